Background: an optimization exercise with open tools, aiming at small area, a short achievable clock period and few clock cycles. Do not read the settings as production practice. The RTL was checked by simulation tests, not by an equivalence proof against the original design. Runs are listed by start time; runs that overlapped did not see each other's results, and the first one shown may already differ from the original design. Not every run is shown, and edits may drop behaviour that the tests do not exercise. Power is estimated from default activity; no workload was simulated.

==> design.v <==
`timescale 1ns/100ps
`default_nettype none
package dur_pkg;
	typedef logic [3:0] rate_code_t;
	typedef logic [3:0] rate_idx_t;
	typedef logic [15:0] dur_t;         
	typedef logic [11:0] frame_len_t;   
	typedef logic [7:0]  resp_len_t;    
	typedef enum logic {
		dur_bcast  = 1'b0,
		dur_single = 1'b1
	} dur_kind_t;
	localparam int NUM_RATES      = 12;
	localparam int FIRST_OFDM_IDX = 4;
	localparam int OFDM_PREAMBLE_US = 16;
	localparam int OFDM_SIGNAL_US   = 4;
	localparam int OFDM_SYMBOL_US   = 4;
	localparam int SIGNAL_EXT_US    = 6;
	localparam int SERVICE_BITS     = 16;
	localparam int TAIL_BITS        = 6;
	localparam int CCK_LONG_PLCP_US  = 192;
	localparam int CCK_SHORT_PLCP_US = 96;
	localparam int INV_FRAC_BITS = 8;  
	function automatic rate_idx_t rate_code_to_index(input rate_code_t code);
		rate_idx_t idx;
		if (code[3]) begin
			idx = rate_idx_t'(code[1:0]);  
		end else begin
			case (code[2:0])
				3'd0: idx = 4'd10;  
				3'd1: idx = 4'd8;   
				3'd2: idx = 4'd6;   
				3'd3: idx = 4'd4;   
				3'd4: idx = 4'd11;  
				3'd5: idx = 4'd9;   
				3'd6: idx = 4'd7;   
				default: idx = 4'd5;  
			endcase
		end
		rate_code_to_index = idx;
	endfunction
endpackage
`default_nettype wire
`timescale 1ns/100ps
`default_nettype none
module basic_rate_sel (
	input  dur_pkg::rate_idx_t            data_idx,
	input  wire logic [dur_pkg::NUM_RATES-1:0] basic_rate_set,
	output dur_pkg::rate_idx_t                 resp_idx
);
	dur_pkg::rate_idx_t floor_idx;
	assign floor_idx = (data_idx < dur_pkg::rate_idx_t'(dur_pkg::FIRST_OFDM_IDX)) ?
		dur_pkg::rate_idx_t'(0) : dur_pkg::rate_idx_t'(dur_pkg::FIRST_OFDM_IDX);
	always_comb begin
		resp_idx = floor_idx;
		for (int i = 0; i < dur_pkg::NUM_RATES; i++) begin
			if (basic_rate_set[i] && dur_pkg::rate_idx_t'(i) >= floor_idx &&
				dur_pkg::rate_idx_t'(i) <= data_idx)
				resp_idx = dur_pkg::rate_idx_t'(i);  
		end
	end
endmodule
`default_nettype wire
`timescale 1ns/100ps
`default_nettype none
module rate_table_rd #(
	parameter int INV_W = 16
) (
	input  wire logic             clk,
	input  wire logic             arst_n,
	input  wire logic             rd_req,
	input  dur_pkg::rate_idx_t        rd_idx,
	output logic                  tab_en,
	output dur_pkg::rate_idx_t             tab_addr,
	input  wire logic [INV_W-1:0] tab_data,
	output logic                  rd_ack,
	output logic [INV_W-1:0]      inv
);
	logic [INV_W-1:0] inv_q;
	always_ff @(posedge clk or negedge arst_n) begin
		if (!arst_n) begin
			tab_en <= 1'b0;
			rd_ack <= 1'b0;
		end else begin
			tab_en <= rd_req;
			rd_ack <= tab_en;
		end
	end
	always_ff @(posedge clk) begin
		if (rd_req)
			tab_addr <= rd_idx;
		if (rd_ack)
			inv_q <= tab_data;  
	end
	assign inv = rd_ack ? tab_data : inv_q;
endmodule
`default_nettype wire
`timescale 1ns/100ps
`default_nettype none
module frame_airtime #(
	parameter int INV_W = 16
) (
	input  wire logic             clk,
	input  wire logic             arst_n,
	input  wire logic             calc,
	input  dur_pkg::frame_len_t       len,
	input  dur_pkg::rate_idx_t        idx,
	input  wire logic [INV_W-1:0] inv,
	input  wire logic             long_pre,
	output logic                  air_done,
	output dur_pkg::dur_t                  air_us
);
	localparam int PW = 16 + INV_W;             
	localparam int QW = PW - dur_pkg::INV_FRAC_BITS + 1;  
	logic          is_cck;
	logic [15:0]   nbits;
	logic [PW-1:0] prod;
	logic [QW-1:0] q;
	dur_pkg::dur_t          air_nxt;
	assign is_cck = idx < dur_pkg::rate_idx_t'(dur_pkg::FIRST_OFDM_IDX);
	always_comb begin
		if (is_cck)
			nbits = {1'b0, len, 3'b000};
		else
			nbits = 16'(dur_pkg::SERVICE_BITS + dur_pkg::TAIL_BITS) + {1'b0, len, 3'b000};
		prod = PW'(nbits) * PW'(inv);
		q = QW'(prod[PW-1:dur_pkg::INV_FRAC_BITS]) + QW'(|prod[dur_pkg::INV_FRAC_BITS-1:0]);
		if (is_cck) begin
			air_nxt = dur_pkg::dur_t'(q) +
				dur_pkg::dur_t'(long_pre ? dur_pkg::CCK_LONG_PLCP_US : dur_pkg::CCK_SHORT_PLCP_US);
		end else begin
			air_nxt = dur_pkg::dur_t'(dur_pkg::OFDM_PREAMBLE_US + dur_pkg::OFDM_SIGNAL_US + dur_pkg::SIGNAL_EXT_US) +
				dur_pkg::dur_t'(q) * dur_pkg::dur_t'(dur_pkg::OFDM_SYMBOL_US);
		end
	end
	always_ff @(posedge clk or negedge arst_n) begin
		if (!arst_n)
			air_done <= 1'b0;
		else
			air_done <= calc;
	end
	always_ff @(posedge clk) begin
		if (calc)
			air_us <= air_nxt;
	end
endmodule
`default_nettype wire
`timescale 1ns/100ps
`default_nettype none
module dur_ctrl #(
	parameter int INV_W = 16
) (
	input  wire logic             clk,
	input  wire logic             arst_n,
	input  wire logic             start,
	input  dur_pkg::dur_kind_t        dur_kind,
	input  dur_pkg::rate_code_t       data_rate,
	input  dur_pkg::resp_len_t        resp_len,
	input  dur_pkg::frame_len_t       next_len,
	input  wire logic             long_pre,
	input  dur_pkg::dur_t             sifs,
	input  dur_pkg::rate_idx_t        resp_idx,
	output logic                  rd_req,
	output dur_pkg::rate_idx_t             rd_idx,
	input  wire logic             rd_ack,
	input  wire logic [INV_W-1:0] inv,
	output logic                  calc,
	output dur_pkg::frame_len_t            calc_len,
	output dur_pkg::rate_idx_t             calc_idx,
	output logic [INV_W-1:0]      inv_out,
	output logic                  calc_long_pre,
	input  wire logic             air_done,
	input  dur_pkg::dur_t             air_us,
	output dur_pkg::rate_idx_t             data_idx,
	output logic                  dur_valid,
	output dur_pkg::dur_t                  dur,
	output dur_pkg::rate_idx_t             resp_rate
);
	typedef enum logic [2:0] {
		st_idle,
		st_resp,   
		st_frag,   
		st_wait,   
		st_done
	} state_t;
	state_t     state;
	logic       frag_ph;    
	dur_pkg::resp_len_t  resp_len_q;
	dur_pkg::frame_len_t next_len_q;
	dur_pkg::dur_t       sifs_q;
	dur_pkg::rate_idx_t  resp_q;
	dur_pkg::dur_t       acc;
	always_ff @(posedge clk or negedge arst_n) begin
		if (!arst_n) begin
			state     <= st_idle;
			frag_ph   <= 1'b0;
			rd_req    <= 1'b0;
			calc      <= 1'b0;
			dur_valid <= 1'b0;
		end else begin
			rd_req    <= 1'b0;
			calc      <= 1'b0;
			dur_valid <= 1'b0;
			case (state)
				st_idle: begin
					if (start) begin
						if (dur_kind == dur_pkg::dur_bcast)
							dur_valid <= 1'b1;  
						else
							state <= st_resp;
					end
				end
				st_resp: begin
					frag_ph <= 1'b0;
					if (resp_len_q != '0) begin
						rd_req <= 1'b1;
						state  <= st_wait;
					end else begin
						state <= st_frag;
					end
				end
				st_frag: begin
					frag_ph <= 1'b1;
					if (next_len_q != '0) begin
						rd_req <= 1'b1;
						state  <= st_wait;
					end else begin
						state <= st_done;
					end
				end
				st_wait: begin
					if (rd_ack)
						calc <= 1'b1;
					if (air_done)
						state <= frag_ph ? st_done : st_frag;
				end
				default: begin
					dur_valid <= 1'b1;
					state     <= st_idle;
				end
			endcase
		end
	end
	always_ff @(posedge clk) begin
		if (state == st_idle && start) begin
			data_idx      <= dur_pkg::rate_code_to_index(data_rate);
			resp_len_q    <= resp_len;
			next_len_q    <= next_len;
			calc_long_pre <= long_pre;
			sifs_q        <= sifs;
			if (dur_kind == dur_pkg::dur_bcast) begin
				dur       <= '0;
				resp_rate <= '0;
			end
		end
		if (state == st_resp) begin
			resp_q   <= resp_idx;  
			rd_idx   <= resp_idx;
			calc_idx <= resp_idx;
			calc_len <= dur_pkg::frame_len_t'(resp_len_q);
			acc      <= '0;
		end
		if (state == st_frag) begin
			rd_idx   <= data_idx;
			calc_idx <= data_idx;
			calc_len <= next_len_q;
			if (next_len_q != '0)
				acc <= (acc << 1) + sifs_q;  
		end
		if (state == st_wait) begin
			if (rd_ack)
				inv_out <= inv;
			if (air_done)
				acc <= acc + air_us + (frag_ph ? dur_pkg::dur_t'(0) : sifs_q);
		end
		if (state == st_done) begin
			dur       <= acc;
			resp_rate <= resp_q;
		end
	end
endmodule
`default_nettype wire
`timescale 1ns/100ps
`default_nettype none
module tx_duration #(
	parameter int INV_W = 16
) (
	input  wire logic                 clk,
	input  wire logic                 arst_n,
	input  wire logic                 start,
	input  dur_pkg::dur_kind_t            dur_kind,
	input  dur_pkg::rate_code_t           data_rate,
	input  dur_pkg::resp_len_t            resp_len,
	input  dur_pkg::frame_len_t           next_len,
	input  wire logic                 long_pre,
	input  wire logic [dur_pkg::NUM_RATES-1:0] basic_rate_set,
	input  dur_pkg::dur_t                 sifs,
	output logic                      tab_en,
	output dur_pkg::rate_idx_t                 tab_addr,
	input  wire logic [INV_W-1:0]     tab_data,
	output logic                      dur_valid,
	output dur_pkg::dur_t                      dur,
	output dur_pkg::rate_idx_t                 resp_rate
);
	dur_pkg::rate_idx_t        data_idx;
	dur_pkg::rate_idx_t        resp_idx;
	logic             rd_req;
	dur_pkg::rate_idx_t        rd_idx;
	logic             rd_ack;
	logic [INV_W-1:0] inv;
	logic             calc;
	dur_pkg::frame_len_t       calc_len;
	dur_pkg::rate_idx_t        calc_idx;
	logic [INV_W-1:0] calc_inv;
	logic             calc_long_pre;
	logic             air_done;
	dur_pkg::dur_t             air_us;
	dur_ctrl #(.INV_W(INV_W)) ctrl0 (
		.clk(clk), .arst_n(arst_n), .start(start), .dur_kind(dur_kind),
		.data_rate(data_rate), .resp_len(resp_len), .next_len(next_len),
		.long_pre(long_pre), .sifs(sifs), .resp_idx(resp_idx),
		.rd_req(rd_req), .rd_idx(rd_idx), .rd_ack(rd_ack), .inv(inv),
		.calc(calc), .calc_len(calc_len), .calc_idx(calc_idx), .inv_out(calc_inv),
		.calc_long_pre(calc_long_pre), .air_done(air_done), .air_us(air_us),
		.data_idx(data_idx), .dur_valid(dur_valid), .dur(dur), .resp_rate(resp_rate)
	);
	basic_rate_sel sel0 (
		.data_idx(data_idx), .basic_rate_set(basic_rate_set), .resp_idx(resp_idx)
	);
	rate_table_rd #(.INV_W(INV_W)) rd0 (
		.clk(clk), .arst_n(arst_n), .rd_req(rd_req), .rd_idx(rd_idx),
		.tab_en(tab_en), .tab_addr(tab_addr), .tab_data(tab_data),
		.rd_ack(rd_ack), .inv(inv)
	);
	frame_airtime #(.INV_W(INV_W)) air0 (
		.clk(clk), .arst_n(arst_n), .calc(calc), .len(calc_len), .idx(calc_idx),
		.inv(calc_inv), .long_pre(calc_long_pre), .air_done(air_done), .air_us(air_us)
	);
endmodule
`default_nettype wire
==> run.sh <==
#!/bin/bash
# synth_recipe.tcl (not shown) runs the flow's synth.tcl, then flattens the netlist and writes it again
# the make line also repeats each setting of config.mk as NAME=value (left out here)
make -C /OpenROAD-flow-scripts/flow DESIGN_CONFIG=/design/flow/config.mk WORK_HOME=/design/flow/orfs CLKGATE_MAP_FILE= SYNTH_SCRIPT=/design/flow/synth_recipe.tcl finish
==> config.mk <==
export PLATFORM = sky130hd
export DESIGN_NAME = tx_duration
export DESIGN_NICKNAME = tx_duration
export VERILOG_FILES = /design/flow/design.v
export SDC_FILE = /design/flow/constraint.sdc
export NUM_CORES = 4
export LEC_CHECK = 0
export CAP_MARGIN = 20
export CORE_MARGIN = 2
export CORE_UTILIZATION = 40
export SLEW_MARGIN = 20
==> constraint.sdc <==
create_clock -name core_clock -period 9.0 [get_ports {clk}]
set_input_delay 1.8000 -clock core_clock [delete_from_list [all_inputs] [get_ports {clk}]]
set_output_delay 1.8000 -clock core_clock [all_outputs]
set_load 0.01 [all_outputs]
==> impl_metrics.prom, run 1 <==
# TYPE chip_impl_metric gauge
chip_impl_info{name="run_status",value="timing/DRC/antenna clean"} 1
chip_impl_metric{name="dpl.cell_count",unit=""} 2062
chip_impl_metric{name="final_max_slew_viol_count",unit=""} 0
chip_impl_metric{name="vias",unit=""} 10965
chip_impl_metric{name="final.period_utilization",unit="%"} 94.1
chip_impl_metric{name="route.final.wire_length",unit="um"} 37200
chip_impl_metric{name="cts_max_level",unit=""} 4
chip_impl_metric{name="number_of_remaining_drc_errors",unit=""} 0
chip_impl_metric{name="layoutNonFillerInstCount",unit=""} 2097
chip_impl_metric{name="synth_seq_cells",unit=""} 143
chip_impl_metric{name="fraction_of_registers_with_async_set_reset",unit="%"} 6.99
chip_impl_metric{name="synth-edff-count",unit=""} 117
chip_impl_metric{name="required",unit="ns"} 9.18
chip_impl_metric{name="number_of_filler_cells_placed_in_the_layout",unit=""} 3435
chip_impl_info{name="critical_path.startpoint_type",value="register"} 1
chip_impl_metric{name="total_area_of_sequential_cells",unit="um^2"} 4080
chip_impl_info{name="synth.most_common_cell",value="sky130_fd_sc_hd__inv_1"} 1
chip_impl_metric{name="design.die.area",unit="um^2"} 38900
chip_impl_metric{name="seq_area_frac_synth",unit="%"} 27.4
chip_impl_metric{name="first_global_vias",unit=""} 11383
chip_impl_metric{name="antenna_cells",unit=""} 0
chip_impl_metric{name="nets",unit=""} 1963
chip_impl_metric{name="global_route_wire_length_before_repair",unit="um"} 60900
chip_impl_info{name="endpoint_kind",value="register"} 1
chip_impl_metric{name="grt_overflow_total",unit=""} 0
chip_impl_metric{name="worst_slew_pin_slew",unit="ns"} 0.914
chip_impl_metric{name="grt_util_all_layers",unit="%"} 20.2
chip_impl_metric{name="multi_input_area",unit="um^2"} 9810
chip_impl_metric{name="floorplan.rows",unit=""} 70
chip_impl_metric{name="gp_congestion",unit=""} 0.894
chip_impl_metric{name="coreArea",unit="um^2"} 36700
chip_impl_metric{name="postSynthAreaPerCell",unit="um^2"} 9.73
chip_impl_metric{name="synth.distinct_cells",unit=""} 85
chip_impl_info{name="post-synth-top-area-cell",value="sky130_fd_sc_hd__edfxtp_1"} 1
chip_impl_metric{name="post-synth-top-area-fraction",unit="%"} 23.5
chip_impl_metric{name="post_cts_hold_buffer_count",unit=""} 0
chip_impl_metric{name="numCtsBuffers",unit=""} 17
chip_impl_info{name="origin_of_the_worst_min_delay_path",value="rd0.tab_en"} 1
chip_impl_metric{name="dieHeight",unit="um"} 197
chip_impl_metric{name="route.detailed.vias_per_inst",unit=""} 5.23
chip_impl_metric{name="die_x",unit="um"} 197
chip_impl_metric{name="cts_clk_pin_slew_worst_paths",unit="ns"} 0.07
chip_impl_metric{name="final_period_minus_worst_setup_slack",unit="ns"} 8.47
chip_impl_info{name="clock_tree.root_cell",value="sky130_fd_sc_hd__clkbuf_16"} 1
chip_impl_metric{name="setup-tns-final",unit="ns"} 0
chip_impl_metric{name="timing.critical_path.arrival",unit="ns"} 8.65
chip_impl_metric{name="max_cap_violations",unit=""} 0
chip_impl_metric{name="detailed_place_hpwl",unit="um"} 29100
chip_impl_info{name="critical_path_class",value="reg2reg"} 1
chip_impl_metric{name="postRouteAntennaNets",unit=""} 0
chip_impl_metric{name="rr_worst_depth",unit=""} 26
chip_impl_info{name="tritoncts",value="done"} 1
chip_impl_metric{name="detail_route.iter0.violations",unit=""} 730
chip_impl_info{name="post_synth_main_area_contributors",value="sky130_fd_sc_hd__edfxtp_1, sky130_fd_sc_hd__fa_1, sky130_fd_sc_hd__ha_1, sky130_fd_sc_hd__inv_1, sky130_fd_sc_hd__nand2_1"} 1
chip_impl_metric{name="cts_sink_cnt",unit=""} 143
chip_impl_metric{name="finalHoldViolations",unit=""} 0
chip_impl_metric{name="drt_first_pass_iters",unit=""} 5
chip_impl_metric{name="post_route_cells_drive_above_1_share",unit="%"} 6.57
chip_impl_metric{name="skew",unit="ns"} 0.0286
chip_impl_metric{name="syn_area",unit="um^2"} 14900
chip_impl_info{name="timing.hold.worst.class",value="reg2reg"} 1
chip_impl_metric{name="clk-insertion-delay-late",unit="ns"} 0.46
chip_impl_metric{name="critPathMaxFanout",unit=""} 12
chip_impl_metric{name="timing.final.setup_violations",unit=""} 0
chip_impl_info{name="r2r_end",value="air0.air_us[13]"} 1
chip_impl_metric{name="floorplan.initialDensity",unit="%"} 40.7
chip_impl_metric{name="max_slew_margin",unit="%"} 39.1
chip_impl_metric{name="post_synth_inst_count",unit=""} 1533
chip_impl_metric{name="buffer_ports.inserted",unit=""} 96
chip_impl_metric{name="synthesis.yosys.warnings",unit=""} 4
chip_impl_metric{name="reg2reg_slack",unit="ns"} 0.53
chip_impl_metric{name="hold-path-cell-count",unit=""} 0
chip_impl_info{name="whs_endpoint",value="rd0.rd_ack"} 1
chip_impl_metric{name="timing.fmax",unit="MHz"} 118
chip_impl_metric{name="antenna_violations_before_repair",unit=""} 0
chip_impl_metric{name="largest_net_degree_at_the_start_of_global_routing",unit=""} 38
chip_impl_metric{name="io_pins",unit=""} 99
chip_impl_info{name="ys_top_cells_by_count",value="sky130_fd_sc_hd__inv_1, sky130_fd_sc_hd__nand2_1, sky130_fd_sc_hd__fa_1"} 1
chip_impl_metric{name="cts_max_path_bufs",unit=""} 2
chip_impl_metric{name="areaGrowthSynthToFinish",unit="%"} 14.7
chip_impl_info{name="rsz0062_at_grt",value="false"} 1
chip_impl_info{name="r2r-start",value="ctrl0.rd_idx[3]"} 1
chip_impl_metric{name="wire_per_inst",unit="um"} 17.7
chip_impl_info{name="synth_top_flop_cell",value="sky130_fd_sc_hd__edfxtp_1"} 1
==> logic make-up after synthesis <==
logic type | count (synthesis) | share of synthesized area (%)
compound gates | 224 | 10.1
xor+xnor | 86 | 5.29
fa+ha+maj | 275 | 31.7
buf+inv | 285 | 7.28
flops | 143 | 27.4
mux | 10 | 0.704
simple gates | 510 | 17.6
==> worst max-delay path, stage by stage (launching register included) <==
cell	delay, ns
sky130_fd_sc_hd__edfxtp_1	0.48
sky130_fd_sc_hd__o2111ai_1	0.60
sky130_fd_sc_hd__nor2_1	0.23
sky130_fd_sc_hd__xnor2_1	0.18
sky130_fd_sc_hd__buf_4	0.25
sky130_fd_sc_hd__nand2_1	0.11
sky130_fd_sc_hd__fa_1	0.59
sky130_fd_sc_hd__fa_1	0.45
sky130_fd_sc_hd__fa_1	0.52
sky130_fd_sc_hd__inv_1	0.05
sky130_fd_sc_hd__fa_1	0.48
sky130_fd_sc_hd__fa_1	0.55
sky130_fd_sc_hd__inv_1	0.06
sky130_fd_sc_hd__fa_1	0.53
sky130_fd_sc_hd__inv_1	0.05
sky130_fd_sc_hd__ha_1	0.25
sky130_fd_sc_hd__or2_2	0.34
sky130_fd_sc_hd__a211o_1	0.36
sky130_fd_sc_hd__a2111oi_1	0.51
sky130_fd_sc_hd__or3_1	0.22
sky130_fd_sc_hd__nand4_1	0.18
sky130_fd_sc_hd__or3_1	0.40
sky130_fd_sc_hd__a221oi_2	0.36
sky130_fd_sc_hd__buf_4	0.18
sky130_fd_sc_hd__nand2_1	0.05
sky130_fd_sc_hd__xor2_1	0.15
sky130_fd_sc_hd__o21ai_1	0.08
==> per-stage QoR <==
stage               hold slack, ns  area [um^2]  util, %  setup slack [ns]
finish                       0.396        17100     46.6             0.533
global route                 0.406        17100     46.6            0.0268
CTS                          0.394        17000     46.4             0.353
detailed placement           0.367        16400     44.7             0.394
global placement             0.364        16400     44.7             0.547
floorplan                    0.400        14900        -              1.01
==> registers in the layout, summed over array words and instances (netlist names), 3 cells and up <==
register          cells
ctrl0.data_idx        4
ctrl0.acc            16
ctrl0.resp_len_q      8
ctrl0.resp_rate       4
rd0.tab_addr          4
ctrl0.inv_out        16
ctrl0.state           3
ctrl0.calc_len       12
ctrl0.dur            16
ctrl0.sifs_q         16
ctrl0.rd_idx          4
ctrl0.next_len_q     12
air0.air_us          16
ctrl0.resp_q          4
==> final cells by class <==
cell class | count | area share (%)
Clock inverter | 13 | 0.812
Inverter | 226 | 4.96
Sequential cell | 143 | 23.9
Timing Repair Buffer | 123 | 6.80
Multi-Input combinational cell | 1105 | 57.3
Clock buffer | 19 | 2.78
Tap cell | 468 | 3.42
==> metal layers <==
| layer | share of wire, % | GRT usage [%] |
|---|---|---|
| met1 | 47 | 28.4 |
| met2 | 47 | 33.2 |
| met3 | 4.3 | 2.73 |
| met4 | 1.6 | 4.71 |
| met5 | 0 | 0 |
==> how the worst max path moves through the flow <==
stage	cells after the start	end	slack (ns)	start
2_1_floorplan	32	air0.air_us[14]	1.01	ctrl0.calc_len[1]
3_3_place_gp	29	air0.air_us[14]	0.55	ctrl0.rd_idx[3]
3_5_place_dp	29	air0.air_us[14]	0.39	ctrl0.rd_idx[3]
4_1_cts	30	air0.air_us[14]	0.35	ctrl0.calc_len[1]
5_1_grt	29	air0.air_us[13]	0.03	ctrl0.rd_idx[2]
6_report	26	air0.air_us[13]	0.53	ctrl0.rd_idx[3]
==> repair_timing <==
item                       4_1_cts  5_1_grt
setup buffers                    0        3
gates resized for setup          0        9
setup endpoints to repair        0        8
==> placed cells by master (no fill, tap or decap), drive strengths merged, types with 16 or more instances in the layout <==
cell type and instances:
a21oi 52, and2 93, and3 32, buf 27
clkbuf 19, clkdlybuf4s50 96, dfxtp 16, edfxtp 117
fa 171, ha 103, inv 234, nand2 186
nand3 25, nor2 59, nor2b 22, nor3 19
o21ai 51, xnor2 55, xor2 30
Testbench counts, summed over its fixed seeds: cycles 23,689.
Power of run 1 is left out: the tool's default activity adds up to more than one toggle a clock period on the data nets, which glitch-free logic cannot reach.
==> run 2, diff against run 1 <==
==> design.v (replaced) <==
`timescale 1ns/100ps
`default_nettype none
package dur_pkg;
	typedef logic [3:0] rate_code_t;
	typedef logic [3:0] rate_idx_t;
	typedef logic [15:0] dur_t;         
	typedef logic [11:0] frame_len_t;   
	typedef logic [7:0]  resp_len_t;    
	typedef enum logic {
		dur_bcast  = 1'b0,
		dur_single = 1'b1
	} dur_kind_t;
	localparam int NUM_RATES      = 12;
	localparam int FIRST_OFDM_IDX = 4;
	localparam int OFDM_PREAMBLE_US = 16;
	localparam int OFDM_SIGNAL_US   = 4;
	localparam int OFDM_SYMBOL_US   = 4;
	localparam int SIGNAL_EXT_US    = 6;
	localparam int SERVICE_BITS     = 16;
	localparam int TAIL_BITS        = 6;
	localparam int CCK_LONG_PLCP_US  = 192;
	localparam int CCK_SHORT_PLCP_US = 96;
	localparam int INV_FRAC_BITS = 8;  
	function automatic rate_idx_t rate_code_to_index(input rate_code_t code);
		rate_idx_t idx;
		if (code[3]) begin
			idx = rate_idx_t'(code[1:0]);  
		end else begin
			case (code[2:0])
				3'd0: idx = 4'd10;  
				3'd1: idx = 4'd8;   
				3'd2: idx = 4'd6;   
				3'd3: idx = 4'd4;   
				3'd4: idx = 4'd11;  
				3'd5: idx = 4'd9;   
				3'd6: idx = 4'd7;   
				default: idx = 4'd5;  
			endcase
		end
		rate_code_to_index = idx;
	endfunction
endpackage
`default_nettype wire
`timescale 1ns/100ps
`default_nettype none
module basic_rate_sel (
	input  dur_pkg::rate_idx_t            data_idx,
	input  wire logic [dur_pkg::NUM_RATES-1:0] basic_rate_set,
	output dur_pkg::rate_idx_t                 resp_idx
);
	dur_pkg::rate_idx_t floor_idx;
	assign floor_idx = (data_idx < dur_pkg::rate_idx_t'(dur_pkg::FIRST_OFDM_IDX)) ?
		dur_pkg::rate_idx_t'(0) : dur_pkg::rate_idx_t'(dur_pkg::FIRST_OFDM_IDX);
	always_comb begin
		resp_idx = floor_idx;
		for (int i = 0; i < dur_pkg::NUM_RATES; i++) begin
			if (basic_rate_set[i] && dur_pkg::rate_idx_t'(i) >= floor_idx &&
				dur_pkg::rate_idx_t'(i) <= data_idx)
				resp_idx = dur_pkg::rate_idx_t'(i);  
		end
	end
endmodule
`default_nettype wire
`timescale 1ns/100ps
`timescale 1ns/100ps
`default_nettype none
module frame_airtime (
	input  wire logic [18:0] nb,
	input  wire logic [1:0]  s,
	input  wire logic [15:0] inv,
	input  wire logic [15:0] y,
	output dur_pkg::dur_t    out
);
	logic [23:0] k, a;
	logic [15:0] lomask;
	always_comb begin
		lomask = ~(16'hffff << s);
		k      = {y & ~lomask, 8'h00} | (24'hff << s);
		a      = 24'(nb) * 24'(inv) + k;
		out    = (a[23:8] & ~lomask) | (y & lomask);
	end
endmodule
`default_nettype wire
`timescale 1ns/100ps
`timescale 1ns/100ps
`default_nettype none
module tx_duration #(
	parameter int INV_W = 16
) (
	input  wire logic                 clk,
	input  wire logic                 arst_n,
	input  wire logic                 start,
	input  dur_pkg::dur_kind_t            dur_kind,
	input  dur_pkg::rate_code_t           data_rate,
	input  dur_pkg::resp_len_t            resp_len,
	input  dur_pkg::frame_len_t           next_len,
	input  wire logic                 long_pre,
	input  wire logic [dur_pkg::NUM_RATES-1:0] basic_rate_set,
	input  dur_pkg::dur_t                 sifs,
	output logic                      tab_en,
	output dur_pkg::rate_idx_t                 tab_addr,
	input  wire logic [INV_W-1:0]     tab_data,
	output logic                      dur_valid,
	output dur_pkg::dur_t                      dur,
	output dur_pkg::rate_idx_t                 resp_rate
);
	dur_pkg::rate_idx_t data_idx;
	dur_pkg::rate_idx_t resp_idx;
	logic s_rd;    
	logic s_d1;    
	logic s_d2;    
	logic idle;
	logic has_resp, has_next, both, go;
	logic is_ofdm;
	logic nxt_resp, nxt_dbl;
	dur_pkg::frame_len_t nxt_len;
	logic [15:0] nbits;
	logic [18:0] nb_q;
	dur_pkg::dur_t cst, part, pre, sum;
	assign data_idx = dur_pkg::rate_code_to_index(data_rate);
	basic_rate_sel sel0 (
		.data_idx(data_idx), .basic_rate_set(basic_rate_set), .resp_idx(resp_idx)
	);
	assign has_resp = |resp_len;
	assign has_next = |next_len;
	assign both     = has_resp & has_next;
	assign idle     = ~(s_rd | s_d1 | s_d2);
	assign go       = idle & start & (dur_kind == dur_pkg::dur_single) & (has_resp | has_next);
	assign is_ofdm  = ~data_rate[3];
	always_ff @(posedge clk or negedge arst_n) begin
		if (!arst_n) begin
			s_rd      <= 1'b0;
			s_d1      <= 1'b0;
			s_d2      <= 1'b0;
			tab_en    <= 1'b0;
			dur_valid <= 1'b0;
		end else begin
			s_rd      <= go;
			s_d1      <= s_rd;
			s_d2      <= s_d1 & both;
			tab_en    <= go | (s_rd & both);
			dur_valid <= (idle & start & ~go) | (s_d1 & ~both) | s_d2;
		end
	end
	assign nxt_resp = s_d1 | ~has_next;    
	assign nxt_dbl  = s_d1;
	assign nxt_len  = nxt_resp ? dur_pkg::frame_len_t'(resp_len) : next_len;
	assign nbits    = {1'b0, nxt_len, 3'b000} + (is_ofdm ? 16'd22 : 16'd0);
	assign cst      = is_ofdm ? 16'd26 : (long_pre ? 16'd192 : 16'd96);
	assign part     = cst + sifs;
	assign pre      = both ? part + {part[14:0], 1'b0} : part;
	always_ff @(posedge clk) begin
		nb_q <= 19'(nbits) << {is_ofdm, nxt_dbl};
	end
	frame_airtime air0 (
		.nb(nb_q), .s({is_ofdm, s_d2}), .inv(tab_data), .y(dur), .out(sum)
	);
	always_ff @(posedge clk) begin
		if (idle)
			tab_addr <= (dur_kind == dur_pkg::dur_bcast) ? dur_pkg::rate_idx_t'(0) :
				(has_next ? data_idx : resp_idx);
		else
			tab_addr <= resp_idx;
		if (s_d1 | s_d2)
			dur <= sum;
		else if (s_rd)
			dur <= pre;
		else
			dur <= '0;
	end
	assign resp_rate = tab_addr;
endmodule
`default_nettype wire
==> run 2 against run 1 <==
Net effect: sequential share of layout area down 16 points; still clean on timing, DRC and antenna; register-to-register slack better by 2.3 ns; die area down 28%.
==> impl_metrics.prom, run 2 <==
# TYPE chip_impl_metric gauge
chip_impl_metric{name="postRouteAntennaNets",unit=""} 0
chip_impl_metric{name="reg2reg_slack",unit="ns"} 2.81
chip_impl_metric{name="final.period_utilization",unit="%"} 87.9
chip_impl_info{name="endpoint_kind",value="register"} 1
chip_impl_info{name="synth.most_common_cell",value="sky130_fd_sc_hd__inv_1"} 1
chip_impl_metric{name="largest_net_degree_at_the_start_of_global_routing",unit=""} 34
chip_impl_metric{name="synth.distinct_cells",unit=""} 67
chip_impl_metric{name="dieHeight",unit="um"} 167
chip_impl_metric{name="setup-tns-final",unit="ns"} 0
chip_impl_metric{name="post_route_cells_drive_above_1_share",unit="%"} 2.97
chip_impl_metric{name="number_of_remaining_drc_errors",unit=""} 0
chip_impl_metric{name="global_route_wire_length_before_repair",unit="um"} 44400
chip_impl_metric{name="floorplan.initialDensity",unit="%"} 40.8
chip_impl_metric{name="post_cts_hold_buffer_count",unit=""} 0
chip_impl_info{name="run_status",value="timing/DRC/antenna clean"} 1
chip_impl_metric{name="route.final.wire_length",unit="um"} 25600
chip_impl_metric{name="gp_congestion",unit=""} 0.879
chip_impl_metric{name="buffer_ports.inserted",unit=""} 96
chip_impl_info{name="layout.cells.most_common_list",value="sky130_fd_sc_hd__inv_1, sky130_fd_sc_hd__fa_1, sky130_fd_sc_hd__nand2_1"} 1
chip_impl_info{name="synth_comb_area_leader",value="adder cells"} 1
chip_impl_info{name="clock_tree.root_cell",value="sky130_fd_sc_hd__clkbuf_16"} 1
chip_impl_metric{name="final_design_area_no_fill",unit="um^2"} 12000
chip_impl_info{name="synth_top_flop_cell",value="sky130_fd_sc_hd__dfxtp_1"} 1
chip_impl_metric{name="grt_util_all_layers",unit="%"} 19.5
chip_impl_metric{name="detailed_place_hpwl",unit="um"} 21600
chip_impl_metric{name="io_pins",unit=""} 99
chip_impl_metric{name="areaGrowthSynthToFinish",unit="%"} 13.0
chip_impl_metric{name="post_synth_inst_count",unit=""} 1254
chip_impl_metric{name="number_of_filler_cells_placed_in_the_layout",unit=""} 2629
chip_impl_metric{name="final_max_slew_viol_count",unit=""} 0
chip_impl_metric{name="first_global_vias",unit=""} 8661
chip_impl_metric{name="synth_seq_cells",unit=""} 43
chip_impl_metric{name="timing.fmax",unit="MHz"} 126
chip_impl_metric{name="fraction_of_the_mapped_netlist_area_in_compound_gates",unit="%"} 8.72
chip_impl_metric{name="largest_register_ffs",unit=""} 18
chip_impl_metric{name="cts_clk_pin_slew_worst_paths",unit="ns"} 0.06
chip_impl_metric{name="cts_max_path_bufs",unit=""} 2
chip_impl_metric{name="synthAdderAreaFrac",unit="%"} 45.3
chip_impl_metric{name="clk-insertion-delay-late",unit="ns"} 0.29
chip_impl_metric{name="grt_overflow_total",unit=""} 0
chip_impl_info{name="critical-path-top-cell-by-count",value="sky130_fd_sc_hd__fa_1"} 1
chip_impl_metric{name="antenna_cells",unit=""} 0
chip_impl_metric{name="dpl-instance-area",unit="um^2"} 11900
chip_impl_metric{name="drt_first_pass_iters",unit=""} 5
chip_impl_metric{name="skew",unit="ns"} 0.00618
chip_impl_metric{name="floorplan.rows",unit=""} 59
chip_impl_metric{name="synthesis.yosys.warnings",unit=""} 3
chip_impl_metric{name="yosys.area_share.xor_xnor",unit="%"} 6.49
chip_impl_metric{name="detail_route.iter0.violations",unit=""} 409
chip_impl_info{name="worst_path_max_delay_cell",value="sky130_fd_sc_hd__clkdlybuf4s50_1"} 1
chip_impl_metric{name="critPathMaxFanout",unit=""} 17
chip_impl_metric{name="required",unit="ns"} 9.15
chip_impl_metric{name="fraction_of_registers_with_async_set_reset",unit="%"} 11.6
chip_impl_metric{name="cts_sink_cnt",unit=""} 43
chip_impl_metric{name="route.detailed.vias_per_inst",unit=""} 4.92
chip_impl_info{name="layout_commonest_cell",value="sky130_fd_sc_hd__inv_1"} 1
chip_impl_metric{name="timing.final.setup_violations",unit=""} 0
chip_impl_info{name="critical_path.startpoint_type",value="primary input"} 1
chip_impl_metric{name="syn_area",unit="um^2"} 10600
chip_impl_metric{name="dpl.cell_count",unit=""} 1642
chip_impl_metric{name="finalHoldViolations",unit=""} 0
chip_impl_metric{name="design.die.area",unit="um^2"} 27900
chip_impl_metric{name="worst_slew_pin_slew",unit="ns"} 0.931
chip_impl_metric{name="wire_per_inst",unit="um"} 15.5
chip_impl_info{name="timing.hold.worst.class",value="reg2reg"} 1
chip_impl_info{name="biggestRegsByFlops",value="nb_q (18), dur (13), tab_addr (4)"} 1
chip_impl_metric{name="antenna_violations_before_repair",unit=""} 0
chip_impl_metric{name="coreArea",unit="um^2"} 26100
chip_impl_metric{name="synth_simple_gate_area_share",unit="%"} 17.4
chip_impl_metric{name="synth-edff-count",unit=""} 3
chip_impl_metric{name="post_synth_mux_area_share",unit="%"} 1.82
chip_impl_info{name="tritoncts",value="done"} 1
chip_impl_metric{name="cts_max_level",unit=""} 2
chip_impl_metric{name="layoutNonFillerInstCount",unit=""} 1650
chip_impl_info{name="post-synth-top-area-cell",value="sky130_fd_sc_hd__fa_1"} 1
chip_impl_metric{name="vias",unit=""} 8116
chip_impl_metric{name="numCtsBuffers",unit=""} 5
chip_impl_metric{name="cts_setup_buffers",unit=""} 0
chip_impl_metric{name="post_cts.resized_instances",unit=""} 0
chip_impl_metric{name="max_cap_violations",unit=""} 0
chip_impl_info{name="ys_top_cells_by_count",value="sky130_fd_sc_hd__inv_1, sky130_fd_sc_hd__fa_1, sky130_fd_sc_hd__nand2_1"} 1
chip_impl_metric{name="seq_area_frac_synth",unit="%"} 8.61
chip_impl_metric{name="timing.critical_path.slowest_cell_delay",unit="ns"} 0.80
chip_impl_metric{name="post-synth-top-area-fraction",unit="%"} 35.0
chip_impl_metric{name="max_slew_margin",unit="%"} 37.9
chip_impl_metric{name="postSynthAreaPerCell",unit="um^2"} 8.49
chip_impl_metric{name="timing.critical_path.arrival",unit="ns"} 8.06
chip_impl_info{name="post_synth_main_area_contributors",value="sky130_fd_sc_hd__fa_1, sky130_fd_sc_hd__ha_1, sky130_fd_sc_hd__inv_1, sky130_fd_sc_hd__dfxtp_1, sky130_fd_sc_hd__nand2_1"} 1
chip_impl_info{name="worstPathCellList",value="clkdlybuf4s50_1 > and2_1 > fa_1 > inv_1 > fa_1 > fa_1 > fa_1 > inv_1 > fa_1 > inv_1 > fa_1 > inv_1 > ha_1 > o21ai_0 > a21oi_1 > nand4_1 > o21a_1 > o21ai_0 > a31o_2 > xnor2_1 > o22ai_1"} 1
chip_impl_info{name="largest_register",value="nb_q"} 1
chip_impl_info{name="rsz0062_at_grt",value="false"} 1
chip_impl_metric{name="die_x",unit="um"} 167
chip_impl_info{name="critical_path_class",value="in2reg"} 1
chip_impl_metric{name="nets",unit=""} 1661
chip_impl_metric{name="final_period_minus_worst_setup_slack",unit="ns"} 7.91
==> run 2: changes by cell type after synthesis, sizes merged, moves of 12 or more <==
cell,before,now
a21oi,52,37
and3,32,8
clkbuf,54,39
dfxtp,16,35
edfxtp,117,3
fa,171,186
ha,103,88
inv,226,274
nand2,186,169
nor2,59,37
nor2b,22,4
o21ai,51,35
or3,15,3
==> run 2: cell families (layout without fill, tap and decap cells) <==
logic type | count (synthesis) | after routing
flip-flops | 43 | 43
AO/OA/AOI/OAI | 140 | 140
buffers and inverters | 324 | 383
adder cells (fa/ha/maj) | 274 | 274
multiplexers | 19 | 19
XOR/XNOR | 78 | 78
AND/OR/NAND/NOR | 375 | 375
other | 1 | 3
==> run 2: worst max-delay path: cells and delay by family <==
| kind | cells | cell delay (ns) |
|---|---|---|
| adders and majority gates | 7 | 3.44 |
| xor gates and xnor gates | 1 | 0.12 |
| AOI/OAI and AO/OA | 6 | 1.12 |
| and+or+nand+nor | 2 | 0.54 |
| buffers and inverters | 5 | 1.03 |
==> run 2: worst paths after layout <==
check | start | to | depth (start not counted)
max | tab_data[6] | dur[15] | 21
min | s_rd | s_d1 | 0
max reg2reg | nb_q[5] | dur[15] | 17
min reg2reg | s_rd | s_d1 | 0
max in group asynchronous | arst_n | s_d1 | 1
min in group asynchronous | arst_n | dur_valid | 1
==> run 2: layout make-up <==
type	instances	area, um^2	area share, %
Clock inverter	2	13.8	0.114
Tap cell	335	419	3.49
Multi-Input combinational cell	889	8500	70.7
Inverter	274	1030	8.55
Clock buffer	6	150	1.25
Sequential cell	43	917	7.63
Timing Repair Buffer	101	998	8.30
==> run 2: metal layers <==
layer | routed length (um) | global-route usage, % | part of all wire [%] | vias up
met5 | 0 | 0 | 0 | -
met4 | 252 | 3.75 | 0.99 | 0
met3 | 1100 | 2.27 | 4.3 | 16
met2 | 11500 | 31.0 | 45 | 173
met1 | 12700 | 28.9 | 50 | 3961
li1 | - | - | - | 3966
==> run 2: through the flow <==
stage / util [%] / hold slack, ns / worst slack [ns]
2_1_floorplan: - / 0.446 / 1.89
3_3_place_gp: 45.5 / 0.498 / 0.828
3_5_place_dp: 45.5 / 0.509 / 0.788
4_1_cts: 46.1 / 0.521 / 1.05
5_1_grt: 46.1 / 0.538 / 0.648
6_report: 46.1 / 0.525 / 1.09
Testbench counts for the RTL of run 2, summed over its fixed seeds: cycles 7,504.
Power of run 2 is left out for the same reason.
==> run 3, diff against run 2 <==
--- a/design.v
+++ b/design.v
@@ -67,16 +67,1201 @@
 module frame_airtime (
-	input  wire logic [18:0] nb,
-	input  wire logic [1:0]  s,
-	input  wire logic [15:0] inv,
-	input  wire logic [15:0] y,
-	output dur_pkg::dur_t    out
+	input  wire logic [18:3] nb,
+	input  wire logic [15:0] w,
+	input  wire logic [23:0] k,
+	output logic [23:0] a
 );
-	logic [23:0] k, a;
-	logic [15:0] lomask;
-	always_comb begin
-		lomask = ~(16'hffff << s);
-		k      = {y & ~lomask, 8'h00} | (24'hff << s);
-		a      = 24'(nb) * 24'(inv) + k;
-		out    = (a[23:8] & ~lomask) | (y & lomask);
-	end
+	logic p3_0;
+	logic p3_1;
+	logic p3_2;
+	logic p3_3;
+	logic p3_4;
+	logic p3_5;
+	logic p3_6;
+	logic p3_7;
+	logic p3_8;
+	logic p3_9;
+	logic p3_10;
+	logic p3_11;
+	logic p3_12;
+	logic p3_13;
+	logic p3_14;
+	logic p3_15;
+	logic p4_0;
+	logic p4_1;
+	logic p4_2;
+	logic p4_3;
+	logic p4_4;
+	logic p4_5;
+	logic p4_6;
+	logic p4_7;
+	logic p4_8;
+	logic p4_9;
+	logic p4_10;
+	logic p4_11;
+	logic p4_12;
+	logic p4_13;
+	logic p4_14;
+	logic p4_15;
+	logic p5_0;
+	logic p5_1;
+	logic p5_2;
+	logic p5_3;
+	logic p5_4;
+	logic p5_5;
+	logic p5_6;
+	logic p5_7;
+	logic p5_8;
+	logic p5_9;
+	logic p5_10;
+	logic p5_11;
+	logic p5_12;
+	logic p5_13;
+	logic p5_14;
+	logic p5_15;
+	logic p6_0;
+	logic p6_1;
+	logic p6_2;
+	logic p6_3;
+	logic p6_4;
+	logic p6_5;
+	logic p6_6;
+	logic p6_7;
+	logic p6_8;
+	logic p6_9;
+	logic p6_10;
+	logic p6_11;
+	logic p6_12;
+	logic p6_13;
+	logic p6_14;
+	logic p6_15;
+	logic p7_0;
+	logic p7_1;
+	logic p7_2;
+	logic p7_3;
+	logic p7_4;
+	logic p7_5;
+	logic p7_6;
+	logic p7_7;
+	logic p7_8;
+	logic p7_9;
+	logic p7_10;
+	logic p7_11;
+	logic p7_12;
+	logic p7_13;
+	logic p7_14;
+	logic p7_15;
+	logic p8_0;
+	logic p8_1;
+	logic p8_2;
+	logic p8_3;
+	logic p8_4;
+	logic p8_5;
+	logic p8_6;
+	logic p8_7;
+	logic p8_8;
+	logic p8_9;
+	logic p8_10;
+	logic p8_11;
+	logic p8_12;
+	logic p8_13;
+	logic p8_14;
+	logic p8_15;
+	logic p9_0;
+	logic p9_1;
+	logic p9_2;
+	logic p9_3;
+	logic p9_4;
+	logic p9_5;
+	logic p9_6;
+	logic p9_7;
+	logic p9_8;
+	logic p9_9;
+	logic p9_10;
+	logic p9_11;
+	logic p9_12;
+	logic p9_13;
+	logic p9_14;
+	logic p10_0;
+	logic p10_1;
+	logic p10_2;
+	logic p10_3;
+	logic p10_4;
+	logic p10_5;
+	logic p10_6;
+	logic p10_7;
+	logic p10_8;
+	logic p10_9;
+	logic p10_10;
+	logic p10_11;
+	logic p10_12;
+	logic p10_13;
+	logic p11_0;
+	logic p11_1;
+	logic p11_2;
+	logic p11_3;
+	logic p11_4;
+	logic p11_5;
+	logic p11_6;
+	logic p11_7;
+	logic p11_8;
+	logic p11_9;
+	logic p11_10;
+	logic p11_11;
+	logic p11_12;
+	logic p12_0;
+	logic p12_1;
+	logic p12_2;
+	logic p12_3;
+	logic p12_4;
+	logic p12_5;
+	logic p12_6;
+	logic p12_7;
+	logic p12_8;
+	logic p12_9;
+	logic p12_10;
+	logic p12_11;
+	logic p13_0;
+	logic p13_1;
+	logic p13_2;
+	logic p13_3;
+	logic p13_4;
+	logic p13_5;
+	logic p13_6;
+	logic p13_7;
+	logic p13_8;
+	logic p13_9;
+	logic p13_10;
+	logic p14_0;
+	logic p14_1;
+	logic p14_2;
+	logic p14_3;
+	logic p14_4;
+	logic p14_5;
+	logic p14_6;
+	logic p14_7;
+	logic p14_8;
+	logic p14_9;
+	logic p15_0;
+	logic p15_1;
+	logic p15_2;
+	logic p15_3;
+	logic p15_4;
+	logic p15_5;
+	logic p15_6;
+	logic p15_7;
+	logic p15_8;
+	logic p16_0;
+	logic p16_1;
+	logic p16_2;
+	logic p16_3;
+	logic p16_4;
+	logic p16_5;
+	logic p16_6;
+	logic p16_7;
+	logic p17_0;
+	logic p17_1;
+	logic p17_2;
+	logic p17_3;
+	logic p17_4;
+	logic p17_5;
+	logic p17_6;
+	logic p18_0;
+	logic p18_1;
+	logic p18_2;
+	logic p18_3;
+	logic p18_4;
+	logic p18_5;
+	logic kn0;
+	logic kn1;
+	logic kn2;
+	logic kn3;
+	logic kn4;
+	logic kn5;
+	logic kn6;
+	logic kn7;
+	logic kn8;
+	logic kn9;
+	logic kn10;
+	logic kn11;
+	logic kn12;
+	logic kn13;
+	logic kn14;
+	logic kn15;
+	logic kn16;
+	logic kn17;
+	logic kn18;
+	logic kn19;
+	logic kn20;
+	logic kn21;
+	logic kn22;
+	logic kn23;
+	logic s1;
+	logic c1;
+	logic s2;
+	logic c2;
+	logic s3;
+	logic c3;
+	logic s4;
+	logic c4;
+	logic s5;
+	logic c5;
+	logic s6;
+	logic c6;
+	logic s7;
+	logic c7;
+	logic s8;
+	logic c8;
+	logic s9;
+	logic c9;
+	logic s10;
+	logic c10;
+	logic s11;
+	logic c11;
+	logic s12;
+	logic c12;
+	logic s13;
+	logic c13;
+	logic s14;
+	logic c14;
+	logic s15;
+	logic c15;
+	logic s16;
+	logic c16;
+	logic s17;
+	logic c17;
+	logic s18;
+	logic c18;
+	logic s19;
+	logic c19;
+	logic s20;
+	logic c20;
+	logic s21;
+	logic c21;
+	logic s22;
+	logic c22;
+	logic s23;
+	logic c23;
+	logic s24;
+	logic c24;
+	logic s25;
+	logic c25;
+	logic s26;
+	logic c26;
+	logic s27;
+	logic c27;
+	logic s28;
+	logic c28;
+	logic s29;
+	logic c29;
+	logic s30;
+	logic c30;
+	logic s31;
+	logic c31;
+	logic s32;
+	logic c32;
+	logic s33;
+	logic c33;
+	logic s34;
+	logic c34;
+	logic s35;
+	logic c35;
+	logic s36;
+	logic c36;
+	logic s37;
+	logic c37;
+	logic s38;
+	logic c38;
+	logic s39;
+	logic c39;
+	logic s40;
+	logic c40;
+	logic s41;
+	logic c41;
+	logic s42;
+	logic c42;
+	logic s43;
+	logic c43;
+	logic s44;
+	logic c44;
+	logic s45;
+	logic c45;
+	logic s46;
+	logic c46;
+	logic s47;
+	logic c47;
+	logic s48;
+	logic c48;
+	logic s49;
+	logic c49;
+	logic s50;
+	logic c50;
+	logic s51;
+	logic c51;
+	logic s52;
+	logic c52;
+	logic s53;
+	logic c53;
+	logic s54;
+	logic c54;
+	logic s55;
+	logic c55;
+	logic s56;
+	logic c56;
+	logic s57;
+	logic c57;
+	logic s58;
+	logic c58;
+	logic s59;
+	logic c59;
+	logic s60;
+	logic c60;
+	logic s61;
+	logic c61;
+	logic s62;
+	logic c62;
+	logic s63;
+	logic c63;
+	logic s64;
+	logic c64;
+	logic s65;
+	logic c65;
+	logic s66;
+	logic c66;
+	logic s67;
+	logic c67;
+	logic s68;
+	logic c68;
+	logic s69;
+	logic c69;
+	logic s70;
+	logic c70;
+	logic s71;
+	logic c71;
+	logic s72;
+	logic c72;
+	logic s73;
+	logic c73;
+	logic s74;
+	logic c74;
+	logic s75;
+	logic c75;
+	logic s76;
+	logic c76;
+	logic s77;
+	logic c77;
+	logic s78;
+	logic c78;
+	logic s79;
+	logic c79;
+	logic s80;
+	logic c80;
+	logic s81;
+	logic c81;
+	logic s82;
+	logic c82;
+	logic s83;
+	logic c83;
+	logic s84;
+	logic c84;
+	logic s85;
+	logic c85;
+	logic s86;
+	logic c86;
+	logic s87;
+	logic c87;
+	logic s88;
+	logic c88;
+	logic s89;
+	logic c89;
+	logic s90;
+	logic c90;
+	logic s91;
+	logic c91;
+	logic s92;
+	logic c92;
+	logic s93;
+	logic c93;
+	logic s94;
+	logic c94;
+	logic s95;
+	logic c95;
+	logic s96;
+	logic c96;
+	logic s97;
+	logic c97;
+	logic s98;
+	logic c98;
+	logic s99;
+	logic c99;
+	logic s100;
+	logic c100;
+	logic s101;
+	logic c101;
+	logic s102;
+	logic c102;
+	logic s103;
+	logic c103;
+	logic s104;
+	logic c104;
+	logic s105;
+	logic c105;
+	logic s106;
+	logic c106;
+	logic s107;
+	logic c107;
+	logic s108;
+	logic c108;
+	logic s109;
+	logic c109;
+	logic s110;
+	logic c110;
+	logic s111;
+	logic c111;
+	logic s112;
+	logic c112;
+	logic s113;
+	logic c113;
+	logic s114;
+	logic c114;
+	logic s115;
+	logic c115;
+	logic s116;
+	logic c116;
+	logic s117;
+	logic c117;
+	logic s118;
+	logic c118;
+	logic s119;
+	logic c119;
+	logic s120;
+	logic c120;
+	logic s121;
+	logic c121;
+	logic s122;
+	logic c122;
+	logic s123;
+	logic c123;
+	logic s124;
+	logic c124;
+	logic s125;
+	logic c125;
+	logic s126;
+	logic c126;
+	logic s127;
+	logic c127;
+	logic s128;
+	logic c128;
+	logic s129;
+	logic c129;
+	logic s130;
+	logic c130;
+	logic s131;
+	logic c131;
+	logic s132;
+	logic c132;
+	logic s133;
+	logic c133;
+	logic s134;
+	logic c134;
+	logic s135;
+	logic c135;
+	logic s136;
+	logic c136;
+	logic s137;
+	logic c137;
+	logic s138;
+	logic c138;
+	logic s139;
+	logic c139;
+	logic s140;
+	logic c140;
+	logic s141;
+	logic c141;
+	logic s142;
+	logic c142;
+	logic s143;
+	logic c143;
+	logic s144;
+	logic c144;
+	logic s145;
+	logic c145;
+	logic s146;
+	logic c146;
+	logic s147;
+	logic c147;
+	logic s148;
+	logic c148;
+	logic s149;
+	logic c149;
+	logic s150;
+	logic c150;
+	logic s151;
+	logic c151;
+	logic s152;
+	logic c152;
+	logic s153;
+	logic c153;
+	logic s154;
+	logic c154;
+	logic s155;
+	logic c155;
+	logic s156;
+	logic c156;
+	logic s157;
+	logic c157;
+	logic s158;
+	logic c158;
+	logic s159;
+	logic c159;
+	logic s160;
+	logic c160;
+	logic s161;
+	logic c161;
+	logic s162;
+	logic c162;
+	logic s163;
+	logic c163;
+	logic s164;
+	logic c164;
+	logic s165;
+	logic c165;
+	logic s166;
+	logic c166;
+	logic s167;
+	logic c167;
+	logic s168;
+	logic c168;
+	logic s169;
+	logic c169;
+	logic s170;
+	logic c170;
+	logic s171;
+	logic c171;
+	logic s172;
+	logic c172;
+	logic s173;
+	logic c173;
+	logic s174;
+	logic c174;
+	logic s175;
+	logic c175;
+	logic s176;
+	logic c176;
+	logic s177;
+	logic c177;
+	logic s178;
+	logic c178;
+	logic s179;
+	logic c179;
+	logic s180;
+	logic c180;
+	logic s181;
+	logic c181;
+	logic s182;
+	logic c182;
+	logic s183;
+	logic c183;
+	logic s184;
+	logic c184;
+	logic s185;
+	logic c185;
+	assign p3_0 = ~(nb[3] & w[0]);
+	assign p3_1 = ~(nb[3] & w[1]);
+	assign p3_2 = ~(nb[3] & w[2]);
+	assign p3_3 = ~(nb[3] & w[3]);
+	assign p3_4 = ~(nb[3] & w[4]);
+	assign p3_5 = ~(nb[3] & w[5]);
+	assign p3_6 = ~(nb[3] & w[6]);
+	assign p3_7 = ~(nb[3] & w[7]);
+	assign p3_8 = ~(nb[3] & w[8]);
+	assign p3_9 = ~(nb[3] & w[9]);
+	assign p3_10 = ~(nb[3] & w[10]);
+	assign p3_11 = ~(nb[3] & w[11]);
+	assign p3_12 = ~(nb[3] & w[12]);
+	assign p3_13 = ~(nb[3] & w[13]);
+	assign p3_14 = ~(nb[3] & w[14]);
+	assign p3_15 = ~(nb[3] & w[15]);
+	assign p4_0 = ~(nb[4] & w[0]);
+	assign p4_1 = ~(nb[4] & w[1]);
+	assign p4_2 = ~(nb[4] & w[2]);
+	assign p4_3 = ~(nb[4] & w[3]);
+	assign p4_4 = ~(nb[4] & w[4]);
+	assign p4_5 = ~(nb[4] & w[5]);
+	assign p4_6 = ~(nb[4] & w[6]);
+	assign p4_7 = ~(nb[4] & w[7]);
+	assign p4_8 = ~(nb[4] & w[8]);
+	assign p4_9 = ~(nb[4] & w[9]);
+	assign p4_10 = ~(nb[4] & w[10]);
+	assign p4_11 = ~(nb[4] & w[11]);
+	assign p4_12 = ~(nb[4] & w[12]);
+	assign p4_13 = ~(nb[4] & w[13]);
+	assign p4_14 = ~(nb[4] & w[14]);
+	assign p4_15 = ~(nb[4] & w[15]);
+	assign p5_0 = ~(nb[5] & w[0]);
+	assign p5_1 = ~(nb[5] & w[1]);
+	assign p5_2 = ~(nb[5] & w[2]);
+	assign p5_3 = ~(nb[5] & w[3]);
+	assign p5_4 = ~(nb[5] & w[4]);
+	assign p5_5 = ~(nb[5] & w[5]);
+	assign p5_6 = ~(nb[5] & w[6]);
+	assign p5_7 = ~(nb[5] & w[7]);
+	assign p5_8 = ~(nb[5] & w[8]);
+	assign p5_9 = ~(nb[5] & w[9]);
+	assign p5_10 = ~(nb[5] & w[10]);
+	assign p5_11 = ~(nb[5] & w[11]);
+	assign p5_12 = ~(nb[5] & w[12]);
+	assign p5_13 = ~(nb[5] & w[13]);
+	assign p5_14 = ~(nb[5] & w[14]);
+	assign p5_15 = ~(nb[5] & w[15]);
+	assign p6_0 = ~(nb[6] & w[0]);
+	assign p6_1 = ~(nb[6] & w[1]);
+	assign p6_2 = ~(nb[6] & w[2]);
+	assign p6_3 = ~(nb[6] & w[3]);
+	assign p6_4 = ~(nb[6] & w[4]);
+	assign p6_5 = ~(nb[6] & w[5]);
+	assign p6_6 = ~(nb[6] & w[6]);
+	assign p6_7 = ~(nb[6] & w[7]);
+	assign p6_8 = ~(nb[6] & w[8]);
+	assign p6_9 = ~(nb[6] & w[9]);
+	assign p6_10 = ~(nb[6] & w[10]);
+	assign p6_11 = ~(nb[6] & w[11]);
+	assign p6_12 = ~(nb[6] & w[12]);
+	assign p6_13 = ~(nb[6] & w[13]);
+	assign p6_14 = ~(nb[6] & w[14]);
+	assign p6_15 = ~(nb[6] & w[15]);
+	assign p7_0 = ~(nb[7] & w[0]);
+	assign p7_1 = ~(nb[7] & w[1]);
+	assign p7_2 = ~(nb[7] & w[2]);
+	assign p7_3 = ~(nb[7] & w[3]);
+	assign p7_4 = ~(nb[7] & w[4]);
+	assign p7_5 = ~(nb[7] & w[5]);
+	assign p7_6 = ~(nb[7] & w[6]);
+	assign p7_7 = ~(nb[7] & w[7]);
+	assign p7_8 = ~(nb[7] & w[8]);
+	assign p7_9 = ~(nb[7] & w[9]);
+	assign p7_10 = ~(nb[7] & w[10]);
+	assign p7_11 = ~(nb[7] & w[11]);
+	assign p7_12 = ~(nb[7] & w[12]);
+	assign p7_13 = ~(nb[7] & w[13]);
+	assign p7_14 = ~(nb[7] & w[14]);
+	assign p7_15 = ~(nb[7] & w[15]);
+	assign p8_0 = ~(nb[8] & w[0]);
+	assign p8_1 = ~(nb[8] & w[1]);
+	assign p8_2 = ~(nb[8] & w[2]);
+	assign p8_3 = ~(nb[8] & w[3]);
+	assign p8_4 = ~(nb[8] & w[4]);
+	assign p8_5 = ~(nb[8] & w[5]);
+	assign p8_6 = ~(nb[8] & w[6]);
+	assign p8_7 = ~(nb[8] & w[7]);
+	assign p8_8 = ~(nb[8] & w[8]);
+	assign p8_9 = ~(nb[8] & w[9]);
+	assign p8_10 = ~(nb[8] & w[10]);
+	assign p8_11 = ~(nb[8] & w[11]);
+	assign p8_12 = ~(nb[8] & w[12]);
+	assign p8_13 = ~(nb[8] & w[13]);
+	assign p8_14 = ~(nb[8] & w[14]);
+	assign p8_15 = ~(nb[8] & w[15]);
+	assign p9_0 = ~(nb[9] & w[0]);
+	assign p9_1 = ~(nb[9] & w[1]);
+	assign p9_2 = ~(nb[9] & w[2]);
+	assign p9_3 = ~(nb[9] & w[3]);
+	assign p9_4 = ~(nb[9] & w[4]);
+	assign p9_5 = ~(nb[9] & w[5]);
+	assign p9_6 = ~(nb[9] & w[6]);
+	assign p9_7 = ~(nb[9] & w[7]);
+	assign p9_8 = ~(nb[9] & w[8]);
+	assign p9_9 = ~(nb[9] & w[9]);
+	assign p9_10 = ~(nb[9] & w[10]);
+	assign p9_11 = ~(nb[9] & w[11]);
+	assign p9_12 = ~(nb[9] & w[12]);
+	assign p9_13 = ~(nb[9] & w[13]);
+	assign p9_14 = ~(nb[9] & w[14]);
+	assign p10_0 = ~(nb[10] & w[0]);
+	assign p10_1 = ~(nb[10] & w[1]);
+	assign p10_2 = ~(nb[10] & w[2]);
+	assign p10_3 = ~(nb[10] & w[3]);
+	assign p10_4 = ~(nb[10] & w[4]);
+	assign p10_5 = ~(nb[10] & w[5]);
+	assign p10_6 = ~(nb[10] & w[6]);
+	assign p10_7 = ~(nb[10] & w[7]);
+	assign p10_8 = ~(nb[10] & w[8]);
+	assign p10_9 = ~(nb[10] & w[9]);
+	assign p10_10 = ~(nb[10] & w[10]);
+	assign p10_11 = ~(nb[10] & w[11]);
+	assign p10_12 = ~(nb[10] & w[12]);
+	assign p10_13 = ~(nb[10] & w[13]);
+	assign p11_0 = ~(nb[11] & w[0]);
+	assign p11_1 = ~(nb[11] & w[1]);
+	assign p11_2 = ~(nb[11] & w[2]);
+	assign p11_3 = ~(nb[11] & w[3]);
+	assign p11_4 = ~(nb[11] & w[4]);
+	assign p11_5 = ~(nb[11] & w[5]);
+	assign p11_6 = ~(nb[11] & w[6]);
+	assign p11_7 = ~(nb[11] & w[7]);
+	assign p11_8 = ~(nb[11] & w[8]);
+	assign p11_9 = ~(nb[11] & w[9]);
+	assign p11_10 = ~(nb[11] & w[10]);
+	assign p11_11 = ~(nb[11] & w[11]);
+	assign p11_12 = ~(nb[11] & w[12]);
+	assign p12_0 = ~(nb[12] & w[0]);
+	assign p12_1 = ~(nb[12] & w[1]);
+	assign p12_2 = ~(nb[12] & w[2]);
+	assign p12_3 = ~(nb[12] & w[3]);
+	assign p12_4 = ~(nb[12] & w[4]);
+	assign p12_5 = ~(nb[12] & w[5]);
+	assign p12_6 = ~(nb[12] & w[6]);
+	assign p12_7 = ~(nb[12] & w[7]);
+	assign p12_8 = ~(nb[12] & w[8]);
+	assign p12_9 = ~(nb[12] & w[9]);
+	assign p12_10 = ~(nb[12] & w[10]);
+	assign p12_11 = ~(nb[12] & w[11]);
+	assign p13_0 = ~(nb[13] & w[0]);
+	assign p13_1 = ~(nb[13] & w[1]);
+	assign p13_2 = ~(nb[13] & w[2]);
+	assign p13_3 = ~(nb[13] & w[3]);
+	assign p13_4 = ~(nb[13] & w[4]);
+	assign p13_5 = ~(nb[13] & w[5]);
+	assign p13_6 = ~(nb[13] & w[6]);
+	assign p13_7 = ~(nb[13] & w[7]);
+	assign p13_8 = ~(nb[13] & w[8]);
+	assign p13_9 = ~(nb[13] & w[9]);
+	assign p13_10 = ~(nb[13] & w[10]);
+	assign p14_0 = ~(nb[14] & w[0]);
+	assign p14_1 = ~(nb[14] & w[1]);
+	assign p14_2 = ~(nb[14] & w[2]);
+	assign p14_3 = ~(nb[14] & w[3]);
+	assign p14_4 = ~(nb[14] & w[4]);
+	assign p14_5 = ~(nb[14] & w[5]);
+	assign p14_6 = ~(nb[14] & w[6]);
+	assign p14_7 = ~(nb[14] & w[7]);
+	assign p14_8 = ~(nb[14] & w[8]);
+	assign p14_9 = ~(nb[14] & w[9]);
+	assign p15_0 = ~(nb[15] & w[0]);
+	assign p15_1 = ~(nb[15] & w[1]);
+	assign p15_2 = ~(nb[15] & w[2]);
+	assign p15_3 = ~(nb[15] & w[3]);
+	assign p15_4 = ~(nb[15] & w[4]);
+	assign p15_5 = ~(nb[15] & w[5]);
+	assign p15_6 = ~(nb[15] & w[6]);
+	assign p15_7 = ~(nb[15] & w[7]);
+	assign p15_8 = ~(nb[15] & w[8]);
+	assign p16_0 = ~(nb[16] & w[0]);
+	assign p16_1 = ~(nb[16] & w[1]);
+	assign p16_2 = ~(nb[16] & w[2]);
+	assign p16_3 = ~(nb[16] & w[3]);
+	assign p16_4 = ~(nb[16] & w[4]);
+	assign p16_5 = ~(nb[16] & w[5]);
+	assign p16_6 = ~(nb[16] & w[6]);
+	assign p16_7 = ~(nb[16] & w[7]);
+	assign p17_0 = ~(nb[17] & w[0]);
+	assign p17_1 = ~(nb[17] & w[1]);
+	assign p17_2 = ~(nb[17] & w[2]);
+	assign p17_3 = ~(nb[17] & w[3]);
+	assign p17_4 = ~(nb[17] & w[4]);
+	assign p17_5 = ~(nb[17] & w[5]);
+	assign p17_6 = ~(nb[17] & w[6]);
+	assign p18_0 = ~(nb[18] & w[0]);
+	assign p18_1 = ~(nb[18] & w[1]);
+	assign p18_2 = ~(nb[18] & w[2]);
+	assign p18_3 = ~(nb[18] & w[3]);
+	assign p18_4 = ~(nb[18] & w[4]);
+	assign p18_5 = ~(nb[18] & w[5]);
+	assign kn0 = ~k[0];
+	assign kn1 = ~k[1];
+	assign kn2 = ~k[2];
+	assign kn3 = ~k[3];
+	assign kn4 = ~k[4];
+	assign kn5 = ~k[5];
+	assign kn6 = ~k[6];
+	assign kn7 = ~k[7];
+	assign kn8 = ~k[8];
+	assign kn9 = ~k[9];
+	assign kn10 = ~k[10];
+	assign kn11 = ~k[11];
+	assign kn12 = ~k[12];
+	assign kn13 = ~k[13];
+	assign kn14 = ~k[14];
+	assign kn15 = ~k[15];
+	assign kn16 = ~k[16];
+	assign kn17 = ~k[17];
+	assign kn18 = ~k[18];
+	assign kn19 = ~k[19];
+	assign kn20 = ~k[20];
+	assign kn21 = ~k[21];
+	assign kn22 = ~k[22];
+	assign kn23 = ~k[23];
+	assign s1 = ~(kn15 ^ p3_12);
+	assign c1 = kn15 | p3_12;
+	assign s2 = kn16 ^ p3_13 ^ p4_12;
+	assign c2 = (kn16 & p3_13) | (kn16 & p4_12) | (p3_13 & p4_12);
+	assign s3 = ~(p5_11 ^ p6_10);
+	assign c3 = p5_11 | p6_10;
+	assign s4 = kn17 ^ p3_14 ^ p4_13;
+	assign c4 = (kn17 & p3_14) | (kn17 & p4_13) | (p3_14 & p4_13);
+	assign s5 = p5_12 ^ p6_11 ^ p7_10;
+	assign c5 = (p5_12 & p6_11) | (p5_12 & p7_10) | (p6_11 & p7_10);
+	assign s6 = ~(p8_9 ^ p9_8);
+	assign c6 = p8_9 | p9_8;
+	assign s7 = kn18 ^ p3_15 ^ p4_14;
+	assign c7 = (kn18 & p3_15) | (kn18 & p4_14) | (p3_15 & p4_14);
+	assign s8 = p5_13 ^ p6_12 ^ p7_11;
+	assign c8 = (p5_13 & p6_12) | (p5_13 & p7_11) | (p6_12 & p7_11);
+	assign s9 = p8_10 ^ p9_9 ^ p10_8;
+	assign c9 = (p8_10 & p9_9) | (p8_10 & p10_8) | (p9_9 & p10_8);
+	assign s10 = ~(p11_7 ^ p12_6);
+	assign c10 = p11_7 | p12_6;
+	assign s11 = kn19 ^ p4_15 ^ p5_14;
+	assign c11 = (kn19 & p4_15) | (kn19 & p5_14) | (p4_15 & p5_14);
+	assign s12 = p6_13 ^ p7_12 ^ p8_11;
+	assign c12 = (p6_13 & p7_12) | (p6_13 & p8_11) | (p7_12 & p8_11);
+	assign s13 = p9_10 ^ p10_9 ^ p11_8;
+	assign c13 = (p9_10 & p10_9) | (p9_10 & p11_8) | (p10_9 & p11_8);
+	assign s14 = ~(p12_7 ^ p13_6);
+	assign c14 = p12_7 | p13_6;
+	assign s15 = kn20 ^ p5_15 ^ p6_14;
+	assign c15 = (kn20 & p5_15) | (kn20 & p6_14) | (p5_15 & p6_14);
+	assign s16 = p7_13 ^ p8_12 ^ p9_11;
+	assign c16 = (p7_13 & p8_12) | (p7_13 & p9_11) | (p8_12 & p9_11);
+	assign s17 = p10_10 ^ p11_9 ^ p12_8;
+	assign c17 = (p10_10 & p11_9) | (p10_10 & p12_8) | (p11_9 & p12_8);
+	assign s18 = kn21 ^ p6_15 ^ p7_14;
+	assign c18 = (kn21 & p6_15) | (kn21 & p7_14) | (p6_15 & p7_14);
+	assign s19 = p8_13 ^ p9_12 ^ p10_11;
+	assign c19 = (p8_13 & p9_12) | (p8_13 & p10_11) | (p9_12 & p10_11);
+	assign s20 = kn22 ^ p7_15 ^ p8_14;
+	assign c20 = (kn22 & p7_15) | (kn22 & p8_14) | (p7_15 & p8_14);
+	assign s21 = ~(kn11 ^ p3_8);
+	assign c21 = kn11 | p3_8;
+	assign s22 = kn12 ^ p3_9 ^ p4_8;
+	assign c22 = (kn12 & p3_9) | (kn12 & p4_8) | (p3_9 & p4_8);
+	assign s23 = ~(p5_7 ^ p6_6);
+	assign c23 = p5_7 | p6_6;
+	assign s24 = kn13 ^ p3_10 ^ p4_9;
+	assign c24 = (kn13 & p3_10) | (kn13 & p4_9) | (p3_10 & p4_9);
+	assign s25 = p5_8 ^ p6_7 ^ p7_6;
+	assign c25 = (p5_8 & p6_7) | (p5_8 & p7_6) | (p6_7 & p7_6);
+	assign s26 = ~(p8_5 ^ p9_4);
+	assign c26 = p8_5 | p9_4;
+	assign s27 = kn14 ^ p3_11 ^ p4_10;
+	assign c27 = (kn14 & p3_11) | (kn14 & p4_10) | (p3_11 & p4_10);
+	assign s28 = p5_9 ^ p6_8 ^ p7_7;
+	assign c28 = (p5_9 & p6_8) | (p5_9 & p7_7) | (p6_8 & p7_7);
+	assign s29 = p8_6 ^ p9_5 ^ p10_4;
+	assign c29 = (p8_6 & p9_5) | (p8_6 & p10_4) | (p9_5 & p10_4);
+	assign s30 = ~(p11_3 ^ p12_2);
+	assign c30 = p11_3 | p12_2;
+	assign s31 = p4_11 ^ p5_10 ^ p6_9;
+	assign c31 = (p4_11 & p5_10) | (p4_11 & p6_9) | (p5_10 & p6_9);
+	assign s32 = p7_8 ^ p8_7 ^ p9_6;
+	assign c32 = (p7_8 & p8_7) | (p7_8 & p9_6) | (p8_7 & p9_6);
+	assign s33 = p10_5 ^ p11_4 ^ p12_3;
+	assign c33 = (p10_5 & p11_4) | (p10_5 & p12_3) | (p11_4 & p12_3);
+	assign s34 = p13_2 ^ p14_1 ^ p15_0;
+	assign c34 = (p13_2 & p14_1) | (p13_2 & p15_0) | (p14_1 & p15_0);
+	assign s35 = p7_9 ^ p8_8 ^ p9_7;
+	assign c35 = (p7_9 & p8_8) | (p7_9 & p9_7) | (p8_8 & p9_7);
+	assign s36 = p10_6 ^ p11_5 ^ p12_4;
+	assign c36 = (p10_6 & p11_5) | (p10_6 & p12_4) | (p11_5 & p12_4);
+	assign s37 = p13_3 ^ p14_2 ^ p15_1;
+	assign c37 = (p13_3 & p14_2) | (p13_3 & p15_1) | (p14_2 & p15_1);
+	assign s38 = p16_0 ^ c1 ^ s2;
+	assign c38 = (p16_0 & c1) | (p16_0 & s2) | (c1 & s2);
+	assign s39 = p10_7 ^ p11_6 ^ p12_5;
+	assign c39 = (p10_7 & p11_6) | (p10_7 & p12_5) | (p11_6 & p12_5);
+	assign s40 = p13_4 ^ p14_3 ^ p15_2;
+	assign c40 = (p13_4 & p14_3) | (p13_4 & p15_2) | (p14_3 & p15_2);
+	assign s41 = p16_1 ^ p17_0 ^ c2;
+	assign c41 = (p16_1 & p17_0) | (p16_1 & c2) | (p17_0 & c2);
+	assign s42 = c3 ^ s4 ^ s5;
+	assign c42 = (c3 & s4) | (c3 & s5) | (s4 & s5);
+	assign s43 = p13_5 ^ p14_4 ^ p15_3;
+	assign c43 = (p13_5 & p14_4) | (p13_5 & p15_3) | (p14_4 & p15_3);
+	assign s44 = p16_2 ^ p17_1 ^ p18_0;
+	assign c44 = (p16_2 & p17_1) | (p16_2 & p18_0) | (p17_1 & p18_0);
+	assign s45 = c4 ^ c5 ^ c6;
+	assign c45 = (c4 & c5) | (c4 & c6) | (c5 & c6);
+	assign s46 = s7 ^ s8 ^ s9;
+	assign c46 = (s7 & s8) | (s7 & s9) | (s8 & s9);
+	assign s47 = p14_5 ^ p15_4 ^ p16_3;
+	assign c47 = (p14_5 & p15_4) | (p14_5 & p16_3) | (p15_4 & p16_3);
+	assign s48 = p17_2 ^ p18_1 ^ c7;
+	assign c48 = (p17_2 & p18_1) | (p17_2 & c7) | (p18_1 & c7);
+	assign s49 = c8 ^ c9 ^ c10;
+	assign c49 = (c8 & c9) | (c8 & c10) | (c9 & c10);
+	assign s50 = s11 ^ s12 ^ s13;
+	assign c50 = (s11 & s12) | (s11 & s13) | (s12 & s13);
+	assign s51 = p13_7 ^ p14_6 ^ p15_5;
+	assign c51 = (p13_7 & p14_6) | (p13_7 & p15_5) | (p14_6 & p15_5);
+	assign s52 = p16_4 ^ p17_3 ^ p18_2;
+	assign c52 = (p16_4 & p17_3) | (p16_4 & p18_2) | (p17_3 & p18_2);
+	assign s53 = c11 ^ c12 ^ c13;
+	assign c53 = (c11 & c12) | (c11 & c13) | (c12 & c13);
+	assign s54 = c14 ^ s15 ^ s16;
+	assign c54 = (c14 & s15) | (c14 & s16) | (s15 & s16);
+	assign s55 = p11_10 ^ p12_9 ^ p13_8;
+	assign c55 = (p11_10 & p12_9) | (p11_10 & p13_8) | (p12_9 & p13_8);
+	assign s56 = p14_7 ^ p15_6 ^ p16_5;
+	assign c56 = (p14_7 & p15_6) | (p14_7 & p16_5) | (p15_6 & p16_5);
+	assign s57 = p17_4 ^ p18_3 ^ c15;
+	assign c57 = (p17_4 & p18_3) | (p17_4 & c15) | (p18_3 & c15);
+	assign s58 = c16 ^ c17 ^ s18;
+	assign c58 = (c16 & c17) | (c16 & s18) | (c17 & s18);
+	assign s59 = p9_13 ^ p10_12 ^ p11_11;
+	assign c59 = (p9_13 & p10_12) | (p9_13 & p11_11) | (p10_12 & p11_11);
+	assign s60 = p12_10 ^ p13_9 ^ p14_8;
+	assign c60 = (p12_10 & p13_9) | (p12_10 & p14_8) | (p13_9 & p14_8);
+	assign s61 = p15_7 ^ p16_6 ^ p17_5;
+	assign c61 = (p15_7 & p16_6) | (p15_7 & p17_5) | (p16_6 & p17_5);
+	assign s62 = p18_4 ^ c18 ^ c19;
+	assign c62 = (p18_4 & c18) | (p18_4 & c19) | (c18 & c19);
+	assign s63 = kn23 ^ p8_15 ^ p9_14;
+	assign c63 = (kn23 & p8_15) | (kn23 & p9_14) | (p8_15 & p9_14);
+	assign s64 = p10_13 ^ p11_12 ^ p12_11;
+	assign c64 = (p10_13 & p11_12) | (p10_13 & p12_11) | (p11_12 & p12_11);
+	assign s65 = p13_10 ^ p14_9 ^ p15_8;
+	assign c65 = (p13_10 & p14_9) | (p13_10 & p15_8) | (p14_9 & p15_8);
+	assign s66 = p16_7 ^ p17_6 ^ p18_5;
+	assign c66 = (p16_7 & p17_6) | (p16_7 & p18_5) | (p17_6 & p18_5);
+	assign s67 = ~(kn8 ^ p3_5);
+	assign c67 = kn8 | p3_5;
+	assign s68 = kn9 ^ p3_6 ^ p4_5;
+	assign c68 = (kn9 & p3_6) | (kn9 & p4_5) | (p3_6 & p4_5);
+	assign s69 = ~(p5_4 ^ p6_3);
+	assign c69 = p5_4 | p6_3;
+	assign s70 = kn10 ^ p3_7 ^ p4_6;
+	assign c70 = (kn10 & p3_7) | (kn10 & p4_6) | (p3_7 & p4_6);
+	assign s71 = p5_5 ^ p6_4 ^ p7_3;
+	assign c71 = (p5_5 & p6_4) | (p5_5 & p7_3) | (p6_4 & p7_3);
+	assign s72 = ~(p8_2 ^ p9_1);
+	assign c72 = p8_2 | p9_1;
+	assign s73 = p4_7 ^ p5_6 ^ p6_5;
+	assign c73 = (p4_7 & p5_6) | (p4_7 & p6_5) | (p5_6 & p6_5);
+	assign s74 = p7_4 ^ p8_3 ^ p9_2;
+	assign c74 = (p7_4 & p8_3) | (p7_4 & p9_2) | (p8_3 & p9_2);
+	assign s75 = p10_1 ^ p11_0 ^ s21;
+	assign c75 = (p10_1 & p11_0) | (p10_1 & s21) | (p11_0 & s21);
+	assign s76 = p7_5 ^ p8_4 ^ p9_3;
+	assign c76 = (p7_5 & p8_4) | (p7_5 & p9_3) | (p8_4 & p9_3);
+	assign s77 = p10_2 ^ p11_1 ^ p12_0;
+	assign c77 = (p10_2 & p11_1) | (p10_2 & p12_0) | (p11_1 & p12_0);
+	assign s78 = c21 ^ s22 ^ s23;
+	assign c78 = (c21 & s22) | (c21 & s23) | (s22 & s23);
+	assign s79 = p10_3 ^ p11_2 ^ p12_1;
+	assign c79 = (p10_3 & p11_2) | (p10_3 & p12_1) | (p11_2 & p12_1);
+	assign s80 = p13_0 ^ c22 ^ c23;
+	assign c80 = (p13_0 & c22) | (p13_0 & c23) | (c22 & c23);
+	assign s81 = s24 ^ s25 ^ s26;
+	assign c81 = (s24 & s25) | (s24 & s26) | (s25 & s26);
+	assign s82 = p13_1 ^ p14_0 ^ c24;
+	assign c82 = (p13_1 & p14_0) | (p13_1 & c24) | (p14_0 & c24);
+	assign s83 = c25 ^ c26 ^ s27;
+	assign c83 = (c25 & c26) | (c25 & s27) | (c26 & s27);
+	assign s84 = s28 ^ s29 ^ s30;
+	assign c84 = (s28 & s29) | (s28 & s30) | (s29 & s30);
+	assign s85 = c27 ^ c28 ^ c29;
+	assign c85 = (c27 & c28) | (c27 & c29) | (c28 & c29);
+	assign s86 = c30 ^ s31 ^ s32;
+	assign c86 = (c30 & s31) | (c30 & s32) | (s31 & s32);
+	assign s87 = s33 ^ s34 ^ s1;
+	assign c87 = (s33 & s34) | (s33 & s1) | (s34 & s1);
+	assign s88 = c31 ^ c32 ^ c33;
+	assign c88 = (c31 & c32) | (c31 & c33) | (c32 & c33);
+	assign s89 = c34 ^ s35 ^ s36;
+	assign c89 = (c34 & s35) | (c34 & s36) | (s35 & s36);
+	assign s90 = s37 ^ s3 ^ s38;
+	assign c90 = (s37 & s3) | (s37 & s38) | (s3 & s38);
+	assign s91 = c35 ^ c36 ^ c37;
+	assign c91 = (c35 & c36) | (c35 & c37) | (c36 & c37);
+	assign s92 = s39 ^ s40 ^ s6;
+	assign c92 = (s39 & s40) | (s39 & s6) | (s40 & s6);
+	assign s93 = c38 ^ s41 ^ s42;
+	assign c93 = (c38 & s41) | (c38 & s42) | (s41 & s42);
+	assign s94 = c39 ^ c40 ^ s43;
+	assign c94 = (c39 & c40) | (c39 & s43) | (c40 & s43);
+	assign s95 = s44 ^ s10 ^ c41;
+	assign c95 = (s44 & s10) | (s44 & c41) | (s10 & c41);
+	assign s96 = c42 ^ s45 ^ s46;
+	assign c96 = (c42 & s45) | (c42 & s46) | (s45 & s46);
+	assign s97 = c43 ^ c44 ^ s47;
+	assign c97 = (c43 & c44) | (c43 & s47) | (c44 & s47);
+	assign s98 = s14 ^ c45 ^ c46;
+	assign c98 = (s14 & c45) | (s14 & c46) | (c45 & c46);
+	assign s99 = s48 ^ s49 ^ s50;
+	assign c99 = (s48 & s49) | (s48 & s50) | (s49 & s50);
+	assign s100 = c47 ^ s51 ^ s52;
+	assign c100 = (c47 & s51) | (c47 & s52) | (s51 & s52);
+	assign s101 = s17 ^ c48 ^ c49;
+	assign c101 = (s17 & c48) | (s17 & c49) | (c48 & c49);
+	assign s102 = c50 ^ s53 ^ s54;
+	assign c102 = (c50 & s53) | (c50 & s54) | (s53 & s54);
+	assign s103 = c51 ^ c52 ^ s55;
+	assign c103 = (c51 & c52) | (c51 & s55) | (c52 & s55);
+	assign s104 = s56 ^ s19 ^ c53;
+	assign c104 = (s56 & s19) | (s56 & c53) | (s19 & c53);
+	assign s105 = c54 ^ s57 ^ s58;
+	assign c105 = (c54 & s57) | (c54 & s58) | (s57 & s58);
+	assign s106 = c55 ^ c56 ^ s59;
+	assign c106 = (c55 & c56) | (c55 & s59) | (c56 & s59);
+	assign s107 = s60 ^ s61 ^ s20;
+	assign c107 = (s60 & s61) | (s60 & s20) | (s61 & s20);
+	assign s108 = c57 ^ c58 ^ s62;
+	assign c108 = (c57 & c58) | (c57 & s62) | (c58 & s62);
+	assign s109 = c59 ^ c60 ^ c61;
+	assign c109 = (c59 & c60) | (c59 & c61) | (c60 & c61);
+	assign s110 = s63 ^ s64 ^ s65;
+	assign c110 = (s63 & s64) | (s63 & s65) | (s64 & s65);
+	assign s111 = s66 ^ c20 ^ c62;
+	assign c111 = (s66 & c20) | (s66 & c62) | (c20 & c62);
+	assign s112 = ~(kn6 ^ p3_3);
+	assign c112 = kn6 | p3_3;
+	assign s113 = kn7 ^ p3_4 ^ p4_3;
+	assign c113 = (kn7 & p3_4) | (kn7 & p4_3) | (p3_4 & p4_3);
+	assign s114 = ~(p5_2 ^ p6_1);
+	assign c114 = p5_2 | p6_1;
+	assign s115 = p4_4 ^ p5_3 ^ p6_2;
+	assign c115 = (p4_4 & p5_3) | (p4_4 & p6_2) | (p5_3 & p6_2);
+	assign s116 = p7_1 ^ p8_0 ^ s67;
+	assign c116 = (p7_1 & p8_0) | (p7_1 & s67) | (p8_0 & s67);
+	assign s117 = p7_2 ^ p8_1 ^ p9_0;
+	assign c117 = (p7_2 & p8_1) | (p7_2 & p9_0) | (p8_1 & p9_0);
+	assign s118 = c67 ^ s68 ^ s69;
+	assign c118 = (c67 & s68) | (c67 & s69) | (s68 & s69);
+	assign s119 = p10_0 ^ c68 ^ c69;
+	assign c119 = (p10_0 & c68) | (p10_0 & c69) | (c68 & c69);
+	assign s120 = s70 ^ s71 ^ s72;
+	assign c120 = (s70 & s71) | (s70 & s72) | (s71 & s72);
+	assign s121 = c70 ^ c71 ^ c72;
+	assign c121 = (c70 & c71) | (c70 & c72) | (c71 & c72);
+	assign s122 = s73 ^ s74 ^ s75;
+	assign c122 = (s73 & s74) | (s73 & s75) | (s74 & s75);
+	assign s123 = c73 ^ c74 ^ s76;
+	assign c123 = (c73 & c74) | (c73 & s76) | (c74 & s76);
+	assign s124 = s77 ^ c75 ^ s78;
+	assign c124 = (s77 & c75) | (s77 & s78) | (c75 & s78);
+	assign s125 = c76 ^ c77 ^ s79;
+	assign c125 = (c76 & c77) | (c76 & s79) | (c77 & s79);
+	assign s126 = c78 ^ s80 ^ s81;
+	assign c126 = (c78 & s80) | (c78 & s81) | (s80 & s81);
+	assign s127 = c79 ^ c80 ^ c81;
+	assign c127 = (c79 & c80) | (c79 & c81) | (c80 & c81);
+	assign s128 = s82 ^ s83 ^ s84;
+	assign c128 = (s82 & s83) | (s82 & s84) | (s83 & s84);
+	assign s129 = c82 ^ c83 ^ c84;
+	assign c129 = (c82 & c83) | (c82 & c84) | (c83 & c84);
+	assign s130 = s85 ^ s86 ^ s87;
+	assign c130 = (s85 & s86) | (s85 & s87) | (s86 & s87);
+	assign s131 = c85 ^ c86 ^ c87;
+	assign c131 = (c85 & c86) | (c85 & c87) | (c86 & c87);
+	assign s132 = s88 ^ s89 ^ s90;
+	assign c132 = (s88 & s89) | (s88 & s90) | (s89 & s90);
+	assign s133 = c88 ^ c89 ^ s91;
+	assign c133 = (c88 & c89) | (c88 & s91) | (c89 & s91);
+	assign s134 = s92 ^ c90 ^ s93;
+	assign c134 = (s92 & c90) | (s92 & s93) | (c90 & s93);
+	assign s135 = c91 ^ c92 ^ s94;
+	assign c135 = (c91 & c92) | (c91 & s94) | (c92 & s94);
+	assign s136 = c93 ^ s95 ^ s96;
+	assign c136 = (c93 & s95) | (c93 & s96) | (s95 & s96);
+	assign s137 = c94 ^ s97 ^ c95;
+	assign c137 = (c94 & s97) | (c94 & c95) | (s97 & c95);
+	assign s138 = c96 ^ s98 ^ s99;
+	assign c138 = (c96 & s98) | (c96 & s99) | (s98 & s99);
+	assign s139 = c97 ^ s100 ^ c98;
+	assign c139 = (c97 & s100) | (c97 & c98) | (s100 & c98);
+	assign s140 = c99 ^ s101 ^ s102;
+	assign c140 = (c99 & s101) | (c99 & s102) | (s101 & s102);
+	assign s141 = c100 ^ s103 ^ c101;
+	assign c141 = (c100 & s103) | (c100 & c101) | (s103 & c101);
+	assign s142 = c102 ^ s104 ^ s105;
+	assign c142 = (c102 & s104) | (c102 & s105) | (s104 & s105);
+	assign s143 = c103 ^ s106 ^ s107;
+	assign c143 = (c103 & s106) | (c103 & s107) | (s106 & s107);
+	assign s144 = c104 ^ c105 ^ s108;
+	assign c144 = (c104 & c105) | (c104 & s108) | (c105 & s108);
+	assign s145 = c106 ^ c107 ^ s109;
+	assign c145 = (c106 & c107) | (c106 & s109) | (c107 & s109);
+	assign s146 = s110 ^ c108 ^ s111;
+	assign c146 = (s110 & c108) | (s110 & s111) | (c108 & s111);
+	assign s147 = ~(kn5 ^ p3_2);
+	assign c147 = kn5 | p3_2;
+	assign s148 = p4_2 ^ p5_1 ^ p6_0;
+	assign c148 = (p4_2 & p5_1) | (p4_2 & p6_0) | (p5_1 & p6_0);
+	assign s149 = p7_0 ^ c112 ^ s113;
+	assign c149 = (p7_0 & c112) | (p7_0 & s113) | (c112 & s113);
+	assign s150 = c113 ^ c114 ^ s115;
+	assign c150 = (c113 & c114) | (c113 & s115) | (c114 & s115);
+	assign s151 = c115 ^ s117 ^ c116;
+	assign c151 = (c115 & s117) | (c115 & c116) | (s117 & c116);
+	assign s152 = c117 ^ c118 ^ s119;
+	assign c152 = (c117 & c118) | (c117 & s119) | (c118 & s119);
+	assign s153 = c119 ^ c120 ^ s121;
+	assign c153 = (c119 & c120) | (c119 & s121) | (c120 & s121);
+	assign s154 = c121 ^ s123 ^ c122;
+	assign c154 = (c121 & s123) | (c121 & c122) | (s123 & c122);
+	assign s155 = c123 ^ s125 ^ c124;
+	assign c155 = (c123 & s125) | (c123 & c124) | (s125 & c124);
+	assign s156 = c125 ^ c126 ^ s127;
+	assign c156 = (c125 & c126) | (c125 & s127) | (c126 & s127);
+	assign s157 = c127 ^ c128 ^ s129;
+	assign c157 = (c127 & c128) | (c127 & s129) | (c128 & s129);
+	assign s158 = c129 ^ c130 ^ s131;
+	assign c158 = (c129 & c130) | (c129 & s131) | (c130 & s131);
+	assign s159 = c131 ^ s133 ^ c132;
+	assign c159 = (c131 & s133) | (c131 & c132) | (s133 & c132);
+	assign s160 = c133 ^ s135 ^ c134;
+	assign c160 = (c133 & s135) | (c133 & c134) | (s135 & c134);
+	assign s161 = c135 ^ c136 ^ s137;
+	assign c161 = (c135 & c136) | (c135 & s137) | (c136 & s137);
+	assign s162 = c137 ^ c138 ^ s139;
+	assign c162 = (c137 & c138) | (c137 & s139) | (c138 & s139);
+	assign s163 = c139 ^ c140 ^ s141;
+	assign c163 = (c139 & c140) | (c139 & s141) | (c140 & s141);
+	assign s164 = s143 ^ c141 ^ c142;
+	assign c164 = (s143 & c141) | (s143 & c142) | (c141 & c142);
+	assign s165 = c143 ^ s145 ^ c144;
+	assign c165 = (c143 & s145) | (c143 & c144) | (s145 & c144);
+	assign s166 = ~(kn4 ^ p3_1);
+	assign c166 = kn4 | p3_1;
+	assign s167 = p4_1 ^ p5_0 ^ s147;
+	assign c167 = (p4_1 & p5_0) | (p4_1 & s147) | (p5_0 & s147);
+	assign s168 = c147 ^ s148 ^ s112;
+	assign c168 = (c147 & s148) | (c147 & s112) | (s148 & s112);
+	assign s169 = c148 ^ s114 ^ s149;
+	assign c169 = (c148 & s114) | (c148 & s149) | (s114 & s149);
+	assign s170 = c149 ^ s150 ^ s116;
+	assign c170 = (c149 & s150) | (c149 & s116) | (s150 & s116);
+	assign s171 = c150 ^ s118 ^ s151;
+	assign c171 = (c150 & s118) | (c150 & s151) | (s118 & s151);
+	assign s172 = s120 ^ c151 ^ s152;
+	assign c172 = (s120 & c151) | (s120 & s152) | (c151 & s152);
+	assign s173 = c152 ^ s153 ^ s122;
+	assign c173 = (c152 & s153) | (c152 & s122) | (s153 & s122);
+	assign s174 = c153 ^ s124 ^ s154;
+	assign c174 = (c153 & s124) | (c153 & s154) | (s124 & s154);
+	assign s175 = s126 ^ c154 ^ s155;
+	assign c175 = (s126 & c154) | (s126 & s155) | (c154 & s155);
+	assign s176 = s128 ^ c155 ^ s156;
+	assign c176 = (s128 & c155) | (s128 & s156) | (c155 & s156);
+	assign s177 = s130 ^ c156 ^ s157;
+	assign c177 = (s130 & c156) | (s130 & s157) | (c156 & s157);
+	assign s178 = c157 ^ s158 ^ s132;
+	assign c178 = (c157 & s158) | (c157 & s132) | (s158 & s132);
+	assign s179 = c158 ^ s134 ^ s159;
+	assign c179 = (c158 & s134) | (c158 & s159) | (s134 & s159);
+	assign s180 = s136 ^ c159 ^ s160;
+	assign c180 = (s136 & c159) | (s136 & s160) | (c159 & s160);
+	assign s181 = s138 ^ c160 ^ s161;
+	assign c181 = (s138 & c160) | (s138 & s161) | (c160 & s161);
+	assign s182 = s140 ^ c161 ^ s162;
+	assign c182 = (s140 & c161) | (s140 & s162) | (c161 & s162);
+	assign s183 = s142 ^ c162 ^ s163;
+	assign c183 = (s142 & c162) | (s142 & s163) | (c162 & s163);
+	assign s184 = s144 ^ c163 ^ s164;
+	assign c184 = (s144 & c163) | (s144 & s164) | (c163 & s164);
+	assign s185 = s146 ^ c164 ^ s165;
+	assign c185 = (s146 & c164) | (s146 & s165) | (c164 & s165);
+	logic [23:0] rn0, rn1;
+	assign rn0 = {c184, c183, c182, c181, c180, c179, c178, c177, c176, c175, c174, c173, c172, c171, c170, c169, c168, c167, c166, s166, kn3, kn2, kn1, kn0};
+	assign rn1 = {s185, s184, s183, s182, s181, s180, s179, s178, s177, s176, s175, s174, s173, s172, s171, s170, s169, s168, s167, p4_0, p3_0, 1'b1, 1'b1, 1'b1};
+	assign a = ~rn0 + ~rn1;
 endmodule
@@ -117,3 +1302,6 @@
 	logic [15:0] nbits;
-	logic [18:0] nb_q;
+	logic [18:3] nb_q;
+	logic [1:0] shamt;
+	logic [15:0] lomask;
+	logic [23:0] kadd, acc;
 	dur_pkg::dur_t cst, part, pre, sum;
@@ -152,7 +1340,11 @@
 	always_ff @(posedge clk) begin
-		nb_q <= 19'(nbits) << {is_ofdm, nxt_dbl};
+		nb_q <= 16'((19'(nbits) << {is_ofdm, nxt_dbl}) >> 3);
 	end
+	assign shamt  = {is_ofdm, s_d2};
+	assign lomask = ~(16'hffff << shamt);
+	assign kadd   = {dur & ~lomask, 8'h00} | (24'hff << shamt);
 	frame_airtime air0 (
-		.nb(nb_q), .s({is_ofdm, s_d2}), .inv(tab_data), .y(dur), .out(sum)
+		.nb(nb_q), .w(tab_data), .k(kadd), .a(acc)
 	);
+	assign sum = (acc[23:8] & ~lomask) | (dur & lomask);
 	always_ff @(posedge clk) begin
==> run 3 against run 2 <==
Net effect: sequential share of layout area is 0.69 points higher; clock skew rose by 0.0012 ns; critical endpoint is now dur[14]; critical path type unchanged; non-clock buffer count grew 3; largest cell class unchanged.
==> impl_metrics.prom, run 3 <==
# TYPE chip_impl_metric gauge
chip_impl_info{name="crit_start",value="tab_data[3]"} 1
chip_impl_metric{name="final_period_minus_worst_setup_slack",unit="ns"} 7.44
chip_impl_info{name="rsz0062_at_grt",value="false"} 1
chip_impl_metric{name="post_synth_inst_count",unit=""} 1074
chip_impl_info{name="synth.most_common_cell",value="sky130_fd_sc_hd__inv_1"} 1
chip_impl_metric{name="postSynthAreaPerCell",unit="um^2"} 8.58
chip_impl_metric{name="max_slew_margin",unit="%"} 39.6
chip_impl_metric{name="first_global_vias",unit=""} 7615
chip_impl_metric{name="syn_area",unit="um^2"} 9220
chip_impl_info{name="r2r_end",value="dur[14]"} 1
chip_impl_info{name="post_synth_main_area_contributors",value="sky130_fd_sc_hd__fa_1, sky130_fd_sc_hd__and2_1, sky130_fd_sc_hd__ha_1, sky130_fd_sc_hd__dfxtp_1, sky130_fd_sc_hd__inv_1"} 1
chip_impl_metric{name="die_x",unit="um"} 156
chip_impl_metric{name="cp_num_buf_inv",unit=""} 3
chip_impl_metric{name="largest_register_ffs",unit=""} 16
chip_impl_info{name="top_usage_layer",value="met2"} 1
chip_impl_metric{name="reg2reg_slack",unit="ns"} 3.06
chip_impl_metric{name="finalHoldViolations",unit=""} 0
chip_impl_metric{name="post_route_cells_drive_above_1_share",unit="%"} 2.81
chip_impl_metric{name="final_max_slew_viol_count",unit=""} 0
chip_impl_metric{name="route.detailed.vias_per_inst",unit=""} 5.29
chip_impl_metric{name="grtUsageMet1",unit="%"} 30.8
chip_impl_metric{name="coreArea",unit="um^2"} 22600
chip_impl_metric{name="wire_per_inst",unit="um"} 17.4
chip_impl_metric{name="post-synth-top-area-fraction",unit="%"} 34.1
chip_impl_metric{name="use_met3",unit="%"} 2.78
chip_impl_metric{name="cp_num_cells",unit=""} 18
chip_impl_metric{name="detail_route.iter0.violations",unit=""} 431
chip_impl_metric{name="worst_slew_pin_slew",unit="ns"} 0.906
chip_impl_info{name="endpoint_kind",value="register"} 1
chip_impl_metric{name="cts_max_level",unit=""} 2
chip_impl_metric{name="post_synth_mux_area_share",unit="%"} 2.24
chip_impl_metric{name="post_cts_hold_buffer_count",unit=""} 0
chip_impl_metric{name="global_route_wire_length_before_repair",unit="um"} 40900
chip_impl_metric{name="setup-tns-final",unit="ns"} 0
chip_impl_metric{name="antenna_violations_before_repair",unit=""} 0
chip_impl_metric{name="areaGrowthSynthToFinish",unit="%"} 14.3
chip_impl_metric{name="detailed_place_hpwl",unit="um"} 19300
chip_impl_metric{name="route.final.wire_length",unit="um"} 24800
chip_impl_metric{name="antenna_cells",unit=""} 0
chip_impl_info{name="worstPathCellList",value="clkdlybuf4s50_1 > and2_1 > fa_1 > fa_1 > fa_1 > inv_1 > fa_1 > fa_1 > inv_1 > ha_1 > a21o_1 > a31o_1 > a22oi_1 > o211ai_1 > a31oi_1 > xnor2_1 > o22ai_1 > a41o_1"} 1
chip_impl_metric{name="synth_seq_cells",unit=""} 41
chip_impl_metric{name="fraction_of_the_mapped_netlist_area_in_compound_gates",unit="%"} 9.87
chip_impl_metric{name="floorplan.initialDensity",unit="%"} 40.7
chip_impl_metric{name="dieHeight",unit="um"} 156
chip_impl_metric{name="setup_slack",unit="ns"} 1.56
chip_impl_metric{name="cts_setup_buffers",unit=""} 0
chip_impl_metric{name="post_cts.resized_instances",unit=""} 0
chip_impl_metric{name="yosys.area_share.xor_xnor",unit="%"} 6.56
chip_impl_metric{name="synthesis.yosys.warnings",unit=""} 2
chip_impl_metric{name="grt_overflow_total",unit=""} 0
chip_impl_metric{name="timing.final.setup_violations",unit=""} 0
chip_impl_metric{name="grt_use_met2",unit="%"} 35.8
chip_impl_info{name="post-synth-top-area-cell",value="sky130_fd_sc_hd__fa_1"} 1
chip_impl_info{name="tritoncts",value="done"} 1
chip_impl_metric{name="io_pins",unit=""} 99
chip_impl_metric{name="clk-insertion-delay-late",unit="ns"} 0.29
chip_impl_metric{name="timing.critical_path.slowest_cell_delay",unit="ns"} 0.88
chip_impl_metric{name="rr_worst_depth",unit=""} 19
chip_impl_info{name="r2r-start",value="nb_q[3]"} 1
chip_impl_metric{name="gp_congestion",unit=""} 0.850
chip_impl_info{name="timing.hold.worst.class",value="reg2reg"} 1
chip_impl_info{name="critical_path.top_delay_family",value="adder cells"} 1
chip_impl_metric{name="largest_net_degree_at_the_start_of_global_routing",unit=""} 27
chip_impl_info{name="synth_comb_area_leader",value="adder cells"} 1
chip_impl_metric{name="buffer_ports.inserted",unit=""} 96
chip_impl_metric{name="numCtsBuffers",unit=""} 5
chip_impl_info{name="ys_top_cells_by_count",value="sky130_fd_sc_hd__inv_1, sky130_fd_sc_hd__fa_1, sky130_fd_sc_hd__and2_1"} 1
chip_impl_metric{name="design.die.area",unit="um^2"} 24300
chip_impl_metric{name="postRouteAntennaNets",unit=""} 0
chip_impl_metric{name="synth-edff-count",unit=""} 3
chip_impl_metric{name="grt_util_all_layers",unit="%"} 21.7
chip_impl_info{name="layout.cells.most_common_list",value="sky130_fd_sc_hd__inv_1, sky130_fd_sc_hd__fa_1, sky130_fd_sc_hd__and2_1"} 1
chip_impl_metric{name="required",unit="ns"} 9.19
chip_impl_info{name="synth_top_flop_cell",value="sky130_fd_sc_hd__dfxtp_1"} 1
chip_impl_info{name="worst_path_max_delay_cell",value="sky130_fd_sc_hd__clkdlybuf4s50_1"} 1
chip_impl_metric{name="fraction_of_registers_with_async_set_reset",unit="%"} 12.2
chip_impl_metric{name="pre_cts_ws",unit="ns"} 1.30
chip_impl_metric{name="synth_simple_gate_area_share",unit="%"} 20.8
chip_impl_info{name="run_status",value="timing/DRC/antenna clean"} 1
chip_impl_metric{name="critPathMaxFanout",unit=""} 16
chip_impl_metric{name="synthAdderAreaFrac",unit="%"} 41.8
chip_impl_metric{name="number_of_remaining_drc_errors",unit=""} 0
chip_impl_metric{name="cts_sink_cnt",unit=""} 41
chip_impl_metric{name="floorplan.rows",unit=""} 55
chip_impl_info{name="critical_path_class",value="in2reg"} 1
chip_impl_metric{name="skew",unit="ns"} 0.00743
chip_impl_info{name="critical-path-top-cell-by-count",value="sky130_fd_sc_hd__fa_1"} 1
chip_impl_info{name="largest_register",value="nb_q"} 1
chip_impl_info{name="layout_commonest_cell",value="sky130_fd_sc_hd__inv_1"} 1
chip_impl_info{name="endpoint",value="dur[14]"} 1
chip_impl_metric{name="synth.distinct_cells",unit=""} 65
chip_impl_metric{name="nets",unit=""} 1425
chip_impl_info{name="critical_path.startpoint_type",value="primary input"} 1
chip_impl_metric{name="final.period_utilization",unit="%"} 82.7
chip_impl_info{name="biggestRegsByFlops",value="nb_q (16), dur (13), tab_addr (4)"} 1
chip_impl_metric{name="holdWs",unit="ns"} 0.671
chip_impl_metric{name="timing.critical_path.arrival",unit="ns"} 7.63
chip_impl_metric{name="cts_clk_pin_slew_worst_paths",unit="ns"} 0.06
chip_impl_metric{name="max_cap_violations",unit=""} 0
chip_impl_metric{name="seq_area_frac_synth",unit="%"} 9.50
chip_impl_metric{name="drt_first_pass_iters",unit=""} 5
chip_impl_metric{name="timing.fmax",unit="MHz"} 134
chip_impl_info{name="clock_tree.root_cell",value="sky130_fd_sc_hd__clkbuf_16"} 1
chip_impl_metric{name="vias",unit=""} 7536
chip_impl_metric{name="cts_max_path_bufs",unit=""} 2
[run 3: cell count changes after synthesis, sizes merged, moves of 9 or more]
cell,delta
and2,+28
fa,-29
ha,-31
inv,-104
nand2,-48
nor2,+11
o21ai,-9
xnor2,-9
[run 3: worst min-delay path by stage]
stage          start    to  slack, ns  depth (start not counted)
2_1_floorplan   s_rd  s_d1       0.39                          0
3_3_place_gp    s_rd  s_d1       0.65                          0
3_5_place_dp    s_rd  s_d1       0.65                          0
4_1_cts         s_rd  s_d1       0.67                          0
5_1_grt         s_rd  s_d1       0.70                          0
6_report        s_rd  s_d1       0.67                          0
[run 3: kinds of logic (layout without fill, tap and decap cells)]
group / after synthesis / in the layout
DFF: 41 / 41
xor gates and xnor gates: 69 / 69
other: 1 / 1
AOI/OAI and AO/OA: 138 / 138
and+or+nand+nor: 375 / 375
adders and majority gates: 214 / 214
buffers and inverters: 217 / 282
muxes: 19 / 19
[run 3: stage by stage]
stage / area (um^2) / cells / utilization (%)
after floorplan: 9220 / 1074 / -
after global placement: 10400 / 1416 / 45.9
after detailed placement: 10400 / 1416 / 45.9
after CTS: 10500 / 1424 / 46.5
after global routing: 10500 / 1424 / 46.5
final: 10500 / 1424 / 46.5
[run 3: area by class of cell]
class                      count  area [um^2]
sequential                    41          876
multi-input combinational    816         7500
inverter                     170          638
fill                        2248        12100
clock buffer                   5          125
tap                          285          357
clock inverter                 3         21.3
timing repair buffer         104         1020
[run 3: metal layers]
| metal | vias to the layer above | routed length (um) | share of wire, % |
|---|---|---|---|
| met4 | 0 | 479 | 1.9 |
| met5 | - | 0 | 0 |
| met3 | 32 | 1500 | 6.1 |
| met1 | 3754 | 11000 | 45 |
| li1 | 3530 | - | - |
| met2 | 220 | 11700 | 47 |
[run 3: worst register-to-register path: stages, from the launching register on]
cell	delay (ns)
sky130_fd_sc_hd__dfxtp_1	0.80
sky130_fd_sc_hd__nand2_1	0.15
sky130_fd_sc_hd__ha_1	0.32
sky130_fd_sc_hd__xnor2_1	0.22
sky130_fd_sc_hd__fa_1	0.46
sky130_fd_sc_hd__fa_1	0.46
sky130_fd_sc_hd__fa_1	0.37
sky130_fd_sc_hd__inv_1	0.07
sky130_fd_sc_hd__fa_1	0.42
sky130_fd_sc_hd__fa_1	0.49
sky130_fd_sc_hd__inv_1	0.04
sky130_fd_sc_hd__ha_1	0.31
sky130_fd_sc_hd__a21o_1	0.19
sky130_fd_sc_hd__a31o_1	0.20
sky130_fd_sc_hd__a22oi_1	0.25
sky130_fd_sc_hd__o211ai_1	0.18
sky130_fd_sc_hd__a31oi_1	0.32
sky130_fd_sc_hd__xnor2_1	0.24
sky130_fd_sc_hd__o22ai_1	0.13
sky130_fd_sc_hd__a41o_1	0.23
Testbench counts for the RTL of run 3, summed over its fixed seeds: cycles 7,504.
Power of run 3 is not shown: the default activity estimate is doubtful for this run.
==> run 4, diff against run 3 <==
--- a/design.v
+++ b/design.v
@@ -892,372 +892,187 @@
 	assign kn23 = ~k[23];
-	assign s1 = ~(kn15 ^ p3_12);
-	assign c1 = kn15 | p3_12;
-	assign s2 = kn16 ^ p3_13 ^ p4_12;
-	assign c2 = (kn16 & p3_13) | (kn16 & p4_12) | (p3_13 & p4_12);
-	assign s3 = ~(p5_11 ^ p6_10);
-	assign c3 = p5_11 | p6_10;
-	assign s4 = kn17 ^ p3_14 ^ p4_13;
-	assign c4 = (kn17 & p3_14) | (kn17 & p4_13) | (p3_14 & p4_13);
-	assign s5 = p5_12 ^ p6_11 ^ p7_10;
-	assign c5 = (p5_12 & p6_11) | (p5_12 & p7_10) | (p6_11 & p7_10);
-	assign s6 = ~(p8_9 ^ p9_8);
-	assign c6 = p8_9 | p9_8;
-	assign s7 = kn18 ^ p3_15 ^ p4_14;
-	assign c7 = (kn18 & p3_15) | (kn18 & p4_14) | (p3_15 & p4_14);
-	assign s8 = p5_13 ^ p6_12 ^ p7_11;
-	assign c8 = (p5_13 & p6_12) | (p5_13 & p7_11) | (p6_12 & p7_11);
-	assign s9 = p8_10 ^ p9_9 ^ p10_8;
-	assign c9 = (p8_10 & p9_9) | (p8_10 & p10_8) | (p9_9 & p10_8);
-	assign s10 = ~(p11_7 ^ p12_6);
-	assign c10 = p11_7 | p12_6;
-	assign s11 = kn19 ^ p4_15 ^ p5_14;
-	assign c11 = (kn19 & p4_15) | (kn19 & p5_14) | (p4_15 & p5_14);
-	assign s12 = p6_13 ^ p7_12 ^ p8_11;
-	assign c12 = (p6_13 & p7_12) | (p6_13 & p8_11) | (p7_12 & p8_11);
-	assign s13 = p9_10 ^ p10_9 ^ p11_8;
-	assign c13 = (p9_10 & p10_9) | (p9_10 & p11_8) | (p10_9 & p11_8);
-	assign s14 = ~(p12_7 ^ p13_6);
-	assign c14 = p12_7 | p13_6;
-	assign s15 = kn20 ^ p5_15 ^ p6_14;
-	assign c15 = (kn20 & p5_15) | (kn20 & p6_14) | (p5_15 & p6_14);
-	assign s16 = p7_13 ^ p8_12 ^ p9_11;
-	assign c16 = (p7_13 & p8_12) | (p7_13 & p9_11) | (p8_12 & p9_11);
-	assign s17 = p10_10 ^ p11_9 ^ p12_8;
-	assign c17 = (p10_10 & p11_9) | (p10_10 & p12_8) | (p11_9 & p12_8);
-	assign s18 = kn21 ^ p6_15 ^ p7_14;
-	assign c18 = (kn21 & p6_15) | (kn21 & p7_14) | (p6_15 & p7_14);
-	assign s19 = p8_13 ^ p9_12 ^ p10_11;
-	assign c19 = (p8_13 & p9_12) | (p8_13 & p10_11) | (p9_12 & p10_11);
-	assign s20 = kn22 ^ p7_15 ^ p8_14;
-	assign c20 = (kn22 & p7_15) | (kn22 & p8_14) | (p7_15 & p8_14);
-	assign s21 = ~(kn11 ^ p3_8);
-	assign c21 = kn11 | p3_8;
-	assign s22 = kn12 ^ p3_9 ^ p4_8;
-	assign c22 = (kn12 & p3_9) | (kn12 & p4_8) | (p3_9 & p4_8);
-	assign s23 = ~(p5_7 ^ p6_6);
-	assign c23 = p5_7 | p6_6;
-	assign s24 = kn13 ^ p3_10 ^ p4_9;
-	assign c24 = (kn13 & p3_10) | (kn13 & p4_9) | (p3_10 & p4_9);
-	assign s25 = p5_8 ^ p6_7 ^ p7_6;
-	assign c25 = (p5_8 & p6_7) | (p5_8 & p7_6) | (p6_7 & p7_6);
-	assign s26 = ~(p8_5 ^ p9_4);
-	assign c26 = p8_5 | p9_4;
-	assign s27 = kn14 ^ p3_11 ^ p4_10;
-	assign c27 = (kn14 & p3_11) | (kn14 & p4_10) | (p3_11 & p4_10);
-	assign s28 = p5_9 ^ p6_8 ^ p7_7;
-	assign c28 = (p5_9 & p6_8) | (p5_9 & p7_7) | (p6_8 & p7_7);
-	assign s29 = p8_6 ^ p9_5 ^ p10_4;
-	assign c29 = (p8_6 & p9_5) | (p8_6 & p10_4) | (p9_5 & p10_4);
-	assign s30 = ~(p11_3 ^ p12_2);
-	assign c30 = p11_3 | p12_2;
-	assign s31 = p4_11 ^ p5_10 ^ p6_9;
-	assign c31 = (p4_11 & p5_10) | (p4_11 & p6_9) | (p5_10 & p6_9);
-	assign s32 = p7_8 ^ p8_7 ^ p9_6;
-	assign c32 = (p7_8 & p8_7) | (p7_8 & p9_6) | (p8_7 & p9_6);
-	assign s33 = p10_5 ^ p11_4 ^ p12_3;
-	assign c33 = (p10_5 & p11_4) | (p10_5 & p12_3) | (p11_4 & p12_3);
-	assign s34 = p13_2 ^ p14_1 ^ p15_0;
-	assign c34 = (p13_2 & p14_1) | (p13_2 & p15_0) | (p14_1 & p15_0);
-	assign s35 = p7_9 ^ p8_8 ^ p9_7;
-	assign c35 = (p7_9 & p8_8) | (p7_9 & p9_7) | (p8_8 & p9_7);
-	assign s36 = p10_6 ^ p11_5 ^ p12_4;
-	assign c36 = (p10_6 & p11_5) | (p10_6 & p12_4) | (p11_5 & p12_4);
-	assign s37 = p13_3 ^ p14_2 ^ p15_1;
-	assign c37 = (p13_3 & p14_2) | (p13_3 & p15_1) | (p14_2 & p15_1);
-	assign s38 = p16_0 ^ c1 ^ s2;
-	assign c38 = (p16_0 & c1) | (p16_0 & s2) | (c1 & s2);
-	assign s39 = p10_7 ^ p11_6 ^ p12_5;
-	assign c39 = (p10_7 & p11_6) | (p10_7 & p12_5) | (p11_6 & p12_5);
-	assign s40 = p13_4 ^ p14_3 ^ p15_2;
-	assign c40 = (p13_4 & p14_3) | (p13_4 & p15_2) | (p14_3 & p15_2);
-	assign s41 = p16_1 ^ p17_0 ^ c2;
-	assign c41 = (p16_1 & p17_0) | (p16_1 & c2) | (p17_0 & c2);
-	assign s42 = c3 ^ s4 ^ s5;
-	assign c42 = (c3 & s4) | (c3 & s5) | (s4 & s5);
-	assign s43 = p13_5 ^ p14_4 ^ p15_3;
-	assign c43 = (p13_5 & p14_4) | (p13_5 & p15_3) | (p14_4 & p15_3);
-	assign s44 = p16_2 ^ p17_1 ^ p18_0;
-	assign c44 = (p16_2 & p17_1) | (p16_2 & p18_0) | (p17_1 & p18_0);
-	assign s45 = c4 ^ c5 ^ c6;
-	assign c45 = (c4 & c5) | (c4 & c6) | (c5 & c6);
-	assign s46 = s7 ^ s8 ^ s9;
-	assign c46 = (s7 & s8) | (s7 & s9) | (s8 & s9);
-	assign s47 = p14_5 ^ p15_4 ^ p16_3;
-	assign c47 = (p14_5 & p15_4) | (p14_5 & p16_3) | (p15_4 & p16_3);
-	assign s48 = p17_2 ^ p18_1 ^ c7;
-	assign c48 = (p17_2 & p18_1) | (p17_2 & c7) | (p18_1 & c7);
-	assign s49 = c8 ^ c9 ^ c10;
-	assign c49 = (c8 & c9) | (c8 & c10) | (c9 & c10);
-	assign s50 = s11 ^ s12 ^ s13;
-	assign c50 = (s11 & s12) | (s11 & s13) | (s12 & s13);
-	assign s51 = p13_7 ^ p14_6 ^ p15_5;
-	assign c51 = (p13_7 & p14_6) | (p13_7 & p15_5) | (p14_6 & p15_5);
-	assign s52 = p16_4 ^ p17_3 ^ p18_2;
-	assign c52 = (p16_4 & p17_3) | (p16_4 & p18_2) | (p17_3 & p18_2);
-	assign s53 = c11 ^ c12 ^ c13;
-	assign c53 = (c11 & c12) | (c11 & c13) | (c12 & c13);
-	assign s54 = c14 ^ s15 ^ s16;
-	assign c54 = (c14 & s15) | (c14 & s16) | (s15 & s16);
-	assign s55 = p11_10 ^ p12_9 ^ p13_8;
-	assign c55 = (p11_10 & p12_9) | (p11_10 & p13_8) | (p12_9 & p13_8);
-	assign s56 = p14_7 ^ p15_6 ^ p16_5;
-	assign c56 = (p14_7 & p15_6) | (p14_7 & p16_5) | (p15_6 & p16_5);
-	assign s57 = p17_4 ^ p18_3 ^ c15;
-	assign c57 = (p17_4 & p18_3) | (p17_4 & c15) | (p18_3 & c15);
-	assign s58 = c16 ^ c17 ^ s18;
-	assign c58 = (c16 & c17) | (c16 & s18) | (c17 & s18);
-	assign s59 = p9_13 ^ p10_12 ^ p11_11;
-	assign c59 = (p9_13 & p10_12) | (p9_13 & p11_11) | (p10_12 & p11_11);
-	assign s60 = p12_10 ^ p13_9 ^ p14_8;
-	assign c60 = (p12_10 & p13_9) | (p12_10 & p14_8) | (p13_9 & p14_8);
-	assign s61 = p15_7 ^ p16_6 ^ p17_5;
-	assign c61 = (p15_7 & p16_6) | (p15_7 & p17_5) | (p16_6 & p17_5);
-	assign s62 = p18_4 ^ c18 ^ c19;
-	assign c62 = (p18_4 & c18) | (p18_4 & c19) | (c18 & c19);
-	assign s63 = kn23 ^ p8_15 ^ p9_14;
-	assign c63 = (kn23 & p8_15) | (kn23 & p9_14) | (p8_15 & p9_14);
-	assign s64 = p10_13 ^ p11_12 ^ p12_11;
-	assign c64 = (p10_13 & p11_12) | (p10_13 & p12_11) | (p11_12 & p12_11);
-	assign s65 = p13_10 ^ p14_9 ^ p15_8;
-	assign c65 = (p13_10 & p14_9) | (p13_10 & p15_8) | (p14_9 & p15_8);
-	assign s66 = p16_7 ^ p17_6 ^ p18_5;
-	assign c66 = (p16_7 & p17_6) | (p16_7 & p18_5) | (p17_6 & p18_5);
-	assign s67 = ~(kn8 ^ p3_5);
-	assign c67 = kn8 | p3_5;
-	assign s68 = kn9 ^ p3_6 ^ p4_5;
-	assign c68 = (kn9 & p3_6) | (kn9 & p4_5) | (p3_6 & p4_5);
-	assign s69 = ~(p5_4 ^ p6_3);
-	assign c69 = p5_4 | p6_3;
-	assign s70 = kn10 ^ p3_7 ^ p4_6;
-	assign c70 = (kn10 & p3_7) | (kn10 & p4_6) | (p3_7 & p4_6);
-	assign s71 = p5_5 ^ p6_4 ^ p7_3;
-	assign c71 = (p5_5 & p6_4) | (p5_5 & p7_3) | (p6_4 & p7_3);
-	assign s72 = ~(p8_2 ^ p9_1);
-	assign c72 = p8_2 | p9_1;
-	assign s73 = p4_7 ^ p5_6 ^ p6_5;
-	assign c73 = (p4_7 & p5_6) | (p4_7 & p6_5) | (p5_6 & p6_5);
-	assign s74 = p7_4 ^ p8_3 ^ p9_2;
-	assign c74 = (p7_4 & p8_3) | (p7_4 & p9_2) | (p8_3 & p9_2);
-	assign s75 = p10_1 ^ p11_0 ^ s21;
-	assign c75 = (p10_1 & p11_0) | (p10_1 & s21) | (p11_0 & s21);
-	assign s76 = p7_5 ^ p8_4 ^ p9_3;
-	assign c76 = (p7_5 & p8_4) | (p7_5 & p9_3) | (p8_4 & p9_3);
-	assign s77 = p10_2 ^ p11_1 ^ p12_0;
-	assign c77 = (p10_2 & p11_1) | (p10_2 & p12_0) | (p11_1 & p12_0);
-	assign s78 = c21 ^ s22 ^ s23;
-	assign c78 = (c21 & s22) | (c21 & s23) | (s22 & s23);
-	assign s79 = p10_3 ^ p11_2 ^ p12_1;
-	assign c79 = (p10_3 & p11_2) | (p10_3 & p12_1) | (p11_2 & p12_1);
-	assign s80 = p13_0 ^ c22 ^ c23;
-	assign c80 = (p13_0 & c22) | (p13_0 & c23) | (c22 & c23);
-	assign s81 = s24 ^ s25 ^ s26;
-	assign c81 = (s24 & s25) | (s24 & s26) | (s25 & s26);
-	assign s82 = p13_1 ^ p14_0 ^ c24;
-	assign c82 = (p13_1 & p14_0) | (p13_1 & c24) | (p14_0 & c24);
-	assign s83 = c25 ^ c26 ^ s27;
-	assign c83 = (c25 & c26) | (c25 & s27) | (c26 & s27);
-	assign s84 = s28 ^ s29 ^ s30;
-	assign c84 = (s28 & s29) | (s28 & s30) | (s29 & s30);
-	assign s85 = c27 ^ c28 ^ c29;
-	assign c85 = (c27 & c28) | (c27 & c29) | (c28 & c29);
-	assign s86 = c30 ^ s31 ^ s32;
-	assign c86 = (c30 & s31) | (c30 & s32) | (s31 & s32);
-	assign s87 = s33 ^ s34 ^ s1;
-	assign c87 = (s33 & s34) | (s33 & s1) | (s34 & s1);
-	assign s88 = c31 ^ c32 ^ c33;
-	assign c88 = (c31 & c32) | (c31 & c33) | (c32 & c33);
-	assign s89 = c34 ^ s35 ^ s36;
-	assign c89 = (c34 & s35) | (c34 & s36) | (s35 & s36);
-	assign s90 = s37 ^ s3 ^ s38;
-	assign c90 = (s37 & s3) | (s37 & s38) | (s3 & s38);
-	assign s91 = c35 ^ c36 ^ c37;
-	assign c91 = (c35 & c36) | (c35 & c37) | (c36 & c37);
-	assign s92 = s39 ^ s40 ^ s6;
-	assign c92 = (s39 & s40) | (s39 & s6) | (s40 & s6);
-	assign s93 = c38 ^ s41 ^ s42;
-	assign c93 = (c38 & s41) | (c38 & s42) | (s41 & s42);
-	assign s94 = c39 ^ c40 ^ s43;
-	assign c94 = (c39 & c40) | (c39 & s43) | (c40 & s43);
-	assign s95 = s44 ^ s10 ^ c41;
-	assign c95 = (s44 & s10) | (s44 & c41) | (s10 & c41);
-	assign s96 = c42 ^ s45 ^ s46;
-	assign c96 = (c42 & s45) | (c42 & s46) | (s45 & s46);
-	assign s97 = c43 ^ c44 ^ s47;
-	assign c97 = (c43 & c44) | (c43 & s47) | (c44 & s47);
-	assign s98 = s14 ^ c45 ^ c46;
-	assign c98 = (s14 & c45) | (s14 & c46) | (c45 & c46);
-	assign s99 = s48 ^ s49 ^ s50;
-	assign c99 = (s48 & s49) | (s48 & s50) | (s49 & s50);
-	assign s100 = c47 ^ s51 ^ s52;
-	assign c100 = (c47 & s51) | (c47 & s52) | (s51 & s52);
-	assign s101 = s17 ^ c48 ^ c49;
-	assign c101 = (s17 & c48) | (s17 & c49) | (c48 & c49);
-	assign s102 = c50 ^ s53 ^ s54;
-	assign c102 = (c50 & s53) | (c50 & s54) | (s53 & s54);
-	assign s103 = c51 ^ c52 ^ s55;
-	assign c103 = (c51 & c52) | (c51 & s55) | (c52 & s55);
-	assign s104 = s56 ^ s19 ^ c53;
-	assign c104 = (s56 & s19) | (s56 & c53) | (s19 & c53);
-	assign s105 = c54 ^ s57 ^ s58;
-	assign c105 = (c54 & s57) | (c54 & s58) | (s57 & s58);
-	assign s106 = c55 ^ c56 ^ s59;
-	assign c106 = (c55 & c56) | (c55 & s59) | (c56 & s59);
-	assign s107 = s60 ^ s61 ^ s20;
-	assign c107 = (s60 & s61) | (s60 & s20) | (s61 & s20);
-	assign s108 = c57 ^ c58 ^ s62;
-	assign c108 = (c57 & c58) | (c57 & s62) | (c58 & s62);
-	assign s109 = c59 ^ c60 ^ c61;
-	assign c109 = (c59 & c60) | (c59 & c61) | (c60 & c61);
-	assign s110 = s63 ^ s64 ^ s65;
-	assign c110 = (s63 & s64) | (s63 & s65) | (s64 & s65);
-	assign s111 = s66 ^ c20 ^ c62;
-	assign c111 = (s66 & c20) | (s66 & c62) | (c20 & c62);
-	assign s112 = ~(kn6 ^ p3_3);
-	assign c112 = kn6 | p3_3;
-	assign s113 = kn7 ^ p3_4 ^ p4_3;
-	assign c113 = (kn7 & p3_4) | (kn7 & p4_3) | (p3_4 & p4_3);
-	assign s114 = ~(p5_2 ^ p6_1);
-	assign c114 = p5_2 | p6_1;
-	assign s115 = p4_4 ^ p5_3 ^ p6_2;
-	assign c115 = (p4_4 & p5_3) | (p4_4 & p6_2) | (p5_3 & p6_2);
-	assign s116 = p7_1 ^ p8_0 ^ s67;
-	assign c116 = (p7_1 & p8_0) | (p7_1 & s67) | (p8_0 & s67);
-	assign s117 = p7_2 ^ p8_1 ^ p9_0;
-	assign c117 = (p7_2 & p8_1) | (p7_2 & p9_0) | (p8_1 & p9_0);
-	assign s118 = c67 ^ s68 ^ s69;
-	assign c118 = (c67 & s68) | (c67 & s69) | (s68 & s69);
-	assign s119 = p10_0 ^ c68 ^ c69;
-	assign c119 = (p10_0 & c68) | (p10_0 & c69) | (c68 & c69);
-	assign s120 = s70 ^ s71 ^ s72;
-	assign c120 = (s70 & s71) | (s70 & s72) | (s71 & s72);
-	assign s121 = c70 ^ c71 ^ c72;
-	assign c121 = (c70 & c71) | (c70 & c72) | (c71 & c72);
-	assign s122 = s73 ^ s74 ^ s75;
-	assign c122 = (s73 & s74) | (s73 & s75) | (s74 & s75);
-	assign s123 = c73 ^ c74 ^ s76;
-	assign c123 = (c73 & c74) | (c73 & s76) | (c74 & s76);
-	assign s124 = s77 ^ c75 ^ s78;
-	assign c124 = (s77 & c75) | (s77 & s78) | (c75 & s78);
-	assign s125 = c76 ^ c77 ^ s79;
-	assign c125 = (c76 & c77) | (c76 & s79) | (c77 & s79);
-	assign s126 = c78 ^ s80 ^ s81;
-	assign c126 = (c78 & s80) | (c78 & s81) | (s80 & s81);
-	assign s127 = c79 ^ c80 ^ c81;
-	assign c127 = (c79 & c80) | (c79 & c81) | (c80 & c81);
-	assign s128 = s82 ^ s83 ^ s84;
-	assign c128 = (s82 & s83) | (s82 & s84) | (s83 & s84);
-	assign s129 = c82 ^ c83 ^ c84;
-	assign c129 = (c82 & c83) | (c82 & c84) | (c83 & c84);
-	assign s130 = s85 ^ s86 ^ s87;
-	assign c130 = (s85 & s86) | (s85 & s87) | (s86 & s87);
-	assign s131 = c85 ^ c86 ^ c87;
-	assign c131 = (c85 & c86) | (c85 & c87) | (c86 & c87);
-	assign s132 = s88 ^ s89 ^ s90;
-	assign c132 = (s88 & s89) | (s88 & s90) | (s89 & s90);
-	assign s133 = c88 ^ c89 ^ s91;
-	assign c133 = (c88 & c89) | (c88 & s91) | (c89 & s91);
-	assign s134 = s92 ^ c90 ^ s93;
-	assign c134 = (s92 & c90) | (s92 & s93) | (c90 & s93);
-	assign s135 = c91 ^ c92 ^ s94;
-	assign c135 = (c91 & c92) | (c91 & s94) | (c92 & s94);
-	assign s136 = c93 ^ s95 ^ s96;
-	assign c136 = (c93 & s95) | (c93 & s96) | (s95 & s96);
-	assign s137 = c94 ^ s97 ^ c95;
-	assign c137 = (c94 & s97) | (c94 & c95) | (s97 & c95);
-	assign s138 = c96 ^ s98 ^ s99;
-	assign c138 = (c96 & s98) | (c96 & s99) | (s98 & s99);
-	assign s139 = c97 ^ s100 ^ c98;
-	assign c139 = (c97 & s100) | (c97 & c98) | (s100 & c98);
-	assign s140 = c99 ^ s101 ^ s102;
-	assign c140 = (c99 & s101) | (c99 & s102) | (s101 & s102);
-	assign s141 = c100 ^ s103 ^ c101;
-	assign c141 = (c100 & s103) | (c100 & c101) | (s103 & c101);
-	assign s142 = c102 ^ s104 ^ s105;
-	assign c142 = (c102 & s104) | (c102 & s105) | (s104 & s105);
-	assign s143 = c103 ^ s106 ^ s107;
-	assign c143 = (c103 & s106) | (c103 & s107) | (s106 & s107);
-	assign s144 = c104 ^ c105 ^ s108;
-	assign c144 = (c104 & c105) | (c104 & s108) | (c105 & s108);
-	assign s145 = c106 ^ c107 ^ s109;
-	assign c145 = (c106 & c107) | (c106 & s109) | (c107 & s109);
-	assign s146 = s110 ^ c108 ^ s111;
-	assign c146 = (s110 & c108) | (s110 & s111) | (c108 & s111);
-	assign s147 = ~(kn5 ^ p3_2);
-	assign c147 = kn5 | p3_2;
-	assign s148 = p4_2 ^ p5_1 ^ p6_0;
-	assign c148 = (p4_2 & p5_1) | (p4_2 & p6_0) | (p5_1 & p6_0);
-	assign s149 = p7_0 ^ c112 ^ s113;
-	assign c149 = (p7_0 & c112) | (p7_0 & s113) | (c112 & s113);
-	assign s150 = c113 ^ c114 ^ s115;
-	assign c150 = (c113 & c114) | (c113 & s115) | (c114 & s115);
-	assign s151 = c115 ^ s117 ^ c116;
-	assign c151 = (c115 & s117) | (c115 & c116) | (s117 & c116);
-	assign s152 = c117 ^ c118 ^ s119;
-	assign c152 = (c117 & c118) | (c117 & s119) | (c118 & s119);
-	assign s153 = c119 ^ c120 ^ s121;
-	assign c153 = (c119 & c120) | (c119 & s121) | (c120 & s121);
-	assign s154 = c121 ^ s123 ^ c122;
-	assign c154 = (c121 & s123) | (c121 & c122) | (s123 & c122);
-	assign s155 = c123 ^ s125 ^ c124;
-	assign c155 = (c123 & s125) | (c123 & c124) | (s125 & c124);
-	assign s156 = c125 ^ c126 ^ s127;
-	assign c156 = (c125 & c126) | (c125 & s127) | (c126 & s127);
-	assign s157 = c127 ^ c128 ^ s129;
-	assign c157 = (c127 & c128) | (c127 & s129) | (c128 & s129);
-	assign s158 = c129 ^ c130 ^ s131;
-	assign c158 = (c129 & c130) | (c129 & s131) | (c130 & s131);
-	assign s159 = c131 ^ s133 ^ c132;
-	assign c159 = (c131 & s133) | (c131 & c132) | (s133 & c132);
-	assign s160 = c133 ^ s135 ^ c134;
-	assign c160 = (c133 & s135) | (c133 & c134) | (s135 & c134);
-	assign s161 = c135 ^ c136 ^ s137;
-	assign c161 = (c135 & c136) | (c135 & s137) | (c136 & s137);
-	assign s162 = c137 ^ c138 ^ s139;
-	assign c162 = (c137 & c138) | (c137 & s139) | (c138 & s139);
-	assign s163 = c139 ^ c140 ^ s141;
-	assign c163 = (c139 & c140) | (c139 & s141) | (c140 & s141);
-	assign s164 = s143 ^ c141 ^ c142;
-	assign c164 = (s143 & c141) | (s143 & c142) | (c141 & c142);
-	assign s165 = c143 ^ s145 ^ c144;
-	assign c165 = (c143 & s145) | (c143 & c144) | (s145 & c144);
-	assign s166 = ~(kn4 ^ p3_1);
-	assign c166 = kn4 | p3_1;
-	assign s167 = p4_1 ^ p5_0 ^ s147;
-	assign c167 = (p4_1 & p5_0) | (p4_1 & s147) | (p5_0 & s147);
-	assign s168 = c147 ^ s148 ^ s112;
-	assign c168 = (c147 & s148) | (c147 & s112) | (s148 & s112);
-	assign s169 = c148 ^ s114 ^ s149;
-	assign c169 = (c148 & s114) | (c148 & s149) | (s114 & s149);
-	assign s170 = c149 ^ s150 ^ s116;
-	assign c170 = (c149 & s150) | (c149 & s116) | (s150 & s116);
-	assign s171 = c150 ^ s118 ^ s151;
-	assign c171 = (c150 & s118) | (c150 & s151) | (s118 & s151);
-	assign s172 = s120 ^ c151 ^ s152;
-	assign c172 = (s120 & c151) | (s120 & s152) | (c151 & s152);
-	assign s173 = c152 ^ s153 ^ s122;
-	assign c173 = (c152 & s153) | (c152 & s122) | (s153 & s122);
-	assign s174 = c153 ^ s124 ^ s154;
-	assign c174 = (c153 & s124) | (c153 & s154) | (s124 & s154);
-	assign s175 = s126 ^ c154 ^ s155;
-	assign c175 = (s126 & c154) | (s126 & s155) | (c154 & s155);
-	assign s176 = s128 ^ c155 ^ s156;
-	assign c176 = (s128 & c155) | (s128 & s156) | (c155 & s156);
-	assign s177 = s130 ^ c156 ^ s157;
-	assign c177 = (s130 & c156) | (s130 & s157) | (c156 & s157);
-	assign s178 = c157 ^ s158 ^ s132;
-	assign c178 = (c157 & s158) | (c157 & s132) | (s158 & s132);
-	assign s179 = c158 ^ s134 ^ s159;
-	assign c179 = (c158 & s134) | (c158 & s159) | (s134 & s159);
-	assign s180 = s136 ^ c159 ^ s160;
-	assign c180 = (s136 & c159) | (s136 & s160) | (c159 & s160);
-	assign s181 = s138 ^ c160 ^ s161;
-	assign c181 = (s138 & c160) | (s138 & s161) | (c160 & s161);
-	assign s182 = s140 ^ c161 ^ s162;
-	assign c182 = (s140 & c161) | (s140 & s162) | (c161 & s162);
-	assign s183 = s142 ^ c162 ^ s163;
-	assign c183 = (s142 & c162) | (s142 & s163) | (c162 & s163);
-	assign s184 = s144 ^ c163 ^ s164;
-	assign c184 = (s144 & c163) | (s144 & s164) | (c163 & s164);
-	assign s185 = s146 ^ c164 ^ s165;
-	assign c185 = (s146 & c164) | (s146 & s165) | (c164 & s165);
+	ha2n u1 (.a(kn15), .b(p3_12), .s(s1), .co(c1));
+	fa3 u2 (.a(kn16), .b(p3_13), .c(p4_12), .s(s2), .co(c2));
+	ha2n u3 (.a(p5_11), .b(p6_10), .s(s3), .co(c3));
+	fa3 u4 (.a(kn17), .b(p3_14), .c(p4_13), .s(s4), .co(c4));
+	fa3 u5 (.a(p5_12), .b(p6_11), .c(p7_10), .s(s5), .co(c5));
+	ha2n u6 (.a(p8_9), .b(p9_8), .s(s6), .co(c6));
+	fa3 u7 (.a(kn18), .b(p3_15), .c(p4_14), .s(s7), .co(c7));
+	fa3 u8 (.a(p5_13), .b(p6_12), .c(p7_11), .s(s8), .co(c8));
+	fa3 u9 (.a(p8_10), .b(p9_9), .c(p10_8), .s(s9), .co(c9));
+	ha2n u10 (.a(p11_7), .b(p12_6), .s(s10), .co(c10));
+	fa3 u11 (.a(kn19), .b(p4_15), .c(p5_14), .s(s11), .co(c11));
+	fa3 u12 (.a(p6_13), .b(p7_12), .c(p8_11), .s(s12), .co(c12));
+	fa3 u13 (.a(p9_10), .b(p10_9), .c(p11_8), .s(s13), .co(c13));
+	ha2n u14 (.a(p12_7), .b(p13_6), .s(s14), .co(c14));
+	fa3 u15 (.a(kn20), .b(p5_15), .c(p6_14), .s(s15), .co(c15));
+	fa3 u16 (.a(p7_13), .b(p8_12), .c(p9_11), .s(s16), .co(c16));
+	fa3 u17 (.a(p10_10), .b(p11_9), .c(p12_8), .s(s17), .co(c17));
+	fa3 u18 (.a(kn21), .b(p6_15), .c(p7_14), .s(s18), .co(c18));
+	fa3 u19 (.a(p8_13), .b(p9_12), .c(p10_11), .s(s19), .co(c19));
+	fa3 u20 (.a(kn22), .b(p7_15), .c(p8_14), .s(s20), .co(c20));
+	ha2n u21 (.a(kn11), .b(p3_8), .s(s21), .co(c21));
+	fa3 u22 (.a(kn12), .b(p3_9), .c(p4_8), .s(s22), .co(c22));
+	ha2n u23 (.a(p5_7), .b(p6_6), .s(s23), .co(c23));
+	fa3 u24 (.a(kn13), .b(p3_10), .c(p4_9), .s(s24), .co(c24));
+	fa3 u25 (.a(p5_8), .b(p6_7), .c(p7_6), .s(s25), .co(c25));
+	ha2n u26 (.a(p8_5), .b(p9_4), .s(s26), .co(c26));
+	fa3 u27 (.a(kn14), .b(p3_11), .c(p4_10), .s(s27), .co(c27));
+	fa3 u28 (.a(p5_9), .b(p6_8), .c(p7_7), .s(s28), .co(c28));
+	fa3 u29 (.a(p8_6), .b(p9_5), .c(p10_4), .s(s29), .co(c29));
+	ha2n u30 (.a(p11_3), .b(p12_2), .s(s30), .co(c30));
+	fa3 u31 (.a(p4_11), .b(p5_10), .c(p6_9), .s(s31), .co(c31));
+	fa3 u32 (.a(p7_8), .b(p8_7), .c(p9_6), .s(s32), .co(c32));
+	fa3 u33 (.a(p10_5), .b(p11_4), .c(p12_3), .s(s33), .co(c33));
+	fa3 u34 (.a(p13_2), .b(p14_1), .c(p15_0), .s(s34), .co(c34));
+	fa3 u35 (.a(p7_9), .b(p8_8), .c(p9_7), .s(s35), .co(c35));
+	fa3 u36 (.a(p10_6), .b(p11_5), .c(p12_4), .s(s36), .co(c36));
+	fa3 u37 (.a(p13_3), .b(p14_2), .c(p15_1), .s(s37), .co(c37));
+	fa3 u38 (.a(p16_0), .b(c1), .c(s2), .s(s38), .co(c38));
+	fa3 u39 (.a(p10_7), .b(p11_6), .c(p12_5), .s(s39), .co(c39));
+	fa3 u40 (.a(p13_4), .b(p14_3), .c(p15_2), .s(s40), .co(c40));
+	fa3 u41 (.a(p16_1), .b(p17_0), .c(c2), .s(s41), .co(c41));
+	fa3 u42 (.a(c3), .b(s4), .c(s5), .s(s42), .co(c42));
+	fa3 u43 (.a(p13_5), .b(p14_4), .c(p15_3), .s(s43), .co(c43));
+	fa3 u44 (.a(p16_2), .b(p17_1), .c(p18_0), .s(s44), .co(c44));
+	fa3 u45 (.a(c4), .b(c5), .c(c6), .s(s45), .co(c45));
+	fa3 u46 (.a(s7), .b(s8), .c(s9), .s(s46), .co(c46));
+	fa3 u47 (.a(p14_5), .b(p15_4), .c(p16_3), .s(s47), .co(c47));
+	fa3 u48 (.a(p17_2), .b(p18_1), .c(c7), .s(s48), .co(c48));
+	fa3 u49 (.a(c8), .b(c9), .c(c10), .s(s49), .co(c49));
+	fa3 u50 (.a(s11), .b(s12), .c(s13), .s(s50), .co(c50));
+	fa3 u51 (.a(p13_7), .b(p14_6), .c(p15_5), .s(s51), .co(c51));
+	fa3 u52 (.a(p16_4), .b(p17_3), .c(p18_2), .s(s52), .co(c52));
+	fa3 u53 (.a(c11), .b(c12), .c(c13), .s(s53), .co(c53));
+	fa3 u54 (.a(c14), .b(s15), .c(s16), .s(s54), .co(c54));
+	fa3 u55 (.a(p11_10), .b(p12_9), .c(p13_8), .s(s55), .co(c55));
+	fa3 u56 (.a(p14_7), .b(p15_6), .c(p16_5), .s(s56), .co(c56));
+	fa3 u57 (.a(p17_4), .b(p18_3), .c(c15), .s(s57), .co(c57));
+	fa3 u58 (.a(c16), .b(c17), .c(s18), .s(s58), .co(c58));
+	fa3 u59 (.a(p9_13), .b(p10_12), .c(p11_11), .s(s59), .co(c59));
+	fa3 u60 (.a(p12_10), .b(p13_9), .c(p14_8), .s(s60), .co(c60));
+	fa3 u61 (.a(p15_7), .b(p16_6), .c(p17_5), .s(s61), .co(c61));
+	fa3 u62 (.a(p18_4), .b(c18), .c(c19), .s(s62), .co(c62));
+	fa3 u63 (.a(kn23), .b(p8_15), .c(p9_14), .s(s63), .co(c63));
+	fa3 u64 (.a(p10_13), .b(p11_12), .c(p12_11), .s(s64), .co(c64));
+	fa3 u65 (.a(p13_10), .b(p14_9), .c(p15_8), .s(s65), .co(c65));
+	fa3 u66 (.a(p16_7), .b(p17_6), .c(p18_5), .s(s66), .co(c66));
+	ha2n u67 (.a(kn8), .b(p3_5), .s(s67), .co(c67));
+	fa3 u68 (.a(kn9), .b(p3_6), .c(p4_5), .s(s68), .co(c68));
+	ha2n u69 (.a(p5_4), .b(p6_3), .s(s69), .co(c69));
+	fa3 u70 (.a(kn10), .b(p3_7), .c(p4_6), .s(s70), .co(c70));
+	fa3 u71 (.a(p5_5), .b(p6_4), .c(p7_3), .s(s71), .co(c71));
+	ha2n u72 (.a(p8_2), .b(p9_1), .s(s72), .co(c72));
+	fa3 u73 (.a(p4_7), .b(p5_6), .c(p6_5), .s(s73), .co(c73));
+	fa3 u74 (.a(p7_4), .b(p8_3), .c(p9_2), .s(s74), .co(c74));
+	fa3 u75 (.a(p10_1), .b(p11_0), .c(s21), .s(s75), .co(c75));
+	fa3 u76 (.a(p7_5), .b(p8_4), .c(p9_3), .s(s76), .co(c76));
+	fa3 u77 (.a(p10_2), .b(p11_1), .c(p12_0), .s(s77), .co(c77));
+	fa3 u78 (.a(c21), .b(s22), .c(s23), .s(s78), .co(c78));
+	fa3 u79 (.a(p10_3), .b(p11_2), .c(p12_1), .s(s79), .co(c79));
+	fa3 u80 (.a(p13_0), .b(c22), .c(c23), .s(s80), .co(c80));
+	fa3 u81 (.a(s24), .b(s25), .c(s26), .s(s81), .co(c81));
+	fa3 u82 (.a(p13_1), .b(p14_0), .c(c24), .s(s82), .co(c82));
+	fa3 u83 (.a(c25), .b(c26), .c(s27), .s(s83), .co(c83));
+	fa3 u84 (.a(s28), .b(s29), .c(s30), .s(s84), .co(c84));
+	fa3 u85 (.a(c27), .b(c28), .c(c29), .s(s85), .co(c85));
+	fa3 u86 (.a(c30), .b(s31), .c(s32), .s(s86), .co(c86));
+	fa3 u87 (.a(s33), .b(s34), .c(s1), .s(s87), .co(c87));
+	fa3 u88 (.a(c31), .b(c32), .c(c33), .s(s88), .co(c88));
+	fa3 u89 (.a(c34), .b(s35), .c(s36), .s(s89), .co(c89));
+	fa3 u90 (.a(s37), .b(s3), .c(s38), .s(s90), .co(c90));
+	fa3 u91 (.a(c35), .b(c36), .c(c37), .s(s91), .co(c91));
+	fa3 u92 (.a(s39), .b(s40), .c(s6), .s(s92), .co(c92));
+	fa3 u93 (.a(c38), .b(s41), .c(s42), .s(s93), .co(c93));
+	fa3 u94 (.a(c39), .b(c40), .c(s43), .s(s94), .co(c94));
+	fa3 u95 (.a(s44), .b(s10), .c(c41), .s(s95), .co(c95));
+	fa3 u96 (.a(c42), .b(s45), .c(s46), .s(s96), .co(c96));
+	fa3 u97 (.a(c43), .b(c44), .c(s47), .s(s97), .co(c97));
+	fa3 u98 (.a(s14), .b(c45), .c(c46), .s(s98), .co(c98));
+	fa3 u99 (.a(s48), .b(s49), .c(s50), .s(s99), .co(c99));
+	fa3 u100 (.a(c47), .b(s51), .c(s52), .s(s100), .co(c100));
+	fa3 u101 (.a(s17), .b(c48), .c(c49), .s(s101), .co(c101));
+	fa3 u102 (.a(c50), .b(s53), .c(s54), .s(s102), .co(c102));
+	fa3 u103 (.a(c51), .b(c52), .c(s55), .s(s103), .co(c103));
+	fa3 u104 (.a(s56), .b(s19), .c(c53), .s(s104), .co(c104));
+	fa3 u105 (.a(c54), .b(s57), .c(s58), .s(s105), .co(c105));
+	fa3 u106 (.a(c55), .b(c56), .c(s59), .s(s106), .co(c106));
+	fa3 u107 (.a(s60), .b(s61), .c(s20), .s(s107), .co(c107));
+	fa3 u108 (.a(c57), .b(c58), .c(s62), .s(s108), .co(c108));
+	fa3 u109 (.a(c59), .b(c60), .c(c61), .s(s109), .co(c109));
+	fa3 u110 (.a(s63), .b(s64), .c(s65), .s(s110), .co(c110));
+	fa3 u111 (.a(s66), .b(c20), .c(c62), .s(s111), .co(c111));
+	ha2n u112 (.a(kn6), .b(p3_3), .s(s112), .co(c112));
+	fa3 u113 (.a(kn7), .b(p3_4), .c(p4_3), .s(s113), .co(c113));
+	ha2n u114 (.a(p5_2), .b(p6_1), .s(s114), .co(c114));
+	fa3 u115 (.a(p4_4), .b(p5_3), .c(p6_2), .s(s115), .co(c115));
+	fa3 u116 (.a(p7_1), .b(p8_0), .c(s67), .s(s116), .co(c116));
+	fa3 u117 (.a(p7_2), .b(p8_1), .c(p9_0), .s(s117), .co(c117));
+	fa3 u118 (.a(c67), .b(s68), .c(s69), .s(s118), .co(c118));
+	fa3 u119 (.a(p10_0), .b(c68), .c(c69), .s(s119), .co(c119));
+	fa3 u120 (.a(s70), .b(s71), .c(s72), .s(s120), .co(c120));
+	fa3 u121 (.a(c70), .b(c71), .c(c72), .s(s121), .co(c121));
+	fa3 u122 (.a(s73), .b(s74), .c(s75), .s(s122), .co(c122));
+	fa3 u123 (.a(c73), .b(c74), .c(s76), .s(s123), .co(c123));
+	fa3 u124 (.a(s77), .b(c75), .c(s78), .s(s124), .co(c124));
+	fa3 u125 (.a(c76), .b(c77), .c(s79), .s(s125), .co(c125));
+	fa3 u126 (.a(c78), .b(s80), .c(s81), .s(s126), .co(c126));
+	fa3 u127 (.a(c79), .b(c80), .c(c81), .s(s127), .co(c127));
+	fa3 u128 (.a(s82), .b(s83), .c(s84), .s(s128), .co(c128));
+	fa3 u129 (.a(c82), .b(c83), .c(c84), .s(s129), .co(c129));
+	fa3 u130 (.a(s85), .b(s86), .c(s87), .s(s130), .co(c130));
+	fa3 u131 (.a(c85), .b(c86), .c(c87), .s(s131), .co(c131));
+	fa3 u132 (.a(s88), .b(s89), .c(s90), .s(s132), .co(c132));
+	fa3 u133 (.a(c88), .b(c89), .c(s91), .s(s133), .co(c133));
+	fa3 u134 (.a(s92), .b(c90), .c(s93), .s(s134), .co(c134));
+	fa3 u135 (.a(c91), .b(c92), .c(s94), .s(s135), .co(c135));
+	fa3 u136 (.a(c93), .b(s95), .c(s96), .s(s136), .co(c136));
+	fa3 u137 (.a(c94), .b(s97), .c(c95), .s(s137), .co(c137));
+	fa3 u138 (.a(c96), .b(s98), .c(s99), .s(s138), .co(c138));
+	fa3 u139 (.a(c97), .b(s100), .c(c98), .s(s139), .co(c139));
+	fa3 u140 (.a(c99), .b(s101), .c(s102), .s(s140), .co(c140));
+	fa3 u141 (.a(c100), .b(s103), .c(c101), .s(s141), .co(c141));
+	fa3 u142 (.a(c102), .b(s104), .c(s105), .s(s142), .co(c142));
+	fa3 u143 (.a(c103), .b(s106), .c(s107), .s(s143), .co(c143));
+	fa3 u144 (.a(c104), .b(c105), .c(s108), .s(s144), .co(c144));
+	fa3 u145 (.a(c106), .b(c107), .c(s109), .s(s145), .co(c145));
+	fa3 u146 (.a(s110), .b(c108), .c(s111), .s(s146), .co(c146));
+	ha2n u147 (.a(kn5), .b(p3_2), .s(s147), .co(c147));
+	fa3 u148 (.a(p4_2), .b(p5_1), .c(p6_0), .s(s148), .co(c148));
+	fa3 u149 (.a(p7_0), .b(c112), .c(s113), .s(s149), .co(c149));
+	fa3 u150 (.a(c113), .b(c114), .c(s115), .s(s150), .co(c150));
+	fa3 u151 (.a(c115), .b(s117), .c(c116), .s(s151), .co(c151));
+	fa3 u152 (.a(c117), .b(c118), .c(s119), .s(s152), .co(c152));
+	fa3 u153 (.a(c119), .b(c120), .c(s121), .s(s153), .co(c153));
+	fa3 u154 (.a(c121), .b(s123), .c(c122), .s(s154), .co(c154));
+	fa3 u155 (.a(c123), .b(s125), .c(c124), .s(s155), .co(c155));
+	fa3 u156 (.a(c125), .b(c126), .c(s127), .s(s156), .co(c156));
+	fa3 u157 (.a(c127), .b(c128), .c(s129), .s(s157), .co(c157));
+	fa3 u158 (.a(c129), .b(c130), .c(s131), .s(s158), .co(c158));
+	fa3 u159 (.a(c131), .b(s133), .c(c132), .s(s159), .co(c159));
+	fa3 u160 (.a(c133), .b(s135), .c(c134), .s(s160), .co(c160));
+	fa3 u161 (.a(c135), .b(c136), .c(s137), .s(s161), .co(c161));
+	fa3 u162 (.a(c137), .b(c138), .c(s139), .s(s162), .co(c162));
+	fa3 u163 (.a(c139), .b(c140), .c(s141), .s(s163), .co(c163));
+	fa3 u164 (.a(s143), .b(c141), .c(c142), .s(s164), .co(c164));
+	fa3 u165 (.a(c143), .b(s145), .c(c144), .s(s165), .co(c165));
+	ha2n u166 (.a(kn4), .b(p3_1), .s(s166), .co(c166));
+	fa3 u167 (.a(p4_1), .b(p5_0), .c(s147), .s(s167), .co(c167));
+	fa3 u168 (.a(c147), .b(s148), .c(s112), .s(s168), .co(c168));
+	fa3 u169 (.a(c148), .b(s114), .c(s149), .s(s169), .co(c169));
+	fa3 u170 (.a(c149), .b(s150), .c(s116), .s(s170), .co(c170));
+	fa3 u171 (.a(c150), .b(s118), .c(s151), .s(s171), .co(c171));
+	fa3 u172 (.a(s120), .b(c151), .c(s152), .s(s172), .co(c172));
+	fa3 u173 (.a(c152), .b(s153), .c(s122), .s(s173), .co(c173));
+	fa3 u174 (.a(c153), .b(s124), .c(s154), .s(s174), .co(c174));
+	fa3 u175 (.a(s126), .b(c154), .c(s155), .s(s175), .co(c175));
+	fa3 u176 (.a(s128), .b(c155), .c(s156), .s(s176), .co(c176));
+	fa3 u177 (.a(s130), .b(c156), .c(s157), .s(s177), .co(c177));
+	fa3 u178 (.a(c157), .b(s158), .c(s132), .s(s178), .co(c178));
+	fa3 u179 (.a(c158), .b(s134), .c(s159), .s(s179), .co(c179));
+	fa3 u180 (.a(s136), .b(c159), .c(s160), .s(s180), .co(c180));
+	fa3 u181 (.a(s138), .b(c160), .c(s161), .s(s181), .co(c181));
+	fa3 u182 (.a(s140), .b(c161), .c(s162), .s(s182), .co(c182));
+	fa3 u183 (.a(s142), .b(c162), .c(s163), .s(s183), .co(c183));
+	fa3 u184 (.a(s144), .b(c163), .c(s164), .s(s184), .co(c184));
+	fa3 u185 (.a(s146), .b(c164), .c(s165), .s(s185), .co(c185));
 	logic [23:0] rn0, rn1;
@@ -1267,2 +1082,16 @@
 endmodule
+module fa3 (
+	input  wire logic a, b, c,
+	output logic      s, co
+);
+	assign s  = a ^ b ^ c;
+	assign co = (a & b) | (a & c) | (b & c);
+endmodule
+module ha2n (
+	input  wire logic a, b,
+	output logic      s, co
+);
+	assign s  = ~(a ^ b);
+	assign co = a | b;
+endmodule
 `default_nettype wire
--- a/config.mk
+++ b/config.mk
@@ -11 +11,3 @@
 export SLEW_MARGIN = 20
+export SYNTH_HIERARCHICAL = 1
+export SYNTH_MINIMUM_KEEP_SIZE = 0
==> run 4 against run 3 <==
Net effect: critical path depth rose by 2; die area rose by 3.7%; highest routed layer unchanged; register-to-register slack got worse by 0.56 ns.
==> impl_metrics.prom, run 4 <==
# TYPE chip_impl_metric gauge
chip_impl_info{name="tritoncts",value="done"} 1
chip_impl_metric{name="dpl-instance-area",unit="um^2"} 10600
chip_impl_info{name="layout_commonest_cell",value="sky130_fd_sc_hd__nand2_1"} 1
chip_impl_info{name="whs_endpoint",value="s_d1"} 1
chip_impl_metric{name="largest_net_degree_at_the_start_of_global_routing",unit=""} 37
chip_impl_info{name="largest_register",value="nb_q"} 1
chip_impl_metric{name="skew",unit="ns"} 0.00653
chip_impl_metric{name="number_of_filler_cells_placed_in_the_layout",unit=""} 2336
chip_impl_metric{name="post_cts.resized_instances",unit=""} 0
chip_impl_info{name="layout.cells.most_common_list",value="sky130_fd_sc_hd__nand2_1, sky130_fd_sc_hd__fa_1, sky130_fd_sc_hd__inv_1"} 1
chip_impl_metric{name="io_pins",unit=""} 99
chip_impl_metric{name="postSynthAreaPerCell",unit="um^2"} 8.32
chip_impl_metric{name="setup-tns-final",unit="ns"} 0
chip_impl_metric{name="postRouteAntennaNets",unit=""} 0
chip_impl_metric{name="design.die.area",unit="um^2"} 25200
chip_impl_metric{name="dieHeight",unit="um"} 159
chip_impl_metric{name="number_of_remaining_drc_errors",unit=""} 0
chip_impl_metric{name="finalHoldViolations",unit=""} 0
chip_impl_metric{name="total_area_of_sequential_cells",unit="um^2"} 876
chip_impl_metric{name="max_cap_violations",unit=""} 0
chip_impl_info{name="r2r_end",value="dur[14]"} 1
chip_impl_info{name="endpoint_kind",value="register"} 1
chip_impl_metric{name="cts_clk_pin_slew_worst_paths",unit="ns"} 0.06
chip_impl_info{name="biggestRegsByFlops",value="nb_q (16), dur (13), tab_addr (4)"} 1
chip_impl_metric{name="post_route_cells_drive_above_1_share",unit="%"} 3.45
chip_impl_metric{name="grt_overflow_total",unit=""} 0
chip_impl_metric{name="floorplan.rows",unit=""} 56
chip_impl_metric{name="grt_util_all_layers",unit="%"} 21.7
chip_impl_info{name="critical_path_class",value="in2reg"} 1
chip_impl_metric{name="final.period_utilization",unit="%"} 87.3
chip_impl_metric{name="rr_worst_depth",unit=""} 19
chip_impl_metric{name="wire_per_inst",unit="um"} 17.1
chip_impl_metric{name="syn_area",unit="um^2"} 9560
chip_impl_metric{name="cts_max_level",unit=""} 2
chip_impl_metric{name="timing.critical_path.arrival",unit="ns"} 8.09
chip_impl_metric{name="clk-insertion-delay-late",unit="ns"} 0.28
chip_impl_metric{name="route.final.wire_length",unit="um"} 25700
chip_impl_metric{name="cts_max_path_bufs",unit=""} 2
chip_impl_metric{name="vias",unit=""} 7872
chip_impl_metric{name="antenna_violations_before_repair",unit=""} 0
chip_impl_info{name="rsz0062_at_grt",value="false"} 1
chip_impl_info{name="r2r-start",value="nb_q[4]"} 1
chip_impl_metric{name="reg2reg_slack",unit="ns"} 2.50
chip_impl_metric{name="gp_congestion",unit=""} 0.866
chip_impl_metric{name="drt_first_pass_iters",unit=""} 5
chip_impl_metric{name="required",unit="ns"} 9.23
chip_impl_metric{name="cts_sink_cnt",unit=""} 41
chip_impl_metric{name="worst_slew_pin_slew",unit="ns"} 0.973
chip_impl_metric{name="detail_route.iter0.violations",unit=""} 439
chip_impl_metric{name="detailed_place_hpwl",unit="um"} 20900
chip_impl_metric{name="max_slew_margin",unit="%"} 35.1
chip_impl_metric{name="timing.final.setup_violations",unit=""} 0
chip_impl_metric{name="final_period_minus_worst_setup_slack",unit="ns"} 7.86
chip_impl_metric{name="areaGrowthSynthToFinish",unit="%"} 13.0
chip_impl_metric{name="post-route-util",unit="%"} 46.1
chip_impl_metric{name="antenna_cells",unit=""} 0
chip_impl_metric{name="final_design_area_no_fill",unit="um^2"} 10800
chip_impl_metric{name="multi_input_area",unit="um^2"} 7790
chip_impl_info{name="timing.hold.worst.class",value="reg2reg"} 1
chip_impl_info{name="clock_tree.root_cell",value="sky130_fd_sc_hd__clkbuf_16"} 1
chip_impl_metric{name="post_synth_inst_count",unit=""} 1150
chip_impl_info{name="run_status",value="timing/DRC/antenna clean"} 1
chip_impl_metric{name="final_max_slew_viol_count",unit=""} 0
chip_impl_metric{name="buffer_ports.inserted",unit=""} 96
chip_impl_metric{name="first_global_vias",unit=""} 8077
chip_impl_metric{name="die_x",unit="um"} 159
chip_impl_metric{name="route.detailed.vias_per_inst",unit=""} 5.22
chip_impl_metric{name="critPathMaxFanout",unit=""} 13
chip_impl_metric{name="timing.fmax",unit="MHz"} 127
chip_impl_metric{name="cts_setup_buffers",unit=""} 0
chip_impl_metric{name="largest_register_ffs",unit=""} 16
chip_impl_metric{name="synthesis.yosys.warnings",unit=""} 8
chip_impl_info{name="critical_path.startpoint_type",value="primary input"} 1
chip_impl_metric{name="floorplan.initialDensity",unit="%"} 40.7
chip_impl_metric{name="post_cts_hold_buffer_count",unit=""} 0
chip_impl_metric{name="hold-path-cell-count",unit=""} 0
chip_impl_metric{name="global_route_wire_length_before_repair",unit="um"} 42500
chip_impl_info{name="origin_of_the_worst_min_delay_path",value="s_rd"} 1
chip_impl_metric{name="coreArea",unit="um^2"} 23500
chip_impl_metric{name="nets",unit=""} 1490
chip_impl_metric{name="numCtsBuffers",unit=""} 5
## run 4: changes by cell type in the layout (fill, tap and decap cells not counted), sizes merged, moves of 14 or more
cell	previous run	this run
a21oi	37	53
and2	127	7
fa	157	171
inv	171	141
nand2	121	262
o21ai	26	45
xnor2	41	27
## run 4: through the flow
step	worst slack, ns	cells	hold WS, ns
finish	1.14	1507	0.563
global route	0.817	1507	0.581
CTS	1.22	1507	0.575
detailed placement	0.938	1499	0.558
global placement	1.02	1499	0.565
floorplan	2.07	1154	0.439
## run 4: critical path, stage by stage
cell and delay [ns]:
sky130_fd_sc_hd__clkdlybuf4s50_1 0.91, sky130_fd_sc_hd__nand2_1 0.15, sky130_fd_sc_hd__fa_1 0.53, sky130_fd_sc_hd__fa_1 0.43
sky130_fd_sc_hd__fa_1 0.48, sky130_fd_sc_hd__fa_1 0.40, sky130_fd_sc_hd__fa_1 0.48, sky130_fd_sc_hd__fa_1 0.50
sky130_fd_sc_hd__inv_1 0.04, sky130_fd_sc_hd__ha_1 0.40, sky130_fd_sc_hd__a21oi_1 0.13, sky130_fd_sc_hd__o21ai_0 0.28
sky130_fd_sc_hd__or2_2 0.19, sky130_fd_sc_hd__nor3_1 0.04, sky130_fd_sc_hd__a211o_1 0.22, sky130_fd_sc_hd__nor4bb_1 0.35
sky130_fd_sc_hd__a21oi_1 0.19, sky130_fd_sc_hd__nor4_1 0.35, sky130_fd_sc_hd__a21oi_1 0.12, sky130_fd_sc_hd__nand2_1 0.07
## run 4: final cells by class
type	count	share of cell area, %
Tap cell	319	3.69
Multi-Input combinational cell	892	72.1
Sequential cell	41	8.10
Timing Repair Buffer	106	9.58
Inverter	141	4.90
Clock inverter	1	0.0463
Clock buffer	7	1.62
## run 4: how the worst max path moves through the flow
| stage | start | slack [ns] | to |
|---|---|---|---|
| after CTS | tab_data[8] | 1.22 | dur[14] |
| final | tab_data[8] | 1.14 | dur[14] |
| after detailed placement | tab_data[8] | 0.94 | dur[14] |
| after global routing | tab_data[8] | 0.82 | dur[14] |
| after global placement | tab_data[8] | 1.02 | dur[14] |
| after floorplan | tab_data[10] | 2.07 | dur[14] |
## run 4: metal layers
layer / track usage [%] / vias up / routed length [um]
li1: - / 3741 / -
met1: 29.9 / 3874 / 11800
met2: 36.5 / 223 / 12100
met3: 2.18 / 34 / 1270
met4: 5.83 / 0 / 643
met5: 0 / - / 0
Testbench counts for the RTL of run 4, summed over its fixed seeds: cycles 7,504.
Power of run 4 is left out: the tool's default activity adds up to more than one toggle a clock period on the data nets, which glitch-free logic cannot reach.
==> run 5, diff against run 4 <==
--- a/design.v
+++ b/design.v
@@ -892,187 +892,372 @@
 	assign kn23 = ~k[23];
-	ha2n u1 (.a(kn15), .b(p3_12), .s(s1), .co(c1));
-	fa3 u2 (.a(kn16), .b(p3_13), .c(p4_12), .s(s2), .co(c2));
-	ha2n u3 (.a(p5_11), .b(p6_10), .s(s3), .co(c3));
-	fa3 u4 (.a(kn17), .b(p3_14), .c(p4_13), .s(s4), .co(c4));
-	fa3 u5 (.a(p5_12), .b(p6_11), .c(p7_10), .s(s5), .co(c5));
-	ha2n u6 (.a(p8_9), .b(p9_8), .s(s6), .co(c6));
-	fa3 u7 (.a(kn18), .b(p3_15), .c(p4_14), .s(s7), .co(c7));
-	fa3 u8 (.a(p5_13), .b(p6_12), .c(p7_11), .s(s8), .co(c8));
-	fa3 u9 (.a(p8_10), .b(p9_9), .c(p10_8), .s(s9), .co(c9));
-	ha2n u10 (.a(p11_7), .b(p12_6), .s(s10), .co(c10));
-	fa3 u11 (.a(kn19), .b(p4_15), .c(p5_14), .s(s11), .co(c11));
-	fa3 u12 (.a(p6_13), .b(p7_12), .c(p8_11), .s(s12), .co(c12));
-	fa3 u13 (.a(p9_10), .b(p10_9), .c(p11_8), .s(s13), .co(c13));
-	ha2n u14 (.a(p12_7), .b(p13_6), .s(s14), .co(c14));
-	fa3 u15 (.a(kn20), .b(p5_15), .c(p6_14), .s(s15), .co(c15));
-	fa3 u16 (.a(p7_13), .b(p8_12), .c(p9_11), .s(s16), .co(c16));
-	fa3 u17 (.a(p10_10), .b(p11_9), .c(p12_8), .s(s17), .co(c17));
-	fa3 u18 (.a(kn21), .b(p6_15), .c(p7_14), .s(s18), .co(c18));
-	fa3 u19 (.a(p8_13), .b(p9_12), .c(p10_11), .s(s19), .co(c19));
-	fa3 u20 (.a(kn22), .b(p7_15), .c(p8_14), .s(s20), .co(c20));
-	ha2n u21 (.a(kn11), .b(p3_8), .s(s21), .co(c21));
-	fa3 u22 (.a(kn12), .b(p3_9), .c(p4_8), .s(s22), .co(c22));
-	ha2n u23 (.a(p5_7), .b(p6_6), .s(s23), .co(c23));
-	fa3 u24 (.a(kn13), .b(p3_10), .c(p4_9), .s(s24), .co(c24));
-	fa3 u25 (.a(p5_8), .b(p6_7), .c(p7_6), .s(s25), .co(c25));
-	ha2n u26 (.a(p8_5), .b(p9_4), .s(s26), .co(c26));
-	fa3 u27 (.a(kn14), .b(p3_11), .c(p4_10), .s(s27), .co(c27));
-	fa3 u28 (.a(p5_9), .b(p6_8), .c(p7_7), .s(s28), .co(c28));
-	fa3 u29 (.a(p8_6), .b(p9_5), .c(p10_4), .s(s29), .co(c29));
-	ha2n u30 (.a(p11_3), .b(p12_2), .s(s30), .co(c30));
-	fa3 u31 (.a(p4_11), .b(p5_10), .c(p6_9), .s(s31), .co(c31));
-	fa3 u32 (.a(p7_8), .b(p8_7), .c(p9_6), .s(s32), .co(c32));
-	fa3 u33 (.a(p10_5), .b(p11_4), .c(p12_3), .s(s33), .co(c33));
-	fa3 u34 (.a(p13_2), .b(p14_1), .c(p15_0), .s(s34), .co(c34));
-	fa3 u35 (.a(p7_9), .b(p8_8), .c(p9_7), .s(s35), .co(c35));
-	fa3 u36 (.a(p10_6), .b(p11_5), .c(p12_4), .s(s36), .co(c36));
-	fa3 u37 (.a(p13_3), .b(p14_2), .c(p15_1), .s(s37), .co(c37));
-	fa3 u38 (.a(p16_0), .b(c1), .c(s2), .s(s38), .co(c38));
-	fa3 u39 (.a(p10_7), .b(p11_6), .c(p12_5), .s(s39), .co(c39));
-	fa3 u40 (.a(p13_4), .b(p14_3), .c(p15_2), .s(s40), .co(c40));
-	fa3 u41 (.a(p16_1), .b(p17_0), .c(c2), .s(s41), .co(c41));
-	fa3 u42 (.a(c3), .b(s4), .c(s5), .s(s42), .co(c42));
-	fa3 u43 (.a(p13_5), .b(p14_4), .c(p15_3), .s(s43), .co(c43));
-	fa3 u44 (.a(p16_2), .b(p17_1), .c(p18_0), .s(s44), .co(c44));
-	fa3 u45 (.a(c4), .b(c5), .c(c6), .s(s45), .co(c45));
-	fa3 u46 (.a(s7), .b(s8), .c(s9), .s(s46), .co(c46));
-	fa3 u47 (.a(p14_5), .b(p15_4), .c(p16_3), .s(s47), .co(c47));
-	fa3 u48 (.a(p17_2), .b(p18_1), .c(c7), .s(s48), .co(c48));
-	fa3 u49 (.a(c8), .b(c9), .c(c10), .s(s49), .co(c49));
-	fa3 u50 (.a(s11), .b(s12), .c(s13), .s(s50), .co(c50));
-	fa3 u51 (.a(p13_7), .b(p14_6), .c(p15_5), .s(s51), .co(c51));
-	fa3 u52 (.a(p16_4), .b(p17_3), .c(p18_2), .s(s52), .co(c52));
-	fa3 u53 (.a(c11), .b(c12), .c(c13), .s(s53), .co(c53));
-	fa3 u54 (.a(c14), .b(s15), .c(s16), .s(s54), .co(c54));
-	fa3 u55 (.a(p11_10), .b(p12_9), .c(p13_8), .s(s55), .co(c55));
-	fa3 u56 (.a(p14_7), .b(p15_6), .c(p16_5), .s(s56), .co(c56));
-	fa3 u57 (.a(p17_4), .b(p18_3), .c(c15), .s(s57), .co(c57));
-	fa3 u58 (.a(c16), .b(c17), .c(s18), .s(s58), .co(c58));
-	fa3 u59 (.a(p9_13), .b(p10_12), .c(p11_11), .s(s59), .co(c59));
-	fa3 u60 (.a(p12_10), .b(p13_9), .c(p14_8), .s(s60), .co(c60));
-	fa3 u61 (.a(p15_7), .b(p16_6), .c(p17_5), .s(s61), .co(c61));
-	fa3 u62 (.a(p18_4), .b(c18), .c(c19), .s(s62), .co(c62));
-	fa3 u63 (.a(kn23), .b(p8_15), .c(p9_14), .s(s63), .co(c63));
-	fa3 u64 (.a(p10_13), .b(p11_12), .c(p12_11), .s(s64), .co(c64));
-	fa3 u65 (.a(p13_10), .b(p14_9), .c(p15_8), .s(s65), .co(c65));
-	fa3 u66 (.a(p16_7), .b(p17_6), .c(p18_5), .s(s66), .co(c66));
-	ha2n u67 (.a(kn8), .b(p3_5), .s(s67), .co(c67));
-	fa3 u68 (.a(kn9), .b(p3_6), .c(p4_5), .s(s68), .co(c68));
-	ha2n u69 (.a(p5_4), .b(p6_3), .s(s69), .co(c69));
-	fa3 u70 (.a(kn10), .b(p3_7), .c(p4_6), .s(s70), .co(c70));
-	fa3 u71 (.a(p5_5), .b(p6_4), .c(p7_3), .s(s71), .co(c71));
-	ha2n u72 (.a(p8_2), .b(p9_1), .s(s72), .co(c72));
-	fa3 u73 (.a(p4_7), .b(p5_6), .c(p6_5), .s(s73), .co(c73));
-	fa3 u74 (.a(p7_4), .b(p8_3), .c(p9_2), .s(s74), .co(c74));
-	fa3 u75 (.a(p10_1), .b(p11_0), .c(s21), .s(s75), .co(c75));
-	fa3 u76 (.a(p7_5), .b(p8_4), .c(p9_3), .s(s76), .co(c76));
-	fa3 u77 (.a(p10_2), .b(p11_1), .c(p12_0), .s(s77), .co(c77));
-	fa3 u78 (.a(c21), .b(s22), .c(s23), .s(s78), .co(c78));
-	fa3 u79 (.a(p10_3), .b(p11_2), .c(p12_1), .s(s79), .co(c79));
-	fa3 u80 (.a(p13_0), .b(c22), .c(c23), .s(s80), .co(c80));
-	fa3 u81 (.a(s24), .b(s25), .c(s26), .s(s81), .co(c81));
-	fa3 u82 (.a(p13_1), .b(p14_0), .c(c24), .s(s82), .co(c82));
-	fa3 u83 (.a(c25), .b(c26), .c(s27), .s(s83), .co(c83));
-	fa3 u84 (.a(s28), .b(s29), .c(s30), .s(s84), .co(c84));
-	fa3 u85 (.a(c27), .b(c28), .c(c29), .s(s85), .co(c85));
-	fa3 u86 (.a(c30), .b(s31), .c(s32), .s(s86), .co(c86));
-	fa3 u87 (.a(s33), .b(s34), .c(s1), .s(s87), .co(c87));
-	fa3 u88 (.a(c31), .b(c32), .c(c33), .s(s88), .co(c88));
-	fa3 u89 (.a(c34), .b(s35), .c(s36), .s(s89), .co(c89));
-	fa3 u90 (.a(s37), .b(s3), .c(s38), .s(s90), .co(c90));
-	fa3 u91 (.a(c35), .b(c36), .c(c37), .s(s91), .co(c91));
-	fa3 u92 (.a(s39), .b(s40), .c(s6), .s(s92), .co(c92));
-	fa3 u93 (.a(c38), .b(s41), .c(s42), .s(s93), .co(c93));
-	fa3 u94 (.a(c39), .b(c40), .c(s43), .s(s94), .co(c94));
-	fa3 u95 (.a(s44), .b(s10), .c(c41), .s(s95), .co(c95));
-	fa3 u96 (.a(c42), .b(s45), .c(s46), .s(s96), .co(c96));
-	fa3 u97 (.a(c43), .b(c44), .c(s47), .s(s97), .co(c97));
-	fa3 u98 (.a(s14), .b(c45), .c(c46), .s(s98), .co(c98));
-	fa3 u99 (.a(s48), .b(s49), .c(s50), .s(s99), .co(c99));
-	fa3 u100 (.a(c47), .b(s51), .c(s52), .s(s100), .co(c100));
-	fa3 u101 (.a(s17), .b(c48), .c(c49), .s(s101), .co(c101));
-	fa3 u102 (.a(c50), .b(s53), .c(s54), .s(s102), .co(c102));
-	fa3 u103 (.a(c51), .b(c52), .c(s55), .s(s103), .co(c103));
-	fa3 u104 (.a(s56), .b(s19), .c(c53), .s(s104), .co(c104));
-	fa3 u105 (.a(c54), .b(s57), .c(s58), .s(s105), .co(c105));
-	fa3 u106 (.a(c55), .b(c56), .c(s59), .s(s106), .co(c106));
-	fa3 u107 (.a(s60), .b(s61), .c(s20), .s(s107), .co(c107));
-	fa3 u108 (.a(c57), .b(c58), .c(s62), .s(s108), .co(c108));
-	fa3 u109 (.a(c59), .b(c60), .c(c61), .s(s109), .co(c109));
-	fa3 u110 (.a(s63), .b(s64), .c(s65), .s(s110), .co(c110));
-	fa3 u111 (.a(s66), .b(c20), .c(c62), .s(s111), .co(c111));
-	ha2n u112 (.a(kn6), .b(p3_3), .s(s112), .co(c112));
-	fa3 u113 (.a(kn7), .b(p3_4), .c(p4_3), .s(s113), .co(c113));
-	ha2n u114 (.a(p5_2), .b(p6_1), .s(s114), .co(c114));
-	fa3 u115 (.a(p4_4), .b(p5_3), .c(p6_2), .s(s115), .co(c115));
-	fa3 u116 (.a(p7_1), .b(p8_0), .c(s67), .s(s116), .co(c116));
-	fa3 u117 (.a(p7_2), .b(p8_1), .c(p9_0), .s(s117), .co(c117));
-	fa3 u118 (.a(c67), .b(s68), .c(s69), .s(s118), .co(c118));
-	fa3 u119 (.a(p10_0), .b(c68), .c(c69), .s(s119), .co(c119));
-	fa3 u120 (.a(s70), .b(s71), .c(s72), .s(s120), .co(c120));
-	fa3 u121 (.a(c70), .b(c71), .c(c72), .s(s121), .co(c121));
-	fa3 u122 (.a(s73), .b(s74), .c(s75), .s(s122), .co(c122));
-	fa3 u123 (.a(c73), .b(c74), .c(s76), .s(s123), .co(c123));
-	fa3 u124 (.a(s77), .b(c75), .c(s78), .s(s124), .co(c124));
-	fa3 u125 (.a(c76), .b(c77), .c(s79), .s(s125), .co(c125));
-	fa3 u126 (.a(c78), .b(s80), .c(s81), .s(s126), .co(c126));
-	fa3 u127 (.a(c79), .b(c80), .c(c81), .s(s127), .co(c127));
-	fa3 u128 (.a(s82), .b(s83), .c(s84), .s(s128), .co(c128));
-	fa3 u129 (.a(c82), .b(c83), .c(c84), .s(s129), .co(c129));
-	fa3 u130 (.a(s85), .b(s86), .c(s87), .s(s130), .co(c130));
-	fa3 u131 (.a(c85), .b(c86), .c(c87), .s(s131), .co(c131));
-	fa3 u132 (.a(s88), .b(s89), .c(s90), .s(s132), .co(c132));
-	fa3 u133 (.a(c88), .b(c89), .c(s91), .s(s133), .co(c133));
-	fa3 u134 (.a(s92), .b(c90), .c(s93), .s(s134), .co(c134));
-	fa3 u135 (.a(c91), .b(c92), .c(s94), .s(s135), .co(c135));
-	fa3 u136 (.a(c93), .b(s95), .c(s96), .s(s136), .co(c136));
-	fa3 u137 (.a(c94), .b(s97), .c(c95), .s(s137), .co(c137));
-	fa3 u138 (.a(c96), .b(s98), .c(s99), .s(s138), .co(c138));
-	fa3 u139 (.a(c97), .b(s100), .c(c98), .s(s139), .co(c139));
-	fa3 u140 (.a(c99), .b(s101), .c(s102), .s(s140), .co(c140));
-	fa3 u141 (.a(c100), .b(s103), .c(c101), .s(s141), .co(c141));
-	fa3 u142 (.a(c102), .b(s104), .c(s105), .s(s142), .co(c142));
-	fa3 u143 (.a(c103), .b(s106), .c(s107), .s(s143), .co(c143));
-	fa3 u144 (.a(c104), .b(c105), .c(s108), .s(s144), .co(c144));
-	fa3 u145 (.a(c106), .b(c107), .c(s109), .s(s145), .co(c145));
-	fa3 u146 (.a(s110), .b(c108), .c(s111), .s(s146), .co(c146));
-	ha2n u147 (.a(kn5), .b(p3_2), .s(s147), .co(c147));
-	fa3 u148 (.a(p4_2), .b(p5_1), .c(p6_0), .s(s148), .co(c148));
-	fa3 u149 (.a(p7_0), .b(c112), .c(s113), .s(s149), .co(c149));
-	fa3 u150 (.a(c113), .b(c114), .c(s115), .s(s150), .co(c150));
-	fa3 u151 (.a(c115), .b(s117), .c(c116), .s(s151), .co(c151));
-	fa3 u152 (.a(c117), .b(c118), .c(s119), .s(s152), .co(c152));
-	fa3 u153 (.a(c119), .b(c120), .c(s121), .s(s153), .co(c153));
-	fa3 u154 (.a(c121), .b(s123), .c(c122), .s(s154), .co(c154));
-	fa3 u155 (.a(c123), .b(s125), .c(c124), .s(s155), .co(c155));
-	fa3 u156 (.a(c125), .b(c126), .c(s127), .s(s156), .co(c156));
-	fa3 u157 (.a(c127), .b(c128), .c(s129), .s(s157), .co(c157));
-	fa3 u158 (.a(c129), .b(c130), .c(s131), .s(s158), .co(c158));
-	fa3 u159 (.a(c131), .b(s133), .c(c132), .s(s159), .co(c159));
-	fa3 u160 (.a(c133), .b(s135), .c(c134), .s(s160), .co(c160));
-	fa3 u161 (.a(c135), .b(c136), .c(s137), .s(s161), .co(c161));
-	fa3 u162 (.a(c137), .b(c138), .c(s139), .s(s162), .co(c162));
-	fa3 u163 (.a(c139), .b(c140), .c(s141), .s(s163), .co(c163));
-	fa3 u164 (.a(s143), .b(c141), .c(c142), .s(s164), .co(c164));
-	fa3 u165 (.a(c143), .b(s145), .c(c144), .s(s165), .co(c165));
-	ha2n u166 (.a(kn4), .b(p3_1), .s(s166), .co(c166));
-	fa3 u167 (.a(p4_1), .b(p5_0), .c(s147), .s(s167), .co(c167));
-	fa3 u168 (.a(c147), .b(s148), .c(s112), .s(s168), .co(c168));
-	fa3 u169 (.a(c148), .b(s114), .c(s149), .s(s169), .co(c169));
-	fa3 u170 (.a(c149), .b(s150), .c(s116), .s(s170), .co(c170));
-	fa3 u171 (.a(c150), .b(s118), .c(s151), .s(s171), .co(c171));
-	fa3 u172 (.a(s120), .b(c151), .c(s152), .s(s172), .co(c172));
-	fa3 u173 (.a(c152), .b(s153), .c(s122), .s(s173), .co(c173));
-	fa3 u174 (.a(c153), .b(s124), .c(s154), .s(s174), .co(c174));
-	fa3 u175 (.a(s126), .b(c154), .c(s155), .s(s175), .co(c175));
-	fa3 u176 (.a(s128), .b(c155), .c(s156), .s(s176), .co(c176));
-	fa3 u177 (.a(s130), .b(c156), .c(s157), .s(s177), .co(c177));
-	fa3 u178 (.a(c157), .b(s158), .c(s132), .s(s178), .co(c178));
-	fa3 u179 (.a(c158), .b(s134), .c(s159), .s(s179), .co(c179));
-	fa3 u180 (.a(s136), .b(c159), .c(s160), .s(s180), .co(c180));
-	fa3 u181 (.a(s138), .b(c160), .c(s161), .s(s181), .co(c181));
-	fa3 u182 (.a(s140), .b(c161), .c(s162), .s(s182), .co(c182));
-	fa3 u183 (.a(s142), .b(c162), .c(s163), .s(s183), .co(c183));
-	fa3 u184 (.a(s144), .b(c163), .c(s164), .s(s184), .co(c184));
-	fa3 u185 (.a(s146), .b(c164), .c(s165), .s(s185), .co(c185));
+	assign s1 = ~(kn15 ^ p3_12);
+	assign c1 = kn15 | p3_12;
+	assign s2 = kn16 ^ p3_13 ^ p4_12;
+	assign c2 = (kn16 & p3_13) | (kn16 & p4_12) | (p3_13 & p4_12);
+	assign s3 = ~(p5_11 ^ p6_10);
+	assign c3 = p5_11 | p6_10;
+	assign s4 = kn17 ^ p3_14 ^ p4_13;
+	assign c4 = (kn17 & p3_14) | (kn17 & p4_13) | (p3_14 & p4_13);
+	assign s5 = p5_12 ^ p6_11 ^ p7_10;
+	assign c5 = (p5_12 & p6_11) | (p5_12 & p7_10) | (p6_11 & p7_10);
+	assign s6 = ~(p8_9 ^ p9_8);
+	assign c6 = p8_9 | p9_8;
+	assign s7 = kn18 ^ p3_15 ^ p4_14;
+	assign c7 = (kn18 & p3_15) | (kn18 & p4_14) | (p3_15 & p4_14);
+	assign s8 = p5_13 ^ p6_12 ^ p7_11;
+	assign c8 = (p5_13 & p6_12) | (p5_13 & p7_11) | (p6_12 & p7_11);
+	assign s9 = p8_10 ^ p9_9 ^ p10_8;
+	assign c9 = (p8_10 & p9_9) | (p8_10 & p10_8) | (p9_9 & p10_8);
+	assign s10 = ~(p11_7 ^ p12_6);
+	assign c10 = p11_7 | p12_6;
+	assign s11 = kn19 ^ p4_15 ^ p5_14;
+	assign c11 = (kn19 & p4_15) | (kn19 & p5_14) | (p4_15 & p5_14);
+	assign s12 = p6_13 ^ p7_12 ^ p8_11;
+	assign c12 = (p6_13 & p7_12) | (p6_13 & p8_11) | (p7_12 & p8_11);
+	assign s13 = p9_10 ^ p10_9 ^ p11_8;
+	assign c13 = (p9_10 & p10_9) | (p9_10 & p11_8) | (p10_9 & p11_8);
+	assign s14 = ~(p12_7 ^ p13_6);
+	assign c14 = p12_7 | p13_6;
+	assign s15 = kn20 ^ p5_15 ^ p6_14;
+	assign c15 = (kn20 & p5_15) | (kn20 & p6_14) | (p5_15 & p6_14);
+	assign s16 = p7_13 ^ p8_12 ^ p9_11;
+	assign c16 = (p7_13 & p8_12) | (p7_13 & p9_11) | (p8_12 & p9_11);
+	assign s17 = p10_10 ^ p11_9 ^ p12_8;
+	assign c17 = (p10_10 & p11_9) | (p10_10 & p12_8) | (p11_9 & p12_8);
+	assign s18 = kn21 ^ p6_15 ^ p7_14;
+	assign c18 = (kn21 & p6_15) | (kn21 & p7_14) | (p6_15 & p7_14);
+	assign s19 = p8_13 ^ p9_12 ^ p10_11;
+	assign c19 = (p8_13 & p9_12) | (p8_13 & p10_11) | (p9_12 & p10_11);
+	assign s20 = kn22 ^ p7_15 ^ p8_14;
+	assign c20 = (kn22 & p7_15) | (kn22 & p8_14) | (p7_15 & p8_14);
+	assign s21 = ~(kn11 ^ p3_8);
+	assign c21 = kn11 | p3_8;
+	assign s22 = kn12 ^ p3_9 ^ p4_8;
+	assign c22 = (kn12 & p3_9) | (kn12 & p4_8) | (p3_9 & p4_8);
+	assign s23 = ~(p5_7 ^ p6_6);
+	assign c23 = p5_7 | p6_6;
+	assign s24 = kn13 ^ p3_10 ^ p4_9;
+	assign c24 = (kn13 & p3_10) | (kn13 & p4_9) | (p3_10 & p4_9);
+	assign s25 = p5_8 ^ p6_7 ^ p7_6;
+	assign c25 = (p5_8 & p6_7) | (p5_8 & p7_6) | (p6_7 & p7_6);
+	assign s26 = ~(p8_5 ^ p9_4);
+	assign c26 = p8_5 | p9_4;
+	assign s27 = kn14 ^ p3_11 ^ p4_10;
+	assign c27 = (kn14 & p3_11) | (kn14 & p4_10) | (p3_11 & p4_10);
+	assign s28 = p5_9 ^ p6_8 ^ p7_7;
+	assign c28 = (p5_9 & p6_8) | (p5_9 & p7_7) | (p6_8 & p7_7);
+	assign s29 = p8_6 ^ p9_5 ^ p10_4;
+	assign c29 = (p8_6 & p9_5) | (p8_6 & p10_4) | (p9_5 & p10_4);
+	assign s30 = ~(p11_3 ^ p12_2);
+	assign c30 = p11_3 | p12_2;
+	assign s31 = p4_11 ^ p5_10 ^ p6_9;
+	assign c31 = (p4_11 & p5_10) | (p4_11 & p6_9) | (p5_10 & p6_9);
+	assign s32 = p7_8 ^ p8_7 ^ p9_6;
+	assign c32 = (p7_8 & p8_7) | (p7_8 & p9_6) | (p8_7 & p9_6);
+	assign s33 = p10_5 ^ p11_4 ^ p12_3;
+	assign c33 = (p10_5 & p11_4) | (p10_5 & p12_3) | (p11_4 & p12_3);
+	assign s34 = p13_2 ^ p14_1 ^ p15_0;
+	assign c34 = (p13_2 & p14_1) | (p13_2 & p15_0) | (p14_1 & p15_0);
+	assign s35 = p7_9 ^ p8_8 ^ p9_7;
+	assign c35 = (p7_9 & p8_8) | (p7_9 & p9_7) | (p8_8 & p9_7);
+	assign s36 = p10_6 ^ p11_5 ^ p12_4;
+	assign c36 = (p10_6 & p11_5) | (p10_6 & p12_4) | (p11_5 & p12_4);
+	assign s37 = p13_3 ^ p14_2 ^ p15_1;
+	assign c37 = (p13_3 & p14_2) | (p13_3 & p15_1) | (p14_2 & p15_1);
+	assign s38 = p16_0 ^ c1 ^ s2;
+	assign c38 = (p16_0 & c1) | (p16_0 & s2) | (c1 & s2);
+	assign s39 = p10_7 ^ p11_6 ^ p12_5;
+	assign c39 = (p10_7 & p11_6) | (p10_7 & p12_5) | (p11_6 & p12_5);
+	assign s40 = p13_4 ^ p14_3 ^ p15_2;
+	assign c40 = (p13_4 & p14_3) | (p13_4 & p15_2) | (p14_3 & p15_2);
+	assign s41 = p16_1 ^ p17_0 ^ c2;
+	assign c41 = (p16_1 & p17_0) | (p16_1 & c2) | (p17_0 & c2);
+	assign s42 = c3 ^ s4 ^ s5;
+	assign c42 = (c3 & s4) | (c3 & s5) | (s4 & s5);
+	assign s43 = p13_5 ^ p14_4 ^ p15_3;
+	assign c43 = (p13_5 & p14_4) | (p13_5 & p15_3) | (p14_4 & p15_3);
+	assign s44 = p16_2 ^ p17_1 ^ p18_0;
+	assign c44 = (p16_2 & p17_1) | (p16_2 & p18_0) | (p17_1 & p18_0);
+	assign s45 = c4 ^ c5 ^ c6;
+	assign c45 = (c4 & c5) | (c4 & c6) | (c5 & c6);
+	assign s46 = s7 ^ s8 ^ s9;
+	assign c46 = (s7 & s8) | (s7 & s9) | (s8 & s9);
+	assign s47 = p14_5 ^ p15_4 ^ p16_3;
+	assign c47 = (p14_5 & p15_4) | (p14_5 & p16_3) | (p15_4 & p16_3);
+	assign s48 = p17_2 ^ p18_1 ^ c7;
+	assign c48 = (p17_2 & p18_1) | (p17_2 & c7) | (p18_1 & c7);
+	assign s49 = c8 ^ c9 ^ c10;
+	assign c49 = (c8 & c9) | (c8 & c10) | (c9 & c10);
+	assign s50 = s11 ^ s12 ^ s13;
+	assign c50 = (s11 & s12) | (s11 & s13) | (s12 & s13);
+	assign s51 = p13_7 ^ p14_6 ^ p15_5;
+	assign c51 = (p13_7 & p14_6) | (p13_7 & p15_5) | (p14_6 & p15_5);
+	assign s52 = p16_4 ^ p17_3 ^ p18_2;
+	assign c52 = (p16_4 & p17_3) | (p16_4 & p18_2) | (p17_3 & p18_2);
+	assign s53 = c11 ^ c12 ^ c13;
+	assign c53 = (c11 & c12) | (c11 & c13) | (c12 & c13);
+	assign s54 = c14 ^ s15 ^ s16;
+	assign c54 = (c14 & s15) | (c14 & s16) | (s15 & s16);
+	assign s55 = p11_10 ^ p12_9 ^ p13_8;
+	assign c55 = (p11_10 & p12_9) | (p11_10 & p13_8) | (p12_9 & p13_8);
+	assign s56 = p14_7 ^ p15_6 ^ p16_5;
+	assign c56 = (p14_7 & p15_6) | (p14_7 & p16_5) | (p15_6 & p16_5);
+	assign s57 = p17_4 ^ p18_3 ^ c15;
+	assign c57 = (p17_4 & p18_3) | (p17_4 & c15) | (p18_3 & c15);
+	assign s58 = c16 ^ c17 ^ s18;
+	assign c58 = (c16 & c17) | (c16 & s18) | (c17 & s18);
+	assign s59 = p9_13 ^ p10_12 ^ p11_11;
+	assign c59 = (p9_13 & p10_12) | (p9_13 & p11_11) | (p10_12 & p11_11);
+	assign s60 = p12_10 ^ p13_9 ^ p14_8;
+	assign c60 = (p12_10 & p13_9) | (p12_10 & p14_8) | (p13_9 & p14_8);
+	assign s61 = p15_7 ^ p16_6 ^ p17_5;
+	assign c61 = (p15_7 & p16_6) | (p15_7 & p17_5) | (p16_6 & p17_5);
+	assign s62 = p18_4 ^ c18 ^ c19;
+	assign c62 = (p18_4 & c18) | (p18_4 & c19) | (c18 & c19);
+	assign s63 = kn23 ^ p8_15 ^ p9_14;
+	assign c63 = (kn23 & p8_15) | (kn23 & p9_14) | (p8_15 & p9_14);
+	assign s64 = p10_13 ^ p11_12 ^ p12_11;
+	assign c64 = (p10_13 & p11_12) | (p10_13 & p12_11) | (p11_12 & p12_11);
+	assign s65 = p13_10 ^ p14_9 ^ p15_8;
+	assign c65 = (p13_10 & p14_9) | (p13_10 & p15_8) | (p14_9 & p15_8);
+	assign s66 = p16_7 ^ p17_6 ^ p18_5;
+	assign c66 = (p16_7 & p17_6) | (p16_7 & p18_5) | (p17_6 & p18_5);
+	assign s67 = ~(kn8 ^ p3_5);
+	assign c67 = kn8 | p3_5;
+	assign s68 = kn9 ^ p3_6 ^ p4_5;
+	assign c68 = (kn9 & p3_6) | (kn9 & p4_5) | (p3_6 & p4_5);
+	assign s69 = ~(p5_4 ^ p6_3);
+	assign c69 = p5_4 | p6_3;
+	assign s70 = kn10 ^ p3_7 ^ p4_6;
+	assign c70 = (kn10 & p3_7) | (kn10 & p4_6) | (p3_7 & p4_6);
+	assign s71 = p5_5 ^ p6_4 ^ p7_3;
+	assign c71 = (p5_5 & p6_4) | (p5_5 & p7_3) | (p6_4 & p7_3);
+	assign s72 = ~(p8_2 ^ p9_1);
+	assign c72 = p8_2 | p9_1;
+	assign s73 = p4_7 ^ p5_6 ^ p6_5;
+	assign c73 = (p4_7 & p5_6) | (p4_7 & p6_5) | (p5_6 & p6_5);
+	assign s74 = p7_4 ^ p8_3 ^ p9_2;
+	assign c74 = (p7_4 & p8_3) | (p7_4 & p9_2) | (p8_3 & p9_2);
+	assign s75 = p10_1 ^ p11_0 ^ s21;
+	assign c75 = (p10_1 & p11_0) | (p10_1 & s21) | (p11_0 & s21);
+	assign s76 = p7_5 ^ p8_4 ^ p9_3;
+	assign c76 = (p7_5 & p8_4) | (p7_5 & p9_3) | (p8_4 & p9_3);
+	assign s77 = p10_2 ^ p11_1 ^ p12_0;
+	assign c77 = (p10_2 & p11_1) | (p10_2 & p12_0) | (p11_1 & p12_0);
+	assign s78 = c21 ^ s22 ^ s23;
+	assign c78 = (c21 & s22) | (c21 & s23) | (s22 & s23);
+	assign s79 = p10_3 ^ p11_2 ^ p12_1;
+	assign c79 = (p10_3 & p11_2) | (p10_3 & p12_1) | (p11_2 & p12_1);
+	assign s80 = p13_0 ^ c22 ^ c23;
+	assign c80 = (p13_0 & c22) | (p13_0 & c23) | (c22 & c23);
+	assign s81 = s24 ^ s25 ^ s26;
+	assign c81 = (s24 & s25) | (s24 & s26) | (s25 & s26);
+	assign s82 = p13_1 ^ p14_0 ^ c24;
+	assign c82 = (p13_1 & p14_0) | (p13_1 & c24) | (p14_0 & c24);
+	assign s83 = c25 ^ c26 ^ s27;
+	assign c83 = (c25 & c26) | (c25 & s27) | (c26 & s27);
+	assign s84 = s28 ^ s29 ^ s30;
+	assign c84 = (s28 & s29) | (s28 & s30) | (s29 & s30);
+	assign s85 = c27 ^ c28 ^ c29;
+	assign c85 = (c27 & c28) | (c27 & c29) | (c28 & c29);
+	assign s86 = c30 ^ s31 ^ s32;
+	assign c86 = (c30 & s31) | (c30 & s32) | (s31 & s32);
+	assign s87 = s33 ^ s34 ^ s1;
+	assign c87 = (s33 & s34) | (s33 & s1) | (s34 & s1);
+	assign s88 = c31 ^ c32 ^ c33;
+	assign c88 = (c31 & c32) | (c31 & c33) | (c32 & c33);
+	assign s89 = c34 ^ s35 ^ s36;
+	assign c89 = (c34 & s35) | (c34 & s36) | (s35 & s36);
+	assign s90 = s37 ^ s3 ^ s38;
+	assign c90 = (s37 & s3) | (s37 & s38) | (s3 & s38);
+	assign s91 = c35 ^ c36 ^ c37;
+	assign c91 = (c35 & c36) | (c35 & c37) | (c36 & c37);
+	assign s92 = s39 ^ s40 ^ s6;
+	assign c92 = (s39 & s40) | (s39 & s6) | (s40 & s6);
+	assign s93 = c38 ^ s41 ^ s42;
+	assign c93 = (c38 & s41) | (c38 & s42) | (s41 & s42);
+	assign s94 = c39 ^ c40 ^ s43;
+	assign c94 = (c39 & c40) | (c39 & s43) | (c40 & s43);
+	assign s95 = s44 ^ s10 ^ c41;
+	assign c95 = (s44 & s10) | (s44 & c41) | (s10 & c41);
+	assign s96 = c42 ^ s45 ^ s46;
+	assign c96 = (c42 & s45) | (c42 & s46) | (s45 & s46);
+	assign s97 = c43 ^ c44 ^ s47;
+	assign c97 = (c43 & c44) | (c43 & s47) | (c44 & s47);
+	assign s98 = s14 ^ c45 ^ c46;
+	assign c98 = (s14 & c45) | (s14 & c46) | (c45 & c46);
+	assign s99 = s48 ^ s49 ^ s50;
+	assign c99 = (s48 & s49) | (s48 & s50) | (s49 & s50);
+	assign s100 = c47 ^ s51 ^ s52;
+	assign c100 = (c47 & s51) | (c47 & s52) | (s51 & s52);
+	assign s101 = s17 ^ c48 ^ c49;
+	assign c101 = (s17 & c48) | (s17 & c49) | (c48 & c49);
+	assign s102 = c50 ^ s53 ^ s54;
+	assign c102 = (c50 & s53) | (c50 & s54) | (s53 & s54);
+	assign s103 = c51 ^ c52 ^ s55;
+	assign c103 = (c51 & c52) | (c51 & s55) | (c52 & s55);
+	assign s104 = s56 ^ s19 ^ c53;
+	assign c104 = (s56 & s19) | (s56 & c53) | (s19 & c53);
+	assign s105 = c54 ^ s57 ^ s58;
+	assign c105 = (c54 & s57) | (c54 & s58) | (s57 & s58);
+	assign s106 = c55 ^ c56 ^ s59;
+	assign c106 = (c55 & c56) | (c55 & s59) | (c56 & s59);
+	assign s107 = s60 ^ s61 ^ s20;
+	assign c107 = (s60 & s61) | (s60 & s20) | (s61 & s20);
+	assign s108 = c57 ^ c58 ^ s62;
+	assign c108 = (c57 & c58) | (c57 & s62) | (c58 & s62);
+	assign s109 = c59 ^ c60 ^ c61;
+	assign c109 = (c59 & c60) | (c59 & c61) | (c60 & c61);
+	assign s110 = s63 ^ s64 ^ s65;
+	assign c110 = (s63 & s64) | (s63 & s65) | (s64 & s65);
+	assign s111 = s66 ^ c20 ^ c62;
+	assign c111 = (s66 & c20) | (s66 & c62) | (c20 & c62);
+	assign s112 = ~(kn6 ^ p3_3);
+	assign c112 = kn6 | p3_3;
+	assign s113 = kn7 ^ p3_4 ^ p4_3;
+	assign c113 = (kn7 & p3_4) | (kn7 & p4_3) | (p3_4 & p4_3);
+	assign s114 = ~(p5_2 ^ p6_1);
+	assign c114 = p5_2 | p6_1;
+	assign s115 = p4_4 ^ p5_3 ^ p6_2;
+	assign c115 = (p4_4 & p5_3) | (p4_4 & p6_2) | (p5_3 & p6_2);
+	assign s116 = p7_1 ^ p8_0 ^ s67;
+	assign c116 = (p7_1 & p8_0) | (p7_1 & s67) | (p8_0 & s67);
+	assign s117 = p7_2 ^ p8_1 ^ p9_0;
+	assign c117 = (p7_2 & p8_1) | (p7_2 & p9_0) | (p8_1 & p9_0);
+	assign s118 = c67 ^ s68 ^ s69;
+	assign c118 = (c67 & s68) | (c67 & s69) | (s68 & s69);
+	assign s119 = p10_0 ^ c68 ^ c69;
+	assign c119 = (p10_0 & c68) | (p10_0 & c69) | (c68 & c69);
+	assign s120 = s70 ^ s71 ^ s72;
+	assign c120 = (s70 & s71) | (s70 & s72) | (s71 & s72);
+	assign s121 = c70 ^ c71 ^ c72;
+	assign c121 = (c70 & c71) | (c70 & c72) | (c71 & c72);
+	assign s122 = s73 ^ s74 ^ s75;
+	assign c122 = (s73 & s74) | (s73 & s75) | (s74 & s75);
+	assign s123 = c73 ^ c74 ^ s76;
+	assign c123 = (c73 & c74) | (c73 & s76) | (c74 & s76);
+	assign s124 = s77 ^ c75 ^ s78;
+	assign c124 = (s77 & c75) | (s77 & s78) | (c75 & s78);
+	assign s125 = c76 ^ c77 ^ s79;
+	assign c125 = (c76 & c77) | (c76 & s79) | (c77 & s79);
+	assign s126 = c78 ^ s80 ^ s81;
+	assign c126 = (c78 & s80) | (c78 & s81) | (s80 & s81);
+	assign s127 = c79 ^ c80 ^ c81;
+	assign c127 = (c79 & c80) | (c79 & c81) | (c80 & c81);
+	assign s128 = s82 ^ s83 ^ s84;
+	assign c128 = (s82 & s83) | (s82 & s84) | (s83 & s84);
+	assign s129 = c82 ^ c83 ^ c84;
+	assign c129 = (c82 & c83) | (c82 & c84) | (c83 & c84);
+	assign s130 = s85 ^ s86 ^ s87;
+	assign c130 = (s85 & s86) | (s85 & s87) | (s86 & s87);
+	assign s131 = c85 ^ c86 ^ c87;
+	assign c131 = (c85 & c86) | (c85 & c87) | (c86 & c87);
+	assign s132 = s88 ^ s89 ^ s90;
+	assign c132 = (s88 & s89) | (s88 & s90) | (s89 & s90);
+	assign s133 = c88 ^ c89 ^ s91;
+	assign c133 = (c88 & c89) | (c88 & s91) | (c89 & s91);
+	assign s134 = s92 ^ c90 ^ s93;
+	assign c134 = (s92 & c90) | (s92 & s93) | (c90 & s93);
+	assign s135 = c91 ^ c92 ^ s94;
+	assign c135 = (c91 & c92) | (c91 & s94) | (c92 & s94);
+	assign s136 = c93 ^ s95 ^ s96;
+	assign c136 = (c93 & s95) | (c93 & s96) | (s95 & s96);
+	assign s137 = c94 ^ s97 ^ c95;
+	assign c137 = (c94 & s97) | (c94 & c95) | (s97 & c95);
+	assign s138 = c96 ^ s98 ^ s99;
+	assign c138 = (c96 & s98) | (c96 & s99) | (s98 & s99);
+	assign s139 = c97 ^ s100 ^ c98;
+	assign c139 = (c97 & s100) | (c97 & c98) | (s100 & c98);
+	assign s140 = c99 ^ s101 ^ s102;
+	assign c140 = (c99 & s101) | (c99 & s102) | (s101 & s102);
+	assign s141 = c100 ^ s103 ^ c101;
+	assign c141 = (c100 & s103) | (c100 & c101) | (s103 & c101);
+	assign s142 = c102 ^ s104 ^ s105;
+	assign c142 = (c102 & s104) | (c102 & s105) | (s104 & s105);
+	assign s143 = c103 ^ s106 ^ s107;
+	assign c143 = (c103 & s106) | (c103 & s107) | (s106 & s107);
+	assign s144 = c104 ^ c105 ^ s108;
+	assign c144 = (c104 & c105) | (c104 & s108) | (c105 & s108);
+	assign s145 = c106 ^ c107 ^ s109;
+	assign c145 = (c106 & c107) | (c106 & s109) | (c107 & s109);
+	assign s146 = s110 ^ c108 ^ s111;
+	assign c146 = (s110 & c108) | (s110 & s111) | (c108 & s111);
+	assign s147 = ~(kn5 ^ p3_2);
+	assign c147 = kn5 | p3_2;
+	assign s148 = p4_2 ^ p5_1 ^ p6_0;
+	assign c148 = (p4_2 & p5_1) | (p4_2 & p6_0) | (p5_1 & p6_0);
+	assign s149 = p7_0 ^ c112 ^ s113;
+	assign c149 = (p7_0 & c112) | (p7_0 & s113) | (c112 & s113);
+	assign s150 = c113 ^ c114 ^ s115;
+	assign c150 = (c113 & c114) | (c113 & s115) | (c114 & s115);
+	assign s151 = c115 ^ s117 ^ c116;
+	assign c151 = (c115 & s117) | (c115 & c116) | (s117 & c116);
+	assign s152 = c117 ^ c118 ^ s119;
+	assign c152 = (c117 & c118) | (c117 & s119) | (c118 & s119);
+	assign s153 = c119 ^ c120 ^ s121;
+	assign c153 = (c119 & c120) | (c119 & s121) | (c120 & s121);
+	assign s154 = c121 ^ s123 ^ c122;
+	assign c154 = (c121 & s123) | (c121 & c122) | (s123 & c122);
+	assign s155 = c123 ^ s125 ^ c124;
+	assign c155 = (c123 & s125) | (c123 & c124) | (s125 & c124);
+	assign s156 = c125 ^ c126 ^ s127;
+	assign c156 = (c125 & c126) | (c125 & s127) | (c126 & s127);
+	assign s157 = c127 ^ c128 ^ s129;
+	assign c157 = (c127 & c128) | (c127 & s129) | (c128 & s129);
+	assign s158 = c129 ^ c130 ^ s131;
+	assign c158 = (c129 & c130) | (c129 & s131) | (c130 & s131);
+	assign s159 = c131 ^ s133 ^ c132;
+	assign c159 = (c131 & s133) | (c131 & c132) | (s133 & c132);
+	assign s160 = c133 ^ s135 ^ c134;
+	assign c160 = (c133 & s135) | (c133 & c134) | (s135 & c134);
+	assign s161 = c135 ^ c136 ^ s137;
+	assign c161 = (c135 & c136) | (c135 & s137) | (c136 & s137);
+	assign s162 = c137 ^ c138 ^ s139;
+	assign c162 = (c137 & c138) | (c137 & s139) | (c138 & s139);
+	assign s163 = c139 ^ c140 ^ s141;
+	assign c163 = (c139 & c140) | (c139 & s141) | (c140 & s141);
+	assign s164 = s143 ^ c141 ^ c142;
+	assign c164 = (s143 & c141) | (s143 & c142) | (c141 & c142);
+	assign s165 = c143 ^ s145 ^ c144;
+	assign c165 = (c143 & s145) | (c143 & c144) | (s145 & c144);
+	assign s166 = ~(kn4 ^ p3_1);
+	assign c166 = kn4 | p3_1;
+	assign s167 = p4_1 ^ p5_0 ^ s147;
+	assign c167 = (p4_1 & p5_0) | (p4_1 & s147) | (p5_0 & s147);
+	assign s168 = c147 ^ s148 ^ s112;
+	assign c168 = (c147 & s148) | (c147 & s112) | (s148 & s112);
+	assign s169 = c148 ^ s114 ^ s149;
+	assign c169 = (c148 & s114) | (c148 & s149) | (s114 & s149);
+	assign s170 = c149 ^ s150 ^ s116;
+	assign c170 = (c149 & s150) | (c149 & s116) | (s150 & s116);
+	assign s171 = c150 ^ s118 ^ s151;
+	assign c171 = (c150 & s118) | (c150 & s151) | (s118 & s151);
+	assign s172 = s120 ^ c151 ^ s152;
+	assign c172 = (s120 & c151) | (s120 & s152) | (c151 & s152);
+	assign s173 = c152 ^ s153 ^ s122;
+	assign c173 = (c152 & s153) | (c152 & s122) | (s153 & s122);
+	assign s174 = c153 ^ s124 ^ s154;
+	assign c174 = (c153 & s124) | (c153 & s154) | (s124 & s154);
+	assign s175 = s126 ^ c154 ^ s155;
+	assign c175 = (s126 & c154) | (s126 & s155) | (c154 & s155);
+	assign s176 = s128 ^ c155 ^ s156;
+	assign c176 = (s128 & c155) | (s128 & s156) | (c155 & s156);
+	assign s177 = s130 ^ c156 ^ s157;
+	assign c177 = (s130 & c156) | (s130 & s157) | (c156 & s157);
+	assign s178 = c157 ^ s158 ^ s132;
+	assign c178 = (c157 & s158) | (c157 & s132) | (s158 & s132);
+	assign s179 = c158 ^ s134 ^ s159;
+	assign c179 = (c158 & s134) | (c158 & s159) | (s134 & s159);
+	assign s180 = s136 ^ c159 ^ s160;
+	assign c180 = (s136 & c159) | (s136 & s160) | (c159 & s160);
+	assign s181 = s138 ^ c160 ^ s161;
+	assign c181 = (s138 & c160) | (s138 & s161) | (c160 & s161);
+	assign s182 = s140 ^ c161 ^ s162;
+	assign c182 = (s140 & c161) | (s140 & s162) | (c161 & s162);
+	assign s183 = s142 ^ c162 ^ s163;
+	assign c183 = (s142 & c162) | (s142 & s163) | (c162 & s163);
+	assign s184 = s144 ^ c163 ^ s164;
+	assign c184 = (s144 & c163) | (s144 & s164) | (c163 & s164);
+	assign s185 = s146 ^ c164 ^ s165;
+	assign c185 = (s146 & c164) | (s146 & s165) | (c164 & s165);
 	logic [23:0] rn0, rn1;
@@ -1082,16 +1267,2 @@
 endmodule
-module fa3 (
-	input  wire logic a, b, c,
-	output logic      s, co
-);
-	assign s  = a ^ b ^ c;
-	assign co = (a & b) | (a & c) | (b & c);
-endmodule
-module ha2n (
-	input  wire logic a, b,
-	output logic      s, co
-);
-	assign s  = ~(a ^ b);
-	assign co = a | b;
-endmodule
 `default_nettype wire
@@ -1124,3 +1295,4 @@
 	logic s_d1;    
-	logic s_d2;    
+	logic s_f2;    
+	logic ofdm_q;
 	logic idle;
@@ -1128,3 +1300,2 @@
 	logic is_ofdm;
-	logic nxt_resp, nxt_dbl;
 	dur_pkg::frame_len_t nxt_len;
@@ -1134,4 +1305,4 @@
 	logic [15:0] lomask;
-	logic [23:0] kadd, acc;
-	dur_pkg::dur_t cst, part, pre, sum;
+	logic [23:0] kadd, prod;
+	dur_pkg::dur_t acc, cst, part, pre, sum;
 	assign data_idx = dur_pkg::rate_code_to_index(data_rate);
@@ -1143,3 +1314,3 @@
 	assign both     = has_resp & has_next;
-	assign idle     = ~(s_rd | s_d1 | s_d2);
+	assign idle     = ~(s_rd | s_d1);
 	assign go       = idle & start & (dur_kind == dur_pkg::dur_single) & (has_resp | has_next);
@@ -1150,3 +1321,3 @@
 			s_d1      <= 1'b0;
-			s_d2      <= 1'b0;
+			s_f2      <= 1'b0;
 			tab_en    <= 1'b0;
@@ -1155,11 +1326,9 @@
 			s_rd      <= go;
-			s_d1      <= s_rd;
-			s_d2      <= s_d1 & both;
+			s_d1      <= s_rd & both;
+			s_f2      <= s_d1;
 			tab_en    <= go | (s_rd & both);
-			dur_valid <= (idle & start & ~go) | (s_d1 & ~both) | s_d2;
+			dur_valid <= (idle & start & ~go) | (s_rd & ~both) | s_d1;
 		end
 	end
-	assign nxt_resp = s_d1 | ~has_next;    
-	assign nxt_dbl  = s_d1;
-	assign nxt_len  = nxt_resp ? dur_pkg::frame_len_t'(resp_len) : next_len;
+	assign nxt_len  = s_d1 | ~has_next ? dur_pkg::frame_len_t'(resp_len) : next_len;
 	assign nbits    = {1'b0, nxt_len, 3'b000} + (is_ofdm ? 16'd22 : 16'd0);
@@ -1169,11 +1338,23 @@
 	always_ff @(posedge clk) begin
-		nb_q <= 16'((19'(nbits) << {is_ofdm, nxt_dbl}) >> 3);
+		if (s_rd | s_d1)
+			nb_q <= 16'((19'(nbits) << {is_ofdm, s_d1}) >> 3);
+		else
+			nb_q <= '0;
+		if (s_d1)
+			acc <= sum;
+		else if (s_rd)
+			acc <= pre;
+		else
+			acc <= '0;
+		if (s_rd)
+			ofdm_q <= is_ofdm;
 	end
-	assign shamt  = {is_ofdm, s_d2};
+	assign shamt  = {ofdm_q, s_f2};
 	assign lomask = ~(16'hffff << shamt);
-	assign kadd   = {dur & ~lomask, 8'h00} | (24'hff << shamt);
+	assign kadd   = {acc & ~lomask, 8'h00} | (24'hff << shamt);
 	frame_airtime air0 (
-		.nb(nb_q), .w(tab_data), .k(kadd), .a(acc)
+		.nb(nb_q), .w(tab_data), .k(kadd), .a(prod)
 	);
-	assign sum = (acc[23:8] & ~lomask) | (dur & lomask);
+	assign sum = (prod[23:8] & ~lomask) | (acc & lomask);
+	assign dur = sum;
 	always_ff @(posedge clk) begin
@@ -1184,8 +1365,2 @@
 			tab_addr <= resp_idx;
-		if (s_d1 | s_d2)
-			dur <= sum;
-		else if (s_rd)
-			dur <= pre;
-		else
-			dur <= '0;
 	end
--- a/config.mk
+++ b/config.mk
@@ -11,3 +11 @@
 export SLEW_MARGIN = 20
-export SYNTH_HIERARCHICAL = 1
-export SYNTH_MINIMUM_KEEP_SIZE = 0
==> run 5 against run 4 <==
Net effect: die area shrank 2.7%; setup slack lost 0.98 ns; core utilization grew 3.6 points; non-clock buffer count grew 60; global-route usage shrank 0.39 points; clock-buffer cell count shrank 1; cell count shrank 1.2%; area after synthesis shrank 2.8%; first-iteration DRC count shrank 20%; routed wire length shrank 2.5%.
==> impl_metrics.prom, run 5 <==
# TYPE chip_impl_metric gauge
chip_impl_metric{name="yosys.area_share.xor_xnor",unit="%"} 6.60
chip_impl_metric{name="dpl-instance-area",unit="um^2"} 10900
chip_impl_info{name="rsz0062_at_grt",value="false"} 1
chip_impl_info{name="ys_top_cells_by_count",value="sky130_fd_sc_hd__inv_1, sky130_fd_sc_hd__fa_1, sky130_fd_sc_hd__and2_1"} 1
chip_impl_metric{name="syn_area",unit="um^2"} 9300
chip_impl_info{name="synth_comb_area_leader",value="adder cells"} 1
chip_impl_metric{name="antenna_cells",unit=""} 0
chip_impl_metric{name="die_x",unit="um"} 156
chip_impl_metric{name="total_area_of_sequential_cells",unit="um^2"} 877
chip_impl_metric{name="synth_seq_cells",unit=""} 42
chip_impl_metric{name="seq_area_frac_synth",unit="%"} 9.42
chip_impl_metric{name="nets",unit=""} 1490
chip_impl_metric{name="post_synth_inst_count",unit=""} 1072
chip_impl_metric{name="wire_per_inst",unit="um"} 16.9
chip_impl_info{name="origin_of_the_worst_min_delay_path",value="acc[2]"} 1
chip_impl_info{name="critical-path-top-cell-by-count",value="sky130_fd_sc_hd__fa_1"} 1
chip_impl_metric{name="worst_ir_drop_vdd",unit="mV"} 0.232
chip_impl_metric{name="multi_input_area",unit="um^2"} 7750
chip_impl_info{name="synth.most_common_cell",value="sky130_fd_sc_hd__inv_1"} 1
chip_impl_metric{name="comb_power_share",unit="%"} 86.9
chip_impl_metric{name="cts_max_level",unit=""} 2
chip_impl_metric{name="grt_overflow_total",unit=""} 0
chip_impl_metric{name="critPathMaxFanout",unit=""} 6
chip_impl_metric{name="post_route_cells_drive_above_1_share",unit="%"} 10.9
chip_impl_info{name="endpoint_kind",value="output port"} 1
chip_impl_metric{name="gp_congestion",unit=""} 0.890
chip_impl_info{name="layout.cells.most_common_list",value="sky130_fd_sc_hd__inv_1, sky130_fd_sc_hd__fa_1, sky130_fd_sc_hd__and2_1"} 1
chip_impl_metric{name="global_route_wire_length_before_repair",unit="um"} 40800
chip_impl_metric{name="power.switching",unit="mW"} 1.63
chip_impl_metric{name="number_of_remaining_drc_errors",unit=""} 0
chip_impl_metric{name="post-route-util",unit="%"} 49.6
chip_impl_info{name="clock_tree.root_cell",value="sky130_fd_sc_hd__clkbuf_16"} 1
chip_impl_metric{name="coreArea",unit="um^2"} 22700
chip_impl_metric{name="timing.final.setup_violations",unit=""} 0
chip_impl_metric{name="final.period_utilization",unit="%"} 98.2
chip_impl_metric{name="skew",unit="ns"} 0.00519
chip_impl_metric{name="intPower",unit="mW"} 1.90
chip_impl_metric{name="synthAdderAreaFrac",unit="%"} 41.6
chip_impl_metric{name="finalHoldViolations",unit=""} 0
chip_impl_info{name="synth_top_flop_cell",value="sky130_fd_sc_hd__dfxtp_1"} 1
chip_impl_metric{name="floorplan.initialDensity",unit="%"} 40.9
chip_impl_metric{name="postRouteAntennaNets",unit=""} 0
chip_impl_info{name="post-synth-top-area-cell",value="sky130_fd_sc_hd__fa_1"} 1
chip_impl_info{name="r2r_end",value="acc[14]"} 1
chip_impl_metric{name="fraction_of_registers_with_async_set_reset",unit="%"} 11.9
chip_impl_metric{name="vias",unit=""} 7576
chip_impl_metric{name="route.final.wire_length",unit="um"} 25100
chip_impl_metric{name="synthesis.yosys.warnings",unit=""} 2
chip_impl_info{name="tritoncts",value="done"} 1
chip_impl_metric{name="io_pins",unit=""} 99
chip_impl_metric{name="design.die.area",unit="um^2"} 24500
chip_impl_info{name="run_status",value="timing/DRC/antenna clean"} 1
chip_impl_metric{name="timing.critical_path.slowest_cell_delay",unit="ns"} 0.55
chip_impl_metric{name="dieHeight",unit="um"} 156
chip_impl_metric{name="timing.fmax",unit="MHz"} 113
chip_impl_metric{name="power_switching_share",unit="%"} 46.2
chip_impl_info{name="worstPathCellList",value="clkdlybuf4s50_1 > buf_4 > and2_1 > fa_1 > inv_1 > fa_1 > inv_1 > fa_1 > inv_1 > fa_1 > inv_1 > fa_1 > ha_2 > or3_1 > a311o_2 > buf_6 > a41o_1 > xnor2_2 > buf_2"} 1
chip_impl_metric{name="final_period_minus_worst_setup_slack",unit="ns"} 8.84
chip_impl_info{name="worst_path_max_delay_cell",value="sky130_fd_sc_hd__fa_1"} 1
chip_impl_metric{name="rr_worst_depth",unit=""} 22
chip_impl_metric{name="areaGrowthSynthToFinish",unit="%"} 21.3
chip_impl_metric{name="largest_net_degree_at_the_start_of_global_routing",unit=""} 50
chip_impl_info{name="layout_commonest_cell",value="sky130_fd_sc_hd__inv_1"} 1
chip_impl_metric{name="post_cts_hold_buffer_count",unit=""} 0
chip_impl_info{name="post_synth_main_area_contributors",value="sky130_fd_sc_hd__fa_1, sky130_fd_sc_hd__and2_1, sky130_fd_sc_hd__dfxtp_1, sky130_fd_sc_hd__ha_1, sky130_fd_sc_hd__inv_1"} 1
chip_impl_metric{name="max_slew_margin",unit="%"} 45.4
chip_impl_info{name="timing.hold.worst.class",value="reg2reg"} 1
chip_impl_metric{name="clock_power_share",unit="%"} 5.7
chip_impl_metric{name="post_synth_mux_area_share",unit="%"} 1.87
chip_impl_metric{name="floorplan.rows",unit=""} 55
chip_impl_metric{name="route.detailed.vias_per_inst",unit=""} 5.09
chip_impl_metric{name="cts_sink_cnt",unit=""} 42
chip_impl_metric{name="cts_clk_pin_slew_worst_paths",unit="ns"} 0.07
chip_impl_metric{name="detail_route.iter0.violations",unit=""} 351
chip_impl_metric{name="antenna_violations_before_repair",unit=""} 0
chip_impl_info{name="whs_endpoint",value="acc[2]"} 1
chip_impl_metric{name="required",unit="ns"} 7.20
chip_impl_info{name="biggestRegsByFlops",value="acc (16), nb_q (16), tab_addr (4)"} 1
chip_impl_metric{name="clk-insertion-delay-late",unit="ns"} 0.29
chip_impl_metric{name="grt_util_all_layers",unit="%"} 21.3
chip_impl_metric{name="pre_cts_ws",unit="ns"} -0.574
chip_impl_metric{name="reg2reg_slack",unit="ns"} 3.11
chip_impl_metric{name="numCtsBuffers",unit=""} 5
chip_impl_metric{name="power.static_leakage",unit="nW"} 5.38
chip_impl_metric{name="fraction_of_the_mapped_netlist_area_in_compound_gates",unit="%"} 10.5
chip_impl_metric{name="synth.distinct_cells",unit=""} 69
chip_impl_metric{name="power.share.sequential",unit="%"} 7.4
chip_impl_metric{name="setup_slack",unit="ns"} 0.161
chip_impl_metric{name="post-synth-top-area-fraction",unit="%"} 34.0
chip_impl_metric{name="number_of_filler_cells_placed_in_the_layout",unit=""} 2220
chip_impl_metric{name="detailed_place_hpwl",unit="um"} 20600
chip_impl_metric{name="drt_first_pass_iters",unit=""} 4
chip_impl_metric{name="final_max_slew_viol_count",unit=""} 0
chip_impl_metric{name="first_global_vias",unit=""} 7944
chip_impl_metric{name="hold-path-cell-count",unit=""} 3
chip_impl_metric{name="final_design_area_no_fill",unit="um^2"} 11300
chip_impl_metric{name="worst_slew_pin_slew",unit="ns"} 0.816
chip_impl_info{name="r2r-start",value="nb_q[7]"} 1
chip_impl_metric{name="synth_simple_gate_area_share",unit="%"} 21.6
chip_impl_metric{name="synth-edff-count",unit=""} 1
chip_impl_metric{name="timing.critical_path.arrival",unit="ns"} 7.04
chip_impl_info{name="critical_path_class",value="in2out"} 1
chip_impl_metric{name="power-per-cell-area",unit="nW/um^2"} 313
chip_impl_metric{name="cts_max_path_bufs",unit=""} 2
chip_impl_info{name="critical_path.startpoint_type",value="primary input"} 1
chip_impl_metric{name="max_cap_violations",unit=""} 0
chip_impl_metric{name="setup-tns-final",unit="ns"} 0
chip_impl_metric{name="postSynthAreaPerCell",unit="um^2"} 8.67
chip_impl_metric{name="buffer_ports.inserted",unit=""} 96
-- run 5: cells by family (layout without fill, tap and decap cells) --
| family | count (synthesis) | after routing |
|---|---|---|
| simple gates | 380 | 380 |
| fa+ha+maj | 214 | 214 |
| buf+inv | 203 | 335 |
| compound gates | 145 | 145 |
| xor+xnor | 70 | 70 |
| flops | 42 | 42 |
| mux | 17 | 17 |
| other cells | 1 | 1 |
-- run 5: worst max-delay path by stage --
stage                       startpoint      end  slack [ns]  cells after the start
final                      tab_data[4]  dur[15]        0.16                     19
after global routing       tab_data[4]  dur[15]       0.002                     19
after CTS                  tab_data[9]  dur[15]       -0.13                     18
after detailed placement  tab_data[14]  dur[15]       -0.57                     20
after global placement    tab_data[14]  dur[15]       -0.57                     20
after floorplan           tab_data[10]  dur[15]        0.72                     19
-- run 5: metrics by stage --
stage	instances	hold WS (ns)	total power, mW
after floorplan	1072	0.457	1.68
after global placement	1476	0.604	3.19
after detailed placement	1476	0.614	3.20
after CTS	1486	0.630	3.46
after global routing	1489	0.695	3.84
final	1489	0.628	3.53
-- run 5: cell type report --
cell class              count  area share [%]
clock buffers               6            1.33
clock inverters             2           0.166
inverters                 161            5.36
multi-input cells         827            68.7
flip-flops and latches     42            7.78
well taps                 285            3.16
repair buffers            166            13.5
-- run 5: worst max-delay path: cells and delay by family --
family          cells  cell delay [ns]
compound gates      2             0.65
xor+xnor            1             0.21
simple gates        2             0.52
buf+inv             8             1.18
fa+ha+maj           6             2.67
-- run 5: power groups by stage --
stage	Sequential, mW	Combinational, mW	Clock (mW)
after floorplan	0.240	1.44	0
after global placement	0.265	2.92	0
after detailed placement	0.265	2.93	0
after CTS	0.261	2.99	0.208
after global routing	0.266	3.36	0.216
final	0.261	3.07	0.203
-- run 5: repair_timing --
item,CTS,global route
setup buffers,2,2
gates resized for setup,24,41
pin swaps,2,25
cloned,0,1
setup endpoints to repair,7,10
-- run 5: metal layers --
| layer | routed length, um | track usage (%) |
|---|---|---|
| met4 | 362 | 4.59 |
| met5 | 0 | 0 |
| met1 | 11300 | 29.0 |
| met2 | 12200 | 37.1 |
| met3 | 1140 | 1.86 |
Testbench counts for the RTL of run 5, summed over its fixed seeds: cycles 5,403.
==> run 6, diff against run 5 <==
--- a/design.v
+++ b/design.v
@@ -1306,3 +1306,12 @@
 	logic [23:0] kadd, prod;
-	dur_pkg::dur_t acc, cst, part, pre, sum;
+	dur_pkg::dur_t acc, cst, part, triple, sum;
+	function automatic logic [15:0] rip_add(input logic [15:0] a, input logic [15:0] b,
+		input logic cin);
+		logic c;
+		c = cin;
+		for (int i = 0; i < 16; i++) begin
+			rip_add[i] = a[i] ^ b[i] ^ c;
+			c = (a[i] & b[i]) | (a[i] & c) | (b[i] & c);
+		end
+	endfunction
 	assign data_idx = dur_pkg::rate_code_to_index(data_rate);
@@ -1333,6 +1342,7 @@
 	assign nxt_len  = s_d1 | ~has_next ? dur_pkg::frame_len_t'(resp_len) : next_len;
-	assign nbits    = {1'b0, nxt_len, 3'b000} + (is_ofdm ? 16'd22 : 16'd0);
+	assign nbits    = {1'b0, rip_add({4'd0, nxt_len[11:1]}, 16'd0, is_ofdm) & 16'h0fff, nxt_len[0],
+		is_ofdm, is_ofdm, 1'b0};
 	assign cst      = is_ofdm ? 16'd26 : (long_pre ? 16'd192 : 16'd96);
-	assign part     = cst + sifs;
-	assign pre      = both ? part + {part[14:0], 1'b0} : part;
+	assign part     = rip_add(sifs, cst, 1'b0);
+	assign triple   = rip_add(acc, both ? {acc[14:0], 1'b0} : 16'd0, 1'b0);
 	always_ff @(posedge clk) begin
@@ -1345,7 +1355,6 @@
 		else if (s_rd)
-			acc <= pre;
+			acc <= triple;
 		else
-			acc <= '0;
-		if (s_rd)
-			ofdm_q <= is_ofdm;
+			acc <= go ? part : '0;
+		ofdm_q <= is_ofdm;
 	end
==> flow/run.sh (new file) <==
#!/bin/bash
# The standard ORFS layout (standard.sh, all steps), with the port
# buffers made of the smallest buffer cell instead of ORFS's default pick.
set -e
export BUFFER_PORTS_ARGS="-buffer_cell sky130_fd_sc_hd__buf_1"
bash standard.sh > standard.log 2>&1
==> standard.sh (new file) <==
#!/bin/bash
# synth_recipe.tcl (not shown) runs the flow's synth.tcl, then flattens the netlist and writes it again
# the make line also repeats each setting of config.mk as NAME=value (left out here)
make -C /OpenROAD-flow-scripts/flow DESIGN_CONFIG=/design/flow/config.mk WORK_HOME=/design/flow/orfs CLKGATE_MAP_FILE= SYNTH_SCRIPT=/design/flow/synth_recipe.tcl "${@:-finish}"
--- a/config.mk
+++ b/config.mk
@@ -10,2 +10,3 @@
 export CORE_UTILIZATION = 40
+export CTS_BUF_LIST = sky130_fd_sc_hd__clkbuf_8
 export SLEW_MARGIN = 20
removed: run.sh
==> run 6 against run 5 <==
Net effect: still clean; core utilization decreased by 5.2 points; critical path depth decreased by 1; clock power decreased by 26%; synthesized cell count decreased by 6.6%; fmax increased by 1.3%; combinational power decreased by 9.1%; cell area decreased by 11%; clock-buffer cell count decreased by 1; die area decreased by 1.3%; critical endpoint is now dur[14].
==> impl_metrics.prom, run 6 <==
# TYPE chip_impl_metric gauge
chip_impl_info{name="run_status",value="timing/DRC/antenna clean"} 1
chip_impl_metric{name="dr_wl_met3",unit="um"} 888
chip_impl_info{name="critical_path.startpoint_type",value="primary input"} 1
chip_impl_metric{name="power.share.sequential",unit="%"} 9.1
chip_impl_info{name="layout.cells.most_common_list",value="sky130_fd_sc_hd__inv_1, sky130_fd_sc_hd__fa_1, sky130_fd_sc_hd__and2_1"} 1
chip_impl_metric{name="cts_max_path_bufs",unit=""} 2
chip_impl_metric{name="floorplan.initialDensity",unit="%"} 40.6
chip_impl_metric{name="cts_sink_cnt",unit=""} 42
chip_impl_metric{name="detail_route.iter0.violations",unit=""} 394
chip_impl_metric{name="timing.fmax",unit="MHz"} 115
chip_impl_info{name="timing.hold.worst.class",value="reg2reg"} 1
chip_impl_metric{name="timing.final.setup_violations",unit=""} 0
chip_impl_metric{name="nets",unit=""} 1389
chip_impl_metric{name="clock_power_share",unit="%"} 4.6
chip_impl_metric{name="floorplan.rows",unit=""} 55
chip_impl_metric{name="gp_congestion",unit=""} 0.893
chip_impl_info{name="critical_path_class",value="in2out"} 1
chip_impl_metric{name="timing.critical_path.arrival",unit="ns"} 6.93
chip_impl_metric{name="max_cap_violations",unit=""} 0
chip_impl_metric{name="post-synth-top-area-fraction",unit="%"} 38.0
chip_impl_metric{name="final_max_slew_viol_count",unit=""} 0
chip_impl_info{name="dr.max_layer_used",value="met4"} 1
chip_impl_info{name="post_synth_main_area_contributors",value="sky130_fd_sc_hd__fa_1, sky130_fd_sc_hd__and2_1, sky130_fd_sc_hd__dfxtp_1, sky130_fd_sc_hd__inv_1, sky130_fd_sc_hd__ha_1"} 1
chip_impl_metric{name="setup_slack",unit="ns"} 0.271
chip_impl_metric{name="numCtsBuffers",unit=""} 5
chip_impl_metric{name="design.die.area",unit="um^2"} 24200
chip_impl_metric{name="synth_seq_cells",unit=""} 42
chip_impl_metric{name="detailed_place_hpwl",unit="um"} 20000
chip_impl_metric{name="worst_slew_pin_slew",unit="ns"} 0.961
chip_impl_metric{name="final_period_minus_worst_setup_slack",unit="ns"} 8.73
chip_impl_metric{name="intPower",unit="mW"} 1.44
chip_impl_metric{name="number_of_filler_cells_placed_in_the_layout",unit=""} 2260
chip_impl_info{name="synth_top_flop_cell",value="sky130_fd_sc_hd__dfxtp_1"} 1
chip_impl_metric{name="io_pins",unit=""} 99
chip_impl_metric{name="fraction_of_registers_with_async_set_reset",unit="%"} 11.9
chip_impl_metric{name="cts_max_level",unit=""} 2
chip_impl_metric{name="drt_first_pass_iters",unit=""} 5
chip_impl_metric{name="power_switching_share",unit="%"} 55.7
chip_impl_metric{name="synth.distinct_cells",unit=""} 63
chip_impl_info{name="endpoint_kind",value="output port"} 1
chip_impl_metric{name="route.detailed.vias_per_inst",unit=""} 5.10
chip_impl_metric{name="max_slew_margin",unit="%"} 35.7
chip_impl_metric{name="vias",unit=""} 7002
chip_impl_metric{name="comb_power_share",unit="%"} 86.3
chip_impl_metric{name="first_global_vias",unit=""} 7546
chip_impl_metric{name="worst_ir_drop_vdd",unit="mV"} 0.374
chip_impl_metric{name="seq_area_frac_synth",unit="%"} 9.55
chip_impl_metric{name="postRouteAntennaNets",unit=""} 0
chip_impl_metric{name="finalHoldViolations",unit=""} 0
chip_impl_metric{name="synthesis.yosys.warnings",unit=""} 2
chip_impl_metric{name="met2_wirelength",unit="um"} 12200
chip_impl_metric{name="post_synth_inst_count",unit=""} 1001
chip_impl_metric{name="grt_util_all_layers",unit="%"} 21.1
chip_impl_metric{name="route.final.wire_length",unit="um"} 24000
chip_impl_metric{name="syn_area",unit="um^2"} 9170
chip_impl_metric{name="multi_input_area",unit="um^2"} 7390
chip_impl_metric{name="dieHeight",unit="um"} 155
chip_impl_metric{name="power-per-cell-area",unit="nW/um^2"} 323
chip_impl_metric{name="cts_clk_pin_slew_worst_paths",unit="ns"} 0.08
chip_impl_info{name="clock_tree.root_cell",value="sky130_fd_sc_hd__clkbuf_8"} 1
chip_impl_info{name="tritoncts",value="done"} 1
chip_impl_metric{name="post_route_cells_drive_above_1_share",unit="%"} 5.42
chip_impl_metric{name="post-route-util",unit="%"} 44.5
chip_impl_metric{name="areaGrowthSynthToFinish",unit="%"} 9.49
chip_impl_metric{name="m1WireLength",unit="um"} 10600
chip_impl_metric{name="largest_net_degree_at_the_start_of_global_routing",unit=""} 50
chip_impl_metric{name="skew",unit="ns"} 0.00896
chip_impl_info{name="ys_top_cells_by_count",value="sky130_fd_sc_hd__inv_1, sky130_fd_sc_hd__fa_1, sky130_fd_sc_hd__and2_1"} 1
chip_impl_info{name="synth.most_common_cell",value="sky130_fd_sc_hd__inv_1"} 1
chip_impl_info{name="biggestRegsByFlops",value="acc (16), nb_q (16), tab_addr (4)"} 1
chip_impl_metric{name="critPathMaxFanout",unit=""} 4
chip_impl_metric{name="antenna_violations_before_repair",unit=""} 0
chip_impl_metric{name="final.period_utilization",unit="%"} 97.0
chip_impl_metric{name="wire_per_inst",unit="um"} 17.5
chip_impl_metric{name="die_x",unit="um"} 155
chip_impl_metric{name="grt_overflow_total",unit=""} 0
chip_impl_metric{name="coreArea",unit="um^2"} 22600
chip_impl_info{name="layout_commonest_cell",value="sky130_fd_sc_hd__inv_1"} 1
chip_impl_metric{name="postSynthAreaPerCell",unit="um^2"} 9.16
chip_impl_metric{name="pre_cts_ws",unit="ns"} 0.0631
chip_impl_metric{name="buffer_ports.inserted",unit=""} 96
chip_impl_metric{name="power.switching",unit="mW"} 1.80
chip_impl_metric{name="total_area_of_sequential_cells",unit="um^2"} 877
chip_impl_info{name="post-synth-top-area-cell",value="sky130_fd_sc_hd__fa_1"} 1
chip_impl_metric{name="clk-insertion-delay-late",unit="ns"} 0.30
chip_impl_metric{name="global_route_wire_length_before_repair",unit="um"} 39800
chip_impl_metric{name="required",unit="ns"} 7.20
chip_impl_metric{name="synth-edff-count",unit=""} 1
chip_impl_metric{name="power.static_leakage",unit="nW"} 4.90
chip_impl_metric{name="number_of_remaining_drc_errors",unit=""} 0
## run 6: cell types whose count changed after synthesis, sizes merged, moves of 10 or more
| cell | delta |
|---|---|
| inv | +32 |
| fa | +16 |
| and2 | +22 |
| nor2 | -16 |
| nand2 | -54 |
| a21oi | -10 |
| o21ai | -22 |
| xnor2 | -20 |
| nand3 | -12 |
## run 6: kinds of logic (layout without fill, tap and decap cells)
| group | count (synthesis) | in the layout | share of synthesized area, % |
|---|---|---|---|
| other cells | 0 | 1 | 0 |
| simple gates | 302 | 302 | 18.2 |
| buf+inv | 240 | 327 | 10.0 |
| xor+xnor | 43 | 43 | 4.11 |
| fa+ha+maj | 229 | 229 | 45.5 |
| mux | 23 | 23 | 2.62 |
| flops | 42 | 42 | 9.55 |
| compound gates | 122 | 122 | 10.0 |
## run 6: timing repair
action,4_1_cts,5_1_grt
setup endpoints to repair,0,1
hold buffers,0,0
resized for setup,0,4
setup buffers,0,1
## run 6: layer usage
layer	up-vias	track usage, %
met1	3564	28.7
met5	-	0
li1	3266	-
met2	151	37.0
met3	21	2.34
met4	0	3.41
## run 6: power groups by stage
stage / Sequential (mW) / Combinational, mW / Clock, mW
2_1_floorplan: 0.263 / 1.94 / 0
3_3_place_gp: 0.301 / 2.75 / 0
3_5_place_dp: 0.301 / 2.77 / 0
4_1_cts: 0.296 / 2.79 / 0.151
5_1_grt: 0.304 / 3.13 / 0.162
6_report: 0.295 / 2.79 / 0.150
## run 6: layout make-up
cell class	instances	share of cell area, %
antenna	1	0.0249
clock buffer	5	0.685
clock inverter	3	0.411
inverter	194	7.25
multi-input combinational	719	73.6
sequential	42	8.73
tap	285	3.55
timing repair buffer	125	5.78
## run 6: final timing paths
| check | from | to | slack [ns] | cells past startpoint |
|---|---|---|---|---|
| hold / removal | acc[1] | acc[1] | 0.70 | 3 |
| min in group asynchronous | arst_n | tab_en | 1.33 | 1 |
| setup / recovery | tab_data[13] | dur[14] | 0.27 | 18 |
| max in group asynchronous | arst_n | s_d1 | 7.44 | 1 |
| hold reg to reg | acc[1] | acc[1] | 0.70 | 3 |
| setup reg to reg | acc[0] | acc[15] | 2.52 | 21 |
## run 6: through the flow
| step | cells | power [mW] | hold WS (ns) | TNS [ns] | instance area, um^2 |
|---|---|---|---|---|---|
| after global placement | 1364 | 3.06 | 0.685 | 0 | 9910 |
| after CTS | 1372 | 3.23 | 0.712 | 0 | 10000 |
| after detailed placement | 1364 | 3.07 | 0.687 | 0 | 9910 |
| after floorplan | 1001 | 2.20 | 0.414 | 0 | 9170 |
| final | 1374 | 3.24 | 0.704 | 0 | 10000 |
| after global routing | 1373 | 3.60 | 0.734 | -0.000924 | 10000 |
## run 6: worst max-delay path, cell delays in order
cell                        delay [ns]
sky130_fd_sc_hd__buf_1            0.20
sky130_fd_sc_hd__and2_1           0.19
sky130_fd_sc_hd__fa_1             0.43
sky130_fd_sc_hd__fa_1             0.49
sky130_fd_sc_hd__inv_1            0.05
sky130_fd_sc_hd__fa_1             0.45
sky130_fd_sc_hd__fa_1             0.39
sky130_fd_sc_hd__fa_1             0.46
sky130_fd_sc_hd__fa_1             0.51
sky130_fd_sc_hd__inv_1            0.05
sky130_fd_sc_hd__ha_1             0.33
sky130_fd_sc_hd__and4_1           0.28
sky130_fd_sc_hd__nand3_1          0.15
sky130_fd_sc_hd__a2111oi_4        0.41
sky130_fd_sc_hd__nor2_1           0.14
sky130_fd_sc_hd__o21ai_2          0.20
sky130_fd_sc_hd__xor2_2           0.22
sky130_fd_sc_hd__buf_1            0.17
Testbench counts for the RTL of run 6, summed over its fixed seeds: cycles 5,403.
==> run 7, diff against run 6 <==
==> design.v (replaced) <==
`timescale 1ns/100ps
`default_nettype none
package dur_pkg;
	typedef logic [3:0] rate_code_t;
	typedef logic [3:0] rate_idx_t;
	typedef logic [15:0] dur_t;         
	typedef logic [11:0] frame_len_t;   
	typedef logic [7:0]  resp_len_t;    
	typedef enum logic {
		dur_bcast  = 1'b0,
		dur_single = 1'b1
	} dur_kind_t;
	localparam int NUM_RATES      = 12;
	localparam int FIRST_OFDM_IDX = 4;
	localparam int OFDM_PREAMBLE_US = 16;
	localparam int OFDM_SIGNAL_US   = 4;
	localparam int OFDM_SYMBOL_US   = 4;
	localparam int SIGNAL_EXT_US    = 6;
	localparam int SERVICE_BITS     = 16;
	localparam int TAIL_BITS        = 6;
	localparam int CCK_LONG_PLCP_US  = 192;
	localparam int CCK_SHORT_PLCP_US = 96;
	localparam int INV_FRAC_BITS = 8;  
	function automatic rate_idx_t rate_code_to_index(input rate_code_t code);
		rate_idx_t idx;
		if (code[3]) begin
			idx = rate_idx_t'(code[1:0]);  
		end else begin
			case (code[2:0])
				3'd0: idx = 4'd10;  
				3'd1: idx = 4'd8;   
				3'd2: idx = 4'd6;   
				3'd3: idx = 4'd4;   
				3'd4: idx = 4'd11;  
				3'd5: idx = 4'd9;   
				3'd6: idx = 4'd7;   
				default: idx = 4'd5;  
			endcase
		end
		rate_code_to_index = idx;
	endfunction
endpackage
`default_nettype wire
`timescale 1ns/100ps
`default_nettype none
module basic_rate_sel (
	input  dur_pkg::rate_idx_t            data_idx,
	input  wire logic [dur_pkg::NUM_RATES-1:0] basic_rate_set,
	output dur_pkg::rate_idx_t                 resp_idx
);
	dur_pkg::rate_idx_t floor_idx;
	assign floor_idx = (data_idx < dur_pkg::rate_idx_t'(dur_pkg::FIRST_OFDM_IDX)) ?
		dur_pkg::rate_idx_t'(0) : dur_pkg::rate_idx_t'(dur_pkg::FIRST_OFDM_IDX);
	always_comb begin
		resp_idx = floor_idx;
		for (int i = 0; i < dur_pkg::NUM_RATES; i++) begin
			if (basic_rate_set[i] && dur_pkg::rate_idx_t'(i) >= floor_idx &&
				dur_pkg::rate_idx_t'(i) <= data_idx)
				resp_idx = dur_pkg::rate_idx_t'(i);  
		end
	end
endmodule
`default_nettype wire
`timescale 1ns/100ps
`timescale 1ns/100ps
`default_nettype none
module frame_airtime (
	input  wire logic [18:3] nbn,
	input  wire logic [15:0] w,
	input  wire logic [23:0] k,
	output logic [23:0] a
);
	logic [15:0] wn;
	logic p3_0;
	logic p3_1;
	logic p3_2;
	logic p3_3;
	logic p3_4;
	logic p3_5;
	logic p3_6;
	logic p3_7;
	logic p3_8;
	logic p3_9;
	logic p3_10;
	logic p3_11;
	logic p3_12;
	logic p3_13;
	logic p3_14;
	logic p3_15;
	logic p4_0;
	logic p4_1;
	logic p4_2;
	logic p4_3;
	logic p4_4;
	logic p4_5;
	logic p4_6;
	logic p4_7;
	logic p4_8;
	logic p4_9;
	logic p4_10;
	logic p4_11;
	logic p4_12;
	logic p4_13;
	logic p4_14;
	logic p4_15;
	logic p5_0;
	logic p5_1;
	logic p5_2;
	logic p5_3;
	logic p5_4;
	logic p5_5;
	logic p5_6;
	logic p5_7;
	logic p5_8;
	logic p5_9;
	logic p5_10;
	logic p5_11;
	logic p5_12;
	logic p5_13;
	logic p5_14;
	logic p5_15;
	logic p6_0;
	logic p6_1;
	logic p6_2;
	logic p6_3;
	logic p6_4;
	logic p6_5;
	logic p6_6;
	logic p6_7;
	logic p6_8;
	logic p6_9;
	logic p6_10;
	logic p6_11;
	logic p6_12;
	logic p6_13;
	logic p6_14;
	logic p6_15;
	logic p7_0;
	logic p7_1;
	logic p7_2;
	logic p7_3;
	logic p7_4;
	logic p7_5;
	logic p7_6;
	logic p7_7;
	logic p7_8;
	logic p7_9;
	logic p7_10;
	logic p7_11;
	logic p7_12;
	logic p7_13;
	logic p7_14;
	logic p7_15;
	logic p8_0;
	logic p8_1;
	logic p8_2;
	logic p8_3;
	logic p8_4;
	logic p8_5;
	logic p8_6;
	logic p8_7;
	logic p8_8;
	logic p8_9;
	logic p8_10;
	logic p8_11;
	logic p8_12;
	logic p8_13;
	logic p8_14;
	logic p8_15;
	logic p9_0;
	logic p9_1;
	logic p9_2;
	logic p9_3;
	logic p9_4;
	logic p9_5;
	logic p9_6;
	logic p9_7;
	logic p9_8;
	logic p9_9;
	logic p9_10;
	logic p9_11;
	logic p9_12;
	logic p9_13;
	logic p9_14;
	logic p10_0;
	logic p10_1;
	logic p10_2;
	logic p10_3;
	logic p10_4;
	logic p10_5;
	logic p10_6;
	logic p10_7;
	logic p10_8;
	logic p10_9;
	logic p10_10;
	logic p10_11;
	logic p10_12;
	logic p10_13;
	logic p11_0;
	logic p11_1;
	logic p11_2;
	logic p11_3;
	logic p11_4;
	logic p11_5;
	logic p11_6;
	logic p11_7;
	logic p11_8;
	logic p11_9;
	logic p11_10;
	logic p11_11;
	logic p11_12;
	logic p12_0;
	logic p12_1;
	logic p12_2;
	logic p12_3;
	logic p12_4;
	logic p12_5;
	logic p12_6;
	logic p12_7;
	logic p12_8;
	logic p12_9;
	logic p12_10;
	logic p12_11;
	logic p13_0;
	logic p13_1;
	logic p13_2;
	logic p13_3;
	logic p13_4;
	logic p13_5;
	logic p13_6;
	logic p13_7;
	logic p13_8;
	logic p13_9;
	logic p13_10;
	logic p14_0;
	logic p14_1;
	logic p14_2;
	logic p14_3;
	logic p14_4;
	logic p14_5;
	logic p14_6;
	logic p14_7;
	logic p14_8;
	logic p14_9;
	logic p15_0;
	logic p15_1;
	logic p15_2;
	logic p15_3;
	logic p15_4;
	logic p15_5;
	logic p15_6;
	logic p15_7;
	logic p15_8;
	logic p16_0;
	logic p16_1;
	logic p16_2;
	logic p16_3;
	logic p16_4;
	logic p16_5;
	logic p16_6;
	logic p16_7;
	logic p17_0;
	logic p17_1;
	logic p17_2;
	logic p17_3;
	logic p17_4;
	logic p17_5;
	logic p17_6;
	logic p18_0;
	logic p18_1;
	logic p18_2;
	logic p18_3;
	logic p18_4;
	logic p18_5;
	logic s1;
	logic c1;
	logic s2;
	logic c2;
	logic s3;
	logic c3;
	logic s4;
	logic c4;
	logic s5;
	logic c5;
	logic s6;
	logic c6;
	logic s7;
	logic c7;
	logic s8;
	logic c8;
	logic s9;
	logic c9;
	logic s10;
	logic c10;
	logic s11;
	logic c11;
	logic s12;
	logic c12;
	logic s13;
	logic c13;
	logic s14;
	logic c14;
	logic s15;
	logic c15;
	logic s16;
	logic c16;
	logic s17;
	logic c17;
	logic s18;
	logic c18;
	logic s19;
	logic c19;
	logic s20;
	logic c20;
	logic s21;
	logic c21;
	logic s22;
	logic c22;
	logic s23;
	logic c23;
	logic s24;
	logic c24;
	logic s25;
	logic c25;
	logic s26;
	logic c26;
	logic s27;
	logic c27;
	logic s28;
	logic c28;
	logic s29;
	logic c29;
	logic s30;
	logic c30;
	logic s31;
	logic c31;
	logic s32;
	logic c32;
	logic s33;
	logic c33;
	logic s34;
	logic c34;
	logic s35;
	logic c35;
	logic s36;
	logic c36;
	logic s37;
	logic c37;
	logic s38;
	logic c38;
	logic s39;
	logic c39;
	logic s40;
	logic c40;
	logic s41;
	logic c41;
	logic s42;
	logic c42;
	logic s43;
	logic c43;
	logic s44;
	logic c44;
	logic s45;
	logic c45;
	logic s46;
	logic c46;
	logic s47;
	logic c47;
	logic s48;
	logic c48;
	logic s49;
	logic c49;
	logic s50;
	logic c50;
	logic s51;
	logic c51;
	logic s52;
	logic c52;
	logic s53;
	logic c53;
	logic s54;
	logic c54;
	logic s55;
	logic c55;
	logic s56;
	logic c56;
	logic s57;
	logic c57;
	logic s58;
	logic c58;
	logic s59;
	logic c59;
	logic s60;
	logic c60;
	logic s61;
	logic c61;
	logic s62;
	logic c62;
	logic s63;
	logic c63;
	logic s64;
	logic c64;
	logic s65;
	logic c65;
	logic s66;
	logic c66;
	logic s67;
	logic c67;
	logic s68;
	logic c68;
	logic s69;
	logic c69;
	logic s70;
	logic c70;
	logic s71;
	logic c71;
	logic s72;
	logic c72;
	logic s73;
	logic c73;
	logic s74;
	logic c74;
	logic s75;
	logic c75;
	logic s76;
	logic c76;
	logic s77;
	logic c77;
	logic s78;
	logic c78;
	logic s79;
	logic c79;
	logic s80;
	logic c80;
	logic s81;
	logic c81;
	logic s82;
	logic c82;
	logic s83;
	logic c83;
	logic s84;
	logic c84;
	logic s85;
	logic c85;
	logic s86;
	logic c86;
	logic s87;
	logic c87;
	logic s88;
	logic c88;
	logic s89;
	logic c89;
	logic s90;
	logic c90;
	logic s91;
	logic c91;
	logic s92;
	logic c92;
	logic s93;
	logic c93;
	logic s94;
	logic c94;
	logic s95;
	logic c95;
	logic s96;
	logic c96;
	logic s97;
	logic c97;
	logic s98;
	logic c98;
	logic s99;
	logic c99;
	logic s100;
	logic c100;
	logic s101;
	logic c101;
	logic s102;
	logic c102;
	logic s103;
	logic c103;
	logic s104;
	logic c104;
	logic s105;
	logic c105;
	logic s106;
	logic c106;
	logic s107;
	logic c107;
	logic s108;
	logic c108;
	logic s109;
	logic c109;
	logic s110;
	logic c110;
	logic s111;
	logic c111;
	logic s112;
	logic c112;
	logic s113;
	logic c113;
	logic s114;
	logic c114;
	logic s115;
	logic c115;
	logic s116;
	logic c116;
	logic s117;
	logic c117;
	logic s118;
	logic c118;
	logic s119;
	logic c119;
	logic s120;
	logic c120;
	logic s121;
	logic c121;
	logic s122;
	logic c122;
	logic s123;
	logic c123;
	logic s124;
	logic c124;
	logic s125;
	logic c125;
	logic s126;
	logic c126;
	logic s127;
	logic c127;
	logic s128;
	logic c128;
	logic s129;
	logic c129;
	logic s130;
	logic c130;
	logic s131;
	logic c131;
	logic s132;
	logic c132;
	logic s133;
	logic c133;
	logic s134;
	logic c134;
	logic s135;
	logic c135;
	logic s136;
	logic c136;
	logic s137;
	logic c137;
	logic s138;
	logic c138;
	logic s139;
	logic c139;
	logic s140;
	logic c140;
	logic s141;
	logic c141;
	logic s142;
	logic c142;
	logic s143;
	logic c143;
	logic s144;
	logic c144;
	logic s145;
	logic c145;
	logic s146;
	logic c146;
	logic s147;
	logic c147;
	logic s148;
	logic c148;
	logic s149;
	logic c149;
	logic s150;
	logic c150;
	logic s151;
	logic c151;
	logic s152;
	logic c152;
	logic s153;
	logic c153;
	logic s154;
	logic c154;
	logic s155;
	logic c155;
	logic s156;
	logic c156;
	logic s157;
	logic c157;
	logic s158;
	logic c158;
	logic s159;
	logic c159;
	logic s160;
	logic c160;
	logic s161;
	logic c161;
	logic s162;
	logic c162;
	logic s163;
	logic c163;
	logic s164;
	logic c164;
	logic s165;
	logic c165;
	logic s166;
	logic c166;
	logic s167;
	logic c167;
	logic s168;
	logic c168;
	logic s169;
	logic c169;
	logic s170;
	logic c170;
	logic s171;
	logic c171;
	logic s172;
	logic c172;
	logic s173;
	logic c173;
	logic s174;
	logic c174;
	logic s175;
	logic c175;
	logic s176;
	logic c176;
	logic s177;
	logic c177;
	logic s178;
	logic c178;
	logic s179;
	logic c179;
	logic s180;
	logic c180;
	logic s181;
	logic c181;
	logic s182;
	logic c182;
	logic s183;
	logic c183;
	logic s184;
	logic c184;
	logic s185;
	logic c185;
	inv16 u_wn (.a(w), .y(wn));
	assign p3_0 = ~(wn[0] | nbn[3]);
	assign p3_1 = ~(wn[1] | nbn[3]);
	assign p3_2 = ~(wn[2] | nbn[3]);
	assign p3_3 = ~(wn[3] | nbn[3]);
	assign p3_4 = ~(wn[4] | nbn[3]);
	assign p3_5 = ~(wn[5] | nbn[3]);
	assign p3_6 = ~(wn[6] | nbn[3]);
	assign p3_7 = ~(wn[7] | nbn[3]);
	assign p3_8 = ~(wn[8] | nbn[3]);
	assign p3_9 = ~(wn[9] | nbn[3]);
	assign p3_10 = ~(wn[10] | nbn[3]);
	assign p3_11 = ~(wn[11] | nbn[3]);
	assign p3_12 = ~(wn[12] | nbn[3]);
	assign p3_13 = ~(wn[13] | nbn[3]);
	assign p3_14 = ~(wn[14] | nbn[3]);
	assign p3_15 = ~(wn[15] | nbn[3]);
	assign p4_0 = ~(wn[0] | nbn[4]);
	assign p4_1 = ~(wn[1] | nbn[4]);
	assign p4_2 = ~(wn[2] | nbn[4]);
	assign p4_3 = ~(wn[3] | nbn[4]);
	assign p4_4 = ~(wn[4] | nbn[4]);
	assign p4_5 = ~(wn[5] | nbn[4]);
	assign p4_6 = ~(wn[6] | nbn[4]);
	assign p4_7 = ~(wn[7] | nbn[4]);
	assign p4_8 = ~(wn[8] | nbn[4]);
	assign p4_9 = ~(wn[9] | nbn[4]);
	assign p4_10 = ~(wn[10] | nbn[4]);
	assign p4_11 = ~(wn[11] | nbn[4]);
	assign p4_12 = ~(wn[12] | nbn[4]);
	assign p4_13 = ~(wn[13] | nbn[4]);
	assign p4_14 = ~(wn[14] | nbn[4]);
	assign p4_15 = ~(wn[15] | nbn[4]);
	assign p5_0 = ~(wn[0] | nbn[5]);
	assign p5_1 = ~(wn[1] | nbn[5]);
	assign p5_2 = ~(wn[2] | nbn[5]);
	assign p5_3 = ~(wn[3] | nbn[5]);
	assign p5_4 = ~(wn[4] | nbn[5]);
	assign p5_5 = ~(wn[5] | nbn[5]);
	assign p5_6 = ~(wn[6] | nbn[5]);
	assign p5_7 = ~(wn[7] | nbn[5]);
	assign p5_8 = ~(wn[8] | nbn[5]);
	assign p5_9 = ~(wn[9] | nbn[5]);
	assign p5_10 = ~(wn[10] | nbn[5]);
	assign p5_11 = ~(wn[11] | nbn[5]);
	assign p5_12 = ~(wn[12] | nbn[5]);
	assign p5_13 = ~(wn[13] | nbn[5]);
	assign p5_14 = ~(wn[14] | nbn[5]);
	assign p5_15 = ~(wn[15] | nbn[5]);
	assign p6_0 = ~(wn[0] | nbn[6]);
	assign p6_1 = ~(wn[1] | nbn[6]);
	assign p6_2 = ~(wn[2] | nbn[6]);
	assign p6_3 = ~(wn[3] | nbn[6]);
	assign p6_4 = ~(wn[4] | nbn[6]);
	assign p6_5 = ~(wn[5] | nbn[6]);
	assign p6_6 = ~(wn[6] | nbn[6]);
	assign p6_7 = ~(wn[7] | nbn[6]);
	assign p6_8 = ~(wn[8] | nbn[6]);
	assign p6_9 = ~(wn[9] | nbn[6]);
	assign p6_10 = ~(wn[10] | nbn[6]);
	assign p6_11 = ~(wn[11] | nbn[6]);
	assign p6_12 = ~(wn[12] | nbn[6]);
	assign p6_13 = ~(wn[13] | nbn[6]);
	assign p6_14 = ~(wn[14] | nbn[6]);
	assign p6_15 = ~(wn[15] | nbn[6]);
	assign p7_0 = ~(wn[0] | nbn[7]);
	assign p7_1 = ~(wn[1] | nbn[7]);
	assign p7_2 = ~(wn[2] | nbn[7]);
	assign p7_3 = ~(wn[3] | nbn[7]);
	assign p7_4 = ~(wn[4] | nbn[7]);
	assign p7_5 = ~(wn[5] | nbn[7]);
	assign p7_6 = ~(wn[6] | nbn[7]);
	assign p7_7 = ~(wn[7] | nbn[7]);
	assign p7_8 = ~(wn[8] | nbn[7]);
	assign p7_9 = ~(wn[9] | nbn[7]);
	assign p7_10 = ~(wn[10] | nbn[7]);
	assign p7_11 = ~(wn[11] | nbn[7]);
	assign p7_12 = ~(wn[12] | nbn[7]);
	assign p7_13 = ~(wn[13] | nbn[7]);
	assign p7_14 = ~(wn[14] | nbn[7]);
	assign p7_15 = ~(wn[15] | nbn[7]);
	assign p8_0 = ~(wn[0] | nbn[8]);
	assign p8_1 = ~(wn[1] | nbn[8]);
	assign p8_2 = ~(wn[2] | nbn[8]);
	assign p8_3 = ~(wn[3] | nbn[8]);
	assign p8_4 = ~(wn[4] | nbn[8]);
	assign p8_5 = ~(wn[5] | nbn[8]);
	assign p8_6 = ~(wn[6] | nbn[8]);
	assign p8_7 = ~(wn[7] | nbn[8]);
	assign p8_8 = ~(wn[8] | nbn[8]);
	assign p8_9 = ~(wn[9] | nbn[8]);
	assign p8_10 = ~(wn[10] | nbn[8]);
	assign p8_11 = ~(wn[11] | nbn[8]);
	assign p8_12 = ~(wn[12] | nbn[8]);
	assign p8_13 = ~(wn[13] | nbn[8]);
	assign p8_14 = ~(wn[14] | nbn[8]);
	assign p8_15 = ~(wn[15] | nbn[8]);
	assign p9_0 = ~(wn[0] | nbn[9]);
	assign p9_1 = ~(wn[1] | nbn[9]);
	assign p9_2 = ~(wn[2] | nbn[9]);
	assign p9_3 = ~(wn[3] | nbn[9]);
	assign p9_4 = ~(wn[4] | nbn[9]);
	assign p9_5 = ~(wn[5] | nbn[9]);
	assign p9_6 = ~(wn[6] | nbn[9]);
	assign p9_7 = ~(wn[7] | nbn[9]);
	assign p9_8 = ~(wn[8] | nbn[9]);
	assign p9_9 = ~(wn[9] | nbn[9]);
	assign p9_10 = ~(wn[10] | nbn[9]);
	assign p9_11 = ~(wn[11] | nbn[9]);
	assign p9_12 = ~(wn[12] | nbn[9]);
	assign p9_13 = ~(wn[13] | nbn[9]);
	assign p9_14 = ~(wn[14] | nbn[9]);
	assign p10_0 = ~(wn[0] | nbn[10]);
	assign p10_1 = ~(wn[1] | nbn[10]);
	assign p10_2 = ~(wn[2] | nbn[10]);
	assign p10_3 = ~(wn[3] | nbn[10]);
	assign p10_4 = ~(wn[4] | nbn[10]);
	assign p10_5 = ~(wn[5] | nbn[10]);
	assign p10_6 = ~(wn[6] | nbn[10]);
	assign p10_7 = ~(wn[7] | nbn[10]);
	assign p10_8 = ~(wn[8] | nbn[10]);
	assign p10_9 = ~(wn[9] | nbn[10]);
	assign p10_10 = ~(wn[10] | nbn[10]);
	assign p10_11 = ~(wn[11] | nbn[10]);
	assign p10_12 = ~(wn[12] | nbn[10]);
	assign p10_13 = ~(wn[13] | nbn[10]);
	assign p11_0 = ~(wn[0] | nbn[11]);
	assign p11_1 = ~(wn[1] | nbn[11]);
	assign p11_2 = ~(wn[2] | nbn[11]);
	assign p11_3 = ~(wn[3] | nbn[11]);
	assign p11_4 = ~(wn[4] | nbn[11]);
	assign p11_5 = ~(wn[5] | nbn[11]);
	assign p11_6 = ~(wn[6] | nbn[11]);
	assign p11_7 = ~(wn[7] | nbn[11]);
	assign p11_8 = ~(wn[8] | nbn[11]);
	assign p11_9 = ~(wn[9] | nbn[11]);
	assign p11_10 = ~(wn[10] | nbn[11]);
	assign p11_11 = ~(wn[11] | nbn[11]);
	assign p11_12 = ~(wn[12] | nbn[11]);
	assign p12_0 = ~(wn[0] | nbn[12]);
	assign p12_1 = ~(wn[1] | nbn[12]);
	assign p12_2 = ~(wn[2] | nbn[12]);
	assign p12_3 = ~(wn[3] | nbn[12]);
	assign p12_4 = ~(wn[4] | nbn[12]);
	assign p12_5 = ~(wn[5] | nbn[12]);
	assign p12_6 = ~(wn[6] | nbn[12]);
	assign p12_7 = ~(wn[7] | nbn[12]);
	assign p12_8 = ~(wn[8] | nbn[12]);
	assign p12_9 = ~(wn[9] | nbn[12]);
	assign p12_10 = ~(wn[10] | nbn[12]);
	assign p12_11 = ~(wn[11] | nbn[12]);
	assign p13_0 = ~(wn[0] | nbn[13]);
	assign p13_1 = ~(wn[1] | nbn[13]);
	assign p13_2 = ~(wn[2] | nbn[13]);
	assign p13_3 = ~(wn[3] | nbn[13]);
	assign p13_4 = ~(wn[4] | nbn[13]);
	assign p13_5 = ~(wn[5] | nbn[13]);
	assign p13_6 = ~(wn[6] | nbn[13]);
	assign p13_7 = ~(wn[7] | nbn[13]);
	assign p13_8 = ~(wn[8] | nbn[13]);
	assign p13_9 = ~(wn[9] | nbn[13]);
	assign p13_10 = ~(wn[10] | nbn[13]);
	assign p14_0 = ~(wn[0] | nbn[14]);
	assign p14_1 = ~(wn[1] | nbn[14]);
	assign p14_2 = ~(wn[2] | nbn[14]);
	assign p14_3 = ~(wn[3] | nbn[14]);
	assign p14_4 = ~(wn[4] | nbn[14]);
	assign p14_5 = ~(wn[5] | nbn[14]);
	assign p14_6 = ~(wn[6] | nbn[14]);
	assign p14_7 = ~(wn[7] | nbn[14]);
	assign p14_8 = ~(wn[8] | nbn[14]);
	assign p14_9 = ~(wn[9] | nbn[14]);
	assign p15_0 = ~(wn[0] | nbn[15]);
	assign p15_1 = ~(wn[1] | nbn[15]);
	assign p15_2 = ~(wn[2] | nbn[15]);
	assign p15_3 = ~(wn[3] | nbn[15]);
	assign p15_4 = ~(wn[4] | nbn[15]);
	assign p15_5 = ~(wn[5] | nbn[15]);
	assign p15_6 = ~(wn[6] | nbn[15]);
	assign p15_7 = ~(wn[7] | nbn[15]);
	assign p15_8 = ~(wn[8] | nbn[15]);
	assign p16_0 = ~(wn[0] | nbn[16]);
	assign p16_1 = ~(wn[1] | nbn[16]);
	assign p16_2 = ~(wn[2] | nbn[16]);
	assign p16_3 = ~(wn[3] | nbn[16]);
	assign p16_4 = ~(wn[4] | nbn[16]);
	assign p16_5 = ~(wn[5] | nbn[16]);
	assign p16_6 = ~(wn[6] | nbn[16]);
	assign p16_7 = ~(wn[7] | nbn[16]);
	assign p17_0 = ~(wn[0] | nbn[17]);
	assign p17_1 = ~(wn[1] | nbn[17]);
	assign p17_2 = ~(wn[2] | nbn[17]);
	assign p17_3 = ~(wn[3] | nbn[17]);
	assign p17_4 = ~(wn[4] | nbn[17]);
	assign p17_5 = ~(wn[5] | nbn[17]);
	assign p17_6 = ~(wn[6] | nbn[17]);
	assign p18_0 = ~(wn[0] | nbn[18]);
	assign p18_1 = ~(wn[1] | nbn[18]);
	assign p18_2 = ~(wn[2] | nbn[18]);
	assign p18_3 = ~(wn[3] | nbn[18]);
	assign p18_4 = ~(wn[4] | nbn[18]);
	assign p18_5 = ~(wn[5] | nbn[18]);
	ha2 u1 (.a(k[15]), .b(p3_12), .s(s1), .co(c1));
	fa3 u2 (.a(k[16]), .b(p3_13), .c(p4_12), .s(s2), .co(c2));
	ha2 u3 (.a(p5_11), .b(p6_10), .s(s3), .co(c3));
	fa3 u4 (.a(k[17]), .b(p3_14), .c(p4_13), .s(s4), .co(c4));
	fa3 u5 (.a(p5_12), .b(p6_11), .c(p7_10), .s(s5), .co(c5));
	ha2 u6 (.a(p8_9), .b(p9_8), .s(s6), .co(c6));
	fa3 u7 (.a(k[18]), .b(p3_15), .c(p4_14), .s(s7), .co(c7));
	fa3 u8 (.a(p5_13), .b(p6_12), .c(p7_11), .s(s8), .co(c8));
	fa3 u9 (.a(p8_10), .b(p9_9), .c(p10_8), .s(s9), .co(c9));
	ha2 u10 (.a(p11_7), .b(p12_6), .s(s10), .co(c10));
	fa3 u11 (.a(k[19]), .b(p4_15), .c(p5_14), .s(s11), .co(c11));
	fa3 u12 (.a(p6_13), .b(p7_12), .c(p8_11), .s(s12), .co(c12));
	fa3 u13 (.a(p9_10), .b(p10_9), .c(p11_8), .s(s13), .co(c13));
	ha2 u14 (.a(p12_7), .b(p13_6), .s(s14), .co(c14));
	fa3 u15 (.a(k[20]), .b(p5_15), .c(p6_14), .s(s15), .co(c15));
	fa3 u16 (.a(p7_13), .b(p8_12), .c(p9_11), .s(s16), .co(c16));
	fa3 u17 (.a(p10_10), .b(p11_9), .c(p12_8), .s(s17), .co(c17));
	fa3 u18 (.a(k[21]), .b(p6_15), .c(p7_14), .s(s18), .co(c18));
	fa3 u19 (.a(p8_13), .b(p9_12), .c(p10_11), .s(s19), .co(c19));
	fa3 u20 (.a(k[22]), .b(p7_15), .c(p8_14), .s(s20), .co(c20));
	ha2 u21 (.a(k[11]), .b(p3_8), .s(s21), .co(c21));
	fa3 u22 (.a(k[12]), .b(p3_9), .c(p4_8), .s(s22), .co(c22));
	ha2 u23 (.a(p5_7), .b(p6_6), .s(s23), .co(c23));
	fa3 u24 (.a(k[13]), .b(p3_10), .c(p4_9), .s(s24), .co(c24));
	fa3 u25 (.a(p5_8), .b(p6_7), .c(p7_6), .s(s25), .co(c25));
	ha2 u26 (.a(p8_5), .b(p9_4), .s(s26), .co(c26));
	fa3 u27 (.a(k[14]), .b(p3_11), .c(p4_10), .s(s27), .co(c27));
	fa3 u28 (.a(p5_9), .b(p6_8), .c(p7_7), .s(s28), .co(c28));
	fa3 u29 (.a(p8_6), .b(p9_5), .c(p10_4), .s(s29), .co(c29));
	ha2 u30 (.a(p11_3), .b(p12_2), .s(s30), .co(c30));
	fa3 u31 (.a(p4_11), .b(p5_10), .c(p6_9), .s(s31), .co(c31));
	fa3 u32 (.a(p7_8), .b(p8_7), .c(p9_6), .s(s32), .co(c32));
	fa3 u33 (.a(p10_5), .b(p11_4), .c(p12_3), .s(s33), .co(c33));
	fa3 u34 (.a(p13_2), .b(p14_1), .c(p15_0), .s(s34), .co(c34));
	fa3 u35 (.a(p7_9), .b(p8_8), .c(p9_7), .s(s35), .co(c35));
	fa3 u36 (.a(p10_6), .b(p11_5), .c(p12_4), .s(s36), .co(c36));
	fa3 u37 (.a(p13_3), .b(p14_2), .c(p15_1), .s(s37), .co(c37));
	fa3 u38 (.a(p16_0), .b(c1), .c(s3), .s(s38), .co(c38));
	fa3 u39 (.a(p10_7), .b(p11_6), .c(p12_5), .s(s39), .co(c39));
	fa3 u40 (.a(p13_4), .b(p14_3), .c(p15_2), .s(s40), .co(c40));
	fa3 u41 (.a(p16_1), .b(p17_0), .c(c3), .s(s41), .co(c41));
	fa3 u42 (.a(s6), .b(c2), .c(s4), .s(s42), .co(c42));
	fa3 u43 (.a(p13_5), .b(p14_4), .c(p15_3), .s(s43), .co(c43));
	fa3 u44 (.a(p16_2), .b(p17_1), .c(p18_0), .s(s44), .co(c44));
	fa3 u45 (.a(c6), .b(s10), .c(c4), .s(s45), .co(c45));
	fa3 u46 (.a(c5), .b(s7), .c(s8), .s(s46), .co(c46));
	fa3 u47 (.a(p14_5), .b(p15_4), .c(p16_3), .s(s47), .co(c47));
	fa3 u48 (.a(p17_2), .b(p18_1), .c(c10), .s(s48), .co(c48));
	fa3 u49 (.a(s14), .b(c7), .c(c8), .s(s49), .co(c49));
	fa3 u50 (.a(c9), .b(s11), .c(s12), .s(s50), .co(c50));
	fa3 u51 (.a(p13_7), .b(p14_6), .c(p15_5), .s(s51), .co(c51));
	fa3 u52 (.a(p16_4), .b(p17_3), .c(p18_2), .s(s52), .co(c52));
	fa3 u53 (.a(c14), .b(c11), .c(c12), .s(s53), .co(c53));
	fa3 u54 (.a(c13), .b(s15), .c(s16), .s(s54), .co(c54));
	fa3 u55 (.a(p11_10), .b(p12_9), .c(p13_8), .s(s55), .co(c55));
	fa3 u56 (.a(p14_7), .b(p15_6), .c(p16_5), .s(s56), .co(c56));
	fa3 u57 (.a(p17_4), .b(p18_3), .c(c15), .s(s57), .co(c57));
	fa3 u58 (.a(c16), .b(c17), .c(s18), .s(s58), .co(c58));
	fa3 u59 (.a(p9_13), .b(p10_12), .c(p11_11), .s(s59), .co(c59));
	fa3 u60 (.a(p12_10), .b(p13_9), .c(p14_8), .s(s60), .co(c60));
	fa3 u61 (.a(p15_7), .b(p16_6), .c(p17_5), .s(s61), .co(c61));
	fa3 u62 (.a(p18_4), .b(c18), .c(c19), .s(s62), .co(c62));
	fa3 u63 (.a(k[23]), .b(p8_15), .c(p9_14), .s(s63), .co(c63));
	fa3 u64 (.a(p10_13), .b(p11_12), .c(p12_11), .s(s64), .co(c64));
	fa3 u65 (.a(p13_10), .b(p14_9), .c(p15_8), .s(s65), .co(c65));
	fa3 u66 (.a(p16_7), .b(p17_6), .c(p18_5), .s(s66), .co(c66));
	ha2 u67 (.a(k[8]), .b(p3_5), .s(s67), .co(c67));
	fa3 u68 (.a(k[9]), .b(p3_6), .c(p4_5), .s(s68), .co(c68));
	ha2 u69 (.a(p5_4), .b(p6_3), .s(s69), .co(c69));
	fa3 u70 (.a(k[10]), .b(p3_7), .c(p4_6), .s(s70), .co(c70));
	fa3 u71 (.a(p5_5), .b(p6_4), .c(p7_3), .s(s71), .co(c71));
	ha2 u72 (.a(p8_2), .b(p9_1), .s(s72), .co(c72));
	fa3 u73 (.a(p4_7), .b(p5_6), .c(p6_5), .s(s73), .co(c73));
	fa3 u74 (.a(p7_4), .b(p8_3), .c(p9_2), .s(s74), .co(c74));
	fa3 u75 (.a(p10_1), .b(p11_0), .c(s21), .s(s75), .co(c75));
	fa3 u76 (.a(p7_5), .b(p8_4), .c(p9_3), .s(s76), .co(c76));
	fa3 u77 (.a(p10_2), .b(p11_1), .c(p12_0), .s(s77), .co(c77));
	fa3 u78 (.a(c21), .b(s23), .c(s22), .s(s78), .co(c78));
	fa3 u79 (.a(p10_3), .b(p11_2), .c(p12_1), .s(s79), .co(c79));
	fa3 u80 (.a(p13_0), .b(c23), .c(s26), .s(s80), .co(c80));
	fa3 u81 (.a(c22), .b(s24), .c(s25), .s(s81), .co(c81));
	fa3 u82 (.a(p13_1), .b(p14_0), .c(c26), .s(s82), .co(c82));
	fa3 u83 (.a(s30), .b(c24), .c(c25), .s(s83), .co(c83));
	fa3 u84 (.a(s27), .b(s28), .c(s29), .s(s84), .co(c84));
	fa3 u85 (.a(c30), .b(s1), .c(c27), .s(s85), .co(c85));
	fa3 u86 (.a(c28), .b(c29), .c(s31), .s(s86), .co(c86));
	fa3 u87 (.a(s32), .b(s33), .c(s34), .s(s87), .co(c87));
	fa3 u88 (.a(c31), .b(c32), .c(c33), .s(s88), .co(c88));
	fa3 u89 (.a(c34), .b(s35), .c(s36), .s(s89), .co(c89));
	fa3 u90 (.a(s37), .b(s2), .c(s38), .s(s90), .co(c90));
	fa3 u91 (.a(c35), .b(c36), .c(c37), .s(s91), .co(c91));
	fa3 u92 (.a(s39), .b(s40), .c(s5), .s(s92), .co(c92));
	fa3 u93 (.a(c38), .b(s41), .c(s42), .s(s93), .co(c93));
	fa3 u94 (.a(c39), .b(c40), .c(s43), .s(s94), .co(c94));
	fa3 u95 (.a(s44), .b(s9), .c(c41), .s(s95), .co(c95));
	fa3 u96 (.a(c42), .b(s45), .c(s46), .s(s96), .co(c96));
	fa3 u97 (.a(c43), .b(c44), .c(s47), .s(s97), .co(c97));
	fa3 u98 (.a(s13), .b(s48), .c(c45), .s(s98), .co(c98));
	fa3 u99 (.a(c46), .b(s49), .c(s50), .s(s99), .co(c99));
	fa3 u100 (.a(c47), .b(s51), .c(s52), .s(s100), .co(c100));
	fa3 u101 (.a(s17), .b(c48), .c(c49), .s(s101), .co(c101));
	fa3 u102 (.a(c50), .b(s53), .c(s54), .s(s102), .co(c102));
	fa3 u103 (.a(c51), .b(c52), .c(s55), .s(s103), .co(c103));
	fa3 u104 (.a(s56), .b(s19), .c(c53), .s(s104), .co(c104));
	fa3 u105 (.a(c54), .b(s57), .c(s58), .s(s105), .co(c105));
	fa3 u106 (.a(c55), .b(c56), .c(s59), .s(s106), .co(c106));
	fa3 u107 (.a(s60), .b(s61), .c(s20), .s(s107), .co(c107));
	fa3 u108 (.a(c57), .b(c58), .c(s62), .s(s108), .co(c108));
	fa3 u109 (.a(c59), .b(c60), .c(c61), .s(s109), .co(c109));
	fa3 u110 (.a(s63), .b(s64), .c(s65), .s(s110), .co(c110));
	fa3 u111 (.a(s66), .b(c20), .c(c62), .s(s111), .co(c111));
	ha2 u112 (.a(k[6]), .b(p3_3), .s(s112), .co(c112));
	fa3 u113 (.a(k[7]), .b(p3_4), .c(p4_3), .s(s113), .co(c113));
	ha2 u114 (.a(p5_2), .b(p6_1), .s(s114), .co(c114));
	fa3 u115 (.a(p4_4), .b(p5_3), .c(p6_2), .s(s115), .co(c115));
	fa3 u116 (.a(p7_1), .b(p8_0), .c(s67), .s(s116), .co(c116));
	fa3 u117 (.a(p7_2), .b(p8_1), .c(p9_0), .s(s117), .co(c117));
	fa3 u118 (.a(c67), .b(s69), .c(s68), .s(s118), .co(c118));
	fa3 u119 (.a(p10_0), .b(c69), .c(s72), .s(s119), .co(c119));
	fa3 u120 (.a(c68), .b(s70), .c(s71), .s(s120), .co(c120));
	fa3 u121 (.a(c72), .b(c70), .c(c71), .s(s121), .co(c121));
	fa3 u122 (.a(s73), .b(s74), .c(s75), .s(s122), .co(c122));
	fa3 u123 (.a(c73), .b(c74), .c(s76), .s(s123), .co(c123));
	fa3 u124 (.a(s77), .b(c75), .c(s78), .s(s124), .co(c124));
	fa3 u125 (.a(c76), .b(c77), .c(s79), .s(s125), .co(c125));
	fa3 u126 (.a(s80), .b(c78), .c(s81), .s(s126), .co(c126));
	fa3 u127 (.a(c79), .b(c80), .c(s82), .s(s127), .co(c127));
	fa3 u128 (.a(c81), .b(s83), .c(s84), .s(s128), .co(c128));
	fa3 u129 (.a(c82), .b(c83), .c(c84), .s(s129), .co(c129));
	fa3 u130 (.a(s85), .b(s86), .c(s87), .s(s130), .co(c130));
	fa3 u131 (.a(c85), .b(c86), .c(c87), .s(s131), .co(c131));
	fa3 u132 (.a(s88), .b(s89), .c(s90), .s(s132), .co(c132));
	fa3 u133 (.a(c88), .b(c89), .c(s91), .s(s133), .co(c133));
	fa3 u134 (.a(s92), .b(c90), .c(s93), .s(s134), .co(c134));
	fa3 u135 (.a(c91), .b(c92), .c(s94), .s(s135), .co(c135));
	fa3 u136 (.a(s95), .b(c93), .c(s96), .s(s136), .co(c136));
	fa3 u137 (.a(c94), .b(s97), .c(c95), .s(s137), .co(c137));
	fa3 u138 (.a(c96), .b(s98), .c(s99), .s(s138), .co(c138));
	fa3 u139 (.a(c97), .b(s100), .c(c98), .s(s139), .co(c139));
	fa3 u140 (.a(c99), .b(s101), .c(s102), .s(s140), .co(c140));
	fa3 u141 (.a(c100), .b(s103), .c(c101), .s(s141), .co(c141));
	fa3 u142 (.a(c102), .b(s104), .c(s105), .s(s142), .co(c142));
	fa3 u143 (.a(c103), .b(s106), .c(s107), .s(s143), .co(c143));
	fa3 u144 (.a(c104), .b(c105), .c(s108), .s(s144), .co(c144));
	fa3 u145 (.a(c106), .b(c107), .c(s109), .s(s145), .co(c145));
	fa3 u146 (.a(s110), .b(c108), .c(s111), .s(s146), .co(c146));
	ha2 u147 (.a(k[5]), .b(p3_2), .s(s147), .co(c147));
	fa3 u148 (.a(p4_2), .b(p5_1), .c(p6_0), .s(s148), .co(c148));
	fa3 u149 (.a(p7_0), .b(c112), .c(s114), .s(s149), .co(c149));
	fa3 u150 (.a(c114), .b(c113), .c(s115), .s(s150), .co(c150));
	fa3 u151 (.a(c115), .b(s117), .c(c116), .s(s151), .co(c151));
	fa3 u152 (.a(c117), .b(s119), .c(c118), .s(s152), .co(c152));
	fa3 u153 (.a(c119), .b(c120), .c(s121), .s(s153), .co(c153));
	fa3 u154 (.a(c121), .b(s123), .c(c122), .s(s154), .co(c154));
	fa3 u155 (.a(c123), .b(s125), .c(c124), .s(s155), .co(c155));
	fa3 u156 (.a(c125), .b(s127), .c(c126), .s(s156), .co(c156));
	fa3 u157 (.a(c127), .b(c128), .c(s129), .s(s157), .co(c157));
	fa3 u158 (.a(c129), .b(c130), .c(s131), .s(s158), .co(c158));
	fa3 u159 (.a(c131), .b(s133), .c(c132), .s(s159), .co(c159));
	fa3 u160 (.a(c133), .b(s135), .c(c134), .s(s160), .co(c160));
	fa3 u161 (.a(c135), .b(s137), .c(c136), .s(s161), .co(c161));
	fa3 u162 (.a(c137), .b(c138), .c(s139), .s(s162), .co(c162));
	fa3 u163 (.a(c139), .b(c140), .c(s141), .s(s163), .co(c163));
	fa3 u164 (.a(s143), .b(c141), .c(c142), .s(s164), .co(c164));
	fa3 u165 (.a(c143), .b(s145), .c(c144), .s(s165), .co(c165));
	ha2 u166 (.a(k[4]), .b(p3_1), .s(s166), .co(c166));
	fa3 u167 (.a(p4_1), .b(p5_0), .c(s147), .s(s167), .co(c167));
	fa3 u168 (.a(c147), .b(s112), .c(s148), .s(s168), .co(c168));
	fa3 u169 (.a(c148), .b(s113), .c(s149), .s(s169), .co(c169));
	fa3 u170 (.a(c149), .b(s116), .c(s150), .s(s170), .co(c170));
	fa3 u171 (.a(c150), .b(s118), .c(s151), .s(s171), .co(c171));
	fa3 u172 (.a(s120), .b(c151), .c(s152), .s(s172), .co(c172));
	fa3 u173 (.a(s122), .b(c152), .c(s153), .s(s173), .co(c173));
	fa3 u174 (.a(c153), .b(s124), .c(s154), .s(s174), .co(c174));
	fa3 u175 (.a(s126), .b(c154), .c(s155), .s(s175), .co(c175));
	fa3 u176 (.a(s128), .b(c155), .c(s156), .s(s176), .co(c176));
	fa3 u177 (.a(s130), .b(c156), .c(s157), .s(s177), .co(c177));
	fa3 u178 (.a(s132), .b(c157), .c(s158), .s(s178), .co(c178));
	fa3 u179 (.a(c158), .b(s134), .c(s159), .s(s179), .co(c179));
	fa3 u180 (.a(s136), .b(c159), .c(s160), .s(s180), .co(c180));
	fa3 u181 (.a(s138), .b(c160), .c(s161), .s(s181), .co(c181));
	fa3 u182 (.a(s140), .b(c161), .c(s162), .s(s182), .co(c182));
	fa3 u183 (.a(s142), .b(c162), .c(s163), .s(s183), .co(c183));
	fa3 u184 (.a(s144), .b(c163), .c(s164), .s(s184), .co(c184));
	fa3 u185 (.a(s146), .b(c164), .c(s165), .s(s185), .co(c185));
	logic [23:0] r0, r1;
	assign r0 = {c184, c183, c182, c181, c180, c179, c178, c177, c176, c175, c174, c173, c172, c171, c170, c169, c168, c167, c166, s166, k[3], k[2], k[1], k[0]};
	assign r1 = {s185, s184, s183, s182, s181, s180, s179, s178, s177, s176, s175, s174, s173, s172, s171, s170, s169, s168, s167, p4_0, p3_0, 1'b0, 1'b0, 1'b0};
	assign a = r0 + r1;
endmodule
module fa3 (
	input  wire logic a, b, c,
	output logic      s, co
);
	assign s  = a ^ b ^ c;
	assign co = (a & b) | (a & c) | (b & c);
endmodule
module inv16 (
	input  wire logic [15:0] a,
	output logic [15:0]      y
);
	assign y = ~a;
endmodule
module ha2 (
	input  wire logic a, b,
	output logic      s, co
);
	assign s  = a ^ b;
	assign co = a & b;
endmodule
`default_nettype wire
`timescale 1ns/100ps
`timescale 1ns/100ps
`default_nettype none
module tx_duration #(
	parameter int INV_W = 16
) (
	input  wire logic                 clk,
	input  wire logic                 arst_n,
	input  wire logic                 start,
	input  dur_pkg::dur_kind_t            dur_kind,
	input  dur_pkg::rate_code_t           data_rate,
	input  dur_pkg::resp_len_t            resp_len,
	input  dur_pkg::frame_len_t           next_len,
	input  wire logic                 long_pre,
	input  wire logic [dur_pkg::NUM_RATES-1:0] basic_rate_set,
	input  dur_pkg::dur_t                 sifs,
	output logic                      tab_en,
	output dur_pkg::rate_idx_t                 tab_addr,
	input  wire logic [INV_W-1:0]     tab_data,
	output logic                      dur_valid,
	output dur_pkg::dur_t                      dur,
	output dur_pkg::rate_idx_t                 resp_rate
);
	dur_pkg::rate_idx_t data_idx;
	dur_pkg::rate_idx_t resp_idx;
	logic s_rd;    
	logic s_d1;    
	logic s_f2;    
	logic ofdm_q;
	logic idle;
	logic has_resp, has_next, both, go;
	logic is_ofdm;
	dur_pkg::frame_len_t nxt_len;
	logic [15:0] nbits;
	logic [18:3] nbn_q;
	logic [1:0] shamt;
	logic [15:0] lomask;
	logic [23:0] kadd, prod;
	dur_pkg::dur_t acc, cst, part, triple, sum;
	assign data_idx = dur_pkg::rate_code_to_index(data_rate);
	basic_rate_sel sel0 (
		.data_idx(data_idx), .basic_rate_set(basic_rate_set), .resp_idx(resp_idx)
	);
	assign has_resp = |resp_len;
	assign has_next = |next_len;
	assign both     = has_resp & has_next;
	assign idle     = ~(s_rd | s_d1);
	assign go       = idle & start & (dur_kind == dur_pkg::dur_single) & (has_resp | has_next);
	assign is_ofdm  = ~data_rate[3];
	always_ff @(posedge clk or negedge arst_n) begin
		if (!arst_n) begin
			s_rd      <= 1'b0;
			s_d1      <= 1'b0;
			s_f2      <= 1'b0;
			tab_en    <= 1'b0;
			dur_valid <= 1'b0;
		end else begin
			s_rd      <= go;
			s_d1      <= s_rd & both;
			s_f2      <= s_d1;
			tab_en    <= go | (s_rd & both);
			dur_valid <= (idle & start & ~go) | (s_rd & ~both) | s_d1;
		end
	end
	assign nxt_len  = s_d1 | ~has_next ? dur_pkg::frame_len_t'(resp_len) : next_len;
	assign cst      = is_ofdm ? 16'd26 : (long_pre ? 16'd192 : 16'd96);
	logic [11:0] inc_c;
	assign inc_c[0] = is_ofdm;
	for (genvar i = 0; i < 11; i++) begin : g_inc
		ha2 u (.a(nxt_len[i + 1]), .b(inc_c[i]), .s(nbits[i + 4]), .co(inc_c[i + 1]));
	end
	assign nbits[15]  = inc_c[11];
	assign nbits[3:0] = {nxt_len[0], is_ofdm, is_ofdm, 1'b0};
	logic [15:0] part_c;
	assign part[0]   = sifs[0];
	ha2 u_part1 (.a(sifs[1]), .b(cst[1]), .s(part[1]), .co(part_c[1]));
	for (genvar i = 2; i < 16; i++) begin : g_part
		if (i < 8) begin : g_f
			fa3 u (.a(sifs[i]), .b(cst[i]), .c(part_c[i - 1]), .s(part[i]), .co(part_c[i]));
		end else begin : g_h
			ha2 u (.a(sifs[i]), .b(part_c[i - 1]), .s(part[i]), .co(part_c[i]));
		end
	end
	logic [15:0] dbl, tri_c;
	assign dbl       = both ? {acc[14:0], 1'b0} : 16'd0;
	assign triple[0] = acc[0];
	ha2 u_tri1 (.a(acc[1]), .b(dbl[1]), .s(triple[1]), .co(tri_c[1]));
	for (genvar i = 2; i < 16; i++) begin : g_tri
		fa3 u (.a(acc[i]), .b(dbl[i]), .c(tri_c[i - 1]), .s(triple[i]), .co(tri_c[i]));
	end
	always_ff @(posedge clk) begin
		if (s_rd | s_d1)
			nbn_q <= ~(16'((19'(nbits) << {is_ofdm, s_d1}) >> 3));
		else
			nbn_q <= '1;
		if (s_d1)
			acc <= sum;
		else if (s_rd)
			acc <= triple;
		else
			acc <= go ? part : '0;
		ofdm_q <= is_ofdm;
	end
	assign shamt  = {ofdm_q, s_f2};
	assign lomask = ~(16'hffff << shamt);
	assign kadd   = {acc & ~lomask, 8'h00} | (24'hff << shamt);
	frame_airtime air0 (
		.nbn(nbn_q), .w(tab_data), .k(kadd), .a(prod)
	);
	assign sum = (prod[23:8] & ~lomask) | (acc & lomask);
	assign dur = sum;
	always_ff @(posedge clk) begin
		if (idle)
			tab_addr <= (dur_kind == dur_pkg::dur_bcast) ? dur_pkg::rate_idx_t'(0) :
				(has_next ? data_idx : resp_idx);
		else
			tab_addr <= resp_idx;
	end
	assign resp_rate = tab_addr;
endmodule
`default_nettype wire
--- a/config.mk
+++ b/config.mk
@@ -11,2 +11,5 @@
 export CTS_BUF_LIST = sky130_fd_sc_hd__clkbuf_8
+export SETUP_SLACK_MARGIN = 0.6
 export SLEW_MARGIN = 20
+export SYNTH_HIERARCHICAL = 1
+export SYNTH_MINIMUM_KEEP_SIZE = 0
==> run 7 against run 6 <==
Net effect: still clean on timing, DRC and antenna; global-route usage decreased by 0.067 points; via count down 6.4%; core utilization increased by 0.95 points; fmax is 2.8% higher; sequential share of layout area increased by 0.38 points; routed wire length shrank 7.1%; clock power down 14%; flip-flop and latch count did not move; largest cell class unchanged; largest power group unchanged.
==> impl_metrics.prom, run 7 <==
# TYPE chip_impl_metric gauge
chip_impl_info{name="run_status",value="timing/DRC/antenna clean"} 1
chip_impl_metric{name="power-per-cell-area",unit="nW/um^2"} 330
chip_impl_metric{name="grt_overflow_total",unit=""} 0
chip_impl_metric{name="drt_first_pass_iters",unit=""} 5
chip_impl_metric{name="post_route_cells_drive_above_1_share",unit="%"} 15.2
chip_impl_metric{name="syn_area",unit="um^2"} 8670
chip_impl_info{name="layout_commonest_cell",value="sky130_fd_sc_hd__nor2_1"} 1
chip_impl_metric{name="largest_net_degree_at_the_start_of_global_routing",unit=""} 46
chip_impl_metric{name="skew",unit="ns"} 0.0105
chip_impl_info{name="critical_path.top_delay_family",value="adder cells"} 1
chip_impl_metric{name="hold-path-cell-count",unit=""} 1
chip_impl_metric{name="total_power_draw",unit="mW"} 3.17
chip_impl_metric{name="floorplan.rows",unit=""} 53
chip_impl_metric{name="cp_num_buf_inv",unit=""} 4
chip_impl_metric{name="dieHeight",unit="um"} 151
chip_impl_info{name="critical_path_class",value="in2out"} 1
chip_impl_info{name="timing.hold.worst.class",value="reg2reg"} 1
chip_impl_metric{name="synthesis.yosys.warnings",unit=""} 8
chip_impl_metric{name="timing.critical_path.slowest_cell_delay",unit="ns"} 0.56
chip_impl_metric{name="post_cts_hold_buffer_count",unit=""} 0
chip_impl_metric{name="timing.critical_path.arrival",unit="ns"} 6.69
chip_impl_metric{name="clock_power_share",unit="%"} 4.1
chip_impl_metric{name="number_of_filler_cells_placed_in_the_layout",unit=""} 2061
chip_impl_info{name="worstPathCellList",value="buf_1 > inv_2 > buf_4 > nor2_1 > fa_2 > fa_1 > fa_1 > fa_1 > fa_1 > fa_1 > ha_4 > nand3_1 > or3_4 > nand4b_1 > o211ai_1 > a21oi_2 > xnor2_2 > buf_2"} 1
chip_impl_metric{name="setup-tns-final",unit="ns"} 0
chip_impl_metric{name="vias",unit=""} 6554
chip_impl_metric{name="route.final.wire_length",unit="um"} 22300
chip_impl_metric{name="nets",unit=""} 1264
chip_impl_metric{name="post_synth_inst_count",unit=""} 866
chip_impl_info{name="layout.cells.most_common_list",value="sky130_fd_sc_hd__nor2_1, sky130_fd_sc_hd__fa_1, sky130_fd_sc_hd__buf_1"} 1
chip_impl_metric{name="final_period_minus_worst_setup_slack",unit="ns"} 8.49
chip_impl_metric{name="buffer_ports.inserted",unit=""} 96
chip_impl_metric{name="number_of_remaining_drc_errors",unit=""} 0
chip_impl_metric{name="areaGrowthSynthToFinish",unit="%"} 10.9
chip_impl_metric{name="reg2reg_slack",unit="ns"} 2.61
chip_impl_metric{name="route.detailed.vias_per_inst",unit=""} 5.37
chip_impl_info{name="endpoint_kind",value="output port"} 1
chip_impl_metric{name="max_slew_margin",unit="%"} 46.6
chip_impl_metric{name="cp_num_cells",unit=""} 18
chip_impl_metric{name="global_route_wire_length_before_repair",unit="um"} 37200
chip_impl_metric{name="required",unit="ns"} 7.20
chip_impl_metric{name="gp_congestion",unit=""} 0.857
chip_impl_metric{name="antenna_violations_before_repair",unit=""} 0
chip_impl_info{name="worst_path_max_delay_cell",value="sky130_fd_sc_hd__fa_1"} 1
chip_impl_metric{name="postSynthAreaPerCell",unit="um^2"} 10.0
chip_impl_info{name="critical-path-top-cell-by-count",value="sky130_fd_sc_hd__fa_1"} 1
chip_impl_metric{name="timing.final.setup_violations",unit=""} 0
chip_impl_info{name="clock_tree.root_cell",value="sky130_fd_sc_hd__clkbuf_8"} 1
chip_impl_metric{name="die_x",unit="um"} 151
chip_impl_metric{name="cts_max_path_bufs",unit=""} 2
chip_impl_info{name="biggestRegsByFlops",value="acc (16), nbn_q (16), tab_addr (4)"} 1
chip_impl_metric{name="final.period_utilization",unit="%"} 94.3
chip_impl_metric{name="finalHoldViolations",unit=""} 0
chip_impl_metric{name="power_switching_share",unit="%"} 54.0
chip_impl_metric{name="io_pins",unit=""} 99
chip_impl_metric{name="worst_slew_pin_slew",unit="ns"} 0.799
chip_impl_metric{name="power.share.sequential",unit="%"} 9.4
chip_impl_metric{name="power.switching",unit="mW"} 1.71
chip_impl_metric{name="critPathMaxFanout",unit=""} 5
chip_impl_metric{name="max_cap_violations",unit=""} 0
chip_impl_metric{name="numCtsBuffers",unit=""} 5
chip_impl_metric{name="detailed_place_hpwl",unit="um"} 18900
chip_impl_metric{name="intPower",unit="mW"} 1.46
chip_impl_metric{name="final_max_slew_viol_count",unit=""} 0
chip_impl_metric{name="cts_max_level",unit=""} 2
chip_impl_metric{name="wire_per_inst",unit="um"} 18.3
chip_impl_metric{name="coreArea",unit="um^2"} 21200
chip_impl_metric{name="postRouteAntennaNets",unit=""} 0
chip_impl_metric{name="worst_ir_drop_vdd",unit="mV"} 0.436
chip_impl_metric{name="power.static_leakage",unit="nW"} 4.66
chip_impl_info{name="rsz0062_at_grt",value="true"} 1
chip_impl_metric{name="cts_clk_pin_slew_worst_paths",unit="ns"} 0.09
chip_impl_metric{name="timing.fmax",unit="MHz"} 118
chip_impl_metric{name="design.die.area",unit="um^2"} 22900
chip_impl_info{name="tritoncts",value="done"} 1
chip_impl_info{name="critical_path.startpoint_type",value="primary input"} 1
chip_impl_metric{name="first_global_vias",unit=""} 7013
chip_impl_metric{name="clk-insertion-delay-late",unit="ns"} 0.30
chip_impl_metric{name="floorplan.initialDensity",unit="%"} 41.0
chip_impl_metric{name="cts_sink_cnt",unit=""} 42
chip_impl_metric{name="grt_util_all_layers",unit="%"} 21.0
chip_impl_metric{name="antenna_cells",unit=""} 0
chip_impl_metric{name="rr_worst_depth",unit=""} 18
chip_impl_metric{name="comb_power_share",unit="%"} 86.5
chip_impl_metric{name="detail_route.iter0.violations",unit=""} 314
==> run 7: cell type report <==
cell class / count / area (um^2) / share of cell area (%)
Clock buffer: 6 / 82.6 / 0.859
Clock inverter: 2 / 12.5 / 0.130
Inverter: 21 / 78.8 / 0.820
Multi-Input combinational cell: 738 / 7560 / 78.6
Sequential cell: 42 / 876 / 9.11
Tap cell: 275 / 344 / 3.58
Timing Repair Buffer: 136 / 664 / 6.91
==> run 7: what timing repair did <==
action,in CTS,in global routing
cloned,0,0
pin swaps,14,11
resized for setup,29,19
hold endpoints to repair,0,0
setup buffers,8,7
setup endpoints to repair,3,7
==> run 7: metrics by stage <==
stage | utilization [%] | setup WS, ns | instances | instance area [um^2] | hold WS, ns
finish | 45.4 | 0.511 | 1220 | 9610 | 0.755
global route | 45.4 | 0.334 | 1220 | 9610 | 0.787
CTS | 44.9 | 0.541 | 1213 | 9510 | 0.752
detailed placement | 43.8 | 0.113 | 1197 | 9270 | 0.721
global placement | 43.8 | 0.221 | 1197 | 9270 | 0.713
floorplan | - | 0.618 | 870 | 8710 | 0.349
==> run 7: worst reg2reg max path: stages (launching register included) <==
cell                       delay [ns]
sky130_fd_sc_hd__edfxtp_1        0.41
sky130_fd_sc_hd__and3_1          0.17
sky130_fd_sc_hd__ha_1            0.21
sky130_fd_sc_hd__fa_1            0.39
sky130_fd_sc_hd__fa_1            0.39
sky130_fd_sc_hd__fa_2            0.36
sky130_fd_sc_hd__fa_2            0.35
sky130_fd_sc_hd__fa_2            0.34
sky130_fd_sc_hd__fa_2            0.34
sky130_fd_sc_hd__fa_2            0.34
sky130_fd_sc_hd__fa_2            0.36
sky130_fd_sc_hd__fa_2            0.35
sky130_fd_sc_hd__fa_1            0.38
sky130_fd_sc_hd__fa_2            0.36
sky130_fd_sc_hd__fa_2            0.35
sky130_fd_sc_hd__fa_1            0.38
sky130_fd_sc_hd__fa_1            0.43
sky130_fd_sc_hd__a22o_1          0.20
sky130_fd_sc_hd__a21o_1          0.16
==> run 7: layer usage <==
layer  up-vias  global-route usage [%]  wire [um]
met4         0                    3.13        314
met3        22                    2.38        893
met5         -                       0          0
li1       2994                       -          -
met2       162                    37.1      11500
met1      3376                    28.5       9610
==> run 7: final timing paths <==
check                      endpoint          from
setup reg to reg            acc[15]        acc[0]
max in group asynchronous      s_rd        arst_n
hold / removal                 s_d1          s_rd
min in group asynchronous      s_f2        arst_n
hold reg to reg                s_d1          s_rd
setup / recovery            dur[15]  tab_data[10]
==> run 7: power groups by stage <==
| stage | registers, mW | clock network (mW) | logic (mW) |
|---|---|---|---|
| finish | 0.297 | 0.129 | 2.74 |
| global route | 0.307 | 0.140 | 3.02 |
| CTS | 0.299 | 0.132 | 2.59 |
| detailed placement | 0.302 | 0 | 2.46 |
| global placement | 0.303 | 0 | 2.43 |
| floorplan | 0.260 | 0 | 1.72 |
Testbench counts for the RTL of run 7, summed over its fixed seeds: cycles 5,403.
==> run 8, diff against run 7 <==
--- a/config.mk
+++ b/config.mk
@@ -11,3 +11,2 @@
 export CTS_BUF_LIST = sky130_fd_sc_hd__clkbuf_8
-export SETUP_SLACK_MARGIN = 0.6
 export SLEW_MARGIN = 20
==> run 8 against run 7 <==
Net effect: cell area decreased by 2.8%; largest cell class unchanged; non-clock buffer count decreased by 15; still clean; highest routed layer unchanged; synthesized cell count unchanged; critical endpoint is now acc[15].
==> impl_metrics.prom, run 8 <==
# TYPE chip_impl_metric gauge
chip_impl_info{name="run_status",value="timing/DRC/antenna clean"} 1
chip_impl_info{name="clock_tree.root_cell",value="sky130_fd_sc_hd__clkbuf_8"} 1
chip_impl_metric{name="synthesis.yosys.warnings",unit=""} 8
chip_impl_info{name="critical_path.startpoint_type",value="primary input"} 1
chip_impl_metric{name="areaGrowthSynthToFinish",unit="%"} 7.78
chip_impl_metric{name="worst_slew_pin_slew",unit="ns"} 0.837
chip_impl_info{name="critical_path_class",value="in2reg"} 1
chip_impl_metric{name="postRouteAntennaNets",unit=""} 0
chip_impl_metric{name="antenna_violations_before_repair",unit=""} 0
chip_impl_metric{name="timing.fmax",unit="MHz"} 114
chip_impl_metric{name="cts_sink_cnt",unit=""} 42
chip_impl_metric{name="wire_per_inst",unit="um"} 18.2
chip_impl_metric{name="skew",unit="ns"} 0.0149
chip_impl_info{name="tritoncts",value="done"} 1
chip_impl_metric{name="reg2reg_slack",unit="ns"} 2.27
chip_impl_metric{name="final_design_area_no_fill",unit="um^2"} 9350
chip_impl_metric{name="dpl-instance-area",unit="um^2"} 9260
chip_impl_metric{name="detail_route.iter0.violations",unit=""} 310
chip_impl_metric{name="buffer_ports.inserted",unit=""} 96
chip_impl_metric{name="cts_clk_pin_slew_worst_paths",unit="ns"} 0.08
chip_impl_metric{name="antenna_cells",unit=""} 0
chip_impl_metric{name="setup-tns-final",unit="ns"} 0
chip_impl_info{name="timing.hold.worst.class",value="reg2reg"} 1
chip_impl_metric{name="post_route_cells_drive_above_1_share",unit="%"} 8.82
chip_impl_info{name="origin_of_the_worst_min_delay_path",value="s_rd"} 1
chip_impl_metric{name="post-route-util",unit="%"} 44.2
chip_impl_metric{name="largest_net_degree_at_the_start_of_global_routing",unit=""} 46
chip_impl_metric{name="final_period_minus_worst_setup_slack",unit="ns"} 8.76
chip_impl_metric{name="power.static_leakage",unit="nW"} 4.62
chip_impl_metric{name="hold-path-cell-count",unit=""} 1
chip_impl_metric{name="vias",unit=""} 6583
chip_impl_metric{name="global_route_wire_length_before_repair",unit="um"} 36400
chip_impl_info{name="endpoint_kind",value="register"} 1
chip_impl_info{name="layout.cells.most_common_list",value="sky130_fd_sc_hd__nor2_1, sky130_fd_sc_hd__fa_1, sky130_fd_sc_hd__buf_1"} 1
chip_impl_metric{name="number_of_remaining_drc_errors",unit=""} 0
chip_impl_metric{name="final_max_slew_viol_count",unit=""} 0
chip_impl_info{name="whs_endpoint",value="s_d1"} 1
chip_impl_metric{name="required",unit="ns"} 9.20
chip_impl_metric{name="cts_max_level",unit=""} 2
chip_impl_metric{name="power-per-cell-area",unit="nW/um^2"} 308
chip_impl_info{name="rsz0062_at_grt",value="false"} 1
chip_impl_metric{name="route.detailed.vias_per_inst",unit=""} 5.46
chip_impl_metric{name="detailed_place_hpwl",unit="um"} 18900
chip_impl_metric{name="max_cap_violations",unit=""} 0
chip_impl_metric{name="coreArea",unit="um^2"} 21200
chip_impl_metric{name="finalHoldViolations",unit=""} 0
chip_impl_metric{name="post_synth_inst_count",unit=""} 866
chip_impl_metric{name="rr_worst_depth",unit=""} 18
chip_impl_metric{name="postSynthAreaPerCell",unit="um^2"} 10.0
chip_impl_metric{name="critPathMaxFanout",unit=""} 13
chip_impl_metric{name="cts_setup_buffers",unit=""} 0
chip_impl_metric{name="floorplan.rows",unit=""} 53
chip_impl_metric{name="timing.final.setup_violations",unit=""} 0
chip_impl_metric{name="route.final.wire_length",unit="um"} 21900
chip_impl_metric{name="nets",unit=""} 1249
chip_impl_metric{name="cts_max_path_bufs",unit=""} 2
chip_impl_metric{name="numCtsBuffers",unit=""} 5
chip_impl_info{name="biggestRegsByFlops",value="acc (16), nbn_q (16), tab_addr (4)"} 1
chip_impl_metric{name="grt_util_all_layers",unit="%"} 20.6
chip_impl_metric{name="worst_ir_drop_vdd",unit="mV"} 0.315
chip_impl_metric{name="io_pins",unit=""} 99
chip_impl_metric{name="max_slew_margin",unit="%"} 44.1
chip_impl_metric{name="syn_area",unit="um^2"} 8670
chip_impl_metric{name="drt_first_pass_iters",unit=""} 5
chip_impl_metric{name="first_global_vias",unit=""} 6975
chip_impl_info{name="layout_commonest_cell",value="sky130_fd_sc_hd__nor2_1"} 1
chip_impl_info{name="r2r-start",value="acc[0]"} 1
chip_impl_metric{name="final.period_utilization",unit="%"} 97.3
chip_impl_info{name="r2r_end",value="acc[15]"} 1
chip_impl_metric{name="design.die.area",unit="um^2"} 22900
chip_impl_metric{name="clk-insertion-delay-late",unit="ns"} 0.30
chip_impl_metric{name="total_power_draw",unit="mW"} 2.88
chip_impl_metric{name="floorplan.initialDensity",unit="%"} 41.0
chip_impl_metric{name="grt_overflow_total",unit=""} 0
chip_impl_metric{name="die_x",unit="um"} 151
chip_impl_metric{name="gp_congestion",unit=""} 0.863
chip_impl_metric{name="dieHeight",unit="um"} 151
chip_impl_metric{name="timing.critical_path.arrival",unit="ns"} 8.96
-- run 8: layout make-up --
| type | instances | area, um^2 |
|---|---|---|
| Fill cell | 2062 | 11800 |
| Timing Repair Buffer | 121 | 548 |
| Inverter | 21 | 78.8 |
| Clock buffer | 5 | 68.8 |
| Clock inverter | 3 | 13.8 |
| Multi-Input combinational cell | 738 | 7420 |
| Tap cell | 275 | 344 |
| Sequential cell | 42 | 876 |
-- run 8: worst max-delay path by stage --
stage | from | to | slack, ns | cells after the start
after floorplan | next_len[3] | acc[15] | 0.44 | 21
final | next_len[7] | acc[15] | 0.24 | 21
after detailed placement | next_len[7] | acc[15] | -0.12 | 21
after CTS | next_len[7] | acc[15] | 0.19 | 21
after global placement | next_len[7] | acc[15] | 0.03 | 21
after global routing | next_len[7] | acc[15] | 0.003 | 21
-- run 8: timing repair --
item	4_1_cts	5_1_grt
hold buffers	0	0
endpoints found under the setup margin	0	1
resized for setup	0	1
-- run 8: power by group --
part           switching [mW]  leakage (nW)  internal [mW]  total (mW)
Sequential             0.0722         0.374          0.224       0.296
Combinational            1.47          4.19          0.996        2.47
Clock                  0.0662        0.0491         0.0527       0.119
-- run 8: stage by stage --
step / instances / hold slack (ns) / worst slack (ns)
after floorplan: 870 / 0.349 / 0.439
after global placement: 1197 / 0.729 / 0.0284
after detailed placement: 1197 / 0.720 / -0.122
after CTS: 1205 / 0.738 / 0.194
after global routing: 1205 / 0.778 / 0.00284
final: 1205 / 0.744 / 0.241
-- run 8: routing by layer --
metal / vias to the layer above / part of all wire, % / GRT usage, %
met5: - / 0 / 0
met4: 0 / 2.6 / 5.42
met3: 37 / 4.5 / 2.14
met2: 174 / 51 / 36.0
met1: 3409 / 42 / 27.4
li1: 2963 / - / -
-- run 8: worst max-delay path: stages --
cell and delay [ns]:
sky130_fd_sc_hd__buf_1 0.12, sky130_fd_sc_hd__nor4_4 0.39, sky130_fd_sc_hd__nand3_2 0.30, sky130_fd_sc_hd__and3_1 0.28, sky130_fd_sc_hd__ha_1 0.19, sky130_fd_sc_hd__fa_1 0.38
sky130_fd_sc_hd__fa_1 0.38, sky130_fd_sc_hd__fa_1 0.40, sky130_fd_sc_hd__fa_1 0.40, sky130_fd_sc_hd__fa_1 0.39, sky130_fd_sc_hd__fa_1 0.38, sky130_fd_sc_hd__fa_1 0.38
sky130_fd_sc_hd__fa_1 0.39, sky130_fd_sc_hd__fa_1 0.39, sky130_fd_sc_hd__fa_1 0.39, sky130_fd_sc_hd__fa_1 0.39, sky130_fd_sc_hd__fa_1 0.40, sky130_fd_sc_hd__fa_1 0.40
sky130_fd_sc_hd__fa_1 0.44, sky130_fd_sc_hd__a22o_1 0.21, sky130_fd_sc_hd__a21o_1 0.16
==> run 9, diff against run 8 <==
--- a/config.mk
+++ b/config.mk
@@ -7,3 +7,3 @@
 export LEC_CHECK = 0
-export CAP_MARGIN = 20
+export CAP_MARGIN = 0
 export CORE_MARGIN = 2
@@ -11,3 +11,3 @@
 export CTS_BUF_LIST = sky130_fd_sc_hd__clkbuf_8
-export SLEW_MARGIN = 20
+export SLEW_MARGIN = 0
 export SYNTH_HIERARCHICAL = 1
==> run 9 against run 8 <==
Net effect: die area did not move; total power is the same; sequential share of layout area is the same; area after synthesis unchanged; clock-buffer cell count is the same; cell count is the same; critical endpoint unchanged; clock skew unchanged; routed wire length did not move; via count is the same; critical path depth unchanged.
==> impl_metrics.prom, run 9 <==
# TYPE chip_impl_metric gauge
chip_impl_info{name="layout_commonest_cell",value="sky130_fd_sc_hd__nor2_1"} 1
chip_impl_info{name="r2r-start",value="acc[0]"} 1
chip_impl_metric{name="syn_area",unit="um^2"} 8670
chip_impl_info{name="endpoint_kind",value="register"} 1
chip_impl_metric{name="setup_slack",unit="ns"} 0.241
chip_impl_metric{name="floorplan.rows",unit=""} 53
chip_impl_metric{name="power-per-cell-area",unit="nW/um^2"} 308
chip_impl_metric{name="rr_worst_depth",unit=""} 18
chip_impl_metric{name="required",unit="ns"} 9.20
chip_impl_metric{name="io_pins",unit=""} 99
chip_impl_metric{name="cts_sink_cnt",unit=""} 42
chip_impl_metric{name="floorplan.initialDensity",unit="%"} 41.0
chip_impl_metric{name="cts_setup_buffers",unit=""} 0
chip_impl_metric{name="worst_ir_drop_vdd",unit="mV"} 0.315
chip_impl_metric{name="postSynthAreaPerCell",unit="um^2"} 10.0
chip_impl_metric{name="grt_overflow_total",unit=""} 0
chip_impl_info{name="critical_path_class",value="in2reg"} 1
chip_impl_metric{name="drt_first_pass_iters",unit=""} 5
chip_impl_metric{name="postRouteAntennaNets",unit=""} 0
chip_impl_info{name="critical_path.startpoint_type",value="primary input"} 1
chip_impl_metric{name="layoutNonFillerInstCount",unit=""} 1205
chip_impl_info{name="tritoncts",value="done"} 1
chip_impl_metric{name="timing.fmax",unit="MHz"} 114
chip_impl_metric{name="finalHoldViolations",unit=""} 0
chip_impl_metric{name="cts_max_path_bufs",unit=""} 2
chip_impl_metric{name="grt_util_all_layers",unit="%"} 20.6
chip_impl_metric{name="post_synth_inst_count",unit=""} 866
chip_impl_metric{name="buffer_ports.inserted",unit=""} 96
chip_impl_info{name="timing.hold.worst.class",value="reg2reg"} 1
chip_impl_metric{name="die_x",unit="um"} 151
chip_impl_metric{name="cts_clk_pin_slew_worst_paths",unit="ns"} 0.08
chip_impl_info{name="whs_endpoint",value="s_d1"} 1
chip_impl_metric{name="final_max_slew_viol_count",unit=""} 0
chip_impl_metric{name="number_of_remaining_drc_errors",unit=""} 0
chip_impl_metric{name="timing.final.setup_violations",unit=""} 0
chip_impl_metric{name="post_route_cells_drive_above_1_share",unit="%"} 8.82
chip_impl_info{name="rsz0062_at_grt",value="false"} 1
chip_impl_metric{name="first_global_vias",unit=""} 6975
chip_impl_metric{name="max_cap_violations",unit=""} 0
chip_impl_metric{name="critPathMaxFanout",unit=""} 13
chip_impl_metric{name="power.static_leakage",unit="nW"} 4.62
chip_impl_info{name="layout.cells.most_common_list",value="sky130_fd_sc_hd__nor2_1, sky130_fd_sc_hd__fa_1, sky130_fd_sc_hd__buf_1"} 1
chip_impl_metric{name="dpl.cell_count",unit=""} 1197
chip_impl_info{name="origin_of_the_worst_min_delay_path",value="s_rd"} 1
chip_impl_info{name="clock_tree.root_cell",value="sky130_fd_sc_hd__clkbuf_8"} 1
chip_impl_metric{name="worst_slew_pin_slew",unit="ns"} 0.837
chip_impl_metric{name="timing.critical_path.arrival",unit="ns"} 8.96
chip_impl_metric{name="wire_per_inst",unit="um"} 18.2
chip_impl_metric{name="max_slew_margin",unit="%"} 44.1
chip_impl_metric{name="clk-insertion-delay-late",unit="ns"} 0.30
chip_impl_metric{name="global_route_wire_length_before_repair",unit="um"} 36400
chip_impl_metric{name="vias",unit=""} 6583
chip_impl_metric{name="route.final.wire_length",unit="um"} 21900
chip_impl_metric{name="final_period_minus_worst_setup_slack",unit="ns"} 8.76
chip_impl_metric{name="hold-path-cell-count",unit=""} 1
chip_impl_metric{name="cts_max_level",unit=""} 2
chip_impl_metric{name="antenna_violations_before_repair",unit=""} 0
chip_impl_metric{name="gp_congestion",unit=""} 0.863
chip_impl_metric{name="post-route-util",unit="%"} 44.2
chip_impl_metric{name="route.detailed.vias_per_inst",unit=""} 5.46
chip_impl_info{name="run_status",value="timing/DRC/antenna clean"} 1
chip_impl_metric{name="reg2reg_slack",unit="ns"} 2.27
chip_impl_metric{name="areaGrowthSynthToFinish",unit="%"} 7.78
chip_impl_metric{name="pre_cts_ws",unit="ns"} -0.122
chip_impl_metric{name="dieHeight",unit="um"} 151
chip_impl_metric{name="skew",unit="ns"} 0.0149
chip_impl_info{name="biggestRegsByFlops",value="acc (16), nbn_q (16), tab_addr (4)"} 1
chip_impl_metric{name="detailed_place_hpwl",unit="um"} 18900
chip_impl_metric{name="numCtsBuffers",unit=""} 5
chip_impl_metric{name="coreArea",unit="um^2"} 21200
chip_impl_metric{name="nets",unit=""} 1249
chip_impl_metric{name="design.die.area",unit="um^2"} 22900
chip_impl_metric{name="final.period_utilization",unit="%"} 97.3
chip_impl_metric{name="detail_route.iter0.violations",unit=""} 310
chip_impl_metric{name="synthesis.yosys.warnings",unit=""} 8
chip_impl_metric{name="antenna_cells",unit=""} 0
chip_impl_metric{name="largest_net_degree_at_the_start_of_global_routing",unit=""} 46
chip_impl_info{name="r2r_end",value="acc[15]"} 1
[run 9: layout make-up]
cell class	count	area, um^2
Clock buffer	5	68.8
Clock inverter	3	13.8
Inverter	21	78.8
Timing Repair Buffer	121	548
Sequential cell	42	876
Multi-Input combinational cell	738	7420
Fill cell	2062	11800
Tap cell	275	344
[run 9: what timing repair did]
| item | 4_1_cts | 5_1_grt |
|---|---|---|
| setup endpoints to repair | 0 | 1 |
| resized for setup | 0 | 1 |
| endpoints found under the hold margin | 0 | 0 |
| hold buffers | 0 | 0 |
[run 9: worst max path at each step]
stage | from | to | slack [ns] | cells past startpoint
2_1_floorplan | next_len[3] | acc[15] | 0.44 | 21
3_3_place_gp | next_len[7] | acc[15] | 0.03 | 21
3_5_place_dp | next_len[7] | acc[15] | -0.12 | 21
4_1_cts | next_len[7] | acc[15] | 0.19 | 21
5_1_grt | next_len[7] | acc[15] | 0.003 | 21
6_report | next_len[7] | acc[15] | 0.24 | 21
[run 9: stage by stage]
stage	hold slack, ns	total power [mW]	instance area [um^2]	setup TNS (ns)
2_1_floorplan	0.349	1.97	8690	0
3_3_place_gp	0.729	2.73	9260	0
3_5_place_dp	0.720	2.76	9260	-0.122
4_1_cts	0.738	2.89	9340	0
5_1_grt	0.778	3.18	9350	0
6_report	0.744	2.88	9350	0
[run 9: per-layer routing]
metal	up-vias	wire (um)	GRT usage, %
li1	2963	-	-
met1	3409	9140	27.4
met2	174	11200	36.0
met3	37	997	2.14
met4	0	565	5.42
met5	-	0	0
[run 9: where the power goes]
part / switching, mW / total [mW] / internal (mW)
logic: 1.47 / 2.47 / 0.996
clock network: 0.0662 / 0.119 / 0.0527
registers: 0.0722 / 0.296 / 0.224
total: 1.61 / 2.88 / 1.27
[run 9: worst max-delay path: stages]
cell	delay [ns]
sky130_fd_sc_hd__buf_1	0.12
sky130_fd_sc_hd__nor4_4	0.39
sky130_fd_sc_hd__nand3_2	0.30
sky130_fd_sc_hd__and3_1	0.28
sky130_fd_sc_hd__ha_1	0.19
sky130_fd_sc_hd__fa_1	0.38
sky130_fd_sc_hd__fa_1	0.38
sky130_fd_sc_hd__fa_1	0.40
sky130_fd_sc_hd__fa_1	0.40
sky130_fd_sc_hd__fa_1	0.39
sky130_fd_sc_hd__fa_1	0.38
sky130_fd_sc_hd__fa_1	0.38
sky130_fd_sc_hd__fa_1	0.39
sky130_fd_sc_hd__fa_1	0.39
sky130_fd_sc_hd__fa_1	0.39
sky130_fd_sc_hd__fa_1	0.39
sky130_fd_sc_hd__fa_1	0.40
sky130_fd_sc_hd__fa_1	0.40
sky130_fd_sc_hd__fa_1	0.44
sky130_fd_sc_hd__a22o_1	0.21
sky130_fd_sc_hd__a21o_1	0.16
==> run 10, diff against run 9 <==
--- a/design.v
+++ b/design.v
@@ -1085,3 +1085,3 @@
 	logic s_f2;    
-	logic ofdm_q;
+	logic ofdm_q, both_q;
 	logic idle;
@@ -1141,3 +1141,3 @@
 	logic [15:0] dbl, tri_c;
-	assign dbl       = both ? {acc[14:0], 1'b0} : 16'd0;
+	assign dbl       = both_q ? {acc[14:0], 1'b0} : 16'd0;
 	assign triple[0] = acc[0];
@@ -1159,2 +1159,3 @@
 		ofdm_q <= is_ofdm;
+		both_q <= both;    
 	end
--- a/config.mk
+++ b/config.mk
@@ -7,3 +7,3 @@
 export LEC_CHECK = 0
-export CAP_MARGIN = 0
+export CAP_MARGIN = 20
 export CORE_MARGIN = 2
@@ -11,3 +11,3 @@
 export CTS_BUF_LIST = sky130_fd_sc_hd__clkbuf_8
-export SLEW_MARGIN = 0
+export SLEW_MARGIN = 20
 export SYNTH_HIERARCHICAL = 1
==> run 10 against run 9 <==
Net effect: critical endpoint is now dur[15]; via count fell by 0.43%; clock power grew 31%; cell count about the same; still clean; critical path type is now in2out; fmax is 0.18% higher.
==> impl_metrics.prom, run 10 <==
# TYPE chip_impl_metric gauge
chip_impl_metric{name="power-per-cell-area",unit="nW/um^2"} 307
chip_impl_metric{name="setup-tns-final",unit="ns"} 0
chip_impl_metric{name="gp_congestion",unit=""} 0.913
chip_impl_info{name="rsz0062_at_grt",value="false"} 1
chip_impl_metric{name="floorplan.rows",unit=""} 53
chip_impl_metric{name="cts_max_path_bufs",unit=""} 2
chip_impl_metric{name="nets",unit=""} 1248
chip_impl_metric{name="final_period_minus_worst_setup_slack",unit="ns"} 8.74
chip_impl_metric{name="required",unit="ns"} 7.20
chip_impl_metric{name="antenna_violations_before_repair",unit=""} 0
chip_impl_metric{name="areaGrowthSynthToFinish",unit="%"} 7.77
chip_impl_metric{name="postRouteAntennaNets",unit=""} 0
chip_impl_info{name="biggestRegsByFlops",value="acc (16), nbn_q (16), tab_addr (4)"} 1
chip_impl_metric{name="syn_area",unit="um^2"} 8640
chip_impl_metric{name="vias",unit=""} 6555
chip_impl_metric{name="antenna_cells",unit=""} 0
chip_impl_metric{name="global_route_wire_length_before_repair",unit="um"} 35900
chip_impl_metric{name="grt_util_all_layers",unit="%"} 20.4
chip_impl_metric{name="io_pins",unit=""} 99
chip_impl_metric{name="final.period_utilization",unit="%"} 97.2
chip_impl_metric{name="timing.fmax",unit="MHz"} 114
chip_impl_metric{name="final_max_slew_viol_count",unit=""} 0
chip_impl_metric{name="power.static_leakage",unit="nW"} 4.55
chip_impl_metric{name="clock_power_share",unit="%"} 5.4
chip_impl_info{name="critical_path_class",value="in2out"} 1
chip_impl_info{name="layout.cells.most_common_list",value="sky130_fd_sc_hd__nor2_1, sky130_fd_sc_hd__fa_1, sky130_fd_sc_hd__buf_1"} 1
chip_impl_metric{name="cts_setup_buffers",unit=""} 0
chip_impl_metric{name="detailed_place_hpwl",unit="um"} 18600
chip_impl_metric{name="postSynthAreaPerCell",unit="um^2"} 9.97
chip_impl_metric{name="finalHoldViolations",unit=""} 0
chip_impl_metric{name="max_slew_margin",unit="%"} 43.6
chip_impl_metric{name="post_route_cells_drive_above_1_share",unit="%"} 8.29
chip_impl_metric{name="route.final.wire_length",unit="um"} 21700
chip_impl_metric{name="layoutNonFillerInstCount",unit=""} 1204
chip_impl_metric{name="max_cap_violations",unit=""} 0
chip_impl_metric{name="coreArea",unit="um^2"} 21100
chip_impl_info{name="endpoint_kind",value="output port"} 1
chip_impl_metric{name="post_synth_inst_count",unit=""} 867
chip_impl_metric{name="total_power_draw",unit="mW"} 2.86
chip_impl_info{name="critical-path-top-cell-by-count",value="sky130_fd_sc_hd__fa_1"} 1
chip_impl_metric{name="cts_clk_pin_slew_worst_paths",unit="ns"} 0.08
chip_impl_metric{name="dpl.cell_count",unit=""} 1196
chip_impl_metric{name="die_x",unit="um"} 151
chip_impl_metric{name="comb_power_share",unit="%"} 84.0
chip_impl_info{name="timing.hold.worst.class",value="reg2reg"} 1
chip_impl_metric{name="power_switching_share",unit="%"} 54.9
chip_impl_metric{name="timing.critical_path.slowest_cell_delay",unit="ns"} 0.55
chip_impl_metric{name="cts_max_level",unit=""} 2
chip_impl_metric{name="hold-path-cell-count",unit=""} 1
chip_impl_metric{name="intPower",unit="mW"} 1.29
chip_impl_metric{name="rr_worst_depth",unit=""} 18
chip_impl_metric{name="worst_slew_pin_slew",unit="ns"} 0.844
chip_impl_metric{name="cts_sink_cnt",unit=""} 43
chip_impl_info{name="clock_tree.root_cell",value="sky130_fd_sc_hd__clkbuf_8"} 1
chip_impl_metric{name="timing.final.setup_violations",unit=""} 0
chip_impl_metric{name="number_of_remaining_drc_errors",unit=""} 0
chip_impl_metric{name="worst_ir_drop_vdd",unit="mV"} 0.339
chip_impl_metric{name="drt_first_pass_iters",unit=""} 5
chip_impl_metric{name="largest_net_degree_at_the_start_of_global_routing",unit=""} 46
chip_impl_info{name="critical_path.startpoint_type",value="primary input"} 1
chip_impl_metric{name="numCtsBuffers",unit=""} 5
chip_impl_metric{name="route.detailed.vias_per_inst",unit=""} 5.44
chip_impl_metric{name="grt_overflow_total",unit=""} 0
chip_impl_metric{name="dieHeight",unit="um"} 151
chip_impl_metric{name="power.switching",unit="mW"} 1.57
chip_impl_metric{name="timing.critical_path.arrival",unit="ns"} 6.94
chip_impl_info{name="run_status",value="timing/DRC/antenna clean"} 1
chip_impl_metric{name="first_global_vias",unit=""} 6706
chip_impl_metric{name="skew",unit="ns"} 0.00414
chip_impl_metric{name="critPathMaxFanout",unit=""} 8
chip_impl_metric{name="buffer_ports.inserted",unit=""} 96
chip_impl_metric{name="wire_per_inst",unit="um"} 18.0
chip_impl_metric{name="floorplan.initialDensity",unit="%"} 41.0
chip_impl_metric{name="synthesis.yosys.warnings",unit=""} 8
chip_impl_metric{name="power.share.sequential",unit="%"} 10.5
chip_impl_info{name="worstPathCellList",value="buf_1 > inv_1 > nor2_1 > fa_1 > fa_1 > fa_1 > fa_1 > fa_1 > fa_1 > ha_1 > nand3_1 > or3_1 > nand4b_1 > o211ai_1 > a21oi_1 > xnor2_1 > buf_1"} 1
chip_impl_info{name="worst_path_max_delay_cell",value="sky130_fd_sc_hd__fa_1"} 1
chip_impl_info{name="tritoncts",value="done"} 1
chip_impl_metric{name="design.die.area",unit="um^2"} 22800
chip_impl_info{name="layout_commonest_cell",value="sky130_fd_sc_hd__nor2_1"} 1
chip_impl_metric{name="number_of_filler_cells_placed_in_the_layout",unit=""} 2080
chip_impl_metric{name="detail_route.iter0.violations",unit=""} 422
chip_impl_metric{name="clk-insertion-delay-late",unit="ns"} 0.30
run 10: changes by cell type in the layout (fill, tap and decap cells not counted), moves of 4 or more:
cell and delta:
sky130_fd_sc_hd__and2_1 +16, sky130_fd_sc_hd__and3_1 -15, sky130_fd_sc_hd__buf_4 -6, sky130_fd_sc_hd__nand3_1 +4, sky130_fd_sc_hd__nor4_4 -4
run 10: worst paths after layout:
path	to	from	slack (ns)
worst max-delay path	dur[15]	tab_data[11]	0.26
worst min-delay path	s_d1	s_rd	0.73
worst max register to register	acc[15]	both_q	2.10
worst min register to register	s_d1	s_rd	0.73
max in group asynchronous	s_d1	arst_n	7.42
min in group asynchronous	dur_valid	arst_n	1.34
run 10: repair_timing:
action	in CTS	in global routing
endpoints found under the setup margin	0	1
hold buffers	0	0
gates resized for setup	0	2
endpoints found under the hold margin	0	0
run 10: per-stage QoR:
| stage | worst slack (ns) | instance area, um^2 | hold WS [ns] | utilization (%) |
|---|---|---|---|---|
| after global routing | 0.00920 | 9310 | 0.764 | 44.2 |
| after global placement | 0.282 | 9200 | 0.691 | 43.6 |
| after floorplan | 0.764 | 8660 | 0.355 | - |
| final | 0.256 | 9310 | 0.728 | 44.2 |
| after detailed placement | 0.244 | 9200 | 0.710 | 43.6 |
| after CTS | 0.234 | 9310 | 0.722 | 44.2 |
run 10: per-layer routing:
layer / vias to the layer above / wire, um / GRT usage [%]
met4: 0 / 399 / 3.97
met1: 3422 / 9500 / 28.1
met2: 155 / 11000 / 35.3
met5: - / 0 / 0
met3: 26 / 762 / 2.05
li1: 2952 / - / -
run 10: final cells by class:
class	instances	area, um^2	share of cell area [%]
multi-input cells	741	7370	79.1
flip-flops and latches	43	897	9.63
repair buffers	115	503	5.40
well taps	275	344	3.69
clock buffers	6	82.6	0.887
inverters	22	82.6	0.887
clock inverters	2	35.0	0.376
run 10: power by group through the flow:
stage	combinational (mW)	clock [mW]	sequential (mW)
after floorplan	1.73	0	0.265
after global routing	2.68	0.166	0.310
after global placement	2.40	0	0.308
after CTS	2.43	0.160	0.304
after detailed placement	2.41	0	0.308
final	2.41	0.156	0.302
run 10: critical path, delay by kind of cell:
kind	cells	cell delay (ns)
buf+inv	3	0.50
xor+xnor	1	0.26
simple gates	4	0.86
compound gates	2	0.32
fa+ha+maj	7	3.20
Testbench counts for the RTL of run 10, summed over its fixed seeds: cycles 5,403.
==> run 11, diff against run 10 <==
--- a/design.v
+++ b/design.v
@@ -67,3 +67,3 @@
 module frame_airtime (
-	input  wire logic [18:3] nbn,
+	input  wire logic [17:3] nbn,
 	input  wire logic [15:0] w,
@@ -268,8 +268,2 @@
 	logic p17_6;
-	logic p18_0;
-	logic p18_1;
-	logic p18_2;
-	logic p18_3;
-	logic p18_4;
-	logic p18_5;
 	logic s1;
@@ -632,14 +626,2 @@
 	logic c179;
-	logic s180;
-	logic c180;
-	logic s181;
-	logic c181;
-	logic s182;
-	logic c182;
-	logic s183;
-	logic c183;
-	logic s184;
-	logic c184;
-	logic s185;
-	logic c185;
 	inv16 u_wn (.a(w), .y(wn));
@@ -840,8 +822,2 @@
 	assign p17_6 = ~(wn[6] | nbn[17]);
-	assign p18_0 = ~(wn[0] | nbn[18]);
-	assign p18_1 = ~(wn[1] | nbn[18]);
-	assign p18_2 = ~(wn[2] | nbn[18]);
-	assign p18_3 = ~(wn[3] | nbn[18]);
-	assign p18_4 = ~(wn[4] | nbn[18]);
-	assign p18_5 = ~(wn[5] | nbn[18]);
 	ha2 u1 (.a(k[15]), .b(p3_12), .s(s1), .co(c1));
@@ -855,181 +831,175 @@
 	fa3 u9 (.a(p8_10), .b(p9_9), .c(p10_8), .s(s9), .co(c9));
-	ha2 u10 (.a(p11_7), .b(p12_6), .s(s10), .co(c10));
-	fa3 u11 (.a(k[19]), .b(p4_15), .c(p5_14), .s(s11), .co(c11));
-	fa3 u12 (.a(p6_13), .b(p7_12), .c(p8_11), .s(s12), .co(c12));
-	fa3 u13 (.a(p9_10), .b(p10_9), .c(p11_8), .s(s13), .co(c13));
-	ha2 u14 (.a(p12_7), .b(p13_6), .s(s14), .co(c14));
-	fa3 u15 (.a(k[20]), .b(p5_15), .c(p6_14), .s(s15), .co(c15));
-	fa3 u16 (.a(p7_13), .b(p8_12), .c(p9_11), .s(s16), .co(c16));
-	fa3 u17 (.a(p10_10), .b(p11_9), .c(p12_8), .s(s17), .co(c17));
-	fa3 u18 (.a(k[21]), .b(p6_15), .c(p7_14), .s(s18), .co(c18));
-	fa3 u19 (.a(p8_13), .b(p9_12), .c(p10_11), .s(s19), .co(c19));
-	fa3 u20 (.a(k[22]), .b(p7_15), .c(p8_14), .s(s20), .co(c20));
-	ha2 u21 (.a(k[11]), .b(p3_8), .s(s21), .co(c21));
-	fa3 u22 (.a(k[12]), .b(p3_9), .c(p4_8), .s(s22), .co(c22));
-	ha2 u23 (.a(p5_7), .b(p6_6), .s(s23), .co(c23));
-	fa3 u24 (.a(k[13]), .b(p3_10), .c(p4_9), .s(s24), .co(c24));
-	fa3 u25 (.a(p5_8), .b(p6_7), .c(p7_6), .s(s25), .co(c25));
-	ha2 u26 (.a(p8_5), .b(p9_4), .s(s26), .co(c26));
-	fa3 u27 (.a(k[14]), .b(p3_11), .c(p4_10), .s(s27), .co(c27));
-	fa3 u28 (.a(p5_9), .b(p6_8), .c(p7_7), .s(s28), .co(c28));
-	fa3 u29 (.a(p8_6), .b(p9_5), .c(p10_4), .s(s29), .co(c29));
-	ha2 u30 (.a(p11_3), .b(p12_2), .s(s30), .co(c30));
-	fa3 u31 (.a(p4_11), .b(p5_10), .c(p6_9), .s(s31), .co(c31));
-	fa3 u32 (.a(p7_8), .b(p8_7), .c(p9_6), .s(s32), .co(c32));
-	fa3 u33 (.a(p10_5), .b(p11_4), .c(p12_3), .s(s33), .co(c33));
-	fa3 u34 (.a(p13_2), .b(p14_1), .c(p15_0), .s(s34), .co(c34));
-	fa3 u35 (.a(p7_9), .b(p8_8), .c(p9_7), .s(s35), .co(c35));
-	fa3 u36 (.a(p10_6), .b(p11_5), .c(p12_4), .s(s36), .co(c36));
-	fa3 u37 (.a(p13_3), .b(p14_2), .c(p15_1), .s(s37), .co(c37));
-	fa3 u38 (.a(p16_0), .b(c1), .c(s3), .s(s38), .co(c38));
-	fa3 u39 (.a(p10_7), .b(p11_6), .c(p12_5), .s(s39), .co(c39));
-	fa3 u40 (.a(p13_4), .b(p14_3), .c(p15_2), .s(s40), .co(c40));
-	fa3 u41 (.a(p16_1), .b(p17_0), .c(c3), .s(s41), .co(c41));
-	fa3 u42 (.a(s6), .b(c2), .c(s4), .s(s42), .co(c42));
-	fa3 u43 (.a(p13_5), .b(p14_4), .c(p15_3), .s(s43), .co(c43));
-	fa3 u44 (.a(p16_2), .b(p17_1), .c(p18_0), .s(s44), .co(c44));
-	fa3 u45 (.a(c6), .b(s10), .c(c4), .s(s45), .co(c45));
-	fa3 u46 (.a(c5), .b(s7), .c(s8), .s(s46), .co(c46));
-	fa3 u47 (.a(p14_5), .b(p15_4), .c(p16_3), .s(s47), .co(c47));
-	fa3 u48 (.a(p17_2), .b(p18_1), .c(c10), .s(s48), .co(c48));
-	fa3 u49 (.a(s14), .b(c7), .c(c8), .s(s49), .co(c49));
-	fa3 u50 (.a(c9), .b(s11), .c(s12), .s(s50), .co(c50));
-	fa3 u51 (.a(p13_7), .b(p14_6), .c(p15_5), .s(s51), .co(c51));
-	fa3 u52 (.a(p16_4), .b(p17_3), .c(p18_2), .s(s52), .co(c52));
-	fa3 u53 (.a(c14), .b(c11), .c(c12), .s(s53), .co(c53));
-	fa3 u54 (.a(c13), .b(s15), .c(s16), .s(s54), .co(c54));
-	fa3 u55 (.a(p11_10), .b(p12_9), .c(p13_8), .s(s55), .co(c55));
-	fa3 u56 (.a(p14_7), .b(p15_6), .c(p16_5), .s(s56), .co(c56));
-	fa3 u57 (.a(p17_4), .b(p18_3), .c(c15), .s(s57), .co(c57));
-	fa3 u58 (.a(c16), .b(c17), .c(s18), .s(s58), .co(c58));
-	fa3 u59 (.a(p9_13), .b(p10_12), .c(p11_11), .s(s59), .co(c59));
-	fa3 u60 (.a(p12_10), .b(p13_9), .c(p14_8), .s(s60), .co(c60));
-	fa3 u61 (.a(p15_7), .b(p16_6), .c(p17_5), .s(s61), .co(c61));
-	fa3 u62 (.a(p18_4), .b(c18), .c(c19), .s(s62), .co(c62));
-	fa3 u63 (.a(k[23]), .b(p8_15), .c(p9_14), .s(s63), .co(c63));
-	fa3 u64 (.a(p10_13), .b(p11_12), .c(p12_11), .s(s64), .co(c64));
-	fa3 u65 (.a(p13_10), .b(p14_9), .c(p15_8), .s(s65), .co(c65));
-	fa3 u66 (.a(p16_7), .b(p17_6), .c(p18_5), .s(s66), .co(c66));
-	ha2 u67 (.a(k[8]), .b(p3_5), .s(s67), .co(c67));
-	fa3 u68 (.a(k[9]), .b(p3_6), .c(p4_5), .s(s68), .co(c68));
-	ha2 u69 (.a(p5_4), .b(p6_3), .s(s69), .co(c69));
-	fa3 u70 (.a(k[10]), .b(p3_7), .c(p4_6), .s(s70), .co(c70));
-	fa3 u71 (.a(p5_5), .b(p6_4), .c(p7_3), .s(s71), .co(c71));
-	ha2 u72 (.a(p8_2), .b(p9_1), .s(s72), .co(c72));
-	fa3 u73 (.a(p4_7), .b(p5_6), .c(p6_5), .s(s73), .co(c73));
-	fa3 u74 (.a(p7_4), .b(p8_3), .c(p9_2), .s(s74), .co(c74));
-	fa3 u75 (.a(p10_1), .b(p11_0), .c(s21), .s(s75), .co(c75));
-	fa3 u76 (.a(p7_5), .b(p8_4), .c(p9_3), .s(s76), .co(c76));
-	fa3 u77 (.a(p10_2), .b(p11_1), .c(p12_0), .s(s77), .co(c77));
-	fa3 u78 (.a(c21), .b(s23), .c(s22), .s(s78), .co(c78));
-	fa3 u79 (.a(p10_3), .b(p11_2), .c(p12_1), .s(s79), .co(c79));
-	fa3 u80 (.a(p13_0), .b(c23), .c(s26), .s(s80), .co(c80));
-	fa3 u81 (.a(c22), .b(s24), .c(s25), .s(s81), .co(c81));
-	fa3 u82 (.a(p13_1), .b(p14_0), .c(c26), .s(s82), .co(c82));
-	fa3 u83 (.a(s30), .b(c24), .c(c25), .s(s83), .co(c83));
-	fa3 u84 (.a(s27), .b(s28), .c(s29), .s(s84), .co(c84));
-	fa3 u85 (.a(c30), .b(s1), .c(c27), .s(s85), .co(c85));
-	fa3 u86 (.a(c28), .b(c29), .c(s31), .s(s86), .co(c86));
-	fa3 u87 (.a(s32), .b(s33), .c(s34), .s(s87), .co(c87));
-	fa3 u88 (.a(c31), .b(c32), .c(c33), .s(s88), .co(c88));
-	fa3 u89 (.a(c34), .b(s35), .c(s36), .s(s89), .co(c89));
-	fa3 u90 (.a(s37), .b(s2), .c(s38), .s(s90), .co(c90));
-	fa3 u91 (.a(c35), .b(c36), .c(c37), .s(s91), .co(c91));
-	fa3 u92 (.a(s39), .b(s40), .c(s5), .s(s92), .co(c92));
-	fa3 u93 (.a(c38), .b(s41), .c(s42), .s(s93), .co(c93));
-	fa3 u94 (.a(c39), .b(c40), .c(s43), .s(s94), .co(c94));
-	fa3 u95 (.a(s44), .b(s9), .c(c41), .s(s95), .co(c95));
-	fa3 u96 (.a(c42), .b(s45), .c(s46), .s(s96), .co(c96));
-	fa3 u97 (.a(c43), .b(c44), .c(s47), .s(s97), .co(c97));
-	fa3 u98 (.a(s13), .b(s48), .c(c45), .s(s98), .co(c98));
-	fa3 u99 (.a(c46), .b(s49), .c(s50), .s(s99), .co(c99));
-	fa3 u100 (.a(c47), .b(s51), .c(s52), .s(s100), .co(c100));
-	fa3 u101 (.a(s17), .b(c48), .c(c49), .s(s101), .co(c101));
-	fa3 u102 (.a(c50), .b(s53), .c(s54), .s(s102), .co(c102));
-	fa3 u103 (.a(c51), .b(c52), .c(s55), .s(s103), .co(c103));
-	fa3 u104 (.a(s56), .b(s19), .c(c53), .s(s104), .co(c104));
-	fa3 u105 (.a(c54), .b(s57), .c(s58), .s(s105), .co(c105));
-	fa3 u106 (.a(c55), .b(c56), .c(s59), .s(s106), .co(c106));
-	fa3 u107 (.a(s60), .b(s61), .c(s20), .s(s107), .co(c107));
-	fa3 u108 (.a(c57), .b(c58), .c(s62), .s(s108), .co(c108));
-	fa3 u109 (.a(c59), .b(c60), .c(c61), .s(s109), .co(c109));
-	fa3 u110 (.a(s63), .b(s64), .c(s65), .s(s110), .co(c110));
-	fa3 u111 (.a(s66), .b(c20), .c(c62), .s(s111), .co(c111));
-	ha2 u112 (.a(k[6]), .b(p3_3), .s(s112), .co(c112));
-	fa3 u113 (.a(k[7]), .b(p3_4), .c(p4_3), .s(s113), .co(c113));
-	ha2 u114 (.a(p5_2), .b(p6_1), .s(s114), .co(c114));
-	fa3 u115 (.a(p4_4), .b(p5_3), .c(p6_2), .s(s115), .co(c115));
-	fa3 u116 (.a(p7_1), .b(p8_0), .c(s67), .s(s116), .co(c116));
-	fa3 u117 (.a(p7_2), .b(p8_1), .c(p9_0), .s(s117), .co(c117));
-	fa3 u118 (.a(c67), .b(s69), .c(s68), .s(s118), .co(c118));
-	fa3 u119 (.a(p10_0), .b(c69), .c(s72), .s(s119), .co(c119));
-	fa3 u120 (.a(c68), .b(s70), .c(s71), .s(s120), .co(c120));
-	fa3 u121 (.a(c72), .b(c70), .c(c71), .s(s121), .co(c121));
-	fa3 u122 (.a(s73), .b(s74), .c(s75), .s(s122), .co(c122));
-	fa3 u123 (.a(c73), .b(c74), .c(s76), .s(s123), .co(c123));
-	fa3 u124 (.a(s77), .b(c75), .c(s78), .s(s124), .co(c124));
-	fa3 u125 (.a(c76), .b(c77), .c(s79), .s(s125), .co(c125));
-	fa3 u126 (.a(s80), .b(c78), .c(s81), .s(s126), .co(c126));
-	fa3 u127 (.a(c79), .b(c80), .c(s82), .s(s127), .co(c127));
-	fa3 u128 (.a(c81), .b(s83), .c(s84), .s(s128), .co(c128));
-	fa3 u129 (.a(c82), .b(c83), .c(c84), .s(s129), .co(c129));
-	fa3 u130 (.a(s85), .b(s86), .c(s87), .s(s130), .co(c130));
-	fa3 u131 (.a(c85), .b(c86), .c(c87), .s(s131), .co(c131));
-	fa3 u132 (.a(s88), .b(s89), .c(s90), .s(s132), .co(c132));
-	fa3 u133 (.a(c88), .b(c89), .c(s91), .s(s133), .co(c133));
-	fa3 u134 (.a(s92), .b(c90), .c(s93), .s(s134), .co(c134));
-	fa3 u135 (.a(c91), .b(c92), .c(s94), .s(s135), .co(c135));
-	fa3 u136 (.a(s95), .b(c93), .c(s96), .s(s136), .co(c136));
-	fa3 u137 (.a(c94), .b(s97), .c(c95), .s(s137), .co(c137));
-	fa3 u138 (.a(c96), .b(s98), .c(s99), .s(s138), .co(c138));
-	fa3 u139 (.a(c97), .b(s100), .c(c98), .s(s139), .co(c139));
-	fa3 u140 (.a(c99), .b(s101), .c(s102), .s(s140), .co(c140));
-	fa3 u141 (.a(c100), .b(s103), .c(c101), .s(s141), .co(c141));
-	fa3 u142 (.a(c102), .b(s104), .c(s105), .s(s142), .co(c142));
-	fa3 u143 (.a(c103), .b(s106), .c(s107), .s(s143), .co(c143));
-	fa3 u144 (.a(c104), .b(c105), .c(s108), .s(s144), .co(c144));
-	fa3 u145 (.a(c106), .b(c107), .c(s109), .s(s145), .co(c145));
-	fa3 u146 (.a(s110), .b(c108), .c(s111), .s(s146), .co(c146));
-	ha2 u147 (.a(k[5]), .b(p3_2), .s(s147), .co(c147));
-	fa3 u148 (.a(p4_2), .b(p5_1), .c(p6_0), .s(s148), .co(c148));
-	fa3 u149 (.a(p7_0), .b(c112), .c(s114), .s(s149), .co(c149));
-	fa3 u150 (.a(c114), .b(c113), .c(s115), .s(s150), .co(c150));
-	fa3 u151 (.a(c115), .b(s117), .c(c116), .s(s151), .co(c151));
-	fa3 u152 (.a(c117), .b(s119), .c(c118), .s(s152), .co(c152));
-	fa3 u153 (.a(c119), .b(c120), .c(s121), .s(s153), .co(c153));
-	fa3 u154 (.a(c121), .b(s123), .c(c122), .s(s154), .co(c154));
-	fa3 u155 (.a(c123), .b(s125), .c(c124), .s(s155), .co(c155));
-	fa3 u156 (.a(c125), .b(s127), .c(c126), .s(s156), .co(c156));
-	fa3 u157 (.a(c127), .b(c128), .c(s129), .s(s157), .co(c157));
-	fa3 u158 (.a(c129), .b(c130), .c(s131), .s(s158), .co(c158));
-	fa3 u159 (.a(c131), .b(s133), .c(c132), .s(s159), .co(c159));
-	fa3 u160 (.a(c133), .b(s135), .c(c134), .s(s160), .co(c160));
-	fa3 u161 (.a(c135), .b(s137), .c(c136), .s(s161), .co(c161));
-	fa3 u162 (.a(c137), .b(c138), .c(s139), .s(s162), .co(c162));
-	fa3 u163 (.a(c139), .b(c140), .c(s141), .s(s163), .co(c163));
-	fa3 u164 (.a(s143), .b(c141), .c(c142), .s(s164), .co(c164));
-	fa3 u165 (.a(c143), .b(s145), .c(c144), .s(s165), .co(c165));
-	ha2 u166 (.a(k[4]), .b(p3_1), .s(s166), .co(c166));
-	fa3 u167 (.a(p4_1), .b(p5_0), .c(s147), .s(s167), .co(c167));
-	fa3 u168 (.a(c147), .b(s112), .c(s148), .s(s168), .co(c168));
-	fa3 u169 (.a(c148), .b(s113), .c(s149), .s(s169), .co(c169));
-	fa3 u170 (.a(c149), .b(s116), .c(s150), .s(s170), .co(c170));
-	fa3 u171 (.a(c150), .b(s118), .c(s151), .s(s171), .co(c171));
-	fa3 u172 (.a(s120), .b(c151), .c(s152), .s(s172), .co(c172));
-	fa3 u173 (.a(s122), .b(c152), .c(s153), .s(s173), .co(c173));
-	fa3 u174 (.a(c153), .b(s124), .c(s154), .s(s174), .co(c174));
-	fa3 u175 (.a(s126), .b(c154), .c(s155), .s(s175), .co(c175));
-	fa3 u176 (.a(s128), .b(c155), .c(s156), .s(s176), .co(c176));
-	fa3 u177 (.a(s130), .b(c156), .c(s157), .s(s177), .co(c177));
-	fa3 u178 (.a(s132), .b(c157), .c(s158), .s(s178), .co(c178));
-	fa3 u179 (.a(c158), .b(s134), .c(s159), .s(s179), .co(c179));
-	fa3 u180 (.a(s136), .b(c159), .c(s160), .s(s180), .co(c180));
-	fa3 u181 (.a(s138), .b(c160), .c(s161), .s(s181), .co(c181));
-	fa3 u182 (.a(s140), .b(c161), .c(s162), .s(s182), .co(c182));
-	fa3 u183 (.a(s142), .b(c162), .c(s163), .s(s183), .co(c183));
-	fa3 u184 (.a(s144), .b(c163), .c(s164), .s(s184), .co(c184));
-	fa3 u185 (.a(s146), .b(c164), .c(s165), .s(s185), .co(c185));
+	fa3 u10 (.a(k[19]), .b(p4_15), .c(p5_14), .s(s10), .co(c10));
+	fa3 u11 (.a(p6_13), .b(p7_12), .c(p8_11), .s(s11), .co(c11));
+	ha2 u12 (.a(p9_10), .b(p10_9), .s(s12), .co(c12));
+	fa3 u13 (.a(k[20]), .b(p5_15), .c(p6_14), .s(s13), .co(c13));
+	fa3 u14 (.a(p7_13), .b(p8_12), .c(p9_11), .s(s14), .co(c14));
+	fa3 u15 (.a(k[21]), .b(p6_15), .c(p7_14), .s(s15), .co(c15));
+	ha2 u16 (.a(k[11]), .b(p3_8), .s(s16), .co(c16));
+	fa3 u17 (.a(k[12]), .b(p3_9), .c(p4_8), .s(s17), .co(c17));
+	ha2 u18 (.a(p5_7), .b(p6_6), .s(s18), .co(c18));
+	fa3 u19 (.a(k[13]), .b(p3_10), .c(p4_9), .s(s19), .co(c19));
+	fa3 u20 (.a(p5_8), .b(p6_7), .c(p7_6), .s(s20), .co(c20));
+	ha2 u21 (.a(p8_5), .b(p9_4), .s(s21), .co(c21));
+	fa3 u22 (.a(k[14]), .b(p3_11), .c(p4_10), .s(s22), .co(c22));
+	fa3 u23 (.a(p5_9), .b(p6_8), .c(p7_7), .s(s23), .co(c23));
+	fa3 u24 (.a(p8_6), .b(p9_5), .c(p10_4), .s(s24), .co(c24));
+	ha2 u25 (.a(p11_3), .b(p12_2), .s(s25), .co(c25));
+	fa3 u26 (.a(p4_11), .b(p5_10), .c(p6_9), .s(s26), .co(c26));
+	fa3 u27 (.a(p7_8), .b(p8_7), .c(p9_6), .s(s27), .co(c27));
+	fa3 u28 (.a(p10_5), .b(p11_4), .c(p12_3), .s(s28), .co(c28));
+	fa3 u29 (.a(p13_2), .b(p14_1), .c(p15_0), .s(s29), .co(c29));
+	fa3 u30 (.a(p7_9), .b(p8_8), .c(p9_7), .s(s30), .co(c30));
+	fa3 u31 (.a(p10_6), .b(p11_5), .c(p12_4), .s(s31), .co(c31));
+	fa3 u32 (.a(p13_3), .b(p14_2), .c(p15_1), .s(s32), .co(c32));
+	fa3 u33 (.a(p16_0), .b(c1), .c(s3), .s(s33), .co(c33));
+	fa3 u34 (.a(p10_7), .b(p11_6), .c(p12_5), .s(s34), .co(c34));
+	fa3 u35 (.a(p13_4), .b(p14_3), .c(p15_2), .s(s35), .co(c35));
+	fa3 u36 (.a(p16_1), .b(p17_0), .c(c3), .s(s36), .co(c36));
+	fa3 u37 (.a(s6), .b(c2), .c(s4), .s(s37), .co(c37));
+	fa3 u38 (.a(p11_7), .b(p12_6), .c(p13_5), .s(s38), .co(c38));
+	fa3 u39 (.a(p14_4), .b(p15_3), .c(p16_2), .s(s39), .co(c39));
+	fa3 u40 (.a(p17_1), .b(c6), .c(c4), .s(s40), .co(c40));
+	fa3 u41 (.a(c5), .b(s7), .c(s8), .s(s41), .co(c41));
+	fa3 u42 (.a(p11_8), .b(p12_7), .c(p13_6), .s(s42), .co(c42));
+	fa3 u43 (.a(p14_5), .b(p15_4), .c(p16_3), .s(s43), .co(c43));
+	fa3 u44 (.a(p17_2), .b(s12), .c(c7), .s(s44), .co(c44));
+	fa3 u45 (.a(c8), .b(c9), .c(s10), .s(s45), .co(c45));
+	fa3 u46 (.a(p10_10), .b(p11_9), .c(p12_8), .s(s46), .co(c46));
+	fa3 u47 (.a(p13_7), .b(p14_6), .c(p15_5), .s(s47), .co(c47));
+	fa3 u48 (.a(p16_4), .b(p17_3), .c(c12), .s(s48), .co(c48));
+	fa3 u49 (.a(c10), .b(c11), .c(s13), .s(s49), .co(c49));
+	fa3 u50 (.a(p8_13), .b(p9_12), .c(p10_11), .s(s50), .co(c50));
+	fa3 u51 (.a(p11_10), .b(p12_9), .c(p13_8), .s(s51), .co(c51));
+	fa3 u52 (.a(p14_7), .b(p15_6), .c(p16_5), .s(s52), .co(c52));
+	fa3 u53 (.a(p17_4), .b(c13), .c(c14), .s(s53), .co(c53));
+	fa3 u54 (.a(k[22]), .b(p7_15), .c(p8_14), .s(s54), .co(c54));
+	fa3 u55 (.a(p9_13), .b(p10_12), .c(p11_11), .s(s55), .co(c55));
+	fa3 u56 (.a(p12_10), .b(p13_9), .c(p14_8), .s(s56), .co(c56));
+	fa3 u57 (.a(p15_7), .b(p16_6), .c(p17_5), .s(s57), .co(c57));
+	fa3 u58 (.a(k[23]), .b(p8_15), .c(p9_14), .s(s58), .co(c58));
+	fa3 u59 (.a(p10_13), .b(p11_12), .c(p12_11), .s(s59), .co(c59));
+	fa3 u60 (.a(p13_10), .b(p14_9), .c(p15_8), .s(s60), .co(c60));
+	ha2 u61 (.a(k[8]), .b(p3_5), .s(s61), .co(c61));
+	fa3 u62 (.a(k[9]), .b(p3_6), .c(p4_5), .s(s62), .co(c62));
+	ha2 u63 (.a(p5_4), .b(p6_3), .s(s63), .co(c63));
+	fa3 u64 (.a(k[10]), .b(p3_7), .c(p4_6), .s(s64), .co(c64));
+	fa3 u65 (.a(p5_5), .b(p6_4), .c(p7_3), .s(s65), .co(c65));
+	ha2 u66 (.a(p8_2), .b(p9_1), .s(s66), .co(c66));
+	fa3 u67 (.a(p4_7), .b(p5_6), .c(p6_5), .s(s67), .co(c67));
+	fa3 u68 (.a(p7_4), .b(p8_3), .c(p9_2), .s(s68), .co(c68));
+	fa3 u69 (.a(p10_1), .b(p11_0), .c(s16), .s(s69), .co(c69));
+	fa3 u70 (.a(p7_5), .b(p8_4), .c(p9_3), .s(s70), .co(c70));
+	fa3 u71 (.a(p10_2), .b(p11_1), .c(p12_0), .s(s71), .co(c71));
+	fa3 u72 (.a(c16), .b(s18), .c(s17), .s(s72), .co(c72));
+	fa3 u73 (.a(p10_3), .b(p11_2), .c(p12_1), .s(s73), .co(c73));
+	fa3 u74 (.a(p13_0), .b(c18), .c(s21), .s(s74), .co(c74));
+	fa3 u75 (.a(c17), .b(s19), .c(s20), .s(s75), .co(c75));
+	fa3 u76 (.a(p13_1), .b(p14_0), .c(c21), .s(s76), .co(c76));
+	fa3 u77 (.a(s25), .b(c19), .c(c20), .s(s77), .co(c77));
+	fa3 u78 (.a(s22), .b(s23), .c(s24), .s(s78), .co(c78));
+	fa3 u79 (.a(c25), .b(s1), .c(c22), .s(s79), .co(c79));
+	fa3 u80 (.a(c23), .b(c24), .c(s26), .s(s80), .co(c80));
+	fa3 u81 (.a(s27), .b(s28), .c(s29), .s(s81), .co(c81));
+	fa3 u82 (.a(c26), .b(c27), .c(c28), .s(s82), .co(c82));
+	fa3 u83 (.a(c29), .b(s30), .c(s31), .s(s83), .co(c83));
+	fa3 u84 (.a(s32), .b(s2), .c(s33), .s(s84), .co(c84));
+	fa3 u85 (.a(c30), .b(c31), .c(c32), .s(s85), .co(c85));
+	fa3 u86 (.a(s34), .b(s35), .c(s5), .s(s86), .co(c86));
+	fa3 u87 (.a(c33), .b(s36), .c(s37), .s(s87), .co(c87));
+	fa3 u88 (.a(c34), .b(c35), .c(s38), .s(s88), .co(c88));
+	fa3 u89 (.a(s39), .b(s9), .c(c36), .s(s89), .co(c89));
+	fa3 u90 (.a(c37), .b(s40), .c(s41), .s(s90), .co(c90));
+	fa3 u91 (.a(c38), .b(c39), .c(s42), .s(s91), .co(c91));
+	fa3 u92 (.a(s43), .b(s11), .c(c40), .s(s92), .co(c92));
+	fa3 u93 (.a(c41), .b(s44), .c(s45), .s(s93), .co(c93));
+	fa3 u94 (.a(c42), .b(c43), .c(s46), .s(s94), .co(c94));
+	fa3 u95 (.a(s47), .b(s14), .c(s48), .s(s95), .co(c95));
+	fa3 u96 (.a(c44), .b(c45), .c(s49), .s(s96), .co(c96));
+	fa3 u97 (.a(c46), .b(c47), .c(s50), .s(s97), .co(c97));
+	fa3 u98 (.a(s51), .b(s52), .c(s15), .s(s98), .co(c98));
+	fa3 u99 (.a(c48), .b(c49), .c(s53), .s(s99), .co(c99));
+	fa3 u100 (.a(c50), .b(c51), .c(c52), .s(s100), .co(c100));
+	fa3 u101 (.a(s54), .b(s55), .c(s56), .s(s101), .co(c101));
+	fa3 u102 (.a(s57), .b(c15), .c(c53), .s(s102), .co(c102));
+	fa3 u103 (.a(p16_7), .b(p17_6), .c(c54), .s(s103), .co(c103));
+	fa3 u104 (.a(c55), .b(c56), .c(c57), .s(s104), .co(c104));
+	fa3 u105 (.a(s58), .b(s59), .c(s60), .s(s105), .co(c105));
+	ha2 u106 (.a(k[6]), .b(p3_3), .s(s106), .co(c106));
+	fa3 u107 (.a(k[7]), .b(p3_4), .c(p4_3), .s(s107), .co(c107));
+	ha2 u108 (.a(p5_2), .b(p6_1), .s(s108), .co(c108));
+	fa3 u109 (.a(p4_4), .b(p5_3), .c(p6_2), .s(s109), .co(c109));
+	fa3 u110 (.a(p7_1), .b(p8_0), .c(s61), .s(s110), .co(c110));
+	fa3 u111 (.a(p7_2), .b(p8_1), .c(p9_0), .s(s111), .co(c111));
+	fa3 u112 (.a(c61), .b(s63), .c(s62), .s(s112), .co(c112));
+	fa3 u113 (.a(p10_0), .b(c63), .c(s66), .s(s113), .co(c113));
+	fa3 u114 (.a(c62), .b(s64), .c(s65), .s(s114), .co(c114));
+	fa3 u115 (.a(c66), .b(c64), .c(c65), .s(s115), .co(c115));
+	fa3 u116 (.a(s67), .b(s68), .c(s69), .s(s116), .co(c116));
+	fa3 u117 (.a(c67), .b(c68), .c(s70), .s(s117), .co(c117));
+	fa3 u118 (.a(s71), .b(c69), .c(s72), .s(s118), .co(c118));
+	fa3 u119 (.a(c70), .b(c71), .c(s73), .s(s119), .co(c119));
+	fa3 u120 (.a(s74), .b(c72), .c(s75), .s(s120), .co(c120));
+	fa3 u121 (.a(c73), .b(c74), .c(s76), .s(s121), .co(c121));
+	fa3 u122 (.a(c75), .b(s77), .c(s78), .s(s122), .co(c122));
+	fa3 u123 (.a(c76), .b(c77), .c(c78), .s(s123), .co(c123));
+	fa3 u124 (.a(s79), .b(s80), .c(s81), .s(s124), .co(c124));
+	fa3 u125 (.a(c79), .b(c80), .c(c81), .s(s125), .co(c125));
+	fa3 u126 (.a(s82), .b(s83), .c(s84), .s(s126), .co(c126));
+	fa3 u127 (.a(c82), .b(c83), .c(s85), .s(s127), .co(c127));
+	fa3 u128 (.a(s86), .b(c84), .c(s87), .s(s128), .co(c128));
+	fa3 u129 (.a(c85), .b(c86), .c(s88), .s(s129), .co(c129));
+	fa3 u130 (.a(s89), .b(c87), .c(s90), .s(s130), .co(c130));
+	fa3 u131 (.a(c88), .b(s91), .c(c89), .s(s131), .co(c131));
+	fa3 u132 (.a(c90), .b(s92), .c(s93), .s(s132), .co(c132));
+	fa3 u133 (.a(c91), .b(s94), .c(s95), .s(s133), .co(c133));
+	fa3 u134 (.a(c92), .b(c93), .c(s96), .s(s134), .co(c134));
+	fa3 u135 (.a(c94), .b(s97), .c(s98), .s(s135), .co(c135));
+	fa3 u136 (.a(c95), .b(c96), .c(s99), .s(s136), .co(c136));
+	fa3 u137 (.a(c97), .b(c98), .c(s100), .s(s137), .co(c137));
+	fa3 u138 (.a(s101), .b(c99), .c(s102), .s(s138), .co(c138));
+	fa3 u139 (.a(c100), .b(c101), .c(s103), .s(s139), .co(c139));
+	fa3 u140 (.a(s104), .b(s105), .c(c102), .s(s140), .co(c140));
+	ha2 u141 (.a(k[5]), .b(p3_2), .s(s141), .co(c141));
+	fa3 u142 (.a(p4_2), .b(p5_1), .c(p6_0), .s(s142), .co(c142));
+	fa3 u143 (.a(p7_0), .b(c106), .c(s108), .s(s143), .co(c143));
+	fa3 u144 (.a(c108), .b(c107), .c(s109), .s(s144), .co(c144));
+	fa3 u145 (.a(c109), .b(s111), .c(c110), .s(s145), .co(c145));
+	fa3 u146 (.a(c111), .b(s113), .c(c112), .s(s146), .co(c146));
+	fa3 u147 (.a(c113), .b(c114), .c(s115), .s(s147), .co(c147));
+	fa3 u148 (.a(c115), .b(s117), .c(c116), .s(s148), .co(c148));
+	fa3 u149 (.a(c117), .b(s119), .c(c118), .s(s149), .co(c149));
+	fa3 u150 (.a(c119), .b(s121), .c(c120), .s(s150), .co(c150));
+	fa3 u151 (.a(c121), .b(c122), .c(s123), .s(s151), .co(c151));
+	fa3 u152 (.a(c123), .b(c124), .c(s125), .s(s152), .co(c152));
+	fa3 u153 (.a(c125), .b(s127), .c(c126), .s(s153), .co(c153));
+	fa3 u154 (.a(c127), .b(s129), .c(c128), .s(s154), .co(c154));
+	fa3 u155 (.a(c129), .b(s131), .c(c130), .s(s155), .co(c155));
+	fa3 u156 (.a(c131), .b(s133), .c(c132), .s(s156), .co(c156));
+	fa3 u157 (.a(s135), .b(c133), .c(c134), .s(s157), .co(c157));
+	fa3 u158 (.a(c135), .b(s137), .c(c136), .s(s158), .co(c158));
+	fa3 u159 (.a(c137), .b(s139), .c(c138), .s(s159), .co(c159));
+	ha2 u160 (.a(k[4]), .b(p3_1), .s(s160), .co(c160));
+	fa3 u161 (.a(p4_1), .b(p5_0), .c(s141), .s(s161), .co(c161));
+	fa3 u162 (.a(c141), .b(s106), .c(s142), .s(s162), .co(c162));
+	fa3 u163 (.a(c142), .b(s107), .c(s143), .s(s163), .co(c163));
+	fa3 u164 (.a(c143), .b(s110), .c(s144), .s(s164), .co(c164));
+	fa3 u165 (.a(c144), .b(s112), .c(s145), .s(s165), .co(c165));
+	fa3 u166 (.a(s114), .b(c145), .c(s146), .s(s166), .co(c166));
+	fa3 u167 (.a(s116), .b(c146), .c(s147), .s(s167), .co(c167));
+	fa3 u168 (.a(c147), .b(s118), .c(s148), .s(s168), .co(c168));
+	fa3 u169 (.a(s120), .b(c148), .c(s149), .s(s169), .co(c169));
+	fa3 u170 (.a(s122), .b(c149), .c(s150), .s(s170), .co(c170));
+	fa3 u171 (.a(s124), .b(c150), .c(s151), .s(s171), .co(c171));
+	fa3 u172 (.a(s126), .b(c151), .c(s152), .s(s172), .co(c172));
+	fa3 u173 (.a(c152), .b(s128), .c(s153), .s(s173), .co(c173));
+	fa3 u174 (.a(s130), .b(c153), .c(s154), .s(s174), .co(c174));
+	fa3 u175 (.a(s132), .b(c154), .c(s155), .s(s175), .co(c175));
+	fa3 u176 (.a(s134), .b(c155), .c(s156), .s(s176), .co(c176));
+	fa3 u177 (.a(s136), .b(c156), .c(s157), .s(s177), .co(c177));
+	fa3 u178 (.a(s138), .b(c157), .c(s158), .s(s178), .co(c178));
+	fa3 u179 (.a(s140), .b(c158), .c(s159), .s(s179), .co(c179));
 	logic [23:0] r0, r1;
-	assign r0 = {c184, c183, c182, c181, c180, c179, c178, c177, c176, c175, c174, c173, c172, c171, c170, c169, c168, c167, c166, s166, k[3], k[2], k[1], k[0]};
-	assign r1 = {s185, s184, s183, s182, s181, s180, s179, s178, s177, s176, s175, s174, s173, s172, s171, s170, s169, s168, s167, p4_0, p3_0, 1'b0, 1'b0, 1'b0};
+	assign r0 = {c178, c177, c176, c175, c174, c173, c172, c171, c170, c169, c168, c167, c166, c165, c164, c163, c162, c161, c160, s160, k[3], k[2], k[1], k[0]};
+	assign r1 = {s179, s178, s177, s176, s175, s174, s173, s172, s171, s170, s169, s168, s167, s166, s165, s164, s163, s162, s161, p4_0, p3_0, 1'b0, 1'b0, 1'b0};
 	assign a = r0 + r1;
@@ -1084,3 +1054,2 @@
 	logic s_d1;    
-	logic s_f2;    
 	logic ofdm_q, both_q;
@@ -1091,3 +1060,3 @@
 	logic [15:0] nbits;
-	logic [18:3] nbn_q;
+	logic [17:3] nbn_q;
 	logic [1:0] shamt;
@@ -1110,3 +1079,2 @@
 			s_d1      <= 1'b0;
-			s_f2      <= 1'b0;
 			tab_en    <= 1'b0;
@@ -1116,3 +1084,2 @@
 			s_d1      <= s_rd & both;
-			s_f2      <= s_d1;
 			tab_en    <= go | (s_rd & both);
@@ -1121,3 +1088,3 @@
 	end
-	assign nxt_len  = s_d1 | ~has_next ? dur_pkg::frame_len_t'(resp_len) : next_len;
+	assign nxt_len  = s_d1 | ~has_resp ? next_len : dur_pkg::frame_len_t'(resp_len);
 	assign cst      = is_ofdm ? 16'd26 : (long_pre ? 16'd192 : 16'd96);
@@ -1140,8 +1107,7 @@
 	end
-	logic [15:0] dbl, tri_c;
-	assign dbl       = both_q ? {acc[14:0], 1'b0} : 16'd0;
-	assign triple[0] = acc[0];
-	ha2 u_tri1 (.a(acc[1]), .b(dbl[1]), .s(triple[1]), .co(tri_c[1]));
-	for (genvar i = 2; i < 16; i++) begin : g_tri
-		fa3 u (.a(acc[i]), .b(dbl[i]), .c(tri_c[i - 1]), .s(triple[i]), .co(tri_c[i]));
+	logic [15:0] half, tri_c;
+	assign half = both_q ? {1'b0, acc[15:1]} : 16'd0;
+	ha2 u_tri0 (.a(acc[0]), .b(half[0]), .s(triple[0]), .co(tri_c[0]));
+	for (genvar i = 1; i < 16; i++) begin : g_tri
+		fa3 u (.a(acc[i]), .b(half[i]), .c(tri_c[i - 1]), .s(triple[i]), .co(tri_c[i]));
 	end
@@ -1149,3 +1115,3 @@
 		if (s_rd | s_d1)
-			nbn_q <= ~(16'((19'(nbits) << {is_ofdm, s_d1}) >> 3));
+			nbn_q <= ~(15'((18'(nbits) << {is_ofdm, 1'b0}) >> 3));
 		else
@@ -1153,3 +1119,3 @@
 		if (s_d1)
-			acc <= sum;
+			acc <= {sum[14:0], sifs[0]};    
 		else if (s_rd)
@@ -1161,3 +1127,3 @@
 	end
-	assign shamt  = {ofdm_q, s_f2};
+	assign shamt  = {ofdm_q, 1'b0};
 	assign lomask = ~(16'hffff << shamt);
@@ -1172,3 +1138,5 @@
 			tab_addr <= (dur_kind == dur_pkg::dur_bcast) ? dur_pkg::rate_idx_t'(0) :
-				(has_next ? data_idx : resp_idx);
+				(has_resp | ~has_next ? resp_idx : data_idx);
+		else if (s_rd & both)
+			tab_addr <= data_idx;
 		else
==> run 11 against run 10 <==
Net effect: clock-buffer cell count unchanged; critical path depth unchanged; cell count down 1.2%; via count down 3.1%.
==> impl_metrics.prom, run 11 <==
# TYPE chip_impl_metric gauge
chip_impl_metric{name="syn_area",unit="um^2"} 8340
chip_impl_metric{name="cts_max_path_bufs",unit=""} 2
chip_impl_metric{name="floorplan.initialDensity",unit="%"} 40.9
chip_impl_metric{name="clk-insertion-delay-late",unit="ns"} 0.30
chip_impl_info{name="timing.hold.worst.class",value="reg2reg"} 1
chip_impl_metric{name="cts_max_level",unit=""} 2
chip_impl_metric{name="dieHeight",unit="um"} 148
chip_impl_metric{name="skew",unit="ns"} 0.0118
chip_impl_metric{name="buffer_ports.inserted",unit=""} 96
chip_impl_metric{name="nets",unit=""} 1234
chip_impl_metric{name="power-per-cell-area",unit="nW/um^2"} 304
chip_impl_metric{name="design.die.area",unit="um^2"} 22000
chip_impl_metric{name="route.final.wire_length",unit="um"} 21500
chip_impl_metric{name="final.period_utilization",unit="%"} 96.8
chip_impl_metric{name="cp_num_buf_inv",unit=""} 3
chip_impl_metric{name="largest_net_degree_at_the_start_of_global_routing",unit=""} 34
chip_impl_metric{name="areaGrowthSynthToFinish",unit="%"} 8.30
chip_impl_info{name="clock_tree.root_cell",value="sky130_fd_sc_hd__clkbuf_8"} 1
chip_impl_metric{name="detailed_place_hpwl",unit="um"} 18500
chip_impl_metric{name="max_slew_margin",unit="%"} 44.7
chip_impl_metric{name="die_x",unit="um"} 148
chip_impl_metric{name="cts_setup_buffers",unit=""} 0
chip_impl_info{name="rsz0062_at_grt",value="false"} 1
chip_impl_metric{name="cts_clk_pin_slew_worst_paths",unit="ns"} 0.08
chip_impl_metric{name="number_of_remaining_drc_errors",unit=""} 0
chip_impl_info{name="worstPathCellList",value="buf_1 > inv_1 > nor2_1 > fa_1 > fa_1 > fa_1 > fa_1 > fa_1 > fa_1 > ha_1 > nand3_1 > or3_1 > nand4b_1 > o211ai_1 > a21oi_1 > xnor2_1 > buf_1"} 1
chip_impl_metric{name="cts_sink_cnt",unit=""} 41
chip_impl_info{name="run_status",value="timing/DRC/antenna clean"} 1
chip_impl_metric{name="timing.critical_path.slowest_cell_delay",unit="ns"} 0.54
chip_impl_metric{name="numCtsBuffers",unit=""} 5
chip_impl_metric{name="m1WireLength",unit="um"} 8960
chip_impl_info{name="critical_path.startpoint_type",value="primary input"} 1
chip_impl_metric{name="vias",unit=""} 6350
chip_impl_metric{name="post-route-util",unit="%"} 44.3
chip_impl_metric{name="worst_ir_drop_vdd",unit="mV"} 0.217
chip_impl_info{name="critical-path-top-cell-by-count",value="sky130_fd_sc_hd__fa_1"} 1
chip_impl_metric{name="worst_slew_pin_slew",unit="ns"} 0.829
chip_impl_metric{name="post_cts_hold_buffer_count",unit=""} 0
chip_impl_metric{name="power.static_leakage",unit="nW"} 4.38
chip_impl_info{name="dr.max_layer_used",value="met4"} 1
chip_impl_metric{name="final_max_slew_viol_count",unit=""} 0
chip_impl_metric{name="wire_per_inst",unit="um"} 18.0
chip_impl_metric{name="postSynthAreaPerCell",unit="um^2"} 9.80
chip_impl_metric{name="timing.final.setup_violations",unit=""} 0
chip_impl_info{name="critical_path.top_delay_family",value="adder cells"} 1
chip_impl_metric{name="floorplan.rows",unit=""} 52
chip_impl_metric{name="intPower",unit="mW"} 1.20
chip_impl_metric{name="grt_overflow_total",unit=""} 0
chip_impl_metric{name="max_cap_violations",unit=""} 0
chip_impl_metric{name="power.share.sequential",unit="%"} 11.0
chip_impl_metric{name="setup-tns-final",unit="ns"} 0
chip_impl_metric{name="grt_util_all_layers",unit="%"} 20.7
chip_impl_metric{name="largest_register_ffs",unit=""} 16
chip_impl_info{name="largest_register",value="acc"} 1
chip_impl_info{name="biggestRegsByFlops",value="acc (16), nbn_q (15), tab_addr (4)"} 1
chip_impl_metric{name="final_period_minus_worst_setup_slack",unit="ns"} 8.71
chip_impl_metric{name="total_power_draw",unit="mW"} 2.74
chip_impl_metric{name="met2_wirelength",unit="um"} 11100
chip_impl_metric{name="first_global_vias",unit=""} 6946
chip_impl_metric{name="route.detailed.vias_per_inst",unit=""} 5.34
chip_impl_metric{name="gp_congestion",unit=""} 0.873
chip_impl_metric{name="critPathMaxFanout",unit=""} 8
chip_impl_metric{name="clock_power_share",unit="%"} 5.6
chip_impl_metric{name="required",unit="ns"} 7.20
chip_impl_metric{name="timing.critical_path.arrival",unit="ns"} 6.91
chip_impl_info{name="endpoint_kind",value="output port"} 1
chip_impl_metric{name="post_synth_inst_count",unit=""} 851
chip_impl_metric{name="detail_route.iter0.violations",unit=""} 359
chip_impl_metric{name="post_route_cells_drive_above_1_share",unit="%"} 8.80
chip_impl_metric{name="power.switching",unit="mW"} 1.54
chip_impl_info{name="critical_path_class",value="in2out"} 1
chip_impl_metric{name="dr_wl_met3",unit="um"} 1020
chip_impl_info{name="layout_commonest_cell",value="sky130_fd_sc_hd__nor2_1"} 1
chip_impl_metric{name="synthesis.yosys.warnings",unit=""} 8
chip_impl_metric{name="finalHoldViolations",unit=""} 0
chip_impl_metric{name="io_pins",unit=""} 99
chip_impl_metric{name="post_cts.resized_instances",unit=""} 0
chip_impl_info{name="layout.cells.most_common_list",value="sky130_fd_sc_hd__nor2_1, sky130_fd_sc_hd__fa_1, sky130_fd_sc_hd__buf_1"} 1
chip_impl_info{name="worst_path_max_delay_cell",value="sky130_fd_sc_hd__fa_1"} 1
chip_impl_metric{name="antenna_cells",unit=""} 0
chip_impl_metric{name="drt_first_pass_iters",unit=""} 4
chip_impl_metric{name="comb_power_share",unit="%"} 83.4
chip_impl_metric{name="antenna_violations_before_repair",unit=""} 0
chip_impl_metric{name="postRouteAntennaNets",unit=""} 0
chip_impl_info{name="tritoncts",value="done"} 1
chip_impl_metric{name="global_route_wire_length_before_repair",unit="um"} 35800
chip_impl_metric{name="power_switching_share",unit="%"} 56.1
chip_impl_metric{name="coreArea",unit="um^2"} 20400
chip_impl_metric{name="timing.fmax",unit="MHz"} 115
## run 11: final timing paths
kind	startpoint	to	slack, ns	cells after the start
max in group asynchronous	arst_n	s_d1	7.50	1
worst min register to register	acc[0]	acc[0]	0.63	3
min in group asynchronous	arst_n	tab_en	1.32	1
worst max-delay path	tab_data[10]	dur[15]	0.29	17
worst min-delay path	acc[0]	acc[0]	0.63	3
worst max register to register	both_q	acc[15]	1.75	19
## run 11: layout make-up
cell class / instances / area [um^2]
fillers: 1977 / 11300
clock inverters: 2 / 33.8
flip-flops and latches: 41 / 841
clock buffers: 6 / 82.6
multi-input cells: 723 / 7120
repair buffers: 112 / 480
well taps: 270 / 338
inverters: 36 / 135
## run 11: power groups by stage
stage	Sequential, mW	Combinational (mW)	Clock (mW)
finish	0.302	2.29	0.155
global route	0.313	2.56	0.168
CTS	0.304	2.31	0.158
detailed placement	0.307	2.29	0
global placement	0.309	2.26	0
floorplan	0.262	1.65	0
## run 11: routing by layer
layer,vias up,track usage [%]
li1,2887,-
met1,3256,27.5
met2,181,36.7
met5,-,0
met3,26,2.82
met4,0,3.67
## run 11: stage by stage
step / area [um^2] / worst slack (ns) / hold slack (ns) / instances
2_1_floorplan: 8360 / 0.869 / 0.580 / 856
3_3_place_gp: 8910 / 0.312 / 0.614 / 1182
3_5_place_dp: 8910 / 0.302 / 0.616 / 1182
4_1_cts: 9030 / 0.293 / 0.637 / 1190
5_1_grt: 9030 / 0.0204 / 0.686 / 1190
6_report: 9030 / 0.292 / 0.634 / 1190
## run 11: worst min-delay path, cell delays in order, from the launching register on
cell and delay (ns):
sky130_fd_sc_hd__dfxtp_1 0.35, sky130_fd_sc_hd__ha_1 0.14, sky130_fd_sc_hd__nand3_1 0.07, sky130_fd_sc_hd__nand2_1 0.05
Testbench counts for the RTL of run 11, summed over its fixed seeds: cycles 5,403.
==> run 12, diff against run 11 <==
--- a/config.mk
+++ b/config.mk
@@ -9,3 +9,3 @@
 export CORE_MARGIN = 2
-export CORE_UTILIZATION = 40
+export CORE_UTILIZATION = 65
 export CTS_BUF_LIST = sky130_fd_sc_hd__clkbuf_8
==> run 12 against run 11 <==
Net effect: via count increased by 2.7%; synthesized cell count unchanged; highest routed layer unchanged; sequential power decreased by 4%; combinational power rose by 7%; register-to-register slack got worse by 0.06 ns; largest cell class unchanged; non-clock buffer count rose by 1; critical endpoint is now dur[14]; area after synthesis unchanged.
==> impl_metrics.prom, run 12 <==
# TYPE chip_impl_metric gauge
chip_impl_info{name="rsz0062_at_grt",value="false"} 1
chip_impl_info{name="endpoint_kind",value="output port"} 1
chip_impl_metric{name="cts_setup_buffers",unit=""} 0
chip_impl_metric{name="total_area_of_sequential_cells",unit="um^2"} 841
chip_impl_metric{name="largest_net_degree_at_the_start_of_global_routing",unit=""} 34
chip_impl_metric{name="required",unit="ns"} 7.20
chip_impl_metric{name="antenna_cells",unit=""} 0
chip_impl_metric{name="post_cts.resized_instances",unit=""} 0
chip_impl_metric{name="buffer_ports.inserted",unit=""} 96
chip_impl_metric{name="postSynthAreaPerCell",unit="um^2"} 9.80
chip_impl_metric{name="antenna_violations_before_repair",unit=""} 0
chip_impl_metric{name="detailed_place_hpwl",unit="um"} 17600
chip_impl_metric{name="power-per-cell-area",unit="nW/um^2"} 324
chip_impl_info{name="largest_register",value="acc"} 1
chip_impl_metric{name="synthesis.yosys.warnings",unit=""} 8
chip_impl_metric{name="floorplan.initialDensity",unit="%"} 66.4
chip_impl_metric{name="post_route_cells_drive_above_1_share",unit="%"} 9.01
chip_impl_metric{name="post-route-util",unit="%"} 71.0
chip_impl_info{name="clock_tree.root_cell",value="sky130_fd_sc_hd__clkbuf_8"} 1
chip_impl_metric{name="finalHoldViolations",unit=""} 0
chip_impl_metric{name="cts_sink_cnt",unit=""} 41
chip_impl_metric{name="largest_register_ffs",unit=""} 16
chip_impl_metric{name="worst_slew_pin_slew",unit="ns"} 0.876
chip_impl_metric{name="timing.final.setup_violations",unit=""} 0
chip_impl_metric{name="critPathMaxFanout",unit=""} 9
chip_impl_metric{name="post_synth_inst_count",unit=""} 851
chip_impl_metric{name="max_slew_margin",unit="%"} 41.6
chip_impl_info{name="tritoncts",value="done"} 1
chip_impl_metric{name="io_pins",unit=""} 99
chip_impl_metric{name="number_of_remaining_drc_errors",unit=""} 0
chip_impl_metric{name="max_cap_violations",unit=""} 0
chip_impl_metric{name="gp_congestion",unit=""} 0.914
chip_impl_metric{name="first_global_vias",unit=""} 6950
chip_impl_metric{name="final_period_minus_worst_setup_slack",unit="ns"} 8.73
chip_impl_metric{name="multi_input_area",unit="um^2"} 7120
chip_impl_metric{name="final.period_utilization",unit="%"} 97.0
chip_impl_metric{name="cts_max_level",unit=""} 2
chip_impl_metric{name="route.final.wire_length",unit="um"} 21100
chip_impl_metric{name="cts_clk_pin_slew_worst_paths",unit="ns"} 0.09
chip_impl_metric{name="grt_util_all_layers",unit="%"} 33.2
chip_impl_metric{name="design.die.area",unit="um^2"} 13800
chip_impl_metric{name="wire_per_inst",unit="um"} 19.3
chip_impl_metric{name="drt_first_pass_iters",unit=""} 6
chip_impl_metric{name="dieHeight",unit="um"} 117
chip_impl_metric{name="timing.fmax",unit="MHz"} 115
chip_impl_metric{name="number_of_filler_cells_placed_in_the_layout",unit=""} 994
chip_impl_metric{name="detail_route.iter0.violations",unit=""} 390
chip_impl_metric{name="cts_max_path_bufs",unit=""} 2
chip_impl_info{name="biggestRegsByFlops",value="acc (16), nbn_q (15), tab_addr (4)"} 1
chip_impl_info{name="timing.hold.worst.class",value="reg2reg"} 1
chip_impl_metric{name="numCtsBuffers",unit=""} 5
chip_impl_metric{name="final_max_slew_viol_count",unit=""} 0
chip_impl_metric{name="timing.critical_path.slowest_cell_delay",unit="ns"} 0.57
chip_impl_metric{name="postRouteAntennaNets",unit=""} 0
chip_impl_metric{name="grt_overflow_total",unit=""} 0
chip_impl_metric{name="route.detailed.vias_per_inst",unit=""} 5.97
chip_impl_metric{name="global_route_wire_length_before_repair",unit="um"} 34700
chip_impl_metric{name="floorplan.rows",unit=""} 41
chip_impl_metric{name="worst_ir_drop_vdd",unit="mV"} 0.260
chip_impl_info{name="worstPathCellList",value="buf_1 > inv_1 > nor2_1 > fa_1 > fa_1 > fa_1 > fa_1 > fa_1 > fa_1 > ha_1 > a21oi_1 > o21ai_0 > a21oi_1 > o21ai_0 > a41oi_1 > xnor2_1 > buf_1"} 1
chip_impl_metric{name="nets",unit=""} 1235
chip_impl_metric{name="vias",unit=""} 6521
chip_impl_metric{name="timing.critical_path.arrival",unit="ns"} 6.93
chip_impl_info{name="critical_path_class",value="in2out"} 1
chip_impl_metric{name="setup-tns-final",unit="ns"} 0
chip_impl_info{name="critical-path-top-cell-by-count",value="sky130_fd_sc_hd__fa_1"} 1
chip_impl_metric{name="post_cts_hold_buffer_count",unit=""} 0
chip_impl_metric{name="areaGrowthSynthToFinish",unit="%"} 6.96
chip_impl_info{name="critical_path.startpoint_type",value="primary input"} 1
chip_impl_info{name="layout.cells.most_common_list",value="sky130_fd_sc_hd__nor2_1, sky130_fd_sc_hd__fa_1, sky130_fd_sc_hd__buf_1"} 1
chip_impl_metric{name="die_x",unit="um"} 117
chip_impl_metric{name="skew",unit="ns"} 0.0123
chip_impl_metric{name="coreArea",unit="um^2"} 12600
chip_impl_metric{name="power.static_leakage",unit="nW"} 4.38
chip_impl_info{name="layout_commonest_cell",value="sky130_fd_sc_hd__nor2_1"} 1
chip_impl_info{name="worst_path_max_delay_cell",value="sky130_fd_sc_hd__fa_1"} 1
chip_impl_metric{name="syn_area",unit="um^2"} 8340
chip_impl_metric{name="clk-insertion-delay-late",unit="ns"} 0.29
chip_impl_info{name="run_status",value="timing/DRC/antenna clean"} 1
-- run 12: critical path: cells and delay by family --
family                   cells  cell delay [ns]
XOR/XNOR                     1             0.25
AND/OR/NAND/NOR              1             0.11
adder cells (fa/ha/maj)      7             3.22
AO/OA/AOI/OAI                5             1.07
buffers and inverters        3             0.47
-- run 12: final timing paths --
kind	start	endpoint	slack (ns)	depth (start not counted)
setup / recovery	tab_data[13]	dur[14]	0.27	17
hold / removal	acc[0]	acc[0]	0.65	3
setup reg to reg	both_q	acc[15]	1.69	19
hold reg to reg	acc[0]	acc[0]	0.65	3
max in group asynchronous	arst_n	dur_valid	7.49	1
min in group asynchronous	arst_n	s_rd	1.32	1
-- run 12: layout make-up --
cell class	instances	area share, %
flip-flops and latches	41	9.43
well taps	172	2.41
inverters	36	1.51
clock buffers	6	0.926
multi-input cells	723	79.8
clock inverters	2	0.421
repair buffers	113	5.47
-- run 12: stage by stage --
step	instance area [um^2]	hold slack, ns	power, mW	setup WS (ns)	std cells
6_report	8920	0.647	2.89	0.273	1093
4_1_cts	8920	0.660	2.87	0.354	1093
2_1_floorplan	8360	0.580	1.91	0.869	856
3_5_place_dp	8800	0.638	2.70	0.374	1085
3_3_place_gp	8800	0.612	2.65	0.396	1085
5_1_grt	8920	0.724	3.15	0.0787	1093
-- run 12: report_power, final --
group | total, mW | internal, mW | switching (mW)
Sequential | 0.291 | 0.220 | 0.0708
Clock | 0.154 | 0.0902 | 0.0634
Combinational | 2.45 | 0.915 | 1.53
-- run 12: layer usage --
| layer | GRT usage [%] | up-vias | wire length, um |
|---|---|---|---|
| li1 | - | 2890 | - |
| met1 | 45.9 | 3289 | 8670 |
| met2 | 55.5 | 311 | 10400 |
| met3 | 6.02 | 31 | 1790 |
| met4 | 7.22 | 0 | 289 |
| met5 | 0 | - | 0 |
==> run 13, diff against run 12 <==
--- a/config.mk
+++ b/config.mk
@@ -9,4 +9,5 @@
 export CORE_MARGIN = 2
-export CORE_UTILIZATION = 65
+export CORE_UTILIZATION = 40
 export CTS_BUF_LIST = sky130_fd_sc_hd__clkbuf_8
+export SETUP_SLACK_MARGIN = 0.6
 export SLEW_MARGIN = 20
==> run 13 against run 12 <==
Net effect: still clean; register-to-register slack improved by 0.07 ns; sequential power rose by 4%; cell count rose by 9.8%; via count fell by 1.7%; setup slack improved by 0.32 ns; clock-buffer cell count did not move; die area rose by 60%; fmax rose by 3.9%; critical endpoint is now dur[15]; highest routed layer unchanged.
==> impl_metrics.prom, run 13 <==
# TYPE chip_impl_metric gauge
chip_impl_metric{name="route.final.wire_length",unit="um"} 21600
chip_impl_info{name="largest_register",value="acc"} 1
chip_impl_metric{name="floorplan.rows",unit=""} 52
chip_impl_metric{name="design.die.area",unit="um^2"} 22000
chip_impl_metric{name="timing.critical_path.slowest_cell_delay",unit="ns"} 0.55
chip_impl_metric{name="finalHoldViolations",unit=""} 0
chip_impl_metric{name="reg2reg_slack",unit="ns"} 1.76
chip_impl_info{name="critical_path_class",value="in2out"} 1
chip_impl_metric{name="worst_slew_pin_slew",unit="ns"} 0.821
chip_impl_info{name="worstPathCellList",value="buf_1 > inv_2 > nor2_1 > fa_2 > fa_2 > fa_2 > fa_1 > fa_1 > fa_1 > ha_4 > nand3_1 > or3_1 > nand4b_1 > o211ai_1 > a21oi_2 > xnor2_1 > buf_2"} 1
chip_impl_metric{name="postSynthAreaPerCell",unit="um^2"} 9.80
chip_impl_metric{name="dpl.cell_count",unit=""} 1182
chip_impl_metric{name="drt_first_pass_iters",unit=""} 4
chip_impl_metric{name="skew",unit="ns"} 0.0109
chip_impl_metric{name="largest_register_ffs",unit=""} 16
chip_impl_metric{name="vias",unit=""} 6411
chip_impl_metric{name="power-per-cell-area",unit="nW/um^2"} 320
chip_impl_metric{name="cts_max_path_bufs",unit=""} 2
chip_impl_metric{name="antenna_violations_before_repair",unit=""} 0
chip_impl_metric{name="rr_worst_depth",unit=""} 19
chip_impl_metric{name="max_cap_violations",unit=""} 0
chip_impl_metric{name="coreArea",unit="um^2"} 20400
chip_impl_metric{name="grt_overflow_total",unit=""} 0
chip_impl_info{name="critical_path.startpoint_type",value="primary input"} 1
chip_impl_metric{name="clk-insertion-delay-late",unit="ns"} 0.30
chip_impl_metric{name="cts_sink_cnt",unit=""} 41
chip_impl_metric{name="critPathMaxFanout",unit=""} 7
chip_impl_metric{name="dieHeight",unit="um"} 148
chip_impl_info{name="critical_path.top_delay_family",value="adder cells"} 1
chip_impl_metric{name="timing.critical_path.arrival",unit="ns"} 6.60
chip_impl_info{name="endpoint_kind",value="output port"} 1
chip_impl_metric{name="floorplan.initialDensity",unit="%"} 40.9
chip_impl_info{name="layout.cells.most_common_list",value="sky130_fd_sc_hd__nor2_1, sky130_fd_sc_hd__fa_1, sky130_fd_sc_hd__buf_1"} 1
chip_impl_info{name="layout_commonest_cell",value="sky130_fd_sc_hd__nor2_1"} 1
chip_impl_metric{name="wire_per_inst",unit="um"} 18.0
chip_impl_metric{name="io_pins",unit=""} 99
chip_impl_metric{name="route.detailed.vias_per_inst",unit=""} 5.34
chip_impl_info{name="timing.hold.worst.class",value="reg2reg"} 1
chip_impl_metric{name="final_period_minus_worst_setup_slack",unit="ns"} 8.40
chip_impl_metric{name="global_route_wire_length_before_repair",unit="um"} 36000
chip_impl_metric{name="required",unit="ns"} 7.20
chip_impl_metric{name="holdWs",unit="ns"} 0.633
chip_impl_metric{name="layoutNonFillerInstCount",unit=""} 1200
chip_impl_metric{name="total_power_draw",unit="mW"} 2.96
chip_impl_info{name="endpoint",value="dur[15]"} 1
chip_impl_metric{name="final.period_utilization",unit="%"} 93.4
chip_impl_metric{name="power.static_leakage",unit="nW"} 4.41
chip_impl_metric{name="detailed_place_hpwl",unit="um"} 18500
chip_impl_metric{name="post_route_cells_drive_above_1_share",unit="%"} 13.9
chip_impl_info{name="biggestRegsByFlops",value="acc (16), nbn_q (15), tab_addr (4)"} 1
chip_impl_metric{name="synthesis.yosys.warnings",unit=""} 8
chip_impl_metric{name="post_synth_inst_count",unit=""} 851
chip_impl_metric{name="antenna_cells",unit=""} 0
chip_impl_metric{name="areaGrowthSynthToFinish",unit="%"} 10.9
chip_impl_metric{name="grt_util_all_layers",unit="%"} 20.8
chip_impl_metric{name="buffer_ports.inserted",unit=""} 96
chip_impl_metric{name="final_max_slew_viol_count",unit=""} 0
chip_impl_info{name="run_status",value="timing/DRC/antenna clean"} 1
chip_impl_info{name="rsz0062_at_grt",value="true"} 1
chip_impl_metric{name="max_slew_margin",unit="%"} 45.3
chip_impl_metric{name="post_cts_hold_buffer_count",unit=""} 0
chip_impl_info{name="tritoncts",value="done"} 1
chip_impl_metric{name="timing.final.setup_violations",unit=""} 0
chip_impl_metric{name="die_x",unit="um"} 148
chip_impl_metric{name="cp_num_buf_inv",unit=""} 3
chip_impl_metric{name="cp_num_cells",unit=""} 17
chip_impl_metric{name="setup-tns-final",unit="ns"} 0
chip_impl_metric{name="post-route-util",unit="%"} 45.4
chip_impl_metric{name="worst_ir_drop_vdd",unit="mV"} 0.241
chip_impl_metric{name="number_of_remaining_drc_errors",unit=""} 0
chip_impl_metric{name="cts_clk_pin_slew_worst_paths",unit="ns"} 0.08
chip_impl_metric{name="gp_congestion",unit=""} 0.873
chip_impl_info{name="worst_path_max_delay_cell",value="sky130_fd_sc_hd__fa_2"} 1
chip_impl_metric{name="timing.fmax",unit="MHz"} 119
chip_impl_metric{name="postRouteAntennaNets",unit=""} 0
chip_impl_metric{name="detail_route.iter0.violations",unit=""} 348
chip_impl_info{name="r2r-start",value="both_q"} 1
chip_impl_metric{name="nets",unit=""} 1244
chip_impl_metric{name="first_global_vias",unit=""} 6994
chip_impl_metric{name="largest_net_degree_at_the_start_of_global_routing",unit=""} 34
chip_impl_info{name="clock_tree.root_cell",value="sky130_fd_sc_hd__clkbuf_8"} 1
chip_impl_info{name="crit_start",value="tab_data[11]"} 1
chip_impl_metric{name="cts_max_level",unit=""} 2
chip_impl_metric{name="numCtsBuffers",unit=""} 5
chip_impl_info{name="r2r_end",value="acc[15]"} 1
chip_impl_metric{name="syn_area",unit="um^2"} 8340
==> run 13: worst reg2reg max path, stage by stage (launching register included) <==
cell and delay (ns):
sky130_fd_sc_hd__dfxtp_1 0.43, sky130_fd_sc_hd__and2_1 0.22, sky130_fd_sc_hd__ha_1 0.18, sky130_fd_sc_hd__fa_1 0.39
sky130_fd_sc_hd__fa_1 0.39, sky130_fd_sc_hd__fa_1 0.38, sky130_fd_sc_hd__fa_1 0.40, sky130_fd_sc_hd__fa_1 0.39
sky130_fd_sc_hd__fa_1 0.39, sky130_fd_sc_hd__fa_1 0.38, sky130_fd_sc_hd__fa_1 0.39, sky130_fd_sc_hd__fa_1 0.39
sky130_fd_sc_hd__fa_1 0.39, sky130_fd_sc_hd__fa_1 0.39, sky130_fd_sc_hd__fa_1 0.40, sky130_fd_sc_hd__fa_1 0.39
sky130_fd_sc_hd__fa_1 0.38, sky130_fd_sc_hd__fa_1 0.44, sky130_fd_sc_hd__a221oi_1 0.34, sky130_fd_sc_hd__a21oi_1 0.07
==> run 13: power breakdown <==
part	switching, mW	internal [mW]	leakage (nW)
Sequential	0.0825	0.220	0.358
Combinational	1.48	1.03	3.99
Clock	0.0645	0.0893	0.0626
==> run 13: worst min-delay path by stage <==
stage / start / to / cells after the start
floorplan: acc[0] / acc[0] / 3
global placement: acc[0] / acc[0] / 3
detailed placement: acc[0] / acc[0] / 3
CTS: acc[0] / acc[0] / 3
global route: acc[0] / acc[0] / 3
finish: acc[0] / acc[0] / 3
==> run 13: per-stage QoR <==
step                      worst slack [ns]  cell area [um^2]
after floorplan                      0.869              8360
after global placement               0.312              8910
after detailed placement             0.302              8910
after CTS                            0.607              9180
after global routing                 0.464              9250
final                                0.598              9250
==> run 13: layer usage <==
layer	global-route usage (%)	part of all wire, %	up-vias
li1	-	-	2913
met1	28.0	42	3303
met2	37.0	51	170
met3	2.45	4.6	25
met4	3.52	1.5	0
met5	0	0	-
==> run 13: cell type report <==
cell class / instances / area (um^2)
clock inverters: 2 / 33.8
clock buffers: 6 / 82.6
fillers: 1954 / 11100
multi-input cells: 723 / 7250
inverters: 36 / 139
repair buffers: 122 / 562
well taps: 270 / 338
flip-flops and latches: 41 / 841
==> run 13: what timing repair did <==
| action | 4_1_cts | 5_1_grt |
|---|---|---|
| setup buffers | 8 | 2 |
| gates resized for setup | 27 | 17 |
| pin swaps | 6 | 3 |
| endpoints found under the setup margin | 2 | 6 |
==> run 14, diff against run 13 <==
--- a/config.mk
+++ b/config.mk
@@ -11,3 +11,3 @@
 export CTS_BUF_LIST = sky130_fd_sc_hd__clkbuf_8
-export SETUP_SLACK_MARGIN = 0.6
+export SETUP_SLACK_MARGIN = 0.45
 export SLEW_MARGIN = 20
==> run 14 against run 13 <==
Net effect: still clean on timing, DRC and antenna; sequential share of layout area barely moved; global-route usage down 0.12 points; total power up 1.8%; combinational power is 2% higher; clock-buffer cell count unchanged; cell count about the same; hold slack improved by 0.0012 ns.
==> impl_metrics.prom, run 14 <==
# TYPE chip_impl_metric gauge
chip_impl_info{name="largest_register",value="acc"} 1
chip_impl_metric{name="design.die.area",unit="um^2"} 22000
chip_impl_metric{name="finalHoldViolations",unit=""} 0
chip_impl_metric{name="final_period_minus_worst_setup_slack",unit="ns"} 8.44
chip_impl_info{name="layout.cells.most_common_list",value="sky130_fd_sc_hd__nor2_1, sky130_fd_sc_hd__fa_1, sky130_fd_sc_hd__buf_1"} 1
chip_impl_metric{name="floorplan.rows",unit=""} 52
chip_impl_metric{name="cts_sink_cnt",unit=""} 41
chip_impl_info{name="critical_path.startpoint_type",value="primary input"} 1
chip_impl_metric{name="critPathMaxFanout",unit=""} 7
chip_impl_metric{name="total_area_of_sequential_cells",unit="um^2"} 841
chip_impl_info{name="critical_path.top_delay_family",value="adder cells"} 1
chip_impl_metric{name="areaGrowthSynthToFinish",unit="%"} 11.3
chip_impl_metric{name="intPower",unit="mW"} 1.37
chip_impl_metric{name="gp_congestion",unit=""} 0.873
chip_impl_metric{name="post_synth_inst_count",unit=""} 851
chip_impl_metric{name="largest_register_ffs",unit=""} 16
chip_impl_metric{name="route.final.wire_length",unit="um"} 21800
chip_impl_info{name="whs_endpoint",value="acc[0]"} 1
chip_impl_metric{name="clock_power_share",unit="%"} 5.1
chip_impl_metric{name="numCtsBuffers",unit=""} 5
chip_impl_metric{name="dieHeight",unit="um"} 148
chip_impl_metric{name="io_pins",unit=""} 99
chip_impl_metric{name="power.static_leakage",unit="nW"} 4.40
chip_impl_metric{name="cts_clk_pin_slew_worst_paths",unit="ns"} 0.08
chip_impl_metric{name="syn_area",unit="um^2"} 8340
chip_impl_metric{name="first_global_vias",unit=""} 6948
chip_impl_metric{name="dpl.cell_count",unit=""} 1182
chip_impl_metric{name="power_switching_share",unit="%"} 54.5
chip_impl_metric{name="detailed_place_hpwl",unit="um"} 18500
chip_impl_metric{name="wire_per_inst",unit="um"} 18.2
chip_impl_metric{name="number_of_remaining_drc_errors",unit=""} 0
chip_impl_info{name="run_status",value="timing/DRC/antenna clean"} 1
chip_impl_metric{name="timing.fmax",unit="MHz"} 118
chip_impl_metric{name="dpl-instance-area",unit="um^2"} 8910
chip_impl_metric{name="max_cap_violations",unit=""} 0
chip_impl_metric{name="detail_route.iter0.violations",unit=""} 355
chip_impl_metric{name="worst_ir_drop_vdd",unit="mV"} 0.226
chip_impl_info{name="endpoint_kind",value="output port"} 1
chip_impl_metric{name="cts_max_level",unit=""} 2
chip_impl_metric{name="reg2reg_slack",unit="ns"} 1.75
chip_impl_info{name="worstPathCellList",value="buf_1 > inv_2 > nor2_1 > fa_1 > fa_1 > fa_1 > fa_1 > fa_1 > fa_1 > ha_4 > buf_4 > inv_1 > nor2_1 > nand2_1 > o21ai_0 > a41oi_2 > xnor2_2 > buf_1"} 1
chip_impl_metric{name="hold-path-cell-count",unit=""} 3
chip_impl_metric{name="setup-tns-final",unit="ns"} 0
chip_impl_info{name="critical-path-top-cell-by-count",value="sky130_fd_sc_hd__fa_1"} 1
chip_impl_metric{name="number_of_filler_cells_placed_in_the_layout",unit=""} 1952
chip_impl_metric{name="timing.critical_path.arrival",unit="ns"} 6.64
chip_impl_metric{name="clk-insertion-delay-late",unit="ns"} 0.30
chip_impl_metric{name="floorplan.initialDensity",unit="%"} 40.9
chip_impl_metric{name="route.detailed.vias_per_inst",unit=""} 5.36
chip_impl_metric{name="power.share.sequential",unit="%"} 10.1
chip_impl_info{name="crit_start",value="tab_data[13]"} 1
chip_impl_metric{name="cp_num_buf_inv",unit=""} 5
chip_impl_metric{name="comb_power_share",unit="%"} 84.8
chip_impl_metric{name="rr_worst_depth",unit=""} 19
chip_impl_metric{name="vias",unit=""} 6421
chip_impl_metric{name="timing.critical_path.slowest_cell_delay",unit="ns"} 0.53
chip_impl_metric{name="drt_first_pass_iters",unit=""} 4
chip_impl_metric{name="final_max_slew_viol_count",unit=""} 0
chip_impl_metric{name="cts_max_path_bufs",unit=""} 2
chip_impl_info{name="critical_path_class",value="in2out"} 1
chip_impl_metric{name="largest_net_degree_at_the_start_of_global_routing",unit=""} 34
chip_impl_metric{name="postRouteAntennaNets",unit=""} 0
chip_impl_metric{name="power-per-cell-area",unit="nW/um^2"} 325
chip_impl_info{name="timing.hold.worst.class",value="reg2reg"} 1
chip_impl_info{name="origin_of_the_worst_min_delay_path",value="acc[0]"} 1
chip_impl_metric{name="required",unit="ns"} 7.20
chip_impl_metric{name="skew",unit="ns"} 0.0120
chip_impl_metric{name="timing.final.setup_violations",unit=""} 0
chip_impl_metric{name="layoutNonFillerInstCount",unit=""} 1199
chip_impl_info{name="r2r_end",value="acc[15]"} 1
chip_impl_info{name="r2r-start",value="both_q"} 1
chip_impl_metric{name="grt_overflow_total",unit=""} 0
chip_impl_metric{name="power.switching",unit="mW"} 1.64
chip_impl_info{name="layout_commonest_cell",value="sky130_fd_sc_hd__nor2_1"} 1
chip_impl_metric{name="antenna_violations_before_repair",unit=""} 0
chip_impl_info{name="biggestRegsByFlops",value="acc (16), nbn_q (15), tab_addr (4)"} 1
chip_impl_metric{name="synthesis.yosys.warnings",unit=""} 8
chip_impl_metric{name="final_design_area_no_fill",unit="um^2"} 9280
chip_impl_metric{name="die_x",unit="um"} 148
chip_impl_info{name="clock_tree.root_cell",value="sky130_fd_sc_hd__clkbuf_8"} 1
chip_impl_metric{name="total_power_draw",unit="mW"} 3.02
chip_impl_metric{name="antenna_cells",unit=""} 0
chip_impl_metric{name="coreArea",unit="um^2"} 20400
chip_impl_metric{name="postSynthAreaPerCell",unit="um^2"} 9.80
chip_impl_metric{name="worst_slew_pin_slew",unit="ns"} 0.869
chip_impl_metric{name="nets",unit=""} 1243
chip_impl_info{name="tritoncts",value="done"} 1
chip_impl_metric{name="post_route_cells_drive_above_1_share",unit="%"} 14.6
chip_impl_info{name="worst_path_max_delay_cell",value="sky130_fd_sc_hd__fa_1"} 1
chip_impl_metric{name="grt_util_all_layers",unit="%"} 20.7
chip_impl_metric{name="final.period_utilization",unit="%"} 93.8
chip_impl_metric{name="max_slew_margin",unit="%"} 42.0
chip_impl_metric{name="global_route_wire_length_before_repair",unit="um"} 35800
chip_impl_metric{name="multi_input_area",unit="um^2"} 7290
chip_impl_info{name="rsz0062_at_grt",value="true"} 1
chip_impl_metric{name="buffer_ports.inserted",unit=""} 96
==> run 14: per-layer routing <==
metal / GRT usage (%) / vias up / wire length (um)
li1: - / 2911 / -
met2: 36.7 / 170 / 11200
met4: 3.67 / 0 / 376
met1: 27.5 / 3312 / 9230
met5: 0 / - / 0
met3: 2.82 / 28 / 941
==> run 14: worst min-delay path, cell delays in order (launching register included) <==
cell and delay [ns]:
sky130_fd_sc_hd__dfxtp_1 0.35, sky130_fd_sc_hd__ha_1 0.14, sky130_fd_sc_hd__nand3_1 0.07, sky130_fd_sc_hd__nand2_1 0.05
==> run 14: power by group through the flow <==
| stage | registers (mW) | logic (mW) | clock network, mW |
|---|---|---|---|
| global placement | 0.309 | 2.26 | 0 |
| global route | 0.315 | 2.82 | 0.168 |
| floorplan | 0.262 | 1.65 | 0 |
| detailed placement | 0.307 | 2.29 | 0 |
| CTS | 0.304 | 2.35 | 0.158 |
| finish | 0.304 | 2.56 | 0.154 |
==> run 14: repair_timing <==
item / in CTS / in global routing
resized for setup: 9 / 46
hold endpoints to repair: 0 / 0
setup endpoints to repair: 1 / 2
hold buffers: 0 / 0
setup buffers: 0 / 9
pin swaps: 1 / 19
==> run 14: how the worst max path moves through the flow <==
stage / cells past startpoint / to / slack (ns)
after floorplan: 16 / dur[15] / 0.87
after global placement: 17 / dur[15] / 0.31
after detailed placement: 17 / dur[15] / 0.30
after CTS: 17 / dur[15] / 0.46
after global routing: 17 / dur[15] / 0.40
final: 18 / dur[14] / 0.56
==> run 14: cell type report <==
class	count	share of cell area [%]
clock buffer	6	0.889
inverter	36	1.52
tap	270	3.64
sequential	41	9.06
clock inverter	2	0.364
timing repair buffer	121	5.97
multi-input combinational	723	78.6
==> run 14: stage by stage <==
step / setup WS [ns] / hold slack, ns / utilization, %
after floorplan: 0.869 / 0.580 / -
after global placement: 0.312 / 0.614 / 43.8
after detailed placement: 0.302 / 0.616 / 43.8
after CTS: 0.465 / 0.637 / 44.5
after global routing: 0.403 / 0.686 / 45.6
final: 0.556 / 0.634 / 45.6
==> run 15, diff against run 14 <==
--- a/config.mk
+++ b/config.mk
@@ -11,3 +11,3 @@
 export CTS_BUF_LIST = sky130_fd_sc_hd__clkbuf_8
-export SETUP_SLACK_MARGIN = 0.45
+export SETUP_SLACK_MARGIN = 0.3
 export SLEW_MARGIN = 20
==> run 15 against run 14 <==
Net effect: still clean; via count fell by 1.1%; setup slack worse by 0.052 ns; hold slack got worse by 0.0012 ns; register-to-register slack about the same; fmax decreased by 0.62%; clock power about the same; flip-flop and latch count is the same; die area stayed put; clock skew decreased by 0.00079 ns; sequential power about the same; area after synthesis unchanged; critical path type unchanged.
==> impl_metrics.prom, run 15 <==
# TYPE chip_impl_metric gauge
chip_impl_info{name="run_status",value="timing/DRC/antenna clean"} 1
chip_impl_metric{name="cts_max_level",unit=""} 2
chip_impl_metric{name="largest_register_ffs",unit=""} 16
chip_impl_metric{name="gp_congestion",unit=""} 0.873
chip_impl_metric{name="design.die.area",unit="um^2"} 22000
chip_impl_metric{name="wire_per_inst",unit="um"} 18.1
chip_impl_metric{name="detailed_place_hpwl",unit="um"} 18500
chip_impl_metric{name="cp_num_buf_inv",unit=""} 3
chip_impl_metric{name="power.static_leakage",unit="nW"} 4.38
chip_impl_metric{name="clk-insertion-delay-late",unit="ns"} 0.30
chip_impl_metric{name="reg2reg_slack",unit="ns"} 1.76
chip_impl_info{name="critical-path-top-cell-by-count",value="sky130_fd_sc_hd__fa_1"} 1
chip_impl_info{name="r2r-start",value="both_q"} 1
chip_impl_metric{name="worst_slew_pin_slew",unit="ns"} 0.830
chip_impl_info{name="layout.cells.most_common_list",value="sky130_fd_sc_hd__nor2_1, sky130_fd_sc_hd__fa_1, sky130_fd_sc_hd__buf_1"} 1
chip_impl_info{name="crit_start",value="tab_data[12]"} 1
chip_impl_metric{name="global_route_wire_length_before_repair",unit="um"} 35800
chip_impl_metric{name="skew",unit="ns"} 0.0113
chip_impl_info{name="layout_commonest_cell",value="sky130_fd_sc_hd__nor2_1"} 1
chip_impl_info{name="worstPathCellList",value="buf_1 > inv_2 > nor2_1 > fa_1 > fa_1 > fa_1 > fa_1 > fa_1 > fa_1 > ha_4 > nand3_1 > or3_1 > nand4b_1 > o211ai_1 > a21oi_2 > xnor2_1 > clkbuf_2"} 1
chip_impl_metric{name="timing.critical_path.slowest_cell_delay",unit="ns"} 0.53
chip_impl_metric{name="detail_route.iter0.violations",unit=""} 345
chip_impl_metric{name="setup-tns-final",unit="ns"} 0
chip_impl_info{name="critical_path.startpoint_type",value="primary input"} 1
chip_impl_metric{name="cts_max_path_bufs",unit=""} 2
chip_impl_metric{name="number_of_filler_cells_placed_in_the_layout",unit=""} 1967
chip_impl_metric{name="timing.critical_path.arrival",unit="ns"} 6.70
chip_impl_metric{name="grt_overflow_total",unit=""} 0
chip_impl_metric{name="first_global_vias",unit=""} 6949
chip_impl_metric{name="finalHoldViolations",unit=""} 0
chip_impl_info{name="clock_tree.root_cell",value="sky130_fd_sc_hd__clkbuf_8"} 1
chip_impl_metric{name="largest_net_degree_at_the_start_of_global_routing",unit=""} 34
chip_impl_info{name="largest_register",value="acc"} 1
chip_impl_metric{name="post-route-util",unit="%"} 44.5
chip_impl_info{name="rsz0062_at_grt",value="true"} 1
chip_impl_metric{name="antenna_cells",unit=""} 0
chip_impl_metric{name="number_of_remaining_drc_errors",unit=""} 0
chip_impl_metric{name="timing.final.setup_violations",unit=""} 0
chip_impl_metric{name="drt_first_pass_iters",unit=""} 4
chip_impl_metric{name="vias",unit=""} 6351
chip_impl_metric{name="cts_sink_cnt",unit=""} 41
chip_impl_metric{name="route.detailed.vias_per_inst",unit=""} 5.34
chip_impl_info{name="critical_path.top_delay_family",value="adder cells"} 1
chip_impl_metric{name="multi_input_area",unit="um^2"} 7160
chip_impl_metric{name="io_pins",unit=""} 99
chip_impl_info{name="worst_path_max_delay_cell",value="sky130_fd_sc_hd__fa_1"} 1
chip_impl_metric{name="post_synth_inst_count",unit=""} 851
chip_impl_metric{name="syn_area",unit="um^2"} 8340
chip_impl_metric{name="areaGrowthSynthToFinish",unit="%"} 8.78
chip_impl_metric{name="floorplan.rows",unit=""} 52
chip_impl_metric{name="final_period_minus_worst_setup_slack",unit="ns"} 8.50
chip_impl_metric{name="max_slew_margin",unit="%"} 44.7
chip_impl_metric{name="cp_num_cells",unit=""} 17
chip_impl_metric{name="postSynthAreaPerCell",unit="um^2"} 9.80
chip_impl_metric{name="die_x",unit="um"} 148
chip_impl_info{name="r2r_end",value="acc[15]"} 1
chip_impl_info{name="endpoint",value="dur[15]"} 1
chip_impl_metric{name="final.period_utilization",unit="%"} 94.4
chip_impl_metric{name="layoutNonFillerInstCount",unit=""} 1190
chip_impl_metric{name="dieHeight",unit="um"} 148
chip_impl_metric{name="final_max_slew_viol_count",unit=""} 0
chip_impl_metric{name="cts_clk_pin_slew_worst_paths",unit="ns"} 0.08
chip_impl_metric{name="numCtsBuffers",unit=""} 5
chip_impl_metric{name="postRouteAntennaNets",unit=""} 0
chip_impl_metric{name="worst_ir_drop_vdd",unit="mV"} 0.220
chip_impl_info{name="timing.hold.worst.class",value="reg2reg"} 1
chip_impl_metric{name="grt_util_all_layers",unit="%"} 20.7
chip_impl_metric{name="floorplan.initialDensity",unit="%"} 40.9
chip_impl_info{name="endpoint_kind",value="output port"} 1
chip_impl_metric{name="buffer_ports.inserted",unit=""} 96
chip_impl_metric{name="max_cap_violations",unit=""} 0
chip_impl_metric{name="total_area_of_sequential_cells",unit="um^2"} 841
chip_impl_metric{name="antenna_violations_before_repair",unit=""} 0
chip_impl_metric{name="coreArea",unit="um^2"} 20400
chip_impl_metric{name="timing.fmax",unit="MHz"} 118
chip_impl_info{name="tritoncts",value="done"} 1
chip_impl_metric{name="synthesis.yosys.warnings",unit=""} 8
chip_impl_metric{name="power-per-cell-area",unit="nW/um^2"} 309
chip_impl_metric{name="nets",unit=""} 1234
chip_impl_info{name="biggestRegsByFlops",value="acc (16), nbn_q (15), tab_addr (4)"} 1
chip_impl_metric{name="total_power_draw",unit="mW"} 2.80
chip_impl_metric{name="post_route_cells_drive_above_1_share",unit="%"} 10.0
chip_impl_metric{name="dpl.cell_count",unit=""} 1182
chip_impl_metric{name="route.final.wire_length",unit="um"} 21500
chip_impl_metric{name="rr_worst_depth",unit=""} 19
chip_impl_info{name="critical_path_class",value="in2out"} 1
chip_impl_metric{name="cts_setup_buffers",unit=""} 0
chip_impl_metric{name="critPathMaxFanout",unit=""} 6
chip_impl_metric{name="required",unit="ns"} 7.20
[run 15: worst reg2reg max path: stages (launching register included)]
cell                       delay [ns]
sky130_fd_sc_hd__dfxtp_1         0.43
sky130_fd_sc_hd__and2_1          0.22
sky130_fd_sc_hd__ha_1            0.18
sky130_fd_sc_hd__fa_1            0.39
sky130_fd_sc_hd__fa_1            0.39
sky130_fd_sc_hd__fa_1            0.38
sky130_fd_sc_hd__fa_1            0.40
sky130_fd_sc_hd__fa_1            0.39
sky130_fd_sc_hd__fa_1            0.39
sky130_fd_sc_hd__fa_1            0.38
sky130_fd_sc_hd__fa_1            0.39
sky130_fd_sc_hd__fa_1            0.39
sky130_fd_sc_hd__fa_1            0.39
sky130_fd_sc_hd__fa_1            0.39
sky130_fd_sc_hd__fa_1            0.39
sky130_fd_sc_hd__fa_1            0.39
sky130_fd_sc_hd__fa_1            0.38
sky130_fd_sc_hd__fa_1            0.44
sky130_fd_sc_hd__a221oi_1        0.34
sky130_fd_sc_hd__a21oi_1         0.07
[run 15: where the power goes]
part | internal [mW] | switching, mW | total, mW
clock | 0.0894 | 0.0652 | 0.155
combinational | 0.931 | 1.41 | 2.34
sequential | 0.220 | 0.0822 | 0.302
[run 15: layout make-up]
class / count / area share [%]
Clock buffer: 6 / 0.910
Clock inverter: 2 / 0.372
Inverter: 36 / 1.52
Multi-Input combinational cell: 723 / 78.9
Sequential cell: 41 / 9.27
Tap cell: 270 / 3.72
Timing Repair Buffer: 112 / 5.31
[run 15: what timing repair did]
| action | 4_1_cts | 5_1_grt |
|---|---|---|
| pin swaps | 0 | 2 |
| hold buffers | 0 | 0 |
| gates resized for setup | 1 | 12 |
| setup endpoints to repair | 1 | 2 |
[run 15: worst min-delay path by stage]
stage,startpoint,endpoint,slack (ns),depth (start not counted)
6_report,acc[0],acc[0],0.63,3
5_1_grt,acc[0],acc[0],0.69,3
4_1_cts,acc[0],acc[0],0.64,3
3_5_place_dp,acc[0],acc[0],0.62,3
3_3_place_gp,acc[0],acc[0],0.61,3
2_1_floorplan,acc[0],acc[0],0.58,3
[run 15: metrics by stage]
| stage | area, um^2 | setup WS, ns | hold slack, ns |
|---|---|---|---|
| after CTS | 9030 | 0.323 | 0.637 |
| after floorplan | 8360 | 0.869 | 0.580 |
| after global placement | 8910 | 0.312 | 0.614 |
| after detailed placement | 8910 | 0.302 | 0.616 |
| after global routing | 9070 | 0.272 | 0.686 |
| final | 9070 | 0.504 | 0.633 |
[run 15: metal layers]
metal / part of all wire, % / track usage, % / vias to the layer above
met1: 42 / 27.5 / 3267
met3: 5.0 / 2.82 / 26
met5: 0 / 0 / -
met2: 52 / 36.7 / 171
met4: 1.7 / 3.67 / 0
li1: - / - / 2887
==> run 16, diff against run 15 <==
--- a/config.mk
+++ b/config.mk
@@ -11,3 +11,3 @@
 export CTS_BUF_LIST = sky130_fd_sc_hd__clkbuf_8
-export SETUP_SLACK_MARGIN = 0.3
+export SETUP_SLACK_MARGIN = 0.2
 export SLEW_MARGIN = 20
==> run 16 against run 15 <==
Net effect: still clean on timing, DRC and antenna; cell area down 0.26%; clock power hardly changed; clock skew about the same; via count rose by 0.36%; die area stayed put; setup slack lost 0.086 ns; cell count unchanged; fmax is 1.0% lower; total power fell by 1.1%; critical path depth unchanged; largest power group unchanged.
==> impl_metrics.prom, run 16 <==
# TYPE chip_impl_metric gauge
chip_impl_info{name="run_status",value="timing/DRC/antenna clean"} 1
chip_impl_metric{name="die_x",unit="um"} 148
chip_impl_metric{name="drt_first_pass_iters",unit=""} 4
chip_impl_info{name="worstPathCellList",value="buf_1 > inv_2 > nor2_1 > fa_1 > fa_1 > fa_1 > fa_1 > fa_1 > fa_1 > ha_2 > nand3_1 > or3_1 > nand4b_1 > o211ai_1 > a21oi_1 > xnor2_1 > clkbuf_2"} 1
chip_impl_metric{name="gp_congestion",unit=""} 0.873
chip_impl_metric{name="first_global_vias",unit=""} 6946
chip_impl_metric{name="cts_setup_buffers",unit=""} 0
chip_impl_metric{name="floorplan.initialDensity",unit="%"} 40.9
chip_impl_info{name="critical_path_class",value="in2out"} 1
chip_impl_info{name="layout.cells.most_common_list",value="sky130_fd_sc_hd__nor2_1, sky130_fd_sc_hd__fa_1, sky130_fd_sc_hd__buf_1"} 1
chip_impl_metric{name="final.period_utilization",unit="%"} 95.4
chip_impl_metric{name="cts_max_path_bufs",unit=""} 2
chip_impl_metric{name="power.static_leakage",unit="nW"} 4.37
chip_impl_metric{name="clk-insertion-delay-late",unit="ns"} 0.30
chip_impl_metric{name="vias",unit=""} 6374
chip_impl_metric{name="worst_slew_pin_slew",unit="ns"} 0.821
chip_impl_metric{name="route.final.wire_length",unit="um"} 21500
chip_impl_metric{name="cts_sink_cnt",unit=""} 41
chip_impl_metric{name="skew",unit="ns"} 0.0114
chip_impl_metric{name="largest_register_ffs",unit=""} 16
chip_impl_metric{name="design.die.area",unit="um^2"} 22000
chip_impl_metric{name="cts_max_level",unit=""} 2
chip_impl_info{name="crit_start",value="tab_data[10]"} 1
chip_impl_metric{name="setup-tns-final",unit="ns"} 0
chip_impl_metric{name="detailed_place_hpwl",unit="um"} 18500
chip_impl_metric{name="nets",unit=""} 1234
chip_impl_metric{name="critPathMaxFanout",unit=""} 8
chip_impl_metric{name="post_synth_inst_count",unit=""} 851
chip_impl_info{name="endpoint",value="dur[15]"} 1
chip_impl_metric{name="io_pins",unit=""} 99
chip_impl_metric{name="pre_cts_ws",unit="ns"} 0.302
chip_impl_info{name="critical_path.startpoint_type",value="primary input"} 1
chip_impl_metric{name="postRouteAntennaNets",unit=""} 0
chip_impl_info{name="r2r_end",value="acc[15]"} 1
chip_impl_metric{name="power-per-cell-area",unit="nW/um^2"} 306
chip_impl_metric{name="reg2reg_slack",unit="ns"} 1.76
chip_impl_metric{name="grt_overflow_total",unit=""} 0
chip_impl_metric{name="timing.fmax",unit="MHz"} 117
chip_impl_metric{name="postSynthAreaPerCell",unit="um^2"} 9.80
chip_impl_metric{name="setup_slack",unit="ns"} 0.417
chip_impl_metric{name="final_period_minus_worst_setup_slack",unit="ns"} 8.58
chip_impl_metric{name="finalHoldViolations",unit=""} 0
chip_impl_metric{name="dieHeight",unit="um"} 148
chip_impl_metric{name="rr_worst_depth",unit=""} 19
chip_impl_metric{name="numCtsBuffers",unit=""} 5
chip_impl_metric{name="largest_net_degree_at_the_start_of_global_routing",unit=""} 34
chip_impl_info{name="rsz0062_at_grt",value="false"} 1
chip_impl_info{name="tritoncts",value="done"} 1
chip_impl_info{name="r2r-start",value="both_q"} 1
chip_impl_metric{name="synthesis.yosys.warnings",unit=""} 8
chip_impl_metric{name="antenna_cells",unit=""} 0
chip_impl_metric{name="required",unit="ns"} 7.20
chip_impl_metric{name="antenna_violations_before_repair",unit=""} 0
chip_impl_info{name="critical-path-top-cell-by-count",value="sky130_fd_sc_hd__fa_1"} 1
chip_impl_metric{name="final_max_slew_viol_count",unit=""} 0
chip_impl_info{name="worst_path_max_delay_cell",value="sky130_fd_sc_hd__fa_1"} 1
chip_impl_metric{name="route.detailed.vias_per_inst",unit=""} 5.36
chip_impl_metric{name="areaGrowthSynthToFinish",unit="%"} 8.49
chip_impl_metric{name="floorplan.rows",unit=""} 52
chip_impl_info{name="layout_commonest_cell",value="sky130_fd_sc_hd__nor2_1"} 1
chip_impl_info{name="clock_tree.root_cell",value="sky130_fd_sc_hd__clkbuf_8"} 1
chip_impl_metric{name="number_of_remaining_drc_errors",unit=""} 0
chip_impl_metric{name="syn_area",unit="um^2"} 8340
chip_impl_info{name="endpoint_kind",value="output port"} 1
chip_impl_metric{name="post_route_cells_drive_above_1_share",unit="%"} 9.78
chip_impl_info{name="biggestRegsByFlops",value="acc (16), nbn_q (15), tab_addr (4)"} 1
chip_impl_metric{name="max_slew_margin",unit="%"} 45.3
chip_impl_info{name="critical_path.top_delay_family",value="adder cells"} 1
chip_impl_metric{name="cts_clk_pin_slew_worst_paths",unit="ns"} 0.08
chip_impl_info{name="largest_register",value="acc"} 1
chip_impl_metric{name="cp_num_cells",unit=""} 17
chip_impl_metric{name="timing.final.setup_violations",unit=""} 0
chip_impl_metric{name="post_cts.resized_instances",unit=""} 0
chip_impl_info{name="timing.hold.worst.class",value="reg2reg"} 1
chip_impl_metric{name="cp_num_buf_inv",unit=""} 3
chip_impl_metric{name="worst_ir_drop_vdd",unit="mV"} 0.216
chip_impl_metric{name="detail_route.iter0.violations",unit=""} 335
chip_impl_metric{name="post_cts_hold_buffer_count",unit=""} 0
chip_impl_metric{name="global_route_wire_length_before_repair",unit="um"} 35800
chip_impl_metric{name="coreArea",unit="um^2"} 20400
chip_impl_metric{name="buffer_ports.inserted",unit=""} 96
chip_impl_metric{name="timing.critical_path.slowest_cell_delay",unit="ns"} 0.54
chip_impl_metric{name="max_cap_violations",unit=""} 0
chip_impl_metric{name="timing.critical_path.arrival",unit="ns"} 6.78
chip_impl_metric{name="wire_per_inst",unit="um"} 18.1
chip_impl_metric{name="grt_util_all_layers",unit="%"} 20.7
run 16: worst min path at each step:
stage,from,slack (ns),endpoint,cells past startpoint
after global placement,acc[0],0.61,acc[0],3
after detailed placement,acc[0],0.62,acc[0],3
after floorplan,acc[0],0.58,acc[0],3
after CTS,acc[0],0.64,acc[0],3
after global routing,acc[0],0.69,acc[0],3
final,acc[0],0.63,acc[0],3
run 16: metrics by stage:
stage                     cells  util [%]  cell area, um^2  hold slack [ns]  total power, mW
after detailed placement   1182      43.8             8910            0.616             2.60
after global routing       1190      44.4             9050            0.686             3.07
after global placement     1182      43.8             8910            0.614             2.57
final                      1190      44.4             9050            0.633             2.77
after CTS                  1190      44.3             9030            0.637             2.77
after floorplan             856         -             8360            0.580             1.91
run 16: layer usage:
| layer | share of wire [%] | vias up | GRT usage (%) | routed length [um] |
|---|---|---|---|---|
| met2 | 52 | 171 | 36.7 | 11100 |
| met5 | 0 | - | 0 | 0 |
| met1 | 42 | 3289 | 27.5 | 9130 |
| met4 | 1.7 | 0 | 3.67 | 359 |
| met3 | 4.3 | 26 | 2.82 | 931 |
| li1 | - | 2888 | - | - |
run 16: layout make-up:
| class | count | area, um^2 |
|---|---|---|
| fillers | 1974 | 11300 |
| multi-input cells | 723 | 7140 |
| flip-flops and latches | 41 | 841 |
| repair buffers | 112 | 482 |
| well taps | 270 | 338 |
| inverters | 36 | 135 |
| clock buffers | 6 | 82.6 |
| clock inverters | 2 | 33.8 |
run 16: power breakdown:
group	switching [mW]	leakage (nW)	internal [mW]
sequential	0.0820	0.358	0.220
clock	0.0653	0.0626	0.0894
combinational	1.40	3.95	0.914
total	1.55	4.37	1.22
run 16: worst register-to-register path, delay by kind of cell (launching register included):
family | cells | cell delay (ns)
DFF | 1 | 0.43
and+or+nand+nor | 1 | 0.22
adders and majority gates | 16 | 6.06
AOI/OAI and AO/OA | 2 | 0.41
==> run 17, diff against run 16 <==
--- a/config.mk
+++ b/config.mk
@@ -11,3 +11,3 @@
 export CTS_BUF_LIST = sky130_fd_sc_hd__clkbuf_8
-export SETUP_SLACK_MARGIN = 0.2
+export SETUP_SLACK_MARGIN = 0.35
 export SLEW_MARGIN = 20
==> run 17 against run 16 <==
Net effect: sequential share of layout area decreased by 0.10 points; hold slack better by 0.0011 ns; still clean on timing, DRC and antenna; sequential power is essentially flat; largest power group unchanged; critical path type unchanged; setup slack gained 0.12 ns; combinational power is 3% higher; cell area up 1.1%; via count decreased by 0.39%; cell count increased by 0.34%; routed wire length up 0.16%; first-iteration DRC count fell by 1.5%; flip-flop and latch count unchanged.
==> impl_metrics.prom, run 17 <==
# TYPE chip_impl_metric gauge
chip_impl_metric{name="cts_sink_cnt",unit=""} 41
chip_impl_metric{name="skew",unit="ns"} 0.0117
chip_impl_metric{name="drt_first_pass_iters",unit=""} 4
chip_impl_info{name="worstPathCellList",value="buf_1 > inv_2 > nor2_1 > fa_2 > fa_1 > fa_1 > fa_1 > fa_1 > fa_1 > ha_4 > nand3_1 > or3_1 > nand4b_1 > o211ai_1 > a21oi_2 > xnor2_1 > buf_2"} 1
chip_impl_metric{name="clk-insertion-delay-late",unit="ns"} 0.30
chip_impl_metric{name="post-route-util",unit="%"} 44.9
chip_impl_metric{name="route.final.wire_length",unit="um"} 21500
chip_impl_metric{name="cts_clk_pin_slew_worst_paths",unit="ns"} 0.08
chip_impl_metric{name="timing.final.setup_violations",unit=""} 0
chip_impl_info{name="largest_register",value="acc"} 1
chip_impl_info{name="biggestRegsByFlops",value="acc (16), nbn_q (15), tab_addr (4)"} 1
chip_impl_metric{name="postSynthAreaPerCell",unit="um^2"} 9.80
chip_impl_metric{name="total_area_of_sequential_cells",unit="um^2"} 841
chip_impl_metric{name="rr_worst_depth",unit=""} 19
chip_impl_info{name="timing.hold.worst.class",value="reg2reg"} 1
chip_impl_metric{name="grt_util_all_layers",unit="%"} 20.7
chip_impl_metric{name="detail_route.iter0.violations",unit=""} 330
chip_impl_metric{name="post_route_cells_drive_above_1_share",unit="%"} 11.8
chip_impl_metric{name="power-per-cell-area",unit="nW/um^2"} 311
chip_impl_metric{name="hold-path-cell-count",unit=""} 3
chip_impl_metric{name="reg2reg_slack",unit="ns"} 1.75
chip_impl_metric{name="buffer_ports.inserted",unit=""} 96
chip_impl_metric{name="global_route_wire_length_before_repair",unit="um"} 35800
chip_impl_metric{name="io_pins",unit=""} 99
chip_impl_info{name="critical_path_class",value="in2out"} 1
chip_impl_metric{name="post_cts_hold_buffer_count",unit=""} 0
chip_impl_metric{name="antenna_violations_before_repair",unit=""} 0
chip_impl_info{name="critical-path-top-cell-by-count",value="sky130_fd_sc_hd__fa_1"} 1
chip_impl_metric{name="dieHeight",unit="um"} 148
chip_impl_metric{name="coreArea",unit="um^2"} 20400
chip_impl_info{name="r2r-start",value="both_q"} 1
chip_impl_metric{name="finalHoldViolations",unit=""} 0
chip_impl_metric{name="max_slew_margin",unit="%"} 45.2
chip_impl_metric{name="total_power_draw",unit="mW"} 2.84
chip_impl_metric{name="power.static_leakage",unit="nW"} 4.37
chip_impl_info{name="crit_start",value="tab_data[14]"} 1
chip_impl_metric{name="final_period_minus_worst_setup_slack",unit="ns"} 8.47
chip_impl_metric{name="synthesis.yosys.warnings",unit=""} 8
chip_impl_info{name="run_status",value="timing/DRC/antenna clean"} 1
chip_impl_metric{name="worst_ir_drop_vdd",unit="mV"} 0.222
chip_impl_info{name="endpoint_kind",value="output port"} 1
chip_impl_metric{name="number_of_remaining_drc_errors",unit=""} 0
chip_impl_metric{name="max_cap_violations",unit=""} 0
chip_impl_metric{name="route.detailed.vias_per_inst",unit=""} 5.32
chip_impl_metric{name="critPathMaxFanout",unit=""} 7
chip_impl_info{name="worst_path_max_delay_cell",value="sky130_fd_sc_hd__fa_2"} 1
chip_impl_metric{name="number_of_filler_cells_placed_in_the_layout",unit=""} 1963
chip_impl_metric{name="floorplan.rows",unit=""} 52
chip_impl_metric{name="largest_register_ffs",unit=""} 16
chip_impl_metric{name="cts_max_path_bufs",unit=""} 2
chip_impl_info{name="whs_endpoint",value="acc[0]"} 1
chip_impl_info{name="layout_commonest_cell",value="sky130_fd_sc_hd__nor2_1"} 1
chip_impl_metric{name="gp_congestion",unit=""} 0.873
chip_impl_info{name="critical_path.top_delay_family",value="adder cells"} 1
chip_impl_metric{name="areaGrowthSynthToFinish",unit="%"} 9.68
chip_impl_metric{name="setup-tns-final",unit="ns"} 0
chip_impl_info{name="rsz0062_at_grt",value="false"} 1
chip_impl_info{name="r2r_end",value="acc[15]"} 1
chip_impl_metric{name="worst_slew_pin_slew",unit="ns"} 0.822
chip_impl_metric{name="cts_max_level",unit=""} 2
chip_impl_metric{name="multi_input_area",unit="um^2"} 7190
chip_impl_metric{name="antenna_cells",unit=""} 0
chip_impl_metric{name="floorplan.initialDensity",unit="%"} 40.9
chip_impl_metric{name="final_max_slew_viol_count",unit=""} 0
chip_impl_metric{name="die_x",unit="um"} 148
chip_impl_metric{name="wire_per_inst",unit="um"} 18.0
chip_impl_info{name="layout.cells.most_common_list",value="sky130_fd_sc_hd__nor2_1, sky130_fd_sc_hd__fa_1, sky130_fd_sc_hd__buf_1"} 1
chip_impl_metric{name="timing.critical_path.slowest_cell_delay",unit="ns"} 0.57
chip_impl_metric{name="syn_area",unit="um^2"} 8340
chip_impl_metric{name="timing.fmax",unit="MHz"} 118
chip_impl_metric{name="postRouteAntennaNets",unit=""} 0
chip_impl_metric{name="cp_num_buf_inv",unit=""} 3
chip_impl_metric{name="numCtsBuffers",unit=""} 5
chip_impl_info{name="tritoncts",value="done"} 1
chip_impl_metric{name="final.period_utilization",unit="%"} 94.1
chip_impl_info{name="origin_of_the_worst_min_delay_path",value="acc[0]"} 1
chip_impl_metric{name="post_synth_inst_count",unit=""} 851
chip_impl_metric{name="required",unit="ns"} 7.20
chip_impl_metric{name="grt_overflow_total",unit=""} 0
chip_impl_metric{name="nets",unit=""} 1238
chip_impl_metric{name="design.die.area",unit="um^2"} 22000
chip_impl_metric{name="largest_net_degree_at_the_start_of_global_routing",unit=""} 34
chip_impl_metric{name="detailed_place_hpwl",unit="um"} 18500
chip_impl_metric{name="first_global_vias",unit=""} 6946
chip_impl_info{name="clock_tree.root_cell",value="sky130_fd_sc_hd__clkbuf_8"} 1
chip_impl_info{name="critical_path.startpoint_type",value="primary input"} 1
chip_impl_metric{name="vias",unit=""} 6349
chip_impl_metric{name="timing.critical_path.arrival",unit="ns"} 6.67
run 17: repair_timing:
item	4_1_cts	5_1_grt
setup endpoints to repair	1	2
pin swaps	0	3
setup buffers	0	4
gates resized for setup	3	26
gates cloned	0	0
run 17: layout make-up:
cell class / instances / share of cell area [%]
multi-input combinational: 723 / 78.7
sequential: 41 / 9.19
timing repair buffer: 116 / 5.64
tap: 270 / 3.69
inverter: 36 / 1.55
clock buffer: 6 / 0.903
clock inverter: 2 / 0.369
run 17: worst max path at each step:
stage	slack, ns	depth (start not counted)	end
after floorplan	0.87	16	dur[15]
after global placement	0.31	17	dur[15]
after detailed placement	0.30	17	dur[15]
after CTS	0.36	17	dur[15]
after global routing	0.34	18	dur[14]
final	0.53	17	dur[15]
run 17: through the flow:
stage / setup WS (ns) / hold slack (ns) / cells / area (um^2)
6_report: 0.534 / 0.634 / 1194 / 9150
5_1_grt: 0.335 / 0.686 / 1194 / 9150
4_1_cts: 0.360 / 0.637 / 1190 / 9030
3_5_place_dp: 0.302 / 0.616 / 1182 / 8910
3_3_place_gp: 0.312 / 0.614 / 1182 / 8910
2_1_floorplan: 0.869 / 0.580 / 856 / 8360
run 17: layer usage:
metal | vias up | track usage [%] | share of wire [%]
met4 | 0 | 3.67 | 1.5
met1 | 3303 | 27.5 | 43
met2 | 129 | 36.7 | 52
li1 | 2895 | - | -
met5 | - | 0 | 0
met3 | 22 | 2.82 | 3.6
run 17: tightest hold or removal path, stage by stage, from the launching register on:
cell	delay (ns)
sky130_fd_sc_hd__dfxtp_1	0.35
sky130_fd_sc_hd__ha_1	0.14
sky130_fd_sc_hd__nand3_1	0.07
sky130_fd_sc_hd__nand2_1	0.05
run 17: where the power goes:
part	switching (mW)	internal, mW
combinational	1.43	0.958
sequential	0.0824	0.220
clock	0.0651	0.0894
==> run 18, diff against run 17 <==
--- a/config.mk
+++ b/config.mk
@@ -11,3 +11,4 @@
 export CTS_BUF_LIST = sky130_fd_sc_hd__clkbuf_8
-export SETUP_SLACK_MARGIN = 0.35
+export GPL_TIMING_DRIVEN = 0
+export SETUP_SLACK_MARGIN = 0.3
 export SLEW_MARGIN = 20
==> run 18 against run 17 <==
Net effect: area after synthesis is the same; non-clock buffer count grew 41; fmax shrank 1.9%.
==> impl_metrics.prom, run 18 <==
# TYPE chip_impl_metric gauge
chip_impl_info{name="clock_tree.root_cell",value="sky130_fd_sc_hd__clkbuf_8"} 1
chip_impl_metric{name="vias",unit=""} 6573
chip_impl_info{name="critical_path.startpoint_type",value="primary input"} 1
chip_impl_metric{name="reg2reg_slack",unit="ns"} 1.77
chip_impl_metric{name="cts_max_path_bufs",unit=""} 2
chip_impl_metric{name="hold-path-cell-count",unit=""} 3
chip_impl_metric{name="drt_first_pass_iters",unit=""} 5
chip_impl_metric{name="cts_sink_cnt",unit=""} 41
chip_impl_metric{name="coreArea",unit="um^2"} 20400
chip_impl_metric{name="postSynthAreaPerCell",unit="um^2"} 9.80
chip_impl_metric{name="nets",unit=""} 1279
chip_impl_metric{name="dpl-instance-area",unit="um^2"} 9060
chip_impl_info{name="run_status",value="timing/DRC/antenna clean"} 1
chip_impl_info{name="layout_commonest_cell",value="sky130_fd_sc_hd__nor2_1"} 1
chip_impl_info{name="r2r-start",value="both_q"} 1
chip_impl_metric{name="power-per-cell-area",unit="nW/um^2"} 313
chip_impl_metric{name="detail_route.iter0.violations",unit=""} 379
chip_impl_info{name="top_usage_layer",value="met2"} 1
chip_impl_metric{name="rr_worst_depth",unit=""} 19
chip_impl_metric{name="cts_max_level",unit=""} 2
chip_impl_metric{name="gp_congestion",unit=""} 0.876
chip_impl_metric{name="largest_net_degree_at_the_start_of_global_routing",unit=""} 14
chip_impl_metric{name="global_route_wire_length_before_repair",unit="um"} 37500
chip_impl_metric{name="timing.critical_path.arrival",unit="ns"} 6.83
chip_impl_metric{name="critPathMaxFanout",unit=""} 8
chip_impl_metric{name="worst_ir_drop_vdd",unit="mV"} 0.244
chip_impl_metric{name="required",unit="ns"} 7.20
chip_impl_metric{name="dieHeight",unit="um"} 148
chip_impl_metric{name="post_route_cells_drive_above_1_share",unit="%"} 12.0
chip_impl_metric{name="syn_area",unit="um^2"} 8340
chip_impl_metric{name="worst_slew_pin_slew",unit="ns"} 0.685
chip_impl_info{name="biggestRegsByFlops",value="acc (16), nbn_q (15), tab_addr (4)"} 1
chip_impl_info{name="layout.cells.most_common_list",value="sky130_fd_sc_hd__nor2_1, sky130_fd_sc_hd__fa_1, sky130_fd_sc_hd__buf_1"} 1
chip_impl_info{name="critical_path_class",value="in2out"} 1
chip_impl_metric{name="total_power_draw",unit="mW"} 2.92
chip_impl_metric{name="floorplan.rows",unit=""} 52
chip_impl_metric{name="first_global_vias",unit=""} 7310
chip_impl_info{name="tritoncts",value="done"} 1
chip_impl_metric{name="io_pins",unit=""} 99
chip_impl_metric{name="max_slew_margin",unit="%"} 54.4
chip_impl_info{name="rsz0062_at_grt",value="true"} 1
chip_impl_metric{name="buffer_ports.inserted",unit=""} 96
chip_impl_metric{name="route.final.wire_length",unit="um"} 22400
chip_impl_info{name="origin_of_the_worst_min_delay_path",value="acc[0]"} 1
chip_impl_metric{name="wire_per_inst",unit="um"} 18.2
chip_impl_info{name="endpoint_kind",value="output port"} 1
chip_impl_metric{name="post-route-util",unit="%"} 45.9
chip_impl_metric{name="timing.fmax",unit="MHz"} 116
chip_impl_metric{name="synthesis.yosys.warnings",unit=""} 8
chip_impl_metric{name="largest_register_ffs",unit=""} 16
chip_impl_metric{name="grtUsageMet1",unit="%"} 29.7
chip_impl_metric{name="final_period_minus_worst_setup_slack",unit="ns"} 8.63
chip_impl_metric{name="cts_clk_pin_slew_worst_paths",unit="ns"} 0.08
chip_impl_metric{name="post_cts_hold_buffer_count",unit=""} 0
chip_impl_metric{name="antenna_violations_before_repair",unit=""} 0
chip_impl_metric{name="die_x",unit="um"} 148
chip_impl_metric{name="grt_overflow_total",unit=""} 0
chip_impl_metric{name="design.die.area",unit="um^2"} 22000
chip_impl_metric{name="numCtsBuffers",unit=""} 5
chip_impl_metric{name="postRouteAntennaNets",unit=""} 0
chip_impl_info{name="timing.hold.worst.class",value="reg2reg"} 1
chip_impl_metric{name="final_max_slew_viol_count",unit=""} 0
chip_impl_metric{name="post_synth_inst_count",unit=""} 851
chip_impl_info{name="r2r_end",value="acc[15]"} 1
chip_impl_metric{name="timing.final.setup_violations",unit=""} 0
chip_impl_metric{name="power.static_leakage",unit="nW"} 4.48
chip_impl_metric{name="final.period_utilization",unit="%"} 95.9
chip_impl_metric{name="antenna_cells",unit=""} 0
chip_impl_metric{name="final_design_area_no_fill",unit="um^2"} 9340
chip_impl_metric{name="max_cap_violations",unit=""} 0
chip_impl_metric{name="floorplan.initialDensity",unit="%"} 40.9
chip_impl_metric{name="clk-insertion-delay-late",unit="ns"} 0.30
chip_impl_metric{name="holdWs",unit="ns"} 0.650
chip_impl_metric{name="layoutNonFillerInstCount",unit=""} 1235
chip_impl_metric{name="finalHoldViolations",unit=""} 0
chip_impl_info{name="largest_register",value="acc"} 1
chip_impl_info{name="whs_endpoint",value="acc[0]"} 1
chip_impl_metric{name="dpl.cell_count",unit=""} 1222
chip_impl_metric{name="grt_util_all_layers",unit="%"} 21.6
chip_impl_metric{name="grt_use_met2",unit="%"} 37.3
chip_impl_metric{name="use_met3",unit="%"} 2.09
chip_impl_metric{name="number_of_remaining_drc_errors",unit=""} 0
chip_impl_metric{name="skew",unit="ns"} 0.00894
chip_impl_metric{name="route.detailed.vias_per_inst",unit=""} 5.32
chip_impl_metric{name="detailed_place_hpwl",unit="um"} 19300
chip_impl_metric{name="areaGrowthSynthToFinish",unit="%"} 12.0
==> run 18: cell types whose count changed in the layout (fill, tap and decap cells not counted), moves of 4 or more <==
cell                       previous run  this run
sky130_fd_sc_hd__clkbuf_1             0        27
sky130_fd_sc_hd__inv_2                7         3
sky130_fd_sc_hd__fa_2                 7         2
sky130_fd_sc_hd__fa_1               179       184
sky130_fd_sc_hd__buf_6                1         8
sky130_fd_sc_hd__clkbuf_2             0         5
sky130_fd_sc_hd__buf_4               19        10
sky130_fd_sc_hd__inv_1               28        33
sky130_fd_sc_hd__buf_2                1         8
==> run 18: per-layer routing <==
layer | up-vias | share of wire (%) | routed length (um)
met5 | - | 0 | 0
met4 | 0 | 2.3 | 523
met3 | 37 | 3.3 | 735
met2 | 163 | 51 | 11400
met1 | 3392 | 44 | 9800
li1 | 2981 | - | -
==> run 18: cell type report <==
| class | count | area (um^2) |
|---|---|---|
| Timing Repair Buffer | 101 | 399 |
| Tap cell | 270 | 338 |
| Multi-Input combinational cell | 723 | 7220 |
| Inverter | 36 | 135 |
| Sequential cell | 41 | 841 |
| Clock buffer | 5 | 68.8 |
| Buffer | 56 | 318 |
| Clock inverter | 3 | 17.5 |
| Fill cell | 2010 | 11000 |
==> run 18: power by group <==
group,internal (mW),switching (mW)
clock,0.0536,0.0683
sequential,0.220,0.0597
combinational,1.01,1.51
total,1.29,1.64
==> run 18: critical path, stage by stage <==
cell,delay [ns]
sky130_fd_sc_hd__buf_1,0.07
sky130_fd_sc_hd__inv_1,0.07
sky130_fd_sc_hd__buf_6,0.14
sky130_fd_sc_hd__nor2_4,0.04
sky130_fd_sc_hd__fa_1,0.51
sky130_fd_sc_hd__fa_1,0.58
sky130_fd_sc_hd__fa_1,0.47
sky130_fd_sc_hd__fa_2,0.38
sky130_fd_sc_hd__fa_1,0.51
sky130_fd_sc_hd__fa_1,0.54
sky130_fd_sc_hd__ha_4,0.33
sky130_fd_sc_hd__nand3_2,0.08
sky130_fd_sc_hd__or3_4,0.38
sky130_fd_sc_hd__nand4b_1,0.20
sky130_fd_sc_hd__o211ai_1,0.24
sky130_fd_sc_hd__a21oi_2,0.12
sky130_fd_sc_hd__xnor2_1,0.20
sky130_fd_sc_hd__buf_2,0.16
==> run 18: worst max-delay path by stage <==
stage	startpoint	endpoint	slack [ns]	cells after the start
2_1_floorplan	tab_data[12]	dur[15]	0.87	16
3_3_place_gp	tab_data[9]	dur[15]	-0.07	18
3_5_place_dp	tab_data[9]	dur[15]	-0.04	18
4_1_cts	tab_data[9]	dur[15]	0.31	18
5_1_grt	tab_data[13]	dur[15]	0.22	18
6_report	tab_data[13]	dur[15]	0.37	18
==> run 18: metrics by stage <==
| step | setup slack (ns) | TNS (ns) |
|---|---|---|
| global placement | -0.0697 | -0.0697 |
| finish | 0.370 | 0 |
| detailed placement | -0.0356 | -0.0356 |
| floorplan | 0.869 | 0 |
| CTS | 0.311 | 0 |
| global route | 0.221 | 0 |
==> run 18: repair_timing <==
| action | CTS | global route |
|---|---|---|
| endpoints found under the hold margin | 0 | 0 |
| pin swaps | 1 | 13 |
| endpoints found under the setup margin | 2 | 4 |
| setup buffers | 0 | 5 |
| resized for setup | 18 | 45 |

## afterwards: timing with drivers on the ports
How much do the figures lean on ideal ports? The routed layouts below were timed once more, with nothing changed but the port constraints. Step 1, drivers: a clkbuf_16 drives clk and a buf_2 each remaining input, both assumed. Step 2 adds t to the input delays and takes it off the output delays; t is the mean of the earliest and latest rising clock arrival at the registers after step 1. Input paths then give back, and output paths get back, about the clock's delay inside the block. a / b / c = ideal / step 1 / step 2; a / b = the first two.
run | shift t [ns] | slack for setup (ns) | pins driven straight from the clock port
run 1 | 0.494 | 0.533 / 0.533 / 0.533 | 1
run 2 | 0.327 | 1.090 / 1.101 / 0.774 | 1
run 3 | 0.333 | 1.557 / 1.577 / 1.244 | 1
run 4 | 0.316 | 1.141 / 1.151 / 0.835 | 1
run 5 | 0.328 | 0.161 / 0.136 / 0.136 | 1
run 6 | 0.328 | 0.271 / 0.243 / 0.139 | 1
run 7 | 0.324 | 0.511 / 0.487 / 0.487 | 1
run 8 | 0.322 | 0.241 / 0.249 / -0.070 | 1
run 9 | 0.322 | 0.241 / 0.249 / -0.070 | 1
run 10 | 0.327 | 0.256 / 0.237 / 0.237 | 1
run 11 | 0.327 | 0.292 / 0.270 / 0.270 | 1
run 12 | 0.314 | 0.273 / 0.252 / 0.252 | 1
run 13 | 0.328 | 0.598 / 0.576 / 0.576 | 1
run 14 | 0.327 | 0.556 / 0.537 / 0.537 | 1
run 15 | 0.327 | 0.504 / 0.483 / 0.483 | 1
run 16 | 0.327 | 0.417 / 0.395 / 0.395 | 1
run 17 | 0.328 | 0.534 / 0.515 / 0.515 | 1
run 18 | 0.327 | 0.370 / 0.350 / 0.350 | 1
Met with ideal ports but missed after step 2: setup timing in run 8 and run 9. The setup slack of run 2, which loses most, moves by +0.011 ns with the drivers and by -0.316 ns with both steps.
